What follows belongs to an exercise in optimizing a design on an open flow for small area, a short achievable clock period and few clock cycles per item; a production flow would make more cautious choices. Where RTL was checked, it was by simulation tests only, not by an equivalence proof against the original. Order is by start time. A run may have started before the one above it ended, and the first run may already hold edits. The series may have gaps, and a smaller design here may also do less where the tests do not look. For runs 2 to 12, 14, 16 to 20, 26, 27, 30, 31, 35, 39 and 40, only the layout was checked, not whether the RTL still works. No activity file was given, so power comes from the tool's default toggle rates.

$ cat design.v
package box_pkg;
  localparam int PX_W         = 8;
  localparam int WIN          = 3;
  localparam int LINE_BUFS    = WIN + 1;                 
  localparam int MAX_LINE_LEN = 16;
  localparam int LINE_ADDR_W  = $clog2( MAX_LINE_LEN );
  localparam int BUF_IDX_W    = $clog2( LINE_BUFS );
  localparam int SUM_W        = PX_W + 4;                
  typedef logic [PX_W - 1 : 0] px_t;
  typedef struct packed {
    px_t  tdata;
    logic tvalid;
    logic tlast;                                         
    logic tuser;                                         
  } stream_word_t;
  typedef struct packed {
    px_t [WIN - 1 : 0][WIN - 1 : 0] px;
    logic                           tvalid;
    logic                           tlast;
    logic                           tuser;
  } window_t;
  typedef struct packed {
    logic [SUM_W - 1 : 0] tdata;
    logic                 tvalid;
    logic                 tlast;
    logic                 tuser;
  } sum_word_t;
endpackage
`timescale 1ns/1ps
module line_buf
(
  input  logic                     clk_i,
  input  logic                     rst_i,
  input  logic                     wr_i,
  input  box_pkg::px_t                      wr_px_i,
  input  logic                     wr_last_i,
  input  logic [box_pkg::LINE_ADDR_W - 1 : 0] rd_addr_i,
  input  logic                     flush_i,
  output box_pkg::px_t                      rd_px_o,
  output logic                     full_o,
  output logic [box_pkg::LINE_ADDR_W : 0]   len_o
);
box_pkg::px_t                      mem [box_pkg::MAX_LINE_LEN];
logic [box_pkg::LINE_ADDR_W - 1 : 0] wr_ptr;
logic [box_pkg::LINE_ADDR_W - 1 : 0] base_ptr;
assign base_ptr = flush_i ? '0 : wr_ptr;
always_ff @( posedge clk_i )
  if( wr_i )
    mem[base_ptr] <= wr_px_i;
always_ff @( posedge clk_i )
  rd_px_o <= mem[rd_addr_i];                             
always_ff @( posedge clk_i, posedge rst_i )
  if( rst_i )
    begin
      wr_ptr <= '0;
      full_o <= 1'b0;
      len_o  <= '0;
    end
  else
    begin
      if( flush_i )
        full_o <= 1'b0;
      if( wr_i )
        begin
          wr_ptr <= base_ptr + 1'b1;
          if( wr_last_i )
            begin
              full_o <= 1'b1;                            
              len_o  <= { 1'b0, base_ptr } + 1'b1;
            end
        end
      else
        if( flush_i )
          wr_ptr <= '0;
    end
endmodule
`timescale 1ns/1ps
module window_buf
(
  input  logic         clk_i,
  input  logic         rst_i,
  input  box_pkg::stream_word_t video_i,
  output logic         video_ready_o,
  output box_pkg::window_t      win_o,
  input  logic         win_ready_i
);
logic [box_pkg::LINE_BUFS - 1 : 0]   wr_sel;
logic [box_pkg::LINE_BUFS - 1 : 0]   wr_hit;
logic [box_pkg::LINE_BUFS - 1 : 0]   line_full;
logic [box_pkg::LINE_BUFS - 1 : 0]   line_flush;
logic [box_pkg::LINE_ADDR_W : 0]     line_len [box_pkg::LINE_BUFS];
box_pkg::px_t                        rd_px    [box_pkg::LINE_BUFS];
logic                       frame_start;
logic                       wr_accept;
logic                       lines_ready;
logic                       rd_idle;
logic                       rd_go;
logic [box_pkg::BUF_IDX_W - 1 : 0]   rd_pos;
logic                       rd_active;
logic                       iss_done;
logic [box_pkg::LINE_ADDR_W - 1 : 0] rd_col;
logic [box_pkg::LINE_ADDR_W - 1 : 0] rd_addr;
logic [box_pkg::LINE_ADDR_W : 0]     last_col;
logic                       d1_valid;
logic                       d1_last;
logic [box_pkg::LINE_ADDR_W - 1 : 0] d1_col;
logic                       advance;
logic                       pass_end;
logic                       win_load;
logic                       first_pend;
box_pkg::px_t [box_pkg::WIN - 1 : 0]          col_px;
box_pkg::px_t [box_pkg::WIN - 1 : 0][box_pkg::WIN - 1 : 0] win_px;
logic                       win_valid;
logic                       win_last;
logic                       win_user;
assign frame_start   = video_i.tvalid && video_i.tuser;
assign wr_hit        = frame_start ? box_pkg::LINE_BUFS'( 1 ) : wr_sel;
assign video_ready_o = frame_start ? rd_idle : !( |( wr_sel & line_full ) );
assign wr_accept     = video_i.tvalid && video_ready_o;
always_ff @( posedge clk_i, posedge rst_i )
  if( rst_i )
    wr_sel <= box_pkg::LINE_BUFS'( 1 );
  else
    if( wr_accept )
      begin
        if( video_i.tlast )
          wr_sel <= { wr_hit[box_pkg::LINE_BUFS - 2 : 0], wr_hit[box_pkg::LINE_BUFS - 1] };
        else
          wr_sel <= wr_hit;
      end
for( genvar i = 0; i < box_pkg::LINE_BUFS; i++ )
  begin : g_line
    assign line_flush[i] = ( wr_accept && frame_start ) ||
                           ( pass_end && ( rd_pos == box_pkg::BUF_IDX_W'( i ) ) );
    line_buf line_buf_i (
      .clk_i     ( clk_i                 ),
      .rst_i     ( rst_i                 ),
      .wr_i      ( wr_accept && wr_hit[i] ),
      .wr_px_i   ( video_i.tdata         ),
      .wr_last_i ( video_i.tlast         ),
      .rd_addr_i ( rd_addr               ),
      .flush_i   ( line_flush[i]         ),
      .rd_px_o   ( rd_px[i]              ),
      .full_o    ( line_full[i]          ),
      .len_o     ( line_len[i]           )
    );
  end
always_comb
  begin
    lines_ready = 1'b1;
    for( int k = 0; k < box_pkg::WIN; k++ )
      begin
        lines_ready = lines_ready && line_full[rd_pos + box_pkg::BUF_IDX_W'( k )];
        col_px[k]   = rd_px[rd_pos + box_pkg::BUF_IDX_W'( k )];    
      end
  end
assign rd_go    = !rd_active && lines_ready;
assign rd_idle  = !rd_active && !lines_ready;
assign last_col = line_len[rd_pos] - 1'b1;
assign advance  = win_ready_i || !win_valid;
assign rd_addr  = advance ? rd_col : d1_col;             
assign pass_end = advance && d1_valid && d1_last;
assign win_load = advance && d1_valid && ( d1_col >= box_pkg::LINE_ADDR_W'( box_pkg::WIN - 1 ) );
always_ff @( posedge clk_i, posedge rst_i )
  if( rst_i )
    begin
      rd_active <= 1'b0;
      iss_done  <= 1'b0;
      rd_col    <= '0;
      rd_pos    <= '0;
    end
  else
    if( wr_accept && frame_start )
      rd_pos <= '0;
    else
      if( rd_go )
        begin
          rd_active <= 1'b1;
          iss_done  <= 1'b0;
          rd_col    <= '0;
        end
      else
        if( pass_end )
          begin
            rd_active <= 1'b0;
            rd_pos    <= rd_pos + 1'b1;                  
          end
        else
          if( advance && rd_active && !iss_done )
            begin
              rd_col <= rd_col + 1'b1;
              if( { 1'b0, rd_col } == last_col )
                iss_done <= 1'b1;
            end
always_ff @( posedge clk_i, posedge rst_i )
  if( rst_i )
    begin
      d1_valid <= 1'b0;
      d1_last  <= 1'b0;
      d1_col   <= '0;
    end
  else
    if( advance )
      begin
        d1_valid <= rd_active && !iss_done;
        d1_last  <= ( { 1'b0, rd_col } == last_col );
        d1_col   <= rd_col;
      end
always_ff @( posedge clk_i )
  if( advance && d1_valid )
    for( int r = 0; r < box_pkg::WIN; r++ )
      begin
        for( int c = 0; c < box_pkg::WIN - 1; c++ )
          win_px[r][c] <= win_px[r][c + 1];
        win_px[r][box_pkg::WIN - 1] <= col_px[r];
      end
always_ff @( posedge clk_i, posedge rst_i )
  if( rst_i )
    first_pend <= 1'b0;
  else
    if( wr_accept && frame_start )
      first_pend <= 1'b1;
    else
      if( win_load )
        first_pend <= 1'b0;
always_ff @( posedge clk_i, posedge rst_i )
  if( rst_i )
    begin
      win_valid <= 1'b0;
      win_last  <= 1'b0;
      win_user  <= 1'b0;
    end
  else
    if( advance )
      begin
        win_valid <= win_load;
        win_last  <= win_load && d1_last;
        win_user  <= win_load && first_pend;
      end
assign win_o = { win_px, win_valid, win_last, win_user };
endmodule
`timescale 1ns/1ps
module window_sum
(
  input  logic      clk_i,
  input  logic      rst_i,
  input  box_pkg::window_t   win_i,
  output logic      win_ready_o,
  output box_pkg::sum_word_t sum_o,
  input  logic      sum_ready_i
);
logic [box_pkg::SUM_W - 1 : 0] row_sum [box_pkg::WIN];
logic [box_pkg::SUM_W - 1 : 0] part_q  [box_pkg::WIN];
logic [box_pkg::SUM_W - 1 : 0] total;
logic [box_pkg::SUM_W - 1 : 0] total_q;
logic                 s1_valid;
logic                 s1_last;
logic                 s1_user;
logic                 s2_valid;
logic                 s2_last;
logic                 s2_user;
logic                 adv1;
logic                 adv2;
assign adv2        = sum_ready_i || !s2_valid;
assign adv1        = adv2 || !s1_valid;
assign win_ready_o = adv1;
always_comb
  for( int r = 0; r < box_pkg::WIN; r++ )
    begin
      row_sum[r] = '0;
      for( int c = 0; c < box_pkg::WIN; c++ )
        row_sum[r] = row_sum[r] + box_pkg::SUM_W'( win_i.px[r][c] );
    end
always_ff @( posedge clk_i )
  if( adv1 )
    for( int r = 0; r < box_pkg::WIN; r++ )
      part_q[r] <= row_sum[r];
always_ff @( posedge clk_i, posedge rst_i )
  if( rst_i )
    begin
      s1_valid <= 1'b0;
      s1_last  <= 1'b0;
      s1_user  <= 1'b0;
    end
  else
    if( adv1 )
      begin
        s1_valid <= win_i.tvalid;
        s1_last  <= win_i.tlast;
        s1_user  <= win_i.tuser;
      end
always_comb
  begin
    total = '0;
    for( int r = 0; r < box_pkg::WIN; r++ )
      total = total + part_q[r];                         
  end
always_ff @( posedge clk_i )
  if( adv2 )
    total_q <= total;
always_ff @( posedge clk_i, posedge rst_i )
  if( rst_i )
    begin
      s2_valid <= 1'b0;
      s2_last  <= 1'b0;
      s2_user  <= 1'b0;
    end
  else
    if( adv2 )
      begin
        s2_valid <= s1_valid;
        s2_last  <= s1_last;
        s2_user  <= s1_user;
      end
assign sum_o = { total_q, s2_valid, s2_last, s2_user };
endmodule
`timescale 1ns/1ps
module box_filter_top
(
  input  logic         clk_i,
  input  logic         rst_i,
  input  box_pkg::stream_word_t video_i,
  output logic         video_ready_o,
  output box_pkg::sum_word_t    sum_o,
  input  logic         sum_ready_i
);
box_pkg::window_t win;
logic    win_ready;
window_buf window_buf_i (
  .clk_i         ( clk_i         ),
  .rst_i         ( rst_i         ),
  .video_i       ( video_i       ),
  .video_ready_o ( video_ready_o ),
  .win_o         ( win           ),
  .win_ready_i   ( win_ready     )
);
window_sum window_sum_i (
  .clk_i       ( clk_i       ),
  .rst_i       ( rst_i       ),
  .win_i       ( win         ),
  .win_ready_o ( win_ready   ),
  .sum_o       ( sum_o       ),
  .sum_ready_i ( sum_ready_i )
);
endmodule
$ cat run.sh
#!/bin/bash
# synth_recipe.tcl (not shown) runs the flow's synth.tcl, then flattens the netlist and writes it again
# the make line also repeats each setting of config.mk as NAME=value (left out here)
make -C /OpenROAD-flow-scripts/flow DESIGN_CONFIG=/design/flow/config.mk WORK_HOME=/design/flow/orfs CLKGATE_MAP_FILE= SYNTH_SCRIPT=/design/flow/synth_recipe.tcl finish
$ cat config.mk
export PLATFORM = sky130hd
export DESIGN_NAME = box_filter_top
export DESIGN_NICKNAME = box_filter_top
export VERILOG_FILES = /design/flow/design.v
export SDC_FILE = /design/flow/constraint.sdc
export NUM_CORES = 4
export LEC_CHECK = 0
export CAP_MARGIN = 20
export CORE_MARGIN = 2
export CORE_UTILIZATION = 40
export SLEW_MARGIN = 20
$ cat constraint.sdc
create_clock -name core_clock -period 4.0 [get_ports {clk_i}]
set_input_delay 0.8000 -clock core_clock [delete_from_list [all_inputs] [get_ports {clk_i}]]
set_output_delay 0.8000 -clock core_clock [all_outputs]
set_load 0.01 [all_outputs]
==> results.cfg, run 1 <==
[timing]
clock_skew_ps = 28.1
fin_setup_tns_ps = 0
finalHoldWorstSlack_ps = 457
period_share = 0.960
fin_crit_ps = 3840
slew_violations = 0
final-hold-violation-count = 0
grt_setup_unrepaired = false
fmax_mhz = 260
relSlewSlack = 0.321
setup_viol = 0
tightest_slew_ps = 1020

[power]
power_density_nw_per_um2 = 832
total_power_mw = 28.9
p_leak_nw = 12.4
ir_drop_uv = 456

[clock_tree]
cts.path.max_buffers = 3
cts-buffers-inserted = 77
clk_pin_slew_ps = 60
cts_tree = built
clkLatencyLatePin_ps = 630
ctsRootBufferMaster = clkbuf_16
htree_levels = 3
clock-sinks = 726

[logic_synthesis]
synth.avg_cell_area_um2 = 14.8
synth_cell_type_count = 62
synth_edf_count = 626
synth.yosys.seq_area_share = 0.697
synth_area_um2 = 30300
synth_nets = 2163
netlist_instances = 2051
yosysWarningCount = 7
synthFlopType = edfxtp_1
ys_async_sr_fraction = 0.0937
synth_seq_cells = 726

[setup_path]
endpoint_kind = output pin
path_max_fanout = 8
worst_ep_required_time_ps = 3200
cp-start-kind = flip-flop
crit_arrival_ps = 3040
critPathKind = flip-flop to output pin

[finish]
area_delta_synth_final_pct = 14.3
final_core_util = 0.464
fillCellCount = 6452
final_area_um2 = 34700
nNetsFinal = 2263
final_layout_size_suffix_gt1_frac = 0.136

[placement]
routabilityCongestion = 0.858
hpwl_um = 46500
dpl_cell_area_um2 = 32100
port_buffers = 29

[min_path]
min_path_type = flip-flop to flip-flop

[detailed_routing]
ant_nets = 0
num_vias = 17200
viasPerCell = 5.41
drc_errors = 0
drt-total-wl_um = 70900
dr.pass1.iters = 11
dr.first_iter.drc_count = 1702
wl_per_cell_um = 22.2

[floorplan]
core_area_um2 = 74800
die_y_um = 279
ioPinCount = 30
die_area_um2 = 78100
row_count = 100
start_util = 0.406
die_x_um = 279

[grt]
grt_overflow = 0
grt_max_degree = 129
antenna_found_initial = 2
grt_pass1_wl_um = 108000
grt_use_total = 0.184
grt_pass1_vias = 17500

[job]
drv_cap = 0

[outcome]
status = complete, no violations
[cell usage in the layout (no fill, tap or decap), drive strengths merged, types with 34 or more instances in the layout]
| cell type | synthesis | final |
|---|---|---|
| nand2 | 340 | 340 |
| nand4 | 37 | 37 |
| inv | 65 | 69 |
| a22oi | 34 | 34 |
| and2 | 54 | 54 |
| xnor2 | 43 | 43 |
| buf | 59 | 90 |
| ha | 81 | 81 |
| a21oi | 40 | 40 |
| mux2i | 40 | 40 |
| dfrtp | 67 | 67 |
| nand3 | 136 | 136 |
| mux4 | 64 | 64 |
| edfxtp | 626 | 626 |
| nor2 | 45 | 45 |
| o21ai | 75 | 75 |
| clkbuf | 31 | 105 |
[where the power goes]
part | leakage, nW | internal (mW) | switching, mW
logic | 4.28 | 4.53 | 6.44
registers | 6.89 | 9.94 | 0.802
clock network | 1.24 | 4.22 | 2.92
[area by class of cell]
type / count / area, um2 / share of cell area
Antenna cell: 1 / 2.50 / 0.0000722
Clock buffer: 105 / 2180 / 0.0627
Clock inverter: 38 / 377 / 0.0109
Inverter: 65 / 251 / 0.00725
Multi-Input combinational cell: 1170 / 8550 / 0.247
Sequential cell: 726 / 21100 / 0.610
Tap cell: 969 / 1210 / 0.0350
Timing Repair Buffer: 111 / 968 / 0.0279
[registers in the layout (all words and copies together), names as in the netlist, 2 cells and up]
| name | count |
|---|---|
| window_buf_i.d1_col | 4 |
| window_buf_i.g_line.line_buf_i.full_o | 4 |
| window_buf_i.g_line.line_buf_i.len_o | 20 |
| window_buf_i.g_line.line_buf_i.mem | 512 |
| window_buf_i.g_line.line_buf_i.rd_px_o | 32 |
| window_buf_i.g_line.line_buf_i.wr_ptr | 16 |
| window_buf_i.rd_col | 4 |
| window_buf_i.rd_pos | 2 |
| window_buf_i.win_px | 72 |
| window_buf_i.wr_sel | 4 |
| window_sum_i.part_q | 30 |
| window_sum_i.total_q | 12 |
[stage by stage]
step / std cells / worst slack (ps)
floorplan: 2051 / 2.21
global placement: 3038 / 203
detailed placement: 3038 / 205
CTS: 3181 / 43.1
global route: 3184 / 6.30
finish: 3185 / 159
[worst paths after layout]
check,cells after the start,slack [ps],from,endpoint
setup reg to reg,9,590,window_buf_i.rd_pos[1],window_buf_i.g_line[0].line_buf_i.mem[10][4]
setup / recovery,8,160,window_buf_i.rd_pos[0],video_ready_o
max in group asynchronous,3,2610,rst_i,window_buf_i.g_line[1].line_buf_i.len_o[4]
hold / removal,0,460,window_buf_i.win_px[37],window_buf_i.win_px[29]
min in group asynchronous,2,640,rst_i,window_buf_i.g_line[3].line_buf_i.full_o
hold reg to reg,0,460,window_buf_i.win_px[37],window_buf_i.win_px[29]
[routing by layer]
metal | vias up | part of all wire | GRT usage
met5 | - | 0.00011 | 0
met1 | 8712 | 0.45 | 0.259
met3 | 97 | 0.062 | 0.0325
li1 | 7878 | - | -
met4 | 2 | 0.020 | 0.0543
met2 | 533 | 0.47 | 0.295
[logic make-up (layout without fill, tap and decap cells)]
family,Yosys count,in the layout,synth area share
fa+ha+maj,98,98,0.0446
buf+inv,155,319,0.0229
xor+xnor,69,69,0.0199
mux,113,113,0.0649
compound gates,226,226,0.0502
other cells,0,1,0
flops,726,726,0.697
simple gates,664,664,0.101
[repair_timing]
action                                  CTS  global route
hold buffers                              0             0
gates resized for setup                   2             0
pin swaps                                 0             1
endpoints found under the setup margin    1             1
cloned                                    0             0
setup buffers                             0             3
[Yosys cell counts (all sizes together), types with 3 or more instances]
cell type,number,area share
nand3,136,0.023
inv,65,0.0080
clkbuf,31,0.0038
a21oi,40,0.0078
fa,17,0.011
a211oi,4,0.0012
xor2,26,0.0075
a21o,12,0.0030
nand2b,10,0.0021
xnor2,43,0.012
edfxtp,626,0.62
nor3b,6,0.0016
a22oi,34,0.0084
a21boi,4,0.00099
nor3,11,0.0020
nand4,37,0.0076
ha,81,0.033
buf,59,0.011
nor4,4,0.0013
nand2,340,0.042
and3,5,0.0010
mux2i,40,0.013
a222oi,29,0.0096
o21a,12,0.0030
o31ai,3,0.00074
nor2b,7,0.0015
mux2,9,0.0033
o21bai,5,0.0012
and2,54,0.011
nor2,45,0.0056
dfxtp,32,0.021
dfrtp,67,0.055
o21ai,75,0.012
a31oi,3,0.00062
mux4,64,0.048
[worst max-delay path: stages (launching register included)]
cell and delay (ps):
dfrtp_2 430, inv_1 160, ha_1 300, nand2b_1 200, a211oi_4 330, nor4_4 70, buf_4 200, a31o_2 260
clkdlybuf4s50_1 480
Testbench counts, summed over its fixed seeds: cycles 8,081, items 4,512.
==> run 2, diff against run 1 <==
==> design.v (replaced) <==
package box_pkg;
  localparam int PX_W         = 8;
  localparam int WIN          = 3;
  localparam int LINE_BUFS    = WIN + 1;                 
  localparam int MAX_LINE_LEN = 16;
  localparam int LINE_ADDR_W  = $clog2( MAX_LINE_LEN );
  localparam int BUF_IDX_W    = $clog2( LINE_BUFS );
  localparam int SUM_W        = PX_W + 4;                
  typedef logic [PX_W - 1 : 0] px_t;
  typedef struct packed {
    px_t  tdata;
    logic tvalid;
    logic tlast;                                         
    logic tuser;                                         
  } stream_word_t;
  typedef struct packed {
    px_t [WIN - 1 : 0][WIN - 1 : 0] px;
    logic                           tvalid;
    logic                           tlast;
    logic                           tuser;
  } window_t;
  typedef struct packed {
    logic [SUM_W - 1 : 0] tdata;
    logic                 tvalid;
    logic                 tlast;
    logic                 tuser;
  } sum_word_t;
endpackage
`timescale 1ns/1ps
module box_filter_top
(
  input  logic         clk_i,
  input  logic         rst_i,
  input  box_pkg::stream_word_t video_i,
  output logic         video_ready_o,
  output box_pkg::sum_word_t    sum_o,
  input  logic         sum_ready_i
);
localparam int PW = box_pkg::PX_W;
localparam int SW = box_pkg::SUM_W;
localparam int ML = box_pkg::MAX_LINE_LEN;
localparam int AW = box_pkg::LINE_ADDR_W;
localparam int VW = PW + 2;                              
logic                   adv;                             
logic                   acc;                             
logic [AW - 1 : 0]      n_col;
logic [1 : 0]           n_row;                           
logic [1 : 0]           row_in;
logic                   x_v;
logic [PW - 1 : 0]      x_px;
logic                   x_last;
logic                   x_win;                           
logic                   x_first;                         
logic [AW - 1 : 0]      x_col;
logic [PW - 1 : 0]      x_hi;
logic [PW - 1 : 0]      x_lo;
logic [VW - 1 : 0]      x_vsum;
logic [ML - 1 : 0][PW - 1 : 0] mem_hi;
logic [ML - 1 : 0][PW - 1 : 0] mem_lo;
logic [VW - 1 : 0]      va;
logic [VW - 1 : 0]      vb;
logic [VW : 0]          w;
logic                   s_v;
logic                   s_last;
logic                   s_user;
logic [SW - 1 : 0]      s_sum;
logic                   o_v;
logic [SW - 1 : 0]      o_sum;
logic                   o_last;
logic                   o_user;
logic                   k_v;
logic [SW - 1 : 0]      k_sum;
logic                   k_last;
logic                   k_user;
logic                   o_free;
assign adv           = !k_v;
assign video_ready_o = adv;
assign acc           = adv && video_i.tvalid;
assign row_in = video_i.tuser ? 2'd0 : n_row;
always_ff @( posedge clk_i, posedge rst_i )
  if( rst_i )
    begin
      n_col <= '0;
      n_row <= '0;
    end
  else
    if( acc )
      begin
        n_col <= video_i.tlast ? '0 : n_col + 1'b1;
        if( video_i.tlast )
          n_row <= ( row_in == 2'd3 ) ? 2'd3 : row_in + 1'b1;
        else
          n_row <= row_in;
      end
always_ff @( posedge clk_i, posedge rst_i )
  if( rst_i )
    x_v <= 1'b0;
  else
    if( adv )
      x_v <= video_i.tvalid;
always_ff @( posedge clk_i )
  if( adv )
    begin
      x_px    <= video_i.tdata;
      x_last  <= video_i.tlast;
      x_col   <= n_col;
      x_win   <= row_in[1] && ( n_col >= AW'( 2 ) );
      x_first <= ( row_in == 2'd2 ) && ( n_col == AW'( 2 ) );
      x_hi    <= mem_hi[n_col];
      x_lo    <= mem_lo[n_col];
    end
for( genvar i = 0; i < ML; i++ )
  begin : g_mem
    always_ff @( posedge clk_i )
      if( adv && x_v && ( x_col == AW'( i ) ) )
        begin
          mem_hi[i] <= x_px;
          mem_lo[i] <= mem_hi[i];
        end
  end
assign x_vsum = VW'( x_px ) + VW'( x_hi ) + VW'( x_lo );
always_ff @( posedge clk_i )
  if( adv && x_v )
    begin
      va <= x_vsum;
      vb <= va;
      w  <= ( VW + 1 )'( va ) + ( VW + 1 )'( vb );
    end
always_ff @( posedge clk_i, posedge rst_i )
  if( rst_i )
    s_v <= 1'b0;
  else
    if( adv )
      s_v <= x_v && x_win;
always_ff @( posedge clk_i )
  if( adv )
    begin
      s_last <= x_last;
      s_user <= x_first;
    end
assign s_sum = SW'( va ) + SW'( w );
assign o_free = !o_v || sum_ready_i;
always_ff @( posedge clk_i, posedge rst_i )
  if( rst_i )
    begin
      o_v <= 1'b0;
      k_v <= 1'b0;
    end
  else
    begin
      if( o_free )
        o_v <= k_v || s_v;
      k_v <= !o_free && ( k_v || s_v );
    end
always_ff @( posedge clk_i )
  begin
    if( o_free )
      begin
        o_sum  <= k_v ? k_sum  : s_sum;
        o_last <= k_v ? k_last : s_last;
        o_user <= k_v ? k_user : s_user;
      end
    if( adv )
      begin
        k_sum  <= s_sum;
        k_last <= s_last;
        k_user <= s_user;
      end
  end
assign sum_o = { o_sum, o_v, o_last, o_user };
endmodule
==> run 2 against run 1 <==
Against the previous run: sequential power shrank 54%; via count fell by 61%; clock skew fell by 13 ps; critical path depth up 3; clock-buffer cell count down 62; largest cell class unchanged.
==> results.cfg, run 2 <==
[logic_synthesis]
synth_area_um2 = 14400
synth.avg_cell_area_um2 = 20.0
netlist_top_cells_count = edfxtp_1 (334), mux4_2 (78), nor2_1 (32)
synthFlopType = edfxtp_1
ys_async_sr_fraction = 0.0279
synth_seq_cells = 358
yosysMostFrequentCell = edfxtp_1
synth_edf_count = 334
synth_nets = 773
synth_area_leaders = edfxtp_1 (70%), mux4_2 (12%), ha_1 (2.5%)
synth.yosys.seq_area_share = 0.735
netlist_instances = 719
yosys.area.top_type = edfxtp_1
synth_top_area_frac = 0.698
yosysWarningCount = 1
synth_cell_type_count = 52

[setup_path]
crit_family = adder cells
critPathKind = flip-flop to flip-flop
worst_ep_required_time_ps = 4270
slowest_delay_ps = 670
path_cells = inv_1, fa_1, inv_1, ha_1, inv_1, fa_1, nor2b_1, o21ai_0, nand2b_1, a221oi_1, xnor2_1
crit_arrival_ps = 3120
cp-start-kind = flip-flop
endpoint_kind = flip-flop
path_buf_inv = 3
crit_top_cell = inv_1
crit_slowest_cell = edfxtp_1
path_max_fanout = 17

[power]
p_leak_nw = 5.53
ir_drop_uv = 466
power_density_nw_per_um2 = 638

[clock_tree]
clkLatencyLatePin_ps = 540
cts_setup_buffers = 0
cts_tree = built
cts_resized = 0
htree_levels = 2
cts.path.max_buffers = 3
cts-buffers-inserted = 38
clock-sinks = 358
ctsRootBufferMaster = clkbuf_16
clk_pin_slew_ps = 60
holdBufCountCts = 0

[job]
drv_cap = 0

[timing]
relSlewSlack = 0.354
final-hold-violation-count = 0
fin_setup_tns_ps = 0
grt_setup_unrepaired = false
setup_viol = 0
period_share = 0.712
clock_skew_ps = 14.7
slew_violations = 0
tightest_slew_ps = 965
fmax_mhz = 351
fin_crit_ps = 2850
setup_ws_ps = 1150

[placement]
routabilityCongestion = 0.764
port_buffers = 29
pre_cts_ws_ps = 1210
hpwl_um = 16900

[grt]
grt_use_met2 = 0.231
met1_usage = 0.208
antenna_found_initial = 0
grt_pass1_vias = 6839
grt_use_total = 0.147
use_met3 = 0.0270
busiest_layer = met2
grt_pass1_wl_um = 41600
grt_overflow = 0
grt_max_degree = 40

[finish]
top_regs = mem_hi x128, mem_lo x128
nNetsFinal = 843
diodes = 0
fillCellCount = 2953
layout_commonest_cell = edfxtp_1
area_delta_synth_final_pct = 15.0
final_cell_mix = edfxtp_1 (334), mux4_2 (78), clkbuf_16 (39)
final_layout_size_suffix_gt1_frac = 0.211

[detailed_routing]
wl_per_cell_um = 21.1
drc_errors = 0
ant_nets = 0
drt-total-wl_um = 27000
dr.pass1.iters = 4
num_vias = 6712
viasPerCell = 5.24
dr.first_iter.drc_count = 547

[floorplan]
die_y_um = 194
die_area_um2 = 37400
die_x_um = 194
ioPinCount = 30
core_area_um2 = 35500
row_count = 69
start_util = 0.405

[outcome]
status = complete, no violations

[min_path]
min_path_type = flip-flop to flip-flop
## run 2: metal layers
| metal | vias up | wire (um) |
|---|---|---|
| met5 | - | 0 |
| met4 | 0 | 642 |
| met3 | 47 | 1250 |
| met2 | 150 | 12800 |
| met1 | 3453 | 12300 |
| li1 | 3062 | - |
## run 2: cell type report
class / instances / area [um2] / area share
Inverter: 23 / 86.3 / 0.00522
Clock inverter: 27 / 205 / 0.0124
Clock buffer: 43 / 991 / 0.0600
Sequential cell: 358 / 10600 / 0.639
Tap cell: 461 / 577 / 0.0349
Multi-Input combinational cell: 311 / 3560 / 0.216
Timing Repair Buffer: 57 / 538 / 0.0326
## run 2: path summary, 6_finish.rpt
path	startpoint	end	slack, ps	depth (start not counted)
worst min register to register	x_last	s_last	430	0
min in group asynchronous	rst_i	n_row[0]	550	2
worst max register to register	x_px[0]	va[7]	1150	11
worst min-delay path	x_last	s_last	430	0
max in group asynchronous	rst_i	n_col[0]	3140	2
worst max-delay path	x_px[0]	va[7]	1150	11
## run 2: stage by stage
stage	hold slack, ps	cells	utilization	total power [mW]	cell area (um2)
after detailed placement	422	1210	0.432	7.30	15300
after CTS	435	1280	0.466	10.7	16500
after global placement	402	1210	0.432	7.25	15300
after floorplan	400	719	-	6.67	14400
after global routing	441	1280	0.466	11.1	16500
final	435	1280	0.466	10.5	16500
## run 2: logic make-up after synthesis
kind of cell               Yosys count  share of synthesized area
AOI/OAI and AO/OA                   74                     0.0346
xor gates and xnor gates            16                    0.00975
adders and majority gates           40                     0.0406
buffers and inverters               50                     0.0184
DFF                                358                      0.735
muxes                               85                      0.130
and+or+nand+nor                     96                     0.0318
## run 2: where the power goes
part | switching [mW] | internal, mW
Clock | 1.41 | 1.92
Combinational | 1.18 | 1.15
Sequential | 0.211 | 4.66
==> run 3, diff against run 2 <==
--- a/config.mk
+++ b/config.mk
@@ -9,3 +9,5 @@
 export CORE_MARGIN = 2
 export CORE_UTILIZATION = 40
+export CTS_BUF_LIST = sky130_fd_sc_hd__clkbuf_4 sky130_fd_sc_hd__clkbuf_8
+export CTS_CLUSTER_SIZE = 30
 export SLEW_MARGIN = 20
==> run 3 against run 2 <==
Against the previous run: register-to-register slack better by 40 ps; hold slack is essentially flat; critical path depth is the same; fmax is 1.4% higher; flip-flop and latch count stayed put; clock-buffer cell count grew 24.
==> results.cfg, run 3 <==
[outcome]
status = complete, no violations

[detailed_routing]
ant_nets = 0
highest_layer = met4
viasPerCell = 5.20
dr_wl_met2_um = 12700
drc_errors = 0
met1Wirelength_um = 12400
wl_met3_um = 1360
wl_per_cell_um = 20.7
dr.pass1.iters = 5
dr.first_iter.drc_count = 501
drt-total-wl_um = 27100
num_vias = 6822

[clock_tree]
cts_resized = 0
htree_levels = 2
clk_pin_slew_ps = 70
ctsRootBufferMaster = clkbuf_8
clock-sinks = 358
clkLatencyLatePin_ps = 590
cts-buffers-inserted = 55
cts_setup_buffers = 0
holdBufCountCts = 0
cts.path.max_buffers = 3
cts_tree = built

[timing]
final-hold-violation-count = 0
fin_setup_tns_ps = 0
relSlewSlack = 0.376
slew_violations = 0
setup_viol = 0
tightest_slew_ps = 932
clock_skew_ps = 14.3
grt_setup_unrepaired = false
fmax_mhz = 356
fin_crit_ps = 2810
period_share = 0.702

[floorplan]
ioPinCount = 30
die_y_um = 194
core_area_um2 = 35500
die_x_um = 194
die_area_um2 = 37400
start_util = 0.405
row_count = 69

[power]
power_density_nw_per_um2 = 625
p_leak_nw = 5.53
ir_drop_uv = 540

[logic_synthesis]
netlist_top_cells_count = edfxtp_1 (334), mux4_2 (78), nor2_1 (32)
synth_top_area_frac = 0.698
synth_seq_cells = 358
ys_async_sr_fraction = 0.0279
synth_area_um2 = 14400
muxShareOfSynthArea = 0.130
synth.avg_cell_area_um2 = 20.0
synth_compound_area_frac = 0.0346
yosys.area_share.simple = 0.0318
synthFlopType = edfxtp_1
synth_area_leaders = edfxtp_1 (70%), mux4_2 (12%), ha_1 (2.5%)
synth_comb_area_leader = multiplexers
synth_fa_ha_area_frac = 0.0406
synth_nets = 773
synth.yosys.seq_area_share = 0.735
yosysWarningCount = 1
yosysMostFrequentCell = edfxtp_1
synth_edf_count = 334
netlist_instances = 719
synth_cell_type_count = 52
post_synth_xor_area_fraction = 0.00976
yosys.area.top_type = edfxtp_1

[job]
drv_cap = 0

[grt]
antenna_found_initial = 0
grt_use_total = 0.147
grt_pass1_wl_um = 41700
grt_pass1_vias = 6964
grt_max_degree = 40
grt_overflow = 0

[finish]
nNetsFinal = 860
area_delta_synth_final_pct = 14.5
final_core_util = 0.464
top_regs = mem_hi x128, mem_lo x128
layout_commonest_cell = edfxtp_1
final_cell_mix = edfxtp_1 (334), mux4_2 (78), clkbuf_8 (56)
diodes = 0
final_layout_size_suffix_gt1_frac = 0.239

[placement]
hpwl_um = 16900
port_buffers = 29
routabilityCongestion = 0.764

[setup_path]
regToRegSetupSlack_ps = 1190
cp-start-kind = flip-flop
critPathKind = flip-flop to flip-flop
path_max_fanout = 17
crit_arrival_ps = 3150
worst_ep_required_time_ps = 4340
endpoint_kind = flip-flop

[min_path]
min_path_type = flip-flop to flip-flop
==> run 3: logic make-up (layout without fill, tap and decap cells) <==
kind of cell    after synthesis  after routing
simple gates                 96             96
fa+ha+maj                    40             40
buf+inv                      50            183
compound gates               74             74
mux                          85             85
xor+xnor                     16             16
flops                       358            358
==> run 3: metal layers <==
metal,vias to the layer above,GRT usage
met5,-,0
met4,0,0.0540
met3,48,0.0291
met2,165,0.226
met1,3510,0.208
li1,3099,-
==> run 3: worst paths after layout <==
kind | depth (start not counted) | from | to
max in group asynchronous | 2 | rst_i | n_col[0]
hold / removal | 0 | x_last | s_last
setup / recovery | 11 | x_px[0] | va[7]
hold reg to reg | 0 | x_last | s_last
min in group asynchronous | 2 | rst_i | n_row[0]
setup reg to reg | 11 | x_px[0] | va[7]
==> run 3: through the flow <==
step           power [mW]  setup WS [ps]  hold WS (ps)  instance area (um2)  instances
2_1_floorplan        6.67            360           400                14400        719
3_3_place_gp         7.25           1250           402                15300       1210
3_5_place_dp         7.30           1210           422                15300       1210
4_1_cts              10.4           1220           437                16500       1313
5_1_grt              10.9           1030           442                16500       1313
6_report             10.3           1190           435                16500       1313
==> run 3: area by class of cell <==
class	count	area [um2]
multi-input cells	311	3560
clock inverters	36	270
inverters	23	86.3
repair buffers	57	538
flip-flops and latches	358	10600
clock buffers	67	853
fillers	2979	19000
well taps	461	577
==> run 3: critical path, stage by stage, from the launching register on <==
cell,delay [ps]
edfxtp_1,660
inv_1,150
fa_1,440
inv_1,60
ha_1,180
inv_1,60
fa_1,400
nor2b_1,120
o21ai_0,80
nand2b_1,150
a221oi_1,120
xnor2_1,140
==> run 3: power by group <==
group          internal [mW]  switching (mW)  total [mW]
Combinational           1.15            1.18        2.33
Clock                   1.68            1.40        3.08
Sequential              4.66           0.211        4.87
Total                   7.49            2.79        10.3
==> run 4, diff against run 3 <==
--- a/config.mk
+++ b/config.mk
@@ -6,8 +6,10 @@
 export NUM_CORES = 4
 export LEC_CHECK = 0
+export ABC_CLOCK_PERIOD_IN_PS = 1500
 export CAP_MARGIN = 20
 export CORE_MARGIN = 2
 export CORE_UTILIZATION = 40
-export CTS_BUF_LIST = sky130_fd_sc_hd__clkbuf_4 sky130_fd_sc_hd__clkbuf_8
-export CTS_CLUSTER_SIZE = 30
+export CTS_BUF_LIST = sky130_fd_sc_hd__clkbuf_8
+export SETUP_SLACK_MARGIN = 2.2
 export SLEW_MARGIN = 20
+export TNS_END_PERCENT = 100
==> run 4 against run 3 <==
Against the previous run: still clean; clock-buffer cell count is 8 lower; power up 8.1%; sequential power about the same; flip-flop and latch count stayed put; setup slack improved by 350 ps; clock power down 8.4%; die area stayed put; critical path type unchanged.
==> results.cfg, run 4 <==
[floorplan]
row_count = 69
start_util = 0.405
die_x_um = 194
ioPinCount = 30
core_area_um2 = 35500
die_y_um = 194
die_area_um2 = 37400

[logic_synthesis]
netlist_instances = 719
yosysMostFrequentCell = edfxtp_1
synth_area_um2 = 14400
yosys.area.top_type = edfxtp_1
synth_seq_cells = 358
synth_area_leaders = edfxtp_1 (70%), mux4_2 (12%), ha_1 (2.5%)
ys_async_sr_fraction = 0.0279
synth_nets = 773
synth_edf_count = 334
synth_cell_type_count = 52
netlist_top_cells_count = edfxtp_1 (334), mux4_2 (78), nor2_1 (32)
synthFlopType = edfxtp_1
synth.yosys.seq_area_share = 0.735
synth.avg_cell_area_um2 = 20.0
synth_top_area_frac = 0.698
yosysWarningCount = 1

[grt]
grt_use_met2 = 0.281
grt_max_degree = 72
grt_pass1_vias = 7804
antenna_found_initial = 0
met1_usage = 0.223
grt_overflow = 0
grt_use_total = 0.169
use_met3 = 0.0338
grt_pass1_wl_um = 47600
busiest_layer = met2

[job]
drv_cap = 0

[detailed_routing]
drc_errors = 0
ant_nets = 0
num_vias = 7470
wl_per_cell_um = 23.6
viasPerCell = 5.34
drt-total-wl_um = 33000
dr.first_iter.drc_count = 540
dr.pass1.iters = 5

[timing]
tightest_slew_ps = 757
fin_setup_tns_ps = 0
fmax_mhz = 407
fin_crit_ps = 2460
slew_violations = 0
relSlewSlack = 0.496
clock_skew_ps = 44.6
grt_setup_unrepaired = true
period_share = 0.614
final-hold-violation-count = 0
setup_viol = 0

[setup_path]
cp-start-kind = flip-flop
endpoint_kind = flip-flop
path_max_fanout = 4
worst_ep_required_time_ps = 4330
startpoint = x_px[3]
crit_arrival_ps = 2790
critPathKind = flip-flop to flip-flop
rr_startpoint = x_px[3]

[placement]
routabilityCongestion = 0.746
dp_cells = 1193
hpwl_um = 16900
port_buffers = 29

[finish]
multi_input_area_um2 = 4100
final_layout_size_suffix_gt1_frac = 0.397
layout_commonest_cell = edfxtp_1
instances_no_fill = 1400
seq_area_um2 = 10600
fillCellCount = 2751
nNetsFinal = 951
top_regs = mem_hi x128, mem_lo x128
final_cell_mix = edfxtp_1 (334), mux4_2 (80), clkbuf_8 (59)
diodes = 0
area_delta_synth_final_pct = 27.0

[power]
power_density_nw_per_um2 = 609
p_leak_nw = 6.25
ir_drop_uv = 457

[clock_tree]
clk_pin_slew_ps = 60
cts.path.max_buffers = 3
clock-sinks = 358
clkLatencyLatePin_ps = 620
cts_tree = built
ctsRootBufferMaster = clkbuf_8
cts-buffers-inserted = 55
htree_levels = 2

[min_path]
min_path_type = flip-flop to flip-flop
hp-start = x_first

[outcome]
status = complete, no violations
-- run 4: cell counts after synthesis --
Identical to the previous run, type by type.
-- run 4: worst paths after layout --
kind                       endpoint  slack (ps)  cells after the start
setup / recovery              va[7]        1540                      7
hold / removal               s_user         420                      0
setup reg to reg              va[7]        1540                      7
hold reg to reg              s_user         420                      0
max in group asynchronous  n_col[0]        3190                      2
min in group asynchronous       x_v         480                      2
-- run 4: stage by stage --
step	hold WS, ps	util	total power, mW	cell area [um2]	setup WS [ps]
after global routing	436	0.514	11.7	18200	1470
after global placement	403	0.435	7.44	15400	1380
after CTS	427	0.499	10.8	17700	1620
after floorplan	400	-	6.89	14700	1490
final	424	0.514	11.1	18200	1540
after detailed placement	412	0.435	7.55	15400	1270
-- run 4: cell families (layout without fill, tap and decap cells) --
kind of cell | after synthesis | in the layout | synth area share
buf+inv | 50 | 270 | 0.0184
xor+xnor | 16 | 16 | 0.00975
mux | 85 | 85 | 0.130
simple gates | 96 | 96 | 0.0318
flops | 358 | 358 | 0.735
fa+ha+maj | 40 | 40 | 0.0406
compound gates | 74 | 74 | 0.0346
-- run 4: worst max-delay path, stage by stage (launching register included) --
cell	delay (ps)
edfxtp_1	450
fa_1	490
ha_1	360
nor2b_1	160
o21ai_1	110
nand2b_1	120
a221oi_2	330
xnor2_1	160
-- run 4: what timing repair did --
action,CTS,global route
gates cloned,10,5
gates resized for setup,123,58
setup buffers,67,26
pin swaps,37,29
hold buffers,0,0
setup endpoints to repair,317,241
-- run 4: layout make-up --
class | count | share of cell area
tap | 461 | 0.0316
inverter | 23 | 0.00528
sequential | 358 | 0.579
multi-input combinational | 311 | 0.225
clock inverter | 40 | 0.0115
clock buffer | 59 | 0.0445
timing repair buffer | 148 | 0.103
-- run 4: where the power goes --
part | total, mW | internal, mW | switching (mW)
Clock | 2.82 | 1.43 | 1.39
Sequential | 4.87 | 4.66 | 0.212
Combinational | 3.42 | 1.77 | 1.65
-- run 4: per-layer routing --
layer,vias to the layer above,wire length [um],part of all wire
li1,3284,-,-
met1,3911,13900,0.42
met2,223,16600,0.50
met3,52,1670,0.051
met4,0,835,0.025
met5,-,0,0
==> run 5, diff against run 4 <==
--- a/config.mk
+++ b/config.mk
@@ -6,9 +6,7 @@
 export NUM_CORES = 4
 export LEC_CHECK = 0
-export ABC_CLOCK_PERIOD_IN_PS = 1500
 export CAP_MARGIN = 20
 export CORE_MARGIN = 2
 export CORE_UTILIZATION = 40
-export CTS_BUF_LIST = sky130_fd_sc_hd__clkbuf_8
 export SETUP_SLACK_MARGIN = 2.2
 export SLEW_MARGIN = 20
==> run 5 against run 4 <==
Against the previous run: still clean on timing, DRC and antenna; final cell count shrank 2.4%; global-route usage is essentially flat; routed wire length shrank 3.5%; non-clock buffer count shrank 3; setup slack gained 15 ps; largest power group unchanged.
==> results.cfg, run 5 <==
[outcome]
status = complete, no violations

[logic_synthesis]
synth_seq_cells = 358
synth_area_leaders = edfxtp_1 (70%), mux4_2 (12%), ha_1 (2.5%)
yosysWarningCount = 1
netlist_top_cells_count = edfxtp_1 (334), mux4_2 (78), nor2_1 (32)
yosys.area_share.simple = 0.0318
synth_top_area_frac = 0.698
synth_compound_area_frac = 0.0346
synth_edf_count = 334
post_synth_xor_area_fraction = 0.00976
synth.yosys.seq_area_share = 0.735
synth.avg_cell_area_um2 = 20.0
muxShareOfSynthArea = 0.130
synth_fa_ha_area_frac = 0.0406
synth_nets = 773
synthFlopType = edfxtp_1
synth_cell_type_count = 52
yosys.area.top_type = edfxtp_1
synth_area_um2 = 14400
yosysMostFrequentCell = edfxtp_1
netlist_instances = 719
ys_async_sr_fraction = 0.0279
synth_comb_area_leader = multiplexers

[clock_tree]
cts.path.max_buffers = 3
htree_levels = 2
ctsRootBufferMaster = clkbuf_16
holdBufCountCts = 0
cts-buffers-inserted = 38
clock-sinks = 358
cts_tree = built
clkLatencyLatePin_ps = 540
clk_pin_slew_ps = 60

[detailed_routing]
viasPerCell = 5.41
drt-total-wl_um = 31900
drc_errors = 0
wl_per_cell_um = 23.3
dr.pass1.iters = 4
wl_met3_um = 1590
ant_nets = 0
num_vias = 7397
highest_layer = met4
dr_wl_met2_um = 15900
dr.first_iter.drc_count = 566
met1Wirelength_um = 13300

[floorplan]
die_area_um2 = 37400
die_x_um = 194
ioPinCount = 30
core_area_um2 = 35500
start_util = 0.405
row_count = 69
die_y_um = 194

[timing]
slew_violations = 0
period_share = 0.610
setup_viol = 0
grt_setup_unrepaired = true
relSlewSlack = 0.674
tightest_slew_ps = 489
fin_setup_tns_ps = 0
fin_crit_ps = 2440
final-hold-violation-count = 0
fmax_mhz = 410
clock_skew_ps = 23.4

[grt]
grt_overflow = 0
antenna_found_initial = 0
grt_pass1_vias = 7772
grt_pass1_wl_um = 47500
grt_max_degree = 72
grt_use_total = 0.169

[min_path]
hp-start = x_first
worstHoldEndpoint = s_user
min_path_type = flip-flop to flip-flop
holdPathStages = 0

[setup_path]
endpoint_kind = flip-flop
crit_arrival_ps = 2720
startpoint = x_hi[1]
critPathKind = flip-flop to flip-flop
slowest_delay_ps = 600
worst_ep_required_time_ps = 4270
path_cells = fa_1, ha_2, inv_2, fa_2, nor2b_1, o21ai_1, nand2b_1, a221oi_2, xnor2_1
path_max_fanout = 3
timing.rr.end = va[7]
r2r_cells = 9
crit_family = adder cells
regToRegSetupSlack_ps = 1560
crit_slowest_cell = fa_1
cp-start-kind = flip-flop
rr_startpoint = x_hi[1]
path_buf_inv = 1

[finish]
fillCellCount = 2733
multi_input_area_um2 = 4100
nNetsFinal = 931
final_cell_mix = edfxtp_1 (334), mux4_2 (80), buf_4 (62)
diodes = 0
seq_area_um2 = 10600
area_delta_synth_final_pct = 26.9
layout_commonest_cell = edfxtp_1
top_regs = mem_hi x128, mem_lo x128
final_layout_size_suffix_gt1_frac = 0.402

[power]
total_power_mw = 11.7
p_leak_nw = 6.20
power_density_nw_per_um2 = 639
ir_drop_uv = 506

[job]
drv_cap = 0

[placement]
hpwl_um = 16900
routabilityCongestion = 0.746
port_buffers = 29
[run 5: worst reg2reg max path: cells and delay by family, from the launching register on]
| kind | cells | cell delay [ps] |
|---|---|---|
| fa+ha+maj | 3 | 1150 |
| buf+inv | 1 | 40 |
| simple gates | 2 | 290 |
| flops | 1 | 410 |
| compound gates | 2 | 150 |
| xor+xnor | 1 | 140 |
[run 5: how the worst max path moves through the flow]
stage | slack [ps] | cells after the start | to
after floorplan | 1490 | 6 | mem_hi[120]
after global placement | 1380 | 11 | va[7]
after global routing | 1480 | 9 | va[7]
final | 1560 | 9 | va[7]
after CTS | 1610 | 9 | va[7]
after detailed placement | 1270 | 11 | va[7]
[run 5: cells by family (layout without fill, tap and decap cells)]
| group | count (synthesis) | after routing |
|---|---|---|
| flip-flops | 358 | 358 |
| AND/OR/NAND/NOR | 96 | 96 |
| multiplexers | 85 | 85 |
| AO/OA/AOI/OAI | 74 | 74 |
| buffers and inverters | 50 | 237 |
| adder cells (fa/ha/maj) | 40 | 40 |
| XOR/XNOR | 16 | 16 |
[run 5: report_power, final]
part | switching, mW | internal [mW]
combinational | 1.62 | 1.73
sequential | 0.207 | 4.66
clock | 1.43 | 2.01
[run 5: area by class of cell]
class                      instances  share of cell area
sequential                       358               0.579
timing repair buffer             145              0.0917
inverter                          23             0.00542
clock inverter                    24              0.0117
tap                              461              0.0316
multi-input combinational        311               0.225
clock buffer                      45              0.0553
[run 5: what timing repair did]
| action | in CTS | in global routing |
|---|---|---|
| gates resized for setup | 130 | 43 |
| gates cloned | 9 | 2 |
| pin swaps | 42 | 25 |
| setup endpoints to repair | 317 | 127 |
| setup buffers | 72 | 22 |
[run 5: stage by stage]
stage,util,cells,area (um2),hold slack (ps),worst slack (ps)
after global routing,0.514,1367,18200,435,1480
final,0.514,1367,18200,428,1560
after detailed placement,0.435,1193,15400,412,1270
after floorplan,-,719,14700,400,1490
after global placement,0.435,1193,15400,403,1380
after CTS,0.504,1343,17900,429,1610
[run 5: metal layers]
metal / vias up / global-route usage
met5: - / 0
met2: 190 / 0.283
met4: 0 / 0.0582
met1: 3898 / 0.221
li1: 3243 / -
met3: 66 / 0.0335
==> run 6, diff against run 5 <==
--- a/design.v
+++ b/design.v
@@ -42,9 +42,11 @@
 localparam int AW = box_pkg::LINE_ADDR_W;
 localparam int VW = PW + 2;                              
-logic                   adv;                             
+logic                   rdy;                             
 logic                   acc;                             
-logic [AW - 1 : 0]      n_col;
+logic [ML - 1 : 0]      n_oh;                            
+logic [AW - 1 : 0]      n_col;                           
 logic [1 : 0]           n_row;                           
 logic [1 : 0]           row_in;
+logic                   col_ge2;
 logic                   x_v;
 logic [PW - 1 : 0]      x_px;
@@ -53,6 +55,7 @@
 logic                   x_first;                         
 logic [AW - 1 : 0]      x_col;
-logic [PW - 1 : 0]      x_hi;
-logic [PW - 1 : 0]      x_lo;
+logic [PW : 0]          x_hl;
+logic [PW - 1 : 0]      rd_hi;
+logic [PW - 1 : 0]      rd_lo;
 logic [VW - 1 : 0]      x_vsum;
 logic [ML - 1 : 0][PW - 1 : 0] mem_hi;
@@ -74,11 +77,12 @@
 logic                   k_user;
 logic                   o_free;
-assign adv           = !k_v;
-assign video_ready_o = adv;
-assign acc           = adv && video_i.tvalid;
-assign row_in = video_i.tuser ? 2'd0 : n_row;
+assign video_ready_o = rdy;
+assign acc           = rdy && video_i.tvalid;
+assign row_in  = video_i.tuser ? 2'd0 : n_row;
+assign col_ge2 = !( n_oh[0] || n_oh[1] );
 always_ff @( posedge clk_i, posedge rst_i )
   if( rst_i )
     begin
+      n_oh  <= ML'( 1 );
       n_col <= '0;
       n_row <= '0;
@@ -87,4 +91,5 @@
     if( acc )
       begin
+        n_oh  <= video_i.tlast ? ML'( 1 ) : { n_oh[ML - 2 : 0], 1'b0 };
         n_col <= video_i.tlast ? '0 : n_col + 1'b1;
         if( video_i.tlast )
@@ -93,25 +98,34 @@
           n_row <= row_in;
       end
+always_comb
+  begin
+    rd_hi = '0;
+    rd_lo = '0;
+    for( int i = 0; i < ML; i++ )
+      begin
+        rd_hi = rd_hi | ( mem_hi[i] & {PW{n_oh[i]}} );
+        rd_lo = rd_lo | ( mem_lo[i] & {PW{n_oh[i]}} );
+      end
+  end
 always_ff @( posedge clk_i, posedge rst_i )
   if( rst_i )
     x_v <= 1'b0;
   else
-    if( adv )
+    if( rdy )
       x_v <= video_i.tvalid;
 always_ff @( posedge clk_i )
-  if( adv )
+  if( rdy )
     begin
       x_px    <= video_i.tdata;
       x_last  <= video_i.tlast;
       x_col   <= n_col;
-      x_win   <= row_in[1] && ( n_col >= AW'( 2 ) );
-      x_first <= ( row_in == 2'd2 ) && ( n_col == AW'( 2 ) );
-      x_hi    <= mem_hi[n_col];
-      x_lo    <= mem_lo[n_col];
+      x_win   <= row_in[1] && col_ge2;
+      x_first <= ( row_in == 2'd2 ) && n_oh[2];
+      x_hl    <= ( PW + 1 )'( rd_hi ) + ( PW + 1 )'( rd_lo );
     end
 for( genvar i = 0; i < ML; i++ )
   begin : g_mem
     always_ff @( posedge clk_i )
-      if( adv && x_v && ( x_col == AW'( i ) ) )
+      if( rdy && x_v && ( x_col == AW'( i ) ) )
         begin
           mem_hi[i] <= x_px;
@@ -119,7 +133,7 @@
         end
   end
-assign x_vsum = VW'( x_px ) + VW'( x_hi ) + VW'( x_lo );
+assign x_vsum = VW'( x_px ) + VW'( x_hl );
 always_ff @( posedge clk_i )
-  if( adv && x_v )
+  if( rdy && x_v )
     begin
       va <= x_vsum;
@@ -131,8 +145,8 @@
     s_v <= 1'b0;
   else
-    if( adv )
+    if( rdy )
       s_v <= x_v && x_win;
 always_ff @( posedge clk_i )
-  if( adv )
+  if( rdy )
     begin
       s_last <= x_last;
@@ -146,4 +160,5 @@
       o_v <= 1'b0;
       k_v <= 1'b0;
+      rdy <= 1'b1;
     end
   else
@@ -152,4 +167,5 @@
         o_v <= k_v || s_v;
       k_v <= !o_free && ( k_v || s_v );
+      rdy <= o_free || !( k_v || s_v );
     end
 always_ff @( posedge clk_i )
@@ -161,5 +177,5 @@
         o_user <= k_v ? k_user : s_user;
       end
-    if( adv )
+    if( rdy )
       begin
         k_sum  <= s_sum;
--- a/config.mk
+++ b/config.mk
@@ -9,5 +9,5 @@
 export CORE_MARGIN = 2
 export CORE_UTILIZATION = 40
-export SETUP_SLACK_MARGIN = 2.2
+export SETUP_SLACK_MARGIN = 2.3
 export SLEW_MARGIN = 20
 export TNS_END_PERCENT = 100
==> run 6 against run 5 <==
Against the previous run: still clean; clock-buffer cell count increased by 7; flip-flop and latch count increased by 10; first-iteration DRC count increased by 79%; hold slack got worse by 6.4 ps; power increased by 3.6%; combinational power decreased by 2%; clock skew increased by 2.9 ps; register-to-register slack got worse by 320 ps; routed wire length increased by 25%; critical path type unchanged; largest cell class unchanged; highest routed layer unchanged.
==> results.cfg, run 6 <==
[logic_synthesis]
synth_seq_cells = 368
yosys.area.top_type = edfxtp_1
synthFlopType = edfxtp_1
netlist_instances = 900
synth_nets = 955
synth.avg_cell_area_um2 = 16.2
netlist_top_cells_count = edfxtp_1 (341), a221oi_1 (57), a22o_1 (57)
yosysWarningCount = 1
ys_async_sr_fraction = 0.0734
synth_edf_count = 341
synth_area_um2 = 14600
yosysMostFrequentCell = edfxtp_1
synth_cell_type_count = 57
synth_area_leaders = edfxtp_1 (70%), dfrtp_1 (4.3%), a221oi_1 (3.4%)
synth_top_area_frac = 0.700
synth.yosys.seq_area_share = 0.747

[setup_path]
timing.rr.end = x_hl[8]
rr_startpoint = n_oh[5]
worst_ep_required_time_ps = 4280
r2r_cells = 12
cp-start-kind = flip-flop
regToRegSetupSlack_ps = 1240
critPathKind = flip-flop to flip-flop
endpoint_kind = flip-flop
crit_arrival_ps = 3040
path_max_fanout = 5

[placement]
dpl_cell_area_um2 = 15800
routabilityCongestion = 0.832
hpwl_um = 21000
pre_cts_ws_ps = 961
port_buffers = 29

[timing]
setup_viol = 0
relSlewSlack = 0.361
clock_skew_ps = 26.3
final-hold-violation-count = 0
slew_violations = 0
setup_ws_ps = 1240
fin_setup_tns_ps = 0
fmax_mhz = 362
fin_crit_ps = 2760
tightest_slew_ps = 959
period_share = 0.691
grt_setup_unrepaired = true

[grt]
grt_pass1_wl_um = 54600
grt_use_total = 0.194
antenna_found_initial = 0
grt_max_degree = 40
grt_pass1_vias = 8826
grt_overflow = 0

[clock_tree]
holdBufCountCts = 0
cts_tree = built
clk_pin_slew_ps = 60
cts.path.max_buffers = 3
cts-buffers-inserted = 40
clock-sinks = 368
clkLatencyLatePin_ps = 530
ctsRootBufferMaster = clkbuf_16
htree_levels = 2

[floorplan]
die_y_um = 195
row_count = 70
start_util = 0.402
core_area_um2 = 36300
die_x_um = 195
die_area_um2 = 38100
ioPinCount = 30

[power]
ir_drop_uv = 278
p_leak_nw = 6.83
power_density_nw_per_um2 = 619

[detailed_routing]
dr.pass1.iters = 7
wl_per_cell_um = 25.1
dr.first_iter.drc_count = 1015
drt-total-wl_um = 39700
drc_errors = 0
viasPerCell = 5.76
ant_nets = 0
num_vias = 9109

[finish]
final_core_util = 0.537
final_area_um2 = 19500
layout_commonest_cell = edfxtp_1
final_layout_size_suffix_gt1_frac = 0.371
top_regs = mem_hi x128, mem_lo x128, n_oh x16
nNetsFinal = 1138
area_delta_synth_final_pct = 33.5
final_cell_mix = edfxtp_1 (341), buf_4 (87), a22o_1 (56)
diodes = 0

[outcome]
status = complete, no violations

[min_path]
worstHoldEndpoint = s_user
hp-start = x_first
holdPathStages = 0
min_path_type = flip-flop to flip-flop

[job]
drv_cap = 0
run 6: cell types whose count changed after synthesis, sizes merged, moves of 15 or more:
cell / before / now
a22o: 1 / 57
clkbuf: 14 / 34
nand2: 24 / 40
a221oi: 2 / 58
dfrtp: 10 / 25
a22oi: 1 / 16
o21ai: 20 / 37
mux4: 80 / 0
run 6: cell type report:
| cell class | count | area (um2) |
|---|---|---|
| Inverter | 30 | 116 |
| Clock buffer | 52 | 1140 |
| Tap cell | 468 | 586 |
| Clock inverter | 20 | 218 |
| Sequential cell | 368 | 11000 |
| Fill cell | 2730 | 16800 |
| Timing Repair Buffer | 184 | 2060 |
| Multi-Input combinational cell | 459 | 4430 |
run 6: kinds of logic after synthesis:
group,after synthesis,share of synthesized area
adders and majority gates,41,0.0371
AOI/OAI and AO/OA,224,0.118
and+or+nand+nor,158,0.0550
xor gates and xnor gates,23,0.0138
buffers and inverters,73,0.0195
DFF,368,0.747
muxes,13,0.00993
run 6: timing repair:
item | CTS | global route
gates cloned | 5 | 6
setup buffers | 94 | 38
setup endpoints to repair | 378 | 338
pin swaps | 52 | 51
gates resized for setup | 206 | 57
run 6: metrics by stage:
step,hold WS [ps],total power [mW],instances
final,421,12.1,1581
after global routing,438,12.6,1581
after CTS,421,11.7,1537
after detailed placement,406,7.56,1366
after global placement,403,7.51,1366
after floorplan,400,6.95,900
run 6: worst max-delay path by stage:
stage | from | to | slack (ps) | cells past startpoint
3_3_place_gp | n_oh[6] | x_hl[8] | 1010 | 10
3_5_place_dp | n_oh[6] | x_hl[8] | 960 | 10
4_1_cts | n_oh[6] | x_hl[5] | 1380 | 9
2_1_floorplan | rdy | mem_hi[112] | 1400 | 4
6_report | n_oh[5] | x_hl[8] | 1240 | 12
5_1_grt | n_oh[5] | x_hl[8] | 1160 | 12
run 6: layer usage:
metal  share of wire  global-route usage  wire length (um)
met3           0.082              0.0380              3250
met1            0.39               0.251             15700
met2            0.48               0.314             19100
met4           0.043              0.0975              1710
met5               0                   0                 0
run 6: worst max-delay path: stages (launching register included):
cell and delay (ps):
dfrtp_4 530, buf_6 130, a22o_1 220, a221oi_2 220, nand4_1 160, ha_2 230
inv_2 60, fa_2 220, nor2b_2 50, o21ai_2 180, a21boi_2 100, o31a_1 260
o22a_1 160
run 6: report_power, final:
part | switching (mW) | internal, mW | total (mW)
clock network | 1.47 | 2.28 | 3.75
logic | 1.55 | 1.74 | 3.28
registers | 0.244 | 4.80 | 5.05
total | 3.26 | 8.82 | 12.1
==> run 7, diff against run 6 <==
--- a/config.mk
+++ b/config.mk
@@ -9,5 +9,3 @@
 export CORE_MARGIN = 2
 export CORE_UTILIZATION = 40
-export SETUP_SLACK_MARGIN = 2.3
 export SLEW_MARGIN = 20
-export TNS_END_PERCENT = 100
==> run 7 against run 6 <==
Against the previous run: routed wire length decreased by 14%; critical path depth decreased by 4; non-clock buffer count decreased by 135; combinational power decreased by 33%; clock power decreased by 13%; largest power group unchanged.
==> results.cfg, run 7 <==
[logic_synthesis]
synth_top_area_frac = 0.700
synth_nets = 955
synth_cell_type_count = 57
synth.yosys.seq_area_share = 0.747
synth_area_um2 = 14600
yosysWarningCount = 1
synth.avg_cell_area_um2 = 16.2
synth_area_leaders = edfxtp_1 (70%), dfrtp_1 (4.3%), a221oi_1 (3.4%)
synth_edf_count = 341
netlist_top_cells_count = edfxtp_1 (341), a221oi_1 (57), a22o_1 (57)
synthFlopType = edfxtp_1
netlist_instances = 900
ys_async_sr_fraction = 0.0734
yosys.area.top_type = edfxtp_1
synth_seq_cells = 368
yosysMostFrequentCell = edfxtp_1

[timing]
finalHoldWorstSlack_ps = 424
slew_violations = 0
fin_setup_tns_ps = 0
fin_crit_ps = 3330
grt_setup_unrepaired = false
fmax_mhz = 300
final-hold-violation-count = 0
setup_viol = 0
relSlewSlack = 0.278
tightest_slew_ps = 1080
clock_skew_ps = 17.8
period_share = 0.833

[placement]
dp_cells = 1373
routabilityCongestion = 0.880
port_buffers = 29
hpwl_um = 22300

[finish]
final_cell_mix = edfxtp_1 (341), a221oi_1 (57), a22o_1 (57)
diodes = 0
final_core_util = 0.458
instances_no_fill = 1440
area_delta_synth_final_pct = 13.8
layout_commonest_cell = edfxtp_1
final_layout_size_suffix_gt1_frac = 0.106
nNetsFinal = 1002
top_regs = mem_hi x128, mem_lo x128, n_oh x16

[floorplan]
die_x_um = 195
row_count = 70
die_y_um = 195
start_util = 0.402
ioPinCount = 30
core_area_um2 = 36300
die_area_um2 = 38100

[clock_tree]
clock-sinks = 368
clkLatencyLatePin_ps = 520
cts_resized = 0
cts.path.max_buffers = 3
cts_tree = built
ctsRootBufferMaster = clkbuf_16
clk_pin_slew_ps = 60
cts-buffers-inserted = 39
holdBufCountCts = 0
cts_setup_buffers = 0
htree_levels = 2

[setup_path]
regToRegSetupSlack_ps = 670
path_max_fanout = 18
worst_ep_required_time_ps = 4250
crit_arrival_ps = 3580
endpoint_kind = flip-flop
critPathKind = flip-flop to flip-flop
cp-start-kind = flip-flop

[detailed_routing]
drc_errors = 0
dr.first_iter.drc_count = 821
ant_nets = 0
dr.pass1.iters = 5
drt-total-wl_um = 34000
wl_per_cell_um = 23.6
viasPerCell = 5.73
num_vias = 8257

[outcome]
status = complete, no violations

[grt]
grt_use_met2 = 0.288
met1_usage = 0.254
busiest_layer = met2
use_met3 = 0.0371
grt_max_degree = 48
grt_overflow = 0
grt_use_total = 0.180
antenna_found_initial = 0
grt_pass1_vias = 8062
grt_pass1_wl_um = 51100

[min_path]
min_path_type = flip-flop to flip-flop

[power]
ir_drop_uv = 256
power_density_nw_per_um2 = 629
p_leak_nw = 5.74

[job]
drv_cap = 0
[run 7: cell counts after synthesis]
No cell type changed its count.
[run 7: critical path, stage by stage (launching register included)]
cell	delay (ps)
dfrtp_1	650
a22o_1	350
a221oi_1	650
nand4_1	180
ha_1	360
o21ai_0	110
a21boi_0	490
o31a_1	210
a21oi_1	50
[run 7: cells by family after synthesis]
kind of cell    Yosys count  synth area share
compound gates          224             0.118
xor+xnor                 23            0.0138
fa+ha+maj                41            0.0371
buf+inv                  73            0.0195
flops                   368             0.747
mux                      13           0.00993
simple gates            158            0.0550
[run 7: path summary, 6_finish.rpt]
check,start,end,cells past startpoint
max,n_oh[13],x_hl[6],8
min,x_last,s_last,0
min reg2reg,x_last,s_last,0
min in group asynchronous,rst_i,n_row[0],3
max in group asynchronous,rst_i,rdy,3
max reg2reg,n_oh[13],x_hl[6],8
[run 7: power breakdown]
| group | switching [mW] | internal, mW |
|---|---|---|
| registers | 0.214 | 4.79 |
| logic | 1.13 | 1.05 |
| clock network | 1.40 | 1.87 |
| total | 2.75 | 7.72 |
[run 7: through the flow]
stage / area (um2) / total power [mW] / worst slack (ps)
6_report: 16600 / 10.5 / 669
5_1_grt: 16600 / 11.0 / 427
4_1_cts: 16600 / 10.6 / 673
3_5_place_dp: 15500 / 7.27 / 694
3_3_place_gp: 15500 / 7.21 / 715
2_1_floorplan: 14600 / 6.68 / 243
[run 7: final cells by class]
cell class / instances / area, um2
sequential: 368 / 10900
timing repair buffer: 49 / 448
multi-input combinational: 459 / 3450
clock buffer: 50 / 1030
fill: 3091 / 19700
inverter: 30 / 113
tap: 468 / 586
clock inverter: 16 / 105
[run 7: layer usage]
| layer | vias up | wire (um) |
|---|---|---|
| met3 | 44 | 2700 |
| met5 | - | 0 |
| met2 | 362 | 15800 |
| met4 | 0 | 626 |
| li1 | 3689 | - |
| met1 | 4162 | 14900 |
==> run 8, diff against run 7 <==
--- a/config.mk
+++ b/config.mk
@@ -9,3 +9,8 @@
 export CORE_MARGIN = 2
 export CORE_UTILIZATION = 40
+export CTS_BUF_LIST = sky130_fd_sc_hd__clkbuf_8 sky130_fd_sc_hd__clkbuf_16
+export CTS_CLUSTER_DIAMETER = 60
+export CTS_CLUSTER_SIZE = 40
+export SETUP_SLACK_MARGIN = 2.3
 export SLEW_MARGIN = 20
+export TNS_END_PERCENT = 100
==> run 8 against run 7 <==
Against the previous run: fmax rose by 22%; utilization rose by 7.2 points; critical endpoint is now x_hl[8]; final area rose by 16%; critical path type unchanged; setup slack improved by 600 ps; clock skew rose by 2.6 ps; power rose by 10%; hold slack improved by 0.84 ps; non-clock buffer count rose by 137; final cell count rose by 8.6%; routed wire length rose by 17%; global-route usage rose by 1.8 points; combinational power rose by about 50%.
==> results.cfg, run 8 <==
[logic_synthesis]
yosysWarningCount = 1
synth_area_um2 = 14600
yosysMostFrequentCell = edfxtp_1
synth_edf_count = 341
ys_async_sr_fraction = 0.0734
synth_cell_type_count = 57
netlist_top_cells_count = edfxtp_1 (341), a221oi_1 (57), a22o_1 (57)
synth.avg_cell_area_um2 = 16.2
synth_top_area_frac = 0.700
netlist_instances = 900
synth_seq_cells = 368
yosys.area.top_type = edfxtp_1
synth.yosys.seq_area_share = 0.747
synth_area_leaders = edfxtp_1 (70%), dfrtp_1 (4.3%), a221oi_1 (3.4%)
synthFlopType = edfxtp_1
synth_nets = 955

[timing]
final-hold-violation-count = 0
fin_crit_ps = 2730
period_share = 0.682
clock_skew_ps = 20.5
slew_violations = 0
tightest_slew_ps = 1050
relSlewSlack = 0.299
finalHoldWorstSlack_ps = 425
setup_viol = 0
fmax_mhz = 367
fin_setup_tns_ps = 0
grt_setup_unrepaired = true

[setup_path]
worst_ep_required_time_ps = 4330
slowest_delay_ps = 580
path_max_fanout = 8
cp-start-kind = flip-flop
path_cells = buf_6, a221oi_4, nand4_1, ha_2, inv_2, fa_2, nor2b_4, o21ai_4, a21boi_4, o31a_1, o22a_1
crit_slowest_cell = dfrtp_4
critPathKind = flip-flop to flip-flop
crit_arrival_ps = 3050
endpoint_kind = flip-flop

[detailed_routing]
drt-total-wl_um = 39600
num_vias = 9096
drc_errors = 0
wl_per_cell_um = 25.3
viasPerCell = 5.82
ant_nets = 0
dr.pass1.iters = 5
dr.first_iter.drc_count = 927

[power]
p_leak_nw = 6.70
total_power_mw = 11.5
power_density_nw_per_um2 = 598
ir_drop_uv = 311

[placement]
port_buffers = 29
hpwl_um = 21000
dp_cells = 1366
dpl_cell_area_um2 = 15800
routabilityCongestion = 0.832

[finish]
top_regs = mem_hi x128, mem_lo x128, n_oh x16
layout_commonest_cell = edfxtp_1
final_area_um2 = 19300
instances_no_fill = 1564
area_delta_synth_final_pct = 31.7
final_cell_mix = edfxtp_1 (341), buf_4 (90), a22o_1 (56)
final_layout_size_suffix_gt1_frac = 0.371
diodes = 0
nNetsFinal = 1129

[grt]
grt_use_total = 0.198
antenna_found_initial = 0
grt_max_degree = 40
grt_pass1_wl_um = 56500
grt_pass1_vias = 8903
grt_overflow = 0

[clock_tree]
clock-sinks = 368
cts_tree = built
clk_pin_slew_ps = 90
ctsRootBufferMaster = clkbuf_16
cts.path.max_buffers = 3
cts-buffers-inserted = 29
holdBufCountCts = 0
htree_levels = 1
clkLatencyLatePin_ps = 570

[outcome]
status = complete, no violations

[min_path]
min_path_type = flip-flop to flip-flop

[floorplan]
row_count = 70
ioPinCount = 30
die_area_um2 = 38100
die_x_um = 195
core_area_um2 = 36300
die_y_um = 195
start_util = 0.402

[job]
drv_cap = 0
run 8: cell counts after synthesis:
No cell type changed its count.
run 8: final cells by class:
cell class              count  area (um2)
clock buffers              29         726
clock inverters            24         368
fillers                  2745       17100
inverters                  30         119
multi-input cells         459        4440
flip-flops and latches    368       11000
well taps                 468         586
repair buffers            186        2050
run 8: cells by family (layout without fill, tap and decap cells):
| family | count (synthesis) | after routing | share of synthesized area |
|---|---|---|---|
| and+or+nand+nor | 158 | 158 | 0.0550 |
| adders and majority gates | 41 | 41 | 0.0371 |
| buffers and inverters | 73 | 269 | 0.0195 |
| AOI/OAI and AO/OA | 224 | 224 | 0.118 |
| DFF | 368 | 368 | 0.747 |
| xor gates and xnor gates | 23 | 23 | 0.0138 |
| muxes | 13 | 13 | 0.00993 |
run 8: critical path, delay by kind of cell, from the launching register on:
kind	cells	cell delay, ps
adders and majority gates	2	490
and+or+nand+nor	2	220
DFF	1	580
AOI/OAI and AO/OA	5	950
buffers and inverters	2	250
run 8: routing by layer:
metal / share of wire / GRT usage
met3: 0.075 / 0.0297
met4: 0.047 / 0.0786
met1: 0.40 / 0.262
met5: 0 / 0
met2: 0.48 / 0.331
run 8: report_power, final:
group	switching, mW	internal [mW]	leakage (nW)
registers	0.237	4.79	3.54
clock network	1.68	1.51	0.527
logic	1.56	1.73	2.64
run 8: path summary, 6_finish.rpt:
kind                              start       end  slack [ps]  depth (start not counted)
worst max-delay path            n_oh[4]   x_hl[8]        1270                         11
worst min-delay path            x_first    s_user         430                          0
worst max register to register  n_oh[4]   x_hl[8]        1270                         11
worst min register to register  x_first    s_user         430                          0
max in group asynchronous         rst_i   n_oh[3]        2870                          2
min in group asynchronous         rst_i  n_col[3]         640                          2
run 8: per-stage QoR:
step	util	worst slack [ps]
floorplan	-	1400
global placement	0.436	1010
detailed placement	0.436	961
CTS	0.513	1370
global route	0.530	1230
finish	0.530	1270
run 8: repair_timing:
item                                    4_1_cts  5_1_grt
pin swaps                                    52       36
setup buffers                               101       35
gates resized for setup                     216       50
endpoints found under the setup margin      369      333
gates cloned                                  5        4
==> run 9, diff against run 8 <==
==> design.v: back to that of run 2 <==
--- a/config.mk
+++ b/config.mk
@@ -9,8 +9,4 @@
 export CORE_MARGIN = 2
 export CORE_UTILIZATION = 40
-export CTS_BUF_LIST = sky130_fd_sc_hd__clkbuf_8 sky130_fd_sc_hd__clkbuf_16
-export CTS_CLUSTER_DIAMETER = 60
-export CTS_CLUSTER_SIZE = 40
-export SETUP_SLACK_MARGIN = 2.3
+export SETUP_SLACK_MARGIN = 1.7
 export SLEW_MARGIN = 20
-export TNS_END_PERCENT = 100
==> run 9 against run 8 <==
Against the previous run: routed wire length down 25%; clock skew down 3.3 ps; final area down 12%; setup slack better by 310 ps; critical endpoint is now va[9]; largest power group unchanged; highest routed layer unchanged.
==> results.cfg, run 9 <==
[finish]
final_layout_size_suffix_gt1_frac = 0.298
layout_commonest_cell = edfxtp_1
final_core_util = 0.480
diodes = 0
instances_no_fill = 1304
area_delta_synth_final_pct = 18.5
final_cell_mix = edfxtp_1 (334), mux4_2 (78), buf_4 (42)
nNetsFinal = 868
final_area_um2 = 17000
top_regs = mem_hi x128, mem_lo x128

[logic_synthesis]
netlist_top_cells_count = edfxtp_1 (334), mux4_2 (78), nor2_1 (32)
netlist_instances = 719
yosys.area.top_type = edfxtp_1
synth_top_area_frac = 0.698
ys_async_sr_fraction = 0.0279
yosysMostFrequentCell = edfxtp_1
synth_nets = 773
synth.avg_cell_area_um2 = 20.0
synth_seq_cells = 358
synth_area_um2 = 14400
yosysWarningCount = 1
synth_cell_type_count = 52
synth_area_leaders = edfxtp_1 (70%), mux4_2 (12%), ha_1 (2.5%)
synth_edf_count = 334
synth.yosys.seq_area_share = 0.735
synthFlopType = edfxtp_1

[grt]
grt_pass1_wl_um = 45000
grt_overflow = 0
grt_pass1_vias = 7399
antenna_found_initial = 1
grt_use_total = 0.159
grt_max_degree = 72

[detailed_routing]
num_vias = 7103
wl_per_cell_um = 22.7
drt-total-wl_um = 29600
dr.first_iter.drc_count = 546
ant_nets = 0
dr.pass1.iters = 4
viasPerCell = 5.45
drc_errors = 0

[timing]
fin_crit_ps = 2420
setup_viol = 0
fmax_mhz = 413
fin_setup_tns_ps = 0
period_share = 0.605
final-hold-violation-count = 0
tightest_slew_ps = 1020
relSlewSlack = 0.316
finalHoldWorstSlack_ps = 419
setup_ws_ps = 1580
grt_setup_unrepaired = true
clock_skew_ps = 17.1
slew_violations = 0

[floorplan]
start_util = 0.405
die_area_um2 = 37400
die_y_um = 194
core_area_um2 = 35500
row_count = 69
ioPinCount = 30
die_x_um = 194

[setup_path]
crit_arrival_ps = 2690
cp-start-kind = flip-flop
path_max_fanout = 3
startpoint = x_px[1]
regToRegSetupSlack_ps = 1580
r2r_cells = 10
timing.rr.end = va[9]
worst_ep_required_time_ps = 4270
rr_startpoint = x_px[1]
endpoint_kind = flip-flop
critPathKind = flip-flop to flip-flop

[clock_tree]
cts.path.max_buffers = 3
ctsRootBufferMaster = clkbuf_16
clkLatencyLatePin_ps = 540
clk_pin_slew_ps = 60
holdBufCountCts = 0
clock-sinks = 358
htree_levels = 2
cts_tree = built
cts-buffers-inserted = 39

[placement]
pre_cts_ws_ps = 1310
dp_cells = 1201
dpl_cell_area_um2 = 15400
routabilityCongestion = 0.788
hpwl_um = 17400
port_buffers = 29

[power]
total_power_mw = 11.0
power_density_nw_per_um2 = 649
ir_drop_uv = 369
p_leak_nw = 5.64

[outcome]
status = complete, no violations

[min_path]
worstHoldEndpoint = s_user
min_path_type = flip-flop to flip-flop
hp-start = x_first
holdPathStages = 0

[job]
drv_cap = 0
run 9: power by group:
part / internal, mW / switching, mW
registers: 4.66 / 0.212
logic: 1.43 / 1.47
clock network: 1.84 / 1.44
run 9: worst max path at each step:
stage,endpoint,slack (ps),cells past startpoint
5_1_grt,va[9],1470,10
2_1_floorplan,mem_hi[120],1490,6
3_5_place_dp,va[7],1310,11
4_1_cts,va[7],1590,9
3_3_place_gp,va[7],1350,11
6_report,va[9],1580,10
run 9: cells by family after synthesis:
group           Yosys count  share of synthesized area
xor+xnor                 16                    0.00975
compound gates           74                     0.0346
mux                      85                      0.130
simple gates             96                     0.0318
fa+ha+maj                40                     0.0406
flops                   358                      0.735
buf+inv                  50                     0.0184
run 9: critical path: stages (launching register included):
cell      delay [ps]
edfxtp_1         490
fa_1             480
ha_2             200
inv_2             60
fa_2             210
nor2b_1           50
o21ai_1          120
nand2b_1         120
buf_6            150
a211oi_2         210
o22ai_2           90
run 9: cell type report:
type,count,area (um2)
well taps,461,577
clock buffers,44,1020
multi-input cells,311,3840
repair buffers,81,773
fillers,2907,18500
flip-flops and latches,358,10600
inverters,23,93.8
clock inverters,26,154
run 9: layer usage:
metal / up-vias / wire length [um] / GRT usage
li1: 3107 / - / -
met1: 3731 / 12300 / 0.208
met2: 200 / 14700 / 0.264
met3: 65 / 1640 / 0.0317
met4: 0 / 991 / 0.0577
met5: - / 0 / 0
run 9: timing repair:
item | 4_1_cts | 5_1_grt
pin swaps | 8 | 25
gates resized for setup | 23 | 21
endpoints found under the setup margin | 128 | 42
setup buffers | 21 | 12
==> run 10, diff against run 9 <==
--- a/config.mk
+++ b/config.mk
@@ -9,4 +9,4 @@
 export CORE_MARGIN = 2
 export CORE_UTILIZATION = 40
-export SETUP_SLACK_MARGIN = 1.7
+export SETUP_SLACK_MARGIN = 1.4
 export SLEW_MARGIN = 20
==> run 10 against run 9 <==
Against the previous run: still clean on timing, DRC and antenna; clock skew rose by 1.1 ps; final area decreased by 2.0%; fmax shrank 3.9%; via count shrank 3.1%; clock-buffer cell count is the same; sequential power about the same; final cell count shrank 0.69%; hold slack worse by 1.4 ps; synthesized cell count is the same; routed wire length shrank 3.8%; combinational power fell by 15%; largest cell class unchanged; highest routed layer unchanged.
==> results.cfg, run 10 <==
[detailed_routing]
drc_errors = 0
num_vias = 6881
viasPerCell = 5.31
drt-total-wl_um = 28400
dr.first_iter.drc_count = 559
dr.pass1.iters = 5
ant_nets = 0
wl_per_cell_um = 21.9

[power]
total_power_mw = 10.6
clkPwrFrac = 0.309
seqPwrFrac = 0.459
p_leak_nw = 5.58
p_sw_mw = 2.91
switching_share = 0.274
ir_drop_uv = 587
power_density_nw_per_um2 = 636
internal-power_mw = 7.70
p_comb_frac = 0.231

[timing]
setup_ws_ps = 1480
tightest_slew_ps = 1030
slew_violations = 0
fin_setup_tns_ps = 0
period_share = 0.630
fin_crit_ps = 2520
final-hold-violation-count = 0
fmax_mhz = 397
finalHoldWorstSlack_ps = 418
clock_skew_ps = 18.2
grt_setup_unrepaired = true
relSlewSlack = 0.313
setup_viol = 0

[setup_path]
cp-start-kind = flip-flop
crit_slowest_cell = clkdlybuf4s50_1
path_max_fanout = 3
path_cells = clkinvlp_4, clkdlybuf4s50_1
crit_arrival_ps = 1720
slowest_delay_ps = 580
endpoint_kind = output pin
worst_ep_required_time_ps = 3200
critPathKind = flip-flop to output pin

[finish]
layout_commonest_cell = edfxtp_1
final_layout_size_suffix_gt1_frac = 0.245
final_area_um2 = 16700
top_regs = mem_hi x128, mem_lo x128
final_cell_mix = edfxtp_1 (334), mux4_2 (78), buf_4 (41)
multi_input_area_um2 = 3640
instances_no_fill = 1295
final_core_util = 0.470
nNetsFinal = 859
diodes = 0
fillCellCount = 2954
area_delta_synth_final_pct = 16.2
seq_area_um2 = 10600

[clock_tree]
holdBufCountCts = 0
clock-sinks = 358
cts-buffers-inserted = 38
ctsRootBufferMaster = clkbuf_16
clk_pin_slew_ps = 60
clkLatencyLatePin_ps = 550
cts_tree = built
htree_levels = 2
cts.path.max_buffers = 3

[logic_synthesis]
synth_area_um2 = 14400
yosys.area.top_type = edfxtp_1
netlist_top_cells_count = edfxtp_1 (334), mux4_2 (78), nor2_1 (32)
synth_compound_area_frac = 0.0346
synthFlopType = edfxtp_1
synth_comb_area_leader = multiplexers
synth_edf_count = 334
synth.avg_cell_area_um2 = 20.0
synth.yosys.seq_area_share = 0.735
synth_nets = 773
ys_async_sr_fraction = 0.0279
post_synth_xor_area_fraction = 0.00976
muxShareOfSynthArea = 0.130
yosys.area_share.simple = 0.0318
synth_seq_cells = 358
netlist_instances = 719
synth_area_leaders = edfxtp_1 (70%), mux4_2 (12%), ha_1 (2.5%)
yosysMostFrequentCell = edfxtp_1
yosysWarningCount = 1
synth_top_area_frac = 0.698
synth_cell_type_count = 52
synth_fa_ha_area_frac = 0.0406

[grt]
grt_max_degree = 41
grt_pass1_wl_um = 44000
antenna_found_initial = 0
grt_overflow = 0
grt_use_total = 0.155
grt_pass1_vias = 7406

[placement]
dpl_cell_area_um2 = 15400
dp_cells = 1211
pre_cts_ws_ps = 1200
port_buffers = 29
routabilityCongestion = 0.777
hpwl_um = 18000

[floorplan]
row_count = 69
die_area_um2 = 37400
ioPinCount = 30
core_area_um2 = 35500
die_x_um = 194
die_y_um = 194
start_util = 0.405

[outcome]
status = complete, no violations

[job]
drv_cap = 0

[min_path]
min_path_type = flip-flop to flip-flop
==> run 10: cell counts after synthesis <==
No cell type changed its count.
==> run 10: metal layers <==
metal | up-vias | global-route usage | routed length [um]
li1 | 3086 | - | -
met1 | 3564 | 0.209 | 11600
met2 | 184 | 0.259 | 14200
met3 | 47 | 0.0289 | 2060
met4 | 0 | 0.0455 | 560
met5 | - | 0 | 0
==> run 10: what timing repair did <==
item / CTS / global route
cloned: 1 / 0
setup buffers: 7 / 7
endpoints found under the setup margin: 15 / 10
resized for setup: 2 / 8
==> run 10: power by group through the flow <==
stage / clock network, mW / registers [mW] / logic [mW]
2_1_floorplan: 0 / 4.90 / 1.77
6_report: 3.28 / 4.87 / 2.46
4_1_cts: 3.37 / 4.89 / 2.41
3_5_place_dp: 0 / 4.97 / 2.37
3_3_place_gp: 0 / 4.96 / 2.28
5_1_grt: 3.53 / 4.92 / 2.74
==> run 10: cell type report <==
cell class	instances	area share
repair inverters	1	0.000300
well taps	461	0.0346
clock buffers	44	0.0589
inverters	23	0.00562
flip-flops and latches	358	0.633
clock inverters	25	0.0110
repair buffers	72	0.0382
multi-input cells	311	0.218
==> run 10: critical path: cells and delay by family, from the launching register on <==
kind	cells	cell delay, ps
buf+inv	2	720
flops	1	460
==> run 10: cell families after synthesis <==
group	count (synthesis)
flops	358
simple gates	96
mux	85
compound gates	74
buf+inv	50
fa+ha+maj	40
xor+xnor	16
==> run 10: path summary, 6_finish.rpt <==
path | startpoint | endpoint | slack (ps) | depth (start not counted)
setup / recovery | k_v | video_ready_o | 1480 | 2
setup reg to reg | x_px[3] | va[7] | 1500 | 7
hold reg to reg | x_last | s_last | 420 | 0
hold / removal | x_last | s_last | 420 | 0
max in group asynchronous | rst_i | n_col[1] | 3140 | 2
min in group asynchronous | rst_i | n_col[0] | 550 | 2
==> run 11, diff against run 10 <==
--- a/design.v
+++ b/design.v
@@ -42,7 +42,8 @@
 localparam int AW = box_pkg::LINE_ADDR_W;
 localparam int VW = PW + 2;                              
-logic                   adv;                             
+logic                   rdy;                             
 logic                   acc;                             
-logic [AW - 1 : 0]      n_col;
+logic [ML - 1 : 0]      n_oh;                            
+logic [AW - 1 : 0]      n_col;                           
 logic [1 : 0]           n_row;                           
 logic [1 : 0]           row_in;
@@ -55,4 +56,8 @@
 logic [PW - 1 : 0]      x_hi;
 logic [PW - 1 : 0]      x_lo;
+logic [PW - 1 : 0]      rd_hi;
+logic [PW - 1 : 0]      rd_lo;
+logic [PW - 1 : 0]      cs_s;
+logic [PW - 1 : 0]      cs_c;
 logic [VW - 1 : 0]      x_vsum;
 logic [ML - 1 : 0][PW - 1 : 0] mem_hi;
@@ -74,44 +79,54 @@
 logic                   k_user;
 logic                   o_free;
-assign adv           = !k_v;
-assign video_ready_o = adv;
-assign acc           = adv && video_i.tvalid;
+assign video_ready_o = rdy;
+assign acc           = rdy && video_i.tvalid;
 assign row_in = video_i.tuser ? 2'd0 : n_row;
-always_ff @( posedge clk_i, posedge rst_i )
-  if( rst_i )
+always_ff @( posedge clk_i )
+  if( acc )
     begin
-      n_col <= '0;
-      n_row <= '0;
+      if( video_i.tlast )
+        begin
+          n_oh  <= ML'( 1 );
+          n_col <= '0;
+          n_row <= ( row_in == 2'd3 ) ? 2'd3 : row_in + 1'b1;
+        end
+      else
+        begin
+          n_oh  <= video_i.tuser ? ML'( 2 ) : { n_oh[ML - 2 : 0], 1'b0 };
+          n_col <= video_i.tuser ? AW'( 1 ) : n_col + 1'b1;
+          n_row <= row_in;
+        end
     end
-  else
-    if( acc )
+always_comb
+  begin
+    rd_hi = '0;
+    rd_lo = '0;
+    for( int i = 0; i < ML; i++ )
       begin
-        n_col <= video_i.tlast ? '0 : n_col + 1'b1;
-        if( video_i.tlast )
-          n_row <= ( row_in == 2'd3 ) ? 2'd3 : row_in + 1'b1;
-        else
-          n_row <= row_in;
+        rd_hi = rd_hi | ( mem_hi[i] & {PW{n_oh[i]}} );
+        rd_lo = rd_lo | ( mem_lo[i] & {PW{n_oh[i]}} );
       end
+  end
 always_ff @( posedge clk_i, posedge rst_i )
   if( rst_i )
     x_v <= 1'b0;
   else
-    if( adv )
+    if( rdy )
       x_v <= video_i.tvalid;
 always_ff @( posedge clk_i )
-  if( adv )
+  if( rdy )
     begin
       x_px    <= video_i.tdata;
       x_last  <= video_i.tlast;
-      x_col   <= n_col;
-      x_win   <= row_in[1] && ( n_col >= AW'( 2 ) );
-      x_first <= ( row_in == 2'd2 ) && ( n_col == AW'( 2 ) );
-      x_hi    <= mem_hi[n_col];
-      x_lo    <= mem_lo[n_col];
+      x_col   <= video_i.tuser ? '0 : n_col;
+      x_win   <= !video_i.tuser && n_row[1] && !( n_oh[0] || n_oh[1] );
+      x_first <= !video_i.tuser && ( n_row == 2'd2 ) && n_oh[2];
+      x_hi    <= rd_hi;
+      x_lo    <= rd_lo;
     end
 for( genvar i = 0; i < ML; i++ )
   begin : g_mem
     always_ff @( posedge clk_i )
-      if( adv && x_v && ( x_col == AW'( i ) ) )
+      if( rdy && x_v && ( x_col == AW'( i ) ) )
         begin
           mem_hi[i] <= x_px;
@@ -119,7 +134,9 @@
         end
   end
-assign x_vsum = VW'( x_px ) + VW'( x_hi ) + VW'( x_lo );
+assign cs_s   = x_px ^ x_hi ^ x_lo;
+assign cs_c   = ( x_px & x_hi ) | ( x_px & x_lo ) | ( x_hi & x_lo );
+assign x_vsum = { 2'b00, cs_s } + { 1'b0, cs_c, 1'b0 };
 always_ff @( posedge clk_i )
-  if( adv && x_v )
+  if( rdy && x_v )
     begin
       va <= x_vsum;
@@ -131,8 +148,8 @@
     s_v <= 1'b0;
   else
-    if( adv )
+    if( rdy )
       s_v <= x_v && x_win;
 always_ff @( posedge clk_i )
-  if( adv )
+  if( rdy )
     begin
       s_last <= x_last;
@@ -146,4 +163,5 @@
       o_v <= 1'b0;
       k_v <= 1'b0;
+      rdy <= 1'b1;
     end
   else
@@ -152,4 +170,5 @@
         o_v <= k_v || s_v;
       k_v <= !o_free && ( k_v || s_v );
+      rdy <= o_free || !( k_v || s_v );
     end
 always_ff @( posedge clk_i )
@@ -161,5 +180,5 @@
         o_user <= k_v ? k_user : s_user;
       end
-    if( adv )
+    if( rdy )
       begin
         k_sum  <= s_sum;
--- a/config.mk
+++ b/config.mk
@@ -9,4 +9,4 @@
 export CORE_MARGIN = 2
 export CORE_UTILIZATION = 40
-export SETUP_SLACK_MARGIN = 1.4
+export SETUP_SLACK_MARGIN = 1.9
 export SLEW_MARGIN = 20
==> run 11 against run 10 <==
Against the previous run: power fell by 9.3%; via count rose by 18%; combinational power fell by 55%; routed wire length rose by 23%; non-clock buffer count rose by 14; sequential power fell by 2%; critical path depth rose by 7; utilization rose by 2.6 points; critical path type is now flip-flop to flip-flop; critical endpoint is now va[7].
==> results.cfg, run 11 <==
[power]
p_leak_nw = 5.98
power_density_nw_per_um2 = 543
ir_drop_uv = 362

[setup_path]
cp-start-kind = flip-flop
endpoint_kind = flip-flop
crit_arrival_ps = 2620
critPathKind = flip-flop to flip-flop
path_max_fanout = 3
worst_ep_required_time_ps = 4270

[clock_tree]
cts-buffers-inserted = 40
clkLatencyLatePin_ps = 540
ctsRootBufferMaster = clkbuf_16
clock-sinks = 375
cts_tree = built
htree_levels = 2
clk_pin_slew_ps = 60
cts.path.max_buffers = 3
holdBufCountCts = 0

[floorplan]
die_area_um2 = 38000
start_util = 0.408
row_count = 69
ioPinCount = 30
die_x_um = 195
core_area_um2 = 35700
die_y_um = 195

[logic_synthesis]
synthFlopType = edfxtp_1
synth_area_leaders = edfxtp_1 (76%), a22o_1 (4.0%), a221oi_1 (3.9%)
synth_area_um2 = 14600
synth.avg_cell_area_um2 = 17.7
netlist_instances = 825
ys_async_sr_fraction = 0.0133
synth_cell_type_count = 50
synth_nets = 878
yosysMostFrequentCell = edfxtp_1
yosys.area.top_type = edfxtp_1
synth.yosys.seq_area_share = 0.771
synth_seq_cells = 375
netlist_top_cells_count = edfxtp_1 (370), a22o_1 (66), a221oi_1 (65)
synth_edf_count = 370
yosysWarningCount = 1
synth_top_area_frac = 0.762

[placement]
routabilityCongestion = 0.821
hpwl_um = 19500
port_buffers = 29

[finish]
fillCellCount = 2934
final_core_util = 0.496
final_layout_size_suffix_gt1_frac = 0.211
diodes = 0
nNetsFinal = 967
multi_input_area_um2 = 3510
area_delta_synth_final_pct = 21.6
top_regs = mem_hi x128, mem_lo x128, n_oh x16
layout_commonest_cell = edfxtp_1
seq_area_um2 = 11200
final_cell_mix = edfxtp_1 (370), a22o_1 (66), a221oi_1 (64)

[detailed_routing]
num_vias = 8121
drt-total-wl_um = 34900
drc_errors = 0
dr.pass1.iters = 5
dr.first_iter.drc_count = 907
wl_per_cell_um = 24.8
ant_nets = 0
viasPerCell = 5.78

[timing]
tightest_slew_ps = 1150
fin_crit_ps = 2350
slew_violations = 0
grt_setup_unrepaired = true
fin_setup_tns_ps = 0
finalHoldWorstSlack_ps = 422
clock_skew_ps = 22.3
period_share = 0.588
fmax_mhz = 425
setup_viol = 0
final-hold-violation-count = 0
relSlewSlack = 0.232

[grt]
antenna_found_initial = 0
grt_pass1_wl_um = 51200
grt_overflow = 0
grt_use_total = 0.184
grt_max_degree = 33
grt_pass1_vias = 8061

[job]
drv_cap = 0

[min_path]
min_path_type = flip-flop to flip-flop

[outcome]
status = complete, no violations
==> run 11: cells by family after synthesis <==
logic type | count (synthesis) | synth area share
AO/OA/AOI/OAI | 187 | 0.105
multiplexers | 9 | 0.00695
flip-flops | 375 | 0.771
AND/OR/NAND/NOR | 127 | 0.0462
adder cells (fa/ha/maj) | 39 | 0.0392
XOR/XNOR | 23 | 0.0138
buffers and inverters | 65 | 0.0175
==> run 11: layer usage <==
metal | wire, um | global-route usage
met1 | 14600 | 0.249
met2 | 16600 | 0.300
met3 | 2260 | 0.0283
met4 | 1370 | 0.0732
met5 | 0 | 0
==> run 11: what timing repair did <==
item | in CTS | in global routing
setup buffers | 44 | 7
endpoints found under the setup margin | 313 | 75
gates resized for setup | 42 | 32
pin swaps | 26 | 25
==> run 11: final cells by class <==
cell class / instances / share of cell area
repair buffers: 86 / 0.0536
inverters: 26 / 0.00572
multi-input cells: 385 / 0.198
flip-flops and latches: 375 / 0.634
well taps: 461 / 0.0325
clock buffers: 51 / 0.0623
clock inverters: 21 / 0.0135
==> run 11: worst paths after layout <==
| path | from | end | slack [ps] | cells after the start |
|---|---|---|---|---|
| max | x_hi[1] | va[7] | 1650 | 9 |
| min | x_first | s_user | 420 | 0 |
| max reg2reg | x_hi[1] | va[7] | 1650 | 9 |
| min reg2reg | x_first | s_user | 420 | 0 |
| max in group asynchronous | rst_i | rdy | 3270 | 2 |
| min in group asynchronous | rst_i | o_v | 480 | 2 |
==> run 11: per-stage QoR <==
step	power, mW	worst slack [ps]	instances	cell area [um2]
2_1_floorplan	5.45	1470	825	14800
3_3_place_gp	5.77	1340	1282	15500
6_report	9.62	1650	1405	17700
5_1_grt	9.97	1580	1405	17700
3_5_place_dp	5.79	1270	1282	15500
4_1_cts	9.58	1660	1398	17500
==> run 11: power by group <==
group	total [mW]	switching, mW	internal [mW]
Sequential	4.76	0.162	4.60
Clock	3.75	1.47	2.28
Combinational	1.11	0.554	0.558
==> run 11: critical path: stages, from the launching register on <==
cell and delay (ps):
edfxtp_1 400, fa_1 560, ha_2 190, inv_2 40
fa_2 340, nor2b_1 120, o21a_1 180, o21ai_2 80
a21oi_2 120, a211oi_1 60
==> run 12, diff against run 11 <==
--- a/config.mk
+++ b/config.mk
@@ -9,4 +9,3 @@
 export CORE_MARGIN = 2
 export CORE_UTILIZATION = 40
-export SETUP_SLACK_MARGIN = 1.9
 export SLEW_MARGIN = 20
==> run 12 against run 11 <==
Against the previous run: via count decreased by 4.7%; non-clock buffer count is 36 lower; highest routed layer unchanged; largest cell class unchanged; clock power increased by 5%.
==> results.cfg, run 12 <==
[logic_synthesis]
synth_top_area_frac = 0.762
yosysWarningCount = 1
yosysMostFrequentCell = edfxtp_1
synth_seq_cells = 375
synth_edf_count = 370
synth_area_leaders = edfxtp_1 (76%), a22o_1 (4.0%), a221oi_1 (3.9%)
synth.yosys.seq_area_share = 0.771
netlist_top_cells_count = edfxtp_1 (370), a22o_1 (66), a221oi_1 (65)
netlist_instances = 825
yosys.area.top_type = edfxtp_1
synthFlopType = edfxtp_1
ys_async_sr_fraction = 0.0133
synth.avg_cell_area_um2 = 17.7
synth_cell_type_count = 50
synth_area_um2 = 14600
synth_nets = 878

[setup_path]
crit_slowest_cell = dfstp_2
worst_ep_required_time_ps = 3200
endpoint_kind = output pin
path_max_fanout = 17
crit_family = flip-flops
slowest_delay_ps = 810
crit_arrival_ps = 2130
path_cells = clkdlybuf4s50_1
path_buf_inv = 1
critPathKind = flip-flop to output pin
cp-start-kind = flip-flop

[timing]
relSlewSlack = 0.247
grt_setup_unrepaired = false
period_share = 0.731
fmax_mhz = 342
setup_ws_ps = 1070
clock_skew_ps = 16.1
final-hold-violation-count = 0
setup_viol = 0
fin_crit_ps = 2930
slew_violations = 0
tightest_slew_ps = 1130
fin_setup_tns_ps = 0

[floorplan]
die_x_um = 195
core_area_um2 = 35700
die_y_um = 195
die_area_um2 = 38000
ioPinCount = 30
row_count = 69
start_util = 0.408

[clock_tree]
clock-sinks = 375
cts.path.max_buffers = 3
cts-buffers-inserted = 39
cts_resized = 0
holdBufCountCts = 0
clk_pin_slew_ps = 60
cts_setup_buffers = 0
clkLatencyLatePin_ps = 530
cts_tree = built
ctsRootBufferMaster = clkbuf_16
htree_levels = 2

[detailed_routing]
dr.pass1.iters = 7
num_vias = 7743
drt-total-wl_um = 33000
ant_nets = 0
dr.first_iter.drc_count = 786
drc_errors = 0
wl_per_cell_um = 24.1
viasPerCell = 5.66

[grt]
grt_pass1_vias = 7789
grt_pass1_wl_um = 49000
grt_max_degree = 33
antenna_found_initial = 0
grt_overflow = 0
grt_use_total = 0.174

[placement]
routabilityCongestion = 0.806
port_buffers = 29
pre_cts_ws_ps = 1160
hpwl_um = 19200
dpl_cell_area_um2 = 15500

[finish]
final_area_um2 = 16900
top_regs = mem_hi x128, mem_lo x128, n_oh x16
final_cell_mix = edfxtp_1 (370), a22o_1 (66), a221oi_1 (65)
diodes = 0
seq_area_um2 = 11200
fillCellCount = 3034
nNetsFinal = 930
layout_commonest_cell = edfxtp_1
multi_input_area_um2 = 3120
area_delta_synth_final_pct = 16.1
final_layout_size_suffix_gt1_frac = 0.119

[min_path]
min_path_type = flip-flop to flip-flop

[power]
internal-power_mw = 7.51
p_comb_frac = 0.096
clkPwrFrac = 0.408
ir_drop_uv = 389
seqPwrFrac = 0.495
p_leak_nw = 5.72
power_density_nw_per_um2 = 569
switching_share = 0.220
p_sw_mw = 2.11

[outcome]
status = complete, no violations

[job]
drv_cap = 0
## run 12: area by class of cell
class / count / share of cell area
well taps: 461 / 0.0341
clock buffers: 50 / 0.0619
repair buffers: 50 / 0.0291
multi-input cells: 385 / 0.184
flip-flops and latches: 375 / 0.664
inverters: 26 / 0.00577
clock inverters: 20 / 0.0203
## run 12: cell families (layout without fill, tap and decap cells)
| kind of cell | count (synthesis) | count (layout) | share of synthesized area |
|---|---|---|---|
| and+or+nand+nor | 127 | 127 | 0.0462 |
| adders and majority gates | 39 | 39 | 0.0392 |
| xor gates and xnor gates | 23 | 23 | 0.0138 |
| buffers and inverters | 65 | 146 | 0.0175 |
| AOI/OAI and AO/OA | 187 | 187 | 0.105 |
| muxes | 9 | 9 | 0.00695 |
| DFF | 375 | 375 | 0.771 |
## run 12: through the flow
step                      total power [mW]  std cells  hold slack, ps   util
after floorplan                       5.43        825             400      -
after global placement                5.75       1296             403  0.434
after detailed placement              5.77       1296             407  0.434
after CTS                             9.69       1366             418  0.473
after global routing                  9.97       1367             426  0.473
final                                 9.62       1367             420  0.473
## run 12: worst paths after layout
kind	from	end	slack, ps	depth (start not counted)
max	rdy	video_ready_o	1070	1
min	x_last	s_last	420	0
max reg2reg	x_px[0]	va[7]	1140	11
min reg2reg	x_last	s_last	420	0
max in group asynchronous	rst_i	rdy	3280	2
min in group asynchronous	rst_i	s_v	470	2
## run 12: power groups by stage
| stage | registers, mW | clock network, mW | logic [mW] |
|---|---|---|---|
| 3_5_place_dp | 4.85 | 0 | 0.919 |
| 5_1_grt | 4.79 | 4.15 | 1.02 |
| 4_1_cts | 4.77 | 4.00 | 0.926 |
| 6_report | 4.77 | 3.93 | 0.927 |
| 3_3_place_gp | 4.84 | 0 | 0.909 |
| 2_1_floorplan | 4.78 | 0 | 0.650 |
## run 12: per-layer routing
layer	vias to the layer above	share of wire	track usage
li1	3437	-	-
met1	3929	0.44	0.243
met2	316	0.46	0.274
met3	61	0.072	0.0318
met4	0	0.030	0.0673
met5	-	0	0
==> run 13, diff against run 12 <==
==> design.v (replaced) <==
package box_pkg;
  localparam int PX_W         = 8;
  localparam int WIN          = 3;
  localparam int LINE_BUFS    = WIN + 1;                 
  localparam int MAX_LINE_LEN = 16;
  localparam int LINE_ADDR_W  = $clog2( MAX_LINE_LEN );
  localparam int BUF_IDX_W    = $clog2( LINE_BUFS );
  localparam int SUM_W        = PX_W + 4;                
  typedef logic [PX_W - 1 : 0] px_t;
  typedef struct packed {
    px_t  tdata;
    logic tvalid;
    logic tlast;                                         
    logic tuser;                                         
  } stream_word_t;
  typedef struct packed {
    px_t [WIN - 1 : 0][WIN - 1 : 0] px;
    logic                           tvalid;
    logic                           tlast;
    logic                           tuser;
  } window_t;
  typedef struct packed {
    logic [SUM_W - 1 : 0] tdata;
    logic                 tvalid;
    logic                 tlast;
    logic                 tuser;
  } sum_word_t;
endpackage
`timescale 1ns/1ps
module box_filter_top
(
  input  logic         clk_i,
  input  logic         rst_i,
  input  box_pkg::stream_word_t video_i,
  output logic         video_ready_o,
  output box_pkg::sum_word_t    sum_o,
  input  logic         sum_ready_i
);
localparam int PW = box_pkg::PX_W;
localparam int SW = box_pkg::SUM_W;
localparam int ML = box_pkg::MAX_LINE_LEN;
localparam int VW = PW + 2;                              
logic                   rdy;                             
logic                   rdy_o;                           
logic                   acc;                             
logic [ML - 1 : 0]      n_oh;                            
logic [1 : 0]           n_row;                           
logic [1 : 0]           row_in;
logic [ML - 1 : 0]      col;                             
logic [ML - 1 : 0]      col_nx;                          
logic [ML - 1 : 0]      rd_sel;
logic [ML - 1 : 0][PW - 1 : 0] mem_hi;
logic [ML - 1 : 0][PW - 1 : 0] mem_lo;
logic [PW - 1 : 0]      rd_hi;
logic [PW - 1 : 0]      rd_lo;
logic [PW - 1 : 0]      pf_hi;                           
logic [PW - 1 : 0]      pf_lo;
logic                   y_v;
logic [PW - 1 : 0]      y_px;
logic [PW : 0]          y_hl;
logic                   y_last;
logic                   y_win;                           
logic                   y_first;                         
logic [VW - 1 : 0]      va;
logic [VW - 1 : 0]      vb;
logic [VW : 0]          w;
logic                   s_v;
logic                   s_last;
logic                   s_user;
logic                   z_v;
logic [SW - 1 : 0]      z_sum;
logic                   z_last;
logic                   z_user;
logic                   o_v;
logic [SW - 1 : 0]      o_sum;
logic                   o_last;
logic                   o_user;
logic                   k_v;
logic [SW - 1 : 0]      k_sum;
logic                   k_last;
logic                   k_user;
logic                   o_free;
assign video_ready_o = rdy_o;
assign acc           = rdy && video_i.tvalid;
assign row_in = video_i.tuser ? 2'd0 : n_row;
assign col    = video_i.tuser ? ML'( 1 ) : n_oh;
assign col_nx = video_i.tlast ? ML'( 1 ) : { col[ML - 2 : 0], 1'b0 };
always_ff @( posedge clk_i )
  if( acc )
    begin
      n_oh  <= col_nx;
      if( video_i.tlast )
        n_row <= ( row_in == 2'd3 ) ? 2'd3 : row_in + 1'b1;
      else
        n_row <= row_in;
    end
assign rd_sel = acc ? col_nx : n_oh;
always_comb
  begin
    rd_hi = '0;
    rd_lo = '0;
    for( int i = 0; i < ML; i++ )
      begin
        rd_hi = rd_hi | ( mem_hi[i] & {PW{rd_sel[i]}} );
        rd_lo = rd_lo | ( mem_lo[i] & {PW{rd_sel[i]}} );
      end
  end
always_ff @( posedge clk_i )
  begin
    pf_hi <= rd_hi;
    pf_lo <= rd_lo;
  end
for( genvar i = 0; i < ML; i++ )
  begin : g_mem
    always_ff @( posedge clk_i )
      if( acc && col[i] )
        begin
          mem_hi[i] <= video_i.tdata;
          mem_lo[i] <= mem_hi[i];
        end
  end
always_ff @( posedge clk_i, posedge rst_i )
  if( rst_i )
    y_v <= 1'b0;
  else
    if( rdy )
      y_v <= video_i.tvalid;
always_ff @( posedge clk_i )
  if( rdy )
    begin
      y_px    <= video_i.tdata;
      y_hl    <= ( PW + 1 )'( pf_hi ) + ( PW + 1 )'( pf_lo );
      y_last  <= video_i.tlast;
      y_win   <= !video_i.tuser && n_row[1] && !( n_oh[0] || n_oh[1] );
      y_first <= !video_i.tuser && ( n_row == 2'd2 ) && n_oh[2];
    end
always_ff @( posedge clk_i )
  if( rdy && y_v )
    begin
      va <= VW'( y_px ) + VW'( y_hl );
      vb <= va;
      w  <= ( VW + 1 )'( va ) + ( VW + 1 )'( vb );
    end
always_ff @( posedge clk_i, posedge rst_i )
  if( rst_i )
    s_v <= 1'b0;
  else
    if( rdy )
      s_v <= y_v && y_win;
always_ff @( posedge clk_i )
  if( rdy )
    begin
      s_last <= y_last;
      s_user <= y_first;
    end
always_ff @( posedge clk_i, posedge rst_i )
  if( rst_i )
    z_v <= 1'b0;
  else
    if( rdy )
      z_v <= s_v;
always_ff @( posedge clk_i )
  if( rdy )
    begin
      z_sum  <= SW'( va ) + SW'( w );
      z_last <= s_last;
      z_user <= s_user;
    end
assign o_free = !o_v || sum_ready_i;
always_ff @( posedge clk_i, posedge rst_i )
  if( rst_i )
    begin
      o_v   <= 1'b0;
      k_v   <= 1'b0;
      rdy   <= 1'b1;
      rdy_o <= 1'b1;
    end
  else
    begin
      if( o_free )
        o_v <= k_v || z_v;
      k_v   <= !o_free && ( k_v || z_v );
      rdy   <= o_free || !( k_v || z_v );
      rdy_o <= sum_ready_i || !( k_v || ( o_v && z_v ) );
    end
always_ff @( posedge clk_i )
  begin
    if( o_free )
      begin
        o_sum  <= k_v ? k_sum  : z_sum;
        o_last <= k_v ? k_last : z_last;
        o_user <= k_v ? k_user : z_user;
      end
    if( rdy )
      begin
        k_sum  <= z_sum;
        k_last <= z_last;
        k_user <= z_user;
      end
  end
assign sum_o = { o_sum, o_v, o_last, o_user };
endmodule
--- a/config.mk
+++ b/config.mk
@@ -9,3 +9,7 @@
 export CORE_MARGIN = 2
 export CORE_UTILIZATION = 40
+export CTS_BUF_LIST = sky130_fd_sc_hd__clkbuf_16
+export CTS_CLUSTER_DIAMETER = 60
+export CTS_CLUSTER_SIZE = 20
+export SETUP_SLACK_MARGIN = 2.0
 export SLEW_MARGIN = 20
==> run 13 against run 12 <==
Against the previous run: critical path depth rose by 8; register-to-register slack better by 760 ps; utilization grew 2.6 points; setup slack improved by 810 ps; final area grew 8.6%; flip-flop and latch count grew 17; first-iteration DRC count down 5.2%; clock-buffer cell count down 20; synthesized cell count grew 3.0%; non-clock buffer count is 55 higher; critical endpoint is now pf_lo[6]; largest power group unchanged.
==> results.cfg, run 13 <==
[timing]
grt_setup_unrepaired = true
fin_crit_ps = 2110
slew_violations = 0
fin_setup_tns_ps = 0
final-hold-violation-count = 0
tightest_slew_ps = 806
fmax_mhz = 474
setup_viol = 0
clock_skew_ps = 24.7
period_share = 0.528
relSlewSlack = 0.461

[detailed_routing]
num_vias = 8189
viasPerCell = 5.68
dr.pass1.iters = 5
ant_nets = 0
drc_errors = 0
dr.first_iter.drc_count = 745
drt-total-wl_um = 35500
wl_per_cell_um = 24.6

[logic_synthesis]
synth_edf_count = 353
synth_seq_cells = 392
synth_area_leaders = edfxtp_1 (71%), a22o_1 (4.6%), dfxtp_1 (4.3%)
synth.yosys.seq_area_share = 0.761
netlist_top_cells_count = edfxtp_1 (353), a22o_1 (79), a221oi_1 (62)
yosysWarningCount = 1
synth_area_um2 = 15000
yosys.area.top_type = edfxtp_1
netlist_instances = 850
synth_cell_type_count = 52
synth.avg_cell_area_um2 = 17.7
ys_async_sr_fraction = 0.0179
synth_nets = 904
synthFlopType = edfxtp_1
synth_top_area_frac = 0.706
yosysMostFrequentCell = edfxtp_1

[clock_tree]
cts.path.max_buffers = 3
clk_pin_slew_ps = 80
htree_levels = 1
cts-buffers-inserted = 30
clkLatencyLatePin_ps = 580
holdBufCountCts = 0
clock-sinks = 392
ctsRootBufferMaster = clkbuf_16
cts_tree = built

[placement]
hpwl_um = 19800
routabilityCongestion = 0.788
port_buffers = 29

[power]
seqPwrFrac = 0.495
ir_drop_uv = 355
p_leak_nw = 6.39
switching_share = 0.268
p_comb_frac = 0.207
p_sw_mw = 2.85
internal-power_mw = 7.78
power_density_nw_per_um2 = 579
clkPwrFrac = 0.298

[setup_path]
critPathKind = primary input to flip-flop
endpoint_kind = flip-flop
crit_arrival_ps = 2550
path_max_fanout = 16
regToRegSetupSlack_ps = 1900
startpoint = video_i[1]
worst_ep_required_time_ps = 4440
rr_startpoint = rdy
cp-start-kind = primary input

[min_path]
hp-start = y_last
min_path_type = flip-flop to flip-flop

[finish]
final_cell_mix = edfxtp_1 (353), a22o_1 (71), a221oi_2 (62)
final_core_util = 0.499
final_layout_size_suffix_gt1_frac = 0.305
diodes = 0
layout_commonest_cell = edfxtp_1
nNetsFinal = 1005
top_regs = mem_hi x128, mem_lo x128, n_oh x16
area_delta_synth_final_pct = 22.4

[grt]
grt_pass1_wl_um = 52600
antenna_found_initial = 0
grt_max_degree = 28
grt_use_total = 0.183
grt_overflow = 0
grt_pass1_vias = 8204

[floorplan]
row_count = 70
die_x_um = 198
core_area_um2 = 36800
die_y_um = 198
ioPinCount = 30
die_area_um2 = 39100
start_util = 0.408

[outcome]
status = complete, no violations

[job]
drv_cap = 0
==> run 13: what timing repair did <==
item                       4_1_cts  5_1_grt
pin swaps                       39       41
resized for setup              140       53
setup endpoints to repair      180       77
gates cloned                    12        0
setup buffers                   31       16
==> run 13: cells by family (layout without fill, tap and decap cells) <==
kind of cell	count (synthesis)	count (layout)	synth area share
simple gates	106	108	0.0391
xor+xnor	26	26	0.0152
buf+inv	68	189	0.0274
compound gates	202	202	0.110
mux	16	17	0.0123
fa+ha+maj	40	40	0.0354
flops	392	392	0.761
==> run 13: power groups by stage <==
stage	Clock, mW	Combinational, mW	Sequential, mW
after floorplan	0	1.35	5.28
after global routing	3.38	2.44	5.31
final	3.17	2.21	5.26
after detailed placement	0	1.82	5.32
after CTS	3.22	1.95	5.24
after global placement	0	1.79	5.30
==> run 13: through the flow <==
step / total power, mW / area (um2) / setup WS, ps / hold WS, ps / instances
finish: 10.6 / 18400 / 1890 / 424 / 1442
global route: 11.1 / 18400 / 1810 / 430 / 1442
CTS: 10.4 / 18100 / 1880 / 426 / 1426
detailed placement: 7.14 / 16100 / 701 / 407 / 1328
global placement: 7.10 / 16100 / 751 / 407 / 1328
floorplan: 6.63 / 15500 / 1770 / 400 / 850
==> run 13: layout make-up <==
| type | instances | area [um2] |
|---|---|---|
| fillers | 3011 | 18400 |
| repair buffers | 105 | 1220 |
| clock inverters | 25 | 299 |
| inverters | 29 | 113 |
| flip-flops and latches | 392 | 11400 |
| well taps | 468 | 586 |
| clock buffers | 30 | 751 |
| multi-input cells | 393 | 3980 |
==> run 13: final timing paths <==
| check | depth (start not counted) | to |
|---|---|---|
| setup reg to reg | 8 | pf_lo[6] |
| setup / recovery | 9 | pf_lo[6] |
| max in group asynchronous | 2 | rdy_o |
| min in group asynchronous | 2 | y_v |
| hold reg to reg | 0 | s_last |
| hold / removal | 0 | s_last |
==> run 13: metal layers <==
metal	vias up	global-route usage	wire, um
met2	254	0.294	16500
met1	4234	0.259	15900
met5	-	0	0
met4	0	0.0515	792
li1	3661	-	-
met3	40	0.0304	2280
==> run 13: critical path, stage by stage <==
cell and delay (ps):
clkdlybuf4s15_2 350, nor4bb_4 100, buf_6 160, buf_6 120, a22o_1 210, buf_12 170, a22o_1 240, a221oi_2 220
nand4_1 140
Testbench counts for the RTL of run 13, summed over its fixed seeds: cycles 6,626, items 4,512.
==> run 14, diff against run 13 <==
--- a/design.v
+++ b/design.v
@@ -95,5 +95,5 @@
         n_row <= row_in;
     end
-assign rd_sel = acc ? col_nx : n_oh;
+assign rd_sel = col_nx;
 always_comb
   begin
@@ -107,8 +107,9 @@
   end
 always_ff @( posedge clk_i )
-  begin
-    pf_hi <= rd_hi;
-    pf_lo <= rd_lo;
-  end
+  if( acc )
+    begin
+      pf_hi <= rd_hi;
+      pf_lo <= rd_lo;
+    end
 for( genvar i = 0; i < ML; i++ )
   begin : g_mem
--- a/config.mk
+++ b/config.mk
@@ -10,6 +10,6 @@
 export CORE_UTILIZATION = 40
 export CTS_BUF_LIST = sky130_fd_sc_hd__clkbuf_16
-export CTS_CLUSTER_DIAMETER = 60
-export CTS_CLUSTER_SIZE = 20
+export CTS_CLUSTER_DIAMETER = 80
+export CTS_CLUSTER_SIZE = 28
 export SETUP_SLACK_MARGIN = 2.0
 export SLEW_MARGIN = 20
==> run 14 against run 13 <==
Against the previous run: routed wire length increased by 5.5%; global-route usage grew 0.39 points; final cell count grew 6.1%; synthesized area increased by 2.1%; utilization shrank 2.9 points; setup slack improved by 31 ps; combinational power shrank 22%; fmax increased by 1.5%; die area is 2.1% higher; critical endpoint is now pf_lo[2]; highest routed layer unchanged.
==> results.cfg, run 14 <==
[logic_synthesis]
yosysWarningCount = 1
ys_async_sr_fraction = 0.0179
synth_top_area_frac = 0.754
synth.yosys.seq_area_share = 0.766
synth_area_leaders = edfxtp_1 (75%), a22oi_1 (3.8%), ha_1 (2.9%)
synth.avg_cell_area_um2 = 16.7
synth_seq_cells = 392
yosys.area.top_type = edfxtp_1
synth_edf_count = 385
netlist_top_cells_count = edfxtp_1 (385), a22oi_1 (78), a21oi_1 (48)
synth_area_um2 = 15300
yosysMostFrequentCell = edfxtp_1
synth_nets = 970
synth_cell_type_count = 51
synthFlopType = edfxtp_1
netlist_instances = 916

[clock_tree]
clkLatencyLatePin_ps = 550
clk_pin_slew_ps = 110
htree_levels = 1
cts-buffers-inserted = 19
ctsRootBufferMaster = clkbuf_16
clock-sinks = 392
cts.path.max_buffers = 3
cts_tree = built

[setup_path]
startpoint = n_oh[10]
crit_slowest_cell = edfxtp_1
path_buf_inv = 1
crit_family = compound AO/OA/AOI/OAI gates
cp-start-kind = flip-flop
path_max_fanout = 6
crit_arrival_ps = 2360
slowest_delay_ps = 540
path_cells = buf_4, a22o_1, a221oi_2, nand3_1, o21ai_2, a21oi_1
worst_ep_required_time_ps = 4280
critPathKind = flip-flop to flip-flop
endpoint_kind = flip-flop
rr_startpoint = n_oh[10]

[timing]
grt_setup_unrepaired = true
fin_crit_ps = 2080
fmax_mhz = 481
relSlewSlack = 0.232
setup_viol = 0
clock_skew_ps = 25.6
final-hold-violation-count = 0
period_share = 0.520
slew_violations = 0
tightest_slew_ps = 1150
fin_setup_tns_ps = 0

[job]
drv_cap = 0

[placement]
routabilityCongestion = 0.894
port_buffers = 29
dp_cells = 1426
hpwl_um = 23300

[finish]
final_layout_size_suffix_gt1_frac = 0.208
instances_no_fill = 1530
nNetsFinal = 1063
area_delta_synth_final_pct = 15.5
fillCellCount = 3258
diodes = 0
final_cell_mix = edfxtp_1 (385), a22oi_1 (74), buf_4 (66)
top_regs = mem_hi x128, mem_lo x128, n_oh x16
layout_commonest_cell = edfxtp_1

[floorplan]
core_area_um2 = 37700
ioPinCount = 30
start_util = 0.407
row_count = 71
die_x_um = 200
die_y_um = 200
die_area_um2 = 39900

[power]
power_density_nw_per_um2 = 521
ir_drop_uv = 261
p_leak_nw = 6.08

[detailed_routing]
drc_errors = 0
ant_nets = 0
wl_per_cell_um = 24.5
dr.first_iter.drc_count = 905
num_vias = 8714
viasPerCell = 5.70
drt-total-wl_um = 37400
dr.pass1.iters = 5

[grt]
grt_pass1_vias = 8079
grt_use_total = 0.187
grt_max_degree = 54
grt_overflow = 0
antenna_found_initial = 0
grt_pass1_wl_um = 53600

[min_path]
hp-start = s_last
min_path_type = flip-flop to flip-flop

[outcome]
status = complete, no violations
[run 14: final timing paths]
path                       slack [ps]  cells after the start       end
max in group asynchronous        3230                      2     rdy_o
min in group asynchronous         500                      2       z_v
max                              1920                      6  pf_lo[2]
min reg2reg                       430                      0    z_last
max reg2reg                      1920                      6  pf_lo[2]
min                               430                      0    z_last
[run 14: final cells by class]
type	instances	area [um2]	area share
Clock inverter	12	114	0.00643
Tap cell	511	639	0.0361
Multi-Input combinational cell	461	3680	0.208
Clock buffer	19	475	0.0269
Timing Repair inverter	1	7.51	0.000424
Timing Repair Buffer	107	936	0.0529
Sequential cell	392	11700	0.663
Inverter	27	109	0.00615
[run 14: report_power, final]
| part | total, mW | leakage (nW) | switching (mW) | internal (mW) |
|---|---|---|---|---|
| logic | 1.72 | 2.01 | 0.918 | 0.797 |
| clock network | 2.26 | 0.304 | 1.29 | 0.972 |
| registers | 5.24 | 3.76 | 0.178 | 5.06 |
[run 14: layer usage]
layer	track usage	share of wire
met3	0.0339	0.086
met2	0.296	0.45
met4	0.0554	0.034
met1	0.266	0.43
met5	0	0
[run 14: stage by stage]
stage          setup slack [ps]  hold slack [ps]   util  power (mW)  instance area [um2]
3_5_place_dp               1000              406  0.430        6.91                16200
6_report                   1920              427  0.470        9.22                17700
3_3_place_gp               1020              404  0.430        6.87                16200
4_1_cts                    1870              429  0.463        9.22                17400
5_1_grt                    1890              437  0.470        9.62                17700
2_1_floorplan              1990              400      -        6.42                15400
[run 14: logic make-up (layout without fill, tap and decap cells)]
| kind of cell | Yosys count | count (layout) | share of synthesized area |
|---|---|---|---|
| buffers and inverters | 69 | 166 | 0.0189 |
| flip-flops | 392 | 392 | 0.766 |
| adder cells (fa/ha/maj) | 40 | 40 | 0.0346 |
| AND/OR/NAND/NOR | 147 | 153 | 0.0501 |
| XOR/XNOR | 28 | 28 | 0.0160 |
| AO/OA/AOI/OAI | 225 | 225 | 0.103 |
| multiplexers | 15 | 15 | 0.0110 |
[run 14: repair_timing]
| action | in CTS | in global routing |
|---|---|---|
| setup buffers | 54 | 12 |
| gates cloned | 1 | 6 |
| pin swaps | 19 | 25 |
| hold buffers | 0 | 0 |
| gates resized for setup | 75 | 50 |
| setup endpoints to repair | 341 | 256 |
==> run 15, diff against run 14 <==
--- a/design.v
+++ b/design.v
@@ -95,5 +95,5 @@
         n_row <= row_in;
     end
-assign rd_sel = col_nx;
+assign rd_sel = acc ? col_nx : n_oh;
 always_comb
   begin
@@ -107,9 +107,8 @@
   end
 always_ff @( posedge clk_i )
-  if( acc )
-    begin
-      pf_hi <= rd_hi;
-      pf_lo <= rd_lo;
-    end
+  begin
+    pf_hi <= rd_hi;
+    pf_lo <= rd_lo;
+  end
 for( genvar i = 0; i < ML; i++ )
   begin : g_mem
==> run 15 against run 14 <==
Against the previous run: sequential power barely moved; critical path depth rose by 2; hold slack improved by 1.1 ps; die area fell by 2.1%; synthesized area fell by 2.1%; largest cell class unchanged; clock power rose by 4%; combinational power rose by 33%; critical endpoint is now pf_lo[6]; via count fell by 7.1%; power rose by 7.5%; routed wire length fell by 4.9%; global-route usage fell by 0.50 points; non-clock buffer count did not move.
==> results.cfg, run 15 <==
[outcome]
status = complete, no violations

[timing]
fin_setup_tns_ps = 0
grt_setup_unrepaired = true
slew_violations = 0
fin_crit_ps = 2140
setup_ws_ps = 1860
setup_viol = 0
relSlewSlack = 0.475
tightest_slew_ps = 785
final-hold-violation-count = 0
period_share = 0.534
clock_skew_ps = 29.6
fmax_mhz = 468

[setup_path]
path_buf_inv = 3
r2r_cells = 8
rr_startpoint = rdy
endpoint_kind = flip-flop
timing.rr.end = pf_lo[6]
regToRegSetupSlack_ps = 1860
cp.depth = 8
crit_arrival_ps = 2540
cp-start-kind = flip-flop
crit_family = compound AO/OA/AOI/OAI gates
slowest_delay_ps = 530
worst_ep_required_time_ps = 4400
critPathKind = flip-flop to flip-flop
crit_top_cell = buf_6
path_max_fanout = 8
path_cells = nor4bb_4, buf_6, buf_6, a22o_4, buf_12, a22o_1, a221oi_2, nand4_1
crit_slowest_cell = dfstp_4

[finish]
final_layout_size_suffix_gt1_frac = 0.289
top_regs = mem_hi x128, mem_lo x128, n_oh x16
diodes = 0
final_core_util = 0.492
area_delta_synth_final_pct = 20.6
final_cell_mix = edfxtp_1 (353), a22o_1 (70), a221oi_2 (60)
layout_commonest_cell = edfxtp_1
fillCellCount = 3030
nNetsFinal = 996

[detailed_routing]
num_vias = 8095
drc_errors = 0
wl_per_cell_um = 25.0
viasPerCell = 5.68
dr.first_iter.drc_count = 669
ant_nets = 0
dr.pass1.iters = 5
drt-total-wl_um = 35600

[grt]
grt_pass1_vias = 8177
grt_max_degree = 30
grt_pass1_wl_um = 52300
grt_use_total = 0.182
grt_overflow = 0
antenna_found_initial = 1

[logic_synthesis]
yosysWarningCount = 1
ys_async_sr_fraction = 0.0179
synthFlopType = edfxtp_1
synth_nets = 904
synth_edf_count = 353
synth_seq_cells = 392
netlist_top_cells_count = edfxtp_1 (353), a22o_1 (79), a221oi_1 (62)
synth_area_leaders = edfxtp_1 (71%), a22o_1 (4.6%), dfxtp_1 (4.3%)
synth.yosys.seq_area_share = 0.761
synth_cell_type_count = 52
synth.avg_cell_area_um2 = 17.7
netlist_instances = 850
synth_top_area_frac = 0.706
yosysMostFrequentCell = edfxtp_1
yosys.area.top_type = edfxtp_1
synth_area_um2 = 15000

[min_path]
holdPathStages = 0
hp-start = y_last
min_path_type = flip-flop to flip-flop
worstHoldEndpoint = s_last

[power]
p_leak_nw = 6.24
total_power_mw = 9.91
ir_drop_uv = 288
power_density_nw_per_um2 = 547

[clock_tree]
holdBufCountCts = 0
cts_tree = built
cts-buffers-inserted = 20
clock-sinks = 392
cts.path.max_buffers = 3
htree_levels = 1
clkLatencyLatePin_ps = 540
ctsRootBufferMaster = clkbuf_16
clk_pin_slew_ps = 100

[placement]
hpwl_um = 19800
port_buffers = 29
routabilityCongestion = 0.788
pre_cts_ws_ps = 701

[floorplan]
die_x_um = 198
core_area_um2 = 36800
row_count = 70
ioPinCount = 30
die_area_um2 = 39100
start_util = 0.408
die_y_um = 198

[job]
drv_cap = 0
## run 15: cell count changes after synthesis, moves of 16 or more
cell      before  now
edfxtp_1     385  353
a22oi_1       78    0
nand4_1        2   18
a22o_1        17   79
a21oi_1       48   21
a221oi_1      16   62
clkbuf_1      19    3
dfxtp_1        0   32
nand3_1       34    7
## run 15: worst max-delay path by stage
stage,startpoint,end
finish,rdy,pf_lo[6]
global route,rdy,pf_hi[3]
CTS,rdy,pf_lo[2]
detailed placement,video_i[0],pf_hi[2]
global placement,video_i[0],pf_hi[2]
floorplan,rdy,mem_hi[10]
## run 15: repair_timing
action                     4_1_cts  5_1_grt
setup buffers                   36       12
setup endpoints to repair      330       73
pin swaps                       65       45
cloned                          11        1
gates resized for setup        149       44
## run 15: stage by stage
| step | cell area, um2 | cells | hold WS (ps) |
|---|---|---|---|
| after global routing | 18100 | 1424 | 434 |
| after global placement | 16100 | 1328 | 407 |
| final | 18100 | 1424 | 428 |
| after detailed placement | 16100 | 1328 | 407 |
| after CTS | 17800 | 1411 | 431 |
| after floorplan | 15500 | 850 | 400 |
## run 15: per-layer routing
layer,share of wire,global-route usage,vias to the layer above
met5,0,0,-
met4,0.023,0.0485,0
met3,0.062,0.0326,51
met2,0.46,0.293,267
met1,0.46,0.257,4152
li1,-,-,3625
## run 15: logic make-up (layout without fill, tap and decap cells)
logic type,count (synthesis),count (layout),share of synthesized area
adder cells (fa/ha/maj),40,40,0.0354
AND/OR/NAND/NOR,106,108,0.0391
buffers and inverters,68,172,0.0274
multiplexers,16,16,0.0123
flip-flops,392,392,0.761
AO/OA/AOI/OAI,202,202,0.110
XOR/XNOR,26,26,0.0152
## run 15: report_power, final
group	total, mW	switching (mW)	internal [mW]
sequential	5.27	0.221	5.04
combinational	2.29	1.13	1.16
clock	2.35	1.34	1.01
total	9.91	2.69	7.21
## run 15: area by class of cell
class / instances / area [um2] / area share
clock buffer: 21 / 526 / 0.0290
clock inverter: 15 / 129 / 0.00712
inverter: 29 / 113 / 0.00622
multi-input combinational: 392 / 4030 / 0.223
sequential: 392 / 11400 / 0.631
tap: 468 / 586 / 0.0324
timing repair buffer: 107 / 1290 / 0.0712
Testbench counts for the RTL of run 15, summed over its fixed seeds: cycles 6,626, items 4,512.
==> run 16, diff against run 15 <==
--- a/design.v
+++ b/design.v
@@ -42,12 +42,15 @@
 localparam int VW = PW + 2;                              
 logic                   rdy;                             
-logic                   rdy_o;                           
-logic                   acc;                             
+logic                   stall_o;                         
+logic                   go;                              
+logic                   x_v;
+logic [PW - 1 : 0]      x_px;
+logic                   x_last;
+logic                   x_user;
 logic [ML - 1 : 0]      n_oh;                            
 logic [1 : 0]           n_row;                           
-logic [1 : 0]           row_in;
+logic [1 : 0]           row;
 logic [ML - 1 : 0]      col;                             
 logic [ML - 1 : 0]      col_nx;                          
-logic [ML - 1 : 0]      rd_sel;
 logic [ML - 1 : 0][PW - 1 : 0] mem_hi;
 logic [ML - 1 : 0][PW - 1 : 0] mem_lo;
@@ -81,19 +84,32 @@
 logic                   k_user;
 logic                   o_free;
-assign video_ready_o = rdy_o;
-assign acc           = rdy && video_i.tvalid;
-assign row_in = video_i.tuser ? 2'd0 : n_row;
-assign col    = video_i.tuser ? ML'( 1 ) : n_oh;
-assign col_nx = video_i.tlast ? ML'( 1 ) : { col[ML - 2 : 0], 1'b0 };
-always_ff @( posedge clk_i )
-  if( acc )
+assign rdy           = !k_v;
+assign video_ready_o = !stall_o;
+assign go            = rdy && x_v;
+always_ff @( posedge clk_i, posedge rst_i )
+  if( rst_i )
+    x_v <= 1'b0;
+  else
+    if( rdy )
+      x_v <= video_i.tvalid;
+always_ff @( posedge clk_i )
+  if( rdy )
+    begin
+      x_px   <= video_i.tdata;
+      x_last <= video_i.tlast;
+      x_user <= video_i.tuser;
+    end
+assign row    = x_user ? 2'd0 : n_row;
+assign col    = x_user ? ML'( 1 ) : n_oh;
+assign col_nx = x_last ? ML'( 1 ) : { col[ML - 2 : 0], 1'b0 };
+always_ff @( posedge clk_i )
+  if( go )
     begin
       n_oh  <= col_nx;
-      if( video_i.tlast )
-        n_row <= ( row_in == 2'd3 ) ? 2'd3 : row_in + 1'b1;
+      if( x_last )
+        n_row <= ( row == 2'd3 ) ? 2'd3 : row + 1'b1;
       else
-        n_row <= row_in;
-    end
-assign rd_sel = acc ? col_nx : n_oh;
+        n_row <= row;
+    end
 always_comb
   begin
@@ -102,19 +118,20 @@
     for( int i = 0; i < ML; i++ )
       begin
-        rd_hi = rd_hi | ( mem_hi[i] & {PW{rd_sel[i]}} );
-        rd_lo = rd_lo | ( mem_lo[i] & {PW{rd_sel[i]}} );
+        rd_hi = rd_hi | ( mem_hi[i] & {PW{col_nx[i]}} );
+        rd_lo = rd_lo | ( mem_lo[i] & {PW{col_nx[i]}} );
       end
   end
 always_ff @( posedge clk_i )
-  begin
-    pf_hi <= rd_hi;
-    pf_lo <= rd_lo;
-  end
+  if( go )
+    begin
+      pf_hi <= rd_hi;
+      pf_lo <= rd_lo;
+    end
 for( genvar i = 0; i < ML; i++ )
   begin : g_mem
     always_ff @( posedge clk_i )
-      if( acc && col[i] )
+      if( go && col[i] )
         begin
-          mem_hi[i] <= video_i.tdata;
+          mem_hi[i] <= x_px;
           mem_lo[i] <= mem_hi[i];
         end
@@ -125,13 +142,13 @@
   else
     if( rdy )
-      y_v <= video_i.tvalid;
-always_ff @( posedge clk_i )
-  if( rdy )
-    begin
-      y_px    <= video_i.tdata;
+      y_v <= x_v;
+always_ff @( posedge clk_i )
+  if( rdy )
+    begin
+      y_px    <= x_px;
       y_hl    <= ( PW + 1 )'( pf_hi ) + ( PW + 1 )'( pf_lo );
-      y_last  <= video_i.tlast;
-      y_win   <= !video_i.tuser && n_row[1] && !( n_oh[0] || n_oh[1] );
-      y_first <= !video_i.tuser && ( n_row == 2'd2 ) && n_oh[2];
+      y_last  <= x_last;
+      y_win   <= row[1] && !( col[0] || col[1] );
+      y_first <= ( row == 2'd2 ) && col[2];
     end
 always_ff @( posedge clk_i )
@@ -171,8 +188,7 @@
   if( rst_i )
     begin
-      o_v   <= 1'b0;
-      k_v   <= 1'b0;
-      rdy   <= 1'b1;
-      rdy_o <= 1'b1;
+      o_v     <= 1'b0;
+      k_v     <= 1'b0;
+      stall_o <= 1'b0;
     end
   else
@@ -180,7 +196,6 @@
       if( o_free )
         o_v <= k_v || z_v;
-      k_v   <= !o_free && ( k_v || z_v );
-      rdy   <= o_free || !( k_v || z_v );
-      rdy_o <= sum_ready_i || !( k_v || ( o_v && z_v ) );
+      k_v     <= !o_free && ( k_v || z_v );
+      stall_o <= !sum_ready_i && ( k_v || ( o_v && z_v ) );
     end
 always_ff @( posedge clk_i )
==> run 16 against run 15 <==
Against the previous run: largest power group unchanged; still clean on timing, DRC and antenna; final area is 2.4% lower; die area is 3.0% higher; sequential power is 2% higher.
==> results.cfg, run 16 <==
[outcome]
status = complete, no violations

[detailed_routing]
wl_per_cell_um = 25.5
drt-total-wl_um = 38100
dr.pass1.iters = 5
viasPerCell = 5.71
drc_errors = 0
num_vias = 8531
dr.first_iter.drc_count = 1027
ant_nets = 0

[setup_path]
crit_arrival_ps = 2350
critPathKind = flip-flop to flip-flop
path_cells = ha_2, inv_2, fa_2, nand2b_4, a21oi_4, o311a_1, mux2i_1, o2111ai_1
slowest_delay_ps = 410
crit_slowest_cell = edfxtp_1
endpoint_kind = flip-flop
cp-start-kind = flip-flop
path_max_fanout = 3
worst_ep_required_time_ps = 4280

[placement]
pre_cts_ws_ps = 1650
hpwl_um = 25000
dp_cells = 1407
routabilityCongestion = 1.00
dpl_cell_area_um2 = 16300
port_buffers = 29

[logic_synthesis]
synth_edf_count = 381
synth_top_area_frac = 0.740
synth_seq_cells = 402
yosysMostFrequentCell = edfxtp_1
synth.yosys.seq_area_share = 0.769
yosys.area.top_type = edfxtp_1
yosysWarningCount = 1
netlist_instances = 891
ys_async_sr_fraction = 0.0174
netlist_top_cells_count = edfxtp_1 (381), a22oi_1 (50), ha_1 (36)
synth_area_leaders = edfxtp_1 (74%), ha_1 (2.9%), a22oi_1 (2.4%)
synth.avg_cell_area_um2 = 17.4
synth_cell_type_count = 57
synth_area_um2 = 15500
synthFlopType = edfxtp_1
synth_nets = 945

[floorplan]
die_area_um2 = 40200
core_area_um2 = 38400
ioPinCount = 30
die_x_um = 201
die_y_um = 201
row_count = 72
start_util = 0.403

[clock_tree]
clk_pin_slew_ps = 100
ctsRootBufferMaster = clkbuf_16
cts.path.max_buffers = 3
cts-buffers-inserted = 20
cts_tree = built
clock-sinks = 402
clkLatencyLatePin_ps = 550
htree_levels = 1

[timing]
fmax_mhz = 483
tightest_slew_ps = 1080
final-hold-violation-count = 0
fin_crit_ps = 2070
clock_skew_ps = 34.4
setup_ws_ps = 1930
setup_viol = 0
slew_violations = 0
grt_setup_unrepaired = true
fin_setup_tns_ps = 0
relSlewSlack = 0.283
finalHoldWorstSlack_ps = 428
period_share = 0.518

[grt]
grt_max_degree = 48
antenna_found_initial = 0
grt_use_total = 0.186
grt_pass1_vias = 8491
grt_overflow = 0
grt_pass1_wl_um = 55400

[finish]
layout_commonest_cell = edfxtp_1
fillCellCount = 3319
instances_no_fill = 1494
top_regs = mem_hi x128, mem_lo x128, n_oh x16
area_delta_synth_final_pct = 14.2
final_layout_size_suffix_gt1_frac = 0.223
seq_area_um2 = 11900
final_area_um2 = 17700
multi_input_area_um2 = 3610
nNetsFinal = 1022
final_cell_mix = edfxtp_1 (381), buf_4 (60), a22oi_1 (41)
diodes = 0

[min_path]
min_path_type = flip-flop to flip-flop

[power]
ir_drop_uv = 356
p_leak_nw = 6.06
power_density_nw_per_um2 = 534

[job]
drv_cap = 0
[run 16: what timing repair did]
item,4_1_cts,5_1_grt
hold buffers,0,0
gates resized for setup,65,54
gates cloned,0,1
endpoints found under the setup margin,247,53
pin swaps,12,24
setup buffers,39,17
[run 16: power breakdown]
part,internal (mW),total [mW],switching [mW]
sequential,5.14,5.36,0.217
clock,1.04,2.40,1.36
combinational,0.776,1.67,0.899
total,6.96,9.43,2.48
[run 16: final timing paths]
path	startpoint	to	slack (ps)	cells after the start
min in group asynchronous	rst_i	x_v	500	2
worst max-delay path	va[0]	z_sum[10]	1930	8
worst max register to register	va[0]	z_sum[10]	1930	8
worst min register to register	s_last	z_last	430	0
max in group asynchronous	rst_i	y_v	3280	2
worst min-delay path	s_last	z_last	430	0
[run 16: layer usage]
metal	share of wire	vias to the layer above	track usage
met2	0.48	453	0.316
met1	0.38	4257	0.231
met4	0.071	0	0.103
met5	0	-	0
li1	-	3693	-
met3	0.069	128	0.0237
[run 16: logic make-up after synthesis]
| kind of cell | after synthesis | synth area share |
|---|---|---|
| compound gates | 213 | 0.106 |
| xor+xnor | 27 | 0.0153 |
| fa+ha+maj | 40 | 0.0343 |
| buf+inv | 67 | 0.0206 |
| flops | 402 | 0.769 |
| mux | 17 | 0.0123 |
| simple gates | 125 | 0.0418 |
[run 16: worst max-delay path, delay by kind of cell, from the launching register on]
family	cells	cell delay, ps
multiplexers	1	210
adder cells (fa/ha/maj)	2	540
flip-flops	1	410
AO/OA/AOI/OAI	3	460
buffers and inverters	1	40
AND/OR/NAND/NOR	1	160
[run 16: final cells by class]
class | count | area share
Clock inverter | 8 | 0.00517
Inverter | 26 | 0.00595
Multi-Input combinational cell | 422 | 0.205
Timing Repair Buffer | 96 | 0.0426
Tap cell | 518 | 0.0367
Sequential cell | 402 | 0.674
Clock buffer | 22 | 0.0312
[run 16: metrics by stage]
stage	total power, mW	util
after floorplan	6.48	-
after global placement	6.98	0.425
after detailed placement	7.00	0.425
after CTS	9.39	0.451
after global routing	9.82	0.460
final	9.43	0.460
==> run 17, diff against run 16 <==
==> design.v: back to that of run 14 <==
--- a/config.mk
+++ b/config.mk
@@ -8,5 +8,5 @@
 export CAP_MARGIN = 20
 export CORE_MARGIN = 2
-export CORE_UTILIZATION = 40
+export CORE_UTILIZATION = 65
 export CTS_BUF_LIST = sky130_fd_sc_hd__clkbuf_16
 export CTS_CLUSTER_DIAMETER = 80
==> run 17 against run 16 <==
Against the previous run: register-to-register slack worse by 60 ps; largest power group unchanged; sequential share of layout area increased by 0.71 points; routed wire length down 0.75%; power is 2.2% lower; die area is 38% lower; via count up 1.9%.
==> results.cfg, run 17 <==
[detailed_routing]
dr_wl_met2_um = 19000
wl_per_cell_um = 28.8
ant_nets = 0
highest_layer = met5
viasPerCell = 6.61
dr.pass1.iters = 6
met1Wirelength_um = 13500
dr.first_iter.drc_count = 1261
num_vias = 8697
drt-total-wl_um = 37900
wl_met3_um = 3350
drc_errors = 0

[finish]
final_layout_size_suffix_gt1_frac = 0.179
top_regs = mem_hi x128, mem_lo x128, n_oh x16
final_area_um2 = 17200
nNetsFinal = 1042
final_cell_mix = edfxtp_1 (385), a22oi_1 (75), buf_4 (45)
layout_commonest_cell = edfxtp_1
seq_area_um2 = 11700
multi_input_area_um2 = 3640
instances_no_fill = 1316
fillCellCount = 1417
final_core_util = 0.739
area_delta_synth_final_pct = 12.5

[logic_synthesis]
yosys.area_share.simple = 0.0501
yosys.area.top_type = edfxtp_1
synth_compound_area_frac = 0.103
muxShareOfSynthArea = 0.0110
netlist_instances = 916
yosysWarningCount = 1
synth_area_leaders = edfxtp_1 (75%), a22oi_1 (3.8%), ha_1 (2.9%)
ys_async_sr_fraction = 0.0179
synth_edf_count = 385
netlist_top_cells_count = edfxtp_1 (385), a22oi_1 (78), a21oi_1 (48)
synth_cell_type_count = 51
synthFlopType = edfxtp_1
synth.avg_cell_area_um2 = 16.7
synth_seq_cells = 392
synth_top_area_frac = 0.754
synth_area_um2 = 15300
synth_fa_ha_area_frac = 0.0346
post_synth_xor_area_fraction = 0.0160
synth_nets = 970
yosysMostFrequentCell = edfxtp_1
synth.yosys.seq_area_share = 0.766
synth_comb_area_leader = compound AO/OA/AOI/OAI gates

[clock_tree]
ctsRootBufferMaster = clkbuf_16
htree_levels = 1
cts_tree = built
cts.path.max_buffers = 3
cts-buffers-inserted = 18
clock-sinks = 392
clkLatencyLatePin_ps = 540
clk_pin_slew_ps = 100

[min_path]
min_path_type = flip-flop to flip-flop

[placement]
routabilityCongestion = 0.994
dp_cells = 1230
port_buffers = 29
dpl_cell_area_um2 = 15900
pre_cts_ws_ps = 1390
hpwl_um = 24100

[timing]
fin_crit_ps = 2130
slew_violations = 0
tightest_slew_ps = 1170
final-hold-violation-count = 0
fmax_mhz = 470
grt_setup_unrepaired = true
clock_skew_ps = 18.7
setup_ws_ps = 1870
period_share = 0.531
fin_setup_tns_ps = 0
relSlewSlack = 0.221
setup_viol = 0
finalHoldWorstSlack_ps = 434

[floorplan]
start_util = 0.657
ioPinCount = 30
die_x_um = 158
core_area_um2 = 23300
row_count = 56
die_y_um = 158
die_area_um2 = 24800

[power]
p_leak_nw = 5.94
total_power_mw = 9.23
power_density_nw_per_um2 = 535
ir_drop_uv = 503

[setup_path]
r2r_cells = 9
rr_startpoint = va[0]
endpoint_kind = flip-flop
path_buf_inv = 3
critPathKind = flip-flop to flip-flop
path_max_fanout = 3
path_cells = buf_4, buf_6, ha_4, buf_4, a211oi_4, o211ai_1, a31o_1, a21oi_2, xnor2_1
cp.depth = 9
regToRegSetupSlack_ps = 1870
crit_end = w[9]
timing.rr.end = w[9]
crit_arrival_ps = 2400
worst_ep_required_time_ps = 4280
crit_family = compound AO/OA/AOI/OAI gates
crit_slowest_cell = edfxtp_1
crit_top_cell = buf_4
cp-start-kind = flip-flop
startpoint = va[0]
slowest_delay_ps = 450

[grt]
grt_overflow = 0
grt_max_degree = 40
antenna_found_initial = 3
grt_pass1_vias = 8290
grt_pass1_wl_um = 53600
grt_use_total = 0.307

[job]
drv_cap = 0

[outcome]
status = complete, no violations
## run 17: cell count changes in the layout (fill, tap and decap cells not counted), sizes merged, moves of 13 or more
cell	change
a21oi	+21
a221oi	-17
nand3	+16
buf	-13
a22oi	+28
dfxtp	-14
## run 17: kinds of logic (layout without fill, tap and decap cells)
| logic type | after synthesis | after routing |
|---|---|---|
| xor+xnor | 28 | 28 |
| fa+ha+maj | 40 | 40 |
| other cells | 0 | 1 |
| flops | 392 | 392 |
| mux | 15 | 15 |
| buf+inv | 69 | 144 |
| simple gates | 147 | 152 |
| compound gates | 225 | 225 |
## run 17: worst min path at each step
stage	slack, ps	endpoint	start	cells past startpoint
floorplan	400	s_last	y_last	0
global placement	400	z_user	s_user	0
detailed placement	400	s_user	y_first	0
CTS	430	s_user	y_first	0
global route	460	s_user	y_first	0
finish	430	s_user	y_first	0
## run 17: per-layer routing
metal  up-vias  track usage
met4         2        0.113
met2       508        0.538
met5         -            0
met3       119       0.0465
met1      4322        0.393
li1       3746            -
## run 17: cell type report
class | instances | share of cell area
Antenna cell | 1 | 0.000145
Clock buffer | 19 | 0.0276
Clock inverter | 9 | 0.00334
Inverter | 27 | 0.00609
Multi-Input combinational cell | 460 | 0.211
Sequential cell | 392 | 0.681
Tap cell | 319 | 0.0231
Timing Repair Buffer | 88 | 0.0475
Timing Repair inverter | 1 | 0.000435
## run 17: timing repair
| item | in CTS | in global routing |
|---|---|---|
| resized for setup | 67 | 38 |
| setup buffers | 35 | 14 |
| hold buffers | 0 | 0 |
| gates cloned | 1 | 7 |
| pin swaps | 15 | 30 |
| setup endpoints to repair | 377 | 304 |
## run 17: power by group
part | internal (mW) | switching [mW] | total [mW]
clock network | 0.882 | 1.22 | 2.10
registers | 5.07 | 0.195 | 5.26
logic | 0.830 | 1.03 | 1.86
==> run 18, diff against run 17 <==
==> design.v: back to that of run 16 <==
--- a/config.mk
+++ b/config.mk
@@ -8,8 +8,8 @@
 export CAP_MARGIN = 20
 export CORE_MARGIN = 2
-export CORE_UTILIZATION = 65
+export CORE_UTILIZATION = 40
 export CTS_BUF_LIST = sky130_fd_sc_hd__clkbuf_16
 export CTS_CLUSTER_DIAMETER = 80
 export CTS_CLUSTER_SIZE = 28
-export SETUP_SLACK_MARGIN = 2.0
+export SETUP_SLACK_MARGIN = 2.25
 export SLEW_MARGIN = 20
==> run 18 against run 17 <==
Against the previous run: still clean on timing, DRC and antenna; critical path depth decreased by 1; non-clock buffer count up 31; clock-buffer cell count did not move.
==> results.cfg, run 18 <==
[outcome]
status = complete, no violations

[clock_tree]
ctsRootBufferMaster = clkbuf_16
clock-sinks = 402
clk_pin_slew_ps = 110
htree_levels = 1
cts-buffers-inserted = 19
cts.path.max_buffers = 3
clkLatencyLatePin_ps = 550
cts_tree = built

[finish]
fillCellCount = 3272
diodes = 0
instances_no_fill = 1518
seq_area_um2 = 11900
layout_commonest_cell = edfxtp_1
final_cell_mix = edfxtp_1 (381), buf_4 (49), a22oi_1 (40)
final_layout_size_suffix_gt1_frac = 0.284
multi_input_area_um2 = 3970
top_regs = mem_hi x128, mem_lo x128, n_oh x16
area_delta_synth_final_pct = 19.2
nNetsFinal = 1047

[detailed_routing]
viasPerCell = 5.54
num_vias = 8411
drc_errors = 0
ant_nets = 0
dr.pass1.iters = 5
dr.first_iter.drc_count = 654
drt-total-wl_um = 35200
wl_per_cell_um = 23.2

[setup_path]
crit_arrival_ps = 2430
worst_ep_required_time_ps = 4280
cp-start-kind = flip-flop
endpoint_kind = flip-flop
critPathKind = flip-flop to flip-flop
path_max_fanout = 2

[logic_synthesis]
synth.yosys.seq_area_share = 0.769
synth_seq_cells = 402
synth_area_um2 = 15500
synth_nets = 945
netlist_instances = 891
ys_async_sr_fraction = 0.0174
synth_top_area_frac = 0.740
yosys.area.top_type = edfxtp_1
yosysMostFrequentCell = edfxtp_1
synth.avg_cell_area_um2 = 17.4
synth_area_leaders = edfxtp_1 (74%), ha_1 (2.9%), a22oi_1 (2.4%)
netlist_top_cells_count = edfxtp_1 (381), a22oi_1 (50), ha_1 (36)
synth_edf_count = 381
synthFlopType = edfxtp_1
synth_cell_type_count = 57
yosysWarningCount = 1

[power]
seqPwrFrac = 0.567
internal-power_mw = 6.94
p_leak_nw = 6.32
p_comb_frac = 0.198
switching_share = 0.262
ir_drop_uv = 340
p_sw_mw = 2.47
power_density_nw_per_um2 = 510
clkPwrFrac = 0.235

[timing]
fmax_mhz = 467
fin_setup_tns_ps = 0
setup_viol = 0
slew_violations = 0
grt_setup_unrepaired = true
tightest_slew_ps = 786
final-hold-violation-count = 0
period_share = 0.536
relSlewSlack = 0.476
fin_crit_ps = 2140
clock_skew_ps = 16.7

[grt]
antenna_found_initial = 0
grt_max_degree = 48
grt_pass1_vias = 8470
grt_pass1_wl_um = 51800
grt_overflow = 0
grt_use_total = 0.171

[placement]
port_buffers = 29
routabilityCongestion = 0.804
dp_cells = 1403
hpwl_um = 20000

[floorplan]
die_y_um = 201
core_area_um2 = 38400
ioPinCount = 30
die_area_um2 = 40200
die_x_um = 201
row_count = 72
start_util = 0.403

[job]
drv_cap = 0

[min_path]
min_path_type = flip-flop to flip-flop
## run 18: worst paths after layout
path	from	end	slack, ps	depth (start not counted)
max	va[0]	z_sum[10]	1860	8
min	y_last	s_last	430	0
max reg2reg	va[0]	z_sum[10]	1860	8
min reg2reg	y_last	s_last	430	0
max in group asynchronous	rst_i	z_v	3260	2
min in group asynchronous	rst_i	y_v	490	2
## run 18: power groups by stage
stage	logic [mW]	registers, mW	clock network [mW]
3_5_place_dp	1.52	5.46	0
3_3_place_gp	1.47	5.44	0
2_1_floorplan	1.13	5.38	0
5_1_grt	2.06	5.37	2.38
4_1_cts	1.74	5.33	2.27
6_report	1.86	5.33	2.21
## run 18: kinds of logic (layout without fill, tap and decap cells)
| logic type | Yosys count | in the layout | share of synthesized area |
|---|---|---|---|
| flops | 402 | 402 | 0.769 |
| compound gates | 213 | 213 | 0.106 |
| simple gates | 125 | 127 | 0.0418 |
| buf+inv | 67 | 174 | 0.0206 |
| fa+ha+maj | 40 | 40 | 0.0343 |
| xor+xnor | 27 | 27 | 0.0153 |
| mux | 17 | 17 | 0.0123 |
## run 18: critical path, cell delays in order (launching register included)
cell       delay (ps)
edfxtp_1          390
ha_2              200
inv_2              40
fa_2              330
nand2b_4          170
a21oi_4           170
o311a_1           210
mux2i_1           230
o2111ai_1         130
## run 18: area by class of cell
class | instances | area share
Multi-Input combinational cell | 424 | 0.215
Timing Repair inverter | 1 | 0.000407
Clock buffer | 19 | 0.0258
Timing Repair Buffer | 119 | 0.0681
Sequential cell | 402 | 0.645
Inverter | 26 | 0.00570
Tap cell | 518 | 0.0352
Clock inverter | 9 | 0.00421
## run 18: repair_timing
action                                  CTS  global route
pin swaps                                34            47
gates cloned                              3             1
resized for setup                       154            51
hold buffers                              0             0
setup buffers                            54            29
endpoints found under the setup margin  386           289
## run 18: routing by layer
layer | GRT usage | share of wire | up-vias
met3 | 0.0269 | 0.061 | 51
li1 | - | - | 3742
met1 | 0.218 | 0.40 | 4326
met4 | 0.0450 | 0.024 | 0
met2 | 0.303 | 0.51 | 292
met5 | 0 | 0 | -
## run 18: stage by stage
step | setup slack (ps) | util | power [mW] | area (um2) | hold slack [ps]
global placement | 1700 | 0.426 | 6.91 | 16300 | 413
detailed placement | 1680 | 0.426 | 6.98 | 16300 | 406
floorplan | 1820 | - | 6.50 | 15600 | 400
global route | 1720 | 0.480 | 9.82 | 18400 | 450
CTS | 1830 | 0.464 | 9.33 | 17800 | 432
finish | 1860 | 0.480 | 9.40 | 18400 | 434
==> run 19, diff against run 18 <==
--- a/config.mk
+++ b/config.mk
@@ -10,6 +10,6 @@
 export CORE_UTILIZATION = 40
 export CTS_BUF_LIST = sky130_fd_sc_hd__clkbuf_16
-export CTS_CLUSTER_DIAMETER = 80
-export CTS_CLUSTER_SIZE = 28
-export SETUP_SLACK_MARGIN = 2.25
+export CTS_CLUSTER_DIAMETER = 50
+export CTS_CLUSTER_SIZE = 20
+export SETUP_SLACK_MARGIN = 2.0
 export SLEW_MARGIN = 20
==> run 19 against run 18 <==
Against the previous run: still clean; setup slack improved by 67 ps; first-iteration DRC count grew 48%; clock skew is 28 ps higher; flip-flop and latch count stayed put; routed wire length increased by 10%; hold slack worse by 14 ps; clock power grew 65%; register-to-register slack better by 70 ps; critical path type unchanged; critical endpoint unchanged; highest routed layer is now met5.
==> results.cfg, run 19 <==
[power]
power_density_nw_per_um2 = 583
p_leak_nw = 6.37
ir_drop_uv = 431

[grt]
grt_max_degree = 48
grt_overflow = 0
grt_use_total = 0.190
grt_pass1_vias = 8697
antenna_found_initial = 1
grt_pass1_wl_um = 56500

[clock_tree]
clkLatencyLatePin_ps = 560
htree_levels = 2
cts_tree = built
cts.path.max_buffers = 3
clock-sinks = 402
cts-buffers-inserted = 37
clk_pin_slew_ps = 70
ctsRootBufferMaster = clkbuf_16

[logic_synthesis]
synth_seq_cells = 402
synth_cell_type_count = 57
synth_area_um2 = 15500
synth.yosys.seq_area_share = 0.769
synth_area_leaders = edfxtp_1 (74%), ha_1 (2.9%), a22oi_1 (2.4%)
synth_comb_area_leader = compound AO/OA/AOI/OAI gates
yosys.area.top_type = edfxtp_1
yosysWarningCount = 1
muxShareOfSynthArea = 0.0123
synth_compound_area_frac = 0.106
post_synth_xor_area_fraction = 0.0153
synthFlopType = edfxtp_1
yosysMostFrequentCell = edfxtp_1
netlist_instances = 891
synth.avg_cell_area_um2 = 17.4
netlist_top_cells_count = edfxtp_1 (381), a22oi_1 (50), ha_1 (36)
ys_async_sr_fraction = 0.0174
synth_edf_count = 381
synth_top_area_frac = 0.740
yosys.area_share.simple = 0.0418
synth_fa_ha_area_frac = 0.0343
synth_nets = 945

[finish]
nNetsFinal = 1042
layout_commonest_cell = edfxtp_1
diodes = 0
final_layout_size_suffix_gt1_frac = 0.265
fillCellCount = 3264
top_regs = mem_hi x128, mem_lo x128, n_oh x16
final_cell_mix = edfxtp_1 (381), buf_4 (62), a22oi_1 (40)
area_delta_synth_final_pct = 18.8
final_core_util = 0.478
instances_no_fill = 1534

[floorplan]
die_x_um = 201
ioPinCount = 30
die_y_um = 201
start_util = 0.403
row_count = 72
core_area_um2 = 38400
die_area_um2 = 40200

[timing]
relSlewSlack = 0.287
period_share = 0.519
setup_viol = 0
fmax_mhz = 482
final-hold-violation-count = 0
slew_violations = 0
fin_crit_ps = 2080
fin_setup_tns_ps = 0
grt_setup_unrepaired = true
tightest_slew_ps = 1070
clock_skew_ps = 44.8

[setup_path]
cp-start-kind = flip-flop
critPathKind = flip-flop to flip-flop
path_max_fanout = 3
worst_ep_required_time_ps = 4280
crit_arrival_ps = 2360
endpoint_kind = flip-flop

[placement]
hpwl_um = 25000
dp_cells = 1407
routabilityCongestion = 1.00
port_buffers = 29

[detailed_routing]
dr_wl_met2_um = 18800
dr.pass1.iters = 5
ant_nets = 0
drt-total-wl_um = 38800
viasPerCell = 5.65
drc_errors = 0
num_vias = 8660
met1Wirelength_um = 14300
wl_met3_um = 3000
wl_per_cell_um = 25.3
highest_layer = met5
dr.first_iter.drc_count = 969

[min_path]
min_path_type = flip-flop to flip-flop

[job]
drv_cap = 0

[outcome]
status = complete, no violations
==> run 19: worst max-delay path, cell delays in order, from the launching register on <==
cell	delay, ps
edfxtp_1	400
ha_2	210
inv_2	40
fa_2	350
nand2b_4	160
a21oi_4	130
o311a_1	210
mux2i_1	210
o2111ai_1	110
==> run 19: cell type report <==
cell class                 instances  area [um2]  area share
sequential                       402       11900       0.648
multi-input combinational        422        3690       0.201
clock buffer                      39         976      0.0531
timing repair buffer              99         758      0.0413
tap                              518         648      0.0353
clock inverter                    28         292      0.0159
inverter                          26         105     0.00572
==> run 19: cell families (layout without fill, tap and decap cells) <==
group / after synthesis / after routing
flip-flops: 402 / 402
AO/OA/AOI/OAI: 213 / 213
AND/OR/NAND/NOR: 125 / 125
buffers and inverters: 67 / 192
adder cells (fa/ha/maj): 40 / 40
XOR/XNOR: 27 / 27
multiplexers: 17 / 17
==> run 19: power by group <==
group          switching (mW)  internal [mW]
logic                   0.904          0.776
registers               0.218           5.14
clock network            1.72           1.94
==> run 19: metrics by stage <==
step	cell area, um2	setup WS [ps]	power, mW	hold slack [ps]
after floorplan	15500	1810	6.48	400
after global placement	16300	1640	6.98	407
after detailed placement	16300	1650	7.00	405
after CTS	18000	1830	10.7	419
after global routing	18400	1760	11.1	428
final	18400	1920	10.7	420
==> run 19: layer usage <==
layer	up-vias	global-route usage
met5	-	0
met4	2	0.108
met3	134	0.0344
met2	465	0.320
met1	4292	0.233
li1	3767	-
==> run 19: timing repair <==
action,4_1_cts,5_1_grt
cloned,0,1
setup buffers,39,20
gates resized for setup,68,69
hold buffers,0,0
pin swaps,10,22
setup endpoints to repair,249,56
==> run 19: final timing paths <==
kind | startpoint | slack [ps] | to | depth (start not counted)
max | va[0] | 1920 | z_sum[10] | 8
min | s_last | 420 | z_last | 0
max reg2reg | va[0] | 1920 | z_sum[10] | 8
min reg2reg | s_last | 420 | z_last | 0
max in group asynchronous | rst_i | 3280 | y_v | 2
min in group asynchronous | rst_i | 490 | o_v | 2
==> run 20, diff against run 19 <==
--- a/config.mk
+++ b/config.mk
@@ -10,6 +10,6 @@
 export CORE_UTILIZATION = 40
 export CTS_BUF_LIST = sky130_fd_sc_hd__clkbuf_16
-export CTS_CLUSTER_DIAMETER = 50
-export CTS_CLUSTER_SIZE = 20
-export SETUP_SLACK_MARGIN = 2.0
+export CTS_CLUSTER_DIAMETER = 80
+export CTS_CLUSTER_SIZE = 28
+export SETUP_SLACK_MARGIN = 1.8
 export SLEW_MARGIN = 20
==> run 20 against run 19 <==
Against the previous run: sequential power is 0.7% lower; combinational power down 8%; register-to-register slack worse by 80 ps; non-clock buffer count is 24 lower; final area decreased by 6.5%; hold slack improved by 15 ps; flip-flop and latch count did not move; power is 15% lower; critical endpoint unchanged; largest cell class unchanged.
==> results.cfg, run 20 <==
[outcome]
status = complete, no violations

[clock_tree]
holdBufCountCts = 0
cts_tree = built
clkLatencyLatePin_ps = 550
ctsRootBufferMaster = clkbuf_16
cts-buffers-inserted = 19
cts.path.max_buffers = 3
clk_pin_slew_ps = 110
htree_levels = 1
clock-sinks = 402

[power]
power_density_nw_per_um2 = 528
p_leak_nw = 5.89
ir_drop_uv = 278

[detailed_routing]
drc_errors = 0
drt-total-wl_um = 33400
viasPerCell = 5.49
dr.first_iter.drc_count = 699
wl_per_cell_um = 22.7
ant_nets = 0
num_vias = 8072
dr.pass1.iters = 6

[setup_path]
path_max_fanout = 3
critPathKind = flip-flop to flip-flop
cp-start-kind = flip-flop
worst_ep_required_time_ps = 4270
endpoint_kind = flip-flop
crit_arrival_ps = 2430

[logic_synthesis]
synth_top_area_frac = 0.740
synth_area_um2 = 15500
netlist_instances = 891
synth_edf_count = 381
synth_area_leaders = edfxtp_1 (74%), ha_1 (2.9%), a22oi_1 (2.4%)
ys_async_sr_fraction = 0.0174
synth.yosys.seq_area_share = 0.769
yosys.area.top_type = edfxtp_1
synth_seq_cells = 402
synth_cell_type_count = 57
synthFlopType = edfxtp_1
yosysWarningCount = 1
yosysMostFrequentCell = edfxtp_1
synth_nets = 945
netlist_top_cells_count = edfxtp_1 (381), a22oi_1 (50), ha_1 (36)
synth.avg_cell_area_um2 = 17.4

[placement]
dp_cells = 1408
hpwl_um = 21000
routabilityCongestion = 0.827
port_buffers = 29

[finish]
diodes = 0
area_delta_synth_final_pct = 11.0
layout_commonest_cell = edfxtp_1
multi_input_area_um2 = 3320
fillCellCount = 3379
nNetsFinal = 1000
final_layout_size_suffix_gt1_frac = 0.140
instances_no_fill = 1471
top_regs = mem_hi x128, mem_lo x128, n_oh x16
seq_area_um2 = 11900
final_cell_mix = edfxtp_1 (381), a22oi_1 (50), buf_4 (42)

[timing]
period_share = 0.540
tightest_slew_ps = 926
clock_skew_ps = 30.9
fin_crit_ps = 2160
setup_viol = 0
grt_setup_unrepaired = true
slew_violations = 0
final-hold-violation-count = 0
fmax_mhz = 463
relSlewSlack = 0.380
fin_setup_tns_ps = 0
finalHoldWorstSlack_ps = 435

[grt]
grt_use_total = 0.165
grt_max_degree = 48
antenna_found_initial = 0
grt_pass1_vias = 8202
grt_overflow = 0
grt_pass1_wl_um = 50300

[floorplan]
die_area_um2 = 40200
die_x_um = 201
die_y_um = 201
row_count = 72
start_util = 0.403
ioPinCount = 30
core_area_um2 = 38400

[job]
drv_cap = 0

[min_path]
min_path_type = flip-flop to flip-flop
## run 20: changes by cell type in the layout (fill, tap and decap cells not counted), sizes merged
cell,before,now
buf,78,46
bufinv,1,0
clkbuf,46,19
clkdlybuf4s15,1,0
clkinv,9,4
clkinvlp,5,2
dlygate4sd2,0,16
inv,39,29
## run 20: cell type report
type,instances,share of cell area
repair buffers,75,0.0383
flip-flops and latches,402,0.693
multi-input cells,422,0.193
well taps,518,0.0378
inverters,26,0.00612
clock buffers,19,0.0277
clock inverters,9,0.00408
## run 20: per-stage QoR
step / util / total power, mW / cell area (um2) / worst slack, ps
CTS: 0.443 / 9.11 / 17000 / 1810
finish: 0.447 / 9.06 / 17200 / 1840
global route: 0.447 / 9.48 / 17200 / 1740
floorplan: - / 6.47 / 15500 / 1830
global placement: 0.425 / 6.89 / 16300 / 1620
detailed placement: 0.425 / 6.95 / 16300 / 1610
## run 20: report_power, final
part	internal, mW	switching, mW
Clock	0.898	1.29
Sequential	5.14	0.180
Combinational	0.713	0.837
Total	6.75	2.31
## run 20: final timing paths
check	start	to	slack (ps)	cells after the start
setup / recovery	va[0]	z_sum[10]	1840	8
max in group asynchronous	rst_i	o_v	3220	2
hold reg to reg	y_last	s_last	430	0
setup reg to reg	va[0]	z_sum[10]	1840	8
hold / removal	y_last	s_last	430	0
min in group asynchronous	rst_i	x_v	520	2
## run 20: metal layers
metal	wire [um]	track usage	up-vias
met5	0	0	-
met4	712	0.0378	0
met3	1830	0.0244	42
met2	17000	0.291	224
met1	13800	0.216	4171
li1	-	-	3635
## run 20: kinds of logic (layout without fill, tap and decap cells)
kind of cell	Yosys count	in the layout	share of synthesized area
XOR/XNOR	27	27	0.0153
AO/OA/AOI/OAI	213	213	0.106
adder cells (fa/ha/maj)	40	40	0.0343
buffers and inverters	67	129	0.0206
multiplexers	17	17	0.0123
AND/OR/NAND/NOR	125	125	0.0418
flip-flops	402	402	0.769
## run 20: timing repair
item,CTS,global route
resized for setup,25,7
endpoints found under the hold margin,0,0
pin swaps,2,1
setup buffers,16,19
endpoints found under the setup margin,134,18
## run 20: worst max-delay path: stages (launching register included)
cell and delay, ps:
edfxtp_1 390, ha_2 200, inv_1 50, fa_2 340
nand2b_4 170, a21oi_4 170, o311a_1 240, mux2i_1 210
o2111ai_1 130
==> run 21, diff against run 20 <==
--- a/design.v
+++ b/design.v
@@ -116,9 +116,20 @@
     rd_hi = '0;
     rd_lo = '0;
-    for( int i = 0; i < ML; i++ )
-      begin
-        rd_hi = rd_hi | ( mem_hi[i] & {PW{col_nx[i]}} );
-        rd_lo = rd_lo | ( mem_lo[i] & {PW{col_nx[i]}} );
-      end
+    for( int i = 1; i < ML; i++ )
+      begin
+        rd_hi = rd_hi | ( mem_hi[i] & {PW{n_oh[i - 1]}} );
+        rd_lo = rd_lo | ( mem_lo[i] & {PW{n_oh[i - 1]}} );
+      end
+    if( x_last )
+      begin
+        rd_hi = mem_hi[0];
+        rd_lo = mem_lo[0];
+      end
+    else
+      if( x_user )
+        begin
+          rd_hi = mem_hi[1];
+          rd_lo = mem_lo[1];
+        end
   end
 always_ff @( posedge clk_i )
--- a/config.mk
+++ b/config.mk
@@ -12,4 +12,4 @@
 export CTS_CLUSTER_DIAMETER = 80
 export CTS_CLUSTER_SIZE = 28
-export SETUP_SLACK_MARGIN = 1.8
+export SETUP_SLACK_MARGIN = 2.0
 export SLEW_MARGIN = 20
==> run 21 against run 20 <==
Against the previous run: non-clock buffer count rose by 18; utilization rose by 1.2 points; clock-buffer cell count rose by 1; final area rose by 2.6%; hold slack got worse by 3.4 ps; register-to-register slack improved by 90 ps; die area barely moved; via count rose by 4.6%; setup slack improved by 92 ps; critical path depth did not move; combinational power rose by 9.7%; still clean.
==> results.cfg, run 21 <==
[min_path]
min_path_type = flip-flop to flip-flop

[power]
ir_drop_uv = 261
clkPwrFrac = 0.248
p_sw_mw = 2.39
switching_share = 0.257
p_comb_frac = 0.183
p_leak_nw = 5.97
internal-power_mw = 6.92
power_density_nw_per_um2 = 529
seqPwrFrac = 0.569

[setup_path]
cp-start-kind = flip-flop
crit_arrival_ps = 2360
crit_slowest_cell = edfxtp_1
path_cells = ha_2, buf_4, buf_4, a211oi_4, o211ai_1, a31o_2, a21oi_2, xnor2_1
path_max_fanout = 3
endpoint_kind = flip-flop
slowest_delay_ps = 460
crit_top_cell = buf_4
worst_ep_required_time_ps = 4290
critPathKind = flip-flop to flip-flop

[floorplan]
die_area_um2 = 40300
core_area_um2 = 38400
row_count = 72
die_y_um = 201
die_x_um = 201
ioPinCount = 30
start_util = 0.403

[detailed_routing]
ant_nets = 0
drt-total-wl_um = 34700
viasPerCell = 5.55
dr.pass1.iters = 5
wl_per_cell_um = 22.8
dr.first_iter.drc_count = 801
num_vias = 8440
drc_errors = 0

[grt]
grt_max_degree = 48
grt_pass1_vias = 8439
grt_overflow = 0
grt_use_total = 0.172
grt_pass1_wl_um = 52100
antenna_found_initial = 0

[logic_synthesis]
synth_edf_count = 381
netlist_top_cells_count = edfxtp_1 (381), a22oi_1 (80), nand2_1 (37)
synth_cell_type_count = 53
synth_area_um2 = 15500
yosysWarningCount = 1
synth_top_area_frac = 0.739
synthFlopType = edfxtp_1
synth_nets = 980
yosysMostFrequentCell = edfxtp_1
synth_area_leaders = edfxtp_1 (74%), a22oi_1 (3.9%), ha_1 (2.9%)
synth_seq_cells = 402
netlist_instances = 926
synth.yosys.seq_area_share = 0.769
yosys.area.top_type = edfxtp_1
ys_async_sr_fraction = 0.0174
synth.avg_cell_area_um2 = 16.7

[placement]
port_buffers = 29
routabilityCongestion = 0.816
hpwl_um = 20600

[clock_tree]
clock-sinks = 402
clkLatencyLatePin_ps = 570
clk_pin_slew_ps = 100
cts-buffers-inserted = 20
ctsRootBufferMaster = clkbuf_16
holdBufCountCts = 0
cts_tree = built
htree_levels = 1
cts.path.max_buffers = 3

[outcome]
status = complete, no violations

[timing]
setup_viol = 0
fin_crit_ps = 2070
clock_skew_ps = 56.3
fin_setup_tns_ps = 0
relSlewSlack = 0.429
fmax_mhz = 483
final-hold-violation-count = 0
slew_violations = 0
period_share = 0.517
grt_setup_unrepaired = true
tightest_slew_ps = 853

[finish]
final_layout_size_suffix_gt1_frac = 0.179
top_regs = mem_hi x128, mem_lo x128, n_oh x16
nNetsFinal = 1050
diodes = 0
layout_commonest_cell = edfxtp_1
final_cell_mix = edfxtp_1 (381), a22oi_1 (80), buf_4 (57)
final_core_util = 0.459
area_delta_synth_final_pct = 13.8
fillCellCount = 3347

[job]
drv_cap = 0
==> run 21: area by class of cell <==
| class | count | area [um2] | share of cell area |
|---|---|---|---|
| clock buffers | 20 | 500 | 0.0284 |
| clock inverters | 10 | 118 | 0.00668 |
| inverters | 24 | 98.8 | 0.00561 |
| multi-input cells | 455 | 3550 | 0.201 |
| flip-flops and latches | 402 | 11900 | 0.675 |
| well taps | 518 | 648 | 0.0368 |
| repair buffers | 93 | 806 | 0.0457 |
==> run 21: cell families (layout without fill, tap and decap cells) <==
logic type	Yosys count	count (layout)	share of synthesized area
compound gates	221	221	0.101
xor+xnor	27	27	0.0153
flops	402	402	0.769
mux	18	18	0.0133
buf+inv	69	147	0.0177
simple gates	149	149	0.0494
fa+ha+maj	40	40	0.0343
==> run 21: worst paths after layout <==
| path | startpoint | slack [ps] | cells past startpoint | end |
|---|---|---|---|---|
| max in group asynchronous | rst_i | 3250 | 2 | x_v |
| worst max register to register | va[0] | 1930 | 8 | w[9] |
| worst min-delay path | y_last | 430 | 0 | s_last |
| worst min register to register | y_last | 430 | 0 | s_last |
| worst max-delay path | va[0] | 1930 | 8 | w[9] |
| min in group asynchronous | rst_i | 490 | 2 | y_v |
==> run 21: repair_timing <==
action | 4_1_cts | 5_1_grt
setup endpoints to repair | 307 | 24
gates resized for setup | 64 | 30
setup buffers | 45 | 6
pin swaps | 13 | 11
==> run 21: through the flow <==
| step | instances | hold WS [ps] | power [mW] | worst slack, ps | cell area, um2 |
|---|---|---|---|---|---|
| 6_report | 1522 | 431 | 9.32 | 1930 | 17600 |
| 4_1_cts | 1516 | 433 | 9.25 | 1920 | 17400 |
| 5_1_grt | 1522 | 439 | 9.74 | 1820 | 17600 |
| 3_3_place_gp | 1441 | 404 | 6.85 | 1390 | 16400 |
| 2_1_floorplan | 926 | 400 | 6.44 | 1810 | 15500 |
| 3_5_place_dp | 1441 | 408 | 6.90 | 1440 | 16400 |
==> run 21: worst max-delay path, delay by kind of cell, from the launching register on <==
kind	cells	cell delay (ps)
AO/OA/AOI/OAI	4	800
XOR/XNOR	1	70
adder cells (fa/ha/maj)	1	220
buffers and inverters	2	270
flip-flops	1	460
==> run 21: power groups by stage <==
stage	Clock (mW)	Combinational, mW	Sequential [mW]
5_1_grt	2.50	1.89	5.35
2_1_floorplan	0	1.08	5.36
6_report	2.31	1.70	5.30
4_1_cts	2.37	1.58	5.30
3_3_place_gp	0	1.43	5.43
3_5_place_dp	0	1.46	5.44
==> run 21: per-layer routing <==
| layer | vias to the layer above | GRT usage | wire length [um] |
|---|---|---|---|
| met5 | - | 0 | 0 |
| met3 | 61 | 0.0239 | 1830 |
| li1 | 3787 | - | - |
| met4 | 0 | 0.0529 | 1070 |
| met1 | 4329 | 0.228 | 14600 |
| met2 | 263 | 0.295 | 17200 |
Testbench counts for the RTL of run 21, summed over its fixed seeds: cycles 6,634, items 4,512.
==> run 22, diff against run 21 <==
--- a/config.mk
+++ b/config.mk
@@ -12,4 +12,6 @@
 export CTS_CLUSTER_DIAMETER = 80
 export CTS_CLUSTER_SIZE = 28
+export GPL_ROUTABILITY_DRIVEN = 0
+export GPL_TIMING_DRIVEN = 1
 export SETUP_SLACK_MARGIN = 2.0
 export SLEW_MARGIN = 20
==> run 22 against run 21 <==
Against the previous run: still clean; global-route usage stayed put; flip-flop and latch count is the same; combinational power is essentially flat; critical path type unchanged; critical endpoint unchanged; largest cell class unchanged.
==> results.cfg, run 22 <==
[timing]
final-hold-violation-count = 0
tightest_slew_ps = 853
setup_viol = 0
clock_skew_ps = 56.3
fin_setup_tns_ps = 0
fmax_mhz = 483
period_share = 0.517
grt_setup_unrepaired = true
relSlewSlack = 0.429
slew_violations = 0
fin_crit_ps = 2070

[placement]
hpwl_um = 20600
dpl_cell_area_um2 = 16400
port_buffers = 29

[finish]
multi_input_area_um2 = 3550
seq_area_um2 = 11900
fillCellCount = 3347
final_layout_size_suffix_gt1_frac = 0.179
final_cell_mix = edfxtp_1 (381), a22oi_1 (80), buf_4 (57)
area_delta_synth_final_pct = 13.8
layout_commonest_cell = edfxtp_1
nNetsFinal = 1050
diodes = 0
final_area_um2 = 17600
top_regs = mem_hi x128, mem_lo x128, n_oh x16

[setup_path]
r2r_cells = 8
timing.rr.end = w[9]
crit_arrival_ps = 2360
path_max_fanout = 3
critPathKind = flip-flop to flip-flop
endpoint_kind = flip-flop
worst_ep_required_time_ps = 4290
rr_startpoint = va[0]
regToRegSetupSlack_ps = 1930
cp-start-kind = flip-flop

[logic_synthesis]
synth_edf_count = 381
yosysMostFrequentCell = edfxtp_1
synth_seq_cells = 402
synth_top_area_frac = 0.739
synthFlopType = edfxtp_1
yosys.area.top_type = edfxtp_1
ys_async_sr_fraction = 0.0174
netlist_top_cells_count = edfxtp_1 (381), a22oi_1 (80), nand2_1 (37)
synth_cell_type_count = 53
netlist_instances = 926
synth_area_um2 = 15500
synth_nets = 980
synth.avg_cell_area_um2 = 16.7
yosysWarningCount = 1
synth_area_leaders = edfxtp_1 (74%), a22oi_1 (3.9%), ha_1 (2.9%)
synth.yosys.seq_area_share = 0.769

[grt]
antenna_found_initial = 0
grt_max_degree = 48
grt_pass1_wl_um = 52100
grt_overflow = 0
grt_pass1_vias = 8439
grt_use_total = 0.172

[floorplan]
ioPinCount = 30
die_y_um = 201
start_util = 0.403
die_area_um2 = 40300
core_area_um2 = 38400
row_count = 72
die_x_um = 201

[outcome]
status = complete, no violations

[detailed_routing]
viasPerCell = 5.55
dr.pass1.iters = 5
dr.first_iter.drc_count = 801
num_vias = 8440
wl_per_cell_um = 22.8
drt-total-wl_um = 34700
drc_errors = 0
ant_nets = 0

[clock_tree]
ctsRootBufferMaster = clkbuf_16
cts.path.max_buffers = 3
cts-buffers-inserted = 20
clkLatencyLatePin_ps = 570
htree_levels = 1
clk_pin_slew_ps = 100
clock-sinks = 402
cts_tree = built

[power]
internal-power_mw = 6.92
p_sw_mw = 2.39
p_leak_nw = 5.97
seqPwrFrac = 0.569
power_density_nw_per_um2 = 529
clkPwrFrac = 0.248
ir_drop_uv = 261
p_comb_frac = 0.183
switching_share = 0.257

[job]
drv_cap = 0

[min_path]
hp-start = y_last
worstHoldEndpoint = s_last
holdPathStages = 0
min_path_type = flip-flop to flip-flop
==> run 22: cell counts in the layout (fill, tap and decap cells not counted) <==
No cell type changed its count.
==> run 22: how the worst max path moves through the flow <==
stage               slack, ps     from  endpoint  cells past startpoint
floorplan                1810      k_v   n_oh[0]                      3
global placement         1390   x_user  pf_lo[2]                      3
detailed placement       1440   x_user  pf_hi[2]                      3
CTS                      1920  y_hl[0]     va[8]                      8
global route             1820  y_hl[0]     va[8]                      8
finish                   1930    va[0]      w[9]                      8
==> run 22: cell families (layout without fill, tap and decap cells) <==
kind of cell / Yosys count / count (layout) / share of synthesized area
AOI/OAI and AO/OA: 221 / 221 / 0.101
DFF: 402 / 402 / 0.769
xor gates and xnor gates: 27 / 27 / 0.0153
and+or+nand+nor: 149 / 149 / 0.0494
buffers and inverters: 69 / 147 / 0.0177
adders and majority gates: 40 / 40 / 0.0343
muxes: 18 / 18 / 0.0133
==> run 22: critical path: stages, from the launching register on <==
cell      delay (ps)
edfxtp_1         460
ha_2             220
buf_4            130
buf_4            140
a211oi_4         260
o211ai_1         140
a31o_2           260
a21oi_2          140
xnor2_1           70
==> run 22: area by class of cell <==
class	instances	area share
inverter	24	0.00561
tap	518	0.0368
clock inverter	10	0.00668
multi-input combinational	455	0.201
sequential	402	0.675
timing repair buffer	93	0.0457
clock buffer	20	0.0284
==> run 22: timing repair <==
item	4_1_cts	5_1_grt
pin swaps	13	11
resized for setup	64	30
hold buffers	0	0
setup buffers	45	6
gates cloned	0	0
endpoints found under the setup margin	307	24
==> run 22: per-layer routing <==
layer	up-vias	part of all wire	global-route usage
met5	-	0	0
met4	0	0.031	0.0529
met3	61	0.053	0.0239
met2	263	0.49	0.295
met1	4329	0.42	0.228
li1	3787	-	-
==> run 22: through the flow <==
stage,cells,utilization,total power [mW],hold WS (ps),worst slack [ps]
floorplan,926,-,6.44,400,1810
global placement,1441,0.427,6.85,404,1390
detailed placement,1441,0.427,6.90,408,1440
CTS,1516,0.455,9.25,433,1920
global route,1522,0.459,9.74,439,1820
finish,1522,0.459,9.32,431,1930
==> run 22: power groups by stage <==
stage	clock, mW	combinational, mW	sequential (mW)
after floorplan	0	1.08	5.36
after global placement	0	1.43	5.43
after detailed placement	0	1.46	5.44
after CTS	2.37	1.58	5.30
after global routing	2.50	1.89	5.35
final	2.31	1.70	5.30
==> run 23, diff against run 22 <==
--- a/config.mk
+++ b/config.mk
@@ -12,6 +12,5 @@
 export CTS_CLUSTER_DIAMETER = 80
 export CTS_CLUSTER_SIZE = 28
-export GPL_ROUTABILITY_DRIVEN = 0
-export GPL_TIMING_DRIVEN = 1
+export PLACE_DENSITY = 0.75
 export SETUP_SLACK_MARGIN = 2.0
 export SLEW_MARGIN = 20
==> run 23 against run 22 <==
Against the previous run: critical path depth is 1 higher; power is 1.2% lower; synthesized cell count stayed put; via count is 2.7% higher; final area is 0.68% higher; sequential share of layout area is 0.45 points lower; synthesized area stayed put; still clean on timing, DRC and antenna.
==> results.cfg, run 23 <==
[grt]
met1_usage = 0.220
antenna_found_initial = 0
grt_use_total = 0.164
busiest_layer = met2
grt_max_degree = 48
grt_pass1_vias = 8563
grt_use_met2 = 0.270
grt_overflow = 0
grt_pass1_wl_um = 50900
use_met3 = 0.0282

[logic_synthesis]
synthFlopType = edfxtp_1
synth.yosys.seq_area_share = 0.769
yosysMostFrequentCell = edfxtp_1
ys_async_sr_fraction = 0.0174
synth_top_area_frac = 0.739
netlist_instances = 926
synth_nets = 980
synth_area_leaders = edfxtp_1 (74%), a22oi_1 (3.9%), ha_1 (2.9%)
yosys.area.top_type = edfxtp_1
synth_area_um2 = 15500
synth_seq_cells = 402
netlist_top_cells_count = edfxtp_1 (381), a22oi_1 (80), nand2_1 (37)
synth_edf_count = 381
yosysWarningCount = 1
synth_cell_type_count = 53
synth.avg_cell_area_um2 = 16.7

[clock_tree]
clk_pin_slew_ps = 110
cts.path.max_buffers = 3
clock-sinks = 402
clkLatencyLatePin_ps = 550
ctsRootBufferMaster = clkbuf_16
cts-buffers-inserted = 18
holdBufCountCts = 0
htree_levels = 1
cts_tree = built

[floorplan]
die_y_um = 201
start_util = 0.403
die_area_um2 = 40300
ioPinCount = 30
die_x_um = 201
row_count = 72
core_area_um2 = 38400

[power]
seqPwrFrac = 0.577
power_density_nw_per_um2 = 519
internal-power_mw = 6.86
p_comb_frac = 0.197
total_power_mw = 9.20
clkPwrFrac = 0.227
p_sw_mw = 2.35
switching_share = 0.255
ir_drop_uv = 382
p_leak_nw = 6.03

[detailed_routing]
drt-total-wl_um = 34400
drc_errors = 0
wl_per_cell_um = 22.4
ant_nets = 0
dr.pass1.iters = 5
viasPerCell = 5.65
dr.first_iter.drc_count = 893
num_vias = 8671

[setup_path]
crit_family = adder cells
crit_arrival_ps = 2390
path_cells = ha_2, inv_2, fa_2, nor2b_4, o31a_1, buf_4, o21a_1, nor2_2, xnor2_1
path_max_fanout = 3
worst_ep_required_time_ps = 4280
critPathKind = flip-flop to flip-flop
path_buf_inv = 2
cp-start-kind = flip-flop
slowest_delay_ps = 410
crit_slowest_cell = edfxtp_1
endpoint_kind = flip-flop

[finish]
fillCellCount = 3287
final_area_um2 = 17700
final_layout_size_suffix_gt1_frac = 0.178
diodes = 0
final_cell_mix = edfxtp_1 (381), a22oi_1 (80), buf_4 (69)
area_delta_synth_final_pct = 14.6
nNetsFinal = 1065
top_regs = mem_hi x128, mem_lo x128, n_oh x16
layout_commonest_cell = edfxtp_1

[placement]
pre_cts_ws_ps = 1530
hpwl_um = 19400
routabilityCongestion = 0.816
dpl_cell_area_um2 = 16300
port_buffers = 29

[timing]
setup_viol = 0
clock_skew_ps = 46.0
fmax_mhz = 474
relSlewSlack = 0.378
slew_violations = 0
finalHoldWorstSlack_ps = 430
final-hold-violation-count = 0
fin_setup_tns_ps = 0
tightest_slew_ps = 930
period_share = 0.527
grt_setup_unrepaired = true
fin_crit_ps = 2110
setup_ws_ps = 1890

[min_path]
min_path_type = flip-flop to flip-flop

[job]
drv_cap = 0

[outcome]
status = complete, no violations
-- run 23: final cells by class --
| type | instances | area [um2] | area share |
|---|---|---|---|
| repair inverters | 1 | 7.51 | 0.000423 |
| flip-flops and latches | 402 | 11900 | 0.671 |
| multi-input cells | 455 | 3570 | 0.201 |
| inverters | 24 | 103 | 0.00579 |
| repair buffers | 109 | 1010 | 0.0567 |
| clock buffers | 18 | 450 | 0.0254 |
| well taps | 518 | 648 | 0.0365 |
| clock inverters | 7 | 52.6 | 0.00296 |
-- run 23: worst paths after layout --
| path | from | endpoint | slack (ps) | cells after the start |
|---|---|---|---|---|
| worst min register to register | s_last | z_last | 430 | 0 |
| worst max register to register | va[0] | w[6] | 1890 | 9 |
| worst max-delay path | va[0] | w[6] | 1890 | 9 |
| min in group asynchronous | rst_i | y_v | 570 | 2 |
| worst min-delay path | s_last | z_last | 430 | 0 |
| max in group asynchronous | rst_i | o_v | 3190 | 2 |
-- run 23: cell families after synthesis --
| kind of cell | after synthesis | synth area share |
|---|---|---|
| AO/OA/AOI/OAI | 221 | 0.101 |
| flip-flops | 402 | 0.769 |
| adder cells (fa/ha/maj) | 40 | 0.0343 |
| AND/OR/NAND/NOR | 149 | 0.0494 |
| multiplexers | 18 | 0.0133 |
| buffers and inverters | 69 | 0.0177 |
| XOR/XNOR | 27 | 0.0153 |
-- run 23: per-layer routing --
| metal | share of wire | up-vias |
|---|---|---|
| met5 | 0 | - |
| met4 | 0.038 | 0 |
| met3 | 0.085 | 81 |
| met1 | 0.40 | 4336 |
| li1 | - | 3814 |
| met2 | 0.48 | 440 |
-- run 23: timing repair --
item,4_1_cts,5_1_grt
setup buffers,49,21
gates cloned,0,1
resized for setup,45,41
setup endpoints to repair,149,84
pin swaps,10,27
-- run 23: metrics by stage --
step	instances	utilization
after floorplan	926	-
after global placement	1438	0.426
after detailed placement	1438	0.426
after CTS	1512	0.452
after global routing	1534	0.462
final	1534	0.462
-- run 23: power groups by stage --
stage,Combinational [mW],Sequential [mW],Clock (mW)
finish,1.81,5.31,2.09
global route,1.97,5.36,2.23
CTS,1.59,5.31,2.10
detailed placement,1.47,5.44,0
global placement,1.41,5.42,0
floorplan,1.08,5.36,0
==> run 24, diff against run 23 <==
--- a/config.mk
+++ b/config.mk
@@ -9,8 +9,7 @@
 export CORE_MARGIN = 2
 export CORE_UTILIZATION = 40
-export CTS_BUF_LIST = sky130_fd_sc_hd__clkbuf_16
-export CTS_CLUSTER_DIAMETER = 80
-export CTS_CLUSTER_SIZE = 28
-export PLACE_DENSITY = 0.75
+export CTS_BUF_LIST = sky130_fd_sc_hd__clkbuf_8
+export CTS_CLUSTER_DIAMETER = 50
+export CTS_CLUSTER_SIZE = 16
 export SETUP_SLACK_MARGIN = 2.0
 export SLEW_MARGIN = 20
==> run 24 against run 23 <==
Against the previous run: final cell count is 1.8% higher; synthesized cell count stayed put; clock-buffer cell count is 21 higher; clock skew is 0.59 ps higher; largest power group unchanged; die area stayed put; final area is 0.11% higher; utilization is 0.052 points higher; global-route usage is 1.1 points higher; largest cell class unchanged; still clean on timing, DRC and antenna; non-clock buffer count is 16 lower.
==> results.cfg, run 24 <==
[finish]
final_layout_size_suffix_gt1_frac = 0.205
multi_input_area_um2 = 3500
instances_no_fill = 1561
top_regs = mem_hi x128, mem_lo x128, n_oh x16
area_delta_synth_final_pct = 14.7
fillCellCount = 3347
nNetsFinal = 1069
layout_commonest_cell = edfxtp_1
final_cell_mix = edfxtp_1 (381), a22oi_1 (80), buf_4 (55)
seq_area_um2 = 11900

[clock_tree]
htree_levels = 2
clkLatencyLatePin_ps = 600
holdBufCountCts = 0
cts_tree = built
cts-buffers-inserted = 39
clk_pin_slew_ps = 80
clock-sinks = 402
cts.path.max_buffers = 3
ctsRootBufferMaster = clkbuf_8

[setup_path]
slowest_delay_ps = 470
critPathKind = flip-flop to flip-flop
cp-start-kind = flip-flop
crit_arrival_ps = 2390
path_max_fanout = 4
endpoint_kind = flip-flop
rr_startpoint = va[2]
crit_family = compound AO/OA/AOI/OAI gates
path_buf_inv = 0
startpoint = va[2]
path_cells = ha_1, nor2b_2, o31a_1, o22a_2, mux2_4, o2111ai_2
crit_slowest_cell = edfxtp_1
worst_ep_required_time_ps = 4320

[floorplan]
core_area_um2 = 38400
start_util = 0.403
die_area_um2 = 40300
die_x_um = 201
die_y_um = 201
ioPinCount = 30
row_count = 72

[logic_synthesis]
netlist_instances = 926
yosys.area.top_type = edfxtp_1
synthFlopType = edfxtp_1
yosysMostFrequentCell = edfxtp_1
synth_nets = 980
synth_area_leaders = edfxtp_1 (74%), a22oi_1 (3.9%), ha_1 (2.9%)
synth_area_um2 = 15500
synth_seq_cells = 402
synth_edf_count = 381
netlist_top_cells_count = edfxtp_1 (381), a22oi_1 (80), nand2_1 (37)
synth_cell_type_count = 53
yosysWarningCount = 1
ys_async_sr_fraction = 0.0174
synth_top_area_frac = 0.739
synth.avg_cell_area_um2 = 16.7
synth.yosys.seq_area_share = 0.769

[placement]
port_buffers = 29
dp_cells = 1441
routabilityCongestion = 0.816
hpwl_um = 20600

[power]
ir_drop_uv = 305
p_leak_nw = 6.08
power_density_nw_per_um2 = 542

[detailed_routing]
highest_layer = met4
met1Wirelength_um = 14700
ant_nets = 0
drt-total-wl_um = 35200
num_vias = 8615
dr_wl_met2_um = 17200
wl_met3_um = 2260
drc_errors = 0
dr.first_iter.drc_count = 858
wl_per_cell_um = 22.6
viasPerCell = 5.52
dr.pass1.iters = 5

[timing]
grt_setup_unrepaired = true
fmax_mhz = 483
fin_setup_tns_ps = 0
slew_violations = 0
final-hold-violation-count = 0
fin_crit_ps = 2070
clock_skew_ps = 46.6
period_share = 0.518
setup_viol = 0
tightest_slew_ps = 870
finalHoldWorstSlack_ps = 427
relSlewSlack = 0.418

[job]
drv_cap = 0

[grt]
grt_pass1_wl_um = 53100
grt_overflow = 0
antenna_found_initial = 1
grt_use_total = 0.175
grt_pass1_vias = 8690
grt_max_degree = 48

[min_path]
min_path_type = flip-flop to flip-flop
hp-start = y_last

[outcome]
status = complete, no violations
-- run 24: cell counts after synthesis --
Identical to the previous run, type by type.
-- run 24: worst paths after layout --
check | end | slack (ps) | depth (start not counted)
max | z_sum[10] | 1930 | 6
min | s_last | 430 | 0
max reg2reg | z_sum[10] | 1930 | 6
min reg2reg | s_last | 430 | 0
max in group asynchronous | x_v | 3280 | 2
min in group asynchronous | y_v | 480 | 2
-- run 24: what timing repair did --
| action | in CTS | in global routing |
|---|---|---|
| resized for setup | 80 | 28 |
| setup endpoints to repair | 307 | 18 |
| pin swaps | 9 | 12 |
| setup buffers | 42 | 9 |
| gates cloned | 0 | 0 |
-- run 24: stage by stage --
| stage | area [um2] | worst slack [ps] | util | total power [mW] |
|---|---|---|---|---|
| floorplan | 15500 | 1810 | - | 6.44 |
| detailed placement | 16400 | 1440 | 0.427 | 6.90 |
| finish | 17800 | 1930 | 0.463 | 9.62 |
| global placement | 16400 | 1390 | 0.427 | 6.85 |
| global route | 17800 | 1810 | 0.463 | 10.1 |
| CTS | 17600 | 1890 | 0.458 | 9.59 |
-- run 24: cell families after synthesis --
family                   after synthesis  share of synthesized area
flip-flops                           402                      0.769
AO/OA/AOI/OAI                        221                      0.101
AND/OR/NAND/NOR                      149                     0.0494
buffers and inverters                 69                     0.0177
adder cells (fa/ha/maj)               40                     0.0343
XOR/XNOR                              27                     0.0153
multiplexers                          18                     0.0133
-- run 24: final cells by class --
| cell class | instances | area share |
|---|---|---|
| multi-input cells | 455 | 0.197 |
| well taps | 518 | 0.0365 |
| repair buffers | 93 | 0.0443 |
| clock buffers | 39 | 0.0302 |
| clock inverters | 29 | 0.0161 |
| flip-flops and latches | 402 | 0.670 |
| diodes | 1 | 0.000141 |
| inverters | 24 | 0.00557 |
-- run 24: metal layers --
metal / vias up / global-route usage
met5: - / 0
met1: 4352 / 0.228
met2: 338 / 0.295
li1: 3847 / -
met4: 0 / 0.0632
met3: 78 / 0.0338
-- run 24: report_power, final --
| part | switching [mW] | leakage [nW] | internal, mW |
|---|---|---|---|
| sequential | 0.174 | 3.84 | 5.13 |
| clock | 1.49 | 0.421 | 1.17 |
| combinational | 0.857 | 1.82 | 0.794 |
| total | 2.52 | 6.08 | 7.10 |
==> run 25, diff against run 24 <==
--- a/config.mk
+++ b/config.mk
@@ -9,7 +9,7 @@
 export CORE_MARGIN = 2
 export CORE_UTILIZATION = 40
-export CTS_BUF_LIST = sky130_fd_sc_hd__clkbuf_8
-export CTS_CLUSTER_DIAMETER = 50
-export CTS_CLUSTER_SIZE = 16
+export CTS_BUF_LIST = sky130_fd_sc_hd__clkbuf_8 sky130_fd_sc_hd__clkbuf_16
+export CTS_CLUSTER_DIAMETER = 60
+export CTS_CLUSTER_SIZE = 20
 export SETUP_SLACK_MARGIN = 2.0
 export SLEW_MARGIN = 20
==> run 25 against run 24 <==
Against the previous run: flip-flop and latch count did not move; global-route usage is 0.25 points lower; register-to-register slack about the same; clock power rose by 4%; final area increased by 0.54%; sequential power hardly changed; clock skew shrank 2.5 ps; utilization increased by 0.25 points; synthesized area unchanged; clock-buffer cell count decreased by 9; synthesized cell count is the same; largest power group unchanged; highest routed layer unchanged.
==> results.cfg, run 25 <==
[clock_tree]
clkLatencyLatePin_ps = 590
cts_tree = built
htree_levels = 1
ctsRootBufferMaster = clkbuf_16
cts-buffers-inserted = 28
clock-sinks = 402
cts.path.max_buffers = 3
holdBufCountCts = 0
clk_pin_slew_ps = 80

[setup_path]
crit_slowest_cell = edfxtp_1
path_max_fanout = 3
endpoint_kind = flip-flop
crit_family = compound AO/OA/AOI/OAI gates
path_buf_inv = 2
crit_arrival_ps = 2390
cp-start-kind = flip-flop
slowest_delay_ps = 440
worst_ep_required_time_ps = 4310
path_cells = ha_2, inv_2, fa_2, nor2b_2, o31a_1, o21bai_2, buf_4, a21oi_4, xor2_1
critPathKind = flip-flop to flip-flop

[finish]
nNetsFinal = 1058
area_delta_synth_final_pct = 15.4
instances_no_fill = 1539
final_core_util = 0.465
top_regs = mem_hi x128, mem_lo x128, n_oh x16
layout_commonest_cell = edfxtp_1
final_cell_mix = edfxtp_1 (381), a22oi_1 (80), buf_4 (58)
final_area_um2 = 17800
final_layout_size_suffix_gt1_frac = 0.191

[timing]
period_share = 0.520
slew_violations = 0
setup_viol = 0
relSlewSlack = 0.456
fin_crit_ps = 2080
fmax_mhz = 481
clock_skew_ps = 44.2
fin_setup_tns_ps = 0
final-hold-violation-count = 0
grt_setup_unrepaired = true
tightest_slew_ps = 813

[grt]
grt_use_total = 0.173
grt_pass1_wl_um = 52400
grt_pass1_vias = 8536
antenna_found_initial = 0
grt_max_degree = 48
grt_overflow = 0

[power]
p_sw_mw = 2.47
power_density_nw_per_um2 = 548
p_leak_nw = 6.08
seqPwrFrac = 0.542
p_comb_frac = 0.174
switching_share = 0.252
total_power_mw = 9.79
ir_drop_uv = 395
internal-power_mw = 7.32
clkPwrFrac = 0.283

[floorplan]
row_count = 72
start_util = 0.403
core_area_um2 = 38400
ioPinCount = 30
die_area_um2 = 40300
die_x_um = 201
die_y_um = 201

[logic_synthesis]
ys_async_sr_fraction = 0.0174
synth.avg_cell_area_um2 = 16.7
synth_edf_count = 381
synth_seq_cells = 402
netlist_top_cells_count = edfxtp_1 (381), a22oi_1 (80), nand2_1 (37)
synth_top_area_frac = 0.739
synth_cell_type_count = 53
yosysWarningCount = 1
yosys.area.top_type = edfxtp_1
synth_nets = 980
netlist_instances = 926
synth_area_um2 = 15500
synth_area_leaders = edfxtp_1 (74%), a22oi_1 (3.9%), ha_1 (2.9%)
synthFlopType = edfxtp_1
yosysMostFrequentCell = edfxtp_1
synth.yosys.seq_area_share = 0.769

[detailed_routing]
dr.pass1.iters = 7
drc_errors = 0
num_vias = 8518
ant_nets = 0
drt-total-wl_um = 35000
dr.first_iter.drc_count = 782
viasPerCell = 5.53
wl_per_cell_um = 22.7

[outcome]
status = complete, no violations

[placement]
dpl_cell_area_um2 = 16400
port_buffers = 29
dp_cells = 1441
routabilityCongestion = 0.816
hpwl_um = 20600

[job]
drv_cap = 0

[min_path]
min_path_type = flip-flop to flip-flop
==> run 25: cell counts after synthesis <==
Identical to the previous run, type by type.
==> run 25: layer usage <==
metal | up-vias | track usage | part of all wire
met5 | - | 0 | 0
met4 | 0 | 0.0561 | 0.030
met3 | 64 | 0.0286 | 0.060
met2 | 276 | 0.294 | 0.49
met1 | 4363 | 0.228 | 0.42
li1 | 3815 | - | -
==> run 25: cell type report <==
type	count	area, um2
Fill cell	3310	20500
Sequential cell	402	11900
Multi-Input combinational cell	455	3550
Timing Repair Buffer	93	793
Clock buffer	30	739
Tap cell	518	648
Clock inverter	16	118
Inverter	24	98.8
Antenna cell	1	2.50
==> run 25: per-stage QoR <==
step | hold WS (ps) | setup WS (ps)
global route | 428 | 1830
floorplan | 400 | 1810
detailed placement | 408 | 1440
CTS | 424 | 1900
finish | 421 | 1920
global placement | 404 | 1390
==> run 25: repair_timing <==
item / CTS / global route
resized for setup: 67 / 29
pin swaps: 15 / 14
setup endpoints to repair: 301 / 22
setup buffers: 43 / 8
==> run 25: kinds of logic (layout without fill, tap and decap cells) <==
group / count (synthesis) / in the layout / synth area share
AND/OR/NAND/NOR: 149 / 149 / 0.0494
flip-flops: 402 / 402 / 0.769
other: 0 / 1 / 0
AO/OA/AOI/OAI: 221 / 221 / 0.101
adder cells (fa/ha/maj): 40 / 40 / 0.0343
XOR/XNOR: 27 / 27 / 0.0153
buffers and inverters: 69 / 163 / 0.0177
multiplexers: 18 / 18 / 0.0133
==> run 25: worst reg2reg max path: cells and delay by family, from the launching register on <==
| family | cells | cell delay, ps |
|---|---|---|
| buf+inv | 2 | 200 |
| simple gates | 1 | 50 |
| fa+ha+maj | 2 | 420 |
| xor+xnor | 1 | 160 |
| compound gates | 3 | 550 |
| flops | 1 | 440 |
==> run 25: worst paths after layout <==
kind                       startpoint      to  slack (ps)  depth (start not counted)
setup / recovery                va[0]    w[8]        1920                          9
min in group asynchronous       rst_i     z_v         490                          2
setup reg to reg                va[0]    w[8]        1920                          9
hold reg to reg                y_last  s_last         420                          0
max in group asynchronous       rst_i     x_v        3280                          2
hold / removal                 y_last  s_last         420                          0
==> run 25: power by group through the flow <==
stage / sequential [mW] / combinational, mW / clock, mW
6_report: 5.31 / 1.70 / 2.77
5_1_grt: 5.36 / 1.90 / 2.97
4_1_cts: 5.31 / 1.58 / 2.82
3_5_place_dp: 5.44 / 1.46 / 0
3_3_place_gp: 5.43 / 1.43 / 0
2_1_floorplan: 5.36 / 1.08 / 0
==> run 26, diff against run 25 <==
--- a/design.v
+++ b/design.v
@@ -40,8 +40,13 @@
 localparam int SW = box_pkg::SUM_W;
 localparam int ML = box_pkg::MAX_LINE_LEN;
-localparam int VW = PW + 2;                              
+localparam int LB = 5;                                   
+localparam int PH = PW - LB;                             
+localparam int VH = PW + 2 - LB;                         
+localparam int WH = PW + 3 - LB;                         
+localparam int ZH = SW - LB;                             
 logic                   rdy;                             
 logic                   stall_o;                         
 logic                   go;                              
+logic                   a_go;                            
 logic                   x_v;
 logic [PW - 1 : 0]      x_px;
@@ -59,20 +64,28 @@
 logic [PW - 1 : 0]      pf_hi;                           
 logic [PW - 1 : 0]      pf_lo;
-logic                   y_v;
-logic [PW - 1 : 0]      y_px;
-logic [PW : 0]          y_hl;
-logic                   y_last;
-logic                   y_win;                           
-logic                   y_first;                         
-logic [VW - 1 : 0]      va;
-logic [VW - 1 : 0]      vb;
-logic [VW : 0]          w;
-logic                   s_v;
-logic                   s_last;
-logic                   s_user;
-logic                   z_v;
-logic [SW - 1 : 0]      z_sum;
-logic                   z_last;
-logic                   z_user;
+logic [LB + 1 : 0]      v_lo;                            
+logic [LB : 0]          w_lo;                            
+logic                   a_v;
+logic [LB - 1 : 0]      va_l;                            
+logic [LB - 1 : 0]      vb_l;                            
+logic [LB - 1 : 0]      w_l;                             
+logic [1 : 0]           a_cv;                            
+logic                   a_cw;                            
+logic [PH - 1 : 0]      a_px;
+logic [PH - 1 : 0]      a_hi;
+logic [PH - 1 : 0]      a_lo;
+logic                   a_last;
+logic                   a_win;                           
+logic                   a_first;                         
+logic [LB : 0]          z_lo;                            
+logic                   b_v;
+logic [VH - 1 : 0]      va_h;
+logic [VH - 1 : 0]      vb_h;
+logic [WH - 1 : 0]      w_h;
+logic [LB - 1 : 0]      b_zl;
+logic                   b_cz;
+logic                   b_last;
+logic                   b_user;
+logic [SW - 1 : 0]      b_sum;                           
 logic                   o_v;
 logic [SW - 1 : 0]      o_sum;
@@ -87,4 +100,5 @@
 assign video_ready_o = !stall_o;
 assign go            = rdy && x_v;
+assign a_go          = rdy && a_v;
 always_ff @( posedge clk_i, posedge rst_i )
   if( rst_i )
@@ -148,51 +162,55 @@
         end
   end
-always_ff @( posedge clk_i, posedge rst_i )
-  if( rst_i )
-    y_v <= 1'b0;
-  else
-    if( rdy )
-      y_v <= x_v;
+assign v_lo = ( LB + 2 )'( x_px[LB - 1 : 0] ) + ( LB + 2 )'( pf_hi[LB - 1 : 0] ) +
+              ( LB + 2 )'( pf_lo[LB - 1 : 0] );
+assign w_lo = ( LB + 1 )'( va_l ) + ( LB + 1 )'( vb_l );
+always_ff @( posedge clk_i, posedge rst_i )
+  if( rst_i )
+    a_v <= 1'b0;
+  else
+    if( rdy )
+      a_v <= x_v;
+always_ff @( posedge clk_i )
+  if( go )
+    begin
+      va_l <= v_lo[LB - 1 : 0];
+      a_cv <= v_lo[LB + 1 : LB];
+      vb_l <= va_l;
+      w_l  <= w_lo[LB - 1 : 0];
+      a_cw <= w_lo[LB];
+      a_px <= x_px[PW - 1 : LB];
+      a_hi <= pf_hi[PW - 1 : LB];
+      a_lo <= pf_lo[PW - 1 : LB];
+    end
 always_ff @( posedge clk_i )
   if( rdy )
     begin
-      y_px    <= x_px;
-      y_hl    <= ( PW + 1 )'( pf_hi ) + ( PW + 1 )'( pf_lo );
-      y_last  <= x_last;
-      y_win   <= row[1] && !( col[0] || col[1] );
-      y_first <= ( row == 2'd2 ) && col[2];
-    end
-always_ff @( posedge clk_i )
-  if( rdy && y_v )
-    begin
-      va <= VW'( y_px ) + VW'( y_hl );
-      vb <= va;
-      w  <= ( VW + 1 )'( va ) + ( VW + 1 )'( vb );
-    end
-always_ff @( posedge clk_i, posedge rst_i )
-  if( rst_i )
-    s_v <= 1'b0;
-  else
-    if( rdy )
-      s_v <= y_v && y_win;
+      a_last  <= x_last;
+      a_win   <= row[1] && !( col[0] || col[1] );
+      a_first <= ( row == 2'd2 ) && col[2];
+    end
+assign z_lo = ( LB + 1 )'( va_l ) + ( LB + 1 )'( w_l );
+always_ff @( posedge clk_i, posedge rst_i )
+  if( rst_i )
+    b_v <= 1'b0;
+  else
+    if( rdy )
+      b_v <= a_v && a_win;
+always_ff @( posedge clk_i )
+  if( a_go )
+    begin
+      va_h <= VH'( a_px ) + VH'( a_hi ) + VH'( a_lo ) + VH'( a_cv );
+      vb_h <= va_h;
+      w_h  <= WH'( va_h ) + WH'( vb_h ) + WH'( a_cw );
+      b_zl <= z_lo[LB - 1 : 0];
+      b_cz <= z_lo[LB];
+    end
 always_ff @( posedge clk_i )
   if( rdy )
     begin
-      s_last <= y_last;
-      s_user <= y_first;
-    end
-always_ff @( posedge clk_i, posedge rst_i )
-  if( rst_i )
-    z_v <= 1'b0;
-  else
-    if( rdy )
-      z_v <= s_v;
-always_ff @( posedge clk_i )
-  if( rdy )
-    begin
-      z_sum  <= SW'( va ) + SW'( w );
-      z_last <= s_last;
-      z_user <= s_user;
-    end
+      b_last <= a_last;
+      b_user <= a_first;
+    end
+assign b_sum = { ZH'( va_h ) + ZH'( w_h ) + ZH'( b_cz ), b_zl };
 assign o_free = !o_v || sum_ready_i;
 always_ff @( posedge clk_i, posedge rst_i )
@@ -206,7 +224,7 @@
     begin
       if( o_free )
-        o_v <= k_v || z_v;
-      k_v     <= !o_free && ( k_v || z_v );
-      stall_o <= !sum_ready_i && ( k_v || ( o_v && z_v ) );
+        o_v <= k_v || b_v;
+      k_v     <= !o_free && ( k_v || b_v );
+      stall_o <= !sum_ready_i && ( k_v || ( o_v && b_v ) );
     end
 always_ff @( posedge clk_i )
@@ -214,13 +232,13 @@
     if( o_free )
       begin
-        o_sum  <= k_v ? k_sum  : z_sum;
-        o_last <= k_v ? k_last : z_last;
-        o_user <= k_v ? k_user : z_user;
-      end
-    if( rdy )
-      begin
-        k_sum  <= z_sum;
-        k_last <= z_last;
-        k_user <= z_user;
+        o_sum  <= k_v ? k_sum  : b_sum;
+        o_last <= k_v ? k_last : b_last;
+        o_user <= k_v ? k_user : b_user;
+      end
+    if( rdy )
+      begin
+        k_sum  <= b_sum;
+        k_last <= b_last;
+        k_user <= b_user;
       end
   end
--- a/config.mk
+++ b/config.mk
@@ -9,7 +9,7 @@
 export CORE_MARGIN = 2
 export CORE_UTILIZATION = 40
-export CTS_BUF_LIST = sky130_fd_sc_hd__clkbuf_8 sky130_fd_sc_hd__clkbuf_16
-export CTS_CLUSTER_DIAMETER = 60
-export CTS_CLUSTER_SIZE = 20
+export CTS_BUF_LIST = sky130_fd_sc_hd__clkbuf_16
+export CTS_CLUSTER_DIAMETER = 80
+export CTS_CLUSTER_SIZE = 28
 export SETUP_SLACK_MARGIN = 2.0
 export SLEW_MARGIN = 20
==> run 26 against run 25 <==
Against the previous run: via count down 4.0%; still clean; combinational power down 25%; sequential share of layout area up 0.36 points; register-to-register slack worse by 360 ps; first-iteration DRC count up 11%; highest routed layer unchanged; utilization up 0.40 points; synthesized area down 4.2%; synthesized cell count down 6.3%.
==> results.cfg, run 26 <==
[clock_tree]
cts_tree = built
clock-sinks = 388
htree_levels = 1
clkLatencyLatePin_ps = 540
cts-buffers-inserted = 18
ctsRootBufferMaster = clkbuf_16
cts.path.max_buffers = 3
clk_pin_slew_ps = 100

[grt]
grt_pass1_wl_um = 49600
grt_max_degree = 30
grt_overflow = 0
grt_pass1_vias = 7810
grt_use_total = 0.174
antenna_found_initial = 0

[timing]
period_share = 0.611
grt_setup_unrepaired = true
setup_ws_ps = 1560
clock_skew_ps = 35.3
tightest_slew_ps = 889
slew_violations = 0
relSlewSlack = 0.407
fin_crit_ps = 2440
fmax_mhz = 409
final-hold-violation-count = 0
setup_viol = 0
fin_setup_tns_ps = 0

[logic_synthesis]
synth.avg_cell_area_um2 = 17.1
synth_area_um2 = 14800
yosysWarningCount = 1
ys_async_sr_fraction = 0.0155
netlist_instances = 868
synth_seq_cells = 388
synth_area_leaders = edfxtp_1 (75%), a22oi_1 (5.7%), fa_1 (2.3%)
netlist_top_cells_count = edfxtp_1 (368), a22oi_1 (112), nand2_1 (59)
synth.yosys.seq_area_share = 0.775
synth_nets = 926
synth_cell_type_count = 42
synth_edf_count = 368
synthFlopType = edfxtp_1
yosys.area.top_type = edfxtp_1
synth_top_area_frac = 0.746
yosysMostFrequentCell = edfxtp_1

[placement]
port_buffers = 29
pre_cts_ws_ps = 1480
routabilityCongestion = 0.876
hpwl_um = 20700

[finish]
top_regs = mem_hi x128, mem_lo x128, n_oh x16
fillCellCount = 3097
final_layout_size_suffix_gt1_frac = 0.183
diodes = 0
nNetsFinal = 1028
multi_input_area_um2 = 3320
layout_commonest_cell = edfxtp_1
seq_area_um2 = 11500
final_cell_mix = edfxtp_1 (368), a22oi_1 (110), buf_4 (65)
area_delta_synth_final_pct = 15.6

[setup_path]
path_max_fanout = 2
rr_startpoint = a_cv[1]
worst_ep_required_time_ps = 4300
endpoint_kind = flip-flop
crit_end = va_h[2]
startpoint = a_cv[1]
r2r_cells = 6
cp-start-kind = flip-flop
crit_arrival_ps = 2740
regToRegSetupSlack_ps = 1560
timing.rr.end = va_h[2]
critPathKind = flip-flop to flip-flop

[floorplan]
die_area_um2 = 38600
core_area_um2 = 36500
row_count = 70
start_util = 0.406
die_x_um = 197
die_y_um = 197
ioPinCount = 30

[power]
p_leak_nw = 5.97
power_density_nw_per_um2 = 492
ir_drop_uv = 344

[min_path]
min_path_type = flip-flop to flip-flop
holdPathStages = 0

[detailed_routing]
num_vias = 8178
dr.first_iter.drc_count = 871
viasPerCell = 5.66
drc_errors = 0
wl_per_cell_um = 24.2
drt-total-wl_um = 35000
ant_nets = 0
dr.pass1.iters = 5

[outcome]
status = complete, no violations

[job]
drv_cap = 0
[run 26: cell count changes after synthesis, sizes merged, moves of 15 or more]
cell	change
a221oi	-16
a22oi	+32
nor2	-15
nand3	-20
buf	+23
clkbuf	-23
a22o	-16
nand2	+22
o22ai	-17
o32ai	+16
[run 26: worst min-delay path by stage]
stage	startpoint	endpoint	slack (ps)
2_1_floorplan	pf_hi[5]	a_hi[0]	400
3_3_place_gp	pf_hi[7]	a_hi[2]	400
3_5_place_dp	pf_hi[7]	a_hi[2]	400
4_1_cts	pf_hi[7]	a_hi[2]	430
5_1_grt	pf_lo[6]	a_lo[1]	440
6_report	pf_hi[7]	a_hi[2]	430
[run 26: repair_timing]
item,CTS,global route
gates resized for setup,82,35
gates cloned,1,16
hold buffers,0,0
setup buffers,61,11
pin swaps,6,23
setup endpoints to repair,359,289
[run 26: per-stage QoR]
| stage | total power [mW] | util | instances | area [um2] | hold WS, ps |
|---|---|---|---|---|---|
| 3_3_place_gp | 6.22 | 0.426 | 1329 | 15500 | 402 |
| 4_1_cts | 8.42 | 0.460 | 1418 | 16800 | 430 |
| 6_report | 8.43 | 0.469 | 1445 | 17100 | 428 |
| 5_1_grt | 8.80 | 0.469 | 1445 | 17100 | 441 |
| 3_5_place_dp | 6.26 | 0.426 | 1329 | 15600 | 405 |
| 2_1_floorplan | 5.88 | - | 868 | 14800 | 400 |
[run 26: worst max-delay path, cell delays in order, from the launching register on]
cell and delay, ps:
edfxtp_1 420, fa_1 520, fa_1 530, ha_2 190, inv_2 40, fa_2 500
inv_1 30
[run 26: power breakdown]
| part | internal (mW) | leakage (nW) | total, mW | switching, mW |
|---|---|---|---|---|
| logic | 0.611 | 2.03 | 1.27 | 0.661 |
| registers | 4.88 | 3.67 | 5.03 | 0.150 |
| clock network | 0.882 | 0.270 | 2.12 | 1.24 |
[run 26: kinds of logic (layout without fill, tap and decap cells)]
logic type / Yosys count / in the layout / share of synthesized area
flops: 388 / 388 / 0.775
xor+xnor: 15 / 15 / 0.00886
simple gates: 127 / 142 / 0.0428
compound gates: 202 / 202 / 0.0948
buf+inv: 82 / 176 / 0.0257
fa+ha+maj: 44 / 44 / 0.0457
mux: 10 / 10 / 0.00760
[run 26: per-layer routing]
layer  global-route usage  part of all wire  wire (um)
met5                    0                 0          0
met4               0.0491             0.030       1030
met3               0.0306             0.088       3080
met2                0.264              0.47      16300
met1                0.258              0.42      14500
[run 26: layout make-up]
class                   count  share of cell area
flip-flops and latches    388               0.670
multi-input cells         413               0.194
repair buffers            110              0.0617
well taps                 468              0.0342
clock buffers              19              0.0278
inverters                  37             0.00847
clock inverters             8             0.00351
repair inverters            2            0.000730
==> run 27, diff against run 26 <==
--- a/design.v
+++ b/design.v
@@ -72,7 +72,6 @@
 logic [1 : 0]           a_cv;                            
 logic                   a_cw;                            
-logic [PH - 1 : 0]      a_px;
-logic [PH - 1 : 0]      a_hi;
-logic [PH - 1 : 0]      a_lo;
+logic [VH - 1 : 0]      v_hi;                            
+logic [VH - 1 : 0]      a_vh;
 logic                   a_last;
 logic                   a_win;                           
@@ -165,4 +164,5 @@
               ( LB + 2 )'( pf_lo[LB - 1 : 0] );
 assign w_lo = ( LB + 1 )'( va_l ) + ( LB + 1 )'( vb_l );
+assign v_hi = VH'( x_px[PW - 1 : LB] ) + VH'( pf_hi[PW - 1 : LB] ) + VH'( pf_lo[PW - 1 : LB] );
 always_ff @( posedge clk_i, posedge rst_i )
   if( rst_i )
@@ -179,7 +179,5 @@
       w_l  <= w_lo[LB - 1 : 0];
       a_cw <= w_lo[LB];
-      a_px <= x_px[PW - 1 : LB];
-      a_hi <= pf_hi[PW - 1 : LB];
-      a_lo <= pf_lo[PW - 1 : LB];
+      a_vh <= v_hi;
     end
 always_ff @( posedge clk_i )
@@ -200,5 +198,5 @@
   if( a_go )
     begin
-      va_h <= VH'( a_px ) + VH'( a_hi ) + VH'( a_lo ) + VH'( a_cv );
+      va_h <= a_vh + VH'( a_cv );
       vb_h <= va_h;
       w_h  <= WH'( va_h ) + WH'( vb_h ) + WH'( a_cw );
==> run 27 against run 26 <==
Against the previous run: still clean on timing, DRC and antenna; synthesized cell count grew 1.3%; setup slack gained 250 ps; critical path depth grew 3; critical endpoint is now a_cv[0]; largest cell class unchanged; highest routed layer unchanged.
==> results.cfg, run 27 <==
[detailed_routing]
ant_nets = 0
viasPerCell = 5.58
dr.first_iter.drc_count = 1131
num_vias = 8120
drc_errors = 0
drt-total-wl_um = 34900
wl_per_cell_um = 24.0
dr.pass1.iters = 5

[logic_synthesis]
synthFlopType = edfxtp_1
netlist_top_cells_count = edfxtp_1 (364), a22oi_1 (112), nand2_1 (61)
muxShareOfSynthArea = 0.00763
ys_async_sr_fraction = 0.0156
synth_compound_area_frac = 0.0950
synth.avg_cell_area_um2 = 16.8
synth_top_area_frac = 0.741
synth_nets = 936
yosysMostFrequentCell = edfxtp_1
synth_comb_area_leader = compound AO/OA/AOI/OAI gates
post_synth_xor_area_fraction = 0.0107
synth_seq_cells = 384
synth_fa_ha_area_frac = 0.0451
synth_area_leaders = edfxtp_1 (74%), a22oi_1 (5.7%), fa_1 (2.3%)
netlist_instances = 879
synth.yosys.seq_area_share = 0.770
yosys.area_share.simple = 0.0442
yosys.area.top_type = edfxtp_1
synth_edf_count = 364
yosysWarningCount = 1
synth_area_um2 = 14800
synth_cell_type_count = 41

[placement]
hpwl_um = 22400
port_buffers = 29
pre_cts_ws_ps = 1510
dp_cells = 1348
dpl_cell_area_um2 = 15600
routabilityCongestion = 0.918

[outcome]
status = complete, no violations

[power]
power_density_nw_per_um2 = 490
ir_drop_uv = 252
p_leak_nw = 5.98

[finish]
area_delta_synth_final_pct = 15.3
instances_no_fill = 1454
layout_commonest_cell = edfxtp_1
top_regs = mem_hi x128, mem_lo x128, n_oh x16
diodes = 0
nNetsFinal = 1030
final_layout_size_suffix_gt1_frac = 0.176
final_area_um2 = 17000
final_cell_mix = edfxtp_1 (364), a22oi_1 (111), buf_4 (63)

[floorplan]
start_util = 0.405
core_area_um2 = 36400
die_y_um = 196
die_x_um = 196
ioPinCount = 30
die_area_um2 = 38500
row_count = 70

[timing]
setup_ws_ps = 1800
tightest_slew_ps = 742
fmax_mhz = 455
fin_crit_ps = 2200
slew_violations = 0
grt_setup_unrepaired = true
final-hold-violation-count = 0
period_share = 0.549
setup_viol = 0
clock_skew_ps = 40.1
fin_setup_tns_ps = 0
relSlewSlack = 0.506
finalHoldWorstSlack_ps = 440

[setup_path]
path_buf_inv = 3
crit_arrival_ps = 2470
regToRegSetupSlack_ps = 1800
crit_family = adder cells
endpoint_kind = flip-flop
crit_slowest_cell = fa_1
rr_startpoint = x_px[1]
path_cells = buf_12, fa_1, ha_2, inv_2, fa_2, inv_1, a21o_1, a21oi_1, xnor2_1
timing.rr.end = a_cv[0]
r2r_cells = 9
worst_ep_required_time_ps = 4270
path_max_fanout = 2
cp-start-kind = flip-flop
critPathKind = flip-flop to flip-flop
slowest_delay_ps = 480

[grt]
grt_overflow = 0
grt_use_total = 0.180
grt_pass1_wl_um = 51000
grt_max_degree = 40
antenna_found_initial = 1
grt_pass1_vias = 7958

[clock_tree]
clkLatencyLatePin_ps = 540
holdBufCountCts = 0
clock-sinks = 384
cts_tree = built
cts.path.max_buffers = 3
ctsRootBufferMaster = clkbuf_16
htree_levels = 1
clk_pin_slew_ps = 100
cts-buffers-inserted = 19

[min_path]
hp-start = a_last
holdPathStages = 0
min_path_type = flip-flop to flip-flop
worstHoldEndpoint = b_last

[job]
drv_cap = 0
-- run 27: cell count changes after synthesis, moves of 2 or more --
cell      change
edfxtp_1      -4
nand2_1       +2
xnor2_1       +2
inv_1        +10
-- run 27: per-layer routing --
layer	global-route usage	part of all wire	vias to the layer above
met5	0	0	-
met4	0.0497	0.030	0
met3	0.0426	0.098	56
met2	0.284	0.46	408
met1	0.252	0.41	4078
li1	-	-	3578
-- run 27: timing repair --
action / 4_1_cts / 5_1_grt
gates cloned: 1 / 10
hold endpoints to repair: 0 / 0
setup buffers: 54 / 7
setup endpoints to repair: 347 / 280
gates resized for setup: 74 / 34
pin swaps: 4 / 16
-- run 27: cell type report --
type / instances / area, um2
fill: 3108 / 19400
sequential: 384 / 11400
multi-input combinational: 414 / 3250
timing repair buffer: 107 / 1020
tap: 468 / 586
clock buffer: 20 / 500
inverter: 46 / 176
clock inverter: 14 / 113
timing repair inverter: 1 / 7.51
-- run 27: cell families after synthesis --
logic type,after synthesis
compound gates,202
xor+xnor,18
fa+ha+maj,43
buf+inv,91
flops,384
mux,10
simple gates,131
-- run 27: power breakdown --
| part | switching, mW | total, mW | internal, mW | leakage [nW] |
|---|---|---|---|---|
| clock network | 1.26 | 2.22 | 0.955 | 0.322 |
| registers | 0.139 | 4.95 | 4.81 | 3.64 |
| logic | 0.627 | 1.17 | 0.539 | 2.02 |
-- run 27: worst max path at each step --
| stage | cells after the start | to | start | slack [ps] |
|---|---|---|---|---|
| finish | 9 | a_cv[0] | x_px[1] | 1800 |
| global route | 9 | a_cv[0] | x_px[1] | 1690 |
| global placement | 6 | mem_hi[45] | k_v | 1540 |
| CTS | 9 | a_cv[0] | x_px[1] | 1780 |
| floorplan | 8 | a_cv[0] | x_px[1] | 1830 |
| detailed placement | 6 | mem_lo[47] | k_v | 1510 |
-- run 27: per-stage QoR --
stage | power, mW | utilization
5_1_grt | 8.69 | 0.467
3_5_place_dp | 6.12 | 0.427
2_1_floorplan | 5.72 | -
4_1_cts | 8.35 | 0.462
6_report | 8.33 | 0.467
3_3_place_gp | 6.08 | 0.427
==> run 28, diff against run 27 <==
--- a/design.v
+++ b/design.v
@@ -40,5 +40,5 @@
 localparam int SW = box_pkg::SUM_W;
 localparam int ML = box_pkg::MAX_LINE_LEN;
-localparam int LB = 5;                                   
+localparam int LB = 4;                                   
 localparam int PH = PW - LB;                             
 localparam int VH = PW + 2 - LB;                         
==> run 28 against run 27 <==
Against the previous run: critical path type unchanged; critical path depth is 1 lower; register-to-register slack improved by 170 ps; non-clock buffer count down 1; global-route usage decreased by 0.55 points; utilization is 0.67 points lower; power shrank 1.4%; still clean; die area increased by 0.69%.
==> results.cfg, run 28 <==
[logic_synthesis]
synth_area_um2 = 14900
synth_cell_type_count = 46
synth_seq_cells = 384
synth_area_leaders = edfxtp_1 (74%), a22oi_1 (5.7%), fa_1 (2.3%)
yosys.area.top_type = edfxtp_1
synth_top_area_frac = 0.735
synth_edf_count = 364
netlist_top_cells_count = edfxtp_1 (364), a22oi_1 (112), nand2_1 (57)
synth_nets = 947
synth.avg_cell_area_um2 = 16.7
yosysWarningCount = 1
netlist_instances = 890
ys_async_sr_fraction = 0.0156
synthFlopType = edfxtp_1
yosysMostFrequentCell = edfxtp_1
synth.yosys.seq_area_share = 0.764

[min_path]
hp-start = a_first
holdPathStages = 0
min_path_type = flip-flop to flip-flop
worstHoldEndpoint = b_user

[detailed_routing]
num_vias = 7969
drc_errors = 0
viasPerCell = 5.51
dr.first_iter.drc_count = 878
ant_nets = 0
wl_per_cell_um = 23.2
dr.pass1.iters = 5
drt-total-wl_um = 33600

[placement]
pre_cts_ws_ps = 1410
port_buffers = 29
hpwl_um = 19400
routabilityCongestion = 0.839
dpl_cell_area_um2 = 15600

[grt]
grt_pass1_vias = 8000
grt_max_degree = 56
grt_pass1_wl_um = 50300
antenna_found_initial = 0
grt_use_total = 0.175
grt_overflow = 0

[setup_path]
crit_slowest_cell = edfxtp_1
crit_arrival_ps = 2280
regToRegSetupSlack_ps = 1970
r2r_cells = 8
worst_ep_required_time_ps = 4250
cp-start-kind = flip-flop
rr_startpoint = va_h[0]
timing.rr.end = o_sum[10]
path_max_fanout = 3
path_buf_inv = 2
critPathKind = flip-flop to flip-flop
slowest_delay_ps = 410
endpoint_kind = flip-flop
path_cells = inv_2, fa_2, inv_2, fa_2, a211oi_2, o21bai_1, nand4b_1, o311ai_2
crit_family = adder cells

[job]
drv_cap = 0

[power]
internal-power_mw = 6.20
clkPwrFrac = 0.255
ir_drop_uv = 308
seqPwrFrac = 0.599
p_comb_frac = 0.146
p_leak_nw = 5.83
power_density_nw_per_um2 = 488
p_sw_mw = 2.02
switching_share = 0.246

[timing]
tightest_slew_ps = 818
slew_violations = 0
grt_setup_unrepaired = true
clock_skew_ps = 44.5
fin_crit_ps = 2030
fmax_mhz = 494
setup_viol = 0
relSlewSlack = 0.453
finalHoldWorstSlack_ps = 431
setup_ws_ps = 1970
final-hold-violation-count = 0
fin_setup_tns_ps = 0
period_share = 0.506

[finish]
final_core_util = 0.460
final_area_um2 = 16800
final_cell_mix = edfxtp_1 (364), a22oi_1 (112), buf_4 (66)
layout_commonest_cell = edfxtp_1
top_regs = mem_hi x128, mem_lo x128, n_oh x16
final_layout_size_suffix_gt1_frac = 0.156
diodes = 0
area_delta_synth_final_pct = 13.3
nNetsFinal = 1028

[clock_tree]
cts_tree = built
cts-buffers-inserted = 18
clk_pin_slew_ps = 100
ctsRootBufferMaster = clkbuf_16
cts.path.max_buffers = 3
clock-sinks = 384
htree_levels = 1
clkLatencyLatePin_ps = 550

[floorplan]
die_y_um = 197
ioPinCount = 30
row_count = 70
die_x_um = 197
core_area_um2 = 36600
die_area_um2 = 38700
start_util = 0.406

[outcome]
status = complete, no violations
## run 28: cell types whose count changed after synthesis, sizes merged, moves of 3 or more
cell,before,now
nand2b,1,6
a21o,10,6
nand2,61,57
nor2b,5,11
a21oi,31,27
inv,46,42
xnor2,16,13
o21a,3,7
## run 28: area by class of cell
class / count / area, um2
clock inverters: 8 / 72.6
well taps: 468 / 586
multi-input cells: 418 / 3220
repair buffers: 106 / 991
fillers: 3183 / 19800
clock buffers: 18 / 450
inverters: 43 / 165
flip-flops and latches: 384 / 11400
## run 28: what timing repair did
item                       4_1_cts  5_1_grt
hold endpoints to repair         0        0
cloned                           0        0
pin swaps                        0       12
setup buffers                   58        6
setup endpoints to repair      296      193
gates resized for setup         45       33
hold buffers                     0        0
## run 28: worst reg2reg max path: cells and delay by family (launching register included)
| family | cells | cell delay [ps] |
|---|---|---|
| buffers and inverters | 2 | 140 |
| AO/OA/AOI/OAI | 3 | 500 |
| flip-flops | 1 | 410 |
| adder cells (fa/ha/maj) | 2 | 580 |
| AND/OR/NAND/NOR | 1 | 130 |
## run 28: cell families after synthesis
logic type | count (synthesis) | synth area share
AND/OR/NAND/NOR | 143 | 0.0497
AO/OA/AOI/OAI | 208 | 0.0980
buffers and inverters | 88 | 0.0278
flip-flops | 384 | 0.764
multiplexers | 8 | 0.00606
adder cells (fa/ha/maj) | 43 | 0.0448
XOR/XNOR | 16 | 0.00943
## run 28: worst max-delay path by stage
stage | start | to | slack (ps) | cells past startpoint
6_report | va_h[0] | o_sum[10] | 1970 | 8
5_1_grt | va_h[0] | o_sum[10] | 1850 | 8
4_1_cts | k_v | mem_lo[108] | 1940 | 6
3_5_place_dp | k_v | mem_hi[95] | 1410 | 5
3_3_place_gp | k_v | mem_lo[95] | 1530 | 5
2_1_floorplan | k_v | mem_hi[10] | 1960 | 5
## run 28: routing by layer
layer | track usage | wire, um | vias to the layer above
met5 | 0 | 0 | -
met4 | 0.0409 | 779 | 0
met3 | 0.0361 | 2300 | 48
met2 | 0.278 | 15500 | 260
met1 | 0.248 | 15000 | 4070
li1 | - | - | 3591
## run 28: power by group through the flow
| stage | Combinational [mW] | Clock, mW | Sequential (mW) |
|---|---|---|---|
| after CTS | 1.15 | 2.14 | 4.93 |
| after global routing | 1.35 | 2.27 | 4.96 |
| after floorplan | 0.709 | 0 | 5.02 |
| final | 1.20 | 2.10 | 4.93 |
| after detailed placement | 1.02 | 0 | 5.10 |
| after global placement | 0.996 | 0 | 5.10 |
## run 28: per-stage QoR
| stage | std cells | power (mW) |
|---|---|---|
| 2_1_floorplan | 890 | 5.73 |
| 3_5_place_dp | 1355 | 6.12 |
| 6_report | 1445 | 8.22 |
| 4_1_cts | 1439 | 8.22 |
| 5_1_grt | 1445 | 8.58 |
| 3_3_place_gp | 1355 | 6.09 |
Testbench counts for the RTL of run 28, summed over its fixed seeds: cycles 6,626, items 4,512.
==> run 29, diff against run 28 <==
--- a/config.mk
+++ b/config.mk
@@ -12,4 +12,4 @@
 export CTS_CLUSTER_DIAMETER = 80
 export CTS_CLUSTER_SIZE = 28
-export SETUP_SLACK_MARGIN = 2.0
+export SETUP_SLACK_MARGIN = 2.15
 export SLEW_MARGIN = 20
==> run 29 against run 28 <==
Against the previous run: still clean on timing, DRC and antenna; sequential share of layout area fell by 0.95 points; critical path depth did not move; utilization rose by 0.66 points; combinational power rose by 8%; fmax fell by 2.8%; routed wire length rose by 5.7%; sequential power barely moved; synthesized area did not move; flip-flop and latch count did not move; clock power barely moved.
==> results.cfg, run 29 <==
[detailed_routing]
num_vias = 8312
dr.first_iter.drc_count = 941
ant_nets = 0
drc_errors = 0
dr.pass1.iters = 5
dr_wl_met2_um = 16200
drt-total-wl_um = 35500
wl_per_cell_um = 24.6
met1Wirelength_um = 14600
highest_layer = met4
wl_met3_um = 3790
viasPerCell = 5.76

[timing]
final-hold-violation-count = 0
period_share = 0.521
fin_crit_ps = 2080
setup_viol = 0
fmax_mhz = 480
fin_setup_tns_ps = 0
slew_violations = 0
grt_setup_unrepaired = true
relSlewSlack = 0.511
setup_ws_ps = 1920
tightest_slew_ps = 734
clock_skew_ps = 21.6

[setup_path]
critPathKind = flip-flop to flip-flop
cp-start-kind = flip-flop
r2r_cells = 8
timing.rr.end = o_sum[10]
rr_startpoint = va_h[0]
crit_arrival_ps = 2340
regToRegSetupSlack_ps = 1920
endpoint_kind = flip-flop
worst_ep_required_time_ps = 4250
path_max_fanout = 2

[finish]
multi_input_area_um2 = 3440
area_delta_synth_final_pct = 15.0
layout_commonest_cell = edfxtp_1
fillCellCount = 3124
nNetsFinal = 1025
seq_area_um2 = 11400
final_layout_size_suffix_gt1_frac = 0.206
diodes = 0
top_regs = mem_hi x128, mem_lo x128, n_oh x16
final_area_um2 = 17100
final_cell_mix = edfxtp_1 (364), a22oi_1 (99), nand2_1 (56)

[logic_synthesis]
synth_edf_count = 364
synth_nets = 947
yosysMostFrequentCell = edfxtp_1
netlist_instances = 890
synth_top_area_frac = 0.735
yosysWarningCount = 1
synth_seq_cells = 384
netlist_top_cells_count = edfxtp_1 (364), a22oi_1 (112), nand2_1 (57)
synth.avg_cell_area_um2 = 16.7
synthFlopType = edfxtp_1
ys_async_sr_fraction = 0.0156
yosys.area.top_type = edfxtp_1
synth_cell_type_count = 46
synth_area_leaders = edfxtp_1 (74%), a22oi_1 (5.7%), fa_1 (2.3%)
synth_area_um2 = 14900
synth.yosys.seq_area_share = 0.764

[floorplan]
core_area_um2 = 36600
die_area_um2 = 38700
die_x_um = 197
die_y_um = 197
start_util = 0.406
row_count = 70
ioPinCount = 30

[grt]
antenna_found_initial = 0
grt_max_degree = 40
grt_pass1_vias = 8133
grt_pass1_wl_um = 52200
grt_use_total = 0.182
grt_overflow = 0

[placement]
pre_cts_ws_ps = 1380
port_buffers = 29
hpwl_um = 22300
dpl_cell_area_um2 = 15600
routabilityCongestion = 0.944

[clock_tree]
cts_tree = built
htree_levels = 1
ctsRootBufferMaster = clkbuf_16
clk_pin_slew_ps = 110
clock-sinks = 384
cts-buffers-inserted = 18
clkLatencyLatePin_ps = 530
holdBufCountCts = 0
cts.path.max_buffers = 3

[power]
power_density_nw_per_um2 = 488
p_leak_nw = 5.89
total_power_mw = 8.34
ir_drop_uv = 275

[outcome]
status = complete, no violations

[job]
drv_cap = 0

[min_path]
hp-start = a_first
holdPathStages = 0
worstHoldEndpoint = b_user
min_path_type = flip-flop to flip-flop
-- run 29: layout make-up --
cell class	instances	area share
tap	468	0.0343
timing repair buffer	102	0.0578
multi-input combinational	418	0.202
clock buffer	19	0.0278
inverter	43	0.00996
clock inverter	7	0.00329
timing repair inverter	1	0.000439
sequential	384	0.665
-- run 29: cells by family (layout without fill, tap and decap cells) --
group | after synthesis | in the layout | share of synthesized area
simple gates | 143 | 143 | 0.0497
flops | 384 | 384 | 0.764
buf+inv | 88 | 172 | 0.0278
fa+ha+maj | 43 | 43 | 0.0448
compound gates | 208 | 208 | 0.0980
mux | 8 | 8 | 0.00606
xor+xnor | 16 | 16 | 0.00943
-- run 29: layer usage --
metal / vias to the layer above / GRT usage
met4: 0 / 0.0384
met5: - / 0
met3: 59 / 0.0527
met2: 475 / 0.285
met1: 4188 / 0.256
li1: 3590 / -
-- run 29: where the power goes --
group	total, mW	internal, mW	switching [mW]
clock	2.10	0.886	1.22
combinational	1.30	0.607	0.697
sequential	4.93	4.80	0.137
total	8.34	6.29	2.05
-- run 29: per-stage QoR --
step	util	hold WS [ps]	cells
2_1_floorplan	-	400	890
3_3_place_gp	0.427	405	1353
3_5_place_dp	0.427	406	1353
4_1_cts	0.460	433	1437
5_1_grt	0.467	443	1442
6_report	0.467	434	1442
-- run 29: worst max path at each step --
stage                       start     endpoint  slack, ps  cells past startpoint
after floorplan               k_v      a_cv[0]       1950                      3
after global placement        k_v  mem_hi[115]       1510                      4
after detailed placement      k_v  mem_lo[114]       1380                      4
after CTS                 va_h[0]    o_sum[10]       1900                      8
after global routing      va_h[0]    o_sum[10]       1820                      8
final                     va_h[0]    o_sum[10]       1920                      8
-- run 29: critical path: stages, from the launching register on --
cell and delay [ps]:
edfxtp_1 430, inv_2 90, fa_2 230, inv_2 50
fa_2 370, a211oi_2 260, o21bai_2 120, nand4b_1 140
o311ai_2 130
-- run 29: what timing repair did --
item / 4_1_cts / 5_1_grt
setup endpoints to repair: 379 / 82
cloned: 1 / 1
pin swaps: 20 / 23
setup buffers: 57 / 4
gates resized for setup: 125 / 36
==> run 30, diff against run 29 <==
--- a/design.v
+++ b/design.v
@@ -53,9 +53,10 @@
 logic                   x_last;
 logic                   x_user;
+logic [ML / 2 - 1 : 0]  n_jc;                            
+logic [ML / 2 - 1 : 0]  jc_nx;
 logic [ML - 1 : 0]      n_oh;                            
 logic [1 : 0]           n_row;                           
 logic [1 : 0]           row;
 logic [ML - 1 : 0]      col;                             
-logic [ML - 1 : 0]      col_nx;                          
 logic [ML - 1 : 0][PW - 1 : 0] mem_hi;
 logic [ML - 1 : 0][PW - 1 : 0] mem_lo;
@@ -113,11 +114,23 @@
       x_user <= video_i.tuser;
     end
+for( genvar k = 0; k < ML; k++ )
+  begin : g_dec
+    if( k == 0 )
+      assign n_oh[k] = !n_jc[ML / 2 - 1] && !n_jc[0];
+    else if( k < ML / 2 )
+      assign n_oh[k] = n_jc[k - 1] && !n_jc[k];
+    else if( k == ML / 2 )
+      assign n_oh[k] = n_jc[ML / 2 - 1] && n_jc[0];
+    else
+      assign n_oh[k] = !n_jc[k - ML / 2 - 1] && n_jc[k - ML / 2];
+  end
 assign row    = x_user ? 2'd0 : n_row;
 assign col    = x_user ? ML'( 1 ) : n_oh;
-assign col_nx = x_last ? ML'( 1 ) : { col[ML - 2 : 0], 1'b0 };
+assign jc_nx  = x_last ? '0 :
+                x_user ? ( ML / 2 )'( 1 ) : { n_jc[ML / 2 - 2 : 0], !n_jc[ML / 2 - 1] };
 always_ff @( posedge clk_i )
   if( go )
     begin
-      n_oh  <= col_nx;
+      n_jc  <= jc_nx;
       if( x_last )
         n_row <= ( row == 2'd3 ) ? 2'd3 : row + 1'b1;
--- a/config.mk
+++ b/config.mk
@@ -12,4 +12,4 @@
 export CTS_CLUSTER_DIAMETER = 80
 export CTS_CLUSTER_SIZE = 28
-export SETUP_SLACK_MARGIN = 2.15
+export SETUP_SLACK_MARGIN = 2.0
 export SLEW_MARGIN = 20
==> run 30 against run 29 <==
Against the previous run: critical path type unchanged; critical path depth shrank 2; sequential power shrank 2%; clock power shrank 4%; still clean; hold slack lost 4.3 ps.
==> results.cfg, run 30 <==
[job]
drv_cap = 0

[logic_synthesis]
synth_area_um2 = 14800
synth.yosys.seq_area_share = 0.749
netlist_instances = 890
synth.avg_cell_area_um2 = 16.7
synth_seq_cells = 376
yosysMostFrequentCell = edfxtp_1
yosys.area_share.simple = 0.0413
synth_fa_ha_area_frac = 0.0448
synth_top_area_frac = 0.720
synth_comb_area_leader = compound AO/OA/AOI/OAI gates
synth_compound_area_frac = 0.113
synthFlopType = edfxtp_1
synth_area_leaders = edfxtp_1 (72%), a22oi_1 (2.9%), fa_1 (2.3%)
synth_edf_count = 356
yosysWarningCount = 1
yosys.area.top_type = edfxtp_1
synth_nets = 947
muxShareOfSynthArea = 0.00818
synth_cell_type_count = 61
post_synth_xor_area_fraction = 0.0100
ys_async_sr_fraction = 0.0160
netlist_top_cells_count = edfxtp_1 (356), a22oi_1 (57), inv_1 (53)

[timing]
grt_setup_unrepaired = true
slew_violations = 0
tightest_slew_ps = 767
clock_skew_ps = 32.5
fin_crit_ps = 2150
setup_viol = 0
final-hold-violation-count = 0
fmax_mhz = 466
relSlewSlack = 0.489
fin_setup_tns_ps = 0
period_share = 0.537

[finish]
layout_commonest_cell = edfxtp_1
multi_input_area_um2 = 3890
fillCellCount = 3050
top_regs = mem_hi x128, mem_lo x128
nNetsFinal = 1070
final_core_util = 0.485
final_layout_size_suffix_gt1_frac = 0.257
seq_area_um2 = 11100
final_cell_mix = edfxtp_1 (356), buf_4 (83), inv_1 (50)
area_delta_synth_final_pct = 19.7
diodes = 0

[power]
internal-power_mw = 6.20
clkPwrFrac = 0.246
p_leak_nw = 6.18
p_sw_mw = 2.03
switching_share = 0.247
ir_drop_uv = 334
power_density_nw_per_um2 = 463
p_comb_frac = 0.168
seqPwrFrac = 0.587

[detailed_routing]
dr.first_iter.drc_count = 989
drc_errors = 0
ant_nets = 0
num_vias = 8479
viasPerCell = 5.70
dr.pass1.iters = 5
wl_per_cell_um = 23.8
drt-total-wl_um = 35400

[clock_tree]
clk_pin_slew_ps = 100
clock-sinks = 376
htree_levels = 1
cts-buffers-inserted = 17
holdBufCountCts = 0
clkLatencyLatePin_ps = 540
ctsRootBufferMaster = clkbuf_16
cts.path.max_buffers = 3
cts_tree = built

[placement]
hpwl_um = 22100
routabilityCongestion = 0.869
port_buffers = 29

[grt]
grt_max_degree = 41
grt_pass1_wl_um = 52400
busiest_layer = met2
grt_use_met2 = 0.288
use_met3 = 0.0313
grt_pass1_vias = 8285
met1_usage = 0.261
grt_use_total = 0.181
antenna_found_initial = 0
grt_overflow = 0

[setup_path]
cp-start-kind = flip-flop
startpoint = n_jc[4]
r2r_cells = 6
regToRegSetupSlack_ps = 1850
endpoint_kind = flip-flop
critPathKind = flip-flop to flip-flop
crit_arrival_ps = 2430
worst_ep_required_time_ps = 4280
timing.rr.end = pf_lo[2]
rr_startpoint = n_jc[4]
path_max_fanout = 13
crit_end = pf_lo[2]

[outcome]
status = complete, no violations

[floorplan]
ioPinCount = 30
die_x_um = 197
row_count = 70
die_area_um2 = 38700
start_util = 0.405
die_y_um = 197
core_area_um2 = 36600

[min_path]
min_path_type = flip-flop to flip-flop
run 30: metal layers:
layer	wire, um	part of all wire
met4	848	0.024
met2	16500	0.47
met1	15300	0.43
met5	0	0
met3	2710	0.077
run 30: critical path: stages, from the launching register on:
cell	delay (ps)
edfxtp_1	480
buf_4	200
buf_8	150
a22o_1	220
a221oi_2	360
nand4_1	240
a22o_1	240
run 30: worst min-delay path by stage:
stage / startpoint / end / slack, ps / depth (start not counted)
final: a_last / b_last / 430 / 0
after global routing: a_first / b_user / 440 / 0
after CTS: a_first / b_user / 430 / 0
after detailed placement: a_first / b_user / 400 / 0
after global placement: a_last / b_last / 400 / 0
after floorplan: a_last / b_last / 400 / 0
run 30: kinds of logic (layout without fill, tap and decap cells):
group,after synthesis,in the layout
AO/OA/AOI/OAI,220,220
XOR/XNOR,17,17
adder cells (fa/ha/maj),43,43
buffers and inverters,104,233
flip-flops,376,376
multiplexers,11,11
AND/OR/NAND/NOR,119,119
run 30: final cells by class:
class,instances,share of cell area
Clock buffer,17,0.0239
Sequential cell,376,0.626
Timing Repair Buffer,148,0.0803
Inverter,60,0.0140
Multi-Input combinational cell,410,0.219
Tap cell,468,0.0330
Clock inverter,8,0.00373
run 30: timing repair:
item                                    4_1_cts  5_1_grt
cloned                                        0        1
resized for setup                           111       70
endpoints found under the setup margin      302      113
setup buffers                                74       24
pin swaps                                    53       42
run 30: power groups by stage:
stage          Combinational (mW)  Clock, mW  Sequential (mW)
2_1_floorplan               0.774          0             4.92
3_3_place_gp                 1.10          0             4.94
3_5_place_dp                 1.13          0             4.95
4_1_cts                      1.29       2.07             4.83
5_1_grt                      1.53       2.18             4.87
6_report                     1.38       2.02             4.83
run 30: metrics by stage:
step / hold WS, ps / power (mW) / worst slack (ps) / std cells / area [um2]
floorplan: 400 / 5.69 / 1510 / 890 / 15000
global placement: 402 / 6.04 / 1400 / 1363 / 15800
detailed placement: 405 / 6.08 / 1370 / 1363 / 15800
CTS: 430 / 8.19 / 1880 / 1462 / 17300
global route: 438 / 8.57 / 1830 / 1487 / 17800
finish: 429 / 8.23 / 1850 / 1487 / 17800
==> run 31, diff against run 30 <==
--- a/design.v
+++ b/design.v
@@ -44,5 +44,6 @@
 localparam int VH = PW + 2 - LB;                         
 localparam int WH = PW + 3 - LB;                         
-localparam int ZH = SW - LB;                             
+localparam int ZL = LB + 1;                              
+localparam int ZH = SW - ZL;                             
 logic                   rdy;                             
 logic                   stall_o;                         
@@ -53,10 +54,9 @@
 logic                   x_last;
 logic                   x_user;
-logic [ML / 2 - 1 : 0]  n_jc;                            
-logic [ML / 2 - 1 : 0]  jc_nx;
 logic [ML - 1 : 0]      n_oh;                            
 logic [1 : 0]           n_row;                           
 logic [1 : 0]           row;
 logic [ML - 1 : 0]      col;                             
+logic [ML - 1 : 0]      col_nx;                          
 logic [ML - 1 : 0][PW - 1 : 0] mem_hi;
 logic [ML - 1 : 0][PW - 1 : 0] mem_lo;
@@ -78,10 +78,14 @@
 logic                   a_win;                           
 logic                   a_first;                         
-logic [LB : 0]          z_lo;                            
+logic [VH - 1 : 0]      va_hn;                           
+logic [WH - 1 : 0]      w_hn;                            
+logic [WH : 0]          w_c;
+logic [ZH : 0]          z_c;
+logic [ZL : 0]          z_lo;                            
 logic                   b_v;
 logic [VH - 1 : 0]      va_h;
 logic [VH - 1 : 0]      vb_h;
 logic [WH - 1 : 0]      w_h;
-logic [LB - 1 : 0]      b_zl;
+logic [ZL - 1 : 0]      b_zl;
 logic                   b_cz;
 logic                   b_last;
@@ -114,23 +118,11 @@
       x_user <= video_i.tuser;
     end
-for( genvar k = 0; k < ML; k++ )
-  begin : g_dec
-    if( k == 0 )
-      assign n_oh[k] = !n_jc[ML / 2 - 1] && !n_jc[0];
-    else if( k < ML / 2 )
-      assign n_oh[k] = n_jc[k - 1] && !n_jc[k];
-    else if( k == ML / 2 )
-      assign n_oh[k] = n_jc[ML / 2 - 1] && n_jc[0];
-    else
-      assign n_oh[k] = !n_jc[k - ML / 2 - 1] && n_jc[k - ML / 2];
-  end
 assign row    = x_user ? 2'd0 : n_row;
 assign col    = x_user ? ML'( 1 ) : n_oh;
-assign jc_nx  = x_last ? '0 :
-                x_user ? ( ML / 2 )'( 1 ) : { n_jc[ML / 2 - 2 : 0], !n_jc[ML / 2 - 1] };
+assign col_nx = x_last ? ML'( 1 ) : { col[ML - 2 : 0], 1'b0 };
 always_ff @( posedge clk_i )
   if( go )
     begin
-      n_jc  <= jc_nx;
+      n_oh  <= col_nx;
       if( x_last )
         n_row <= ( row == 2'd3 ) ? 2'd3 : row + 1'b1;
@@ -201,5 +193,9 @@
       a_first <= ( row == 2'd2 ) && col[2];
     end
-assign z_lo = ( LB + 1 )'( va_l ) + ( LB + 1 )'( w_l );
+assign va_hn = a_vh + VH'( a_cv );
+assign w_c   = ( WH + 1 )'( { va_h, a_cw } ) + ( WH + 1 )'( { vb_h, a_cw } );
+assign w_hn  = w_c[WH : 1];
+assign z_c   = ( ZH + 1 )'( { va_h[VH - 1 : 1], b_cz } ) + ( ZH + 1 )'( { w_h[WH - 1 : 1], b_cz } );
+assign z_lo  = ( ZL + 1 )'( { va_hn[0], va_l } ) + ( ZL + 1 )'( { w_hn[0], w_l } );
 always_ff @( posedge clk_i, posedge rst_i )
   if( rst_i )
@@ -211,9 +207,9 @@
   if( a_go )
     begin
-      va_h <= a_vh + VH'( a_cv );
+      va_h <= va_hn;
       vb_h <= va_h;
-      w_h  <= WH'( va_h ) + WH'( vb_h ) + WH'( a_cw );
-      b_zl <= z_lo[LB - 1 : 0];
-      b_cz <= z_lo[LB];
+      w_h  <= w_hn;
+      b_zl <= z_lo[ZL - 1 : 0];
+      b_cz <= z_lo[ZL];
     end
 always_ff @( posedge clk_i )
@@ -223,5 +219,5 @@
       b_user <= a_first;
     end
-assign b_sum = { ZH'( va_h ) + ZH'( w_h ) + ZH'( b_cz ), b_zl };
+assign b_sum = { z_c[ZH : 1], b_zl };
 assign o_free = !o_v || sum_ready_i;
 always_ff @( posedge clk_i, posedge rst_i )
==> run 31 against run 30 <==
Against the previous run: clock power rose by 3%; largest power group unchanged; first-iteration DRC count fell by 9.4%; still clean; critical path depth fell by 1; critical endpoint is now pf_hi[0]; final area fell by 5.8%; synthesized cell count rose by 0.11%.
==> results.cfg, run 31 <==
[detailed_routing]
dr.pass1.iters = 5
num_vias = 7998
viasPerCell = 5.58
wl_per_cell_um = 22.9
drt-total-wl_um = 32800
dr.first_iter.drc_count = 896
drc_errors = 0
ant_nets = 0

[timing]
clock_skew_ps = 28.3
grt_setup_unrepaired = true
relSlewSlack = 0.361
finalHoldWorstSlack_ps = 432
period_share = 0.502
slew_violations = 0
fin_crit_ps = 2010
tightest_slew_ps = 955
fmax_mhz = 498
setup_viol = 0
fin_setup_tns_ps = 0
final-hold-violation-count = 0

[power]
power_density_nw_per_um2 = 491
switching_share = 0.245
p_comb_frac = 0.144
clkPwrFrac = 0.255
p_leak_nw = 5.77
p_sw_mw = 2.01
seqPwrFrac = 0.602
internal-power_mw = 6.20
ir_drop_uv = 320
total_power_mw = 8.21

[finish]
final_cell_mix = edfxtp_1 (364), a22oi_1 (111), nand2_1 (59)
fillCellCount = 3124
multi_input_area_um2 = 3210
seq_area_um2 = 11400
nNetsFinal = 1016
top_regs = mem_hi x128, mem_lo x128, n_oh x16
instances_no_fill = 1433
area_delta_synth_final_pct = 12.8
layout_commonest_cell = edfxtp_1
final_layout_size_suffix_gt1_frac = 0.143
diodes = 0

[clock_tree]
clkLatencyLatePin_ps = 550
clock-sinks = 384
ctsRootBufferMaster = clkbuf_16
cts-buffers-inserted = 18
holdBufCountCts = 0
clk_pin_slew_ps = 110
cts.path.max_buffers = 3
cts_tree = built
htree_levels = 1

[grt]
grt_pass1_wl_um = 49500
grt_max_degree = 40
grt_overflow = 0
antenna_found_initial = 0
grt_pass1_vias = 8030
grt_use_total = 0.172

[logic_synthesis]
synth_comb_area_leader = compound AO/OA/AOI/OAI gates
ys_async_sr_fraction = 0.0156
synth_compound_area_frac = 0.100
yosys.area.top_type = edfxtp_1
synth_edf_count = 364
synth_top_area_frac = 0.737
netlist_instances = 891
yosys.area_share.simple = 0.0477
post_synth_xor_area_fraction = 0.0106
synth.yosys.seq_area_share = 0.766
synth_area_um2 = 14800
yosysMostFrequentCell = edfxtp_1
synth_nets = 948
synth_fa_ha_area_frac = 0.0439
synth_area_leaders = edfxtp_1 (74%), a22oi_1 (5.7%), ha_1 (2.4%)
muxShareOfSynthArea = 0.00683
synth.avg_cell_area_um2 = 16.6
synth_cell_type_count = 44
synth_seq_cells = 384
netlist_top_cells_count = edfxtp_1 (364), a22oi_1 (112), nand2_1 (60)
synthFlopType = edfxtp_1
yosysWarningCount = 1

[setup_path]
path_cells = buf_12, a22oi_1, nand4_1, o32ai_1, o21ai_0
endpoint_kind = flip-flop
crit_family = compound AO/OA/AOI/OAI gates
cp-start-kind = flip-flop
critPathKind = flip-flop to flip-flop
path_max_fanout = 16
regToRegSetupSlack_ps = 1990
crit_arrival_ps = 2270
worst_ep_required_time_ps = 4270
slowest_delay_ps = 530
crit_slowest_cell = o32ai_1
path_buf_inv = 1

[floorplan]
die_y_um = 197
ioPinCount = 30
die_area_um2 = 38600
row_count = 70
die_x_um = 197
core_area_um2 = 36500
start_util = 0.406

[placement]
routabilityCongestion = 0.869
port_buffers = 29
dp_cells = 1350
hpwl_um = 20500

[min_path]
min_path_type = flip-flop to flip-flop

[job]
drv_cap = 0

[outcome]
status = complete, no violations
## run 31: cell count changes after synthesis, moves of 9 or more
cell	previous run	this run
a221oi_1	30	0
o32ai_1	3	16
inv_1	53	38
a22oi_1	57	112
nor2b_1	25	7
and2_1	2	29
nand2_1	21	60
buf_2	12	25
nor3_1	19	0
a22o_1	19	1
nor2_1	25	16
## run 31: logic make-up after synthesis
| group | Yosys count |
|---|---|
| buffers and inverters | 84 |
| adder cells (fa/ha/maj) | 43 |
| multiplexers | 9 |
| AO/OA/AOI/OAI | 213 |
| flip-flops | 384 |
| XOR/XNOR | 18 |
| AND/OR/NAND/NOR | 140 |
## run 31: final timing paths
kind	start	endpoint	cells past startpoint
setup / recovery	n_oh[3]	pf_hi[0]	5
hold / removal	a_first	b_user	0
setup reg to reg	n_oh[3]	pf_hi[0]	5
hold reg to reg	a_first	b_user	0
max in group asynchronous	rst_i	stall_o	2
min in group asynchronous	rst_i	o_v	2
## run 31: final cells by class
cell class,count,share of cell area
inverters,39,0.00927
well taps,468,0.0350
clock buffers,18,0.0269
flip-flops and latches,384,0.679
clock inverters,8,0.00449
multi-input cells,423,0.192
repair inverters,1,0.000299
repair buffers,92,0.0529
## run 31: timing repair
item / CTS / global route
endpoints found under the setup margin: 356 / 18
gates resized for setup: 50 / 14
setup buffers: 54 / 2
pin swaps: 0 / 3
hold endpoints to repair: 0 / 0
cloned: 1 / 0
## run 31: worst reg2reg max path: cells and delay by family, from the launching register on
kind	cells	cell delay (ps)
buffers and inverters	1	180
AO/OA/AOI/OAI	3	970
flip-flops	1	440
AND/OR/NAND/NOR	1	160
## run 31: layer usage
layer	global-route usage	share of wire
met1	0.241	0.43
met5	0	0
met2	0.275	0.46
met3	0.0406	0.093
met4	0.0379	0.020
## run 31: per-stage QoR
| stage | setup slack (ps) | util | cell area (um2) |
|---|---|---|---|
| 5_1_grt | 1920 | 0.458 | 16700 |
| 6_report | 1990 | 0.458 | 16700 |
| 3_3_place_gp | 1330 | 0.426 | 15600 |
| 4_1_cts | 2000 | 0.457 | 16700 |
| 2_1_floorplan | 1930 | - | 14900 |
| 3_5_place_dp | 1230 | 0.426 | 15600 |
## run 31: power groups by stage
stage	logic [mW]	clock network [mW]	registers [mW]
3_5_place_dp	1.04	0	5.11
5_1_grt	1.32	2.25	4.98
6_report	1.18	2.09	4.94
3_3_place_gp	1.01	0	5.10
4_1_cts	1.16	2.15	4.94
2_1_floorplan	0.737	0	5.02
==> run 32, diff against run 31 <==
--- a/design.v
+++ b/design.v
@@ -80,6 +80,4 @@
 logic [VH - 1 : 0]      va_hn;                           
 logic [WH - 1 : 0]      w_hn;                            
-logic [WH : 0]          w_c;
-logic [ZH : 0]          z_c;
 logic [ZL : 0]          z_lo;                            
 logic                   b_v;
@@ -194,7 +192,5 @@
     end
 assign va_hn = a_vh + VH'( a_cv );
-assign w_c   = ( WH + 1 )'( { va_h, a_cw } ) + ( WH + 1 )'( { vb_h, a_cw } );
-assign w_hn  = w_c[WH : 1];
-assign z_c   = ( ZH + 1 )'( { va_h[VH - 1 : 1], b_cz } ) + ( ZH + 1 )'( { w_h[WH - 1 : 1], b_cz } );
+assign w_hn  = WH'( va_h ) + WH'( vb_h ) + WH'( a_cw );
 assign z_lo  = ( ZL + 1 )'( { va_hn[0], va_l } ) + ( ZL + 1 )'( { w_hn[0], w_l } );
 always_ff @( posedge clk_i, posedge rst_i )
@@ -219,5 +215,5 @@
       b_user <= a_first;
     end
-assign b_sum = { z_c[ZH : 1], b_zl };
+assign b_sum = { ZH'( va_h[VH - 1 : 1] ) + ZH'( w_h[WH - 1 : 1] ) + ZH'( b_cz ), b_zl };
 assign o_free = !o_v || sum_ready_i;
 always_ff @( posedge clk_i, posedge rst_i )
==> run 32 against run 31 <==
Against the previous run: routed wire length grew 1.0%; highest routed layer unchanged; largest power group unchanged; fmax grew 2.1%; global-route usage is essentially flat; flip-flop and latch count is the same; still clean; combinational power is essentially flat; setup slack gained 42 ps; critical path depth is the same; final area is essentially flat.
==> results.cfg, run 32 <==
[logic_synthesis]
yosysWarningCount = 1
synthFlopType = edfxtp_1
synth_area_leaders = edfxtp_1 (74%), a22oi_1 (5.7%), fa_1 (2.3%)
ys_async_sr_fraction = 0.0156
synth.avg_cell_area_um2 = 16.8
synth_top_area_frac = 0.741
netlist_instances = 879
synth_cell_type_count = 41
synth.yosys.seq_area_share = 0.770
synth_area_um2 = 14800
netlist_top_cells_count = edfxtp_1 (364), a22oi_1 (112), nand2_1 (61)
synth_nets = 936
yosys.area.top_type = edfxtp_1
synth_seq_cells = 384
yosysMostFrequentCell = edfxtp_1
synth_edf_count = 364

[timing]
period_share = 0.491
fin_crit_ps = 1960
grt_setup_unrepaired = true
final-hold-violation-count = 0
tightest_slew_ps = 754
relSlewSlack = 0.497
clock_skew_ps = 26.8
fin_setup_tns_ps = 0
fmax_mhz = 509
slew_violations = 0
setup_viol = 0
setup_ws_ps = 2040

[finish]
final_core_util = 0.460
layout_commonest_cell = edfxtp_1
diodes = 0
nNetsFinal = 1006
top_regs = mem_hi x128, mem_lo x128, n_oh x16
final_area_um2 = 16700
final_layout_size_suffix_gt1_frac = 0.153
area_delta_synth_final_pct = 13.5
final_cell_mix = edfxtp_1 (364), a22oi_1 (109), nand2_1 (60)

[floorplan]
die_x_um = 196
ioPinCount = 30
row_count = 70
die_y_um = 196
start_util = 0.405
die_area_um2 = 38400
core_area_um2 = 36400

[setup_path]
r2r_cells = 5
endpoint_kind = flip-flop
worst_ep_required_time_ps = 4300
crit_arrival_ps = 2270
cp-start-kind = flip-flop
critPathKind = flip-flop to flip-flop
path_max_fanout = 2

[power]
p_leak_nw = 5.79
clkPwrFrac = 0.264
ir_drop_uv = 290
internal-power_mw = 6.29
p_comb_frac = 0.139
seqPwrFrac = 0.597
switching_share = 0.240
p_sw_mw = 1.99
power_density_nw_per_um2 = 494

[min_path]
holdPathStages = 0
min_path_type = flip-flop to flip-flop

[detailed_routing]
wl_per_cell_um = 23.3
drc_errors = 0
dr.pass1.iters = 5
dr.first_iter.drc_count = 824
num_vias = 7972
ant_nets = 0
drt-total-wl_um = 33100
viasPerCell = 5.60

[grt]
grt_pass1_wl_um = 49500
grt_use_met2 = 0.271
grt_use_total = 0.172
grt_max_degree = 43
grt_overflow = 0
met1_usage = 0.248
use_met3 = 0.0363
busiest_layer = met2
antenna_found_initial = 0
grt_pass1_vias = 7729

[clock_tree]
htree_levels = 1
cts_tree = built
clock-sinks = 384
cts.path.max_buffers = 3
holdBufCountCts = 0
cts-buffers-inserted = 18
ctsRootBufferMaster = clkbuf_16
clk_pin_slew_ps = 110
clkLatencyLatePin_ps = 540

[outcome]
status = complete, no violations

[placement]
dpl_cell_area_um2 = 15500
pre_cts_ws_ps = 1370
port_buffers = 29
hpwl_um = 20900
routabilityCongestion = 0.862

[job]
drv_cap = 0
run 32: final timing paths:
path	slack (ps)	endpoint	startpoint
worst max-delay path	2040	a_vh[2]	pf_hi[5]
worst min-delay path	430	b_last	a_last
worst max register to register	2040	a_vh[2]	pf_hi[5]
worst min register to register	430	b_last	a_last
max in group asynchronous	3310	o_v	rst_i
min in group asynchronous	490	a_v	rst_i
run 32: layer usage:
| layer | part of all wire | vias to the layer above | routed length (um) |
|---|---|---|---|
| met1 | 0.43 | 4066 | 14100 |
| met5 | 0 | - | 0 |
| met2 | 0.46 | 361 | 15400 |
| met4 | 0.021 | 0 | 695 |
| met3 | 0.090 | 39 | 2970 |
| li1 | - | 3506 | - |
run 32: power groups by stage:
stage	Sequential (mW)	Combinational [mW]	Clock, mW
6_report	4.94	1.15	2.18
5_1_grt	4.98	1.28	2.34
4_1_cts	4.95	1.13	2.23
3_5_place_dp	5.12	1.00	0
3_3_place_gp	5.11	0.984	0
2_1_floorplan	5.03	0.699	0
run 32: cells by family after synthesis:
group                      count (synthesis)  synth area share
DFF                                      384             0.770
xor gates and xnor gates                  19            0.0113
adders and majority gates                 43            0.0451
AOI/OAI and AO/OA                        201            0.0948
buffers and inverters                     87            0.0265
muxes                                      9           0.00687
and+or+nand+nor                          136            0.0455
run 32: critical path, stage by stage, from the launching register on:
cell and delay [ps]:
edfxtp_1 410, fa_1 560, ha_2 190, inv_2 40, fa_2 500, inv_1 30
run 32: per-stage QoR:
step / hold WS [ps] / instances / power, mW
3_5_place_dp: 405 / 1340 / 6.12
2_1_floorplan: 400 / 879 / 5.73
5_1_grt: 442 / 1423 / 8.61
3_3_place_gp: 401 / 1340 / 6.09
4_1_cts: 432 / 1417 / 8.31
6_report: 432 / 1423 / 8.28
run 32: repair_timing:
action / 4_1_cts / 5_1_grt
setup endpoints to repair: 344 / 279
setup buffers: 51 / 6
pin swaps: 4 / 6
gates resized for setup: 59 / 24
run 32: area by class of cell:
class / count / area (um2)
clock buffer: 19 / 475
clock inverter: 7 / 81.3
fill: 3156 / 19700
inverter: 42 / 163
multi-input combinational: 408 / 3120
sequential: 384 / 11400
tap: 468 / 586
timing repair buffer: 95 / 961
Testbench counts for the RTL of run 32, summed over its fixed seeds: cycles 6,626, items 4,512.
==> run 33, diff against run 32 <==
--- a/design.v
+++ b/design.v
@@ -142,10 +142,4 @@
         rd_lo = mem_lo[0];
       end
-    else
-      if( x_user )
-        begin
-          rd_hi = mem_hi[1];
-          rd_lo = mem_lo[1];
-        end
   end
 always_ff @( posedge clk_i )
--- a/config.mk
+++ b/config.mk
@@ -12,4 +12,4 @@
 export CTS_CLUSTER_DIAMETER = 80
 export CTS_CLUSTER_SIZE = 28
-export SETUP_SLACK_MARGIN = 2.0
+export SETUP_SLACK_MARGIN = 2.2
 export SLEW_MARGIN = 20
==> run 33 against run 32 <==
Against the previous run: global-route usage rose by 0.28 points; clock skew rose by 0.94 ps; power fell by 1.5%; synthesized cell count fell by 4.1%; utilization fell by 0.058 points; hold slack got worse by 2.8 ps; largest cell class unchanged.
==> results.cfg, run 33 <==
[outcome]
status = complete, no violations

[timing]
tightest_slew_ps = 864
slew_violations = 0
fin_crit_ps = 2000
relSlewSlack = 0.422
clock_skew_ps = 27.7
final-hold-violation-count = 0
setup_viol = 0
fmax_mhz = 501
period_share = 0.499
grt_setup_unrepaired = true
fin_setup_tns_ps = 0
finalHoldWorstSlack_ps = 429

[grt]
grt_use_total = 0.175
grt_overflow = 0
grt_max_degree = 30
grt_pass1_vias = 7791
antenna_found_initial = 0
grt_pass1_wl_um = 49700

[setup_path]
path_max_fanout = 2
endpoint_kind = flip-flop
worst_ep_required_time_ps = 4300
regToRegSetupSlack_ps = 2000
critPathKind = flip-flop to flip-flop
crit_arrival_ps = 2290
cp-start-kind = flip-flop

[power]
seqPwrFrac = 0.602
p_sw_mw = 1.97
clkPwrFrac = 0.257
total_power_mw = 8.15
internal-power_mw = 6.18
p_leak_nw = 5.79
ir_drop_uv = 304
power_density_nw_per_um2 = 489
p_comb_frac = 0.142
switching_share = 0.242

[finish]
final_layout_size_suffix_gt1_frac = 0.184
final_core_util = 0.459
seq_area_um2 = 11400
layout_commonest_cell = edfxtp_1
final_cell_mix = edfxtp_1 (364), a22oi_1 (80), buf_4 (63)
area_delta_synth_final_pct = 13.7
diodes = 0
top_regs = mem_hi x128, mem_lo x128, n_oh x16
nNetsFinal = 984
fillCellCount = 3090
instances_no_fill = 1401
multi_input_area_um2 = 3060

[logic_synthesis]
synth_area_leaders = edfxtp_1 (74%), a22oi_1 (4.1%), fa_1 (2.3%)
synth_top_area_frac = 0.745
yosysMostFrequentCell = edfxtp_1
yosys.area.top_type = edfxtp_1
synth_cell_type_count = 46
synth.avg_cell_area_um2 = 17.4
synthFlopType = edfxtp_1
netlist_top_cells_count = edfxtp_1 (364), a22oi_1 (80), inv_1 (57)
synth_edf_count = 364
yosysWarningCount = 1
synth_nets = 900
synth.yosys.seq_area_share = 0.774
synth_area_um2 = 14700
ys_async_sr_fraction = 0.0156
netlist_instances = 843
synth_seq_cells = 384

[detailed_routing]
drt-total-wl_um = 33100
wl_per_cell_um = 23.7
dr.pass1.iters = 5
viasPerCell = 5.53
drc_errors = 0
ant_nets = 0
dr.first_iter.drc_count = 818
num_vias = 7751

[job]
drv_cap = 0

[min_path]
min_path_type = flip-flop to flip-flop

[placement]
port_buffers = 29
routabilityCongestion = 0.766
dp_cells = 1311
hpwl_um = 18900

[clock_tree]
clkLatencyLatePin_ps = 550
ctsRootBufferMaster = clkbuf_16
clk_pin_slew_ps = 100
cts-buffers-inserted = 18
htree_levels = 1
clock-sinks = 384
cts.path.max_buffers = 3
cts_tree = built

[floorplan]
ioPinCount = 30
start_util = 0.404
row_count = 70
die_y_um = 196
die_x_um = 196
die_area_um2 = 38200
core_area_um2 = 36300
[run 33: changes by cell type in the layout (fill, tap and decap cells not counted), moves of 16 or more]
cell	change
a22o_1	+16
a22oi_1	-29
a2bb2oi_1	+16
inv_1	+17
nand2_1	-49
o21ai_0	-18
[run 33: layout make-up]
type / count / share of cell area
clock buffer: 18 / 0.0270
clock inverter: 8 / 0.00472
inverter: 57 / 0.0133
multi-input combinational: 360 / 0.183
sequential: 384 / 0.681
tap: 468 / 0.0351
timing repair buffer: 105 / 0.0552
timing repair inverter: 1 / 0.000450
[run 33: path summary, 6_finish.rpt]
| check | depth (start not counted) | start | end |
|---|---|---|---|
| min in group asynchronous | 2 | rst_i | a_v |
| hold reg to reg | 0 | a_last | b_last |
| setup / recovery | 7 | x_px[4] | a_vh[2] |
| hold / removal | 0 | a_last | b_last |
| max in group asynchronous | 2 | rst_i | x_v |
| setup reg to reg | 7 | x_px[4] | a_vh[2] |
[run 33: kinds of logic after synthesis]
| group | count (synthesis) | synth area share |
|---|---|---|
| buffers and inverters | 99 | 0.0290 |
| adder cells (fa/ha/maj) | 43 | 0.0454 |
| AND/OR/NAND/NOR | 104 | 0.0400 |
| multiplexers | 10 | 0.00767 |
| AO/OA/AOI/OAI | 184 | 0.0924 |
| XOR/XNOR | 19 | 0.0113 |
| flip-flops | 384 | 0.774 |
[run 33: routing by layer]
metal  global-route usage  wire length [um]  vias to the layer above
li1                     -                 -                     3423
met1                0.249             14700                     3981
met2                0.278             15200                      294
met3               0.0375              2430                       53
met4               0.0416               841                        0
met5                    0                 0                        -
[run 33: what timing repair did]
action                                  CTS  global route
endpoints found under the hold margin     0             0
endpoints found under the setup margin  362           163
gates cloned                              1             0
pin swaps                                 8             9
setup buffers                            53            10
resized for setup                        73            20
hold buffers                              0             0
[run 33: metrics by stage]
stage,instance area [um2],setup slack (ps)
2_1_floorplan,14800,1960
3_3_place_gp,15500,1470
3_5_place_dp,15500,1400
4_1_cts,16500,1990
5_1_grt,16700,1900
6_report,16700,2000
[run 33: power by group through the flow]
stage	Clock (mW)	Sequential (mW)	Combinational, mW
6_report	2.09	4.90	1.16
5_1_grt	2.26	4.94	1.28
4_1_cts	2.14	4.91	1.09
3_5_place_dp	0	5.07	0.987
3_3_place_gp	0	5.06	0.957
2_1_floorplan	0	5.00	0.675
[run 33: worst max-delay path: stages, from the launching register on]
cell and delay [ps]:
edfxtp_1 400, inv_1 80, fa_2 430, inv_1 80, ha_2 190, inv_2 40, fa_2 510, inv_1 40
Testbench counts for the RTL of run 33, summed over its fixed seeds: cycles 6,626, items 4,512.
==> run 34, diff against run 33 <==
--- a/config.mk
+++ b/config.mk
@@ -12,4 +12,4 @@
 export CTS_CLUSTER_DIAMETER = 80
 export CTS_CLUSTER_SIZE = 28
-export SETUP_SLACK_MARGIN = 2.2
+export SETUP_SLACK_MARGIN = 2.1
 export SLEW_MARGIN = 20
==> run 34 against run 33 <==
Against the previous run: still clean on timing, DRC and antenna; combinational power shrank 9%; sequential share of layout area grew 0.067 points; setup slack gained 6.6 ps; fmax grew 0.33%; utilization is essentially flat; die area is the same; routed wire length grew 0.54%; power shrank 0.21%; clock power grew 3%; hold slack gained 7.6 ps; critical endpoint unchanged; largest power group unchanged; highest routed layer unchanged.
==> results.cfg, run 34 <==
[detailed_routing]
num_vias = 7894
wl_per_cell_um = 23.7
dr_wl_met2_um = 15300
met1Wirelength_um = 14300
ant_nets = 0
drc_errors = 0
dr.first_iter.drc_count = 917
dr.pass1.iters = 5
drt-total-wl_um = 33300
viasPerCell = 5.62
highest_layer = met4
wl_met3_um = 3120

[timing]
period_share = 0.497
setup_viol = 0
fmax_mhz = 503
final-hold-violation-count = 0
fin_setup_tns_ps = 0
clock_skew_ps = 28.9
slew_violations = 0
fin_crit_ps = 1990
relSlewSlack = 0.349
setup_ws_ps = 2010
grt_setup_unrepaired = true
tightest_slew_ps = 976

[finish]
top_regs = mem_hi x128, mem_lo x128, n_oh x16
area_delta_synth_final_pct = 13.6
fillCellCount = 3074
nNetsFinal = 988
final_cell_mix = edfxtp_1 (364), a22oi_1 (80), buf_4 (59)
final_layout_size_suffix_gt1_frac = 0.187
layout_commonest_cell = edfxtp_1
diodes = 0

[grt]
grt_max_degree = 51
grt_overflow = 0
antenna_found_initial = 0
grt_pass1_wl_um = 48300
grt_use_total = 0.170
grt_pass1_vias = 7549

[setup_path]
startpoint = x_px[5]
regToRegSetupSlack_ps = 2010
crit_end = a_vh[2]
worst_ep_required_time_ps = 4280
crit_arrival_ps = 2270
cp-start-kind = flip-flop
rr_startpoint = x_px[5]
endpoint_kind = flip-flop
timing.rr.end = a_vh[2]
slowest_delay_ps = 510
critPathKind = flip-flop to flip-flop
r2r_cells = 5
crit_slowest_cell = fa_1
path_cells = fa_1, ha_2, inv_2, fa_2, inv_1
path_max_fanout = 2

[floorplan]
row_count = 70
die_area_um2 = 38200
start_util = 0.404
ioPinCount = 30
die_x_um = 196
die_y_um = 196
core_area_um2 = 36300

[logic_synthesis]
synth_seq_cells = 384
synth_nets = 900
yosys.area.top_type = edfxtp_1
synth_area_leaders = edfxtp_1 (74%), a22oi_1 (4.1%), fa_1 (2.3%)
synthFlopType = edfxtp_1
yosysWarningCount = 1
netlist_instances = 843
yosysMostFrequentCell = edfxtp_1
synth_top_area_frac = 0.745
synth_cell_type_count = 46
synth_edf_count = 364
synth.avg_cell_area_um2 = 17.4
synth_area_um2 = 14700
ys_async_sr_fraction = 0.0156
netlist_top_cells_count = edfxtp_1 (364), a22oi_1 (80), inv_1 (57)
synth.yosys.seq_area_share = 0.774

[job]
drv_cap = 0

[min_path]
min_path_type = flip-flop to flip-flop

[placement]
pre_cts_ws_ps = 1610
hpwl_um = 20300
routabilityCongestion = 0.855
port_buffers = 29

[power]
seqPwrFrac = 0.605
switching_share = 0.236
p_sw_mw = 1.92
clkPwrFrac = 0.266
ir_drop_uv = 297
power_density_nw_per_um2 = 488
p_comb_frac = 0.130
p_leak_nw = 5.79
internal-power_mw = 6.21

[outcome]
status = complete, no violations

[clock_tree]
htree_levels = 1
holdBufCountCts = 0
clock-sinks = 384
clkLatencyLatePin_ps = 530
ctsRootBufferMaster = clkbuf_16
clk_pin_slew_ps = 100
cts-buffers-inserted = 18
cts.path.max_buffers = 3
cts_tree = built
## run 34: routing by layer
metal	up-vias	track usage
met2	399	0.262
met1	4012	0.252
met4	0	0.0319
met5	-	0
met3	44	0.0347
li1	3439	-
## run 34: power by group through the flow
stage                     registers (mW)  clock network (mW)  logic, mW
after global routing                4.95                2.33       1.19
after global placement              5.06                   0      0.929
final                               4.92                2.16       1.05
after detailed placement            5.07                   0      0.944
after floorplan                     5.00                   0      0.658
after CTS                           4.93                2.20       1.02
## run 34: repair_timing
action                                  4_1_cts  5_1_grt
hold endpoints to repair                      0        0
endpoints found under the setup margin      355      327
pin swaps                                     5       18
cloned                                        0       15
gates resized for setup                      89       23
setup buffers                                43       13
## run 34: worst min path at each step
stage                       start      to  slack, ps  depth (start not counted)
after floorplan            a_last  b_last        400                          0
after global placement     a_last  b_last        400                          0
after detailed placement   a_last  b_last        420                          0
after CTS                  a_last  b_last        440                          0
after global routing       a_last  b_last        440                          0
final                     a_first  b_user        440                          0
## run 34: kinds of logic (layout without fill, tap and decap cells)
kind of cell,Yosys count,count (layout),synth area share
AND/OR/NAND/NOR,104,119,0.0400
adder cells (fa/ha/maj),43,43,0.0454
buffers and inverters,99,177,0.0290
XOR/XNOR,19,19,0.0113
flip-flops,384,384,0.774
multiplexers,10,10,0.00767
AO/OA/AOI/OAI,184,184,0.0924
## run 34: per-stage QoR
step | instances | instance area, um2 | util | total power, mW | hold slack, ps
2_1_floorplan | 843 | 14700 | - | 5.66 | 400
3_3_place_gp | 1308 | 15500 | 0.426 | 5.99 | 404
3_5_place_dp | 1308 | 15500 | 0.426 | 6.02 | 415
4_1_cts | 1376 | 16400 | 0.450 | 8.15 | 442
5_1_grt | 1404 | 16700 | 0.459 | 8.47 | 445
6_report | 1404 | 16700 | 0.459 | 8.13 | 437
## run 34: area by class of cell
type | count | area, um2 | area share
sequential | 384 | 11400 | 0.682
multi-input combinational | 375 | 3170 | 0.190
timing repair buffer | 95 | 788 | 0.0473
tap | 468 | 586 | 0.0351
clock buffer | 19 | 475 | 0.0285
inverter | 57 | 218 | 0.0131
clock inverter | 6 | 75.1 | 0.00450
## run 34: critical path, delay by kind of cell (launching register included)
kind       cells  cell delay (ps)
flops          1              470
buf+inv        2               80
fa+ha+maj      3             1200
==> run 35, diff against run 34 <==
--- a/design.v
+++ b/design.v
@@ -50,4 +50,5 @@
 logic                   go;                              
 logic                   a_go;                            
+logic                   k_nx;                            
 logic                   x_v;
 logic [PW - 1 : 0]      x_px;
@@ -101,6 +102,4 @@
 assign rdy           = !k_v;
 assign video_ready_o = !stall_o;
-assign go            = rdy && x_v;
-assign a_go          = rdy && a_v;
 always_ff @( posedge clk_i, posedge rst_i )
   if( rst_i )
@@ -211,4 +210,5 @@
 assign b_sum = { ZH'( va_h[VH - 1 : 1] ) + ZH'( w_h[WH - 1 : 1] ) + ZH'( b_cz ), b_zl };
 assign o_free = !o_v || sum_ready_i;
+assign k_nx   = !o_free && ( k_v || b_v );
 always_ff @( posedge clk_i, posedge rst_i )
   if( rst_i )
@@ -217,4 +217,6 @@
       k_v     <= 1'b0;
       stall_o <= 1'b0;
+      go      <= 1'b0;
+      a_go    <= 1'b0;
     end
   else
@@ -222,5 +224,7 @@
       if( o_free )
         o_v <= k_v || b_v;
-      k_v     <= !o_free && ( k_v || b_v );
+      k_v     <= k_nx;
+      go      <= !k_nx && ( rdy ? video_i.tvalid : x_v );
+      a_go    <= !k_nx && ( rdy ? x_v : a_v );
       stall_o <= !sum_ready_i && ( k_v || ( o_v && b_v ) );
     end
--- a/config.mk
+++ b/config.mk
@@ -12,4 +12,4 @@
 export CTS_CLUSTER_DIAMETER = 80
 export CTS_CLUSTER_SIZE = 28
-export SETUP_SLACK_MARGIN = 2.1
+export SETUP_SLACK_MARGIN = 2.0
 export SLEW_MARGIN = 20
==> run 35 against run 34 <==
Against the previous run: still clean on timing, DRC and antenna; hold slack worse by 7.4 ps; final area is 1.3% lower; first-iteration DRC count is 28% lower; routed wire length is 3.8% lower; synthesized cell count is 0.36% higher; setup slack worse by 40 ps; highest routed layer unchanged; critical path depth is 3 lower.
==> results.cfg, run 35 <==
[outcome]
status = complete, no violations

[job]
drv_cap = 0

[logic_synthesis]
yosys.area.top_type = edfxtp_1
synth_edf_count = 364
synth_area_leaders = edfxtp_1 (74%), a22oi_1 (4.1%), fa_1 (2.3%)
synthFlopType = edfxtp_1
yosysWarningCount = 1
synth.yosys.seq_area_share = 0.777
synth_top_area_frac = 0.744
synth_nets = 903
synth_cell_type_count = 38
synth_seq_cells = 386
yosysMostFrequentCell = edfxtp_1
netlist_instances = 846
ys_async_sr_fraction = 0.0207
synth.avg_cell_area_um2 = 17.4
synth_area_um2 = 14700
netlist_top_cells_count = edfxtp_1 (364), a22oi_1 (80), inv_1 (57)

[finish]
final_cell_mix = edfxtp_1 (364), a22oi_1 (80), inv_1 (55)
layout_commonest_cell = edfxtp_1
top_regs = mem_hi x128, mem_lo x128, n_oh x16
diodes = 0
area_delta_synth_final_pct = 11.9
final_layout_size_suffix_gt1_frac = 0.139
fillCellCount = 3140
nNetsFinal = 968

[setup_path]
crit_slowest_cell = and2_2
worst_ep_required_time_ps = 4170
path_max_fanout = 16
path_cells = nor2b_2, and2_2
crit_arrival_ps = 2200
endpoint_kind = flip-flop
slowest_delay_ps = 680
critPathKind = flip-flop to flip-flop
cp-start-kind = flip-flop

[detailed_routing]
wl_per_cell_um = 23.2
viasPerCell = 5.49
dr.pass1.iters = 5
drt-total-wl_um = 32100
num_vias = 7594
ant_nets = 0
dr.first_iter.drc_count = 660
drc_errors = 0

[grt]
grt_pass1_vias = 7519
grt_max_degree = 57
grt_pass1_wl_um = 47900
antenna_found_initial = 1
grt_overflow = 0
grt_use_total = 0.168

[clock_tree]
ctsRootBufferMaster = clkbuf_16
clk_pin_slew_ps = 110
clkLatencyLatePin_ps = 540
htree_levels = 1
cts-buffers-inserted = 18
cts.path.max_buffers = 3
clock-sinks = 386
cts_tree = built
holdBufCountCts = 0

[floorplan]
ioPinCount = 30
die_y_um = 196
start_util = 0.403
die_area_um2 = 38300
core_area_um2 = 36400
row_count = 70
die_x_um = 196

[timing]
grt_setup_unrepaired = true
slew_violations = 0
fin_setup_tns_ps = 0
clock_skew_ps = 21.7
setup_viol = 0
fin_crit_ps = 2030
tightest_slew_ps = 957
period_share = 0.507
final-hold-violation-count = 0
relSlewSlack = 0.362
fmax_mhz = 493

[power]
power_density_nw_per_um2 = 489
total_power_mw = 8.05
ir_drop_uv = 266
p_leak_nw = 5.66

[placement]
hpwl_um = 18300
routabilityCongestion = 0.825
port_buffers = 29

[min_path]
min_path_type = flip-flop to flip-flop
## run 35: final timing paths
kind	start	end	slack, ps	cells after the start
max in group asynchronous	rst_i	go	3240	2
max	x_user	mem_lo[80]	1970	2
max reg2reg	x_user	mem_lo[80]	1970	2
min reg2reg	a_last	b_last	430	0
min in group asynchronous	rst_i	go	500	2
min	a_last	b_last	430	0
## run 35: kinds of logic after synthesis
logic type,share of synthesized area
xor+xnor,0.0113
compound gates,0.0922
mux,0.00766
fa+ha+maj,0.0453
flops,0.777
buf+inv,0.0276
simple gates,0.0394
## run 35: metal layers
layer	vias up	wire, um	track usage
met4	0	1320	0.0631
met1	3857	14200	0.243
met3	55	2160	0.0215
li1	3387	-	-
met5	-	0	0
met2	295	14400	0.262
## run 35: layout make-up
type | instances | area, um2 | area share
tap | 468 | 586 | 0.0356
clock buffer | 18 | 450 | 0.0274
inverter | 57 | 218 | 0.0132
clock inverter | 7 | 66.3 | 0.00403
timing repair buffer | 87 | 769 | 0.0468
sequential | 386 | 11400 | 0.694
multi-input combinational | 361 | 2940 | 0.179
## run 35: per-stage QoR
stage / hold WS [ps] / std cells / setup slack [ps] / area (um2) / util
global placement: 403 / 1308 / 1620 / 15500 / 0.425
CTS: 428 / 1373 / 2000 / 16400 / 0.449
detailed placement: 406 / 1308 / 1570 / 15500 / 0.425
global route: 439 / 1384 / 1880 / 16400 / 0.451
finish: 429 / 1384 / 1970 / 16400 / 0.451
floorplan: 400 / 846 / 1970 / 14700 / -
## run 35: what timing repair did
item / in CTS / in global routing
setup buffers: 40 / 11
pin swaps: 1 / 4
cloned: 0 / 0
resized for setup: 40 / 13
endpoints found under the setup margin: 304 / 209
## run 35: critical path, delay by kind of cell (launching register included)
kind             cells  cell delay (ps)
and+or+nand+nor      2             1140
DFF                  1              520
## run 35: report_power, final
group / internal, mW / switching (mW) / total, mW / leakage (nW)
logic: 0.482 / 0.557 / 1.04 / 1.76
registers: 4.81 / 0.129 / 4.93 / 3.64
clock network: 0.850 / 1.22 / 2.07 / 0.258
==> run 36, diff against run 35 <==
--- a/design.v
+++ b/design.v
@@ -50,5 +50,4 @@
 logic                   go;                              
 logic                   a_go;                            
-logic                   k_nx;                            
 logic                   x_v;
 logic [PW - 1 : 0]      x_px;
@@ -102,4 +101,6 @@
 assign rdy           = !k_v;
 assign video_ready_o = !stall_o;
+assign go            = rdy && x_v;
+assign a_go          = rdy && a_v;
 always_ff @( posedge clk_i, posedge rst_i )
   if( rst_i )
@@ -210,5 +211,4 @@
 assign b_sum = { ZH'( va_h[VH - 1 : 1] ) + ZH'( w_h[WH - 1 : 1] ) + ZH'( b_cz ), b_zl };
 assign o_free = !o_v || sum_ready_i;
-assign k_nx   = !o_free && ( k_v || b_v );
 always_ff @( posedge clk_i, posedge rst_i )
   if( rst_i )
@@ -217,6 +217,4 @@
       k_v     <= 1'b0;
       stall_o <= 1'b0;
-      go      <= 1'b0;
-      a_go    <= 1'b0;
     end
   else
@@ -224,7 +222,5 @@
       if( o_free )
         o_v <= k_v || b_v;
-      k_v     <= k_nx;
-      go      <= !k_nx && ( rdy ? video_i.tvalid : x_v );
-      a_go    <= !k_nx && ( rdy ? x_v : a_v );
+      k_v     <= !o_free && ( k_v || b_v );
       stall_o <= !sum_ready_i && ( k_v || ( o_v && b_v ) );
     end
==> run 36 against run 35 <==
Against the previous run: utilization about the same; sequential share of layout area decreased by 0.11 points; non-clock buffer count decreased by 4; final area decreased by 0.32%; fmax increased by 1.0%; sequential power about the same; via count increased by 0.36%; first-iteration DRC count increased by 2.9%; clock skew about the same; routed wire length decreased by 1.2%; hold slack got worse by 2.3 ps; clock-buffer cell count increased by 1; critical path type unchanged.
==> results.cfg, run 36 <==
[grt]
grt_max_degree = 30
grt_pass1_wl_um = 48300
grt_use_total = 0.168
grt_pass1_vias = 7830
antenna_found_initial = 0
grt_overflow = 0

[finish]
diodes = 0
final_cell_mix = edfxtp_1 (364), a22oi_1 (80), inv_1 (52), buf_4 (52), a21oi_1 (27)
final_area_um2 = 16400
nNetsFinal = 962
top_regs = mem_hi x128, mem_lo x128, n_oh x16
area_delta_synth_final_pct = 11.8
final_layout_size_suffix_gt1_frac = 0.139
layout_commonest_cell = edfxtp_1

[logic_synthesis]
netlist_top_cells_count = edfxtp_1 (364), a22oi_1 (80), inv_1 (57)
yosysMostFrequentCell = edfxtp_1
synth_cell_type_count = 46
yosys.area.top_type = edfxtp_1
synth_nets = 900
synth.avg_cell_area_um2 = 17.4
netlist_instances = 843
synth_area_um2 = 14700
ys_async_sr_fraction = 0.0156
synth.yosys.seq_area_share = 0.774
synth_seq_cells = 384
synth_edf_count = 364
yosysWarningCount = 1
synthFlopType = edfxtp_1
synth_top_area_frac = 0.745
synth_area_leaders = edfxtp_1 (74%), a22oi_1 (4.1%), fa_1 (2.3%)

[timing]
grt_setup_unrepaired = true
slew_violations = 0
fmax_mhz = 498
clock_skew_ps = 21.7
final-hold-violation-count = 0
setup_viol = 0
tightest_slew_ps = 1020
fin_setup_tns_ps = 0
relSlewSlack = 0.322
period_share = 0.502
fin_crit_ps = 2010

[detailed_routing]
dr.pass1.iters = 5
ant_nets = 0
drc_errors = 0
wl_per_cell_um = 23.0
viasPerCell = 5.53
num_vias = 7621
dr.first_iter.drc_count = 679
drt-total-wl_um = 31700

[setup_path]
regToRegSetupSlack_ps = 1990
worst_ep_required_time_ps = 4300
endpoint_kind = flip-flop
crit_slowest_cell = fa_1
rr_startpoint = pf_hi[5]
timing.rr.end = a_vh[2]
slowest_delay_ps = 590
critPathKind = flip-flop to flip-flop
cp-start-kind = flip-flop
crit_arrival_ps = 2310
r2r_cells = 5
path_max_fanout = 2
path_cells = fa_1, ha_2, inv_2, fa_2, inv_1

[min_path]
min_path_type = flip-flop to flip-flop
holdPathStages = 0
hp-start = a_last
worstHoldEndpoint = b_last

[clock_tree]
cts_tree = built
clock-sinks = 384
htree_levels = 1
ctsRootBufferMaster = clkbuf_16
holdBufCountCts = 0
clk_pin_slew_ps = 110
cts-buffers-inserted = 18
clkLatencyLatePin_ps = 530
cts.path.max_buffers = 3

[power]
p_leak_nw = 5.63
ir_drop_uv = 236
power_density_nw_per_um2 = 492

[placement]
dpl_cell_area_um2 = 15400
hpwl_um = 19100
port_buffers = 29
routabilityCongestion = 0.766

[floorplan]
start_util = 0.404
ioPinCount = 30
core_area_um2 = 36300
row_count = 70
die_x_um = 196
die_area_um2 = 38200
die_y_um = 196

[job]
drv_cap = 0

[outcome]
status = complete, no violations
-- run 36: cell count changes after synthesis, moves of 2 or more --
cell | previous run | this run
nor2b_1 | 11 | 8
mux2_1 | 0 | 7
buf_1 | 10 | 8
o21ai_0 | 7 | 4
mux2_2 | 10 | 3
o21ai_1 | 0 | 3
dfrtp_1 | 8 | 6
-- run 36: where the power goes --
| part | internal (mW) | switching (mW) | total, mW |
|---|---|---|---|
| Sequential | 4.78 | 0.153 | 4.94 |
| Clock | 0.887 | 1.22 | 2.11 |
| Combinational | 0.485 | 0.536 | 1.02 |
-- run 36: timing repair --
action                     4_1_cts  5_1_grt
setup buffers                   38        8
cloned                           1        0
setup endpoints to repair      310      287
resized for setup               47       25
pin swaps                        1       10
-- run 36: worst max path at each step --
stage | startpoint | end | slack (ps) | cells past startpoint
floorplan | k_v | a_cv[0] | 1910 | 3
global placement | k_v | mem_hi[120] | 1550 | 4
detailed placement | k_v | mem_hi[122] | 1540 | 4
CTS | k_v | mem_hi[121] | 1870 | 4
global route | k_v | mem_lo[1] | 1900 | 4
finish | pf_hi[5] | a_vh[2] | 1990 | 5
-- run 36: worst max-delay path: cells and delay by family, from the launching register on --
family / cells / cell delay (ps)
adder cells (fa/ha/maj): 3 / 1300
flip-flops: 1 / 410
buffers and inverters: 2 / 80
-- run 36: per-layer routing --
layer  wire [um]  GRT usage
met2       15100      0.277
met4         767     0.0438
met3        1910     0.0261
met1       13900      0.235
met5           0          0
-- run 36: layout make-up --
type	instances	area [um2]
Tap cell	468	586
Clock inverter	7	62.6
Timing Repair inverter	1	7.51
Multi-Input combinational cell	360	2980
Sequential cell	384	11400
Clock buffer	19	475
Fill cell	3115	20000
Inverter	57	221
Timing Repair Buffer	83	706
-- run 36: kinds of logic (layout without fill, tap and decap cells) --
group	Yosys count	count (layout)	share of synthesized area
AO/OA/AOI/OAI	184	184	0.0924
multiplexers	10	10	0.00767
flip-flops	384	384	0.774
XOR/XNOR	19	19	0.0113
AND/OR/NAND/NOR	104	104	0.0400
adder cells (fa/ha/maj)	43	43	0.0454
buffers and inverters	99	167	0.0290
-- run 36: through the flow --
step	total power, mW	instances	hold WS [ps]	util	setup WS (ps)
finish	8.07	1379	427	0.451	1990
global route	8.41	1379	433	0.451	1900
CTS	8.10	1371	430	0.449	1870
detailed placement	6.01	1306	408	0.425	1540
global placement	5.98	1306	401	0.425	1550
floorplan	5.65	843	400	-	1910
Testbench counts for the RTL of run 36, summed over its fixed seeds: cycles 6,626, items 4,512.
==> run 37, diff against run 36 <==
--- a/config.mk
+++ b/config.mk
@@ -8,5 +8,5 @@
 export CAP_MARGIN = 20
 export CORE_MARGIN = 2
-export CORE_UTILIZATION = 40
+export CORE_UTILIZATION = 70
 export CTS_BUF_LIST = sky130_fd_sc_hd__clkbuf_16
 export CTS_CLUSTER_DIAMETER = 80
==> run 37 against run 36 <==
Against the previous run: critical endpoint is now va_l[2]; non-clock buffer count fell by 3; flip-flop and latch count did not move; setup slack got worse by 47 ps; die area fell by 42%; clock power fell by 9%.
==> results.cfg, run 37 <==
[grt]
grt_pass1_vias = 7940
grt_pass1_wl_um = 45100
antenna_found_initial = 0
grt_overflow = 0
grt_max_degree = 40
grt_use_total = 0.278

[clock_tree]
htree_levels = 1
cts_tree = built
clkLatencyLatePin_ps = 520
clock-sinks = 384
cts.path.max_buffers = 3
ctsRootBufferMaster = clkbuf_16
clk_pin_slew_ps = 100
holdBufCountCts = 0
cts-buffers-inserted = 17

[placement]
port_buffers = 29
dp_cells = 1107
hpwl_um = 18100
routabilityCongestion = 0.882
dpl_cell_area_um2 = 15200

[min_path]
hp-start = a_last
holdPathStages = 0
worstHoldEndpoint = b_last
min_path_type = flip-flop to flip-flop

[logic_synthesis]
synth_top_area_frac = 0.745
netlist_instances = 843
synth_area_leaders = edfxtp_1 (74%), a22oi_1 (4.1%), fa_1 (2.3%)
synth_nets = 900
yosysMostFrequentCell = edfxtp_1
synth.yosys.seq_area_share = 0.774
synth_seq_cells = 384
synth_area_um2 = 14700
synthFlopType = edfxtp_1
synth_cell_type_count = 46
ys_async_sr_fraction = 0.0156
synth_edf_count = 364
yosys.area.top_type = edfxtp_1
netlist_top_cells_count = edfxtp_1 (364), a22oi_1 (80), inv_1 (57)
yosysWarningCount = 1
synth.avg_cell_area_um2 = 17.4

[detailed_routing]
drc_errors = 0
ant_nets = 0
dr.first_iter.drc_count = 738
dr.pass1.iters = 5
drt-total-wl_um = 30100
wl_per_cell_um = 25.5
num_vias = 7797
viasPerCell = 6.60

[timing]
clock_skew_ps = 14.9
fin_crit_ps = 2060
slew_violations = 0
setup_viol = 0
fmax_mhz = 487
fin_setup_tns_ps = 0
finalHoldWorstSlack_ps = 431
grt_setup_unrepaired = true
period_share = 0.514
final-hold-violation-count = 0
relSlewSlack = 0.314
tightest_slew_ps = 1030

[floorplan]
ioPinCount = 30
start_util = 0.718
core_area_um2 = 20400
die_area_um2 = 22100
die_x_um = 149
die_y_um = 149
row_count = 52

[finish]
area_delta_synth_final_pct = 10.1
instances_no_fill = 1181
layout_commonest_cell = edfxtp_1
final_cell_mix = edfxtp_1 (364), a22oi_1 (80), inv_1 (60)
diodes = 0
final_area_um2 = 16200
nNetsFinal = 958
top_regs = mem_hi x128, mem_lo x128, n_oh x16
final_layout_size_suffix_gt1_frac = 0.128

[power]
p_sw_mw = 1.86
clkPwrFrac = 0.243
seqPwrFrac = 0.621
p_comb_frac = 0.136
switching_share = 0.234
ir_drop_uv = 600
power_density_nw_per_um2 = 492
internal-power_mw = 6.09
total_power_mw = 7.94
p_leak_nw = 5.65

[setup_path]
r2r_cells = 5
worst_ep_required_time_ps = 4290
timing.rr.end = va_l[2]
rr_startpoint = x_px[1]
cp-start-kind = flip-flop
crit_arrival_ps = 2340
critPathKind = flip-flop to flip-flop
endpoint_kind = flip-flop
path_max_fanout = 2
regToRegSetupSlack_ps = 1940

[outcome]
status = complete, no violations

[job]
drv_cap = 0
==> run 37: cell counts after synthesis <==
Identical to the previous run, type by type.
==> run 37: layout make-up <==
cell class                 instances  area [um2]
sequential                       384       11400
multi-input combinational        360        2970
tap                              270         338
clock inverter                    12        50.0
timing repair buffer              80         779
clock buffer                      17         425
timing repair inverter             1        7.51
inverter                          57         221
fill                            1116        4270
==> run 37: power by group through the flow <==
stage                     registers, mW  logic [mW]  clock network (mW)
final                              4.93        1.08                1.93
after global routing               4.96        1.21                2.07
after CTS                          4.95       0.994                1.94
after detailed placement           5.07       0.945                   0
after global placement             5.06       0.895                   0
after floorplan                    5.00       0.649                   0
==> run 37: timing repair <==
item | CTS | global route
setup buffers | 24 | 20
cloned | 1 | 0
pin swaps | 4 | 8
gates resized for setup | 45 | 19
setup endpoints to repair | 326 | 46
==> run 37: how the worst max path moves through the flow <==
| stage | startpoint | endpoint | slack [ps] | cells past startpoint |
|---|---|---|---|---|
| 6_report | x_px[1] | va_l[2] | 1940 | 5 |
| 5_1_grt | x_px[1] | va_l[2] | 1910 | 5 |
| 2_1_floorplan | k_v | a_cv[0] | 1910 | 3 |
| 4_1_cts | x_px[1] | va_l[2] | 1950 | 5 |
| 3_5_place_dp | k_v | mem_hi[112] | 1200 | 4 |
| 3_3_place_gp | k_v | mem_lo[105] | 1310 | 4 |
==> run 37: per-layer routing <==
layer	part of all wire	track usage	wire length (um)
met5	0	0	0
met3	0.088	0.0437	2660
met4	0.034	0.121	1030
met1	0.38	0.379	11400
met2	0.50	0.457	15000
==> run 37: logic make-up (layout without fill, tap and decap cells) <==
kind of cell	count (synthesis)	count (layout)	synth area share
adder cells (fa/ha/maj)	43	43	0.0454
flip-flops	384	384	0.774
XOR/XNOR	19	19	0.0113
multiplexers	10	10	0.00767
AO/OA/AOI/OAI	184	184	0.0924
AND/OR/NAND/NOR	104	104	0.0400
buffers and inverters	99	167	0.0290
==> run 37: worst max-delay path, cell delays in order (launching register included) <==
cell	delay (ps)
edfxtp_1	510
fa_1	530
ha_2	190
inv_2	50
fa_2	520
inv_2	30
==> run 37: metrics by stage <==
step	worst slack, ps	util
2_1_floorplan	1910	-
3_3_place_gp	1310	0.743
3_5_place_dp	1200	0.743
4_1_cts	1950	0.779
5_1_grt	1910	0.791
6_report	1940	0.791
==> run 38, diff against run 37 <==
--- a/config.mk
+++ b/config.mk
@@ -8,5 +8,5 @@
 export CAP_MARGIN = 20
 export CORE_MARGIN = 2
-export CORE_UTILIZATION = 70
+export CORE_UTILIZATION = 55
 export CTS_BUF_LIST = sky130_fd_sc_hd__clkbuf_16
 export CTS_CLUSTER_DIAMETER = 80
==> run 38 against run 37 <==
Against the previous run: hold slack better by 17 ps; via count is 3.2% lower; final cell count is 5.8% higher; combinational power is essentially flat; synthesized area stayed put; global-route usage fell by 5.5 points; routed wire length grew 2.3%; first-iteration DRC count decreased by 4.9%; die area increased by 26%; largest power group unchanged.
==> results.cfg, run 38 <==
[logic_synthesis]
yosysWarningCount = 1
synth.avg_cell_area_um2 = 17.4
ys_async_sr_fraction = 0.0156
netlist_top_cells_count = edfxtp_1 (364), a22oi_1 (80), inv_1 (57)
synth_area_leaders = edfxtp_1 (74%), a22oi_1 (4.1%), fa_1 (2.3%)
synth_nets = 900
yosys.area.top_type = edfxtp_1
synthFlopType = edfxtp_1
netlist_instances = 843
synth_area_um2 = 14700
synth_seq_cells = 384
yosysMostFrequentCell = edfxtp_1
synth_cell_type_count = 46
synth_edf_count = 364
synth_top_area_frac = 0.745
synth.yosys.seq_area_share = 0.774

[grt]
grt_max_degree = 40
antenna_found_initial = 0
grt_overflow = 0
grt_pass1_wl_um = 46600
grt_use_total = 0.223
grt_pass1_vias = 7735

[finish]
final_cell_mix = edfxtp_1 (364), a22oi_1 (80), inv_1 (60)
top_regs = mem_hi x128, mem_lo x128, n_oh x16
diodes = 0
area_delta_synth_final_pct = 10.8
instances_no_fill = 1249
nNetsFinal = 961
layout_commonest_cell = edfxtp_1
final_layout_size_suffix_gt1_frac = 0.128
fillCellCount = 1914

[power]
p_sw_mw = 1.86
ir_drop_uv = 319
p_comb_frac = 0.133
clkPwrFrac = 0.246
total_power_mw = 7.93
seqPwrFrac = 0.621
power_density_nw_per_um2 = 488
internal-power_mw = 6.07
switching_share = 0.234
p_leak_nw = 5.66

[timing]
setup_viol = 0
relSlewSlack = 0.349
final-hold-violation-count = 0
clock_skew_ps = 13.0
slew_violations = 0
finalHoldWorstSlack_ps = 448
grt_setup_unrepaired = true
tightest_slew_ps = 977
period_share = 0.509
fmax_mhz = 491
setup_ws_ps = 1970
fin_crit_ps = 2030
fin_setup_tns_ps = 0

[outcome]
status = complete, no violations

[setup_path]
r2r_cells = 5
slowest_delay_ps = 600
cp-start-kind = flip-flop
regToRegSetupSlack_ps = 1970
crit_arrival_ps = 2320
crit_slowest_cell = fa_1
critPathKind = flip-flop to flip-flop
worst_ep_required_time_ps = 4290
timing.rr.end = a_vh[2]
rr_startpoint = pf_hi[5]
path_cells = fa_1, ha_2, inv_2, fa_2, inv_1
path_max_fanout = 2
endpoint_kind = flip-flop

[detailed_routing]
dr.first_iter.drc_count = 702
ant_nets = 0
num_vias = 7545
drt-total-wl_um = 30800
viasPerCell = 6.04
drc_errors = 0
wl_per_cell_um = 24.6
dr.pass1.iters = 16

[job]
drv_cap = 0

[clock_tree]
holdBufCountCts = 0
cts.path.max_buffers = 3
cts-buffers-inserted = 17
clkLatencyLatePin_ps = 510
htree_levels = 1
ctsRootBufferMaster = clkbuf_16
cts_tree = built
clock-sinks = 384
clk_pin_slew_ps = 110

[placement]
dp_cells = 1172
pre_cts_ws_ps = 1180
port_buffers = 29
hpwl_um = 18700
routabilityCongestion = 0.839

[floorplan]
die_x_um = 167
row_count = 59
die_area_um2 = 28000
start_util = 0.561
ioPinCount = 30
die_y_um = 167
core_area_um2 = 26100

[min_path]
holdPathStages = 0
min_path_type = flip-flop to flip-flop
worstHoldEndpoint = mem_lo[30]
hp-start = mem_hi[30]
## run 38: worst max-delay path by stage
stage                     slack, ps     start  cells past startpoint           to
after floorplan                1910       k_v                      3      a_cv[0]
after global placement         1260       k_v                      4  mem_hi[107]
after detailed placement       1180       k_v                      4  mem_hi[123]
after CTS                      1950   va_h[1]                      8    o_sum[11]
after global routing           1910   va_h[1]                      8    o_sum[11]
final                          1970  pf_hi[5]                      5      a_vh[2]
## run 38: power groups by stage
stage / clock network, mW / registers [mW] / logic [mW]
detailed placement: 0 / 5.08 / 0.941
CTS: 1.99 / 4.94 / 1.03
floorplan: 0 / 5.00 / 0.649
finish: 1.95 / 4.93 / 1.05
global route: 2.14 / 4.96 / 1.19
global placement: 0 / 5.07 / 0.908
## run 38: per-layer routing
| metal | vias to the layer above | GRT usage | routed length [um] |
|---|---|---|---|
| li1 | 3379 | - | - |
| met4 | 0 | 0.0737 | 1020 |
| met1 | 3885 | 0.306 | 12800 |
| met3 | 54 | 0.0307 | 1830 |
| met2 | 227 | 0.375 | 15100 |
| met5 | - | 0 | 0 |
## run 38: worst max-delay path: cells and delay by family (launching register included)
| family | cells | cell delay, ps |
|---|---|---|
| fa+ha+maj | 3 | 1310 |
| buf+inv | 2 | 80 |
| flops | 1 | 410 |
## run 38: logic make-up after synthesis
logic type,after synthesis,share of synthesized area
flops,384,0.774
compound gates,184,0.0924
simple gates,104,0.0400
buf+inv,99,0.0290
fa+ha+maj,43,0.0454
xor+xnor,19,0.0113
mux,10,0.00767
## run 38: final cells by class
cell class	count	area, um2	area share
Clock buffer	17	425	0.0262
Multi-Input combinational cell	360	2970	0.183
Timing Repair inverter	1	5.00	0.000308
Timing Repair Buffer	83	801	0.0493
Tap cell	335	419	0.0258
Inverter	57	221	0.0136
Sequential cell	384	11400	0.699
Clock inverter	12	50.0	0.00308
## run 38: timing repair
action / CTS / global route
gates resized for setup: 47 / 17
setup buffers: 41 / 6
setup endpoints to repair: 332 / 42
pin swaps: 3 / 9
cloned: 1 / 0
hold endpoints to repair: 0 / 0
## run 38: through the flow
step | instance area, um2 | utilization
2_1_floorplan | 14700 | -
3_3_place_gp | 15300 | 0.584
3_5_place_dp | 15300 | 0.584
4_1_cts | 16200 | 0.618
5_1_grt | 16300 | 0.622
6_report | 16300 | 0.622
==> run 39, diff against run 38 <==
--- a/design.v
+++ b/design.v
@@ -44,5 +44,5 @@
 localparam int VH = PW + 2 - LB;                         
 localparam int WH = PW + 3 - LB;                         
-localparam int ZL = LB + 1;                              
+localparam int ZL = LB + 2;                              
 localparam int ZH = SW - ZL;                             
 logic                   rdy;                             
@@ -187,5 +187,5 @@
 assign va_hn = a_vh + VH'( a_cv );
 assign w_hn  = WH'( va_h ) + WH'( vb_h ) + WH'( a_cw );
-assign z_lo  = ( ZL + 1 )'( { va_hn[0], va_l } ) + ( ZL + 1 )'( { w_hn[0], w_l } );
+assign z_lo  = ( ZL + 1 )'( { va_hn[1 : 0], va_l } ) + ( ZL + 1 )'( { w_hn[1 : 0], w_l } );
 always_ff @( posedge clk_i, posedge rst_i )
   if( rst_i )
@@ -209,5 +209,5 @@
       b_user <= a_first;
     end
-assign b_sum = { ZH'( va_h[VH - 1 : 1] ) + ZH'( w_h[WH - 1 : 1] ) + ZH'( b_cz ), b_zl };
+assign b_sum = { ZH'( va_h[VH - 1 : 2] ) + ZH'( w_h[WH - 1 : 2] ) + ZH'( b_cz ), b_zl };
 assign o_free = !o_v || sum_ready_i;
 always_ff @( posedge clk_i, posedge rst_i )
--- a/config.mk
+++ b/config.mk
@@ -8,8 +8,8 @@
 export CAP_MARGIN = 20
 export CORE_MARGIN = 2
-export CORE_UTILIZATION = 55
+export CORE_UTILIZATION = 40
 export CTS_BUF_LIST = sky130_fd_sc_hd__clkbuf_16
 export CTS_CLUSTER_DIAMETER = 80
 export CTS_CLUSTER_SIZE = 28
-export SETUP_SLACK_MARGIN = 2.0
+export SETUP_SLACK_MARGIN = 2.1
 export SLEW_MARGIN = 20
==> run 39 against run 38 <==
Against the previous run: critical endpoint unchanged; hold slack worse by 32 ps; highest routed layer unchanged; fmax is 0.37% higher; power is 5.1% higher; combinational power is about 10% higher.
==> results.cfg, run 39 <==
[grt]
grt_pass1_vias = 7633
met1_usage = 0.264
use_met3 = 0.0306
grt_use_total = 0.191
grt_overflow = 0
busiest_layer = met2
antenna_found_initial = 0
grt_pass1_wl_um = 53000
grt_use_met2 = 0.304
grt_max_degree = 30

[detailed_routing]
ant_nets = 0
dr.pass1.iters = 6
wl_per_cell_um = 26.5
drt-total-wl_um = 36800
viasPerCell = 5.70
drc_errors = 0
dr.first_iter.drc_count = 1161
num_vias = 7904

[logic_synthesis]
yosys.area_share.simple = 0.0370
yosysWarningCount = 1
synth_top_area_frac = 0.737
synth_edf_count = 364
netlist_top_cells_count = edfxtp_1 (364), a22oi_1 (80), inv_1 (53)
synth_area_leaders = edfxtp_1 (74%), a22oi_1 (4.0%), fa_1 (2.3%)
synth_seq_cells = 384
post_synth_xor_area_fraction = 0.0106
synth_compound_area_frac = 0.101
synth_fa_ha_area_frac = 0.0449
synth.avg_cell_area_um2 = 17.7
yosysMostFrequentCell = edfxtp_1
ys_async_sr_fraction = 0.0156
synth_nets = 896
synthFlopType = edfxtp_1
synth_cell_type_count = 41
muxShareOfSynthArea = 0.00835
synth_comb_area_leader = compound AO/OA/AOI/OAI gates
synth_area_um2 = 14800
synth.yosys.seq_area_share = 0.766
yosys.area.top_type = edfxtp_1
netlist_instances = 839

[setup_path]
regToRegSetupSlack_ps = 1970
r2r_cells = 5
worst_ep_required_time_ps = 4280
path_max_fanout = 2
slowest_delay_ps = 570
path_cells = fa_1, ha_2, inv_2, fa_2, inv_1
critPathKind = flip-flop to flip-flop
endpoint_kind = flip-flop
crit_family = adder cells
path_buf_inv = 2
rr_startpoint = pf_lo[5]
crit_slowest_cell = fa_1
timing.rr.end = a_vh[2]
cp-start-kind = flip-flop
crit_arrival_ps = 2310

[placement]
routabilityCongestion = 0.955
port_buffers = 29
hpwl_um = 24100

[finish]
fillCellCount = 3089
layout_commonest_cell = edfxtp_1
final_cell_mix = edfxtp_1 (364), a22oi_1 (79), buf_4 (48)
final_core_util = 0.459
top_regs = mem_hi x128, mem_lo x128, n_oh x16
nNetsFinal = 967
final_layout_size_suffix_gt1_frac = 0.200
diodes = 0
area_delta_synth_final_pct = 13.0

[min_path]
hp-start = a_first
holdPathStages = 0
worstHoldEndpoint = b_user
min_path_type = flip-flop to flip-flop

[timing]
period_share = 0.507
relSlewSlack = 0.499
tightest_slew_ps = 751
setup_viol = 0
fmax_mhz = 493
fin_setup_tns_ps = 0
clock_skew_ps = 45.5
fin_crit_ps = 2030
final-hold-violation-count = 0
grt_setup_unrepaired = true
slew_violations = 0

[clock_tree]
clock-sinks = 384
cts.path.max_buffers = 3
clkLatencyLatePin_ps = 550
htree_levels = 1
holdBufCountCts = 0
clk_pin_slew_ps = 110
ctsRootBufferMaster = clkbuf_16
cts-buffers-inserted = 19
cts_tree = built

[power]
p_sw_mw = 2.03
p_comb_frac = 0.140
switching_share = 0.244
seqPwrFrac = 0.590
power_density_nw_per_um2 = 497
ir_drop_uv = 355
internal-power_mw = 6.30
p_leak_nw = 5.75
clkPwrFrac = 0.271

[floorplan]
die_x_um = 197
start_util = 0.406
die_y_um = 197
ioPinCount = 30
core_area_um2 = 36500
die_area_um2 = 38600
row_count = 70

[job]
drv_cap = 0

[outcome]
status = complete, no violations
run 39: cell types whose count changed in the layout (fill, tap and decap cells not counted), sizes merged, moves of 3 or more:
cell	before	now
buf	54	77
clkdlybuf4s15	13	0
inv	65	59
nand2	12	9
o21ai	7	10
run 39: worst max path at each step:
stage / start / depth (start not counted) / end / slack, ps
6_report: pf_lo[5] / 5 / a_vh[2] / 1970
5_1_grt: pf_lo[5] / 5 / a_vh[2] / 1930
4_1_cts: k_v / 5 / mem_lo[17] / 1970
3_5_place_dp: k_v / 4 / mem_hi[31] / 1410
3_3_place_gp: k_v / 4 / mem_hi[31] / 1500
2_1_floorplan: x_px[5] / 5 / a_vh[2] / 1960
run 39: cell families (layout without fill, tap and decap cells):
kind of cell / count (synthesis) / after routing
flip-flops: 384 / 384
AO/OA/AOI/OAI: 190 / 190
AND/OR/NAND/NOR: 97 / 97
buffers and inverters: 96 / 175
adder cells (fa/ha/maj): 43 / 43
XOR/XNOR: 18 / 18
multiplexers: 11 / 11
run 39: what timing repair did:
item | 4_1_cts | 5_1_grt
setup endpoints to repair | 356 | 307
pin swaps | 8 | 8
setup buffers | 37 | 11
gates cloned | 2 | 0
resized for setup | 119 | 8
run 39: per-layer routing:
layer	part of all wire	vias to the layer above	wire (um)
met3	0.079	77	2900
met5	0	-	0
met2	0.46	413	16900
li1	-	3401	-
met4	0.048	0	1750
met1	0.42	4013	15300
run 39: through the flow:
stage	cells	hold WS [ps]	setup slack, ps	total power [mW]	cell area, um2
after floorplan	839	400	1960	5.70	14900
after global placement	1307	413	1500	6.05	15600
after detailed placement	1307	406	1410	6.08	15600
after CTS	1375	410	1970	8.34	16600
after global routing	1386	414	1930	8.66	16800
final	1386	416	1970	8.33	16800
run 39: layout make-up:
| type | count | area, um2 | area share |
|---|---|---|---|
| Clock inverter | 10 | 124 | 0.00739 |
| Clock buffer | 19 | 475 | 0.0284 |
| Multi-Input combinational cell | 359 | 3160 | 0.188 |
| Sequential cell | 384 | 11400 | 0.678 |
| Inverter | 54 | 209 | 0.0125 |
| Tap cell | 468 | 586 | 0.0349 |
| Timing Repair Buffer | 90 | 831 | 0.0496 |
| Timing Repair inverter | 2 | 12.5 | 0.000747 |
run 39: power groups by stage:
| stage | clock [mW] | combinational [mW] | sequential (mW) |
|---|---|---|---|
| final | 2.26 | 1.16 | 4.92 |
| after global routing | 2.42 | 1.29 | 4.95 |
| after CTS | 2.29 | 1.12 | 4.93 |
| after detailed placement | 0 | 1.02 | 5.06 |
| after global placement | 0 | 0.998 | 5.06 |
| after floorplan | 0 | 0.693 | 5.00 |
==> run 40, diff against run 39 <==
--- a/config.mk
+++ b/config.mk
@@ -12,4 +12,4 @@
 export CTS_CLUSTER_DIAMETER = 80
 export CTS_CLUSTER_SIZE = 28
-export SETUP_SLACK_MARGIN = 2.1
+export SETUP_SLACK_MARGIN = 2.0
 export SLEW_MARGIN = 20
==> run 40 against run 39 <==
Against the previous run: register-to-register slack improved by 40 ps; critical path depth is 2 higher; routed wire length decreased by 2.2%; utilization fell by 0.28 points; synthesized area unchanged; synthesized cell count unchanged; first-iteration DRC count shrank 16%; sequential share of layout area rose by 0.44 points; non-clock buffer count is 1 higher; die area did not move; critical endpoint is now b_cz; largest cell class unchanged; largest power group unchanged.
==> results.cfg, run 40 <==
[outcome]
status = complete, no violations

[logic_synthesis]
muxShareOfSynthArea = 0.00835
ys_async_sr_fraction = 0.0156
yosysMostFrequentCell = edfxtp_1
synth_top_area_frac = 0.737
yosys.area_share.simple = 0.0370
synth.avg_cell_area_um2 = 17.7
synth_seq_cells = 384
post_synth_xor_area_fraction = 0.0106
synthFlopType = edfxtp_1
synth_edf_count = 364
synth.yosys.seq_area_share = 0.766
synth_nets = 896
netlist_top_cells_count = edfxtp_1 (364), a22oi_1 (80), inv_1 (53)
synth_area_leaders = edfxtp_1 (74%), a22oi_1 (4.0%), fa_1 (2.3%)
synth_comb_area_leader = compound AO/OA/AOI/OAI gates
netlist_instances = 839
synth_compound_area_frac = 0.101
yosys.area.top_type = edfxtp_1
synth_area_um2 = 14800
yosysWarningCount = 1
synth_cell_type_count = 41
synth_fa_ha_area_frac = 0.0449

[clock_tree]
holdBufCountCts = 0
clock-sinks = 384
cts.path.max_buffers = 3
cts_tree = built
ctsRootBufferMaster = clkbuf_16
clk_pin_slew_ps = 110
htree_levels = 1
cts-buffers-inserted = 17
clkLatencyLatePin_ps = 530

[timing]
clock_skew_ps = 22.5
fin_crit_ps = 1990
fmax_mhz = 503
setup_viol = 0
relSlewSlack = 0.382
slew_violations = 0
grt_setup_unrepaired = true
period_share = 0.497
fin_setup_tns_ps = 0
tightest_slew_ps = 926
final-hold-violation-count = 0

[floorplan]
core_area_um2 = 36500
die_y_um = 197
ioPinCount = 30
die_x_um = 197
die_area_um2 = 38600
start_util = 0.406
row_count = 70

[grt]
grt_overflow = 0
antenna_found_initial = 1
grt_max_degree = 40
grt_pass1_vias = 7674
grt_use_total = 0.187
grt_pass1_wl_um = 51900

[detailed_routing]
num_vias = 7835
dr.pass1.iters = 6
ant_nets = 0
dr.first_iter.drc_count = 974
wl_per_cell_um = 26.0
drc_errors = 0
viasPerCell = 5.67
drt-total-wl_um = 36000

[setup_path]
crit_arrival_ps = 2260
critPathKind = flip-flop to flip-flop
cp-start-kind = flip-flop
path_max_fanout = 2
worst_ep_required_time_ps = 4280
endpoint_kind = flip-flop

[finish]
layout_commonest_cell = edfxtp_1
top_regs = mem_hi x128, mem_lo x128, n_oh x16
final_layout_size_suffix_gt1_frac = 0.172
final_cell_mix = edfxtp_1 (364), a22oi_1 (80), inv_1 (51)
fillCellCount = 3130
nNetsFinal = 965
final_area_um2 = 16700
area_delta_synth_final_pct = 12.3

[power]
total_power_mw = 8.06
ir_drop_uv = 291
power_density_nw_per_um2 = 484
p_leak_nw = 5.71

[min_path]
min_path_type = flip-flop to flip-flop

[placement]
port_buffers = 29
hpwl_um = 23200
dpl_cell_area_um2 = 15600
routabilityCongestion = 0.897

[job]
drv_cap = 0
## run 40: cell counts after synthesis
No cell type changed its count.
## run 40: layout make-up
| type | instances | area [um2] | share of cell area |
|---|---|---|---|
| Sequential cell | 384 | 11400 | 0.682 |
| Multi-Input combinational cell | 359 | 3130 | 0.188 |
| Timing Repair Buffer | 91 | 900 | 0.0540 |
| Tap cell | 468 | 586 | 0.0352 |
| Clock buffer | 17 | 425 | 0.0255 |
| Inverter | 54 | 206 | 0.0124 |
| Clock inverter | 7 | 36.3 | 0.00218 |
| Timing Repair inverter | 1 | 7.51 | 0.000451 |
| Antenna cell | 1 | 2.50 | 0.000150 |
## run 40: worst paths after layout
kind                        start  endpoint  slack [ps]  cells past startpoint
setup / recovery             a_cw      b_cz        2010                      7
hold / removal             a_last    b_last         430                      0
setup reg to reg             a_cw      b_cz        2010                      7
hold reg to reg            a_last    b_last         430                      0
max in group asynchronous   rst_i       k_v        3310                      2
min in group asynchronous   rst_i       b_v         490                      2
## run 40: power by group
part | switching [mW] | leakage (nW) | internal [mW]
Clock | 1.17 | 0.245 | 0.788
Combinational | 0.612 | 1.84 | 0.556
Sequential | 0.142 | 3.62 | 4.79
## run 40: routing by layer
| metal | up-vias | part of all wire | global-route usage |
|---|---|---|---|
| met2 | 392 | 0.46 | 0.295 |
| met5 | - | 0 | 0 |
| met3 | 76 | 0.086 | 0.0352 |
| met1 | 3981 | 0.40 | 0.253 |
| li1 | 3386 | - | - |
| met4 | 0 | 0.049 | 0.0889 |
## run 40: critical path: stages (launching register included)
cell and delay (ps):
edfxtp_1 440, fa_2 420, inv_2 60, fa_1 420
inv_2 80, ha_4 200, o21ai_2 60, nand2b_1 70
## run 40: cells by family after synthesis
family / after synthesis
adders and majority gates: 43
muxes: 11
and+or+nand+nor: 97
xor gates and xnor gates: 18
buffers and inverters: 96
DFF: 384
AOI/OAI and AO/OA: 190
## run 40: repair_timing
| action | 4_1_cts | 5_1_grt |
|---|---|---|
| pin swaps | 7 | 7 |
| setup endpoints to repair | 333 | 197 |
| setup buffers | 40 | 8 |
| gates resized for setup | 64 | 35 |
| gates cloned | 1 | 0 |
## run 40: stage by stage
stage	util	setup slack, ps	hold WS, ps	cells
floorplan	-	1970	400	839
global placement	0.426	1280	410	1308
detailed placement	0.426	1240	406	1308
CTS	0.452	1990	436	1373
global route	0.456	1950	468	1381
finish	0.456	2010	435	1382

-- what the ideal ports hide --
The flow's constraints put no driver on any port. The routed layouts listed below were extracted and timed again, unchanged, in two steps.
Step 1, drivers: a clkbuf_16 drives clk_i and a buf_2 each remaining input, both assumed.
Step 2 also shifts input and output timing later by t, the mid clock arrival at the registers, as if the neighbouring blocks saw the same clock.
a / b / c = ideal / step 1 / step 2; a / b = the first two.
run	t, ns	setup slack, ns	slew at the worst register clock pin (ns)
run 1	0.672	0.159 / 0.100 / 0.185	0.07 / 0.07
run 2	0.578	1.153 / 1.153 / 1.153	0.06 / 0.06
run 3	0.631	1.192 / 1.192 / 1.192	0.07 / 0.07
run 4	0.638	1.543 / 1.543 / 1.543	0.07 / 0.07
run 5	0.581	1.559 / 1.559 / 1.559	0.06 / 0.06
run 6	0.566	1.237 / 1.237 / 1.237	0.06 / 0.06
run 7	0.562	0.669 / 0.669 / 0.669	0.06 / 0.06
run 8	0.615	1.272 / 1.272 / 1.272	0.10 / 0.10
run 9	0.577	1.579 / 1.579 / 1.579	0.06 / 0.06
run 10	0.589	1.481 / 1.432 / 1.500	0.06 / 0.06
run 11	0.581	1.647 / 1.647 / 1.510	0.06 / 0.06
run 12	0.573	1.075 / 1.024 / 1.144	0.06 / 0.06
run 13	0.623	1.889 / 1.897 / 1.290	0.08 / 0.08
run 14	0.587	1.920 / 1.920 / 1.463	0.11 / 0.11
run 15	0.576	1.862 / 1.862 / 1.372	0.11 / 0.11
run 16	0.591	1.930 / 1.930 / 1.725	0.11 / 0.11
run 17	0.579	1.874 / 1.874 / 1.447	0.12 / 0.12
run 18	0.593	1.857 / 1.857 / 1.857	0.11 / 0.11
run 19	0.591	1.924 / 1.924 / 1.718	0.08 / 0.08
run 20	0.586	1.839 / 1.839 / 1.690	0.11 / 0.11
run 21	0.591	1.931 / 1.931 / 1.740	0.11 / 0.11
run 22	0.591	1.931 / 1.931 / 1.740	0.11 / 0.11
run 23	0.577	1.892 / 1.892 / 1.752	0.11 / 0.11
run 24	0.626	1.928 / 1.928 / 1.731	0.10 / 0.10
run 25	0.625	1.920 / 1.920 / 1.704	0.08 / 0.08
run 26	0.572	1.557 / 1.557 / 1.557	0.11 / 0.11
run 27	0.577	1.804 / 1.804 / 1.742	0.11 / 0.11
run 28	0.582	1.975 / 1.975 / 1.752	0.11 / 0.11
run 29	0.571	1.916 / 1.916 / 1.721	0.11 / 0.11
run 30	0.574	1.853 / 1.853 / 1.714	0.11 / 0.11
run 31	0.581	1.994 / 1.994 / 1.702	0.11 / 0.11
run 32	0.575	2.036 / 2.004 / 1.731	0.11 / 0.11
run 33	0.581	2.004 / 2.004 / 1.965	0.11 / 0.11
run 34	0.564	2.011 / 2.011 / 1.722	0.11 / 0.11
run 35	0.585	1.971 / 1.971 / 1.624	0.11 / 0.11
run 36	0.575	1.992 / 1.992 / 1.679	0.11 / 0.11
run 37	0.565	1.945 / 1.945 / 1.712	0.11 / 0.11
run 38	0.555	1.965 / 1.965 / 1.635	0.11 / 0.11
run 39	0.580	1.973 / 1.973 / 1.685	0.11 / 0.11
run 40	0.568	2.013 / 2.013 / 1.742	0.11 / 0.11
After both steps setup and hold are still met in every run listed. The setup slack of run 13, which loses most, moves by +0.008 ns with the drivers and by -0.599 ns with both steps.
